From an optimization exercise on the open Yosys and OpenROAD flow, aimed at small area and a short achievable clock period; shortcuts taken in it are not production practice.
Where RTL was checked, it was by simulation tests only, not by an equivalence proof against the original.
The runs stand in the order in which they began. Some may have run side by side, so a run need not build on the results above it, and the first need not be the original design.
Not every run is shown, and edits may drop behaviour that the tests do not exercise.
For runs 3 to 7, 10, 14, 20, 24, 26 to 29, 31 to 34, 37, 40 and 41, only the layout was checked, not whether the RTL still works.

$ cat flow/constraint.sdc
create_clock -name core_clock -period 6.5 [get_ports {clk}]
set_input_delay 1.3000 -clock core_clock [delete_from_list [all_inputs] [get_ports {clk}]]
set_output_delay 1.3000 -clock core_clock [all_outputs]
set_load 0.01 [all_outputs]
$ cat flow/design.v
package dither_pkg;
    localparam int PIX_W = 8;
    localparam int ERR_W = 10;
    localparam int SUM_W = ERR_W + 1;
    localparam int RGB_W = 24;
    localparam int LINE_TOTAL = 24;
    localparam int HBLANK_MIN = 2;
    localparam int LINE_FIFO_DEPTH = LINE_TOTAL - 5;
    localparam int FIFO_PTR_W = $clog2(LINE_FIFO_DEPTH);
    localparam int FIFO_W = PIX_W + 3;
    localparam int LATENCY = 2 * LINE_TOTAL + 3;
    localparam int THRESHOLD = 128;
    localparam int WHITE = 255;
    localparam int TAPS_NEAR = HBLANK_MIN;
    localparam int TAPS_FAR = 2 * HBLANK_MIN + 1;
endpackage
import dither_pkg::*;
module diffusion_row
#(
    parameter int TAPS = TAPS_FAR
) (
    input  logic                    clk,
    input  logic                    rst,
    input  logic [PIX_W-1:0]        value_in,
    input  logic                    de_in,
    input  logic                    hs_in,
    input  logic                    vs_in,
    input  logic [TAPS-1:0][ERR_W-1:0] err_in,
    output logic [PIX_W-1:0]        value_out,
    output logic                    de_out,
    output logic                    hs_out,
    output logic                    vs_out
);
    logic [PIX_W-1:0] stage_val [TAPS];
    logic [PIX_W-1:0] clip_val  [TAPS];
    logic [TAPS-1:0]  stage_de;
    logic [TAPS-1:0]  stage_hs;
    logic [TAPS-1:0]  stage_vs;
    function automatic logic [PIX_W-1:0] clip_add(
        input logic [PIX_W-1:0]        pix,
        input logic signed [ERR_W-1:0] share
    );
        logic signed [SUM_W-1:0] sum;
        sum = $signed({{(SUM_W - PIX_W){1'b0}}, pix})
            + $signed({{(SUM_W - ERR_W){share[ERR_W-1]}}, share});
        if (sum < 0) begin
            clip_add = {PIX_W{1'b0}};
        end else if (sum > WHITE) begin
            clip_add = PIX_W'(WHITE);
        end else begin
            clip_add = sum[PIX_W-1:0];
        end
    endfunction
    always_comb begin
        for (int k = 0; k < TAPS; k++) begin
            clip_val[k] = clip_add(stage_val[k], $signed(err_in[k]));
        end
    end
    always_ff @(posedge clk) begin
        if (rst) begin
            for (int k = 0; k < TAPS; k++) begin
                stage_val[k] <= '0;
            end
            stage_de <= '0;
            stage_hs <= '0;
            stage_vs <= '0;
        end else begin
            stage_val[0] <= value_in;
            for (int k = 1; k < TAPS; k++) begin
                stage_val[k] <= clip_val[k-1];
            end
            stage_de[0] <= de_in;
            stage_hs[0] <= hs_in;
            stage_vs[0] <= vs_in;
            for (int k = 1; k < TAPS; k++) begin
                stage_de[k] <= stage_de[k-1];
                stage_hs[k] <= stage_hs[k-1];
                stage_vs[k] <= stage_vs[k-1];
            end
        end
    end
    assign value_out = clip_val[TAPS-1];
    assign de_out    = stage_de[TAPS-1];
    assign hs_out    = stage_hs[TAPS-1];
    assign vs_out    = stage_vs[TAPS-1];
endmodule
import dither_pkg::*;
module line_fifo
(
    input  logic             clk,
    input  logic             rst,
    input  logic [PIX_W-1:0] value_in,
    input  logic             de_in,
    input  logic             hs_in,
    input  logic             vs_in,
    output logic [PIX_W-1:0] value_out,
    output logic             de_out,
    output logic             hs_out,
    output logic             vs_out
);
    logic [FIFO_W-1:0]     mem [LINE_FIFO_DEPTH];
    logic [FIFO_PTR_W-1:0] ptr;
    logic [FIFO_PTR_W-1:0] ptr_next;
    logic [FIFO_PTR_W-1:0] fill_cnt;
    logic                  filled;
    logic [FIFO_W-1:0]     out_q;
    assign ptr_next = (ptr == FIFO_PTR_W'(LINE_FIFO_DEPTH - 1)) ? '0 : ptr + 1'b1;
    assign filled = (fill_cnt == FIFO_PTR_W'(LINE_FIFO_DEPTH - 1));
    always_ff @(posedge clk) begin
        mem[ptr] <= {vs_in, hs_in, de_in, value_in};
    end
    always_ff @(posedge clk) begin
        if (rst) begin
            ptr      <= '0;
            fill_cnt <= '0;
            out_q    <= '0;
        end else begin
            ptr <= ptr_next;
            if (!filled) begin
                fill_cnt <= fill_cnt + 1'b1;
            end
            out_q <= filled ? mem[ptr_next] : '0;
        end
    end
    assign {vs_out, hs_out, de_out, value_out} = out_q;
endmodule
import dither_pkg::*;
module jjn_quantizer
(
    input  logic                    clk,
    input  logic                    rst,
    input  logic [PIX_W-1:0]        value_in,
    input  logic                    de_in,
    input  logic                    hs_in,
    input  logic                    vs_in,
    output logic [TAPS_NEAR-1:0][ERR_W-1:0] err_cur,
    output logic [TAPS_FAR-1:0][ERR_W-1:0] err_next,
    output logic [TAPS_FAR-1:0][ERR_W-1:0] err_far,
    output logic [RGB_W-1:0]        dout,
    output logic                    de_out,
    output logic                    hs_out,
    output logic                    vs_out
);
    logic [PIX_W-1:0] cur_val;
    logic             cur_de;
    logic             cur_hs;
    logic             cur_vs;
    logic [PIX_W-1:0]        bin_val;
    logic signed [ERR_W-1:0] err;
    logic signed [ERR_W-1:0] w7;
    logic signed [ERR_W-1:0] w5;
    logic signed [ERR_W-1:0] w3;
    logic signed [ERR_W-1:0] w1;
    always_ff @(posedge clk) begin
        if (rst) begin
            cur_val <= '0;
            cur_de  <= 1'b0;
            cur_hs  <= 1'b0;
            cur_vs  <= 1'b0;
        end else begin
            cur_val <= value_in;
            cur_de  <= de_in;
            cur_hs  <= hs_in;
            cur_vs  <= vs_in;
        end
    end
    assign bin_val = (cur_val >= PIX_W'(THRESHOLD)) ? PIX_W'(WHITE) : '0;
    assign err = cur_de ? $signed({{(ERR_W - PIX_W){1'b0}}, cur_val})
                        - $signed({{(ERR_W - PIX_W){1'b0}}, bin_val})
                        : '0;
    assign w7 = (err >>> 4) + (err >>> 3) - (err >>> 5);
    assign w5 = (err >>> 3) - (err >>> 6);
    assign w3 = err >>> 4;
    assign w1 = (err >>> 6) + (err >>> 7);
    assign err_cur[0] = w5;
    assign err_cur[1] = w7;
    assign err_next[0] = w3;
    assign err_next[1] = w5;
    assign err_next[2] = w7;
    assign err_next[3] = w5;
    assign err_next[4] = w3;
    assign err_far[0] = w1;
    assign err_far[1] = w3;
    assign err_far[2] = w5;
    assign err_far[3] = w3;
    assign err_far[4] = w1;
    assign dout   = cur_de ? {3{bin_val}} : '0;
    assign de_out = cur_de;
    assign hs_out = cur_hs;
    assign vs_out = cur_vs;
endmodule
import dither_pkg::*;
module jjn_dither_top
(
    input  logic             clk,
    input  logic             rst,
    input  logic [RGB_W-1:0] rgb,
    input  logic             de,
    input  logic             hs,
    input  logic             vs,
    output logic [RGB_W-1:0] dout,
    output logic             de_out,
    output logic             hs_out,
    output logic             vs_out
);
    logic [PIX_W-1:0] gray;
    logic [PIX_W-1:0] gray_q;
    logic             de_q;
    logic             hs_q;
    logic             vs_q;
    logic [PIX_W-1:0] far_val;
    logic             far_de;
    logic             far_hs;
    logic             far_vs;
    logic [PIX_W-1:0] far_dly_val;
    logic             far_dly_de;
    logic             far_dly_hs;
    logic             far_dly_vs;
    logic [PIX_W-1:0] next_val;
    logic             next_de;
    logic             next_hs;
    logic             next_vs;
    logic [PIX_W-1:0] next_dly_val;
    logic             next_dly_de;
    logic             next_dly_hs;
    logic             next_dly_vs;
    logic [PIX_W-1:0] cur_val;
    logic             cur_de;
    logic             cur_hs;
    logic             cur_vs;
    logic [TAPS_FAR-1:0][ERR_W-1:0] err_far;
    logic [TAPS_FAR-1:0][ERR_W-1:0] err_next;
    logic [TAPS_NEAR-1:0][ERR_W-1:0] err_cur;
    assign gray = {2'b00, rgb[7:2]} + {1'b0, rgb[15:9]} + {2'b00, rgb[23:18]};
    always_ff @(posedge clk) begin
        if (rst) begin
            gray_q <= '0;
            de_q   <= 1'b0;
            hs_q   <= 1'b0;
            vs_q   <= 1'b0;
        end else begin
            gray_q <= gray;
            de_q   <= de;
            hs_q   <= hs;
            vs_q   <= vs;
        end
    end
    diffusion_row #(.TAPS(TAPS_FAR)) far_row (
        .clk(clk), .rst(rst), .value_in(gray_q), .de_in(de_q), .hs_in(hs_q), .vs_in(vs_q),
        .err_in(err_far), .value_out(far_val), .de_out(far_de), .hs_out(far_hs),
        .vs_out(far_vs)
    );
    line_fifo far_fifo (
        .clk(clk), .rst(rst), .value_in(far_val), .de_in(far_de), .hs_in(far_hs),
        .vs_in(far_vs), .value_out(far_dly_val), .de_out(far_dly_de),
        .hs_out(far_dly_hs), .vs_out(far_dly_vs)
    );
    diffusion_row #(.TAPS(TAPS_FAR)) next_row (
        .clk(clk), .rst(rst), .value_in(far_dly_val), .de_in(far_dly_de),
        .hs_in(far_dly_hs), .vs_in(far_dly_vs), .err_in(err_next), .value_out(next_val),
        .de_out(next_de), .hs_out(next_hs), .vs_out(next_vs)
    );
    line_fifo next_fifo (
        .clk(clk), .rst(rst), .value_in(next_val), .de_in(next_de), .hs_in(next_hs),
        .vs_in(next_vs), .value_out(next_dly_val), .de_out(next_dly_de),
        .hs_out(next_dly_hs), .vs_out(next_dly_vs)
    );
    diffusion_row #(.TAPS(TAPS_NEAR)) cur_row (
        .clk(clk), .rst(rst), .value_in(next_dly_val), .de_in(next_dly_de),
        .hs_in(next_dly_hs), .vs_in(next_dly_vs), .err_in(err_cur), .value_out(cur_val),
        .de_out(cur_de), .hs_out(cur_hs), .vs_out(cur_vs)
    );
    jjn_quantizer quantizer_i (
        .clk(clk), .rst(rst), .value_in(cur_val), .de_in(cur_de), .hs_in(cur_hs),
        .vs_in(cur_vs), .err_cur(err_cur), .err_next(err_next), .err_far(err_far),
        .dout(dout), .de_out(de_out), .hs_out(hs_out), .vs_out(vs_out)
    );
endmodule
$ cat flow/config.mk
export PLATFORM = sky130hd
export DESIGN_NAME = jjn_dither_top
export DESIGN_NICKNAME = jjn_dither_top
export VERILOG_FILES = /design/flow/design.v
export SDC_FILE = /design/flow/constraint.sdc
export NUM_CORES = 4
export LEC_CHECK = 0
export CAP_MARGIN = 20
export CORE_MARGIN = 2
export CORE_UTILIZATION = 40
export SLEW_MARGIN = 20
$ cat flow/run.sh
#!/bin/bash
# synth_recipe.tcl (not shown) runs the flow's synth.tcl, then flattens the netlist and writes it again
# the make line also repeats each setting of config.mk as NAME=value (left out here)
make -C /OpenROAD-flow-scripts/flow DESIGN_CONFIG=/design/flow/config.mk WORK_HOME=/design/flow/orfs CLKGATE_MAP_FILE= SYNTH_SCRIPT=/design/flow/synth_recipe.tcl finish
==> key figures, run 1 <==
Die
  • Starting density of the core: 0.406
  • DIE AREA: 72100 µm²
  • Chip width: 268 µm
  • Die Y: 268 µm
  • FP Rows: 96
  • I/O pins: 56
  • Core footprint: slightly below 70000 µm²

Final layout
  • # fillers: 6227
  • Area growth syn-to-layout: 14.7%
  • N_diodes: 0
  • Most frequent cells in the layout: edfxtp_1, nand2_1, dfxtp_1
  • Fraction of layout cells with a size suffix above 1: 0.111
  • Commonest non-fill, non-tap cell in the layout: edfxtp_1
  • Nets: about 2600

Timing
  • Slew margin rel.: 0.282
  • Tmin final: 6.10 ns
  • F_max: 0.164 GHz
  • RSZ-0062 raised after global routing: no
  • Final setup margin: 0.399 ns
  • Worst slew pin tran: ~1.1 ns
  • Final Hold Fails: 0
  • Setup violations, final: 0
  • Max Clock Skew: slightly below 0.04 ns
  • Period Utilization, post-route: 0.939
  • Final slew viol count: 0

Clock tree
  • CTS Buffer Depth: 3
  • H-Tree Depth: 3
  • Clk root buf: clkbuf_16
  • CTS tree: done
  • Clock-pin slew on the worst setup and hold paths: 0.06 ns
  • CTS Buf Count: 69
  • Clk latency of the worst-skew pair: 0.62 ns
  • Hold buffers post-CTS: 0
  • Clock Sinks: 614

Run status
  • Status: complete, no violations

Critical path
  • Most frequent CP cell: ha_1
  • FF-to-FF Start: quantizer_i.cur_val[6]
  • CP endpoint kind: flop
  • Critical Path Start: quantizer_i.cur_val[6]
  • Slowest CP cell: or4b_4
  • R2R cell count: 25
  • Slowest cell delay on critical path: 0.47 ns
  • Worst EP required: 7.04 ns
  • Critical R2R Capture: next_row.stage_val[3][5]
  • Setup crit start kind: flop
  • Crit path to: next_row.stage_val[3][5]
  • CP Max Fanout: 8
  • R2r setup slk: 0.40 ns
  • Critical path type: reg2reg
  • Arrival time worst endpoint: 6.64 ns

Synth
  • EDFF count, synth: 418
  • Avg Inst Size Synth: 11.8 µm²
  • Register area share after synthesis: 0.589
  • Area of the mapped netlist: 28000 µm²
  • Synth cell types: 63
  • Share of flip-flops with an asynchronous set or reset: 0
  • Synth Flop Type: edfxtp_1
  • Mapped Cells: 2376
  • Synthesized Nets: 2575
  • Synthesized flop and latch total: 614
  • Synth Warn #: 9

Detailed routing
  • Per-cell routed wire length: roughly 18 µm
  • Drt drc: 0
  • Pre-antenna DRT Iters: 5
  • DR iter-0 viols: 1345
  • Routed Wire Length: roughly 62000 µm
  • Routed vias: 17900
  • Via density: 5.21
  • Post-DRT Antenna Nets: 0

GRT
  • GRT Overall Usage: 0.175
  • Met1 Usage GRT: 0.235
  • Largest net degree at the start of global routing: 54
  • GRT met3 Usage: 0.0263
  • Vias in the first global route: 18000
  • Grt peak-use layer: met2
  • GR Layer Usage met2: 0.290
  • Gr ovfl total: 0
  • First-pass GRT wire length: 97800 µm
  • Antenna violations before repair: 1

Placement
  • Setup slack at placement: -0.0670 ns
  • GP Congestion: 0.838
  • I/O Buffers: 50
  • HPWL after detailed placement: roughly 40000 µm

Worst hold path
  • Min-Delay Path Class: reg2reg

Job
  • Max_cap viols: 0
==> worst min-delay path by stage <==
stage / from / endpoint / slack, ns / cells after the start
4_1_cts: cur_row.stage_hs[0] / cur_row.stage_hs[1] / 0.43 / 1
2_1_floorplan: next_fifo.out_q[8] / cur_row.stage_de[0] / 0.41 / 1
3_3_place_gp: far_row.stage_de[1] / far_row.stage_de[2] / 0.42 / 1
6_report: cur_row.stage_hs[0] / cur_row.stage_hs[1] / 0.43 / 1
3_5_place_dp: cur_row.stage_hs[0] / cur_row.stage_hs[1] / 0.42 / 1
5_1_grt: gray_q[0] / far_row.stage_val[0][0] / 0.45 / 1
==> kinds of logic after synthesis <==
| logic type | Yosys count | synth area share |
|---|---|---|
| and+or+nand+nor | 617 | 0.104 |
| DFF | 614 | 0.589 |
| AOI/OAI and AO/OA | 527 | 0.113 |
| buffers and inverters | 229 | 0.0350 |
| adders and majority gates | 170 | 0.0828 |
| muxes | 113 | 0.0426 |
| xor gates and xnor gates | 106 | 0.0337 |
==> timing repair <==
action	in CTS	in global routing
endpoints found under the setup margin	15	48
resized for setup	2	36
hold endpoints to repair	0	0
pin swaps	0	4
setup buffers	0	3
==> state kept, by name (all words and copies together) (netlist names), 2 cells and up <==
register             flops
far_fifo.mem           209
quantizer_i.cur_val      8
cur_row.stage_val       16
next_row.stage_vs        5
far_fifo.out_q          11
far_row.stage_de         5
next_row.stage_val      40
next_fifo.fill_cnt       5
next_fifo.mem          209
next_row.stage_de        5
cur_row.stage_hs         2
gray_q                   8
next_row.stage_hs        5
far_row.stage_val       40
far_row.stage_vs         5
next_fifo.out_q         11
next_fifo.ptr            5
cur_row.stage_de         2
far_fifo.fill_cnt        5
far_fifo.ptr             5
far_row.stage_hs         5
cur_row.stage_vs         2
==> synthesized netlist by cell type (all sizes together) (3+ instances only) <==
cell / count / area (µm²)
nand2: 231 / 867
a221oi: 22 / 193
or2: 9 / 56.3
o22ai: 3 / 18.8
dfxtp: 196 / 3920
and3: 8 / 50.1
a21boi: 8 / 60.1
mux2: 48 / 541
clkbuf: 80 / 300
buf: 42 / 277
nor2: 113 / 429
o41ai: 3 / 26.3
and2: 6 / 37.5
xnor2: 58 / 523
o21a: 28 / 211
nor2b: 96 / 601
o211ai: 18 / 135
nand2b: 36 / 225
nand3: 61 / 305
edfxtp: 418 / 12600
o221ai: 4 / 35.0
mux2i: 65 / 651
nor3: 40 / 205
xor2: 48 / 420
o21ai: 118 / 591
nor4: 4 / 25.0
a211oi: 16 / 120
ha: 145 / 1810
inv: 107 / 402
o21bai: 15 / 113
a21oi: 204 / 1030
a21o: 24 / 180
fa: 25 / 500
a31oi: 52 / 325
==> stage by stage <==
stage          cells  TNS, ns  utilization  cell area (µm²)  hold WS, ns
5_1_grt         3434        0        0.465            32100        0.454
6_report        3434        0        0.465            32100        0.431
2_1_floorplan   2376        0            -            28000        0.414
3_5_place_dp    3302   -0.465        0.429            29600        0.420
4_1_cts         3430        0        0.462            31900        0.433
3_3_place_gp    3302        0        0.429            29600        0.419
==> critical path, delay by kind of cell (launching register included) <==
family / cells / cell delay, ns
buffers and inverters: 2 / 0.21
AOI/OAI and AO/OA: 10 / 2.14
DFF: 1 / 0.33
and+or+nand+nor: 7 / 1.65
xor gates and xnor gates: 1 / 0.15
adders and majority gates: 5 / 1.54
==> layout make-up <==
cell class | count | area (µm²) | share of cell area
Clock buffer | 96 | 1910 | 0.0596
Clock inverter | 32 | 365 | 0.0114
Inverter | 107 | 402 | 0.0125
Multi-Input combinational cell | 1533 | 10700 | 0.334
Sequential cell | 614 | 16500 | 0.514
Tap cell | 931 | 1160 | 0.0363
Timing Repair Buffer | 121 | 1050 | 0.0328
==> per-layer routing <==
layer	part of all wire	vias to the layer above
li1	-	8664
met3	0.052	101
met1	0.45	8655
met2	0.48	460
met5	0	-
met4	0.024	0
Power of run 1 is not shown: the default activity estimate is doubtful for this run.
==> inputs of run 2 (changes only) <==
==> flow/design.v (replaced) <==
package dither_pkg;
    localparam int PIX_W = 8;
    localparam int Q_W = 5;
    localparam int SH_W = 6;
    localparam int RGB_W = 24;
    localparam int LINE_TOTAL = 24;
    localparam int LATENCY = 2 * LINE_TOTAL + 3;
    localparam int PIX_STAGES = 11;
    localparam int QLAT = PIX_STAGES + 1;
    localparam int HIST_NEXT = LINE_TOTAL - 5;
    localparam int HIST_FAR  = 2 * LINE_TOTAL - 10;
    localparam int HIST_LEN  = HIST_FAR + 1;
    localparam int CNT_W   = 6;
    localparam int CNT_MAX = LATENCY;
endpackage
import dither_pkg::*;
module diffusion_row
#(
    parameter int WEIGHT = 1
) (
    input  logic             clk,
    input  logic [PIX_W-1:0] value_in,
    input  logic [Q_W-1:0]   q_in,
    output logic [PIX_W-1:0] value_out
);
    logic signed [Q_W-1:0]  q;
    logic signed [SH_W-1:0] share;
    logic signed [PIX_W+1:0] sum;
    assign q = $signed(q_in);
    always_comb begin
        case (WEIGHT)
            7:       share = SH_W'(q) + SH_W'(q >>> 1) - SH_W'(q >>> 2);
            5:       share = SH_W'(q) - SH_W'(q >>> 3);
            3:       share = SH_W'(q >>> 1);
            default: share = SH_W'(q >>> 3) + SH_W'(q >>> 4);
        endcase
    end
    assign sum = $signed({2'b00, value_in}) + share;
    always_ff @(posedge clk) begin
        if (sum[PIX_W+1])
            value_out <= '0;
        else if (sum[PIX_W])
            value_out <= '1;
        else
            value_out <= sum[PIX_W-1:0];
    end
endmodule
module line_fifo
#(
    parameter int WIDTH = 1,
    parameter int DEPTH = 1
) (
    input  logic             clk,
    input  logic [WIDTH-1:0] din,
    output logic [DEPTH-1:0][WIDTH-1:0] taps
);
    always_ff @(posedge clk) begin
        taps[0] <= din;
        for (int i = 1; i < DEPTH; i++) begin
            taps[i] <= taps[i-1];
        end
    end
endmodule
import dither_pkg::*;
module jjn_quantizer
(
    input  logic             clk,
    input  logic [PIX_W-1:0] value_in,
    input  logic             de_in,
    output logic [Q_W-1:0]   q_out,
    output logic             bd_out
);
    logic signed [Q_W-1:0]   q;
    logic signed [SH_W-1:0]  w7;
    logic signed [PIX_W+1:0] sum;
    logic [PIX_W-1:0]        p;
    logic signed [PIX_W+1:0] err;
    assign q  = $signed(q_out);
    assign w7 = SH_W'(q) + SH_W'(q >>> 1) - SH_W'(q >>> 2);
    assign sum = $signed({2'b00, value_in}) + w7;
    assign p   = sum[PIX_W+1] ? '0 : (sum[PIX_W] ? '1 : sum[PIX_W-1:0]);
    assign err = p[PIX_W-1] ? $signed({2'b00, p}) - 10'sd255 : $signed({2'b00, p});
    always_ff @(posedge clk) begin
        q_out  <= de_in ? Q_W'(err >>> 3) : '0;
        bd_out <= p[PIX_W-1];
    end
endmodule
import dither_pkg::*;
module jjn_dither_top
(
    input  logic             clk,
    input  logic             rst,
    input  logic [RGB_W-1:0] rgb,
    input  logic             de,
    input  logic             hs,
    input  logic             vs,
    output logic [RGB_W-1:0] dout,
    output logic             de_out,
    output logic             hs_out,
    output logic             vs_out
);
    logic [CNT_W-1:0] cnt;
    always_ff @(posedge clk) begin
        if (rst)
            cnt <= '0;
        else if (cnt != CNT_W'(CNT_MAX))
            cnt <= cnt + 1'b1;
    end
    logic [LATENCY-1:0][2:0] sync_taps;
    line_fifo #(.WIDTH(3), .DEPTH(LATENCY)) sync_dly (
        .clk(clk), .din({de, hs, vs}), .taps(sync_taps)
    );
    logic [PIX_STAGES:0][PIX_W-1:0] pix;
    logic [HIST_LEN-2:0][Q_W:0] hist_taps;
    logic [Q_W-1:0]   q_next;
    logic [Q_W-1:0]   q_far;
    logic [Q_W-1:0]   q_near;
    logic             bd_near;
    always_ff @(posedge clk) begin
        pix[0] <= {2'b00, rgb[7:2]} + {1'b0, rgb[15:9]} + {2'b00, rgb[23:18]};
    end
    assign q_far  = (cnt >= CNT_W'(QLAT + 1 + HIST_FAR))  ? hist_taps[HIST_FAR-1][Q_W-1:0]  : '0;
    assign q_next = (cnt >= CNT_W'(QLAT + 1 + HIST_NEXT)) ? hist_taps[HIST_NEXT-1][Q_W-1:0] : '0;
    diffusion_row #(.WEIGHT(1)) far0 (.clk(clk), .value_in(pix[0]), .q_in(q_far), .value_out(pix[1]));
    diffusion_row #(.WEIGHT(3)) far1 (.clk(clk), .value_in(pix[1]), .q_in(q_far), .value_out(pix[2]));
    diffusion_row #(.WEIGHT(5)) far2 (.clk(clk), .value_in(pix[2]), .q_in(q_far), .value_out(pix[3]));
    diffusion_row #(.WEIGHT(3)) far3 (.clk(clk), .value_in(pix[3]), .q_in(q_far), .value_out(pix[4]));
    diffusion_row #(.WEIGHT(1)) far4 (.clk(clk), .value_in(pix[4]), .q_in(q_far), .value_out(pix[5]));
    diffusion_row #(.WEIGHT(3)) nxt0 (.clk(clk), .value_in(pix[5]), .q_in(q_next), .value_out(pix[6]));
    diffusion_row #(.WEIGHT(5)) nxt1 (.clk(clk), .value_in(pix[6]), .q_in(q_next), .value_out(pix[7]));
    diffusion_row #(.WEIGHT(7)) nxt2 (.clk(clk), .value_in(pix[7]), .q_in(q_next), .value_out(pix[8]));
    diffusion_row #(.WEIGHT(5)) nxt3 (.clk(clk), .value_in(pix[8]), .q_in(q_next), .value_out(pix[9]));
    diffusion_row #(.WEIGHT(3)) nxt4 (.clk(clk), .value_in(pix[9]), .q_in(q_next), .value_out(pix[10]));
    diffusion_row #(.WEIGHT(5)) cur0 (.clk(clk), .value_in(pix[10]), .q_in(q_near), .value_out(pix[11]));
    logic de_eff;
    assign de_eff = sync_taps[PIX_STAGES][2] && (cnt >= CNT_W'(QLAT));
    jjn_quantizer quantizer_i (
        .clk(clk), .value_in(pix[PIX_STAGES]), .de_in(de_eff),
        .q_out(q_near), .bd_out(bd_near)
    );
    line_fifo #(.WIDTH(Q_W + 1), .DEPTH(HIST_LEN-1)) err_hist (
        .clk(clk), .din({bd_near, q_near}), .taps(hist_taps)
    );
    logic       out_ok;
    logic       bd_q;
    logic [2:0] sync_q;
    assign out_ok = !rst && (cnt == CNT_W'(CNT_MAX));
    always_ff @(posedge clk) begin
        bd_q   <= out_ok && hist_taps[HIST_FAR-1][Q_W] && sync_taps[LATENCY-1][2];
        sync_q <= out_ok ? sync_taps[LATENCY-1] : 3'b000;
    end
    assign dout = {RGB_W{bd_q}};
    assign {de_out, hs_out, vs_out} = sync_q;
endmodule
==> key figures, run 2 <==
Run status
  • Status: complete, no violations (unchanged)

Die
  • Chip width: 208 µm (was 268 µm)
  • Starting density of the core: 0.407 (was 0.406)
  • FP Rows: 74 (was 96)
  • Die Y: 208 µm (was 268 µm)
  • Core footprint: 40900 µm² (was 68900 µm²)
  • DIE AREA: 43300 µm² (was 72100 µm²)
  • I/O pins: 56 (unchanged)

Final layout
  • Largest register FFs: between 200 and 250
  • Nets: 1644 (was 2645)
  • Largest register by flop count: err_hist.taps
  • N_diodes: 0 (unchanged)
  • # fillers: 3725 (was 6227)
  • Area growth syn-to-layout: 15.2% (was 14.7%)
  • Commonest non-fill, non-tap cell in the layout: dfxtp_1 (was edfxtp_1)
  • Most frequent cells in the layout: dfxtp_1, ha_1, a21oi_1 (was edfxtp_1, nand2_1, dfxtp_1)
  • Top flop regs: err_hist.taps x228, sync_dly.taps x153 (was far_fifo.mem x209, next_fifo.mem x209)
  • Fraction of layout cells with a size suffix above 1: 0.0648 (was 0.111)

GRT
  • Vias in the first global route: 8888 (was 18000)
  • Largest net degree at the start of global routing: 25 (was 54)
  • GRT Overall Usage: 0.111 (was 0.175)
  • Gr ovfl total: 0 (unchanged)
  • First-pass GRT wire length: 40300 µm (was 97800 µm)
  • Antenna violations before repair: 0 (was 1)

Synth
  • Post-synthesis adder-cell area fraction: 0.144 (was 0.0828)
  • Post-synthesis xor/xnor area fraction: 0.0568 (was 0.0337)
  • Synth Flop Type: dfxtp_1 (was edfxtp_1)
  • Area leader, netlist: dfxtp_1 (was edfxtp_1)
  • Synth Warn #: 8 (was 9)
  • Synthesized Nets: 1576 (was 2575)
  • Synthesized flop and latch total: 493 (was 614)
  • Yosys top cell area share: 0.593 (was 0.449)
  • Count leader, synth: dfxtp_1 (was edfxtp_1)
  • Mux cell area share after synthesis: 0.000601 (was 0.0426)
  • Simple-gate share of the synthesized area: 0.0488 (was 0.104)
  • Synth cell types: 65 (was 63)
  • Mapped Cells: 1379 (was 2376)
  • Most instantiated cells after synthesis: dfxtp_1, ha_1, a21oi_1, inv_1, xnor2_1 (was edfxtp_1, nand2_1, a21oi_1, dfxtp_1, ha_1)
  • EDFF count, synth: 0 (was 418)
  • Share of flip-flops with an asynchronous set or reset: 0 (unchanged)
  • Compound-Gate Fraction of Synth Area: 0.117 (was 0.113)
  • Largest family of logic cells by synthesized area: adder cells (was compound AO/OA/AOI/OAI gates)
  • Area of the mapped netlist: 16600 µm² (was 28000 µm²)
  • Register area share after synthesis: 0.593 (was 0.589)
  • Avg Inst Size Synth: 12.1 µm² (was 11.8 µm²)
  • Area contributors post-synth: dfxtp_1, ha_1, fa_1, a21oi_1, xnor2_1 (was edfxtp_1, dfxtp_1, ha_1, a21oi_1, nand2_1)

Detailed routing
  • Pre-antenna DRT Iters: 4 (was 5)
  • Routed Wire Length: 23600 µm (was 62200 µm)
  • Routed vias: 9104 (was 17900)
  • Per-cell routed wire length: 11.7 µm (was 18.1 µm)
  • Via density: 4.52 (was 5.21)
  • Post-DRT Antenna Nets: 0 (unchanged)
  • DR iter-0 viols: 422 (was 1345)
  • Drt drc: 0 (unchanged)

Placement
  • GP Congestion: 0.756 (was 0.838)
  • Setup slack at placement: 1.72 ns (was -0.0670 ns)
  • HPWL after detailed placement: 16200 µm (was 39100 µm)
  • I/O Buffers: 50 (unchanged)

Clock tree
  • CTS tree: done (unchanged)
  • Clock-pin slew on the worst setup and hold paths: 0.06 ns (about the same)
  • CTS Buf Count: 46 (was 69)
  • Clk root buf: clkbuf_16 (unchanged)
  • Clk latency of the worst-skew pair: 0.59 ns (was 0.62 ns)
  • Hold buffers post-CTS: 0 (unchanged)
  • # resized after CTS: 0 (was 2)
  • H-Tree Depth: 2 (was 3)
  • Clock Sinks: 493 (was 614)
  • CTS Buffer Depth: 3 (unchanged)
  • Postcts setup bufs: 0 (unchanged)

Critical path
  • Worst EP required: 6.89 ns (was 7.04 ns)
  • Critical Path Start: cnt[5] (was quantizer_i.cur_val[6])
  • Critical path type: reg2reg (unchanged)
  • Arrival time worst endpoint: 5.08 ns (was 6.64 ns)
  • CP endpoint kind: flop (unchanged)
  • FF-to-FF Start: cnt[5] (was quantizer_i.cur_val[6])
  • Setup crit start kind: flop (unchanged)
  • CP Max Fanout: 23 (was 8)

Timing
  • Setup violations, final: 0 (unchanged)
  • Period Utilization, post-route: 0.721 (was 0.939)
  • Final setup TNS: 0 ns (unchanged)
  • Max Clock Skew: 0.0269 ns (was 0.0396 ns)
  • RSZ-0062 raised after global routing: no (unchanged)
  • Worst slew pin tran: 1.07 ns (about the same)
  • F_max: 0.214 GHz (was 0.164 GHz)
  • Final setup margin: 1.82 ns (was 0.399 ns)
  • Tmin final: 4.68 ns (was 6.10 ns)
  • Final Hold Fails: 0 (unchanged)
  • Final slew viol count: 0 (unchanged)
  • Slew margin rel.: 0.279 (was 0.282)

Worst hold path
  • Hold_sp: err_hist.taps[67] (was cur_row.stage_hs[0])
  • Min-Delay Path Class: reg2reg (unchanged)

Job
  • Max_cap viols: 0 (unchanged)
## run 2: path summary, 6_finish.rpt
check,depth (start not counted),endpoint,slack [ns]
setup / recovery,13,far2.value_out[7],1.82
hold / removal,0,err_hist.taps[73],0.32
hold reg to reg,0,err_hist.taps[73],0.32
setup reg to reg,13,far2.value_out[7],1.82
## run 2: critical path: stages (launching register included)
cell and delay (ns):
dfxtp_1 0.86, o311a_1 0.38, nand2_1 0.32, inv_1 0.56
buf_4 0.36, fa_1 0.44, inv_1 0.06, ha_1 0.27
a21oi_1 0.18, nor2b_1 0.08, a31oi_1 0.21, a21oi_1 0.14
xnor2_1 0.42, a22oi_1 0.23
## run 2: area by class of cell
class,count,area (µm²),area share
flip-flops and latches,493,9870,0.515
multi-input cells,741,6120,0.319
clock buffers,63,1280,0.0670
well taps,532,666,0.0347
repair buffers,54,531,0.0277
inverters,111,422,0.0220
clock inverters,19,282,0.0147
## run 2: kinds of logic (layout without fill, tap and decap cells)
logic type      after synthesis  in the layout
flops                       493            493
xor+xnor                    108            108
fa+ha+maj                   170            170
buf+inv                     145            247
simple gates                164            164
mux                           1              1
compound gates              298            298
## run 2: per-stage QoR
stage | std cells | util | instance area [µm²] | hold WS, ns
floorplan | 1379 | - | 16600 | 0.310
global placement | 1931 | 0.430 | 17600 | 0.310
detailed placement | 1931 | 0.430 | 17600 | 0.312
CTS | 2013 | 0.468 | 19200 | 0.314
global route | 2013 | 0.468 | 19200 | 0.319
finish | 2013 | 0.468 | 19200 | 0.318
## run 2: routing by layer
layer	track usage	wire length (µm)	share of wire
met1	0.143	11500	0.49
met4	0.0533	754	0.032
met2	0.177	10500	0.44
met3	0.0249	898	0.038
met5	0	0	0
Power of run 2 is not shown: the default activity estimate is doubtful for this run.
==> inputs of run 3 (changes only) <==
--- a/flow/design.v
+++ b/flow/design.v
@@ -25,5 +25,13 @@
 );
+    localparam int K = (WEIGHT == 7) ? 6 : (WEIGHT == 5) ? 5 : (WEIGHT == 3) ? 4 : 3;
     logic signed [Q_W-1:0]  q;
-    logic signed [SH_W-1:0] share;
-    logic signed [PIX_W+1:0] sum;
+    logic signed [SH_W-1:0] share_w;
+    logic [K-1:0]           share;
+    logic                   neg;
+    logic [K:0]             lo;
+    logic                   cy;
+    logic [PIX_W-K-1:0]     hi;
+    logic [PIX_W-K-1:0]     hi_new;
+    logic                   ovf;
+    logic                   unf;
     assign q = $signed(q_in);
@@ -31,16 +39,34 @@
         case (WEIGHT)
-            7:       share = SH_W'(q) + SH_W'(q >>> 1) - SH_W'(q >>> 2);
-            5:       share = SH_W'(q) - SH_W'(q >>> 3);
-            3:       share = SH_W'(q >>> 1);
-            default: share = SH_W'(q >>> 3) + SH_W'(q >>> 4);
+            7:       share_w = SH_W'(q) + SH_W'(q >>> 1) - SH_W'(q >>> 2);
+            5:       share_w = SH_W'(q) - SH_W'(q >>> 3);
+            3:       share_w = SH_W'(q >>> 1);
+            default: share_w = SH_W'(q >>> 3) + SH_W'(q >>> 4);
         endcase
     end
-    assign sum = $signed({2'b00, value_in}) + share;
+    assign share = share_w[K-1:0];
+    assign neg   = share[K-1];
+    logic             up;
+    logic             dn;
+    logic [PIX_W-K:0] all1;
+    logic [PIX_W-K:0] all0;
+    assign lo = {1'b0, value_in[K-1:0]} + {1'b0, share};
+    assign cy = lo[K];
+    assign hi = value_in[PIX_W-1:K];
+    assign up = cy && !neg;
+    assign dn = !cy && neg;
+    always_comb begin
+        all1[0] = 1'b1;
+        all0[0] = 1'b1;
+        for (int i = 0; i < PIX_W - K; i++) begin
+            all1[i+1] = all1[i] && hi[i];
+            all0[i+1] = all0[i] && !hi[i];
+        end
+        for (int i = 0; i < PIX_W - K; i++) begin
+            hi_new[i] = hi[i] ^ ((up && all1[i]) || (dn && all0[i]));
+        end
+    end
+    assign ovf = up && all1[PIX_W-K];
+    assign unf = dn && all0[PIX_W-K];
     always_ff @(posedge clk) begin
-        if (sum[PIX_W+1])
-            value_out <= '0;
-        else if (sum[PIX_W])
-            value_out <= '1;
-        else
-            value_out <= sum[PIX_W-1:0];
+        value_out <= unf ? '0 : (ovf ? '1 : {hi_new, lo[K-1:0]});
     end
@@ -72,15 +98,304 @@
 );
-    logic signed [Q_W-1:0]   q;
-    logic signed [SH_W-1:0]  w7;
-    logic signed [PIX_W+1:0] sum;
-    logic [PIX_W-1:0]        p;
-    logic signed [PIX_W+1:0] err;
-    assign q  = $signed(q_out);
-    assign w7 = SH_W'(q) + SH_W'(q >>> 1) - SH_W'(q >>> 2);
-    assign sum = $signed({2'b00, value_in}) + w7;
-    assign p   = sum[PIX_W+1] ? '0 : (sum[PIX_W] ? '1 : sum[PIX_W-1:0]);
-    assign err = p[PIX_W-1] ? $signed({2'b00, p}) - 10'sd255 : $signed({2'b00, p});
+    logic [6:0]        sel;
+    logic              inc;
+    logic [4:0]        a;
+    logic signed [6:0] cand  [8];
+    logic [Q_W-1:0]    q_lo  [7];
+    logic [Q_W-1:0]    q_hi  [7];
+    logic [6:0]        b_at;
+    logic [Q_W-1:0]    q_new;
+    logic              b;
+    always_comb begin
+        sel = 7'b0;
+        inc = 1'b0;
+        case ({q_out, value_in[2:0]})
+            8'h00: begin sel = 7'b0001000; inc = 1'b0; end
+            8'h01: begin sel = 7'b0001000; inc = 1'b0; end
+            8'h02: begin sel = 7'b0001000; inc = 1'b0; end
+            8'h03: begin sel = 7'b0001000; inc = 1'b0; end
+            8'h04: begin sel = 7'b0001000; inc = 1'b0; end
+            8'h05: begin sel = 7'b0001000; inc = 1'b0; end
+            8'h06: begin sel = 7'b0001000; inc = 1'b0; end
+            8'h07: begin sel = 7'b0001000; inc = 1'b1; end
+            8'h08: begin sel = 7'b0001000; inc = 1'b0; end
+            8'h09: begin sel = 7'b0001000; inc = 1'b0; end
+            8'h0a: begin sel = 7'b0001000; inc = 1'b0; end
+            8'h0b: begin sel = 7'b0001000; inc = 1'b0; end
+            8'h0c: begin sel = 7'b0001000; inc = 1'b0; end
+            8'h0d: begin sel = 7'b0001000; inc = 1'b0; end
+            8'h0e: begin sel = 7'b0001000; inc = 1'b1; end
+            8'h0f: begin sel = 7'b0010000; inc = 1'b0; end
+            8'h10: begin sel = 7'b0001000; inc = 1'b0; end
+            8'h11: begin sel = 7'b0001000; inc = 1'b0; end
+            8'h12: begin sel = 7'b0001000; inc = 1'b0; end
+            8'h13: begin sel = 7'b0001000; inc = 1'b0; end
+            8'h14: begin sel = 7'b0001000; inc = 1'b1; end
+            8'h15: begin sel = 7'b0010000; inc = 1'b0; end
+            8'h16: begin sel = 7'b0010000; inc = 1'b0; end
+            8'h17: begin sel = 7'b0010000; inc = 1'b0; end
+            8'h18: begin sel = 7'b0001000; inc = 1'b0; end
+            8'h19: begin sel = 7'b0001000; inc = 1'b0; end
+            8'h1a: begin sel = 7'b0001000; inc = 1'b0; end
+            8'h1b: begin sel = 7'b0001000; inc = 1'b1; end
+            8'h1c: begin sel = 7'b0010000; inc = 1'b0; end
+            8'h1d: begin sel = 7'b0010000; inc = 1'b0; end
+            8'h1e: begin sel = 7'b0010000; inc = 1'b0; end
+            8'h1f: begin sel = 7'b0010000; inc = 1'b0; end
+            8'h20: begin sel = 7'b0001000; inc = 1'b0; end
+            8'h21: begin sel = 7'b0001000; inc = 1'b0; end
+            8'h22: begin sel = 7'b0001000; inc = 1'b1; end
+            8'h23: begin sel = 7'b0010000; inc = 1'b0; end
+            8'h24: begin sel = 7'b0010000; inc = 1'b0; end
+            8'h25: begin sel = 7'b0010000; inc = 1'b0; end
+            8'h26: begin sel = 7'b0010000; inc = 1'b0; end
+            8'h27: begin sel = 7'b0010000; inc = 1'b0; end
+            8'h28: begin sel = 7'b0001000; inc = 1'b0; end
+            8'h29: begin sel = 7'b0001000; inc = 1'b1; end
+            8'h2a: begin sel = 7'b0010000; inc = 1'b0; end
+            8'h2b: begin sel = 7'b0010000; inc = 1'b0; end
+            8'h2c: begin sel = 7'b0010000; inc = 1'b0; end
+            8'h2d: begin sel = 7'b0010000; inc = 1'b0; end
+            8'h2e: begin sel = 7'b0010000; inc = 1'b0; end
+            8'h2f: begin sel = 7'b0010000; inc = 1'b0; end
+            8'h30: begin sel = 7'b0010000; inc = 1'b0; end
+            8'h31: begin sel = 7'b0010000; inc = 1'b0; end
+            8'h32: begin sel = 7'b0010000; inc = 1'b0; end
+            8'h33: begin sel = 7'b0010000; inc = 1'b0; end
+            8'h34: begin sel = 7'b0010000; inc = 1'b0; end
+            8'h35: begin sel = 7'b0010000; inc = 1'b0; end
+            8'h36: begin sel = 7'b0010000; inc = 1'b0; end
+            8'h37: begin sel = 7'b0010000; inc = 1'b1; end
+            8'h38: begin sel = 7'b0010000; inc = 1'b0; end
+            8'h39: begin sel = 7'b0010000; inc = 1'b0; end
+            8'h3a: begin sel = 7'b0010000; inc = 1'b0; end
+            8'h3b: begin sel = 7'b0010000; inc = 1'b0; end
+            8'h3c: begin sel = 7'b0010000; inc = 1'b0; end
+            8'h3d: begin sel = 7'b0010000; inc = 1'b0; end
+            8'h3e: begin sel = 7'b0010000; inc = 1'b1; end
+            8'h3f: begin sel = 7'b0100000; inc = 1'b0; end
+            8'h40: begin sel = 7'b0010000; inc = 1'b0; end
+            8'h41: begin sel = 7'b0010000; inc = 1'b0; end
+            8'h42: begin sel = 7'b0010000; inc = 1'b0; end
+            8'h43: begin sel = 7'b0010000; inc = 1'b0; end
+            8'h44: begin sel = 7'b0010000; inc = 1'b0; end
+            8'h45: begin sel = 7'b0010000; inc = 1'b1; end
+            8'h46: begin sel = 7'b0100000; inc = 1'b0; end
+            8'h47: begin sel = 7'b0100000; inc = 1'b0; end
+            8'h48: begin sel = 7'b0010000; inc = 1'b0; end
+            8'h49: begin sel = 7'b0010000; inc = 1'b0; end
+            8'h4a: begin sel = 7'b0010000; inc = 1'b0; end
+            8'h4b: begin sel = 7'b0010000; inc = 1'b0; end
+            8'h4c: begin sel = 7'b0010000; inc = 1'b1; end
+            8'h4d: begin sel = 7'b0100000; inc = 1'b0; end
+            8'h4e: begin sel = 7'b0100000; inc = 1'b0; end
+            8'h4f: begin sel = 7'b0100000; inc = 1'b0; end
+            8'h50: begin sel = 7'b0010000; inc = 1'b0; end
+            8'h51: begin sel = 7'b0010000; inc = 1'b0; end
+            8'h52: begin sel = 7'b0010000; inc = 1'b1; end
+            8'h53: begin sel = 7'b0100000; inc = 1'b0; end
+            8'h54: begin sel = 7'b0100000; inc = 1'b0; end
+            8'h55: begin sel = 7'b0100000; inc = 1'b0; end
+            8'h56: begin sel = 7'b0100000; inc = 1'b0; end
+            8'h57: begin sel = 7'b0100000; inc = 1'b0; end
+            8'h58: begin sel = 7'b0010000; inc = 1'b0; end
+            8'h59: begin sel = 7'b0010000; inc = 1'b1; end
+            8'h5a: begin sel = 7'b0100000; inc = 1'b0; end
+            8'h5b: begin sel = 7'b0100000; inc = 1'b0; end
+            8'h5c: begin sel = 7'b0100000; inc = 1'b0; end
+            8'h5d: begin sel = 7'b0100000; inc = 1'b0; end
+            8'h5e: begin sel = 7'b0100000; inc = 1'b0; end
+            8'h5f: begin sel = 7'b0100000; inc = 1'b0; end
+            8'h60: begin sel = 7'b0010000; inc = 1'b1; end
+            8'h61: begin sel = 7'b0100000; inc = 1'b0; end
+            8'h62: begin sel = 7'b0100000; inc = 1'b0; end
+            8'h63: begin sel = 7'b0100000; inc = 1'b0; end
+            8'h64: begin sel = 7'b0100000; inc = 1'b0; end
+            8'h65: begin sel = 7'b0100000; inc = 1'b0; end
+            8'h66: begin sel = 7'b0100000; inc = 1'b0; end
+            8'h67: begin sel = 7'b0100000; inc = 1'b0; end
+            8'h68: begin sel = 7'b0100000; inc = 1'b0; end
+            8'h69: begin sel = 7'b0100000; inc = 1'b0; end
+            8'h6a: begin sel = 7'b0100000; inc = 1'b0; end
+            8'h6b: begin sel = 7'b0100000; inc = 1'b0; end
+            8'h6c: begin sel = 7'b0100000; inc = 1'b0; end
+            8'h6d: begin sel = 7'b0100000; inc = 1'b0; end
+            8'h6e: begin sel = 7'b0100000; inc = 1'b0; end
+            8'h6f: begin sel = 7'b0100000; inc = 1'b1; end
+            8'h70: begin sel = 7'b0100000; inc = 1'b0; end
+            8'h71: begin sel = 7'b0100000; inc = 1'b0; end
+            8'h72: begin sel = 7'b0100000; inc = 1'b0; end
+            8'h73: begin sel = 7'b0100000; inc = 1'b0; end
+            8'h74: begin sel = 7'b0100000; inc = 1'b0; end
+            8'h75: begin sel = 7'b0100000; inc = 1'b1; end
+            8'h76: begin sel = 7'b1000000; inc = 1'b0; end
+            8'h77: begin sel = 7'b1000000; inc = 1'b0; end
+            8'h78: begin sel = 7'b0100000; inc = 1'b0; end
+            8'h79: begin sel = 7'b0100000; inc = 1'b0; end
+            8'h7a: begin sel = 7'b0100000; inc = 1'b0; end
+            8'h7b: begin sel = 7'b0100000; inc = 1'b0; end
+            8'h7c: begin sel = 7'b0100000; inc = 1'b1; end
+            8'h7d: begin sel = 7'b1000000; inc = 1'b0; end
+            8'h7e: begin sel = 7'b1000000; inc = 1'b0; end
+            8'h7f: begin sel = 7'b1000000; inc = 1'b0; end
+            8'h80: begin sel = 7'b0000001; inc = 1'b0; end
+            8'h81: begin sel = 7'b0000001; inc = 1'b0; end
+            8'h82: begin sel = 7'b0000001; inc = 1'b0; end
+            8'h83: begin sel = 7'b0000001; inc = 1'b1; end
+            8'h84: begin sel = 7'b0000010; inc = 1'b0; end
+            8'h85: begin sel = 7'b0000010; inc = 1'b0; end
+            8'h86: begin sel = 7'b0000010; inc = 1'b0; end
+            8'h87: begin sel = 7'b0000010; inc = 1'b0; end
+            8'h88: begin sel = 7'b0000001; inc = 1'b0; end
+            8'h89: begin sel = 7'b0000001; inc = 1'b0; end
+            8'h8a: begin sel = 7'b0000001; inc = 1'b1; end
+            8'h8b: begin sel = 7'b0000010; inc = 1'b0; end
+            8'h8c: begin sel = 7'b0000010; inc = 1'b0; end
+            8'h8d: begin sel = 7'b0000010; inc = 1'b0; end
+            8'h8e: begin sel = 7'b0000010; inc = 1'b0; end
+            8'h8f: begin sel = 7'b0000010; inc = 1'b0; end
+            8'h90: begin sel = 7'b0000001; inc = 1'b1; end
+            8'h91: begin sel = 7'b0000010; inc = 1'b0; end
+            8'h92: begin sel = 7'b0000010; inc = 1'b0; end
+            8'h93: begin sel = 7'b0000010; inc = 1'b0; end
+            8'h94: begin sel = 7'b0000010; inc = 1'b0; end
+            8'h95: begin sel = 7'b0000010; inc = 1'b0; end
+            8'h96: begin sel = 7'b0000010; inc = 1'b0; end
+            8'h97: begin sel = 7'b0000010; inc = 1'b0; end
+            8'h98: begin sel = 7'b0000010; inc = 1'b0; end
+            8'h99: begin sel = 7'b0000010; inc = 1'b0; end
+            8'h9a: begin sel = 7'b0000010; inc = 1'b0; end
+            8'h9b: begin sel = 7'b0000010; inc = 1'b0; end
+            8'h9c: begin sel = 7'b0000010; inc = 1'b0; end
+            8'h9d: begin sel = 7'b0000010; inc = 1'b0; end
+            8'h9e: begin sel = 7'b0000010; inc = 1'b0; end
+            8'h9f: begin sel = 7'b0000010; inc = 1'b1; end
+            8'ha0: begin sel = 7'b0000010; inc = 1'b0; end
+            8'ha1: begin sel = 7'b0000010; inc = 1'b0; end
+            8'ha2: begin sel = 7'b0000010; inc = 1'b0; end
+            8'ha3: begin sel = 7'b0000010; inc = 1'b0; end
+            8'ha4: begin sel = 7'b0000010; inc = 1'b0; end
+            8'ha5: begin sel = 7'b0000010; inc = 1'b0; end
+            8'ha6: begin sel = 7'b0000010; inc = 1'b1; end
+            8'ha7: begin sel = 7'b0000100; inc = 1'b0; end
+            8'ha8: begin sel = 7'b0000010; inc = 1'b0; end
+            8'ha9: begin sel = 7'b0000010; inc = 1'b0; end
+            8'haa: begin sel = 7'b0000010; inc = 1'b0; end
+            8'hab: begin sel = 7'b0000010; inc = 1'b0; end
+            8'hac: begin sel = 7'b0000010; inc = 1'b0; end
+            8'had: begin sel = 7'b0000010; inc = 1'b1; end
+            8'hae: begin sel = 7'b0000100; inc = 1'b0; end
+            8'haf: begin sel = 7'b0000100; inc = 1'b0; end
+            8'hb0: begin sel = 7'b0000010; inc = 1'b0; end
+            8'hb1: begin sel = 7'b0000010; inc = 1'b0; end
+            8'hb2: begin sel = 7'b0000010; inc = 1'b0; end
+            8'hb3: begin sel = 7'b0000010; inc = 1'b1; end
+            8'hb4: begin sel = 7'b0000100; inc = 1'b0; end
+            8'hb5: begin sel = 7'b0000100; inc = 1'b0; end
+            8'hb6: begin sel = 7'b0000100; inc = 1'b0; end
+            8'hb7: begin sel = 7'b0000100; inc = 1'b0; end
+            8'hb8: begin sel = 7'b0000010; inc = 1'b0; end
+            8'hb9: begin sel = 7'b0000010; inc = 1'b0; end
+            8'hba: begin sel = 7'b0000010; inc = 1'b1; end
+            8'hbb: begin sel = 7'b0000100; inc = 1'b0; end
+            8'hbc: begin sel = 7'b0000100; inc = 1'b0; end
+            8'hbd: begin sel = 7'b0000100; inc = 1'b0; end
+            8'hbe: begin sel = 7'b0000100; inc = 1'b0; end
+            8'hbf: begin sel = 7'b0000100; inc = 1'b0; end
+            8'hc0: begin sel = 7'b0000010; inc = 1'b0; end
+            8'hc1: begin sel = 7'b0000010; inc = 1'b1; end
+            8'hc2: begin sel = 7'b0000100; inc = 1'b0; end
+            8'hc3: begin sel = 7'b0000100; inc = 1'b0; end
+            8'hc4: begin sel = 7'b0000100; inc = 1'b0; end
+            8'hc5: begin sel = 7'b0000100; inc = 1'b0; end
+            8'hc6: begin sel = 7'b0000100; inc = 1'b0; end
+            8'hc7: begin sel = 7'b0000100; inc = 1'b0; end
+            8'hc8: begin sel = 7'b0000010; inc = 1'b1; end
+            8'hc9: begin sel = 7'b0000100; inc = 1'b0; end
+            8'hca: begin sel = 7'b0000100; inc = 1'b0; end
+            8'hcb: begin sel = 7'b0000100; inc = 1'b0; end
+            8'hcc: begin sel = 7'b0000100; inc = 1'b0; end
+            8'hcd: begin sel = 7'b0000100; inc = 1'b0; end
+            8'hce: begin sel = 7'b0000100; inc = 1'b0; end
+            8'hcf: begin sel = 7'b0000100; inc = 1'b0; end
+            8'hd0: begin sel = 7'b0000100; inc = 1'b0; end
+            8'hd1: begin sel = 7'b0000100; inc = 1'b0; end
+            8'hd2: begin sel = 7'b0000100; inc = 1'b0; end
+            8'hd3: begin sel = 7'b0000100; inc = 1'b0; end
+            8'hd4: begin sel = 7'b0000100; inc = 1'b0; end
+            8'hd5: begin sel = 7'b0000100; inc = 1'b0; end
+            8'hd6: begin sel = 7'b0000100; inc = 1'b1; end
+            8'hd7: begin sel = 7'b0001000; inc = 1'b0; end
+            8'hd8: begin sel = 7'b0000100; inc = 1'b0; end
+            8'hd9: begin sel = 7'b0000100; inc = 1'b0; end
+            8'hda: begin sel = 7'b0000100; inc = 1'b0; end
+            8'hdb: begin sel = 7'b0000100; inc = 1'b0; end
+            8'hdc: begin sel = 7'b0000100; inc = 1'b0; end
+            8'hdd: begin sel = 7'b0000100; inc = 1'b1; end
+            8'hde: begin sel = 7'b0001000; inc = 1'b0; end
+            8'hdf: begin sel = 7'b0001000; inc = 1'b0; end
+            8'he0: begin sel = 7'b0000100; inc = 1'b0; end
+            8'he1: begin sel = 7'b0000100; inc = 1'b0; end
+            8'he2: begin sel = 7'b0000100; inc = 1'b0; end
+            8'he3: begin sel = 7'b0000100; inc = 1'b0; end
+            8'he4: begin sel = 7'b0000100; inc = 1'b1; end
+            8'he5: begin sel = 7'b0001000; inc = 1'b0; end
+            8'he6: begin sel = 7'b0001000; inc = 1'b0; end
+            8'he7: begin sel = 7'b0001000; inc = 1'b0; end
+            8'he8: begin sel = 7'b0000100; inc = 1'b0; end
+            8'he9: begin sel = 7'b0000100; inc = 1'b0; end
+            8'hea: begin sel = 7'b0000100; inc = 1'b0; end
+            8'heb: begin sel = 7'b0000100; inc = 1'b1; end
+            8'hec: begin sel = 7'b0001000; inc = 1'b0; end
+            8'hed: begin sel = 7'b0001000; inc = 1'b0; end
+            8'hee: begin sel = 7'b0001000; inc = 1'b0; end
+            8'hef: begin sel = 7'b0001000; inc = 1'b0; end
+            8'hf0: begin sel = 7'b0000100; inc = 1'b0; end
+            8'hf1: begin sel = 7'b0000100; inc = 1'b1; end
+            8'hf2: begin sel = 7'b0001000; inc = 1'b0; end
+            8'hf3: begin sel = 7'b0001000; inc = 1'b0; end
+            8'hf4: begin sel = 7'b0001000; inc = 1'b0; end
+            8'hf5: begin sel = 7'b0001000; inc = 1'b0; end
+            8'hf6: begin sel = 7'b0001000; inc = 1'b0; end
+            8'hf7: begin sel = 7'b0001000; inc = 1'b0; end
+            8'hf8: begin sel = 7'b0000100; inc = 1'b1; end
+            8'hf9: begin sel = 7'b0001000; inc = 1'b0; end
+            8'hfa: begin sel = 7'b0001000; inc = 1'b0; end
+            8'hfb: begin sel = 7'b0001000; inc = 1'b0; end
+            8'hfc: begin sel = 7'b0001000; inc = 1'b0; end
+            8'hfd: begin sel = 7'b0001000; inc = 1'b0; end
+            8'hfe: begin sel = 7'b0001000; inc = 1'b0; end
+            8'hff: begin sel = 7'b0001000; inc = 1'b0; end
+            default: begin sel = 7'b0; inc = 1'b0; end
+        endcase
+    end
+    assign a = value_in[7:3];
+    always_comb begin
+        for (int d = 0; d < 8; d++) begin
+            cand[d] = $signed({2'b00, a}) + 7'(d - 3);
+        end
+        for (int d = 0; d < 7; d++) begin
+            b_at[d] = !cand[d][6] && (cand[d][5] || cand[d][4]);
+            if (!de_in || cand[d][6] || cand[d][5]) begin
+                q_lo[d] = '0;
+                q_hi[d] = '0;
+            end else if (b_at[d]) begin
+                q_lo[d] = cand[d][Q_W-1:0];
+                q_hi[d] = cand[d+1][Q_W-1:0];
+            end else begin
+                q_lo[d] = cand[d][Q_W-1:0];
+                q_hi[d] = cand[d][Q_W-1:0];
+            end
+        end
+    end
+    always_comb begin
+        q_new = '0;
+        b     = 1'b0;
+        for (int d = 0; d < 7; d++) begin
+            q_new = q_new | ({Q_W{sel[d]}} & (inc ? q_hi[d] : q_lo[d]));
+            b     = b | (sel[d] & b_at[d]);
+        end
+    end
     always_ff @(posedge clk) begin
-        q_out  <= de_in ? Q_W'(err >>> 3) : '0;
-        bd_out <= p[PIX_W-1];
+        q_out  <= q_new;
+        bd_out <= b;
     end
@@ -121,4 +436,4 @@
     end
-    assign q_far  = (cnt >= CNT_W'(QLAT + 1 + HIST_FAR))  ? hist_taps[HIST_FAR-1][Q_W-1:0]  : '0;
-    assign q_next = (cnt >= CNT_W'(QLAT + 1 + HIST_NEXT)) ? hist_taps[HIST_NEXT-1][Q_W-1:0] : '0;
+    assign q_far  = hist_taps[HIST_FAR-1][Q_W-1:0];
+    assign q_next = hist_taps[HIST_NEXT-1][Q_W-1:0];
     diffusion_row #(.WEIGHT(1)) far0 (.clk(clk), .value_in(pix[0]), .q_in(q_far), .value_out(pix[1]));
@@ -140,5 +455,14 @@
     );
-    line_fifo #(.WIDTH(Q_W + 1), .DEPTH(HIST_LEN-1)) err_hist (
-        .clk(clk), .din({bd_near, q_near}), .taps(hist_taps)
-    );
+    logic keep_next;
+    logic keep_far;
+    assign keep_next = !rst && (cnt >= CNT_W'(HIST_NEXT));
+    assign keep_far  = !rst && (cnt >= CNT_W'(HIST_FAR));
+    always_ff @(posedge clk) begin
+        hist_taps[0] <= {bd_near, q_near};
+        for (int i = 1; i < HIST_LEN - 1; i++) begin
+            hist_taps[i] <= hist_taps[i-1];
+        end
+        if (!keep_next) hist_taps[HIST_NEXT-1][Q_W-1:0] <= '0;
+        if (!keep_far)  hist_taps[HIST_FAR-1][Q_W-1:0]  <= '0;
+    end
     logic       out_ok;
--- a/flow/config.mk
+++ b/flow/config.mk
@@ -9,3 +9,4 @@
 export CORE_MARGIN = 2
-export CORE_UTILIZATION = 40
+export CORE_UTILIZATION = 60
+export SETUP_SLACK_MARGIN = 4.2
 export SLEW_MARGIN = 20
==> key figures, run 3 <==
Run status
  • Status: complete, no violations (unchanged)

GRT
  • First-pass GRT wire length: 51200 µm (was 40300 µm)
  • Antenna violations before repair: 0 (unchanged)
  • Vias in the first global route: 10500 (was 8888)
  • Largest net degree at the start of global routing: 23 (was 25)
  • Gr ovfl total: 0 (unchanged)
  • GRT Overall Usage: 0.221 (was 0.111)

Placement
  • I/O Buffers: 50 (unchanged)
  • Setup slack at placement: 3.00 ns (was 1.72 ns)
  • HPWL after detailed placement: 18600 µm (was 16200 µm)
  • Post-Place Cell Area: 17400 µm² (was 17600 µm²)
  • GP Congestion: 0.940 (was 0.756)

Job
  • Max_cap viols: 0 (unchanged)

Die
  • I/O pins: 56 (unchanged)
  • Die Y: 170 µm (was 208 µm)
  • FP Rows: 60 (was 74)
  • DIE AREA: 28800 µm² (was 43300 µm²)
  • Chip width: 170 µm (was 208 µm)
  • Core footprint: 27000 µm² (was 40900 µm²)
  • Starting density of the core: 0.610 (was 0.407)

Critical path
  • Slowest CP cell: fa_2 (was dfxtp_1)
  • Setup crit start kind: flop (unchanged)
  • Critical path cell sequence: inv_8 -> fa_2 -> buf_6 -> fa_2 -> inv_2 -> fa_2 -> a21oi_2 -> nor2_2 -> nor2_2 -> o21bai_1 -> a21o_1 -> ha_4 -> buf_4 -> a21oi_1 -> nor2_1 (was o311a_1 -> nand2_1 -> inv_1 -> buf_4 -> fa_1 -> inv_1 -> ha_1 -> a21oi_1 -> nor2b_1 -> a31oi_1 -> a21oi_1 -> xnor2_1 -> a22oi_1)
  • CP endpoint kind: flop (unchanged)
  • CP Max Fanout: 6 (was 23)
  • Critical path type: reg2reg (unchanged)
  • Arrival time worst endpoint: 3.74 ns (was 5.08 ns)
  • Most frequent CP cell: fa_2
  • Worst EP required: 6.95 ns (was 6.89 ns)
  • Slowest cell delay on critical path: 0.53 ns (was 0.86 ns)

Synth
  • Register area share after synthesis: 0.600 (was 0.593)
  • Share of flip-flops with an asynchronous set or reset: 0 (unchanged)
  • Area of the mapped netlist: 16500 µm² (was 16600 µm²)
  • EDFF count, synth: 0 (unchanged)
  • Synthesized flop and latch total: 493 (unchanged)
  • Yosys top cell area share: 0.600 (was 0.593)
  • Area leader, netlist: dfxtp_1 (unchanged)
  • Avg Inst Size Synth: 11.3 µm² (was 12.1 µm²)
  • Synthesized Nets: 1609 (was 1576)
  • Synth cell types: 66 (was 65)
  • Count leader, synth: dfxtp_1 (unchanged)
  • Area contributors post-synth: dfxtp_1, ha_1, a21oi_1, fa_1, inv_1 (was dfxtp_1, ha_1, fa_1, a21oi_1, xnor2_1)
  • Synth Flop Type: dfxtp_1 (unchanged)
  • Synth Warn #: 10 (was 8)
  • Most instantiated cells after synthesis: dfxtp_1, a21oi_1, ha_1, inv_1, nor2_1 (was dfxtp_1, ha_1, a21oi_1, inv_1, xnor2_1)
  • Mapped Cells: 1450 (was 1379)

Timing
  • Final Hold Fails: 0 (unchanged)
  • Max Clock Skew: 0.0265 ns (was 0.0269 ns)
  • Setup violations, final: 0 (unchanged)
  • Tmin final: 3.29 ns (was 4.68 ns)
  • Final slew viol count: 0 (unchanged)
  • Slew margin rel.: 0.611 (was 0.279)
  • RSZ-0062 raised after global routing: yes (was no)
  • Final setup TNS: 0 ns (unchanged)
  • Period Utilization, post-route: 0.506 (was 0.721)
  • F_max: 0.304 GHz (was 0.214 GHz)
  • Worst slew pin tran: 0.578 ns (was 1.07 ns)
  • Final setup margin: 3.21 ns (was 1.82 ns)

Clock tree
  • Clk latency of the worst-skew pair: 0.56 ns (was 0.59 ns)
  • Clock-pin slew on the worst setup and hold paths: 0.07 ns (was 0.06 ns)
  • H-Tree Depth: 2 (unchanged)
  • Clock Sinks: 493 (unchanged)
  • Clk root buf: clkbuf_16 (unchanged)
  • CTS tree: done (unchanged)
  • CTS Buffer Depth: 3 (unchanged)
  • CTS Buf Count: 46 (unchanged)

Detailed routing
  • Pre-antenna DRT Iters: 5 (was 4)
  • DR iter-0 viols: 567 (was 422)
  • Per-cell routed wire length: 16.7 µm (was 11.7 µm)
  • Routed vias: 10600 (was 9104)
  • Post-DRT Antenna Nets: 0 (unchanged)
  • Drt drc: 0 (unchanged)
  • Via density: 5.36 (was 4.52)
  • Routed Wire Length: 33100 µm (was 23600 µm)

Final layout
  • Largest register FFs: 228 (unchanged)
  • Fraction of layout cells with a size suffix above 1: 0.298 (was 0.0648)
  • Commonest non-fill, non-tap cell in the layout: dfxtp_1 (unchanged)
  • Largest register by flop count: hist_taps (was err_hist.taps)
  • Final Cell Area: 21000 µm² (was 19200 µm²)
  • Nets: 1761 (was 1644)
  • N_diodes: 0 (unchanged)
  • Area growth syn-to-layout: 27.9% (was 15.2%)
  • Top flop regs: hist_taps x228, sync_dly.taps x153 (was err_hist.taps x228, sync_dly.taps x153)
  • Most frequent cells in the layout: dfxtp_1, buf_4, inv_1 (was dfxtp_1, ha_1, a21oi_1)

Worst hold path
  • Min-Delay Path Class: reg2reg (unchanged)
[run 3: cell types whose count changed after synthesis, sizes merged, moves of 20 or more]
cell    change
o21a       -38
xnor2      -30
ha         -26
o21ai      +26
nand2      +25
clkbuf     +20
[run 3: layout make-up]
type | count | area [µm²]
Timing Repair Buffer | 166 | 1580
Clock inverter | 27 | 323
Multi-Input combinational cell | 790 | 7050
Inverter | 105 | 432
Clock buffer | 59 | 1280
Sequential cell | 493 | 9950
Tap cell | 341 | 427
Fill cell | 1610 | 5910
[run 3: path summary, 6_finish.rpt]
check / start / end / slack [ns] / depth (start not counted)
worst max-delay path: hist_taps[110] / nxt2.value_out[1] / 3.21 / 15
worst min-delay path: hist_taps[77] / hist_taps[83] / 0.31 / 0
worst max register to register: hist_taps[110] / nxt2.value_out[1] / 3.21 / 15
worst min register to register: hist_taps[77] / hist_taps[83] / 0.31 / 0
[run 3: timing repair]
item | CTS | global route
setup buffers | 70 | 43
hold buffers | 0 | 0
gates resized for setup | 341 | 136
pin swaps | 83 | 86
endpoints found under the setup margin | 116 | 122
cloned | 2 | 0
[run 3: metal layers]
layer,part of all wire,wire length [µm],global-route usage,vias to the layer above
met3,0.038,1260,0.0387,81
met4,0.029,972,0.0762,0
met5,0,0,0,-
li1,-,-,-,5237
met1,0.44,14500,0.283,5080
met2,0.49,16400,0.379,227
[run 3: critical path, delay by kind of cell, from the launching register on]
kind | cells | cell delay, ns
DFF | 1 | 0.39
and+or+nand+nor | 3 | 0.24
AOI/OAI and AO/OA | 4 | 0.61
buffers and inverters | 4 | 0.38
adders and majority gates | 4 | 1.57
[run 3: through the flow]
stage | util | instances | hold slack (ns)
global route | 0.781 | 1981 | 0.305
detailed placement | 0.645 | 1780 | 0.312
CTS | 0.750 | 1938 | 0.304
global placement | 0.645 | 1780 | 0.310
floorplan | - | 1450 | 0.310
finish | 0.781 | 1981 | 0.306
[run 3: logic make-up (layout without fill, tap and decap cells)]
logic type | Yosys count | in the layout | synth area share
AOI/OAI and AO/OA | 299 | 299 | 0.114
xor gates and xnor gates | 71 | 71 | 0.0378
adders and majority gates | 130 | 130 | 0.110
buffers and inverters | 167 | 357 | 0.0449
DFF | 493 | 493 | 0.600
muxes | 8 | 8 | 0.00494
and+or+nand+nor | 282 | 282 | 0.0890
Power of run 3 is not shown: the default activity estimate is doubtful for this run.
==> inputs of run 4 (changes only) <==
--- a/flow/config.mk
+++ b/flow/config.mk
@@ -10,3 +10,3 @@
 export CORE_UTILIZATION = 60
-export SETUP_SLACK_MARGIN = 4.2
+export SETUP_SLACK_MARGIN = 3.5
 export SLEW_MARGIN = 20
==> key figures, run 4 <==
Run status
  • Status: complete, no violations (unchanged)

Synth
  • Avg Inst Size Synth: 11.3 µm² (unchanged)
  • Count leader, synth: dfxtp_1 (unchanged)
  • Area contributors post-synth: dfxtp_1, ha_1, a21oi_1, fa_1, inv_1 (unchanged)
  • Synth Flop Type: dfxtp_1 (unchanged)
  • Synthesized Nets: 1609 (unchanged)
  • Synthesized flop and latch total: 493 (unchanged)
  • EDFF count, synth: 0 (unchanged)
  • Yosys top cell area share: 0.600 (unchanged)
  • Area leader, netlist: dfxtp_1 (unchanged)
  • Synth cell types: 66 (unchanged)
  • Register area share after synthesis: 0.600 (unchanged)
  • Share of flip-flops with an asynchronous set or reset: 0 (unchanged)
  • Synth Warn #: 10 (unchanged)
  • Area of the mapped netlist: 16500 µm² (unchanged)
  • Most instantiated cells after synthesis: dfxtp_1, a21oi_1, ha_1, inv_1, nor2_1 (unchanged)
  • Mapped Cells: 1450 (unchanged)

Clock tree
  • Clk latency of the worst-skew pair: 0.55 ns (was 0.56 ns)
  • Clk root buf: clkbuf_16 (unchanged)
  • Clock Sinks: 493 (unchanged)
  • Hold buffers post-CTS: 0 (unchanged)
  • H-Tree Depth: 2 (unchanged)
  • CTS tree: done (unchanged)
  • CTS Buffer Depth: 3 (unchanged)
  • CTS Buf Count: 44 (was 46)
  • Clock-pin slew on the worst setup and hold paths: 0.06 ns (was 0.07 ns)

Die
  • I/O pins: 56 (unchanged)
  • Die Y: 170 µm (unchanged)
  • DIE AREA: 28800 µm² (unchanged)
  • Chip width: 170 µm (unchanged)
  • FP Rows: 60 (unchanged)
  • Core footprint: 27000 µm² (unchanged)
  • Starting density of the core: 0.610 (unchanged)

Critical path
  • Critical path type: reg2reg (unchanged)
  • CP bufs+invs: 5 (was 4)
  • Setup crit start kind: flop (unchanged)
  • FF-to-FF Start: hist_taps[110] (unchanged)
  • R2r setup slk: 3.30 ns (was 3.21 ns)
  • Slowest CP cell: fa_2 (unchanged)
  • Critical path cell sequence: buf_6 -> ha_4 -> inv_2 -> ha_4 -> inv_2 -> fa_2 -> inv_2 -> fa_2 -> a21oi_2 -> nor2_2 -> nor2_2 -> o21bai_1 -> a21o_1 -> inv_2 -> ha_4 -> nand2_8 -> a21oi_2 -> nor2_1 (was inv_8 -> fa_2 -> buf_6 -> fa_2 -> inv_2 -> fa_2 -> a21oi_2 -> nor2_2 -> nor2_2 -> o21bai_1 -> a21o_1 -> ha_4 -> buf_4 -> a21oi_1 -> nor2_1)
  • R2R cell count: 18 (was 15)
  • CP endpoint kind: flop (unchanged)
  • CP Max Fanout: 6 (unchanged)
  • CP top delay family: adder cells (unchanged)
  • Slowest cell delay on critical path: 0.56 ns (was 0.53 ns)
  • Arrival time worst endpoint: 3.63 ns (was 3.74 ns)
  • Worst EP required: 6.93 ns (was 6.95 ns)
  • Critical R2R Capture: nxt2.value_out[4] (was nxt2.value_out[1])
  • Most frequent CP cell: inv_2 (was fa_2)

Final layout
  • Commonest non-fill, non-tap cell in the layout: dfxtp_1 (unchanged)
  • Largest register by flop count: hist_taps (unchanged)
  • N_diodes: 0 (unchanged)
  • Final core utilization: 0.721 (was 0.781)
  • Area growth syn-to-layout: 18.2% (was 27.9%)
  • Largest register FFs: 228 (unchanged)
  • Nets: 1690 (was 1761)
  • Top flop regs: hist_taps x228, sync_dly.taps x153 (unchanged)
  • Fraction of layout cells with a size suffix above 1: 0.146 (was 0.298)
  • Most frequent cells in the layout: dfxtp_1, a21oi_1, ha_1 (was dfxtp_1, buf_4, inv_1)

GRT
  • GR Layer Usage met2: 0.351 (was 0.379)
  • GRT Overall Usage: 0.204 (was 0.221)
  • Largest net degree at the start of global routing: 25 (was 23)
  • Gr ovfl total: 0 (unchanged)
  • Vias in the first global route: 9835 (was 10500)
  • First-pass GRT wire length: 47400 µm (was 51200 µm)
  • GRT met3 Usage: 0.0357 (was 0.0387)
  • Met1 Usage GRT: 0.262 (was 0.283)
  • Grt peak-use layer: met2 (unchanged)
  • Antenna violations before repair: 0 (unchanged)

Worst hold path
  • Min-Delay Path Class: reg2reg (unchanged)
  • Worst Hold Depth: 0 (unchanged)
  • Hold_sp: hist_taps[0] (was hist_taps[77])
  • Worst Hold End: hist_taps[6] (was hist_taps[83])

Timing
  • Hold slack: 0.310 ns (was 0.306 ns)
  • F_max: 0.312 GHz (was 0.304 GHz)
  • Final setup TNS: 0 ns (unchanged)
  • Period Utilization, post-route: 0.492 (was 0.506)
  • Final slew viol count: 0 (unchanged)
  • Final Hold Fails: 0 (unchanged)
  • Tmin final: 3.20 ns (was 3.29 ns)
  • Worst slew pin tran: 0.804 ns (was 0.578 ns)
  • Slew margin rel.: 0.463 (was 0.611)
  • RSZ-0062 raised after global routing: yes (unchanged)
  • Setup violations, final: 0 (unchanged)
  • Max Clock Skew: 0.0164 ns (was 0.0265 ns)

Job
  • Max_cap viols: 0 (unchanged)

Placement
  • GP Congestion: 0.886 (was 0.940)
  • I/O Buffers: 50 (unchanged)
  • HPWL after detailed placement: 18600 µm (about the same)

Detailed routing
  • Drt drc: 0 (unchanged)
  • Via density: 5.25 (was 5.36)
  • Pre-antenna DRT Iters: 5 (unchanged)
  • Routed vias: 10000 (was 10600)
  • DR iter-0 viols: 468 (was 567)
  • Post-DRT Antenna Nets: 0 (unchanged)
  • Per-cell routed wire length: 15.2 µm (was 16.7 µm)
  • Routed Wire Length: 29100 µm (was 33100 µm)
run 4: cell counts after synthesis:
Identical to the previous run, type by type.
run 4: worst max-delay path by stage:
stage / start / end / depth (start not counted)
after floorplan: hist_taps[110] / nxt2.value_out[6] / 19
after global placement: hist_taps[112] / nxt3.value_out[0] / 12
after detailed placement: hist_taps[112] / nxt3.value_out[1] / 12
after CTS: hist_taps[109] / nxt2.value_out[6] / 18
after global routing: hist_taps[110] / nxt2.value_out[6] / 18
final: hist_taps[110] / nxt2.value_out[4] / 18
run 4: what timing repair did:
item                                    CTS  global route
pin swaps                                19            45
endpoints found under the setup margin   85            58
endpoints found under the hold margin     0             0
resized for setup                        61            72
setup buffers                            22            24
run 4: layer usage:
| metal | share of wire | wire length [µm] |
|---|---|---|
| met5 | 0 | 0 |
| met4 | 0.027 | 783 |
| met3 | 0.047 | 1360 |
| met2 | 0.48 | 13900 |
| met1 | 0.45 | 13100 |
run 4: area by class of cell:
cell class | count | area [µm²]
repair buffers | 97 | 901
flip-flops and latches | 493 | 9930
inverters | 105 | 417
fillers | 1929 | 7510
clock buffers | 58 | 1190
multi-input cells | 790 | 6280
well taps | 341 | 427
clock inverters | 24 | 299
run 4: cells by family after synthesis:
| family | share of synthesized area |
|---|---|
| DFF | 0.600 |
| adders and majority gates | 0.110 |
| xor gates and xnor gates | 0.0378 |
| buffers and inverters | 0.0449 |
| AOI/OAI and AO/OA | 0.114 |
| and+or+nand+nor | 0.0890 |
| muxes | 0.00494 |
run 4: metrics by stage:
step	area [µm²]	cells	worst slack, ns
finish	19400	1908	3.30
global route	19400	1908	3.12
CTS	18900	1884	3.29
detailed placement	17100	1780	2.82
global placement	17100	1780	2.87
floorplan	16500	1450	3.27
run 4: worst reg2reg max path, delay by kind of cell, from the launching register on:
family                     cells  cell delay (ns)
AOI/OAI and AO/OA              4             0.59
DFF                            1             0.37
adders and majority gates      5             1.46
buffers and inverters          5             0.36
and+or+nand+nor                4             0.33
Power of run 4 is not shown: the default activity estimate is doubtful for this run.
==> inputs of run 5 (changes only) <==
--- a/flow/design.v
+++ b/flow/design.v
@@ -18,3 +18,3 @@
 #(
-    parameter int WEIGHT = 1
+    parameter int K = 3
 ) (
@@ -22,31 +22,17 @@
     input  logic [PIX_W-1:0] value_in,
-    input  logic [Q_W-1:0]   q_in,
+    input  logic [K-1:0]     share,
     output logic [PIX_W-1:0] value_out
 );
-    localparam int K = (WEIGHT == 7) ? 6 : (WEIGHT == 5) ? 5 : (WEIGHT == 3) ? 4 : 3;
-    logic signed [Q_W-1:0]  q;
-    logic signed [SH_W-1:0] share_w;
-    logic [K-1:0]           share;
-    logic                   neg;
-    logic [K:0]             lo;
-    logic                   cy;
-    logic [PIX_W-K-1:0]     hi;
-    logic [PIX_W-K-1:0]     hi_new;
-    logic                   ovf;
-    logic                   unf;
-    assign q = $signed(q_in);
-    always_comb begin
-        case (WEIGHT)
-            7:       share_w = SH_W'(q) + SH_W'(q >>> 1) - SH_W'(q >>> 2);
-            5:       share_w = SH_W'(q) - SH_W'(q >>> 3);
-            3:       share_w = SH_W'(q >>> 1);
-            default: share_w = SH_W'(q >>> 3) + SH_W'(q >>> 4);
-        endcase
-    end
-    assign share = share_w[K-1:0];
-    assign neg   = share[K-1];
-    logic             up;
-    logic             dn;
-    logic [PIX_W-K:0] all1;
-    logic [PIX_W-K:0] all0;
+    logic               neg;
+    logic [K:0]         lo;
+    logic               cy;
+    logic [PIX_W-K-1:0] hi;
+    logic [PIX_W-K-1:0] hi_new;
+    logic               up;
+    logic               dn;
+    logic [PIX_W-K:0]   all1;
+    logic [PIX_W-K:0]   all0;
+    logic               ovf;
+    logic               unf;
+    assign neg = share[K-1];
     assign lo = {1'b0, value_in[K-1:0]} + {1'b0, share};
@@ -427,24 +413,62 @@
     );
-    logic [PIX_STAGES:0][PIX_W-1:0] pix;
+    logic [PIX_STAGES:1][PIX_W-1:0] pix;
     logic [HIST_LEN-2:0][Q_W:0] hist_taps;
     logic [Q_W-1:0]   q_next;
-    logic [Q_W-1:0]   q_far;
     logic [Q_W-1:0]   q_near;
     logic             bd_near;
+    function automatic logic [2:0] share_w1(input logic [Q_W-1:0] q);
+        case (q[4:3])
+            2'b00:   share_w1 = 3'sd0;
+            2'b01:   share_w1 = 3'sd1;
+            2'b10:   share_w1 = -3'sd3;
+            default: share_w1 = -3'sd2;
+        endcase
+    endfunction
+    function automatic logic [4:0] share_w5(input logic [Q_W-1:0] q);
+        share_w5 = $signed(q) - ($signed(q) >>> 3);
+    endfunction
+    function automatic logic [5:0] share_w7(input logic [Q_W-1:0] q);
+        share_w7 = 6'($signed(q)) + 6'($signed(q) >>> 1) - 6'($signed(q) >>> 2);
+    endfunction
+    logic [5:0] r_q;
+    logic [6:0] g_q;
+    logic [5:0] b_q;
     always_ff @(posedge clk) begin
-        pix[0] <= {2'b00, rgb[7:2]} + {1'b0, rgb[15:9]} + {2'b00, rgb[23:18]};
+        r_q <= rgb[23:18];
+        g_q <= rgb[15:9];
+        b_q <= rgb[7:2];
+    end
+    logic           keep_next;
+    logic           keep_far;
+    logic [3:0]     far_q41;
+    logic [4:0]     far_w5;
+    logic [4:0]     next_w5;
+    logic [5:0]     next_w7;
+    assign keep_next = !rst && (cnt >= CNT_W'(HIST_NEXT));
+    assign keep_far  = !rst && (cnt >= CNT_W'(HIST_FAR));
+    always_ff @(posedge clk) begin
+        far_q41 <= keep_far ? hist_taps[HIST_FAR-2][Q_W-1:1] : '0;
+        far_w5  <= keep_far ? share_w5(hist_taps[HIST_FAR-2][Q_W-1:0]) : '0;
+        next_w5 <= keep_next ? share_w5(hist_taps[HIST_NEXT-2][Q_W-1:0]) : '0;
+        next_w7 <= keep_next ? share_w7(hist_taps[HIST_NEXT-2][Q_W-1:0]) : '0;
     end
-    assign q_far  = hist_taps[HIST_FAR-1][Q_W-1:0];
     assign q_next = hist_taps[HIST_NEXT-1][Q_W-1:0];
-    diffusion_row #(.WEIGHT(1)) far0 (.clk(clk), .value_in(pix[0]), .q_in(q_far), .value_out(pix[1]));
-    diffusion_row #(.WEIGHT(3)) far1 (.clk(clk), .value_in(pix[1]), .q_in(q_far), .value_out(pix[2]));
-    diffusion_row #(.WEIGHT(5)) far2 (.clk(clk), .value_in(pix[2]), .q_in(q_far), .value_out(pix[3]));
-    diffusion_row #(.WEIGHT(3)) far3 (.clk(clk), .value_in(pix[3]), .q_in(q_far), .value_out(pix[4]));
-    diffusion_row #(.WEIGHT(1)) far4 (.clk(clk), .value_in(pix[4]), .q_in(q_far), .value_out(pix[5]));
-    diffusion_row #(.WEIGHT(3)) nxt0 (.clk(clk), .value_in(pix[5]), .q_in(q_next), .value_out(pix[6]));
-    diffusion_row #(.WEIGHT(5)) nxt1 (.clk(clk), .value_in(pix[6]), .q_in(q_next), .value_out(pix[7]));
-    diffusion_row #(.WEIGHT(7)) nxt2 (.clk(clk), .value_in(pix[7]), .q_in(q_next), .value_out(pix[8]));
-    diffusion_row #(.WEIGHT(5)) nxt3 (.clk(clk), .value_in(pix[8]), .q_in(q_next), .value_out(pix[9]));
-    diffusion_row #(.WEIGHT(3)) nxt4 (.clk(clk), .value_in(pix[9]), .q_in(q_next), .value_out(pix[10]));
-    diffusion_row #(.WEIGHT(5)) cur0 (.clk(clk), .value_in(pix[10]), .q_in(q_near), .value_out(pix[11]));
+    logic [2:0] far_w1;
+    assign far_w1 = share_w1({far_q41, 1'b0});
+    logic signed [9:0] far0_sum;
+    assign far0_sum = $signed({4'b0, r_q}) + $signed({3'b0, g_q}) + $signed({4'b0, b_q})
+                    + $signed(far_w1);
+    always_ff @(posedge clk) begin
+        pix[1] <= far0_sum[9] ? '0 : far0_sum[PIX_W-1:0];
+    end
+    diffusion_row #(.K(4)) far1 (.clk(clk), .value_in(pix[1]), .share(far_q41), .value_out(pix[2]));
+    diffusion_row #(.K(5)) far2 (.clk(clk), .value_in(pix[2]), .share(far_w5), .value_out(pix[3]));
+    diffusion_row #(.K(4)) far3 (.clk(clk), .value_in(pix[3]), .share(far_q41), .value_out(pix[4]));
+    diffusion_row #(.K(3)) far4 (.clk(clk), .value_in(pix[4]), .share(far_w1), .value_out(pix[5]));
+    diffusion_row #(.K(4)) nxt0 (.clk(clk), .value_in(pix[5]), .share(q_next[4:1]), .value_out(pix[6]));
+    diffusion_row #(.K(5)) nxt1 (.clk(clk), .value_in(pix[6]), .share(next_w5), .value_out(pix[7]));
+    diffusion_row #(.K(6)) nxt2 (.clk(clk), .value_in(pix[7]), .share(next_w7), .value_out(pix[8]));
+    diffusion_row #(.K(5)) nxt3 (.clk(clk), .value_in(pix[8]), .share(next_w5), .value_out(pix[9]));
+    diffusion_row #(.K(4)) nxt4 (.clk(clk), .value_in(pix[9]), .share(q_next[4:1]), .value_out(pix[10]));
+    diffusion_row #(.K(5)) cur0 (.clk(clk), .value_in(pix[10]), .share(share_w5(q_near)), .value_out(pix[11]));
     logic de_eff;
@@ -455,6 +479,2 @@
     );
-    logic keep_next;
-    logic keep_far;
-    assign keep_next = !rst && (cnt >= CNT_W'(HIST_NEXT));
-    assign keep_far  = !rst && (cnt >= CNT_W'(HIST_FAR));
     always_ff @(posedge clk) begin
@@ -465,3 +485,2 @@
         if (!keep_next) hist_taps[HIST_NEXT-1][Q_W-1:0] <= '0;
-        if (!keep_far)  hist_taps[HIST_FAR-1][Q_W-1:0]  <= '0;
     end
--- a/flow/config.mk
+++ b/flow/config.mk
@@ -10,3 +10,3 @@
 export CORE_UTILIZATION = 60
-export SETUP_SLACK_MARGIN = 3.5
+export SETUP_SLACK_MARGIN = 3.8
 export SLEW_MARGIN = 20
==> key figures, run 5 <==
Run status
  • Status: complete, no violations (unchanged)

Synth
  • Synthesized flop and latch total: 519 (was 493)
  • Most instantiated cells after synthesis: dfxtp_1, ha_1, inv_1, a21oi_1, nor2_1 (was dfxtp_1, a21oi_1, ha_1, inv_1, nor2_1)
  • Area contributors post-synth: dfxtp_1, ha_1, a21oi_1, fa_1, inv_1 (unchanged)
  • Synth Warn #: 10 (unchanged)
  • Mapped Cells: 1498 (was 1450)
  • Area leader, netlist: dfxtp_1 (unchanged)
  • Area of the mapped netlist: 17100 µm² (was 16500 µm²)
  • EDFF count, synth: 0 (unchanged)
  • Register area share after synthesis: 0.608 (was 0.600)
  • Synth Flop Type: dfxtp_1 (unchanged)
  • Synth cell types: 72 (was 66)
  • Yosys top cell area share: 0.608 (was 0.600)
  • Count leader, synth: dfxtp_1 (unchanged)
  • Avg Inst Size Synth: 11.4 µm² (was 11.3 µm²)
  • Synthesized Nets: 1662 (was 1609)
  • Share of flip-flops with an asynchronous set or reset: 0 (unchanged)

Detailed routing
  • Routed Wire Length: 30200 µm (was 29100 µm)
  • Pre-antenna DRT Iters: 5 (unchanged)
  • Routed vias: 10400 (was 10000)
  • Drt drc: 0 (unchanged)
  • Post-DRT Antenna Nets: 0 (unchanged)
  • Wire length on met2: 14100 µm (was 13900 µm)
  • Via density: 5.14 (was 5.25)
  • Max Used Layer: met4 (unchanged)
  • Per-cell routed wire length: 15.0 µm (was 15.2 µm)
  • DR iter-0 viols: 499 (was 468)
  • Wl on met1: 13600 µm (was 13100 µm)
  • DR WL met3: 1300 µm (was 1360 µm)

Final layout
  • N_diodes: 0 (unchanged)
  • Area growth syn-to-layout: 19.6% (was 18.2%)
  • Final Non-Filler Cells: 2017 (was 1908)
  • Final Cell Area: 20400 µm² (was 19400 µm²)
  • Commonest non-fill, non-tap cell in the layout: dfxtp_1 (unchanged)
  • Most frequent cells in the layout: dfxtp_1, inv_1, ha_1 (was dfxtp_1, a21oi_1, ha_1)
  • Top flop regs: hist_taps x223, sync_dly.taps x153 (was hist_taps x228, sync_dly.taps x153)
  • Largest register FFs: 223 (was 228)
  • Nets: 1767 (was 1690)
  • Fraction of layout cells with a size suffix above 1: 0.151 (was 0.146)
  • Largest register by flop count: hist_taps (unchanged)

Critical path
  • CP bufs+invs: 1 (was 5)
  • Slowest cell delay on critical path: 0.53 ns (was 0.56 ns)
  • R2r setup slk: 3.49 ns (was 3.30 ns)
  • CP top delay family: adder cells (unchanged)
  • FF-to-FF Start: r_q[1] (was hist_taps[110])
  • Worst EP required: 6.91 ns (was 6.93 ns)
  • R2R cell count: 15 (was 18)
  • Crit path to: pix[7] (was nxt2.value_out[4])
  • CP endpoint kind: flop (unchanged)
  • Setup crit start kind: flop (unchanged)
  • Most frequent CP cell: nor2_1 (was inv_2)
  • Critical R2R Capture: pix[7] (was nxt2.value_out[4])
  • Critical path cell sequence: fa_1 -> ha_2 -> fa_2 -> a21oi_2 -> nor2_1 -> nor2_2 -> o21bai_1 -> a21o_1 -> inv_1 -> ha_1 -> and2_4 -> o21ai_4 -> o31ai_4 -> nor3_4 -> nor2_1 (was buf_6 -> ha_4 -> inv_2 -> ha_4 -> inv_2 -> fa_2 -> inv_2 -> fa_2 -> a21oi_2 -> nor2_2 -> nor2_2 -> o21bai_1 -> a21o_1 -> inv_2 -> ha_4 -> nand2_8 -> a21oi_2 -> nor2_1)
  • Critical path type: reg2reg (unchanged)
  • WP depth: 15 (was 18)
  • Arrival time worst endpoint: 3.42 ns (was 3.63 ns)
  • Slowest CP cell: fa_1 (was fa_2)
  • CP Max Fanout: 8 (was 6)
  • Critical Path Start: r_q[1] (was hist_taps[110])

Timing
  • Tmin final: 3.01 ns (was 3.20 ns)
  • Final Hold Fails: 0 (unchanged)
  • Worst slew pin tran: 0.758 ns (was 0.804 ns)
  • Final slew viol count: 0 (unchanged)
  • Final setup TNS: 0 ns (unchanged)
  • Period Utilization, post-route: 0.463 (was 0.492)
  • Final setup margin: 3.49 ns (was 3.30 ns)
  • Max Clock Skew: 0.0202 ns (was 0.0164 ns)
  • F_max: 0.332 GHz (was 0.312 GHz)
  • Slew margin rel.: 0.490 (was 0.463)
  • Setup violations, final: 0 (unchanged)
  • RSZ-0062 raised after global routing: yes (unchanged)

Clock tree
  • Clock-pin slew on the worst setup and hold paths: 0.06 ns (about the same)
  • CTS Buf Count: 46 (was 44)
  • Clk root buf: clkbuf_16 (unchanged)
  • H-Tree Depth: 2 (unchanged)
  • CTS Buffer Depth: 3 (unchanged)
  • CTS tree: done (unchanged)
  • Clock Sinks: 519 (was 493)
  • Clk latency of the worst-skew pair: 0.55 ns (about the same)
  • Hold buffers post-CTS: 0 (unchanged)

Placement
  • Placed cells: 1869 (was 1780)
  • I/O Buffers: 50 (unchanged)
  • Setup slack at placement: 2.87 ns (was 2.82 ns)
  • Post-Place Cell Area: 17800 µm² (was 17100 µm²)
  • HPWL after detailed placement: 19100 µm (was 18600 µm)
  • GP Congestion: 0.856 (was 0.886)

Die
  • FP Rows: 61 (was 60)
  • I/O pins: 56 (unchanged)
  • Core footprint: 27900 µm² (was 27000 µm²)
  • Die Y: 173 µm (was 170 µm)
  • Starting density of the core: 0.611 (was 0.610)
  • Chip width: 173 µm (was 170 µm)
  • DIE AREA: 29800 µm² (was 28800 µm²)

GRT
  • Gr ovfl total: 0 (unchanged)
  • Antenna violations before repair: 0 (unchanged)
  • GRT Overall Usage: 0.199 (was 0.204)
  • First-pass GRT wire length: 49200 µm (was 47400 µm)
  • Vias in the first global route: 10000 (was 9835)
  • Largest net degree at the start of global routing: 26 (was 25)

Job
  • Max_cap viols: 0 (unchanged)

Worst hold path
  • Min-Delay Path Class: reg2reg (unchanged)
-- run 5: worst reg2reg max path: stages (launching register included) --
cell	delay, ns
dfxtp_2	0.32
fa_1	0.53
ha_2	0.21
fa_2	0.23
a21oi_2	0.06
nor2_1	0.11
nor2_2	0.06
o21bai_1	0.12
a21o_1	0.15
inv_1	0.04
ha_1	0.23
and2_4	0.17
o21ai_4	0.16
o31ai_4	0.10
nor3_4	0.32
nor2_1	0.08
-- run 5: stage by stage --
step,utilization,hold WS [ns]
after CTS,0.704,0.322
after detailed placement,0.638,0.312
after global routing,0.731,0.322
final,0.731,0.320
after global placement,0.638,0.309
after floorplan,-,0.310
-- run 5: timing repair --
action / in CTS / in global routing
pin swaps: 23 / 44
resized for setup: 69 / 93
cloned: 0 / 2
setup buffers: 16 / 46
setup endpoints to repair: 55 / 43
-- run 5: how the worst min path moves through the flow --
stage                   endpoint              start  slack (ns)  depth (start not counted)
2_1_floorplan     hist_taps[100]      hist_taps[94]        0.31                          0
3_3_place_gp   sync_dly.taps[98]  sync_dly.taps[95]        0.31                          0
3_5_place_dp      hist_taps[113]     hist_taps[107]        0.31                          0
4_1_cts           hist_taps[160]     hist_taps[154]        0.32                          0
5_1_grt           hist_taps[160]     hist_taps[154]        0.32                          0
6_report          hist_taps[106]     hist_taps[100]        0.32                          0
-- run 5: area by class of cell --
| cell class | instances | area [µm²] |
|---|---|---|
| sequential | 519 | 10400 |
| fill | 1954 | 7520 |
| multi-input combinational | 810 | 6460 |
| clock buffer | 66 | 1300 |
| timing repair buffer | 114 | 1080 |
| tap | 378 | 473 |
| inverter | 112 | 427 |
| clock inverter | 18 | 246 |
-- run 5: kinds of logic (layout without fill, tap and decap cells) --
| kind of cell | after synthesis | count (layout) | share of synthesized area |
|---|---|---|---|
| adders and majority gates | 135 | 135 | 0.109 |
| muxes | 6 | 6 | 0.00352 |
| AOI/OAI and AO/OA | 304 | 304 | 0.112 |
| DFF | 519 | 519 | 0.608 |
| and+or+nand+nor | 295 | 296 | 0.0863 |
| xor gates and xnor gates | 69 | 69 | 0.0354 |
| buffers and inverters | 170 | 310 | 0.0445 |
-- run 5: layer usage --
layer	vias up	GRT usage
met2	227	0.333
met3	85	0.0328
met1	4792	0.259
met4	0	0.0784
li1	5254	-
met5	-	0
Power of run 5 is not shown: the default activity estimate is doubtful for this run.
==> inputs of run 6 (changes only) <==
==> flow/flow/run.sh (new file) <==
#!/bin/bash
# The standard layout, with one change to synthesis: no adder cells are
# extracted (ADDER_MAP_FILE empty), so ABC maps all of the arithmetic
# itself. Registers, their names and their cell types are unchanged.
set -euo pipefail
bash standard.sh ADDER_MAP_FILE= finish > orfs_make.log 2>&1
==> flow/standard.sh (new file) <==
#!/bin/bash
# synth_recipe.tcl (not shown) runs the flow's synth.tcl, then flattens the netlist and writes it again
# the make line also repeats each setting of config.mk as NAME=value (left out here)
make -C /OpenROAD-flow-scripts/flow DESIGN_CONFIG=/design/flow/config.mk WORK_HOME=/design/flow/orfs CLKGATE_MAP_FILE= SYNTH_SCRIPT=/design/flow/synth_recipe.tcl "${@:-finish}"
removed: flow/run.sh
==> key figures, run 6 <==
Synth
  • EDFF count, synth: 0 (unchanged)
  • Mux cell area share after synthesis: 0.00436 (was 0.00352)
  • Area contributors post-synth: dfxtp_1, xnor2_1, a21oi_1, nor2_1, xor2_1 (was dfxtp_1, ha_1, a21oi_1, fa_1, inv_1)
  • Count leader, synth: dfxtp_1 (unchanged)
  • Synth Warn #: 10 (unchanged)
  • Yosys top cell area share: 0.624 (was 0.608)
  • Most instantiated cells after synthesis: dfxtp_1, a21oi_1, nor2_1, xnor2_1, nand2_1 (was dfxtp_1, ha_1, inv_1, a21oi_1, nor2_1)
  • Simple-gate share of the synthesized area: 0.122 (was 0.0863)
  • Mapped Cells: 1538 (was 1498)
  • Synth cell types: 81 (was 72)
  • Post-synthesis xor/xnor area fraction: 0.0726 (was 0.0354)
  • Avg Inst Size Synth: 10.8 µm² (was 11.4 µm²)
  • Synthesized flop and latch total: 519 (unchanged)
  • Post-synthesis adder-cell area fraction: 0.0109 (was 0.109)
  • Area leader, netlist: dfxtp_1 (unchanged)
  • Synthesized Nets: 1567 (was 1662)
  • Compound-Gate Fraction of Synth Area: 0.133 (was 0.112)
  • Share of flip-flops with an asynchronous set or reset: 0 (unchanged)
  • Synth Flop Type: dfxtp_1 (unchanged)
  • Register area share after synthesis: 0.624 (was 0.608)
  • Area of the mapped netlist: 16700 µm² (was 17100 µm²)
  • Largest family of logic cells by synthesized area: compound AO/OA/AOI/OAI gates (unchanged)

Placement
  • I/O Buffers: 50 (unchanged)
  • Setup slack at placement: 2.91 ns (was 2.87 ns)
  • HPWL after detailed placement: 17300 µm (was 19100 µm)
  • GP Congestion: 0.888 (was 0.856)

Worst hold path
  • Min-Delay Path Class: reg2reg (unchanged)

Job
  • Max_cap viols: 0 (unchanged)

Timing
  • Final Hold Fails: 0 (unchanged)
  • F_max: 0.361 GHz (was 0.332 GHz)
  • RSZ-0062 raised after global routing: yes (unchanged)
  • Max Clock Skew: 0.0177 ns (was 0.0202 ns)
  • Setup violations, final: 0 (unchanged)
  • Worst slew pin tran: 0.753 ns (was 0.758 ns)
  • Final slew viol count: 0 (unchanged)
  • Period Utilization, post-route: 0.426 (was 0.463)
  • Final setup margin: 3.73 ns (was 3.49 ns)
  • Final setup TNS: 0 ns (unchanged)
  • Tmin final: 2.77 ns (was 3.01 ns)
  • Slew margin rel.: 0.498 (was 0.490)

Die
  • I/O pins: 56 (unchanged)
  • Die Y: 171 µm (was 173 µm)
  • Chip width: 171 µm (was 173 µm)
  • Core footprint: 27100 µm² (was 27900 µm²)
  • Starting density of the core: 0.615 (was 0.611)
  • DIE AREA: 29100 µm² (was 29800 µm²)
  • FP Rows: 60 (was 61)

Detailed routing
  • Via density: 5.33 (was 5.14)
  • Drt drc: 0 (unchanged)
  • Routed vias: 10700 (was 10400)
  • DR iter-0 viols: 497 (was 499)
  • Routed Wire Length: 28800 µm (was 30200 µm)
  • Pre-antenna DRT Iters: 5 (unchanged)
  • Per-cell routed wire length: 14.4 µm (was 15.0 µm)
  • Post-DRT Antenna Nets: 0 (unchanged)

Clock tree
  • Clock-pin slew on the worst setup and hold paths: 0.07 ns (was 0.06 ns)
  • CTS tree: done (unchanged)
  • CTS Buffer Depth: 3 (unchanged)
  • Clk latency of the worst-skew pair: 0.54 ns (was 0.55 ns)
  • Clock Sinks: 519 (unchanged)
  • CTS Buf Count: 47 (was 46)
  • Clk root buf: clkbuf_16 (unchanged)
  • Hold buffers post-CTS: 0 (unchanged)
  • H-Tree Depth: 2 (unchanged)

Final layout
  • Final core utilization: 0.720 (was 0.731)
  • Top flop regs: hist_taps x223, sync_dly.taps x153 (unchanged)
  • Fraction of layout cells with a size suffix above 1: 0.136 (was 0.151)
  • N_diodes: 0 (unchanged)
  • Most frequent cells in the layout: dfxtp_1, a21oi_1, nor2_1 (was dfxtp_1, inv_1, ha_1)
  • Largest register by flop count: hist_taps (unchanged)
  • Largest register FFs: 223 (unchanged)
  • Nets: 1622 (was 1767)
  • Area growth syn-to-layout: 17.1% (was 19.6%)
  • Commonest non-fill, non-tap cell in the layout: dfxtp_1 (unchanged)

GRT
  • GRT Overall Usage: 0.195 (was 0.199)
  • Vias in the first global route: 9764 (was 10000)
  • Largest net degree at the start of global routing: 32 (was 26)
  • First-pass GRT wire length: 46600 µm (was 49200 µm)
  • Antenna violations before repair: 0 (unchanged)
  • Gr ovfl total: 0 (unchanged)

Critical path
  • Arrival time worst endpoint: 3.19 ns (was 3.42 ns)
  • Worst EP required: 6.92 ns (was 6.91 ns)
  • CP endpoint kind: flop (unchanged)
  • CP Max Fanout: 6 (was 8)
  • Critical path type: reg2reg (unchanged)
  • Setup crit start kind: flop (unchanged)
  • R2r setup slk: 3.73 ns (was 3.49 ns)

Run status
  • Status: complete, no violations (unchanged)
-- run 6: what timing repair did --
action	4_1_cts	5_1_grt
setup endpoints to repair	52	38
resized for setup	92	37
pin swaps	28	15
setup buffers	30	12
gates cloned	1	0
-- run 6: worst paths after layout --
kind / startpoint / to / cells after the start
setup / recovery: b_q[2] / pix[5] / 11
hold / removal: hist_taps[121] / hist_taps[127] / 0
setup reg to reg: b_q[2] / pix[5] / 11
hold reg to reg: hist_taps[121] / hist_taps[127] / 0
-- run 6: logic make-up (layout without fill, tap and decap cells) --
family,after synthesis,count (layout)
xor gates and xnor gates,132,132
adders and majority gates,18,18
muxes,7,7
buffers and inverters,109,199
AOI/OAI and AO/OA,347,348
DFF,519,519
and+or+nand+nor,406,406
-- run 6: critical path, stage by stage, from the launching register on --
cell       delay (ns)
dfxtp_2          0.33
xor3_2           0.50
o211ai_4         0.30
nand3_4          0.17
o22ai_4          0.21
nor2_4           0.09
buf_6            0.12
a2111oi_4        0.20
a211o_1          0.19
xor2_2           0.21
and3_4           0.28
nor2_2           0.05
-- run 6: routing by layer --
metal  GRT usage  share of wire
met5           0              0
met4      0.0557          0.018
met3      0.0303          0.046
met2       0.340           0.49
met1       0.250           0.45
-- run 6: final cells by class --
cell class / count / area [µm²]
Fill cell: 1900 / 7590
Multi-Input combinational cell: 911 / 6060
Inverter: 19 / 82.6
Timing Repair Buffer: 95 / 843
Clock buffer: 58 / 1280
Clock inverter: 27 / 342
Sequential cell: 519 / 10400
Tap cell: 372 / 465
-- run 6: per-stage QoR --
step / hold WS [ns] / cell area, µm² / std cells
floorplan: 0.310 / 16700 / 1538
detailed placement: 0.312 / 17200 / 1873
global placement: 0.310 / 17200 / 1873
finish: 0.315 / 19500 / 2001
global route: 0.324 / 19500 / 2001
CTS: 0.320 / 19300 / 1989
Power of run 6 is not shown: the default activity estimate is doubtful for this run.
==> inputs of run 7 (changes only) <==
--- a/flow/design.v
+++ b/flow/design.v
@@ -432,9 +432,13 @@
     endfunction
-    logic [5:0] r_q;
-    logic [6:0] g_q;
-    logic [5:0] b_q;
+    logic [5:0] gr;
+    logic [6:0] gg;
+    logic [5:0] gb;
+    logic [6:0] gs_q;
+    logic [6:1] gc_q;
+    assign gr = rgb[23:18];
+    assign gg = rgb[15:9];
+    assign gb = rgb[7:2];
     always_ff @(posedge clk) begin
-        r_q <= rgb[23:18];
-        g_q <= rgb[15:9];
-        b_q <= rgb[7:2];
+        gs_q <= {gg[6], gr ^ gg[5:0] ^ gb};
+        gc_q <= (gr & gg[5:0]) | (gr & gb) | (gg[5:0] & gb);
     end
@@ -458,4 +462,3 @@
     logic signed [9:0] far0_sum;
-    assign far0_sum = $signed({4'b0, r_q}) + $signed({3'b0, g_q}) + $signed({4'b0, b_q})
-                    + $signed(far_w1);
+    assign far0_sum = $signed({3'b0, gs_q}) + $signed({3'b0, gc_q, 1'b0}) + $signed(far_w1);
     always_ff @(posedge clk) begin
==> flow/flow/run.sh (replaced) <==
#!/bin/bash
# The standard layout (standard.sh) with these ORFS settings changed:
#   ADDER_MAP_FILE empty: no adder cells are extracted in synthesis, so ABC
#     maps all of the arithmetic itself (registers and names unchanged);
#   and the placement/CTS/repair settings listed on the make line below.
# Every tool's output goes to orfs_make.log here; ORFS keeps its per-step
# logs under orfs/logs.
set -euo pipefail
bash standard.sh ADDER_MAP_FILE= MATCH_CELL_FOOTPRINT=0 'BUFFER_PORTS_ARGS=-buffer_cell sky130_fd_sc_hd__buf_2' finish > orfs_make.log 2>&1
--- a/flow/config.mk
+++ b/flow/config.mk
@@ -10,3 +10,3 @@
 export CORE_UTILIZATION = 60
-export SETUP_SLACK_MARGIN = 3.8
+export SETUP_SLACK_MARGIN = 4.0
 export SLEW_MARGIN = 20
==> key figures, run 7 <==
Final layout
  • Area growth syn-to-layout: 17.2% (was 17.1%)
  • Nets: 1623 (was 1622)
  • Fraction of layout cells with a size suffix above 1: 0.190 (was 0.136)
  • Most frequent cells in the layout: dfxtp_1, a21oi_1, nor2_1 (unchanged)
  • Largest register by flop count: hist_taps (unchanged)
  • N_diodes: 0 (unchanged)
  • Top flop regs: hist_taps x223, sync_dly.taps x153 (unchanged)
  • Commonest non-fill, non-tap cell in the layout: dfxtp_1 (unchanged)
  • Area of the multi-input gates: 6130 µm² (was 6060 µm²)
  • Final core utilization: 0.719 (was 0.720)
  • Largest register FFs: 223 (unchanged)
  • FF+latch area: 10300 µm² (was 10400 µm²)
  • # fillers: 1885 (was 1900)

Placement
  • Setup slack at placement: 3.18 ns (was 2.91 ns)
  • HPWL after detailed placement: 17400 µm (was 17300 µm)
  • I/O Buffers: 50 (unchanged)
  • GP Congestion: 0.875 (was 0.888)

Timing
  • Tmin final: 2.59 ns (was 2.77 ns)
  • RSZ-0062 raised after global routing: yes (unchanged)
  • Slew margin rel.: 0.542 (was 0.498)
  • Max Clock Skew: 0.0148 ns (was 0.0177 ns)
  • Period Utilization, post-route: 0.398 (was 0.426)
  • Setup violations, final: 0 (unchanged)
  • Final setup margin: 3.91 ns (was 3.73 ns)
  • Final slew viol count: 0 (unchanged)
  • Final setup TNS: 0 ns (unchanged)
  • Hold slack: 0.318 ns (was 0.315 ns)
  • Worst slew pin tran: 0.686 ns (was 0.753 ns)
  • Final Hold Fails: 0 (unchanged)
  • F_max: 0.387 GHz (was 0.361 GHz)

Worst hold path
  • Hold_sp: hist_taps[63] (was hist_taps[121])
  • Min-Delay Path Class: reg2reg (unchanged)
  • Worst Hold Depth: 0 (unchanged)
  • Worst Hold End: hist_taps[69] (was hist_taps[127])

Clock tree
  • H-Tree Depth: 2 (unchanged)
  • CTS Buf Count: 48 (was 47)
  • Clock Sinks: 513 (was 519)
  • CTS tree: done (unchanged)
  • Clock-pin slew on the worst setup and hold paths: 0.06 ns (was 0.07 ns)
  • CTS Buffer Depth: 3 (unchanged)
  • Clk latency of the worst-skew pair: 0.55 ns (was 0.54 ns)
  • Clk root buf: clkbuf_16 (unchanged)

Synth
  • Avg Inst Size Synth: 10.9 µm² (was 10.8 µm²)
  • Synth cell types: 84 (was 81)
  • EDFF count, synth: 0 (unchanged)
  • Yosys top cell area share: 0.619 (was 0.624)
  • Area contributors post-synth: dfxtp_1, xnor2_1, a21oi_1, nor2_1, o21ai_0 (was dfxtp_1, xnor2_1, a21oi_1, nor2_1, xor2_1)
  • Register area share after synthesis: 0.619 (was 0.624)
  • Synth Warn #: 10 (unchanged)
  • Synthesized flop and latch total: 513 (was 519)
  • Synth Flop Type: dfxtp_1 (unchanged)
  • Area of the mapped netlist: 16600 µm² (was 16700 µm²)
  • Share of flip-flops with an asynchronous set or reset: 0 (unchanged)
  • Synthesized Nets: 1552 (was 1567)
  • Mapped Cells: 1523 (was 1538)
  • Most instantiated cells after synthesis: dfxtp_1, a21oi_1, nor2_1, xnor2_1, nand2_1 (unchanged)
  • Area leader, netlist: dfxtp_1 (unchanged)
  • Count leader, synth: dfxtp_1 (unchanged)

Die
  • FP Rows: 60 (unchanged)
  • Chip width: 170 µm (was 171 µm)
  • Starting density of the core: 0.614 (was 0.615)
  • DIE AREA: 29000 µm² (was 29100 µm²)
  • Core footprint: 27000 µm² (was 27100 µm²)
  • I/O pins: 56 (unchanged)
  • Die Y: 170 µm (was 171 µm)

Detailed routing
  • Drt drc: 0 (unchanged)
  • Pre-antenna DRT Iters: 6 (was 5)
  • DR iter-0 viols: 875 (was 497)
  • Per-cell routed wire length: 15.3 µm (was 14.4 µm)
  • Routed vias: 10900 (was 10700)
  • Post-DRT Antenna Nets: 0 (unchanged)
  • Routed Wire Length: 30100 µm (was 28800 µm)
  • Via density: 5.52 (was 5.33)

Critical path
  • CP endpoint kind: flop (unchanged)
  • R2r setup slk: 3.91 ns (was 3.73 ns)
  • Critical R2R Capture: quantizer_i.q_out[1] (was pix[5])
  • Arrival time worst endpoint: 2.98 ns (was 3.19 ns)
  • Setup crit start kind: flop (unchanged)
  • R2R cell count: 13 (was 11)
  • Critical path type: reg2reg (unchanged)
  • FF-to-FF Start: cur0.value_out[0] (was b_q[2])
  • CP Max Fanout: 8 (was 6)
  • Worst EP required: 6.90 ns (was 6.92 ns)

GRT
  • Antenna violations before repair: 0 (unchanged)
  • First-pass GRT wire length: 47300 µm (was 46600 µm)
  • Gr ovfl total: 0 (unchanged)
  • Largest net degree at the start of global routing: 36 (was 32)
  • GRT Overall Usage: 0.199 (was 0.195)
  • Vias in the first global route: 9837 (was 9764)

Job
  • Max_cap viols: 0 (unchanged)

Run status
  • Status: complete, no violations (unchanged)
==> run 7: cell types whose count changed in the layout (fill, tap and decap cells not counted), moves of 9 or more <==
cell	before	now
buf_2	0	51
dlygate4sd2_1	25	0
clkdlybuf4s50_1	23	0
nor2_1	120	101
a21oi_1	123	108
xnor2_1	83	98
xor2_1	43	32
buf_4	38	48
a211oi_1	4	13
==> run 7: kinds of logic after synthesis <==
group | after synthesis | synth area share
multiplexers | 6 | 0.00377
AO/OA/AOI/OAI | 340 | 0.134
flip-flops | 513 | 0.619
adder cells (fa/ha/maj) | 25 | 0.0151
XOR/XNOR | 134 | 0.0707
buffers and inverters | 119 | 0.0358
AND/OR/NAND/NOR | 386 | 0.121
==> run 7: critical path, cell delays in order (launching register included) <==
cell and delay, ns:
dfxtp_4 0.42, buf_4 0.20, xor2_2 0.21, a31oi_1 0.12
a221oi_2 0.23, buf_4 0.19, o211ai_4 0.17, buf_6 0.17
buf_6 0.10, buf_6 0.12, nor2_4 0.09, nor3_2 0.05
a221oi_1 0.21, nand3_1 0.15
==> run 7: worst max path at each step <==
stage,endpoint,cells after the start,from,slack [ns]
3_5_place_dp,quantizer_i.q_out[0],8,quantizer_i.q_out[2],3.18
5_1_grt,quantizer_i.q_out[2],8,cur0.value_out[4],3.80
4_1_cts,quantizer_i.q_out[0],9,quantizer_i.q_out[0],3.90
2_1_floorplan,cur0.value_out[0],9,quantizer_i.q_out[4],4.14
3_3_place_gp,quantizer_i.q_out[0],8,quantizer_i.q_out[2],3.15
6_report,quantizer_i.q_out[1],13,cur0.value_out[0],3.91
==> run 7: area by class of cell <==
cell class | instances | share of cell area
Tap cell | 341 | 0.0219
Sequential cell | 513 | 0.531
Clock inverter | 20 | 0.0106
Timing Repair Buffer | 115 | 0.0432
Inverter | 24 | 0.00521
Clock buffer | 66 | 0.0731
Multi-Input combinational cell | 892 | 0.315
==> run 7: what timing repair did <==
item / 4_1_cts / 5_1_grt
hold buffers: 0 / 0
pin swaps: 14 / 35
setup endpoints to repair: 40 / 60
cloned: 1 / 1
setup buffers: 19 / 42
gates resized for setup: 54 / 72
endpoints found under the hold margin: 0 / 0
==> run 7: through the flow <==
stage	std cells	area (µm²)
finish	1971	19400
detailed placement	1822	16800
global placement	1822	16800
CTS	1928	18800
floorplan	1523	16600
global route	1971	19400
==> run 7: routing by layer <==
| metal | part of all wire | GRT usage | vias to the layer above |
|---|---|---|---|
| met2 | 0.46 | 0.324 | 310 |
| met4 | 0.031 | 0.0747 | 0 |
| met1 | 0.46 | 0.267 | 5059 |
| met3 | 0.052 | 0.0351 | 86 |
| li1 | - | - | 5423 |
| met5 | 0 | 0 | - |
Power of run 7 is not shown: the default activity estimate is doubtful for this run.
==> inputs of run 8 (changes only) <==
==> flow/design.v (replaced) <==
package dither_pkg;
    localparam int PIX_W = 8;
    localparam int Q_W = 5;
    localparam int SH_W = 6;
    localparam int RGB_W = 24;
    localparam int LINE_TOTAL = 24;
    localparam int LATENCY = 2 * LINE_TOTAL + 3;
    localparam int PIX_STAGES = 11;
    localparam int QLAT = PIX_STAGES + 1;
    localparam int HIST_NEXT = LINE_TOTAL - 5;
    localparam int HIST_FAR  = 2 * LINE_TOTAL - 10;
    localparam int HIST_LEN  = HIST_FAR + 1;
    localparam int CNT_W   = 6;
    localparam int CNT_MAX = LATENCY;
endpackage
import dither_pkg::*;
module diffusion_row
#(
    parameter int K = 3
) (
    input  logic             clk,
    input  logic [PIX_W-1:0] value_in,
    input  logic [K-1:0]     share,
    output logic [PIX_W-1:0] value_out
);
    logic               neg;
    logic [K:0]         lo;
    logic               cy;
    logic [PIX_W-K-1:0] hi;
    logic [PIX_W-K-1:0] hi_new;
    logic               up;
    logic               dn;
    logic [PIX_W-K:0]   all1;
    logic [PIX_W-K:0]   all0;
    logic               ovf;
    logic               unf;
    assign neg = share[K-1];
    assign lo = {1'b0, value_in[K-1:0]} + {1'b0, share};
    assign cy = lo[K];
    assign hi = value_in[PIX_W-1:K];
    assign up = cy && !neg;
    assign dn = !cy && neg;
    always_comb begin
        all1[0] = 1'b1;
        all0[0] = 1'b1;
        for (int i = 0; i < PIX_W - K; i++) begin
            all1[i+1] = all1[i] && hi[i];
            all0[i+1] = all0[i] && !hi[i];
        end
        for (int i = 0; i < PIX_W - K; i++) begin
            hi_new[i] = hi[i] ^ ((up && all1[i]) || (dn && all0[i]));
        end
    end
    assign ovf = up && all1[PIX_W-K];
    assign unf = dn && all0[PIX_W-K];
    always_ff @(posedge clk) begin
        value_out <= unf ? '0 : (ovf ? '1 : {hi_new, lo[K-1:0]});
    end
endmodule
module line_fifo
#(
    parameter int WIDTH = 1,
    parameter int DEPTH = 1
) (
    input  logic             clk,
    input  logic [WIDTH-1:0] din,
    output logic [DEPTH-1:0][WIDTH-1:0] taps
);
    always_ff @(posedge clk) begin
        taps[0] <= din;
        for (int i = 1; i < DEPTH; i++) begin
            taps[i] <= taps[i-1];
        end
    end
endmodule
import dither_pkg::*;
module jjn_quantizer
(
    input  logic             clk,
    input  logic [PIX_W-1:0] value_in,
    input  logic             de_in,
    output logic [Q_W-1:0]   q_out,
    output logic             bd_out
);
    localparam int NJ = 7;   
    logic [4:0]        a;
    logic [2:0]        c;
    logic signed [6:0] s    [NJ];
    logic [NJ-1:0]     zero;
    logic [NJ-1:0]     b_at;
    logic [Q_W-1:0]    z_at [NJ];
    logic [Q_W-1:0]    m_at [NJ-1];
    assign a = value_in[7:3];
    assign c = value_in[2:0];
    always_comb begin
        for (int j = 0; j < NJ; j++) begin
            s[j]    = $signed({2'b00, a}) + 7'(j - 3);
            zero[j] = !de_in || s[j][6] || s[j][5];
            b_at[j] = !s[j][6] && (s[j][5] || s[j][4]);
            z_at[j] = zero[j] ? '0 : s[j][Q_W-1:0];
        end
        for (int j = 0; j < NJ - 1; j++) begin
            m_at[j] = zero[j] ? '0 : (b_at[j] ? s[j+1][Q_W-1:0] : s[j][Q_W-1:0]);
        end
    end
    logic signed [5:0] w7;
    logic [5:0]        hsel;
    logic [2:0]        l;
    assign w7 = 6'($signed(q_out)) + 6'($signed(q_out) >>> 1) - 6'($signed(q_out) >>> 2);
    assign l  = w7[2:0];
    always_comb begin
        for (int h = 0; h < 6; h++) begin
            hsel[h] = (w7[5:3] == 3'(h - 3));
        end
    end
    logic [3:0] t;
    logic       cy8;
    logic       cy7;
    assign t   = {1'b0, c} + {1'b0, l};
    assign cy8 = t[3];
    assign cy7 = t[3] || (t[2:0] == 3'd7);
    logic [Q_W-1:0] q0;
    logic [Q_W-1:0] q1;
    logic [Q_W-1:0] q2;
    logic           b0;
    logic           b2;
    always_comb begin
        q0 = '0;
        q1 = '0;
        q2 = '0;
        b0 = 1'b0;
        b2 = 1'b0;
        for (int h = 0; h < 6; h++) begin
            q0 = q0 | ({Q_W{hsel[h]}} & z_at[h]);
            q1 = q1 | ({Q_W{hsel[h]}} & m_at[h]);
            q2 = q2 | ({Q_W{hsel[h]}} & z_at[h+1]);
            b0 = b0 | (hsel[h] & b_at[h]);
            b2 = b2 | (hsel[h] & b_at[h+1]);
        end
    end
    always_ff @(posedge clk) begin
        q_out  <= cy8 ? q2 : (cy7 ? q1 : q0);
        bd_out <= cy8 ? b2 : b0;
    end
endmodule
import dither_pkg::*;
module jjn_dither_top
(
    input  logic             clk,
    input  logic             rst,
    input  logic [RGB_W-1:0] rgb,
    input  logic             de,
    input  logic             hs,
    input  logic             vs,
    output logic [RGB_W-1:0] dout,
    output logic             de_out,
    output logic             hs_out,
    output logic             vs_out
);
    logic [CNT_W-1:0] cnt;
    always_ff @(posedge clk) begin
        if (rst)
            cnt <= '0;
        else if (cnt != CNT_W'(CNT_MAX))
            cnt <= cnt + 1'b1;
    end
    logic [LATENCY-1:0][2:0] sync_taps;
    line_fifo #(.WIDTH(3), .DEPTH(LATENCY)) sync_dly (
        .clk(clk), .din({de, hs, vs}), .taps(sync_taps)
    );
    logic [PIX_STAGES:1][PIX_W-1:0] pix;
    logic [HIST_LEN-2:0][Q_W:0] hist_taps;
    logic [Q_W-1:0]   q_next;
    logic [Q_W-1:0]   q_near;
    logic             bd_near;
    function automatic logic [2:0] share_w1(input logic [Q_W-1:0] q);
        case (q[4:3])
            2'b00:   share_w1 = 3'sd0;
            2'b01:   share_w1 = 3'sd1;
            2'b10:   share_w1 = -3'sd3;
            default: share_w1 = -3'sd2;
        endcase
    endfunction
    function automatic logic [4:0] share_w5(input logic [Q_W-1:0] q);
        share_w5 = $signed(q) - ($signed(q) >>> 3);
    endfunction
    function automatic logic [5:0] share_w7(input logic [Q_W-1:0] q);
        share_w7 = 6'($signed(q)) + 6'($signed(q) >>> 1) - 6'($signed(q) >>> 2);
    endfunction
    logic [5:0] gr;
    logic [6:0] gg;
    logic [5:0] gb;
    logic [6:0] gs_q;
    logic [6:1] gc_q;
    assign gr = rgb[23:18];
    assign gg = rgb[15:9];
    assign gb = rgb[7:2];
    always_ff @(posedge clk) begin
        gs_q <= {gg[6], gr ^ gg[5:0] ^ gb};
        gc_q <= (gr & gg[5:0]) | (gr & gb) | (gg[5:0] & gb);
    end
    logic           keep_next;
    logic           keep_far;
    logic [3:0]     far_q41;
    logic [4:0]     far_w5;
    logic [4:0]     next_w5;
    logic [5:0]     next_w7;
    assign keep_next = !rst && (cnt >= CNT_W'(HIST_NEXT));
    assign keep_far  = !rst && (cnt >= CNT_W'(HIST_FAR));
    always_ff @(posedge clk) begin
        far_q41 <= keep_far ? hist_taps[HIST_FAR-2][Q_W-1:1] : '0;
        far_w5  <= keep_far ? share_w5(hist_taps[HIST_FAR-2][Q_W-1:0]) : '0;
        next_w5 <= keep_next ? share_w5(hist_taps[HIST_NEXT-2][Q_W-1:0]) : '0;
        next_w7 <= keep_next ? share_w7(hist_taps[HIST_NEXT-2][Q_W-1:0]) : '0;
    end
    assign q_next = hist_taps[HIST_NEXT-1][Q_W-1:0];
    logic [2:0] far_w1;
    assign far_w1 = share_w1({far_q41, 1'b0});
    logic signed [9:0] far0_sum;
    assign far0_sum = $signed({3'b0, gs_q}) + $signed({3'b0, gc_q, 1'b0}) + $signed(far_w1);
    always_ff @(posedge clk) begin
        pix[1] <= far0_sum[9] ? '0 : far0_sum[PIX_W-1:0];
    end
    diffusion_row #(.K(4)) far1 (.clk(clk), .value_in(pix[1]), .share(far_q41), .value_out(pix[2]));
    diffusion_row #(.K(5)) far2 (.clk(clk), .value_in(pix[2]), .share(far_w5), .value_out(pix[3]));
    diffusion_row #(.K(4)) far3 (.clk(clk), .value_in(pix[3]), .share(far_q41), .value_out(pix[4]));
    diffusion_row #(.K(3)) far4 (.clk(clk), .value_in(pix[4]), .share(far_w1), .value_out(pix[5]));
    diffusion_row #(.K(4)) nxt0 (.clk(clk), .value_in(pix[5]), .share(q_next[4:1]), .value_out(pix[6]));
    diffusion_row #(.K(5)) nxt1 (.clk(clk), .value_in(pix[6]), .share(next_w5), .value_out(pix[7]));
    diffusion_row #(.K(6)) nxt2 (.clk(clk), .value_in(pix[7]), .share(next_w7), .value_out(pix[8]));
    diffusion_row #(.K(5)) nxt3 (.clk(clk), .value_in(pix[8]), .share(next_w5), .value_out(pix[9]));
    diffusion_row #(.K(4)) nxt4 (.clk(clk), .value_in(pix[9]), .share(q_next[4:1]), .value_out(pix[10]));
    diffusion_row #(.K(5)) cur0 (.clk(clk), .value_in(pix[10]), .share(share_w5(q_near)), .value_out(pix[11]));
    logic de_eff;
    assign de_eff = sync_taps[PIX_STAGES][2] && (cnt >= CNT_W'(QLAT));
    jjn_quantizer quantizer_i (
        .clk(clk), .value_in(pix[PIX_STAGES]), .de_in(de_eff),
        .q_out(q_near), .bd_out(bd_near)
    );
    always_ff @(posedge clk) begin
        hist_taps[0] <= {bd_near, q_near};
        for (int i = 1; i < HIST_LEN - 1; i++) begin
            hist_taps[i] <= hist_taps[i-1];
        end
        if (!keep_next) hist_taps[HIST_NEXT-1][Q_W-1:0] <= '0;
    end
    logic       out_ok;
    logic       bd_q;
    logic [2:0] sync_q;
    assign out_ok = !rst && (cnt == CNT_W'(CNT_MAX));
    always_ff @(posedge clk) begin
        bd_q   <= out_ok && hist_taps[HIST_FAR-1][Q_W] && sync_taps[LATENCY-1][2];
        sync_q <= out_ok ? sync_taps[LATENCY-1] : 3'b000;
    end
    assign dout = {RGB_W{bd_q}};
    assign {de_out, hs_out, vs_out} = sync_q;
endmodule
--- a/flow/config.mk
+++ b/flow/config.mk
@@ -10,2 +10,5 @@
 export CORE_UTILIZATION = 60
+export CTS_BUF_LIST = sky130_fd_sc_hd__clkbuf_8
+export CTS_CLUSTER_DIAMETER = 80
+export CTS_CLUSTER_SIZE = 20
 export SETUP_SLACK_MARGIN = 4.0
==> key figures, run 8 <==
Run status
  • Status: complete, no violations (unchanged)

Placement
  • Setup slack at placement: 3.24 ns (was 3.18 ns)
  • Placed cells: 1961 (was 1822)
  • GP Congestion: 0.885 (was 0.875)
  • I/O Buffers: 50 (unchanged)
  • HPWL after detailed placement: 20100 µm (was 17400 µm)

Detailed routing
  • Routed Wire Length: 30000 µm (was 30100 µm)
  • Drt drc: 0 (unchanged)
  • DR iter-0 viols: 727 (was 875)
  • Post-DRT Antenna Nets: 0 (unchanged)
  • Per-cell routed wire length: 15.0 µm (was 15.3 µm)
  • Via density: 5.52 (about the same)
  • Pre-antenna DRT Iters: 7 (was 6)
  • Routed vias: 11000 (was 10900)

Synth
  • Synthesized Nets: 1661 (was 1552)
  • Yosys top cell area share: 0.606 (was 0.619)
  • Synth Flop Type: dfxtp_1 (unchanged)
  • Share of flip-flops with an asynchronous set or reset: 0 (unchanged)
  • Register area share after synthesis: 0.606 (was 0.619)
  • EDFF count, synth: 0 (unchanged)
  • Synth Warn #: 10 (unchanged)
  • Most instantiated cells after synthesis: dfxtp_1, nor2_1, a21oi_1, nand2_1, xnor2_1 (was dfxtp_1, a21oi_1, nor2_1, xnor2_1, nand2_1)
  • Avg Inst Size Synth: 10.4 µm² (was 10.9 µm²)
  • Synth cell types: 89 (was 84)
  • Synthesized flop and latch total: 513 (unchanged)
  • Area of the mapped netlist: 16900 µm² (was 16600 µm²)
  • Mapped Cells: 1632 (was 1523)
  • Area leader, netlist: dfxtp_1 (unchanged)
  • Area contributors post-synth: dfxtp_1, xnor2_1, a21oi_1, nor2_1, o21ai_0 (unchanged)
  • Count leader, synth: dfxtp_1 (unchanged)

Timing
  • Worst slew pin tran: 0.742 ns (was 0.686 ns)
  • Final Hold Fails: 0 (unchanged)
  • Final setup margin: 3.96 ns (was 3.91 ns)
  • Final slew viol count: 0 (unchanged)
  • F_max: 0.393 GHz (was 0.387 GHz)
  • RSZ-0062 raised after global routing: yes (unchanged)
  • Max Clock Skew: 0.0318 ns (was 0.0148 ns)
  • Final setup TNS: 0 ns (unchanged)
  • Period Utilization, post-route: 0.391 (was 0.398)
  • Setup violations, final: 0 (unchanged)
  • Tmin final: 2.54 ns (was 2.59 ns)
  • Slew margin rel.: 0.504 (was 0.542)

GRT
  • First-pass GRT wire length: 48600 µm (was 47300 µm)
  • Antenna violations before repair: 0 (unchanged)
  • Vias in the first global route: 10000 (was 9837)
  • Largest net degree at the start of global routing: 45 (was 36)
  • Gr ovfl total: 0 (unchanged)
  • GRT Overall Usage: 0.201 (was 0.199)

Clock tree
  • Clk root buf: clkbuf_8 (was clkbuf_16)
  • Clk latency of the worst-skew pair: 0.60 ns (was 0.55 ns)
  • Clock-pin slew on the worst setup and hold paths: 0.12 ns (was 0.06 ns)
  • Clock Sinks: 513 (unchanged)
  • H-Tree Depth: 1 (was 2)
  • Hold buffers post-CTS: 0 (unchanged)
  • CTS Buffer Depth: 3 (unchanged)
  • CTS tree: done (unchanged)
  • CTS Buf Count: 29 (was 48)

Die
  • Core footprint: 27800 µm² (was 27000 µm²)
  • I/O pins: 56 (unchanged)
  • Starting density of the core: 0.610 (was 0.614)
  • FP Rows: 61 (was 60)
  • Chip width: 172 µm (was 170 µm)
  • Die Y: 172 µm (was 170 µm)
  • DIE AREA: 29600 µm² (was 29000 µm²)

Critical path
  • Slowest CP cell: dfxtp_4 (unchanged)
  • Slowest cell delay on critical path: 0.37 ns (was 0.42 ns)
  • Arrival time worst endpoint: 1.24 ns (was 2.98 ns)
  • CP endpoint kind: output port (was flop)
  • Critical path cell sequence: buf_12 -> buf_4 (was buf_4 -> xor2_2 -> a31oi_1 -> a221oi_2 -> buf_4 -> o211ai_4 -> buf_6 -> buf_6 -> buf_6 -> nor2_4 -> nor3_2 -> a221oi_1 -> nand3_1)
  • Worst EP required: 5.20 ns (was 6.90 ns)
  • CP top delay family: flip-flops (was buffers and inverters)
  • Critical path type: reg2out (was reg2reg)
  • Setup crit start kind: flop (unchanged)
  • CP bufs+invs: 2 (was 5)
  • CP Max Fanout: 12 (was 8)

Final layout
  • Area of the multi-input gates: 6080 µm² (was 6130 µm²)
  • # fillers: 2252 (was 1885)
  • Most frequent cells in the layout: dfxtp_1, nor2_1, a21oi_1 (was dfxtp_1, a21oi_1, nor2_1)
  • Nets: 1645 (was 1623)
  • FF+latch area: 10300 µm² (about the same)
  • Top flop regs: hist_taps x223, sync_dly.taps x153 (unchanged)
  • Commonest non-fill, non-tap cell in the layout: dfxtp_1 (unchanged)
  • Largest register by flop count: hist_taps (unchanged)
  • N_diodes: 0 (unchanged)
  • Largest register FFs: 223 (unchanged)
  • Area growth syn-to-layout: 5.13% (was 17.2%)
  • Fraction of layout cells with a size suffix above 1: 0.0897 (was 0.190)
  • Final Non-Filler Cells: 1994 (was 1971)

Job
  • Max_cap viols: 0 (unchanged)

Worst hold path
  • Min-Delay Path Class: reg2reg (unchanged)
==> run 8: cell types whose count changed after synthesis, sizes merged, moves of 9 or more <==
cell,previous run,this run
nor2,105,143
nand2,75,104
o21ai,70,86
clkbuf,45,59
maj3,25,15
nand3,26,36
a21oi,116,125
==> run 8: path summary, 6_finish.rpt <==
kind / from / to / slack (ns) / depth (start not counted)
max: bd_q / dout[13] / 3.96 / 2
min: hist_taps[108] / hist_taps[114] / 0.31 / 0
max reg2reg: quantizer_i.q_out[3] / cur0.value_out[6] / 4.09 / 7
min reg2reg: hist_taps[108] / hist_taps[114] / 0.31 / 0
==> run 8: cell type report <==
| type | count | share of cell area |
|---|---|---|
| clock buffers | 29 | 0.0224 |
| clock inverters | 2 | 0.00197 |
| inverters | 31 | 0.00675 |
| multi-input cells | 981 | 0.342 |
| flip-flops and latches | 513 | 0.578 |
| well taps | 378 | 0.0266 |
| repair buffers | 60 | 0.0224 |
==> run 8: cell families (layout without fill, tap and decap cells) <==
logic type	after synthesis	count (layout)	share of synthesized area
AOI/OAI and AO/OA	391	391	0.151
xor gates and xnor gates	122	122	0.0639
adders and majority gates	15	15	0.00916
buffers and inverters	138	122	0.0380
DFF	513	513	0.606
muxes	6	6	0.00369
and+or+nand+nor	447	447	0.128
==> run 8: through the flow <==
stage	utilization	instance area, µm²	hold slack [ns]
floorplan	-	16900	0.310
global placement	0.619	17200	0.310
detailed placement	0.619	17200	0.312
CTS	0.638	17700	0.301
global route	0.641	17800	0.312
finish	0.641	17800	0.311
==> run 8: routing by layer <==
layer / wire length, µm / GRT usage / vias up
met5: 0 / 0 / -
met4: 956 / 0.0720 / 0
li1: - / - / 5595
met1: 14300 / 0.278 / 5111
met2: 13400 / 0.326 / 249
met3: 1390 / 0.0263 / 52
==> run 8: what timing repair did <==
item | 4_1_cts | 5_1_grt
setup endpoints to repair | 45 | 47
setup buffers | 2 | 0
gates resized for setup | 26 | 22
pin swaps | 0 | 0
Power of run 8 is not shown: the default activity estimate is doubtful for this run.
==> inputs of run 9 (changes only) <==
--- a/flow/config.mk
+++ b/flow/config.mk
@@ -7,2 +7,3 @@
 export LEC_CHECK = 0
+export ABC_AREA = 1
 export CAP_MARGIN = 20
==> key figures, run 9 <==
Run status
  • Status: complete, no violations (unchanged)

GRT
  • Largest net degree at the start of global routing: 25 (was 45)
  • First-pass GRT wire length: 46700 µm (was 48600 µm)
  • Antenna violations before repair: 0 (unchanged)
  • GRT Overall Usage: 0.197 (was 0.201)
  • Vias in the first global route: 10100 (was 10000)
  • Gr ovfl total: 0 (unchanged)

Synth
  • Area of the mapped netlist: 16600 µm² (was 16900 µm²)
  • EDFF count, synth: 0 (unchanged)
  • Count leader, synth: dfxtp_1 (unchanged)
  • Most instantiated cells after synthesis: dfxtp_1, nand2_1, nor2_1, inv_1, a21oi_1 (was dfxtp_1, nor2_1, a21oi_1, nand2_1, xnor2_1)
  • Area leader, netlist: dfxtp_1 (unchanged)
  • Synthesized Nets: 1799 (was 1661)
  • Synth Warn #: 10 (unchanged)
  • Share of flip-flops with an asynchronous set or reset: 0 (unchanged)
  • Avg Inst Size Synth: 9.35 µm² (was 10.4 µm²)
  • Synth Flop Type: dfxtp_1 (unchanged)
  • Area contributors post-synth: dfxtp_1, nand2_1, nor2_1, inv_1, a21oi_1 (was dfxtp_1, xnor2_1, a21oi_1, nor2_1, o21ai_0)
  • Register area share after synthesis: 0.620 (was 0.606)
  • Synthesized flop and latch total: 513 (unchanged)
  • Synth cell types: 61 (was 89)
  • Yosys top cell area share: 0.620 (was 0.606)
  • Mapped Cells: 1770 (was 1632)

Worst hold path
  • Min-Delay Path Class: reg2reg (unchanged)
  • Worst Hold End: sync_dly.taps[8] (was hist_taps[114])
  • Worst Hold Depth: 0 (unchanged)
  • Hold_sp: sync_dly.taps[5] (was hist_taps[108])

Final layout
  • Final Cell Area: 17500 µm² (was 17800 µm²)
  • Area growth syn-to-layout: 5.88% (was 5.13%)
  • Nets: 1839 (was 1645)
  • Fraction of layout cells with a size suffix above 1: 0.108 (was 0.0897)
  • Largest register by flop count: hist_taps (unchanged)
  • Commonest non-fill, non-tap cell in the layout: dfxtp_1 (unchanged)
  • Largest register FFs: 223 (unchanged)
  • Final core utilization: 0.649 (was 0.641)
  • Most frequent cells in the layout: dfxtp_1, nand2_1, nor2_1 (was dfxtp_1, nor2_1, a21oi_1)
  • N_diodes: 0 (unchanged)
  • Top flop regs: hist_taps x223, sync_dly.taps x153 (unchanged)

Critical path
  • R2R cell count: 8 (was 7)
  • Slowest CP cell: dfxtp_4 (unchanged)
  • FF-to-FF Start: quantizer_i.q_out[4] (was quantizer_i.q_out[3])
  • CP Max Fanout: 24 (was 12)
  • Slowest cell delay on critical path: 0.45 ns (was 0.37 ns)
  • CP endpoint kind: output port (unchanged)
  • Setup crit start kind: flop (unchanged)
  • Worst EP required: 5.20 ns (about the same)
  • R2r setup slk: 4.03 ns (was 4.09 ns)
  • Critical path cell sequence: buf_2 (was buf_12 -> buf_4)
  • Critical path type: reg2out (unchanged)
  • CP bufs+invs: 1 (was 2)
  • Critical R2R Capture: quantizer_i.q_out[0] (was cur0.value_out[6])
  • CP top delay family: flip-flops (unchanged)
  • Arrival time worst endpoint: 1.22 ns (was 1.24 ns)

Job
  • Max_cap viols: 0 (unchanged)

Detailed routing
  • Per-cell routed wire length: 13.0 µm (was 15.0 µm)
  • Drt drc: 0 (unchanged)
  • DR iter-0 viols: 643 (was 727)
  • Routed vias: 10700 (was 11000)
  • Via density: 4.97 (was 5.52)
  • Pre-antenna DRT Iters: 7 (unchanged)
  • Routed Wire Length: 28100 µm (was 30000 µm)
  • Post-DRT Antenna Nets: 0 (unchanged)

Die
  • Starting density of the core: 0.613 (was 0.610)
  • DIE AREA: 28900 µm² (was 29600 µm²)
  • Core footprint: 27000 µm² (was 27800 µm²)
  • Die Y: 170 µm (was 172 µm)
  • I/O pins: 56 (unchanged)
  • Chip width: 170 µm (was 172 µm)
  • FP Rows: 60 (was 61)

Clock tree
  • Clock Sinks: 513 (unchanged)
  • H-Tree Depth: 1 (unchanged)
  • CTS tree: done (unchanged)
  • CTS Buf Count: 30 (was 29)
  • Clk latency of the worst-skew pair: 0.63 ns (was 0.60 ns)
  • Clock-pin slew on the worst setup and hold paths: 0.10 ns (was 0.12 ns)
  • Clk root buf: clkbuf_8 (unchanged)
  • CTS Buffer Depth: 3 (unchanged)
  • Hold buffers post-CTS: 0 (unchanged)

Timing
  • Final setup TNS: 0 ns (unchanged)
  • Worst slew pin tran: 1.11 ns (was 0.742 ns)
  • Final slew viol count: 0 (unchanged)
  • RSZ-0062 raised after global routing: yes (unchanged)
  • Tmin final: 2.52 ns (was 2.54 ns)
  • Hold slack: 0.315 ns (was 0.311 ns)
  • Final Hold Fails: 0 (unchanged)
  • Period Utilization, post-route: 0.388 (was 0.391)
  • F_max: 0.397 GHz (was 0.393 GHz)
  • Setup violations, final: 0 (unchanged)
  • Slew margin rel.: 0.259 (was 0.504)
  • Max Clock Skew: 0.0188 ns (was 0.0318 ns)

Placement
  • HPWL after detailed placement: 19900 µm (was 20100 µm)
  • Post-Place Cell Area: 16900 µm² (was 17200 µm²)
  • GP Congestion: 0.909 (was 0.885)
  • I/O Buffers: 50 (unchanged)
-- run 9: worst max path at each step --
stage                               startpoint                   end  slack [ns]  depth (start not counted)
final                                     bd_q              dout[16]        3.98                          1
after CTS                                 bd_q              dout[12]        3.91                          1
after global routing                      bd_q              dout[22]        3.87                          1
after global placement    quantizer_i.q_out[3]  quantizer_i.q_out[1]        3.54                         14
after floorplan                           bd_q               dout[0]        4.32                          1
after detailed placement  quantizer_i.q_out[3]  quantizer_i.q_out[1]        3.59                         14
-- run 9: kinds of logic after synthesis --
| kind of cell | count (synthesis) | share of synthesized area |
|---|---|---|
| compound gates | 226 | 0.0796 |
| xor+xnor | 74 | 0.0396 |
| fa+ha+maj | 5 | 0.00302 |
| buf+inv | 248 | 0.0656 |
| flops | 513 | 0.620 |
| simple gates | 704 | 0.192 |
-- run 9: layout make-up --
type                            instances  area, µm²
Multi-Input combinational cell       1009       5240
Sequential cell                       513      10300
Clock inverter                          5        100
Timing Repair Buffer                   56        299
Clock buffer                           30        413
Inverter                              200        763
Fill cell                            2238       9500
Tap cell                              341        427
-- run 9: what timing repair did --
| action | 4_1_cts | 5_1_grt |
|---|---|---|
| cloned | 0 | 0 |
| pin swaps | 0 | 1 |
| endpoints found under the setup margin | 34 | 30 |
| setup buffers | 2 | 2 |
| gates resized for setup | 9 | 16 |
-- run 9: worst reg2reg max path, cell delays in order (launching register included) --
cell and delay, ns:
dfxtp_1 0.36, buf_6 0.19, a211oi_2 0.92, inv_1 0.23, o32ai_1 0.37, nor2_1 0.11, nand4_1 0.12, nand2_1 0.06
nand3_1 0.08
-- run 9: stage by stage --
step	worst slack [ns]	cells
after floorplan	4.32	1770
after global placement	3.54	2115
after detailed placement	3.59	2115
after CTS	3.91	2152
after global routing	3.87	2154
final	3.98	2154
-- run 9: layer usage --
metal | vias to the layer above | wire (µm) | share of wire | global-route usage
met5 | - | 0 | 0 | 0
met4 | 0 | 923 | 0.033 | 0.0650
met3 | 73 | 1310 | 0.047 | 0.0312
met2 | 223 | 12900 | 0.46 | 0.344
met1 | 4770 | 13000 | 0.46 | 0.251
li1 | 5649 | - | - | -
Power of run 9 is not shown: the default activity estimate is doubtful for this run.
==> inputs of run 10 (changes only) <==
--- a/flow/design.v
+++ b/flow/design.v
@@ -121,24 +121,23 @@
     assign cy7 = t[3] || (t[2:0] == 3'd7);
-    logic [Q_W-1:0] q0;
-    logic [Q_W-1:0] q1;
-    logic [Q_W-1:0] q2;
-    logic           b0;
-    logic           b2;
-    always_comb begin
-        q0 = '0;
-        q1 = '0;
-        q2 = '0;
-        b0 = 1'b0;
-        b2 = 1'b0;
-        for (int h = 0; h < 6; h++) begin
-            q0 = q0 | ({Q_W{hsel[h]}} & z_at[h]);
-            q1 = q1 | ({Q_W{hsel[h]}} & m_at[h]);
-            q2 = q2 | ({Q_W{hsel[h]}} & z_at[h+1]);
-            b0 = b0 | (hsel[h] & b_at[h]);
-            b2 = b2 | (hsel[h] & b_at[h+1]);
-        end
-    end
-    always_ff @(posedge clk) begin
-        q_out  <= cy8 ? q2 : (cy7 ? q1 : q0);
-        bd_out <= cy8 ? b2 : b0;
+    logic [NJ-1:0]  d0sel;
+    logic           inc;
+    logic [Q_W-1:0] q_new;
+    logic           b;
+    always_comb begin
+        for (int j = 0; j < NJ; j++) begin
+            d0sel[j] = (j < 6 && hsel[j] && !cy8) || (j > 0 && hsel[j-1] && cy8);
+        end
+    end
+    assign inc = cy7 && !cy8;
+    always_comb begin
+        q_new = '0;
+        b     = 1'b0;
+        for (int j = 0; j < NJ; j++) begin
+            q_new = q_new | ({Q_W{d0sel[j]}} & ((j < NJ - 1 && inc) ? m_at[j] : z_at[j]));
+            b     = b | (d0sel[j] & b_at[j]);
+        end
+    end
+    always_ff @(posedge clk) begin
+        q_out  <= q_new;
+        bd_out <= b;
     end
==> key figures, run 10 <==
Run status
  • Status: complete, no violations (unchanged)

Die
  • Chip width: 169 µm (was 170 µm)
  • DIE AREA: 28600 µm² (was 28900 µm²)
  • Starting density of the core: 0.609 (was 0.613)
  • Core footprint: 26900 µm² (was 27000 µm²)
  • Die Y: 169 µm (was 170 µm)
  • I/O pins: 56 (unchanged)
  • FP Rows: 60 (unchanged)

Synth
  • Synth cell types: 50 (was 61)
  • Share of flip-flops with an asynchronous set or reset: 0 (unchanged)
  • Most instantiated cells after synthesis: dfxtp_1, nand2_1, nor2_1, inv_1, a21oi_1 (unchanged)
  • Avg Inst Size Synth: 9.10 µm² (was 9.35 µm²)
  • Area of the mapped netlist: 16400 µm² (was 16600 µm²)
  • Mapped Cells: 1799 (was 1770)
  • Register area share after synthesis: 0.627 (was 0.620)
  • Synth Warn #: 12 (was 10)
  • Yosys top cell area share: 0.627 (was 0.620)
  • Count leader, synth: dfxtp_1 (unchanged)
  • Synth Flop Type: dfxtp_1 (unchanged)
  • Area contributors post-synth: dfxtp_1, nand2_1, nor2_1, inv_1, xor2_1 (was dfxtp_1, nand2_1, nor2_1, inv_1, a21oi_1)
  • EDFF count, synth: 0 (unchanged)
  • Synthesized flop and latch total: 513 (unchanged)
  • Synthesized Nets: 1828 (was 1799)
  • Area leader, netlist: dfxtp_1 (unchanged)

Final layout
  • Largest register by flop count: hist_taps (unchanged)
  • Commonest non-fill, non-tap cell in the layout: dfxtp_1 (unchanged)
  • Area growth syn-to-layout: 6.54% (was 5.88%)
  • # fillers: 2228 (was 2238)
  • FF+latch area: 10300 µm² (about the same)
  • Fraction of layout cells with a size suffix above 1: 0.0856 (was 0.108)
  • Top flop regs: hist_taps x223, sync_dly.taps x153 (unchanged)
  • Largest register FFs: 223 (unchanged)
  • N_diodes: 0 (unchanged)
  • Final core utilization: 0.649 (about the same)
  • Area of the multi-input gates: 5150 µm² (was 5240 µm²)
  • Most frequent cells in the layout: dfxtp_1, nand2_1, nor2_1 (unchanged)
  • Nets: 1886 (was 1839)

Detailed routing
  • DR iter-0 viols: 608 (was 643)
  • Drt drc: 0 (unchanged)
  • Routed vias: 10700 (about the same)
  • Post-DRT Antenna Nets: 0 (unchanged)
  • Routed Wire Length: 27000 µm (was 28100 µm)
  • Pre-antenna DRT Iters: 5 (was 7)
  • Per-cell routed wire length: 12.3 µm (was 13.0 µm)
  • Via density: 4.88 (was 4.97)

Clock tree
  • Hold buffers post-CTS: 0 (unchanged)
  • CTS tree: done (unchanged)
  • Clk root buf: clkbuf_8 (unchanged)
  • H-Tree Depth: 1 (unchanged)
  • Clock Sinks: 513 (unchanged)
  • CTS Buffer Depth: 3 (unchanged)
  • Clk latency of the worst-skew pair: 0.61 ns (was 0.63 ns)
  • CTS Buf Count: 29 (was 30)
  • Clock-pin slew on the worst setup and hold paths: 0.11 ns (was 0.10 ns)

Timing
  • Final setup TNS: 0 ns (unchanged)
  • Worst slew pin tran: 0.642 ns (was 1.11 ns)
  • Setup violations, final: 0 (unchanged)
  • Slew margin rel.: 0.570 (was 0.259)
  • Final Hold Fails: 0 (unchanged)
  • Final slew viol count: 0 (unchanged)
  • Final setup margin: 3.99 ns (was 3.98 ns)
  • Max Clock Skew: 0.0395 ns (was 0.0188 ns)
  • F_max: 0.398 GHz (was 0.397 GHz)
  • RSZ-0062 raised after global routing: yes (unchanged)
  • Tmin final: 2.51 ns (was 2.52 ns)
  • Period Utilization, post-route: 0.386 (was 0.388)

Critical path
  • CP endpoint kind: output port (unchanged)
  • Critical path type: reg2out (unchanged)
  • Arrival time worst endpoint: 1.21 ns (was 1.22 ns)
  • Critical R2R Capture: quantizer_i.q_out[3] (was quantizer_i.q_out[0])
  • CP Max Fanout: 12 (was 24)
  • Worst EP required: 5.20 ns (about the same)
  • R2R cell count: 18 (was 8)
  • R2r setup slk: 4.13 ns (was 4.03 ns)
  • Setup crit start kind: flop (unchanged)
  • FF-to-FF Start: quantizer_i.q_out[4] (unchanged)

Job
  • Max_cap viols: 0 (unchanged)

Worst hold path
  • Worst Hold Depth: 0 (unchanged)
  • Hold_sp: hist_taps[128] (was sync_dly.taps[5])
  • Min-Delay Path Class: reg2reg (unchanged)
  • Worst Hold End: hist_taps[134] (was sync_dly.taps[8])

GRT
  • Gr ovfl total: 0 (unchanged)
  • Antenna violations before repair: 0 (unchanged)
  • Vias in the first global route: 9966 (was 10100)
  • Largest net degree at the start of global routing: 25 (unchanged)
  • First-pass GRT wire length: 45000 µm (was 46700 µm)
  • GRT Overall Usage: 0.189 (was 0.197)

Placement
  • HPWL after detailed placement: 18800 µm (was 19900 µm)
  • GP Congestion: 0.890 (was 0.909)
  • I/O Buffers: 50 (unchanged)
  • Setup slack at placement: 3.42 ns (was 3.59 ns)
[run 10: cell count changes after synthesis, sizes merged, moves of 6 or more]
cell	before	now
buf	40	33
o211ai	7	13
nand2	326	402
xor2	46	54
a211oi	7	1
nand4	28	9
o21ai	88	74
inv	198	190
[run 10: area by class of cell]
class	count	share of cell area
clock buffers	29	0.0229
clock inverters	2	0.000933
inverters	192	0.0419
multi-input cells	1053	0.295
flip-flops and latches	513	0.590
well taps	341	0.0245
repair buffers	68	0.0245
[run 10: worst max-delay path, cell delays in order (launching register included)]
cell,delay (ns)
dfxtp_4,0.37
buf_8,0.13
buf_2,0.13
[run 10: cells by family after synthesis]
kind of cell               after synthesis  synth area share
adders and majority gates                5           0.00306
xor gates and xnor gates                81            0.0433
DFF                                    513             0.627
AOI/OAI and AO/OA                      204            0.0694
and+or+nand+nor                        762             0.195
buffers and inverters                  234            0.0624
[run 10: stage by stage]
stage | area, µm² | std cells | hold slack (ns)
4_1_cts | 17200 | 2184 | 0.333
6_report | 17400 | 2198 | 0.330
3_5_place_dp | 16800 | 2149 | 0.312
3_3_place_gp | 16800 | 2149 | 0.310
5_1_grt | 17400 | 2198 | 0.337
2_1_floorplan | 16400 | 1799 | 0.310
[run 10: routing by layer]
layer  vias up  track usage  share of wire
met5         -            0              0
met4         0       0.0554          0.026
met3        49       0.0247          0.046
met2       207        0.327           0.46
met1      4774        0.249           0.47
li1       5699            -              -
[run 10: worst max path at each step]
stage                                     from                   end  slack [ns]  cells past startpoint
after floorplan                            rst             far_w5[4]        4.28                      5
after global placement    quantizer_i.q_out[3]  quantizer_i.q_out[3]        3.41                     14
after detailed placement  quantizer_i.q_out[3]  quantizer_i.q_out[3]        3.42                     14
after CTS                 quantizer_i.q_out[4]  quantizer_i.q_out[3]        3.92                     17
after global routing      quantizer_i.q_out[4]  quantizer_i.q_out[3]        3.89                     18
final                                     bd_q              dout[15]        3.99                      2
[run 10: what timing repair did]
item | 4_1_cts | 5_1_grt
endpoints found under the setup margin | 32 | 50
gates cloned | 1 | 0
setup buffers | 3 | 14
gates resized for setup | 14 | 24
pin swaps | 1 | 2
Power of run 10 is not shown: the default activity estimate is doubtful for this run.
==> inputs of run 11 (changes only) <==
--- a/flow/design.v
+++ b/flow/design.v
@@ -84,59 +84,19 @@
 );
-    localparam int NJ = 7;   
-    logic [4:0]        a;
-    logic [2:0]        c;
-    logic signed [6:0] s    [NJ];
-    logic [NJ-1:0]     zero;
-    logic [NJ-1:0]     b_at;
-    logic [Q_W-1:0]    z_at [NJ];
-    logic [Q_W-1:0]    m_at [NJ-1];
-    assign a = value_in[7:3];
-    assign c = value_in[2:0];
-    always_comb begin
-        for (int j = 0; j < NJ; j++) begin
-            s[j]    = $signed({2'b00, a}) + 7'(j - 3);
-            zero[j] = !de_in || s[j][6] || s[j][5];
-            b_at[j] = !s[j][6] && (s[j][5] || s[j][4]);
-            z_at[j] = zero[j] ? '0 : s[j][Q_W-1:0];
-        end
-        for (int j = 0; j < NJ - 1; j++) begin
-            m_at[j] = zero[j] ? '0 : (b_at[j] ? s[j+1][Q_W-1:0] : s[j][Q_W-1:0]);
-        end
-    end
     logic signed [5:0] w7;
-    logic [5:0]        hsel;
-    logic [2:0]        l;
+    logic signed [9:0] u0;
+    logic signed [9:0] u1;
+    logic              unf;
+    logic              ovf;
+    logic              b;
     assign w7 = 6'($signed(q_out)) + 6'($signed(q_out) >>> 1) - 6'($signed(q_out) >>> 2);
-    assign l  = w7[2:0];
-    always_comb begin
-        for (int h = 0; h < 6; h++) begin
-            hsel[h] = (w7[5:3] == 3'(h - 3));
-        end
-    end
-    logic [3:0] t;
-    logic       cy8;
-    logic       cy7;
-    assign t   = {1'b0, c} + {1'b0, l};
-    assign cy8 = t[3];
-    assign cy7 = t[3] || (t[2:0] == 3'd7);
-    logic [NJ-1:0]  d0sel;
-    logic           inc;
-    logic [Q_W-1:0] q_new;
-    logic           b;
-    always_comb begin
-        for (int j = 0; j < NJ; j++) begin
-            d0sel[j] = (j < 6 && hsel[j] && !cy8) || (j > 0 && hsel[j-1] && cy8);
-        end
-    end
-    assign inc = cy7 && !cy8;
-    always_comb begin
-        q_new = '0;
-        b     = 1'b0;
-        for (int j = 0; j < NJ; j++) begin
-            q_new = q_new | ({Q_W{d0sel[j]}} & ((j < NJ - 1 && inc) ? m_at[j] : z_at[j]));
-            b     = b | (d0sel[j] & b_at[j]);
-        end
-    end
-    always_ff @(posedge clk) begin
-        q_out  <= q_new;
+    assign u0 = $signed({2'b00, value_in}) + w7;
+    assign u1 = $signed({2'b00, value_in}) + w7 + 10'sd1;
+    assign unf = u0[9];
+    assign ovf = !u0[9] && u0[8];
+    assign b   = !u0[9] && (u0[8] || u0[7]);
+    always_ff @(posedge clk) begin
+        if (!de_in || unf || ovf)
+            q_out <= '0;
+        else
+            q_out <= b ? u1[7:3] : u0[7:3];
         bd_out <= b;
==> key figures, run 11 <==
Synth
  • Synth Warn #: 7 (was 12)
  • Count leader, synth: dfxtp_1 (unchanged)
  • Area contributors post-synth: dfxtp_1, nand2_1, nor2_1, inv_1, xor2_1 (unchanged)
  • Register area share after synthesis: 0.669 (was 0.627)
  • Share of flip-flops with an asynchronous set or reset: 0 (unchanged)
  • Mapped Cells: 1558 (was 1799)
  • EDFF count, synth: 0 (unchanged)
  • Synth Flop Type: dfxtp_1 (unchanged)
  • Most instantiated cells after synthesis: dfxtp_1, nand2_1, nor2_1, inv_1, a21oi_1 (unchanged)
  • Synthesized Nets: 1587 (was 1828)
  • Synth cell types: 45 (was 50)
  • Area leader, netlist: dfxtp_1 (unchanged)
  • Synthesized flop and latch total: 513 (unchanged)
  • Area of the mapped netlist: 15400 µm² (was 16400 µm²)
  • Avg Inst Size Synth: 9.86 µm² (was 9.10 µm²)
  • Yosys top cell area share: 0.669 (was 0.627)

Clock tree
  • CTS Buffer Depth: 3 (unchanged)
  • CTS Buf Count: 29 (unchanged)
  • CTS tree: done (unchanged)
  • Clk latency of the worst-skew pair: 0.59 ns (was 0.61 ns)
  • Clock-pin slew on the worst setup and hold paths: 0.11 ns (about the same)
  • Clk root buf: clkbuf_8 (unchanged)
  • H-Tree Depth: 1 (unchanged)
  • Clock Sinks: 513 (unchanged)

Placement
  • GP Congestion: 0.807 (was 0.890)
  • HPWL after detailed placement: 15300 µm (was 18800 µm)
  • I/O Buffers: 50 (unchanged)
  • Setup slack at placement: 3.71 ns (was 3.42 ns)

Run status
  • Status: complete, no violations (unchanged)

Final layout
  • Most frequent cells in the layout: dfxtp_1, nand2_1, inv_1 (was dfxtp_1, nand2_1, nor2_1)
  • Largest register FFs: 223 (unchanged)
  • Nets: 1652 (was 1886)
  • Top flop regs: hist_taps x223, sync_dly.taps x153 (unchanged)
  • Area growth syn-to-layout: 7.89% (was 6.54%)
  • Commonest non-fill, non-tap cell in the layout: dfxtp_1 (unchanged)
  • Largest register by flop count: hist_taps (unchanged)
  • Fraction of layout cells with a size suffix above 1: 0.118 (was 0.0856)
  • # fillers: 2023 (was 2228)
  • N_diodes: 0 (unchanged)

GRT
  • Gr ovfl total: 0 (unchanged)
  • GRT Overall Usage: 0.164 (was 0.189)
  • GR Layer Usage met2: 0.275 (was 0.327)
  • Antenna violations before repair: 0 (unchanged)
  • Grt peak-use layer: met2 (unchanged)
  • First-pass GRT wire length: 36100 µm (was 45000 µm)
  • GRT met3 Usage: 0.0245 (was 0.0247)
  • Vias in the first global route: 8197 (was 9966)
  • Largest net degree at the start of global routing: 21 (was 25)
  • Met1 Usage GRT: 0.221 (was 0.249)

Die
  • I/O pins: 56 (unchanged)
  • DIE AREA: 26900 µm² (was 28600 µm²)
  • Starting density of the core: 0.610 (was 0.609)
  • Chip width: 164 µm (was 169 µm)
  • Die Y: 164 µm (was 169 µm)
  • FP Rows: 58 (was 60)
  • Core footprint: 25200 µm² (was 26900 µm²)

Timing
  • Worst slew pin tran: 0.542 ns (was 0.642 ns)
  • Tmin final: 2.53 ns (was 2.51 ns)
  • Setup violations, final: 0 (unchanged)
  • RSZ-0062 raised after global routing: yes (unchanged)
  • Final slew viol count: 0 (unchanged)
  • Period Utilization, post-route: 0.390 (was 0.386)
  • Final setup margin: 3.97 ns (was 3.99 ns)
  • Final Hold Fails: 0 (unchanged)
  • Final setup TNS: 0 ns (unchanged)
  • Max Clock Skew: 0.0171 ns (was 0.0395 ns)
  • Slew margin rel.: 0.636 (was 0.570)
  • F_max: 0.395 GHz (was 0.398 GHz)

Critical path
  • R2r setup slk: 4.14 ns (was 4.13 ns)
  • Critical R2R Capture: quantizer_i.q_out[0] (was quantizer_i.q_out[3])
  • Setup crit start kind: flop (unchanged)
  • Worst EP required: 5.20 ns (about the same)
  • CP Max Fanout: 12 (unchanged)
  • CP endpoint kind: output port (unchanged)
  • Arrival time worst endpoint: 1.23 ns (was 1.21 ns)
  • FF-to-FF Start: quantizer_i.q_out[4] (unchanged)
  • R2R cell count: 18 (unchanged)
  • Critical path type: reg2out (unchanged)
  • Critical Path Start: bd_q (unchanged)

Detailed routing
  • Routed Wire Length: 22000 µm (was 27000 µm)
  • DR iter-0 viols: 347 (was 608)
  • Via density: 4.68 (was 4.88)
  • Pre-antenna DRT Iters: 5 (unchanged)
  • Routed vias: 9143 (was 10700)
  • Post-DRT Antenna Nets: 0 (unchanged)
  • Drt drc: 0 (unchanged)
  • Per-cell routed wire length: 11.3 µm (was 12.3 µm)

Worst hold path
  • Worst Hold Depth: 0 (unchanged)
  • Min-Delay Path Class: reg2reg (unchanged)
  • Hold_sp: hist_taps[120] (was hist_taps[128])
  • Worst Hold End: hist_taps[126] (was hist_taps[134])

Job
  • Max_cap viols: 0 (unchanged)
run 11: cell count changes in the layout (fill, tap and decap cells not counted), moves of 8 or more:
cell | previous run | this run
o211ai_1 | 13 | 1
nand3_1 | 74 | 53
nand2_1 | 381 | 228
nor2_2 | 5 | 14
o21ai_0 | 71 | 52
nand2_2 | 14 | 23
buf_2 | 47 | 39
nor2_1 | 221 | 177
run 11: area by class of cell:
class / instances / area, µm² / area share
well taps: 330 / 413 / 0.0249
multi-input cells: 828 / 4310 / 0.260
flip-flops and latches: 513 / 10300 / 0.621
repair buffers: 63 / 417 / 0.0251
inverters: 188 / 718 / 0.0434
clock inverters: 2 / 16.3 / 0.000982
clock buffers: 29 / 399 / 0.0241
run 11: per-stage QoR:
stage	hold WS (ns)	cells	cell area, µm²	utilization
3_3_place_gp	0.310	1910	15800	0.628
5_1_grt	0.334	1953	16600	0.658
3_5_place_dp	0.312	1910	15800	0.628
4_1_cts	0.330	1943	16300	0.647
2_1_floorplan	0.310	1558	15400	-
6_report	0.324	1953	16600	0.658
run 11: worst max-delay path by stage:
| stage | depth (start not counted) | to | slack [ns] |
|---|---|---|---|
| 2_1_floorplan | 1 | dout[0] | 4.32 |
| 3_3_place_gp | 15 | cur0.value_out[0] | 3.72 |
| 3_5_place_dp | 15 | cur0.value_out[0] | 3.71 |
| 4_1_cts | 2 | dout[10] | 3.91 |
| 5_1_grt | 2 | dout[7] | 3.89 |
| 6_report | 2 | dout[13] | 3.97 |
run 11: what timing repair did:
item                                    CTS  global route
endpoints found under the setup margin   63            67
pin swaps                                 0             7
endpoints found under the hold margin     0             0
hold buffers                              0             0
resized for setup                        17            61
setup buffers                             2            10
run 11: logic make-up after synthesis:
group / synth area share
AO/OA/AOI/OAI: 0.0591
XOR/XNOR: 0.0451
adder cells (fa/ha/maj): 0.00717
buffers and inverters: 0.0605
flip-flops: 0.669
AND/OR/NAND/NOR: 0.159
run 11: worst max-delay path: stages, from the launching register on:
cell	delay, ns
dfxtp_4	0.37
buf_6	0.13
buf_2	0.14
run 11: metal layers:
metal  vias up  part of all wire
met3        34             0.029
met5         -                 0
met4         0             0.026
met2        97              0.45
li1       4924                 -
met1      4088              0.50
Power of run 11 is not shown: the default activity estimate is doubtful for this run.
==> inputs of run 12 (changes only) <==
--- a/flow/flow/run.sh
+++ b/flow/flow/run.sh
@@ -8,2 +8,2 @@
 set -euo pipefail
-bash standard.sh ADDER_MAP_FILE= MATCH_CELL_FOOTPRINT=0 'BUFFER_PORTS_ARGS=-buffer_cell sky130_fd_sc_hd__buf_2' finish > orfs_make.log 2>&1
+bash standard.sh ADDER_MAP_FILE= MATCH_CELL_FOOTPRINT=0 'BUFFER_PORTS_ARGS=-buffer_cell sky130_fd_sc_hd__buf_4' finish > orfs_make.log 2>&1
==> key figures, run 12 <==
Run status
  • Status: complete, no violations (unchanged)

GRT
  • GRT Overall Usage: 0.169 (was 0.164)
  • First-pass GRT wire length: 37300 µm (was 36100 µm)
  • Largest net degree at the start of global routing: 21 (unchanged)
  • Antenna violations before repair: 0 (unchanged)
  • Gr ovfl total: 0 (unchanged)
  • Vias in the first global route: 8323 (was 8197)

Final layout
  • Fraction of layout cells with a size suffix above 1: 0.127 (was 0.118)
  • Area growth syn-to-layout: 9.68% (was 7.89%)
  • Nets: 1663 (was 1652)
  • Final Non-Filler Cells: 1965 (was 1953)
  • N_diodes: 0 (unchanged)
  • Most frequent cells in the layout: dfxtp_1, nand2_1, inv_1, nor2_1, a21oi_1 (was dfxtp_1, nand2_1, inv_1)
  • Top flop regs: hist_taps x223, sync_dly.taps x153 (unchanged)
  • Largest register FFs: 223 (unchanged)
  • Commonest non-fill, non-tap cell in the layout: dfxtp_1 (unchanged)
  • Largest register by flop count: hist_taps (unchanged)

Synth
  • Area leader, netlist: dfxtp_1 (unchanged)
  • Mapped Cells: 1558 (unchanged)
  • Yosys top cell area share: 0.669 (unchanged)
  • Synth cell types: 45 (unchanged)
  • Area of the mapped netlist: 15400 µm² (unchanged)
  • Synth Warn #: 7 (unchanged)
  • Avg Inst Size Synth: 9.86 µm² (unchanged)
  • Area contributors post-synth: dfxtp_1, nand2_1, nor2_1, inv_1, xor2_1 (unchanged)
  • Register area share after synthesis: 0.669 (unchanged)
  • Synthesized Nets: 1587 (unchanged)
  • Share of flip-flops with an asynchronous set or reset: 0 (unchanged)
  • Synthesized flop and latch total: 513 (unchanged)
  • Synth Flop Type: dfxtp_1 (unchanged)
  • EDFF count, synth: 0 (unchanged)
  • Count leader, synth: dfxtp_1 (unchanged)
  • Most instantiated cells after synthesis: dfxtp_1, nand2_1, nor2_1, inv_1, a21oi_1 (unchanged)

Detailed routing
  • Routed vias: 9184 (was 9143)
  • DR iter-0 viols: 392 (was 347)
  • Via density: 4.67 (was 4.68)
  • Routed Wire Length: 22600 µm (was 22000 µm)
  • Post-DRT Antenna Nets: 0 (unchanged)
  • Pre-antenna DRT Iters: 4 (was 5)
  • Per-cell routed wire length: 11.5 µm (was 11.3 µm)
  • Drt drc: 0 (unchanged)

Job
  • Max_cap viols: 0 (unchanged)

Die
  • Die Y: 164 µm (unchanged)
  • FP Rows: 58 (unchanged)
  • I/O pins: 56 (unchanged)
  • DIE AREA: 26900 µm² (unchanged)
  • Chip width: 164 µm (unchanged)
  • Core footprint: 25200 µm² (unchanged)
  • Starting density of the core: 0.610 (unchanged)

Clock tree
  • H-Tree Depth: 1 (unchanged)
  • CTS Buf Count: 29 (unchanged)
  • Clock-pin slew on the worst setup and hold paths: 0.10 ns (was 0.11 ns)
  • Clk root buf: clkbuf_8 (unchanged)
  • Clock Sinks: 513 (unchanged)
  • Hold buffers post-CTS: 0 (unchanged)
  • CTS Buffer Depth: 3 (unchanged)
  • Clk latency of the worst-skew pair: 0.60 ns (was 0.59 ns)
  • CTS tree: done (unchanged)

Critical path
  • Critical path type: reg2out (unchanged)
  • Worst EP required: 5.20 ns (about the same)
  • Arrival time worst endpoint: 1.24 ns (was 1.23 ns)
  • CP Max Fanout: 12 (unchanged)
  • CP endpoint kind: output port (unchanged)
  • Setup crit start kind: flop (unchanged)

Placement
  • HPWL after detailed placement: 15600 µm (was 15300 µm)
  • I/O Buffers: 50 (unchanged)
  • Placed cells: 1910 (unchanged)
  • Setup slack at placement: 3.74 ns (was 3.71 ns)
  • GP Congestion: 0.805 (was 0.807)

Timing
  • Final Hold Fails: 0 (unchanged)
  • RSZ-0062 raised after global routing: yes (unchanged)
  • Final setup margin: 3.96 ns (was 3.97 ns)
  • Period Utilization, post-route: 0.391 (was 0.390)
  • Tmin final: 2.54 ns (was 2.53 ns)
  • Slew margin rel.: 0.629 (was 0.636)
  • Final slew viol count: 0 (unchanged)
  • Worst slew pin tran: 0.552 ns (was 0.542 ns)
  • Max Clock Skew: 0.0176 ns (was 0.0171 ns)
  • Hold slack: 0.322 ns (was 0.324 ns)
  • F_max: 0.394 GHz (was 0.395 GHz)
  • Setup violations, final: 0 (unchanged)
  • Final setup TNS: 0 ns (unchanged)

Worst hold path
  • Min-Delay Path Class: reg2reg (unchanged)
## run 12: cell counts after synthesis
No cell type changed its count.
## run 12: logic make-up (layout without fill, tap and decap cells)
group                      count (synthesis)  count (layout)  share of synthesized area
adders and majority gates                 11              11                    0.00717
buffers and inverters                    217             294                     0.0605
DFF                                      513             513                      0.669
AOI/OAI and AO/OA                        169             169                     0.0591
xor gates and xnor gates                  79              79                     0.0451
and+or+nand+nor                          569             569                      0.159
## run 12: repair_timing
action                     4_1_cts  5_1_grt
cloned                           1        0
pin swaps                        0       28
setup buffers                    2       20
setup endpoints to repair       66       69
gates resized for setup         26       66
## run 12: per-stage QoR
step	cell area, µm²	utilization
detailed placement	15900	0.633
finish	16800	0.669
floorplan	15400	-
global placement	15900	0.633
CTS	16500	0.653
global route	16800	0.669
## run 12: per-layer routing
metal	track usage	share of wire	vias up
met5	0	0	-
met4	0.0407	0.017	0
met3	0.0260	0.037	30
met2	0.287	0.45	93
met1	0.229	0.49	4096
li1	-	-	4965
## run 12: critical path, cell delays in order (launching register included)
cell and delay, ns:
dfxtp_4 0.37, buf_8 0.13, buf_4 0.14
## run 12: worst paths after layout
| kind | from | slack [ns] | cells after the start | to |
|---|---|---|---|---|
| max reg2reg | quantizer_i.q_out[4] | 4.09 | 21 | quantizer_i.q_out[3] |
| min | sync_dly.taps[30] | 0.32 | 0 | sync_dly.taps[33] |
| min reg2reg | sync_dly.taps[30] | 0.32 | 0 | sync_dly.taps[33] |
| max | bd_q | 3.96 | 2 | dout[16] |
## run 12: area by class of cell
class	instances	area [µm²]
fillers	2019	8340
multi-input cells	828	4370
clock inverters	3	23.8
well taps	330	413
flip-flops and latches	513	10300
clock buffers	29	399
repair buffers	74	626
inverters	188	718
Power of run 12 is not shown: the default activity estimate is doubtful for this run.
==> inputs of run 13 (changes only) <==
--- a/flow/flow/run.sh
+++ b/flow/flow/run.sh
@@ -8,2 +8,2 @@
 set -euo pipefail
-bash standard.sh ADDER_MAP_FILE= MATCH_CELL_FOOTPRINT=0 'BUFFER_PORTS_ARGS=-buffer_cell sky130_fd_sc_hd__buf_4' finish > orfs_make.log 2>&1
+bash standard.sh ADDER_MAP_FILE= MATCH_CELL_FOOTPRINT=0 'BUFFER_PORTS_ARGS=-buffer_cell sky130_fd_sc_hd__buf_2' finish > orfs_make.log 2>&1
--- a/flow/config.mk
+++ b/flow/config.mk
@@ -14,3 +14,3 @@
 export CTS_CLUSTER_SIZE = 20
-export SETUP_SLACK_MARGIN = 4.0
+export SETUP_SLACK_MARGIN = 3.9
 export SLEW_MARGIN = 20
==> key figures, run 13 <==
Final layout
  • Area growth syn-to-layout: 6.35% (was 9.68%)
  • N_diodes: 0 (unchanged)
  • Most frequent cells in the layout: dfxtp_1, nand2_1, nor2_1 (was dfxtp_1, nand2_1, inv_1, nor2_1, a21oi_1)
  • Largest register by flop count: hist_taps (unchanged)
  • Final Cell Area: 16300 µm² (was 16800 µm²)
  • Largest register FFs: 223 (unchanged)
  • Fraction of layout cells with a size suffix above 1: 0.0951 (was 0.127)
  • Nets: 1648 (was 1663)
  • # fillers: 2045 (was 2019)
  • FF+latch area: 10300 µm² (about the same)
  • Area of the multi-input gates: 4180 µm² (was 4370 µm²)
  • Top flop regs: hist_taps x223, sync_dly.taps x153 (unchanged)
  • Commonest non-fill, non-tap cell in the layout: dfxtp_1 (unchanged)

Critical path
  • Arrival time worst endpoint: 1.20 ns (was 1.24 ns)
  • CP endpoint kind: output port (unchanged)
  • Critical R2R Capture: quantizer_i.q_out[3] (unchanged)
  • R2r setup slk: 4.17 ns (was 4.09 ns)
  • Slowest cell delay on critical path: 0.45 ns (was 0.37 ns)
  • Slowest CP cell: dfxtp_4 (unchanged)
  • R2R cell count: 18 (was 21)
  • Critical path type: reg2out (unchanged)
  • CP Max Fanout: 24 (was 12)
  • Critical path cell sequence: buf_2 (was buf_8 -> buf_4)
  • Setup crit start kind: flop (unchanged)
  • CP top delay family: flip-flops (unchanged)
  • Worst EP required: 5.20 ns (about the same)
  • CP bufs+invs: 1 (was 2)
  • FF-to-FF Start: quantizer_i.q_out[4] (unchanged)

Detailed routing
  • Routed vias: 9095 (was 9184)
  • Per-cell routed wire length: 11.1 µm (was 11.5 µm)
  • DR iter-0 viols: 355 (was 392)
  • Post-DRT Antenna Nets: 0 (unchanged)
  • Via density: 4.67 (about the same)
  • Drt drc: 0 (unchanged)
  • Routed Wire Length: 21600 µm (was 22600 µm)
  • Pre-antenna DRT Iters: 7 (was 4)

Timing
  • Period Utilization, post-route: 0.384 (was 0.391)
  • Worst slew pin tran: 0.563 ns (was 0.552 ns)
  • Final Hold Fails: 0 (unchanged)
  • Final slew viol count: 0 (unchanged)
  • Tmin final: 2.50 ns (was 2.54 ns)
  • Final setup TNS: 0 ns (unchanged)
  • Max Clock Skew: 0.0179 ns (was 0.0176 ns)
  • RSZ-0062 raised after global routing: yes (unchanged)
  • Setup violations, final: 0 (unchanged)
  • Final setup margin: 4.00 ns (was 3.96 ns)
  • Slew margin rel.: 0.621 (was 0.629)
  • F_max: 0.401 GHz (was 0.394 GHz)

GRT
  • Antenna violations before repair: 0 (unchanged)
  • Largest net degree at the start of global routing: 25 (was 21)
  • Vias in the first global route: 8167 (was 8323)
  • First-pass GRT wire length: 36000 µm (was 37300 µm)
  • Gr ovfl total: 0 (unchanged)
  • GRT Overall Usage: 0.164 (was 0.169)

Synth
  • Avg Inst Size Synth: 9.86 µm² (unchanged)
  • Register area share after synthesis: 0.669 (unchanged)
  • Mapped Cells: 1558 (unchanged)
  • Area leader, netlist: dfxtp_1 (unchanged)
  • Synthesized Nets: 1587 (unchanged)
  • Synth cell types: 45 (unchanged)
  • Area of the mapped netlist: 15400 µm² (unchanged)
  • Count leader, synth: dfxtp_1 (unchanged)
  • Synth Flop Type: dfxtp_1 (unchanged)
  • Share of flip-flops with an asynchronous set or reset: 0 (unchanged)
  • Synth Warn #: 7 (unchanged)
  • Synthesized flop and latch total: 513 (unchanged)
  • EDFF count, synth: 0 (unchanged)
  • Area contributors post-synth: dfxtp_1, nand2_1, nor2_1, inv_1, xor2_1 (unchanged)
  • Most instantiated cells after synthesis: dfxtp_1, nand2_1, nor2_1, inv_1, a21oi_1 (unchanged)
  • Yosys top cell area share: 0.669 (unchanged)

Clock tree
  • CTS tree: done (unchanged)
  • Hold buffers post-CTS: 0 (unchanged)
  • CTS Buffer Depth: 3 (unchanged)
  • Clock Sinks: 513 (unchanged)
  • H-Tree Depth: 1 (unchanged)
  • CTS Buf Count: 29 (unchanged)
  • Clock-pin slew on the worst setup and hold paths: 0.11 ns (was 0.10 ns)
  • Clk root buf: clkbuf_8 (unchanged)
  • Clk latency of the worst-skew pair: 0.59 ns (was 0.60 ns)

Worst hold path
  • Hold_sp: hist_taps[120] (was sync_dly.taps[30])
  • Worst Hold Depth: 0 (unchanged)
  • Worst Hold End: hist_taps[126] (was sync_dly.taps[33])
  • Min-Delay Path Class: reg2reg (unchanged)

Die
  • DIE AREA: 26900 µm² (unchanged)
  • Starting density of the core: 0.610 (unchanged)
  • Chip width: 164 µm (unchanged)
  • I/O pins: 56 (unchanged)
  • FP Rows: 58 (unchanged)
  • Die Y: 164 µm (unchanged)
  • Core footprint: 25200 µm² (unchanged)

Job
  • Max_cap viols: 0 (unchanged)

Placement
  • Post-Place Cell Area: 15800 µm² (was 15900 µm²)
  • Setup slack at placement: 3.71 ns (was 3.74 ns)
  • HPWL after detailed placement: 15300 µm (was 15600 µm)
  • GP Congestion: 0.807 (was 0.805)
  • I/O Buffers: 50 (unchanged)

Run status
  • Status: complete, no violations (unchanged)
run 13: area by class of cell:
type                            count  area share
Sequential cell                   513       0.630
Clock buffer                       29      0.0244
Multi-Input combinational cell    828       0.256
Clock inverter                      2    0.000996
Timing Repair Buffer               59      0.0193
Tap cell                          330      0.0253
Inverter                          188      0.0440
run 13: how the worst max path moves through the flow:
stage,start,endpoint,depth (start not counted)
2_1_floorplan,bd_q,dout[0],1
3_3_place_gp,quantizer_i.q_out[4],cur0.value_out[0],15
3_5_place_dp,quantizer_i.q_out[4],cur0.value_out[0],15
4_1_cts,quantizer_i.q_out[4],cur0.value_out[0],15
5_1_grt,quantizer_i.q_out[4],quantizer_i.q_out[3],18
6_report,bd_q,dout[10],1
run 13: cells by family (layout without fill, tap and decap cells):
| family | count (synthesis) | count (layout) | synth area share |
|---|---|---|---|
| buf+inv | 217 | 278 | 0.0605 |
| compound gates | 169 | 169 | 0.0591 |
| fa+ha+maj | 11 | 11 | 0.00717 |
| flops | 513 | 513 | 0.669 |
| xor+xnor | 79 | 79 | 0.0451 |
| simple gates | 569 | 569 | 0.159 |
run 13: repair_timing:
| action | in CTS | in global routing |
|---|---|---|
| cloned | 0 | 0 |
| pin swaps | 0 | 1 |
| setup buffers | 0 | 8 |
| endpoints found under the setup margin | 55 | 29 |
| resized for setup | 5 | 13 |
run 13: metrics by stage:
stage	instances	utilization	hold WS (ns)
2_1_floorplan	1558	-	0.310
3_3_place_gp	1910	0.628	0.310
3_5_place_dp	1910	0.628	0.312
4_1_cts	1941	0.645	0.330
5_1_grt	1949	0.649	0.334
6_report	1949	0.649	0.323
run 13: layer usage:
metal  GRT usage  vias up  wire (µm)
li1            -     4923          -
met1       0.221     4032      10900
met2       0.273      106       9470
met3      0.0245       34        627
met4      0.0486        0        583
met5           0        -          0
Power of run 13 is not shown: the default activity estimate is doubtful for this run.
==> inputs of run 14 (changes only) <==
--- a/flow/design.v
+++ b/flow/design.v
@@ -125,5 +125,9 @@
     end
-    logic [LATENCY-1:0][2:0] sync_taps;
-    line_fifo #(.WIDTH(3), .DEPTH(LATENCY)) sync_dly (
-        .clk(clk), .din({de, hs, vs}), .taps(sync_taps)
+    logic [LATENCY-1:0][1:0] sync_taps;
+    logic [QLAT:0]           de_taps;
+    line_fifo #(.WIDTH(2), .DEPTH(LATENCY)) sync_dly (
+        .clk(clk), .din({hs, vs}), .taps(sync_taps)
+    );
+    line_fifo #(.WIDTH(1), .DEPTH(QLAT + 1)) de_dly (
+        .clk(clk), .din(de), .taps(de_taps)
     );
@@ -162,17 +166,11 @@
     logic           keep_far;
-    logic [3:0]     far_q41;
-    logic [4:0]     far_w5;
-    logic [4:0]     next_w5;
-    logic [5:0]     next_w7;
-    assign keep_next = !rst && (cnt >= CNT_W'(HIST_NEXT));
-    assign keep_far  = !rst && (cnt >= CNT_W'(HIST_FAR));
-    always_ff @(posedge clk) begin
-        far_q41 <= keep_far ? hist_taps[HIST_FAR-2][Q_W-1:1] : '0;
-        far_w5  <= keep_far ? share_w5(hist_taps[HIST_FAR-2][Q_W-1:0]) : '0;
-        next_w5 <= keep_next ? share_w5(hist_taps[HIST_NEXT-2][Q_W-1:0]) : '0;
-        next_w7 <= keep_next ? share_w7(hist_taps[HIST_NEXT-2][Q_W-1:0]) : '0;
-    end
-    assign q_next = hist_taps[HIST_NEXT-1][Q_W-1:0];
+    logic [Q_W-1:0] q_far;
+    always_ff @(posedge clk) begin
+        keep_next <= !rst && (cnt >= CNT_W'(HIST_NEXT));
+        keep_far  <= !rst && (cnt >= CNT_W'(HIST_FAR));
+    end
+    assign q_next = (keep_next && !hist_taps[HIST_NEXT-1][Q_W]) ? hist_taps[HIST_NEXT-1][Q_W-1:0] : '0;
+    assign q_far  = (keep_far && !hist_taps[HIST_FAR-1][Q_W]) ? hist_taps[HIST_FAR-1][Q_W-1:0] : '0;
     logic [2:0] far_w1;
-    assign far_w1 = share_w1({far_q41, 1'b0});
+    assign far_w1 = share_w1(q_far);
     logic signed [9:0] far0_sum;
@@ -182,10 +180,10 @@
     end
-    diffusion_row #(.K(4)) far1 (.clk(clk), .value_in(pix[1]), .share(far_q41), .value_out(pix[2]));
-    diffusion_row #(.K(5)) far2 (.clk(clk), .value_in(pix[2]), .share(far_w5), .value_out(pix[3]));
-    diffusion_row #(.K(4)) far3 (.clk(clk), .value_in(pix[3]), .share(far_q41), .value_out(pix[4]));
+    diffusion_row #(.K(4)) far1 (.clk(clk), .value_in(pix[1]), .share(q_far[4:1]), .value_out(pix[2]));
+    diffusion_row #(.K(5)) far2 (.clk(clk), .value_in(pix[2]), .share(share_w5(q_far)), .value_out(pix[3]));
+    diffusion_row #(.K(4)) far3 (.clk(clk), .value_in(pix[3]), .share(q_far[4:1]), .value_out(pix[4]));
     diffusion_row #(.K(3)) far4 (.clk(clk), .value_in(pix[4]), .share(far_w1), .value_out(pix[5]));
     diffusion_row #(.K(4)) nxt0 (.clk(clk), .value_in(pix[5]), .share(q_next[4:1]), .value_out(pix[6]));
-    diffusion_row #(.K(5)) nxt1 (.clk(clk), .value_in(pix[6]), .share(next_w5), .value_out(pix[7]));
-    diffusion_row #(.K(6)) nxt2 (.clk(clk), .value_in(pix[7]), .share(next_w7), .value_out(pix[8]));
-    diffusion_row #(.K(5)) nxt3 (.clk(clk), .value_in(pix[8]), .share(next_w5), .value_out(pix[9]));
+    diffusion_row #(.K(5)) nxt1 (.clk(clk), .value_in(pix[6]), .share(share_w5(q_next)), .value_out(pix[7]));
+    diffusion_row #(.K(6)) nxt2 (.clk(clk), .value_in(pix[7]), .share(share_w7(q_next)), .value_out(pix[8]));
+    diffusion_row #(.K(5)) nxt3 (.clk(clk), .value_in(pix[8]), .share(share_w5(q_next)), .value_out(pix[9]));
     diffusion_row #(.K(4)) nxt4 (.clk(clk), .value_in(pix[9]), .share(q_next[4:1]), .value_out(pix[10]));
@@ -193,3 +191,3 @@
     logic de_eff;
-    assign de_eff = sync_taps[PIX_STAGES][2] && (cnt >= CNT_W'(QLAT));
+    assign de_eff = de_taps[PIX_STAGES] && (cnt >= CNT_W'(QLAT));
     jjn_quantizer quantizer_i (
@@ -198,4 +196,13 @@
     );
-    always_ff @(posedge clk) begin
-        hist_taps[0] <= {bd_near, q_near};
+    logic [Q_W:0] q_code;
+    always_comb begin
+        if (!de_taps[QLAT])
+            q_code = {1'b1, Q_W'(0)};
+        else if (q_near == '0 && bd_near)
+            q_code = {1'b1, Q_W'(1)};
+        else
+            q_code = {1'b0, q_near};
+    end
+    always_ff @(posedge clk) begin
+        hist_taps[0] <= q_code;
         for (int i = 1; i < HIST_LEN - 1; i++) begin
@@ -203,3 +210,2 @@
         end
-        if (!keep_next) hist_taps[HIST_NEXT-1][Q_W-1:0] <= '0;
     end
@@ -209,5 +215,11 @@
     assign out_ok = !rst && (cnt == CNT_W'(CNT_MAX));
-    always_ff @(posedge clk) begin
-        bd_q   <= out_ok && hist_taps[HIST_FAR-1][Q_W] && sync_taps[LATENCY-1][2];
-        sync_q <= out_ok ? sync_taps[LATENCY-1] : 3'b000;
+    logic [Q_W:0] out_code;
+    logic         out_de;
+    logic         out_bd;
+    assign out_code = hist_taps[HIST_FAR-1];
+    assign out_de   = !out_code[Q_W] || out_code[0];
+    assign out_bd   = out_code[Q_W] ? out_code[0] : out_code[Q_W-1];
+    always_ff @(posedge clk) begin
+        bd_q   <= out_ok && out_bd;
+        sync_q <= out_ok ? {out_de, sync_taps[LATENCY-1]} : 3'b000;
     end
==> key figures, run 14 <==
Run status
  • Status: complete, no violations (unchanged)

Die
  • Die Y: 161 µm (was 164 µm)
  • DIE AREA: 26000 µm² (was 26900 µm²)
  • Chip width: 161 µm (was 164 µm)
  • Starting density of the core: 0.609 (was 0.610)
  • Core footprint: 24300 µm² (was 25200 µm²)
  • I/O pins: 56 (unchanged)
  • FP Rows: 57 (was 58)

Final layout
  • Largest register by flop count: hist_taps (unchanged)
  • Final Cell Area: 16300 µm² (about the same)
  • Area growth syn-to-layout: 9.72% (was 6.35%)
  • Top flop regs: hist_taps x228, sync_dly.taps x102, de_dly.taps x13 (was hist_taps x223, sync_dly.taps x153)
  • N_diodes: 0 (unchanged)
  • Most frequent cells in the layout: dfxtp_1, nand2_1, inv_1 (was dfxtp_1, nand2_1, nor2_1)
  • Nets: 1667 (was 1648)
  • Largest register FFs: 228 (was 223)
  • Fraction of layout cells with a size suffix above 1: 0.172 (was 0.0951)
  • Commonest non-fill, non-tap cell in the layout: dfxtp_1 (unchanged)

Timing
  • Final setup TNS: 0 ns (unchanged)
  • RSZ-0062 raised after global routing: yes (unchanged)
  • Period Utilization, post-route: 0.387 (was 0.384)
  • Tmin final: 2.52 ns (was 2.50 ns)
  • Final slew viol count: 0 (unchanged)
  • Worst slew pin tran: 0.416 ns (was 0.563 ns)
  • Slew margin rel.: 0.719 (was 0.621)
  • F_max: 0.397 GHz (was 0.401 GHz)
  • Setup violations, final: 0 (unchanged)
  • Final Hold Fails: 0 (unchanged)
  • Max Clock Skew: 0.0318 ns (was 0.0179 ns)

Placement
  • I/O Buffers: 50 (unchanged)
  • HPWL after detailed placement: 16100 µm (was 15300 µm)
  • Post-Place Cell Area: 15300 µm² (was 15800 µm²)
  • GP Congestion: 0.841 (was 0.807)

Job
  • Max_cap viols: 0 (unchanged)

Detailed routing
  • Pre-antenna DRT Iters: 4 (was 7)
  • DR iter-0 viols: 528 (was 355)
  • Routed vias: 9423 (was 9095)
  • Post-DRT Antenna Nets: 0 (unchanged)
  • Via density: 4.80 (was 4.67)
  • Routed Wire Length: 23200 µm (was 21600 µm)
  • Per-cell routed wire length: 11.8 µm (was 11.1 µm)
  • Drt drc: 0 (unchanged)

GRT
  • Antenna violations before repair: 0 (unchanged)
  • GRT Overall Usage: 0.177 (was 0.164)
  • First-pass GRT wire length: 38100 µm (was 36000 µm)
  • Largest net degree at the start of global routing: 25 (unchanged)
  • Vias in the first global route: 8568 (was 8167)
  • Gr ovfl total: 0 (unchanged)

Synth
  • Area of the mapped netlist: 14800 µm² (was 15400 µm²)
  • Synthesized flop and latch total: 462 (was 513)
  • Synth Warn #: 8 (was 7)
  • Mapped Cells: 1571 (was 1558)
  • Yosys top cell area share: 0.624 (was 0.669)
  • Avg Inst Size Synth: 9.43 µm² (was 9.86 µm²)
  • Share of flip-flops with an asynchronous set or reset: 0 (unchanged)
  • Synth cell types: 57 (was 45)
  • Area leader, netlist: dfxtp_1 (unchanged)
  • Area contributors post-synth: dfxtp_1, nand2_1, inv_1, nor2_1, nand3_1 (was dfxtp_1, nand2_1, nor2_1, inv_1, xor2_1)
  • EDFF count, synth: 0 (unchanged)
  • Most instantiated cells after synthesis: dfxtp_1, nand2_1, inv_1, nor2_1, nand3_1 (was dfxtp_1, nand2_1, nor2_1, inv_1, a21oi_1)
  • Synthesized Nets: 1600 (was 1587)
  • Count leader, synth: dfxtp_1 (unchanged)
  • Register area share after synthesis: 0.624 (was 0.669)
  • Synth Flop Type: dfxtp_1 (unchanged)

Clock tree
  • CTS tree: done (unchanged)
  • Clk latency of the worst-skew pair: 0.62 ns (was 0.59 ns)
  • Hold buffers post-CTS: 0 (unchanged)
  • Clk root buf: clkbuf_8 (unchanged)
  • CTS Buffer Depth: 3 (unchanged)
  • Clock-pin slew on the worst setup and hold paths: 0.12 ns (was 0.11 ns)
  • H-Tree Depth: 1 (unchanged)
  • Clock Sinks: 462 (was 513)
  • CTS Buf Count: 27 (was 29)

Critical path
  • Critical path cell sequence: buf_2 (unchanged)
  • CP endpoint kind: output port (unchanged)
  • R2r setup slk: 4.04 ns (was 4.17 ns)
  • Slowest cell delay on critical path: 0.45 ns (about the same)
  • CP top delay family: flip-flops (unchanged)
  • R2R cell count: 17 (was 18)
  • Arrival time worst endpoint: 1.22 ns (was 1.20 ns)
  • Slowest CP cell: dfxtp_4 (unchanged)
  • Worst EP required: 5.20 ns (about the same)
  • FF-to-FF Start: keep_far (was quantizer_i.q_out[4])
  • CP bufs+invs: 1 (unchanged)
  • CP Max Fanout: 24 (unchanged)
  • Setup crit start kind: flop (unchanged)
  • Critical path type: reg2out (unchanged)
  • Critical R2R Capture: far4.value_out[3] (was quantizer_i.q_out[3])

Worst hold path
  • Worst Hold Depth: 0 (unchanged)
  • Hold_sp: sync_dly.taps[6] (was hist_taps[120])
  • Worst Hold End: sync_dly.taps[8] (was hist_taps[126])
  • Min-Delay Path Class: reg2reg (unchanged)
==> run 14: cell types whose count changed in the layout (fill, tap and decap cells not counted), moves of 11 or more <==
cell	delta
a21oi_2	+12
nor2_1	-82
dfxtp_1	-60
nor2_4	+16
nand2_1	+49
nand3_1	+22
inv_1	+16
nand2_2	+21
xnor2_1	-11
a21oi_1	-19
o21ai_0	-22
==> run 14: stage by stage <==
stage | hold WS [ns] | cells | util | setup WS, ns
after floorplan | 0.310 | 1571 | - | 4.32
after global placement | 0.309 | 1915 | 0.628 | 3.75
after detailed placement | 0.312 | 1915 | 0.628 | 3.68
after CTS | 0.311 | 1945 | 0.646 | 3.90
after global routing | 0.302 | 1962 | 0.669 | 3.86
final | 0.312 | 1962 | 0.669 | 3.98
==> run 14: final cells by class <==
cell class	instances	area [µm²]
clock buffers	27	372
clock inverters	2	31.3
fillers	1966	8060
inverters	214	828
multi-input cells	865	4930
flip-flops and latches	462	9290
well taps	324	405
repair buffers	68	410
==> run 14: layer usage <==
metal	up-vias	GRT usage	wire length [µm]
met3	46	0.0249	766
met4	0	0.0588	738
met5	-	0	0
li1	4999	-	-
met2	125	0.301	10800
met1	4253	0.233	10900
==> run 14: worst max-delay path by stage <==
| stage | to | slack, ns | depth (start not counted) | from |
|---|---|---|---|---|
| after detailed placement | far4.value_out[1] | 3.68 | 16 | keep_far |
| after global placement | far4.value_out[1] | 3.75 | 16 | keep_far |
| after floorplan | dout[0] | 4.32 | 1 | bd_q |
| after CTS | far2.value_out[3] | 3.90 | 16 | keep_far |
| after global routing | quantizer_i.q_out[3] | 3.86 | 21 | quantizer_i.q_out[3] |
| final | dout[7] | 3.98 | 1 | bd_q |
==> run 14: cells by family after synthesis <==
logic type,after synthesis,synth area share
AND/OR/NAND/NOR,628,0.197
flip-flops,462,0.624
buffers and inverters,244,0.0687
AO/OA/AOI/OAI,164,0.0654
XOR/XNOR,67,0.0406
adder cells (fa/ha/maj),6,0.00405
==> run 14: timing repair <==
| action | CTS | global route |
|---|---|---|
| hold endpoints to repair | 0 | 0 |
| gates resized for setup | 15 | 112 |
| cloned | 0 | 0 |
| pin swaps | 2 | 17 |
| endpoints found under the setup margin | 51 | 107 |
| setup buffers | 1 | 17 |
Power of run 14 is not shown: the default activity estimate is doubtful for this run.
==> inputs of run 15 (changes only) <==
--- a/flow/design.v
+++ b/flow/design.v
@@ -166,11 +166,21 @@
     logic           keep_far;
-    logic [Q_W-1:0] q_far;
-    always_ff @(posedge clk) begin
-        keep_next <= !rst && (cnt >= CNT_W'(HIST_NEXT));
-        keep_far  <= !rst && (cnt >= CNT_W'(HIST_FAR));
-    end
-    assign q_next = (keep_next && !hist_taps[HIST_NEXT-1][Q_W]) ? hist_taps[HIST_NEXT-1][Q_W-1:0] : '0;
-    assign q_far  = (keep_far && !hist_taps[HIST_FAR-1][Q_W]) ? hist_taps[HIST_FAR-1][Q_W-1:0] : '0;
+    logic [3:0]     far_q41;
+    logic [4:0]     far_w5;
+    logic [4:0]     next_w5;
+    logic [5:0]     next_w7;
+    assign keep_next = !rst && (cnt >= CNT_W'(HIST_NEXT));
+    assign keep_far  = !rst && (cnt >= CNT_W'(HIST_FAR));
+    logic use_next;
+    logic use_far;
+    assign use_next = keep_next && !hist_taps[HIST_NEXT-2][Q_W];
+    assign use_far  = keep_far && !hist_taps[HIST_FAR-2][Q_W];
+    always_ff @(posedge clk) begin
+        far_q41 <= use_far ? hist_taps[HIST_FAR-2][Q_W-1:1] : '0;
+        far_w5  <= use_far ? share_w5(hist_taps[HIST_FAR-2][Q_W-1:0]) : '0;
+        next_w5 <= use_next ? share_w5(hist_taps[HIST_NEXT-2][Q_W-1:0]) : '0;
+        next_w7 <= use_next ? share_w7(hist_taps[HIST_NEXT-2][Q_W-1:0]) : '0;
+    end
+    assign q_next = hist_taps[HIST_NEXT-1][Q_W] ? '0 : hist_taps[HIST_NEXT-1][Q_W-1:0];
     logic [2:0] far_w1;
-    assign far_w1 = share_w1(q_far);
+    assign far_w1 = share_w1({far_q41, 1'b0});
     logic signed [9:0] far0_sum;
@@ -180,10 +190,10 @@
     end
-    diffusion_row #(.K(4)) far1 (.clk(clk), .value_in(pix[1]), .share(q_far[4:1]), .value_out(pix[2]));
-    diffusion_row #(.K(5)) far2 (.clk(clk), .value_in(pix[2]), .share(share_w5(q_far)), .value_out(pix[3]));
-    diffusion_row #(.K(4)) far3 (.clk(clk), .value_in(pix[3]), .share(q_far[4:1]), .value_out(pix[4]));
+    diffusion_row #(.K(4)) far1 (.clk(clk), .value_in(pix[1]), .share(far_q41), .value_out(pix[2]));
+    diffusion_row #(.K(5)) far2 (.clk(clk), .value_in(pix[2]), .share(far_w5), .value_out(pix[3]));
+    diffusion_row #(.K(4)) far3 (.clk(clk), .value_in(pix[3]), .share(far_q41), .value_out(pix[4]));
     diffusion_row #(.K(3)) far4 (.clk(clk), .value_in(pix[4]), .share(far_w1), .value_out(pix[5]));
     diffusion_row #(.K(4)) nxt0 (.clk(clk), .value_in(pix[5]), .share(q_next[4:1]), .value_out(pix[6]));
-    diffusion_row #(.K(5)) nxt1 (.clk(clk), .value_in(pix[6]), .share(share_w5(q_next)), .value_out(pix[7]));
-    diffusion_row #(.K(6)) nxt2 (.clk(clk), .value_in(pix[7]), .share(share_w7(q_next)), .value_out(pix[8]));
-    diffusion_row #(.K(5)) nxt3 (.clk(clk), .value_in(pix[8]), .share(share_w5(q_next)), .value_out(pix[9]));
+    diffusion_row #(.K(5)) nxt1 (.clk(clk), .value_in(pix[6]), .share(next_w5), .value_out(pix[7]));
+    diffusion_row #(.K(6)) nxt2 (.clk(clk), .value_in(pix[7]), .share(next_w7), .value_out(pix[8]));
+    diffusion_row #(.K(5)) nxt3 (.clk(clk), .value_in(pix[8]), .share(next_w5), .value_out(pix[9]));
     diffusion_row #(.K(4)) nxt4 (.clk(clk), .value_in(pix[9]), .share(q_next[4:1]), .value_out(pix[10]));
@@ -210,2 +220,3 @@
         end
+        if (!keep_next) hist_taps[HIST_NEXT-1][Q_W-1:0] <= '0;
     end
==> key figures, run 15 <==
GRT
  • Antenna violations before repair: 0 (unchanged)
  • GRT Overall Usage: 0.169 (was 0.177)
  • Vias in the first global route: 8210 (was 8568)
  • First-pass GRT wire length: 36600 µm (was 38100 µm)
  • Gr ovfl total: 0 (unchanged)
  • Largest net degree at the start of global routing: 25 (unchanged)

Worst hold path
  • Min-Delay Path Class: reg2reg (unchanged)

Critical path
  • CP Max Fanout: 24 (unchanged)
  • Critical path type: reg2out (unchanged)
  • Critical path cell sequence: buf_2 (unchanged)
  • Crit path to: dout[15] (was dout[7])
  • Slowest CP cell: dfxtp_4 (unchanged)
  • CP bufs+invs: 1 (unchanged)
  • Worst EP required: 5.20 ns (about the same)
  • CP top delay family: flip-flops (unchanged)
  • R2R cell count: 16 (was 17)
  • R2r setup slk: 4.15 ns (was 4.04 ns)
  • Critical R2R Capture: cur0.value_out[0] (was far4.value_out[3])
  • Slowest cell delay on critical path: 0.45 ns (about the same)
  • Critical Path Start: bd_q (unchanged)
  • Setup crit start kind: flop (unchanged)
  • Arrival time worst endpoint: 1.19 ns (was 1.22 ns)
  • FF-to-FF Start: quantizer_i.q_out[4] (was keep_far)
  • WP depth: 1 (unchanged)
  • CP endpoint kind: output port (unchanged)

Detailed routing
  • DR iter-0 viols: 414 (was 528)
  • Routed Wire Length: 21400 µm (was 23200 µm)
  • Per-cell routed wire length: 11.2 µm (was 11.8 µm)
  • Routed vias: 8948 (was 9423)
  • Pre-antenna DRT Iters: 6 (was 4)
  • Drt drc: 0 (unchanged)
  • Post-DRT Antenna Nets: 0 (unchanged)
  • Via density: 4.67 (was 4.80)

Synth
  • Area leader, netlist: dfxtp_1 (unchanged)
  • Area contributors post-synth: dfxtp_1, nand2_1, nor2_1, inv_1, xor2_1 (was dfxtp_1, nand2_1, inv_1, nor2_1, nand3_1)
  • Share of flip-flops with an asynchronous set or reset: 0 (unchanged)
  • Most instantiated cells after synthesis: dfxtp_1, nand2_1, nor2_1, inv_1, a21oi_1 (was dfxtp_1, nand2_1, inv_1, nor2_1, nand3_1)
  • Synth Flop Type: dfxtp_1 (unchanged)
  • Synth cell types: 53 (was 57)
  • Yosys top cell area share: 0.645 (was 0.624)
  • Mapped Cells: 1544 (was 1571)
  • Register area share after synthesis: 0.645 (was 0.624)
  • Synthesized Nets: 1573 (was 1600)
  • Avg Inst Size Synth: 9.59 µm² (was 9.43 µm²)
  • Synthesized flop and latch total: 477 (was 462)
  • EDFF count, synth: 0 (unchanged)
  • Area of the mapped netlist: 14800 µm² (about the same)
  • Count leader, synth: dfxtp_1 (unchanged)
  • Synth Warn #: 8 (unchanged)

Die
  • Core footprint: 24200 µm² (was 24300 µm²)
  • Starting density of the core: 0.611 (was 0.609)
  • I/O pins: 56 (unchanged)
  • Die Y: 161 µm (about the same)
  • Chip width: 161 µm (about the same)
  • DIE AREA: 25900 µm² (was 26000 µm²)
  • FP Rows: 57 (unchanged)

Timing
  • F_max: 0.402 GHz (was 0.397 GHz)
  • Final slew viol count: 0 (unchanged)
  • Worst slew pin tran: 0.477 ns (was 0.416 ns)
  • Slew margin rel.: 0.678 (was 0.719)
  • Final setup TNS: 0 ns (unchanged)
  • Max Clock Skew: 0.0170 ns (was 0.0318 ns)
  • RSZ-0062 raised after global routing: yes (unchanged)
  • Final Hold Fails: 0 (unchanged)
  • Period Utilization, post-route: 0.383 (was 0.387)
  • Tmin final: 2.49 ns (was 2.52 ns)
  • Setup violations, final: 0 (unchanged)

Final layout
  • Commonest non-fill, non-tap cell in the layout: dfxtp_1 (unchanged)
  • Largest register FFs: 225 (was 228)
  • Most frequent cells in the layout: dfxtp_1, nand2_1, nor2_1 (was dfxtp_1, nand2_1, inv_1)
  • Fraction of layout cells with a size suffix above 1: 0.0997 (was 0.172)
  • Largest register by flop count: hist_taps (unchanged)
  • Top flop regs: hist_taps x225, sync_dly.taps x102, de_dly.taps x13 (was hist_taps x228, sync_dly.taps x102, de_dly.taps x13)
  • N_diodes: 0 (unchanged)
  • Nets: 1624 (was 1667)
  • Area growth syn-to-layout: 5.74% (was 9.72%)

Job
  • Max_cap viols: 0 (unchanged)

Clock tree
  • Clk root buf: clkbuf_8 (unchanged)
  • Hold buffers post-CTS: 0 (unchanged)
  • CTS Buffer Depth: 3 (unchanged)
  • CTS tree: done (unchanged)
  • H-Tree Depth: 1 (unchanged)
  • Clk latency of the worst-skew pair: 0.59 ns (was 0.62 ns)
  • Clock-pin slew on the worst setup and hold paths: 0.11 ns (was 0.12 ns)
  • CTS Buf Count: 27 (unchanged)
  • Clock Sinks: 477 (was 462)

Placement
  • I/O Buffers: 50 (unchanged)
  • HPWL after detailed placement: 15300 µm (was 16100 µm)
  • GP Congestion: 0.814 (was 0.841)

Run status
  • Status: complete, no violations (unchanged)
run 15: cell count changes after synthesis, moves of 8 or more:
cell | previous run | this run
nand3_1 | 86 | 49
dfxtp_1 | 462 | 477
nor2_1 | 126 | 198
o21ai_0 | 32 | 48
inv_1 | 197 | 187
nand2_1 | 303 | 241
xnor2_1 | 18 | 26
a21oi_1 | 77 | 90
run 15: logic make-up (layout without fill, tap and decap cells):
family | after synthesis | count (layout) | share of synthesized area
flip-flops | 477 | 477 | 0.645
XOR/XNOR | 80 | 80 | 0.0478
adder cells (fa/ha/maj) | 10 | 10 | 0.00676
AO/OA/AOI/OAI | 172 | 172 | 0.0636
AND/OR/NAND/NOR | 576 | 576 | 0.171
buffers and inverters | 229 | 279 | 0.0658
run 15: worst min path at each step:
stage	cells after the start	endpoint	startpoint	slack (ns)
final	0	sync_dly.taps[61]	sync_dly.taps[59]	0.33
after global routing	0	hist_taps[55]	hist_taps[49]	0.33
after CTS	0	sync_dly.taps[46]	sync_dly.taps[44]	0.33
after detailed placement	0	hist_taps[31]	hist_taps[25]	0.31
after global placement	0	sync_dly.taps[60]	sync_dly.taps[58]	0.31
after floorplan	0	de_dly.taps[10]	de_dly.taps[9]	0.31
run 15: per-stage QoR:
step / util / area, µm² / hold WS (ns) / instances / worst slack, ns
2_1_floorplan: - / 14800 / 0.310 / 1544 / 4.26
3_3_place_gp: 0.628 / 15200 / 0.309 / 1888 / 3.80
3_5_place_dp: 0.628 / 15200 / 0.312 / 1888 / 3.78
4_1_cts: 0.644 / 15600 / 0.327 / 1916 / 3.96
5_1_grt: 0.646 / 15700 / 0.335 / 1918 / 3.89
6_report: 0.646 / 15700 / 0.326 / 1918 / 4.01
run 15: layer usage:
metal  track usage  vias up  share of wire
li1              -     4833              -
met1         0.232     3975           0.50
met2         0.279      100           0.44
met3        0.0239       40          0.029
met4        0.0540        0          0.028
met5             0        -              0
run 15: layout make-up:
cell class	instances	area, µm²
flip-flops and latches	477	9570
well taps	324	405
multi-input cells	838	4280
fillers	1999	8590
clock buffers	27	372
repair buffers	52	265
clock inverters	1	5.00
inverters	199	756
run 15: timing repair:
action / in CTS / in global routing
gates resized for setup: 4 / 9
setup buffers: 0 / 2
setup endpoints to repair: 36 / 29
Power of run 15 is not shown: the default activity estimate is doubtful for this run.
==> inputs of run 16 (changes only) <==
--- a/flow/config.mk
+++ b/flow/config.mk
@@ -14,3 +14,3 @@
 export CTS_CLUSTER_SIZE = 20
-export SETUP_SLACK_MARGIN = 3.9
+export SETUP_SLACK_MARGIN = 4.1
 export SLEW_MARGIN = 20
==> key figures, run 16 <==
Run status
  • Status: complete, no violations (unchanged)

Critical path
  • Critical path type: reg2out (unchanged)
  • Setup crit start kind: flop (unchanged)
  • Worst EP required: 5.20 ns (about the same)
  • Arrival time worst endpoint: 1.22 ns (was 1.19 ns)
  • CP Max Fanout: 12 (was 24)
  • CP endpoint kind: output port (unchanged)

Detailed routing
  • Via density: 4.68 (was 4.67)
  • Drt drc: 0 (unchanged)
  • Routed vias: 9065 (was 8948)
  • Per-cell routed wire length: 11.3 µm (was 11.2 µm)
  • Pre-antenna DRT Iters: 5 (was 6)
  • DR iter-0 viols: 394 (was 414)
  • Post-DRT Antenna Nets: 0 (unchanged)
  • Routed Wire Length: 21900 µm (was 21400 µm)

Timing
  • Final Hold Fails: 0 (unchanged)
  • Worst slew pin tran: 0.476 ns (was 0.477 ns)
  • Period Utilization, post-route: 0.387 (was 0.383)
  • Final setup TNS: 0 ns (unchanged)
  • Final slew viol count: 0 (unchanged)
  • Max Clock Skew: 0.0194 ns (was 0.0170 ns)
  • F_max: 0.397 GHz (was 0.402 GHz)
  • Tmin final: 2.52 ns (was 2.49 ns)
  • Slew margin rel.: 0.678 (about the same)
  • RSZ-0062 raised after global routing: yes (unchanged)
  • Setup violations, final: 0 (unchanged)

Synth
  • Synth cell types: 53 (unchanged)
  • Area contributors post-synth: dfxtp_1, nand2_1, nor2_1, inv_1, xor2_1 (unchanged)
  • Most instantiated cells after synthesis: dfxtp_1, nand2_1, nor2_1, inv_1, a21oi_1 (unchanged)
  • Synth Warn #: 8 (unchanged)
  • Yosys top cell area share: 0.645 (unchanged)
  • Mapped Cells: 1544 (unchanged)
  • Register area share after synthesis: 0.645 (unchanged)
  • Area leader, netlist: dfxtp_1 (unchanged)
  • Count leader, synth: dfxtp_1 (unchanged)
  • EDFF count, synth: 0 (unchanged)
  • Synthesized flop and latch total: 477 (unchanged)
  • Synthesized Nets: 1573 (unchanged)
  • Share of flip-flops with an asynchronous set or reset: 0 (unchanged)
  • Area of the mapped netlist: 14800 µm² (unchanged)
  • Synth Flop Type: dfxtp_1 (unchanged)
  • Avg Inst Size Synth: 9.59 µm² (unchanged)

GRT
  • Largest net degree at the start of global routing: 25 (unchanged)
  • GRT Overall Usage: 0.169 (about the same)
  • First-pass GRT wire length: 36700 µm (was 36600 µm)
  • Gr ovfl total: 0 (unchanged)
  • Vias in the first global route: 8230 (was 8210)
  • Antenna violations before repair: 0 (unchanged)

Clock tree
  • Clock Sinks: 477 (unchanged)
  • H-Tree Depth: 1 (unchanged)
  • CTS Buffer Depth: 3 (unchanged)
  • Hold buffers post-CTS: 0 (unchanged)
  • Clock-pin slew on the worst setup and hold paths: 0.12 ns (was 0.11 ns)
  • CTS Buf Count: 27 (unchanged)
  • CTS tree: done (unchanged)
  • Clk root buf: clkbuf_8 (unchanged)
  • Clk latency of the worst-skew pair: 0.59 ns (about the same)

Worst hold path
  • Min-Delay Path Class: reg2reg (unchanged)

Final layout
  • N_diodes: 0 (unchanged)
  • Top flop regs: hist_taps x225, sync_dly.taps x102, de_dly.taps x13 (unchanged)
  • Largest register FFs: 225 (unchanged)
  • Fraction of layout cells with a size suffix above 1: 0.131 (was 0.0997)
  • Largest register by flop count: hist_taps (unchanged)
  • Most frequent cells in the layout: dfxtp_1, nand2_1, nor2_1 (unchanged)
  • Nets: 1641 (was 1624)
  • Commonest non-fill, non-tap cell in the layout: dfxtp_1 (unchanged)
  • Area growth syn-to-layout: 8.46% (was 5.74%)

Placement
  • GP Congestion: 0.814 (unchanged)
  • HPWL after detailed placement: 15300 µm (unchanged)
  • I/O Buffers: 50 (unchanged)

Die
  • DIE AREA: 25900 µm² (unchanged)
  • Core footprint: 24200 µm² (unchanged)
  • Chip width: 161 µm (unchanged)
  • I/O pins: 56 (unchanged)
  • FP Rows: 57 (unchanged)
  • Starting density of the core: 0.611 (unchanged)
  • Die Y: 161 µm (unchanged)

Job
  • Max_cap viols: 0 (unchanged)
## run 16: cells by family (layout without fill, tap and decap cells)
logic type / after synthesis / count (layout) / synth area share
buffers and inverters: 229 / 296 / 0.0658
xor gates and xnor gates: 80 / 80 / 0.0478
and+or+nand+nor: 576 / 576 / 0.171
AOI/OAI and AO/OA: 172 / 172 / 0.0636
DFF: 477 / 477 / 0.645
adders and majority gates: 10 / 10 / 0.00676
## run 16: repair_timing
action	in CTS	in global routing
pin swaps	0	6
setup buffers	2	17
resized for setup	8	79
endpoints found under the setup margin	47	78
## run 16: final timing paths
check	from	endpoint	slack, ns	depth (start not counted)
max	bd_q	dout[23]	3.98	2
min	hist_taps[143]	hist_taps[149]	0.33	0
max reg2reg	quantizer_i.q_out[4]	quantizer_i.q_out[1]	4.21	16
min reg2reg	hist_taps[143]	hist_taps[149]	0.33	0
## run 16: final cells by class
class	instances	area (µm²)
clock buffers	27	372
clock inverters	1	5.00
fillers	1952	8190
inverters	199	766
multi-input cells	838	4500
flip-flops and latches	477	9570
well taps	324	405
repair buffers	69	443
## run 16: metal layers
metal	share of wire	global-route usage	vias up
met5	0	0	-
met4	0.027	0.0540	0
met3	0.033	0.0239	38
met2	0.45	0.280	115
met1	0.49	0.232	4045
li1	-	-	4867
## run 16: worst max-delay path: stages, from the launching register on
cell and delay [ns]:
dfxtp_4 0.37, buf_8 0.13, buf_2 0.14
## run 16: through the flow
step	utilization	hold slack, ns	cells	cell area [µm²]	worst slack, ns
after floorplan	-	0.310	1544	14800	4.26
after global placement	0.628	0.309	1888	15200	3.80
after detailed placement	0.628	0.312	1888	15200	3.78
after CTS	0.646	0.327	1918	15700	3.96
after global routing	0.662	0.335	1935	16100	3.93
final	0.662	0.327	1935	16100	3.98
Power of run 16 is not shown: the default activity estimate is doubtful for this run.
==> inputs of run 17 (changes only) <==
--- a/flow/flow/run.sh
+++ b/flow/flow/run.sh
@@ -8,2 +8,2 @@
 set -euo pipefail
-bash standard.sh ADDER_MAP_FILE= MATCH_CELL_FOOTPRINT=0 'BUFFER_PORTS_ARGS=-buffer_cell sky130_fd_sc_hd__buf_2' finish > orfs_make.log 2>&1
+bash standard.sh ADDER_MAP_FILE= MATCH_CELL_FOOTPRINT=0 'BUFFER_PORTS_ARGS=-buffer_cell sky130_fd_sc_hd__buf_2' 'CTS_ARGS=-sink_clustering_enable -repair_clock_nets -sink_clustering_size 20 -sink_clustering_max_diameter 80 -buf_list sky130_fd_sc_hd__clkbuf_8 -root_buf sky130_fd_sc_hd__clkbuf_16' finish > orfs_make.log 2>&1
--- a/flow/config.mk
+++ b/flow/config.mk
@@ -11,6 +11,3 @@
 export CORE_UTILIZATION = 60
-export CTS_BUF_LIST = sky130_fd_sc_hd__clkbuf_8
-export CTS_CLUSTER_DIAMETER = 80
-export CTS_CLUSTER_SIZE = 20
-export SETUP_SLACK_MARGIN = 4.1
+export SETUP_SLACK_MARGIN = 3.9
 export SLEW_MARGIN = 20
==> key figures, run 17 <==
Run status
  • Status: complete, no violations (unchanged)

Synth
  • EDFF count, synth: 0 (unchanged)
  • Synth cell types: 53 (unchanged)
  • Synth Flop Type: dfxtp_1 (unchanged)
  • Area of the mapped netlist: 14800 µm² (unchanged)
  • Synthesized flop and latch total: 477 (unchanged)
  • Count leader, synth: dfxtp_1 (unchanged)
  • Most instantiated cells after synthesis: dfxtp_1, nand2_1, nor2_1, inv_1, a21oi_1 (unchanged)
  • Area contributors post-synth: dfxtp_1, nand2_1, nor2_1, inv_1, xor2_1 (unchanged)
  • Yosys top cell area share: 0.645 (unchanged)
  • Mapped Cells: 1544 (unchanged)
  • Area leader, netlist: dfxtp_1 (unchanged)
  • Synth Warn #: 8 (unchanged)
  • Register area share after synthesis: 0.645 (unchanged)
  • Share of flip-flops with an asynchronous set or reset: 0 (unchanged)
  • Avg Inst Size Synth: 9.59 µm² (unchanged)
  • Synthesized Nets: 1573 (unchanged)

Die
  • FP Rows: 57 (unchanged)
  • Die Y: 161 µm (unchanged)
  • DIE AREA: 25900 µm² (unchanged)
  • Starting density of the core: 0.611 (unchanged)
  • Core footprint: 24200 µm² (unchanged)
  • I/O pins: 56 (unchanged)
  • Chip width: 161 µm (unchanged)

Timing
  • Slew margin rel.: 0.682 (was 0.678)
  • Tmin final: 2.50 ns (was 2.52 ns)
  • Worst slew pin tran: 0.470 ns (was 0.476 ns)
  • Setup violations, final: 0 (unchanged)
  • Final Hold Fails: 0 (unchanged)
  • RSZ-0062 raised after global routing: yes (unchanged)
  • Final setup margin: 4.00 ns (was 3.98 ns)
  • Max Clock Skew: 0.0158 ns (was 0.0194 ns)
  • F_max: 0.400 GHz (was 0.397 GHz)
  • Period Utilization, post-route: 0.384 (was 0.387)
  • Final setup TNS: 0 ns (unchanged)
  • Final slew viol count: 0 (unchanged)

Placement
  • I/O Buffers: 50 (unchanged)
  • HPWL after detailed placement: 15300 µm (unchanged)
  • Placed cells: 1888 (unchanged)
  • GP Congestion: 0.814 (unchanged)
  • Setup slack at placement: 3.78 ns (unchanged)

Critical path
  • Arrival time worst endpoint: 1.20 ns (was 1.22 ns)
  • Setup crit start kind: flop (unchanged)
  • CP top delay family: flip-flops (unchanged)
  • Slowest cell delay on critical path: 0.50 ns (was 0.37 ns)
  • Worst EP required: 5.20 ns (about the same)
  • CP Max Fanout: 24 (was 12)
  • Critical path cell sequence: buf_2 (was buf_8 -> buf_2)
  • CP endpoint kind: output port (unchanged)
  • Critical path type: reg2out (unchanged)
  • Slowest CP cell: dfxtp_2 (was dfxtp_4)
  • CP bufs+invs: 1 (was 2)

GRT
  • Vias in the first global route: 8203 (was 8230)
  • First-pass GRT wire length: 36600 µm (was 36700 µm)
  • GRT Overall Usage: 0.168 (was 0.169)
  • Gr ovfl total: 0 (unchanged)
  • Largest net degree at the start of global routing: 25 (unchanged)
  • Antenna violations before repair: 0 (unchanged)

Worst hold path
  • Min-Delay Path Class: reg2reg (unchanged)

Final layout
  • FF+latch area: 9570 µm² (about the same)
  • Area of the multi-input gates: 4280 µm² (was 4500 µm²)
  • Most frequent cells in the layout: dfxtp_1, nand2_1, nor2_1 (unchanged)
  • Final Non-Filler Cells: 1918 (was 1935)
  • # fillers: 1993 (was 1952)
  • Commonest non-fill, non-tap cell in the layout: dfxtp_1 (unchanged)
  • Largest register by flop count: hist_taps (unchanged)
  • N_diodes: 0 (unchanged)
  • Fraction of layout cells with a size suffix above 1: 0.0997 (was 0.131)
  • Area growth syn-to-layout: 5.95% (was 8.46%)
  • Nets: 1624 (was 1641)
  • Top flop regs: hist_taps x225, sync_dly.taps x102, de_dly.taps x13 (unchanged)
  • Largest register FFs: 225 (unchanged)

Clock tree
  • H-Tree Depth: 1 (unchanged)
  • Clk root buf: clkbuf_16 (was clkbuf_8)
  • Clk latency of the worst-skew pair: 0.52 ns (was 0.59 ns)
  • CTS tree: done (unchanged)
  • CTS Buf Count: 27 (unchanged)
  • Clock-pin slew on the worst setup and hold paths: 0.12 ns (about the same)
  • Clock Sinks: 477 (unchanged)
  • CTS Buffer Depth: 3 (unchanged)

Detailed routing
  • Per-cell routed wire length: 11.2 µm (was 11.3 µm)
  • Via density: 4.67 (was 4.68)
  • DR iter-0 viols: 429 (was 394)
  • Pre-antenna DRT Iters: 5 (unchanged)
  • Routed vias: 8954 (was 9065)
  • Drt drc: 0 (unchanged)
  • Post-DRT Antenna Nets: 0 (unchanged)
  • Routed Wire Length: 21400 µm (was 21900 µm)

Job
  • Max_cap viols: 0 (unchanged)
## run 17: cell counts after synthesis
Identical to the previous run, type by type.
## run 17: cell type report
| cell class | instances | share of cell area |
|---|---|---|
| timing repair buffer | 52 | 0.0169 |
| clock inverter | 1 | 0.000319 |
| clock buffer | 27 | 0.0258 |
| sequential | 477 | 0.610 |
| tap | 324 | 0.0258 |
| inverter | 199 | 0.0482 |
| multi-input combinational | 838 | 0.273 |
## run 17: logic make-up after synthesis
family	synth area share
xor gates and xnor gates	0.0478
buffers and inverters	0.0658
adders and majority gates	0.00676
and+or+nand+nor	0.171
DFF	0.645
AOI/OAI and AO/OA	0.0636
## run 17: repair_timing
action / in CTS / in global routing
pin swaps: 0 / 0
hold buffers: 0 / 0
setup buffers: 0 / 2
setup endpoints to repair: 36 / 28
endpoints found under the hold margin: 0 / 0
resized for setup: 3 / 9
## run 17: final timing paths
kind	from	end	slack, ns	cells past startpoint
worst max-delay path	bd_q	dout[15]	4.00	1
worst min-delay path	hist_taps[143]	hist_taps[149]	0.33	0
worst max register to register	quantizer_i.q_out[4]	quantizer_i.q_out[1]	4.15	18
worst min register to register	hist_taps[143]	hist_taps[149]	0.33	0
## run 17: worst register-to-register path: stages, from the launching register on
cell and delay, ns:
dfxtp_4 0.43, buf_4 0.16, nand2_2 0.10, nand3_1 0.11, nand2_1 0.09, nand2_2 0.08, nand3_2 0.09, nand2_1 0.06
nand2_1 0.13, nand2_2 0.12, nor2_1 0.17, nand3_1 0.13, nand2_1 0.09, nand2_1 0.06, nand2_1 0.13, nand2_4 0.09
nand2_2 0.08, nand2_1 0.06, a21oi_1 0.12
## run 17: layer usage
metal | GRT usage | vias to the layer above | routed length (µm)
li1 | - | 4832 | -
met1 | 0.233 | 3991 | 10800
met2 | 0.280 | 94 | 9450
met3 | 0.0236 | 37 | 602
met4 | 0.0467 | 0 | 565
met5 | 0 | - | 0
## run 17: through the flow
step | hold WS [ns] | cell area [µm²] | utilization
after floorplan | 0.310 | 14800 | -
after global placement | 0.309 | 15200 | 0.628
after detailed placement | 0.312 | 15200 | 0.628
after CTS | 0.327 | 15700 | 0.646
after global routing | 0.335 | 15700 | 0.647
final | 0.327 | 15700 | 0.647
Power of run 17 is not shown: the default activity estimate is doubtful for this run.
==> inputs of run 18 (changes only) <==
--- a/flow/flow/run.sh
+++ b/flow/flow/run.sh
@@ -8,2 +8,2 @@
 set -euo pipefail
-bash standard.sh ADDER_MAP_FILE= MATCH_CELL_FOOTPRINT=0 'BUFFER_PORTS_ARGS=-buffer_cell sky130_fd_sc_hd__buf_2' 'CTS_ARGS=-sink_clustering_enable -repair_clock_nets -sink_clustering_size 20 -sink_clustering_max_diameter 80 -buf_list sky130_fd_sc_hd__clkbuf_8 -root_buf sky130_fd_sc_hd__clkbuf_16' finish > orfs_make.log 2>&1
+bash standard.sh ADDER_MAP_FILE= MATCH_CELL_FOOTPRINT=0 'BUFFER_PORTS_ARGS=-buffer_cell sky130_fd_sc_hd__buf_2' finish > orfs_make.log 2>&1
--- a/flow/config.mk
+++ b/flow/config.mk
@@ -11,2 +11,5 @@
 export CORE_UTILIZATION = 60
+export CTS_BUF_LIST = sky130_fd_sc_hd__clkbuf_16
+export CTS_CLUSTER_DIAMETER = 80
+export CTS_CLUSTER_SIZE = 20
 export SETUP_SLACK_MARGIN = 3.9
==> key figures, run 18 <==
Detailed routing
  • Pre-antenna DRT Iters: 5 (unchanged)
  • Drt drc: 0 (unchanged)
  • DR iter-0 viols: 409 (was 429)
  • Routed Wire Length: 21700 µm (was 21400 µm)
  • Post-DRT Antenna Nets: 0 (unchanged)
  • Routed vias: 8983 (was 8954)
  • Via density: 4.69 (was 4.67)
  • Per-cell routed wire length: 11.3 µm (was 11.2 µm)

Worst hold path
  • Worst Hold Depth: 0 (unchanged)
  • Worst Hold End: hist_taps[183] (was hist_taps[149])
  • Min-Delay Path Class: reg2reg (unchanged)
  • Hold_sp: hist_taps[177] (was hist_taps[143])

Final layout
  • Fraction of layout cells with a size suffix above 1: 0.0992 (was 0.0997)
  • Most frequent cells in the layout: dfxtp_1, nand2_1, nor2_1 (unchanged)
  • Top flop regs: hist_taps x225, sync_dly.taps x102, de_dly.taps x13 (unchanged)
  • Area growth syn-to-layout: 7.69% (was 5.95%)
  • N_diodes: 0 (unchanged)
  • Largest register by flop count: hist_taps (unchanged)
  • Nets: 1622 (was 1624)
  • Commonest non-fill, non-tap cell in the layout: dfxtp_1 (unchanged)
  • Largest register FFs: 225 (unchanged)

Timing
  • Max Clock Skew: 0.0175 ns (was 0.0158 ns)
  • RSZ-0062 raised after global routing: no (was yes)
  • Tmin final: 2.43 ns (was 2.50 ns)
  • F_max: 0.411 GHz (was 0.400 GHz)
  • Final slew viol count: 0 (unchanged)
  • Final setup TNS: 0 ns (unchanged)
  • Setup violations, final: 0 (unchanged)
  • Period Utilization, post-route: 0.375 (was 0.384)
  • Final Hold Fails: 0 (unchanged)
  • Slew margin rel.: 0.652 (was 0.682)
  • Worst slew pin tran: 0.515 ns (was 0.470 ns)

Critical path
  • Critical R2R Capture: cur0.value_out[0] (was quantizer_i.q_out[1])
  • Slowest cell delay on critical path: 0.44 ns (was 0.50 ns)
  • CP endpoint kind: output port (unchanged)
  • Setup crit start kind: flop (unchanged)
  • CP top delay family: flip-flops (unchanged)
  • CP Max Fanout: 24 (unchanged)
  • Worst EP required: 5.20 ns (about the same)
  • Critical path type: reg2out (unchanged)
  • R2R cell count: 16 (was 18)
  • R2r setup slk: 4.18 ns (was 4.15 ns)
  • Arrival time worst endpoint: 1.13 ns (was 1.20 ns)
  • CP bufs+invs: 1 (unchanged)
  • FF-to-FF Start: quantizer_i.q_out[4] (unchanged)
  • Slowest CP cell: dfxtp_4 (was dfxtp_2)
  • Critical path cell sequence: buf_2 (unchanged)

GRT
  • Vias in the first global route: 8298 (was 8203)
  • First-pass GRT wire length: 37200 µm (was 36600 µm)
  • Gr ovfl total: 0 (unchanged)
  • GRT Overall Usage: 0.172 (was 0.168)
  • Largest net degree at the start of global routing: 25 (unchanged)
  • Antenna violations before repair: 0 (unchanged)

Clock tree
  • CTS tree: done (unchanged)
  • CTS Buf Count: 27 (unchanged)
  • Clk latency of the worst-skew pair: 0.55 ns (was 0.52 ns)
  • CTS Buffer Depth: 3 (unchanged)
  • Clk root buf: clkbuf_16 (unchanged)
  • Postcts setup bufs: 0 (unchanged)
  • Clock Sinks: 477 (unchanged)
  • Clock-pin slew on the worst setup and hold paths: 0.08 ns (was 0.12 ns)
  • H-Tree Depth: 1 (unchanged)
  • Hold buffers post-CTS: 0 (unchanged)

Die
  • Core footprint: 24200 µm² (unchanged)
  • Starting density of the core: 0.611 (unchanged)
  • Die Y: 161 µm (unchanged)
  • DIE AREA: 25900 µm² (unchanged)
  • FP Rows: 57 (unchanged)
  • I/O pins: 56 (unchanged)
  • Chip width: 161 µm (unchanged)

Synth
  • Mapped Cells: 1544 (unchanged)
  • Synth Warn #: 8 (unchanged)
  • EDFF count, synth: 0 (unchanged)
  • Synth cell types: 53 (unchanged)
  • Most instantiated cells after synthesis: dfxtp_1, nand2_1, nor2_1, inv_1, a21oi_1 (unchanged)
  • Area of the mapped netlist: 14800 µm² (unchanged)
  • Area contributors post-synth: dfxtp_1, nand2_1, nor2_1, inv_1, xor2_1 (unchanged)
  • Count leader, synth: dfxtp_1 (unchanged)
  • Synthesized flop and latch total: 477 (unchanged)
  • Register area share after synthesis: 0.645 (unchanged)
  • Avg Inst Size Synth: 9.59 µm² (unchanged)
  • Synth Flop Type: dfxtp_1 (unchanged)
  • Area leader, netlist: dfxtp_1 (unchanged)
  • Synthesized Nets: 1573 (unchanged)
  • Yosys top cell area share: 0.645 (unchanged)
  • Share of flip-flops with an asynchronous set or reset: 0 (unchanged)

Placement
  • HPWL after detailed placement: 15300 µm (unchanged)
  • GP Congestion: 0.814 (unchanged)
  • I/O Buffers: 50 (unchanged)

Run status
  • Status: complete, no violations (unchanged)

Job
  • Max_cap viols: 0 (unchanged)
==> run 18: changes by cell type in the layout (fill, tap and decap cells not counted), sizes merged <==
cell / before / now
buf: 52 / 50
==> run 18: cells by family after synthesis <==
kind of cell	share of synthesized area
AOI/OAI and AO/OA	0.0636
xor gates and xnor gates	0.0478
adders and majority gates	0.00676
buffers and inverters	0.0658
DFF	0.645
and+or+nand+nor	0.171
==> run 18: worst max-delay path by stage <==
| stage | endpoint | slack, ns | startpoint | cells after the start |
|---|---|---|---|---|
| after global routing | cur0.value_out[0] | 3.92 | quantizer_i.q_out[1] | 18 |
| after detailed placement | next_w5[4] | 3.78 | rst | 5 |
| after floorplan | next_w5[4] | 4.26 | rst | 4 |
| final | dout[15] | 4.07 | bd_q | 1 |
| after global placement | next_w5[4] | 3.80 | rst | 5 |
| after CTS | dout[17] | 3.93 | bd_q | 1 |
==> run 18: what timing repair did <==
item,in CTS,in global routing
resized for setup,3,10
cloned,0,0
endpoints found under the setup margin,36,52
==> run 18: final cells by class <==
type / instances / area [µm²]
multi-input combinational: 838 / 4290
inverter: 199 / 756
clock inverter: 1 / 5.00
fill: 1958 / 8300
clock buffer: 27 / 676
tap: 324 / 405
sequential: 477 / 9570
timing repair buffer: 50 / 250
==> run 18: through the flow <==
stage               hold slack [ns]  worst slack, ns  cell area (µm²)   util  cells
finish                        0.324             4.07            15900  0.658   1916
global placement              0.309             3.80            15200  0.628   1888
floorplan                     0.310             4.26            14800      -   1544
global route                  0.328             3.92            15900  0.658   1916
detailed placement            0.312             3.78            15200  0.628   1888
CTS                           0.325             3.93            15900  0.657   1916
==> run 18: per-layer routing <==
layer  track usage  part of all wire
met5             0                 0
met1         0.232              0.49
met2         0.290              0.45
met3        0.0231             0.028
met4        0.0507             0.028
Power of run 18 is not shown: the default activity estimate is doubtful for this run.
==> inputs of run 19 (changes only) <==
--- a/flow/config.mk
+++ b/flow/config.mk
@@ -11,3 +11,3 @@
 export CORE_UTILIZATION = 60
-export CTS_BUF_LIST = sky130_fd_sc_hd__clkbuf_16
+export CTS_BUF_LIST = sky130_fd_sc_hd__clkbuf_8 sky130_fd_sc_hd__clkbuf_16
 export CTS_CLUSTER_DIAMETER = 80
==> key figures, run 19 <==
Synth
  • Most instantiated cells after synthesis: dfxtp_1, nand2_1, nor2_1, inv_1, a21oi_1 (unchanged)
  • Simple-gate share of the synthesized area: 0.171 (unchanged)
  • Area leader, netlist: dfxtp_1 (unchanged)
  • Mux cell area share after synthesis: 0 (unchanged)
  • Share of flip-flops with an asynchronous set or reset: 0 (unchanged)
  • Count leader, synth: dfxtp_1 (unchanged)
  • Mapped Cells: 1544 (unchanged)
  • Post-synthesis xor/xnor area fraction: 0.0478 (unchanged)
  • Largest family of logic cells by synthesized area: simple AND/OR/NAND/NOR gates (unchanged)
  • Post-synthesis adder-cell area fraction: 0.00676 (unchanged)
  • Area contributors post-synth: dfxtp_1, nand2_1, nor2_1, inv_1, xor2_1 (unchanged)
  • EDFF count, synth: 0 (unchanged)
  • Synth Warn #: 8 (unchanged)
  • Compound-Gate Fraction of Synth Area: 0.0636 (unchanged)
  • Synth Flop Type: dfxtp_1 (unchanged)
  • Yosys top cell area share: 0.645 (unchanged)
  • Avg Inst Size Synth: 9.59 µm² (unchanged)
  • Register area share after synthesis: 0.645 (unchanged)
  • Synth cell types: 53 (unchanged)
  • Synthesized flop and latch total: 477 (unchanged)
  • Area of the mapped netlist: 14800 µm² (unchanged)
  • Synthesized Nets: 1573 (unchanged)

Critical path
  • FF-to-FF Start: quantizer_i.q_out[4] (unchanged)
  • CP top delay family: flip-flops (unchanged)
  • Slowest CP cell: dfxtp_4 (unchanged)
  • CP endpoint kind: output port (unchanged)
  • Setup crit start kind: flop (unchanged)
  • CP bufs+invs: 1 (unchanged)
  • Critical R2R Capture: cur0.value_out[0] (unchanged)
  • Critical path cell sequence: buf_2 (unchanged)
  • Arrival time worst endpoint: 1.13 ns (about the same)
  • Critical path type: reg2out (unchanged)
  • Worst EP required: 5.20 ns (about the same)
  • R2r setup slk: 4.18 ns (about the same)
  • CP Max Fanout: 24 (unchanged)
  • R2R cell count: 16 (unchanged)
  • Slowest cell delay on critical path: 0.44 ns (about the same)

Placement
  • HPWL after detailed placement: 15300 µm (unchanged)
  • GP Congestion: 0.814 (unchanged)
  • I/O Buffers: 50 (unchanged)

GRT
  • First-pass GRT wire length: 37200 µm (unchanged)
  • Largest net degree at the start of global routing: 25 (unchanged)
  • Vias in the first global route: 8298 (unchanged)
  • Antenna violations before repair: 0 (unchanged)
  • GRT Overall Usage: 0.172 (unchanged)
  • Gr ovfl total: 0 (unchanged)

Clock tree
  • Clock-pin slew on the worst setup and hold paths: 0.08 ns (about the same)
  • H-Tree Depth: 1 (unchanged)
  • Postcts setup bufs: 0 (unchanged)
  • Hold buffers post-CTS: 0 (unchanged)
  • CTS Buffer Depth: 3 (unchanged)
  • CTS tree: done (unchanged)
  • CTS Buf Count: 27 (unchanged)
  • Clock Sinks: 477 (unchanged)
  • Clk latency of the worst-skew pair: 0.55 ns (about the same)
  • Clk root buf: clkbuf_16 (unchanged)

Final layout
  • N_diodes: 0 (unchanged)
  • Most frequent cells in the layout: dfxtp_1, nand2_1, nor2_1 (unchanged)
  • Nets: 1622 (unchanged)
  • Fraction of layout cells with a size suffix above 1: 0.0992 (unchanged)
  • Largest register by flop count: hist_taps (unchanged)
  • Commonest non-fill, non-tap cell in the layout: dfxtp_1 (unchanged)
  • Largest register FFs: 225 (unchanged)
  • Top flop regs: hist_taps x225, sync_dly.taps x102, de_dly.taps x13 (unchanged)
  • Area growth syn-to-layout: 7.69% (unchanged)

Detailed routing
  • Pre-antenna DRT Iters: 5 (unchanged)
  • Per-cell routed wire length: 11.3 µm (unchanged)
  • DR iter-0 viols: 409 (unchanged)
  • Routed Wire Length: 21700 µm (unchanged)
  • Drt drc: 0 (unchanged)
  • Via density: 4.69 (unchanged)
  • Routed vias: 8983 (unchanged)
  • Post-DRT Antenna Nets: 0 (unchanged)

Die
  • Chip width: 161 µm (unchanged)
  • DIE AREA: 25900 µm² (unchanged)
  • Starting density of the core: 0.611 (unchanged)
  • Die Y: 161 µm (unchanged)
  • Core footprint: 24200 µm² (unchanged)
  • I/O pins: 56 (unchanged)
  • FP Rows: 57 (unchanged)

Worst hold path
  • Worst Hold End: hist_taps[183] (unchanged)
  • Min-Delay Path Class: reg2reg (unchanged)
  • Hold_sp: hist_taps[177] (unchanged)
  • Worst Hold Depth: 0 (unchanged)

Timing
  • Final setup TNS: 0 ns (unchanged)
  • Final slew viol count: 0 (unchanged)
  • Worst slew pin tran: 0.515 ns (unchanged)
  • F_max: 0.411 GHz (unchanged)
  • Tmin final: 2.43 ns (unchanged)
  • RSZ-0062 raised after global routing: no (unchanged)
  • Setup violations, final: 0 (unchanged)
  • Slew margin rel.: 0.652 (unchanged)
  • Final Hold Fails: 0 (unchanged)
  • Period Utilization, post-route: 0.375 (unchanged)
  • Max Clock Skew: 0.0175 ns (unchanged)

Job
  • Max_cap viols: 0 (unchanged)

Run status
  • Status: complete, no violations (unchanged)
==> run 19: final cells by class <==
cell class / count / area [µm²]
tap: 324 / 405
multi-input combinational: 838 / 4290
fill: 1958 / 8300
clock inverter: 1 / 5.00
clock buffer: 27 / 676
sequential: 477 / 9570
timing repair buffer: 50 / 250
inverter: 199 / 756
==> run 19: logic make-up (layout without fill, tap and decap cells) <==
family	after synthesis	after routing
xor gates and xnor gates	80	80
buffers and inverters	229	277
AOI/OAI and AO/OA	172	172
adders and majority gates	10	10
and+or+nand+nor	576	576
DFF	477	477
==> run 19: metrics by stage <==
stage | setup WS, ns | util | area [µm²] | instances | hold slack [ns]
after floorplan | 4.26 | - | 14800 | 1544 | 0.310
after global placement | 3.80 | 0.628 | 15200 | 1888 | 0.309
after detailed placement | 3.78 | 0.628 | 15200 | 1888 | 0.312
after CTS | 3.93 | 0.657 | 15900 | 1916 | 0.325
after global routing | 3.92 | 0.658 | 15900 | 1916 | 0.328
final | 4.07 | 0.658 | 15900 | 1916 | 0.324
==> run 19: timing repair <==
item,4_1_cts,5_1_grt
pin swaps,0,0
gates resized for setup,3,10
endpoints found under the setup margin,36,52
==> run 19: how the worst max path moves through the flow <==
| stage | to | cells past startpoint | start |
|---|---|---|---|
| global placement | next_w5[4] | 5 | rst |
| CTS | dout[17] | 1 | bd_q |
| floorplan | next_w5[4] | 4 | rst |
| global route | cur0.value_out[0] | 18 | quantizer_i.q_out[1] |
| detailed placement | next_w5[4] | 5 | rst |
| finish | dout[15] | 1 | bd_q |
==> run 19: layer usage <==
layer,GRT usage,share of wire
met5,0,0
met3,0.0231,0.028
met1,0.232,0.49
met2,0.290,0.45
met4,0.0507,0.028
Power of run 19 is not shown: the default activity estimate is doubtful for this run.
==> inputs of run 20 (changes only) <==
--- a/flow/design.v
+++ b/flow/design.v
@@ -152,13 +152,5 @@
     endfunction
-    logic [5:0] gr;
-    logic [6:0] gg;
-    logic [5:0] gb;
-    logic [6:0] gs_q;
-    logic [6:1] gc_q;
-    assign gr = rgb[23:18];
-    assign gg = rgb[15:9];
-    assign gb = rgb[7:2];
-    always_ff @(posedge clk) begin
-        gs_q <= {gg[6], gr ^ gg[5:0] ^ gb};
-        gc_q <= (gr & gg[5:0]) | (gr & gb) | (gg[5:0] & gb);
+    logic [PIX_W-1:0] gray_q;
+    always_ff @(posedge clk) begin
+        gray_q <= {2'b00, rgb[7:2]} + {1'b0, rgb[15:9]} + {2'b00, rgb[23:18]};
     end
@@ -186,3 +178,3 @@
     logic signed [9:0] far0_sum;
-    assign far0_sum = $signed({3'b0, gs_q}) + $signed({3'b0, gc_q, 1'b0}) + $signed(far_w1);
+    assign far0_sum = $signed({2'b0, gray_q}) + $signed(far_w1);
     always_ff @(posedge clk) begin
--- a/flow/config.mk
+++ b/flow/config.mk
@@ -11,3 +11,3 @@
 export CORE_UTILIZATION = 60
-export CTS_BUF_LIST = sky130_fd_sc_hd__clkbuf_8 sky130_fd_sc_hd__clkbuf_16
+export CTS_BUF_LIST = sky130_fd_sc_hd__clkbuf_16
 export CTS_CLUSTER_DIAMETER = 80
==> key figures, run 20 <==
Synth
  • Synthesized flop and latch total: 472 (was 477)
  • Area leader, netlist: dfxtp_1 (unchanged)
  • Share of flip-flops with an asynchronous set or reset: 0 (unchanged)
  • Register area share after synthesis: 0.646 (was 0.645)
  • Synth cell types: 50 (was 53)
  • Synth Warn #: 8 (unchanged)
  • Synth Flop Type: dfxtp_1 (unchanged)
  • Count leader, synth: dfxtp_1 (unchanged)
  • Area of the mapped netlist: 14600 µm² (was 14800 µm²)
  • Avg Inst Size Synth: 9.60 µm² (was 9.59 µm²)
  • Mapped Cells: 1523 (was 1544)
  • Most instantiated cells after synthesis: dfxtp_1, nand2_1, inv_1, nor2_1, a21oi_1 (was dfxtp_1, nand2_1, nor2_1, inv_1, a21oi_1)
  • EDFF count, synth: 0 (unchanged)
  • Area contributors post-synth: dfxtp_1, nand2_1, inv_1, nor2_1, xor2_1 (was dfxtp_1, nand2_1, nor2_1, inv_1, xor2_1)
  • Synthesized Nets: 1552 (was 1573)
  • Yosys top cell area share: 0.646 (was 0.645)

Run status
  • Status: complete, no violations (unchanged)

Final layout
  • Final core utilization: 0.658 (about the same)
  • Fraction of layout cells with a size suffix above 1: 0.0972 (was 0.0992)
  • Top flop regs: hist_taps x225, sync_dly.taps x102, de_dly.taps x13 (unchanged)
  • Commonest non-fill, non-tap cell in the layout: dfxtp_1 (unchanged)
  • Most frequent cells in the layout: dfxtp_1, nand2_1, inv_1 (was dfxtp_1, nand2_1, nor2_1)
  • Largest register by flop count: hist_taps (unchanged)
  • Nets: 1601 (was 1622)
  • Largest register FFs: 225 (unchanged)
  • Area growth syn-to-layout: 8.52% (was 7.69%)

Clock tree
  • Clock Sinks: 472 (was 477)
  • CTS Buffer Depth: 3 (unchanged)
  • CTS tree: done (unchanged)
  • Clk latency of the worst-skew pair: 0.56 ns (was 0.55 ns)
  • Clock-pin slew on the worst setup and hold paths: 0.08 ns (about the same)
  • Clk root buf: clkbuf_16 (unchanged)
  • CTS Buf Count: 27 (unchanged)
  • H-Tree Depth: 1 (unchanged)

Die
  • FP Rows: 57 (unchanged)
  • Starting density of the core: 0.607 (was 0.611)
  • I/O pins: 56 (unchanged)
  • Die Y: 160 µm (was 161 µm)
  • Core footprint: 24100 µm² (was 24200 µm²)
  • DIE AREA: 25600 µm² (was 25900 µm²)
  • Chip width: 160 µm (was 161 µm)

Placement
  • I/O Buffers: 50 (unchanged)
  • HPWL after detailed placement: 15300 µm (about the same)
  • GP Congestion: 0.825 (was 0.814)

GRT
  • Largest net degree at the start of global routing: 25 (unchanged)
  • GRT met3 Usage: 0.0265 (was 0.0231)
  • GRT Overall Usage: 0.172 (about the same)
  • Vias in the first global route: 8196 (was 8298)
  • Grt peak-use layer: met2 (unchanged)
  • First-pass GRT wire length: 36700 µm (was 37200 µm)
  • Gr ovfl total: 0 (unchanged)
  • Antenna violations before repair: 1 (was 0)
  • GR Layer Usage met2: 0.292 (was 0.290)
  • Met1 Usage GRT: 0.230 (was 0.232)

Critical path
  • CP top delay family: simple AND/OR/NAND/NOR gates (was flip-flops)
  • CP endpoint kind: flop (was output port)
  • Arrival time worst endpoint: 2.99 ns (was 1.13 ns)
  • Slowest cell delay on critical path: 0.30 ns (was 0.44 ns)
  • Critical path cell sequence: buf_2 -> or2_2 -> a21boi_1 -> or2_4 -> nand2_4 -> o31ai_4 -> nand2_1 -> nand2_1 -> nand2_1 -> nand2_1 -> nand2_1 -> nand2_1 -> xor2_1 (was buf_2)
  • FF-to-FF Start: hist_taps[113] (was quantizer_i.q_out[4])
  • Setup crit start kind: primary input (was flop)
  • Critical Path Start: rgb[10] (was bd_q)
  • CP Max Fanout: 2 (was 24)
  • CP bufs+invs: 1 (unchanged)
  • Most frequent CP cell: nand2_1
  • Slowest CP cell: or2_2 (was dfxtp_4)
  • Worst EP required: 7.00 ns (was 5.20 ns)
  • Critical path type: in2reg (was reg2out)

Timing
  • Final slew viol count: 0 (unchanged)
  • RSZ-0062 raised after global routing: yes (was no)
  • Final Hold Fails: 0 (unchanged)
  • Slew margin rel.: 0.640 (was 0.652)
  • Setup violations, final: 0 (unchanged)
  • Tmin final: 2.50 ns (was 2.43 ns)
  • Worst slew pin tran: 0.533 ns (was 0.515 ns)
  • Max Clock Skew: 0.0197 ns (was 0.0175 ns)
  • Period Utilization, post-route: 0.384 (was 0.375)
  • Hold slack: 0.321 ns (was 0.324 ns)
  • Final setup TNS: 0 ns (unchanged)
  • F_max: 0.400 GHz (was 0.411 GHz)

Detailed routing
  • Routed vias: 8942 (was 8983)
  • Post-DRT Antenna Nets: 0 (unchanged)
  • DR iter-0 viols: 402 (was 409)
  • Routed Wire Length: 21400 µm (was 21700 µm)
  • Per-cell routed wire length: 11.3 µm (about the same)
  • Via density: 4.71 (was 4.69)
  • Drt drc: 0 (unchanged)
  • Pre-antenna DRT Iters: 5 (unchanged)

Worst hold path
  • Min-Delay Path Class: reg2reg (unchanged)
  • Hold_sp: hist_taps[47] (was hist_taps[177])

Job
  • Max_cap viols: 0 (unchanged)
-- run 20: cell types whose count changed in the layout (fill, tap and decap cells not counted), moves of 3 or more --
cell	before	now
o21ai_0	48	41
maj3_1	10	3
xor2_1	53	61
inv_1	187	184
nor2_1	196	182
or2_2	6	11
dfxtp_1	470	465
a21boi_0	2	7
nand2_1	241	252
a21oi_1	90	79
xnor2_1	26	31
nand2_2	24	14
-- run 20: layer usage --
metal / part of all wire / vias to the layer above
met5: 0 / -
met4: 0.021 / 0
met3: 0.037 / 38
met2: 0.46 / 106
met1: 0.49 / 4033
li1: - / 4765
-- run 20: logic make-up (layout without fill, tap and decap cells) --
family                   count (synthesis)  in the layout  share of synthesized area
AND/OR/NAND/NOR                        563            563                      0.166
flip-flops                             472            472                      0.646
buffers and inverters                  227            278                     0.0662
AO/OA/AOI/OAI                          164            164                     0.0629
XOR/XNOR                                94             94                     0.0568
adder cells (fa/ha/maj)                  3              3                    0.00205
other                                    0              1                          0
-- run 20: cell type report --
class	count	area (µm²)
clock buffers	27	676
diodes	1	2.50
flip-flops and latches	472	9470
repair buffers	52	265
fillers	1997	8240
clock inverters	4	58.8
multi-input cells	824	4250
inverters	195	739
well taps	324	405
-- run 20: repair_timing --
action,in CTS,in global routing
hold buffers,0,0
hold endpoints to repair,0,0
endpoints found under the setup margin,36,48
setup buffers,0,2
gates resized for setup,4,15
pin swaps,0,0
-- run 20: per-stage QoR --
step	setup WS (ns)	area, µm²	std cells
after global placement	3.42	15100	1865
after floorplan	3.65	14700	1523
final	4.00	15900	1899
after detailed placement	3.39	15100	1865
after global routing	3.87	15900	1898
after CTS	3.93	15800	1896
-- run 20: worst paths after layout --
| kind | slack, ns | endpoint | cells after the start |
|---|---|---|---|
| hold reg to reg | 0.32 | hist_taps[53] | 0 |
| setup reg to reg | 4.15 | nxt0.value_out[4] | 12 |
| setup / recovery | 4.00 | gray_q[6] | 13 |
| hold / removal | 0.32 | hist_taps[53] | 0 |
Power of run 20 is not shown: the default activity estimate is doubtful for this run.
==> inputs of run 21 (changes only) <==
--- a/flow/design.v
+++ b/flow/design.v
@@ -152,5 +152,13 @@
     endfunction
-    logic [PIX_W-1:0] gray_q;
-    always_ff @(posedge clk) begin
-        gray_q <= {2'b00, rgb[7:2]} + {1'b0, rgb[15:9]} + {2'b00, rgb[23:18]};
+    logic [5:0] gr;
+    logic [6:0] gg;
+    logic [5:0] gb;
+    logic [6:0] gs_q;
+    logic [6:1] gc_q;
+    assign gr = rgb[23:18];
+    assign gg = rgb[15:9];
+    assign gb = rgb[7:2];
+    always_ff @(posedge clk) begin
+        gs_q <= {gg[6], gr ^ gg[5:0] ^ gb};
+        gc_q <= (gr & gg[5:0]) | (gr & gb) | (gg[5:0] & gb);
     end
@@ -178,3 +186,3 @@
     logic signed [9:0] far0_sum;
-    assign far0_sum = $signed({2'b0, gray_q}) + $signed(far_w1);
+    assign far0_sum = $signed({3'b0, gs_q}) + $signed({3'b0, gc_q, 1'b0}) + $signed(far_w1);
     always_ff @(posedge clk) begin
--- a/flow/config.mk
+++ b/flow/config.mk
@@ -14,3 +14,3 @@
 export CTS_CLUSTER_SIZE = 20
-export SETUP_SLACK_MARGIN = 3.9
+export SETUP_SLACK_MARGIN = 4.0
 export SLEW_MARGIN = 20
==> key figures, run 21 <==
Detailed routing
  • Via density: 4.71 (about the same)
  • Routed Wire Length: 21900 µm (was 21400 µm)
  • DR iter-0 viols: 440 (was 402)
  • Post-DRT Antenna Nets: 0 (unchanged)
  • Routed vias: 9053 (was 8942)
  • Drt drc: 0 (unchanged)
  • Pre-antenna DRT Iters: 5 (unchanged)
  • Per-cell routed wire length: 11.4 µm (was 11.3 µm)

Critical path
  • CP top delay family: flip-flops (was simple AND/OR/NAND/NOR gates)
  • Critical path type: reg2out (was in2reg)
  • Critical path cell sequence: buf_2 (was buf_2 -> or2_2 -> a21boi_1 -> or2_4 -> nand2_4 -> o31ai_4 -> nand2_1 -> nand2_1 -> nand2_1 -> nand2_1 -> nand2_1 -> nand2_1 -> xor2_1)
  • R2r setup slk: 4.17 ns (was 4.15 ns)
  • Worst EP required: 5.20 ns (was 7.00 ns)
  • Arrival time worst endpoint: 1.14 ns (was 2.99 ns)
  • CP Max Fanout: 24 (was 2)
  • Setup crit start kind: flop (was primary input)
  • Slowest cell delay on critical path: 0.44 ns (was 0.30 ns)
  • CP bufs+invs: 1 (unchanged)
  • CP endpoint kind: output port (was flop)
  • Slowest CP cell: dfxtp_4 (was or2_2)

Timing
  • RSZ-0062 raised after global routing: yes (unchanged)
  • Final Hold Fails: 0 (unchanged)
  • Setup violations, final: 0 (unchanged)
  • Hold slack: 0.325 ns (was 0.321 ns)
  • F_max: 0.410 GHz (was 0.400 GHz)
  • Worst slew pin tran: 0.502 ns (was 0.533 ns)
  • Tmin final: 2.44 ns (was 2.50 ns)
  • Max Clock Skew: 0.0164 ns (was 0.0197 ns)
  • Period Utilization, post-route: 0.375 (was 0.384)
  • Final setup TNS: 0 ns (unchanged)
  • Slew margin rel.: 0.661 (was 0.640)
  • Final slew viol count: 0 (unchanged)

Synth
  • Area leader, netlist: dfxtp_1 (unchanged)
  • Area of the mapped netlist: 14800 µm² (was 14600 µm²)
  • Synth Flop Type: dfxtp_1 (unchanged)
  • Mapped Cells: 1544 (was 1523)
  • Area contributors post-synth: dfxtp_1, nand2_1, nor2_1, inv_1, xor2_1 (was dfxtp_1, nand2_1, inv_1, nor2_1, xor2_1)
  • Synthesized flop and latch total: 477 (was 472)
  • Yosys top cell area share: 0.645 (was 0.646)
  • Synthesized Nets: 1573 (was 1552)
  • Share of flip-flops with an asynchronous set or reset: 0 (unchanged)
  • EDFF count, synth: 0 (unchanged)
  • Synth cell types: 53 (was 50)
  • Register area share after synthesis: 0.645 (was 0.646)
  • Synth Warn #: 8 (unchanged)
  • Count leader, synth: dfxtp_1 (unchanged)
  • Avg Inst Size Synth: 9.59 µm² (was 9.60 µm²)
  • Most instantiated cells after synthesis: dfxtp_1, nand2_1, nor2_1, inv_1, a21oi_1 (was dfxtp_1, nand2_1, inv_1, nor2_1, a21oi_1)

Die
  • Chip width: 161 µm (was 160 µm)
  • Starting density of the core: 0.611 (was 0.607)
  • DIE AREA: 25900 µm² (was 25600 µm²)
  • FP Rows: 57 (unchanged)
  • Die Y: 161 µm (was 160 µm)
  • Core footprint: 24200 µm² (was 24100 µm²)
  • I/O pins: 56 (unchanged)

GRT
  • Vias in the first global route: 8298 (was 8196)
  • Gr ovfl total: 0 (unchanged)
  • First-pass GRT wire length: 37200 µm (was 36700 µm)
  • Antenna violations before repair: 0 (was 1)
  • GRT Overall Usage: 0.172 (about the same)
  • Largest net degree at the start of global routing: 25 (unchanged)

Final layout
  • Area growth syn-to-layout: 8.21% (was 8.52%)
  • Final core utilization: 0.661 (was 0.658)
  • Nets: 1629 (was 1601)
  • # fillers: 1957 (was 1997)
  • Largest register FFs: 225 (unchanged)
  • Final Non-Filler Cells: 1923 (was 1899)
  • Top flop regs: hist_taps x225, sync_dly.taps x102, de_dly.taps x13 (unchanged)
  • N_diodes: 0 (was 1)
  • Largest register by flop count: hist_taps (unchanged)
  • Fraction of layout cells with a size suffix above 1: 0.106 (was 0.0972)
  • Commonest non-fill, non-tap cell in the layout: dfxtp_1 (unchanged)
  • Most frequent cells in the layout: dfxtp_1, nand2_1, nor2_1 (was dfxtp_1, nand2_1, inv_1)

Placement
  • Placed cells: 1888 (was 1865)
  • HPWL after detailed placement: 15300 µm (about the same)
  • GP Congestion: 0.814 (was 0.825)
  • I/O Buffers: 50 (unchanged)

Clock tree
  • CTS Buffer Depth: 3 (unchanged)
  • Clk root buf: clkbuf_16 (unchanged)
  • Clk latency of the worst-skew pair: 0.55 ns (was 0.56 ns)
  • CTS Buf Count: 27 (unchanged)
  • CTS tree: done (unchanged)
  • Clock-pin slew on the worst setup and hold paths: 0.08 ns (about the same)
  • Clock Sinks: 477 (was 472)
  • H-Tree Depth: 1 (unchanged)

Worst hold path
  • Min-Delay Path Class: reg2reg (unchanged)

Job
  • Max_cap viols: 0 (unchanged)

Run status
  • Status: complete, no violations (unchanged)
## run 21: cell count changes after synthesis, sizes merged, moves of 3 or more
cell	change
nor2	+16
a21oi	+11
xor2	-9
maj3	+7
o21ai	+7
or2	-7
a21boi	-5
dfxtp	+5
xnor2	-5
inv	+3
## run 21: metal layers
layer,global-route usage,vias up,part of all wire
met4,0.0507,0,0.028
met1,0.232,4067,0.49
met3,0.0231,33,0.029
met2,0.290,106,0.45
li1,-,4847,-
met5,0,-,0
## run 21: per-stage QoR
step,cell area (µm²),setup slack (ns)
floorplan,14800,4.26
global placement,15200,3.80
detailed placement,15200,3.78
CTS,15900,4.01
global route,16000,3.99
finish,16000,4.06
## run 21: layout make-up
cell class	instances	area, µm²	area share
clock buffer	27	676	0.0422
clock inverter	1	5.00	0.000312
inverter	199	758	0.0473
multi-input combinational	838	4300	0.269
tap	324	405	0.0253
timing repair buffer	57	303	0.0189
sequential	477	9570	0.597
## run 21: timing repair
action | 4_1_cts | 5_1_grt
pin swaps | 0 | 1
setup buffers | 0 | 7
hold endpoints to repair | 0 | 0
resized for setup | 5 | 17
setup endpoints to repair | 42 | 65
hold buffers | 0 | 0
## run 21: kinds of logic (layout without fill, tap and decap cells)
| logic type | count (synthesis) | count (layout) | synth area share |
|---|---|---|---|
| simple gates | 576 | 576 | 0.171 |
| flops | 477 | 477 | 0.645 |
| buf+inv | 229 | 284 | 0.0658 |
| compound gates | 172 | 172 | 0.0636 |
| xor+xnor | 80 | 80 | 0.0478 |
| fa+ha+maj | 10 | 10 | 0.00676 |
## run 21: path summary, 6_finish.rpt
| kind | cells after the start | start | endpoint |
|---|---|---|---|
| min reg2reg | 0 | hist_taps[177] | hist_taps[183] |
| min | 0 | hist_taps[177] | hist_taps[183] |
| max | 1 | bd_q | dout[15] |
| max reg2reg | 15 | quantizer_i.q_out[4] | cur0.value_out[0] |
Power of run 21 is not shown: the default activity estimate is doubtful for this run.
==> inputs of run 22 (changes only) <==
--- a/flow/config.mk
+++ b/flow/config.mk
@@ -10,3 +10,3 @@
 export CORE_MARGIN = 2
-export CORE_UTILIZATION = 60
+export CORE_UTILIZATION = 50
 export CTS_BUF_LIST = sky130_fd_sc_hd__clkbuf_16
@@ -14,3 +14,3 @@
 export CTS_CLUSTER_SIZE = 20
-export SETUP_SLACK_MARGIN = 4.0
+export SETUP_SLACK_MARGIN = 3.9
 export SLEW_MARGIN = 20
==> key figures, run 22 <==
Detailed routing
  • DR iter-0 viols: 473 (was 440)
  • Drt drc: 0 (unchanged)
  • Pre-antenna DRT Iters: 6 (was 5)
  • Via density: 4.51 (was 4.71)
  • Per-cell routed wire length: 11.0 µm (was 11.4 µm)
  • Routed vias: 8999 (was 9053)
  • Routed Wire Length: 21900 µm (about the same)
  • Post-DRT Antenna Nets: 0 (unchanged)

Synth
  • Count leader, synth: dfxtp_1 (unchanged)
  • Mapped Cells: 1544 (unchanged)
  • Yosys top cell area share: 0.645 (unchanged)
  • Synth Flop Type: dfxtp_1 (unchanged)
  • Synth Warn #: 8 (unchanged)
  • Area contributors post-synth: dfxtp_1, nand2_1, nor2_1, inv_1, xor2_1 (unchanged)
  • Synthesized flop and latch total: 477 (unchanged)
  • Share of flip-flops with an asynchronous set or reset: 0 (unchanged)
  • Area of the mapped netlist: 14800 µm² (unchanged)
  • Synthesized Nets: 1573 (unchanged)
  • Register area share after synthesis: 0.645 (unchanged)
  • Area leader, netlist: dfxtp_1 (unchanged)
  • Avg Inst Size Synth: 9.59 µm² (unchanged)
  • Most instantiated cells after synthesis: dfxtp_1, nand2_1, nor2_1, inv_1, a21oi_1 (unchanged)
  • Synth cell types: 53 (unchanged)
  • EDFF count, synth: 0 (unchanged)

Final layout
  • # fillers: 2628 (was 1957)
  • Top flop regs: hist_taps x225, sync_dly.taps x102, de_dly.taps x13 (unchanged)
  • Fraction of layout cells with a size suffix above 1: 0.108 (was 0.106)
  • Final Cell Area: 16200 µm² (was 16000 µm²)
  • Commonest non-fill, non-tap cell in the layout: dfxtp_1 (unchanged)
  • Most frequent cells in the layout: dfxtp_1, nand2_1, nor2_1 (unchanged)
  • Nets: 1632 (was 1629)
  • Largest register FFs: 225 (unchanged)
  • Final core utilization: 0.551 (was 0.661)
  • Largest register by flop count: hist_taps (unchanged)
  • N_diodes: 0 (unchanged)
  • Area growth syn-to-layout: 9.52% (was 8.21%)

Critical path
  • WP depth: 1 (unchanged)
  • Arrival time worst endpoint: 1.15 ns (was 1.14 ns)
  • CP top delay family: flip-flops (unchanged)
  • Critical path type: reg2out (unchanged)
  • Crit path to: dout[21] (was dout[15])
  • Worst EP required: 5.20 ns (about the same)
  • R2r setup slk: 4.15 ns (was 4.17 ns)
  • CP Max Fanout: 24 (unchanged)
  • Slowest CP cell: dfxtp_4 (unchanged)
  • CP endpoint kind: output port (unchanged)
  • CP bufs+invs: 1 (unchanged)
  • Setup crit start kind: flop (unchanged)
  • FF-to-FF Start: quantizer_i.q_out[4] (unchanged)
  • R2R cell count: 15 (unchanged)
  • Slowest cell delay on critical path: 0.44 ns (about the same)
  • Critical path cell sequence: buf_2 (unchanged)
  • Critical Path Start: bd_q (unchanged)
  • Critical R2R Capture: cur0.value_out[1] (was cur0.value_out[0])

GRT
  • First-pass GRT wire length: 37800 µm (was 37200 µm)
  • Largest net degree at the start of global routing: 25 (unchanged)
  • GRT Overall Usage: 0.146 (was 0.172)
  • Gr ovfl total: 0 (unchanged)
  • Antenna violations before repair: 0 (unchanged)
  • Vias in the first global route: 8446 (was 8298)

Clock tree
  • Clock-pin slew on the worst setup and hold paths: 0.08 ns (about the same)
  • Clk latency of the worst-skew pair: 0.56 ns (was 0.55 ns)
  • CTS Buffer Depth: 3 (unchanged)
  • CTS tree: done (unchanged)
  • Clock Sinks: 477 (unchanged)
  • Hold buffers post-CTS: 0 (unchanged)
  • H-Tree Depth: 1 (unchanged)
  • CTS Buf Count: 28 (was 27)
  • Clk root buf: clkbuf_16 (unchanged)

Timing
  • Worst slew pin tran: 0.518 ns (was 0.502 ns)
  • Final Hold Fails: 0 (unchanged)
  • F_max: 0.408 GHz (was 0.410 GHz)
  • Tmin final: 2.45 ns (was 2.44 ns)
  • Max Clock Skew: 0.0143 ns (was 0.0164 ns)
  • Period Utilization, post-route: 0.377 (was 0.375)
  • Slew margin rel.: 0.650 (was 0.661)
  • Final slew viol count: 0 (unchanged)
  • Final setup TNS: 0 ns (unchanged)
  • RSZ-0062 raised after global routing: no (was yes)
  • Setup violations, final: 0 (unchanged)

Run status
  • Status: complete, no violations (unchanged)

Die
  • Starting density of the core: 0.504 (was 0.611)
  • Chip width: 176 µm (was 161 µm)
  • Core footprint: 29400 µm² (was 24200 µm²)
  • Die Y: 176 µm (was 161 µm)
  • DIE AREA: 31000 µm² (was 25900 µm²)
  • FP Rows: 63 (was 57)
  • I/O pins: 56 (unchanged)

Placement
  • HPWL after detailed placement: 15600 µm (was 15300 µm)
  • Post-Place Cell Area: 15300 µm² (was 15200 µm²)
  • I/O Buffers: 50 (unchanged)
  • GP Congestion: 0.787 (was 0.814)

Job
  • Max_cap viols: 0 (unchanged)

Worst hold path
  • Min-Delay Path Class: reg2reg (unchanged)
==> run 22: cell type report <==
class,instances,area [µm²],area share
Sequential cell,477,9560,0.590
Multi-Input combinational cell,838,4310,0.266
Inverter,199,758,0.0468
Clock buffer,28,701,0.0432
Tap cell,390,488,0.0301
Timing Repair Buffer,59,318,0.0196
Clock inverter,5,75.1,0.00463
==> run 22: through the flow <==
stage	std cells	hold WS [ns]	setup slack, ns
finish	1996	0.321	4.05
global route	1996	0.325	3.91
CTS	1987	0.325	3.93
detailed placement	1954	0.312	3.66
global placement	1954	0.310	3.65
floorplan	1544	0.310	4.26
==> run 22: worst min-delay path by stage <==
stage | cells past startpoint | end | slack (ns) | from
2_1_floorplan | 0 | de_dly.taps[10] | 0.31 | de_dly.taps[9]
3_3_place_gp | 0 | hist_taps[148] | 0.31 | hist_taps[142]
3_5_place_dp | 0 | sync_dly.taps[10] | 0.31 | sync_dly.taps[8]
4_1_cts | 0 | hist_taps[196] | 0.32 | hist_taps[190]
5_1_grt | 0 | hist_taps[7] | 0.32 | hist_taps[1]
6_report | 0 | hist_taps[7] | 0.32 | hist_taps[1]
==> run 22: logic make-up (layout without fill, tap and decap cells) <==
group	after synthesis	count (layout)	share of synthesized area
XOR/XNOR	80	80	0.0478
adder cells (fa/ha/maj)	10	10	0.00676
buffers and inverters	229	291	0.0658
flip-flops	477	477	0.645
AO/OA/AOI/OAI	172	172	0.0636
AND/OR/NAND/NOR	576	576	0.171
==> run 22: layer usage <==
metal | track usage | routed length, µm | vias up
met4 | 0.0499 | 731 | 0
li1 | - | - | 4860
met2 | 0.246 | 9750 | 99
met5 | 0 | 0 | -
met3 | 0.0241 | 696 | 44
met1 | 0.192 | 10700 | 3996
==> run 22: what timing repair did <==
action	4_1_cts	5_1_grt
setup buffers	0	9
gates resized for setup	3	16
setup endpoints to repair	36	60
pin swaps	0	1
Power of run 22 is not shown: the default activity estimate is doubtful for this run.
==> inputs of run 23 (changes only) <==
--- a/flow/config.mk
+++ b/flow/config.mk
@@ -10,6 +10,6 @@
 export CORE_MARGIN = 2
-export CORE_UTILIZATION = 50
+export CORE_UTILIZATION = 60
 export CTS_BUF_LIST = sky130_fd_sc_hd__clkbuf_16
-export CTS_CLUSTER_DIAMETER = 80
-export CTS_CLUSTER_SIZE = 20
+export CTS_CLUSTER_DIAMETER = 100
+export CTS_CLUSTER_SIZE = 34
 export SETUP_SLACK_MARGIN = 3.9
==> key figures, run 23 <==
Synth
  • Post-synthesis adder-cell area fraction: 0.00676 (unchanged)
  • Avg Inst Size Synth: 9.59 µm² (unchanged)
  • Register area share after synthesis: 0.645 (unchanged)
  • EDFF count, synth: 0 (unchanged)
  • Share of flip-flops with an asynchronous set or reset: 0 (unchanged)
  • Yosys top cell area share: 0.645 (unchanged)
  • Area contributors post-synth: dfxtp_1, nand2_1, nor2_1, inv_1, xor2_1 (unchanged)
  • Synth cell types: 53 (unchanged)
  • Largest family of logic cells by synthesized area: simple AND/OR/NAND/NOR gates (unchanged)
  • Area of the mapped netlist: 14800 µm² (unchanged)
  • Synth Warn #: 8 (unchanged)
  • Synth Flop Type: dfxtp_1 (unchanged)
  • Synthesized Nets: 1573 (unchanged)
  • Mapped Cells: 1544 (unchanged)
  • Most instantiated cells after synthesis: dfxtp_1, nand2_1, nor2_1, inv_1, a21oi_1 (unchanged)
  • Synthesized flop and latch total: 477 (unchanged)
  • Simple-gate share of the synthesized area: 0.171 (unchanged)
  • Area leader, netlist: dfxtp_1 (unchanged)
  • Compound-Gate Fraction of Synth Area: 0.0636 (unchanged)
  • Mux cell area share after synthesis: 0 (unchanged)
  • Count leader, synth: dfxtp_1 (unchanged)
  • Post-synthesis xor/xnor area fraction: 0.0478 (unchanged)

GRT
  • First-pass GRT wire length: 36600 µm (was 37800 µm)
  • GRT Overall Usage: 0.168 (was 0.146)
  • Vias in the first global route: 8163 (was 8446)
  • Gr ovfl total: 0 (unchanged)
  • Largest net degree at the start of global routing: 35 (was 25)
  • Antenna violations before repair: 0 (unchanged)

Timing
  • Final slew viol count: 0 (unchanged)
  • RSZ-0062 raised after global routing: no (unchanged)
  • Worst slew pin tran: 0.512 ns (was 0.518 ns)
  • Period Utilization, post-route: 0.375 (was 0.377)
  • Slew margin rel.: 0.654 (was 0.650)
  • Setup violations, final: 0 (unchanged)
  • Tmin final: 2.44 ns (was 2.45 ns)
  • Final setup TNS: 0 ns (unchanged)
  • Final setup margin: 4.06 ns (was 4.05 ns)
  • Final Hold Fails: 0 (unchanged)
  • Max Clock Skew: 0.0180 ns (was 0.0143 ns)
  • F_max: 0.410 GHz (was 0.408 GHz)

Final layout
  • Nets: 1613 (was 1632)
  • Largest register FFs: 225 (unchanged)
  • Largest register by flop count: hist_taps (unchanged)
  • N_diodes: 0 (unchanged)
  • Area growth syn-to-layout: 6.57% (was 9.52%)
  • Final Non-Filler Cells: 1910 (was 1996)
  • Fraction of layout cells with a size suffix above 1: 0.0958 (was 0.108)
  • Final Cell Area: 15800 µm² (was 16200 µm²)
  • Most frequent cells in the layout: dfxtp_1, nand2_1, nor2_1 (unchanged)
  • Commonest non-fill, non-tap cell in the layout: dfxtp_1 (unchanged)
  • Top flop regs: hist_taps x225, sync_dly.taps x102, de_dly.taps x13 (unchanged)

Placement
  • Placed cells: 1888 (was 1954)
  • I/O Buffers: 50 (unchanged)
  • Setup slack at placement: 3.78 ns (was 3.66 ns)
  • GP Congestion: 0.814 (was 0.787)
  • HPWL after detailed placement: 15300 µm (was 15600 µm)
  • Post-Place Cell Area: 15200 µm² (was 15300 µm²)

Critical path
  • CP endpoint kind: output port (unchanged)
  • CP bufs+invs: 1 (unchanged)
  • Critical Path Start: bd_q (unchanged)
  • CP top delay family: flip-flops (unchanged)
  • Critical path cell sequence: buf_2 (unchanged)
  • Worst EP required: 5.20 ns (about the same)
  • Setup crit start kind: flop (unchanged)
  • Arrival time worst endpoint: 1.14 ns (was 1.15 ns)
  • Slowest cell delay on critical path: 0.45 ns (was 0.44 ns)
  • Critical path type: reg2out (unchanged)
  • FF-to-FF Start: hist_taps[113] (was quantizer_i.q_out[4])
  • CP Max Fanout: 24 (unchanged)
  • Slowest CP cell: dfxtp_4 (unchanged)

Die
  • Chip width: 161 µm (was 176 µm)
  • Core footprint: 24200 µm² (was 29400 µm²)
  • Die Y: 161 µm (was 176 µm)
  • I/O pins: 56 (unchanged)
  • Starting density of the core: 0.611 (was 0.504)
  • FP Rows: 57 (was 63)
  • DIE AREA: 25900 µm² (was 31000 µm²)

Detailed routing
  • Routed vias: 8948 (was 8999)
  • Post-DRT Antenna Nets: 0 (unchanged)
  • Routed Wire Length: 21400 µm (was 21900 µm)
  • Pre-antenna DRT Iters: 6 (unchanged)
  • DR iter-0 viols: 382 (was 473)
  • Via density: 4.68 (was 4.51)
  • Per-cell routed wire length: 11.2 µm (was 11.0 µm)
  • Drt drc: 0 (unchanged)

Worst hold path
  • Min-Delay Path Class: reg2reg (unchanged)
  • Hold_sp: sync_dly.taps[99] (was hist_taps[1])

Run status
  • Status: complete, no violations (unchanged)

Clock tree
  • CTS tree: done (unchanged)
  • CTS Buf Count: 18 (was 28)
  • H-Tree Depth: 1 (unchanged)
  • CTS Buffer Depth: 3 (unchanged)
  • Clock Sinks: 477 (unchanged)
  • Clk root buf: clkbuf_16 (unchanged)
  • Clk latency of the worst-skew pair: 0.54 ns (was 0.56 ns)
  • Clock-pin slew on the worst setup and hold paths: 0.12 ns (was 0.08 ns)

Job
  • Max_cap viols: 0 (unchanged)
[run 23: cell counts after synthesis]
No cell type changed its count.
[run 23: area by class of cell]
cell class | count | area [µm²]
flip-flops and latches | 477 | 9570
fillers | 1978 | 8470
multi-input cells | 838 | 4290
inverters | 199 | 756
clock buffers | 19 | 475
well taps | 324 | 405
repair buffers | 50 | 250
clock inverters | 3 | 37.5
[run 23: repair_timing]
item,in CTS,in global routing
setup endpoints to repair,36,33
hold endpoints to repair,0,0
hold buffers,0,0
setup buffers,0,0
resized for setup,3,11
[run 23: layer usage]
layer,wire length [µm],global-route usage,part of all wire,up-vias
met5,0,0,0,-
met4,565,0.0471,0.026,0
met3,638,0.0216,0.030,34
met2,9520,0.281,0.44,108
met1,10700,0.232,0.50,3987
li1,-,-,-,4819
[run 23: final timing paths]
kind | end | slack, ns | cells past startpoint
max reg2reg | nxt4.value_out[1] | 4.18 | 14
max | dout[15] | 4.06 | 1
min reg2reg | sync_dly.taps[101] | 0.32 | 0
min | sync_dly.taps[101] | 0.32 | 0
[run 23: cell families (layout without fill, tap and decap cells)]
group                    count (synthesis)  after routing
AND/OR/NAND/NOR                        576            576
flip-flops                             477            477
adder cells (fa/ha/maj)                 10             10
XOR/XNOR                                80             80
AO/OA/AOI/OAI                          172            172
buffers and inverters                  229            271
[run 23: through the flow]
stage,hold slack [ns],util
2_1_floorplan,0.310,-
6_report,0.323,0.651
5_1_grt,0.330,0.651
3_3_place_gp,0.309,0.628
3_5_place_dp,0.312,0.628
4_1_cts,0.333,0.650
Power of run 23 is not shown: the default activity estimate is doubtful for this run.
==> inputs of run 24 (changes only) <==
--- a/flow/design.v
+++ b/flow/design.v
@@ -85,4 +85,3 @@
     logic signed [5:0] w7;
-    logic signed [9:0] u0;
-    logic signed [9:0] u1;
+    logic signed [9:0] u;
     logic              unf;
@@ -90,8 +89,9 @@
     logic              b;
+    logic              up;
     assign w7 = 6'($signed(q_out)) + 6'($signed(q_out) >>> 1) - 6'($signed(q_out) >>> 2);
-    assign u0 = $signed({2'b00, value_in}) + w7;
-    assign u1 = $signed({2'b00, value_in}) + w7 + 10'sd1;
-    assign unf = u0[9];
-    assign ovf = !u0[9] && u0[8];
-    assign b   = !u0[9] && (u0[8] || u0[7]);
+    assign u  = $signed({2'b00, value_in}) + w7;
+    assign unf = u[9];
+    assign ovf = !u[9] && u[8];
+    assign b   = !u[9] && (u[8] || u[7]);
+    assign up  = b && (u[2:0] == 3'd7);
     always_ff @(posedge clk) begin
@@ -100,3 +100,3 @@
         else
-            q_out <= b ? u1[7:3] : u0[7:3];
+            q_out <= u[7:3] + Q_W'(up);
         bd_out <= b;
--- a/flow/config.mk
+++ b/flow/config.mk
@@ -13,3 +13,3 @@
 export CTS_CLUSTER_DIAMETER = 100
-export CTS_CLUSTER_SIZE = 34
+export CTS_CLUSTER_SIZE = 28
 export SETUP_SLACK_MARGIN = 3.9
==> key figures, run 24 <==
Run status
  • Status: complete, no violations (unchanged)

Final layout
  • Area growth syn-to-layout: 7.59% (was 6.57%)
  • Largest register FFs: 225 (unchanged)
  • Most frequent cells in the layout: dfxtp_1, nand2_1, nor2_1 (unchanged)
  • Nets: 1580 (was 1613)
  • Commonest non-fill, non-tap cell in the layout: dfxtp_1 (unchanged)
  • N_diodes: 0 (unchanged)
  • Largest register by flop count: hist_taps (unchanged)
  • Fraction of layout cells with a size suffix above 1: 0.0999 (was 0.0958)
  • Top flop regs: hist_taps x225, sync_dly.taps x102, de_dly.taps x13 (unchanged)

GRT
  • First-pass GRT wire length: 35400 µm (was 36600 µm)
  • GRT met3 Usage: 0.0214 (was 0.0216)
  • Vias in the first global route: 7967 (was 8163)
  • Antenna violations before repair: 1 (was 0)
  • Largest net degree at the start of global routing: 29 (was 35)
  • GR Layer Usage met2: 0.283 (was 0.281)
  • Met1 Usage GRT: 0.221 (was 0.232)
  • Gr ovfl total: 0 (unchanged)
  • GRT Overall Usage: 0.164 (was 0.168)
  • Grt peak-use layer: met2 (unchanged)

Timing
  • Max Clock Skew: 0.0275 ns (was 0.0180 ns)
  • Final slew viol count: 0 (unchanged)
  • Tmin final: 2.51 ns (was 2.44 ns)
  • Final setup TNS: 0 ns (unchanged)
  • Period Utilization, post-route: 0.386 (was 0.375)
  • RSZ-0062 raised after global routing: no (unchanged)
  • Hold slack: 0.322 ns (was 0.323 ns)
  • Final Hold Fails: 0 (unchanged)
  • Worst slew pin tran: 0.713 ns (was 0.512 ns)
  • Slew margin rel.: 0.523 (was 0.654)
  • F_max: 0.398 GHz (was 0.410 GHz)
  • Setup violations, final: 0 (unchanged)

Detailed routing
  • Per-cell routed wire length: 11.1 µm (was 11.2 µm)
  • Routed Wire Length: 20800 µm (was 21400 µm)
  • DR iter-0 viols: 484 (was 382)
  • Post-DRT Antenna Nets: 0 (unchanged)
  • Routed vias: 8757 (was 8948)
  • Via density: 4.67 (was 4.68)
  • Drt drc: 0 (unchanged)
  • Pre-antenna DRT Iters: 5 (was 6)

Synth
  • Synthesized Nets: 1534 (was 1573)
  • Synth Warn #: 8 (unchanged)
  • Count leader, synth: dfxtp_1 (unchanged)
  • Synth Flop Type: dfxtp_1 (unchanged)
  • Share of flip-flops with an asynchronous set or reset: 0 (unchanged)
  • Area contributors post-synth: dfxtp_1, nand2_1, nor2_1, inv_1, xor2_1 (unchanged)
  • Mapped Cells: 1505 (was 1544)
  • Area leader, netlist: dfxtp_1 (unchanged)
  • Yosys top cell area share: 0.652 (was 0.645)
  • Synth cell types: 50 (was 53)
  • EDFF count, synth: 0 (unchanged)
  • Register area share after synthesis: 0.652 (was 0.645)
  • Avg Inst Size Synth: 9.74 µm² (was 9.59 µm²)
  • Synthesized flop and latch total: 477 (unchanged)
  • Area of the mapped netlist: 14700 µm² (was 14800 µm²)
  • Most instantiated cells after synthesis: dfxtp_1, nand2_1, nor2_1, inv_1, a21oi_1 (unchanged)

Critical path
  • Critical R2R Capture: cur0.value_out[5] (was nxt4.value_out[1])
  • Critical path cell sequence: buf_2 (unchanged)
  • FF-to-FF Start: quantizer_i.q_out[4] (was hist_taps[113])
  • Slowest CP cell: dfxtp_2 (was dfxtp_4)
  • CP top delay family: flip-flops (unchanged)
  • WP depth: 1 (unchanged)
  • Arrival time worst endpoint: 1.21 ns (was 1.14 ns)
  • CP Max Fanout: 24 (unchanged)
  • R2r setup slk: 4.09 ns (was 4.18 ns)
  • Slowest cell delay on critical path: 0.49 ns (was 0.45 ns)
  • Setup crit start kind: flop (unchanged)
  • CP bufs+invs: 1 (unchanged)
  • Critical path type: reg2out (unchanged)
  • R2R cell count: 17 (was 14)
  • Worst EP required: 5.20 ns (about the same)
  • CP endpoint kind: output port (unchanged)

Worst hold path
  • Worst Hold End: hist_taps[125] (was sync_dly.taps[101])
  • Worst Hold Depth: 0 (unchanged)
  • Min-Delay Path Class: reg2reg (unchanged)
  • Hold_sp: hist_taps[119] (was sync_dly.taps[99])

Clock tree
  • H-Tree Depth: 1 (unchanged)
  • Clk latency of the worst-skew pair: 0.54 ns (about the same)
  • CTS tree: done (unchanged)
  • CTS Buf Count: 21 (was 18)
  • Clk root buf: clkbuf_16 (unchanged)
  • Hold buffers post-CTS: 0 (unchanged)
  • Clock Sinks: 477 (unchanged)
  • Clock-pin slew on the worst setup and hold paths: 0.10 ns (was 0.12 ns)
  • CTS Buffer Depth: 3 (unchanged)

Job
  • Max_cap viols: 0 (unchanged)

Die
  • Die Y: 160 µm (was 161 µm)
  • I/O pins: 56 (unchanged)
  • DIE AREA: 25700 µm² (was 25900 µm²)
  • Core footprint: 24200 µm² (about the same)
  • FP Rows: 57 (unchanged)
  • Starting density of the core: 0.606 (was 0.611)
  • Chip width: 160 µm (was 161 µm)

Placement
  • I/O Buffers: 50 (unchanged)
  • HPWL after detailed placement: 14500 µm (was 15300 µm)
  • GP Congestion: 0.814 (about the same)
==> run 24: changes by cell type in the layout (fill, tap and decap cells not counted), moves of 3 or more <==
cell | before | now
nand2_1 | 241 | 219
inv_1 | 187 | 173
nand2_2 | 24 | 17
a21oi_1 | 90 | 85
nand3_1 | 49 | 44
inv_2 | 9 | 5
nor3_1 | 18 | 22
a31oi_1 | 5 | 2
and2_1 | 1 | 4
buf_4 | 0 | 3
nor2_1 | 196 | 199
==> run 24: layout make-up <==
| cell class | instances | area (µm²) |
|---|---|---|
| flip-flops and latches | 477 | 9570 |
| fillers | 1907 | 8410 |
| multi-input cells | 817 | 4250 |
| inverters | 180 | 691 |
| clock buffers | 21 | 526 |
| well taps | 324 | 405 |
| repair buffers | 54 | 278 |
| clock inverters | 3 | 43.8 |
==> run 24: per-layer routing <==
metal  up-vias  wire, µm
li1       4748         -
met1      3875     10100
met2       110      9650
met3        24       578
met4         0       461
met5         -         0
==> run 24: kinds of logic (layout without fill, tap and decap cells) <==
logic type                 count (synthesis)  count (layout)  share of synthesized area
and+or+nand+nor                          554             554                      0.163
DFF                                      477             477                      0.652
buffers and inverters                    211             258                     0.0629
AOI/OAI and AO/OA                        170             170                     0.0651
xor gates and xnor gates                  81              81                     0.0489
adders and majority gates                 12              12                    0.00820
==> run 24: worst max path at each step <==
stage	startpoint	to	slack (ns)
6_report	bd_q	dout[2]	3.99
5_1_grt	quantizer_i.q_out[4]	quantizer_i.q_out[3]	3.90
4_1_cts	quantizer_i.q_out[1]	cur0.value_out[5]	3.91
3_5_place_dp	quantizer_i.q_out[4]	cur0.value_out[5]	3.78
3_3_place_gp	quantizer_i.q_out[4]	quantizer_i.q_out[4]	3.82
2_1_floorplan	bd_q	dout[0]	4.32
==> run 24: per-stage QoR <==
| step | std cells | utilization | cell area [µm²] | setup WS, ns |
|---|---|---|---|---|
| floorplan | 1505 | - | 14700 | 4.32 |
| global placement | 1848 | 0.624 | 15100 | 3.82 |
| detailed placement | 1848 | 0.624 | 15100 | 3.78 |
| CTS | 1872 | 0.648 | 15700 | 3.91 |
| global route | 1876 | 0.652 | 15800 | 3.90 |
| finish | 1876 | 0.652 | 15800 | 3.99 |
==> run 24: repair_timing <==
item                       4_1_cts  5_1_grt
setup endpoints to repair       44       36
pin swaps                        0        2
setup buffers                    0        4
gates resized for setup          4       26
cloned                           0        0
Power of run 24 is not shown: the default activity estimate is doubtful for this run.
==> inputs of run 25 (changes only) <==
--- a/flow/design.v
+++ b/flow/design.v
@@ -85,3 +85,4 @@
     logic signed [5:0] w7;
-    logic signed [9:0] u;
+    logic signed [9:0] u0;
+    logic signed [9:0] u1;
     logic              unf;
@@ -89,9 +90,8 @@
     logic              b;
-    logic              up;
     assign w7 = 6'($signed(q_out)) + 6'($signed(q_out) >>> 1) - 6'($signed(q_out) >>> 2);
-    assign u  = $signed({2'b00, value_in}) + w7;
-    assign unf = u[9];
-    assign ovf = !u[9] && u[8];
-    assign b   = !u[9] && (u[8] || u[7]);
-    assign up  = b && (u[2:0] == 3'd7);
+    assign u0 = $signed({2'b00, value_in}) + w7;
+    assign u1 = $signed({2'b00, value_in}) + w7 + 10'sd1;
+    assign unf = u0[9];
+    assign ovf = !u0[9] && u0[8];
+    assign b   = !u0[9] && (u0[8] || u0[7]);
     always_ff @(posedge clk) begin
@@ -100,3 +100,3 @@
         else
-            q_out <= u[7:3] + Q_W'(up);
+            q_out <= b ? u1[7:3] : u0[7:3];
         bd_out <= b;
==> key figures, run 25 <==
Run status
  • Status: complete, no violations (unchanged)

Critical path
  • CP top delay family: flip-flops (unchanged)
  • Critical Path Start: bd_q (unchanged)
  • Worst EP required: 5.20 ns (about the same)
  • R2R cell count: 16 (was 17)
  • Setup crit start kind: flop (unchanged)
  • CP bufs+invs: 1 (unchanged)
  • Slowest cell delay on critical path: 0.44 ns (was 0.49 ns)
  • Crit path to: dout[15] (was dout[2])
  • Critical R2R Capture: cur0.value_out[0] (was cur0.value_out[5])
  • Critical path cell sequence: buf_2 (unchanged)
  • Arrival time worst endpoint: 1.12 ns (was 1.21 ns)
  • WP depth: 1 (unchanged)
  • R2r setup slk: 4.19 ns (was 4.09 ns)
  • CP endpoint kind: output port (unchanged)
  • Slowest CP cell: dfxtp_4 (was dfxtp_2)
  • CP Max Fanout: 24 (unchanged)
  • FF-to-FF Start: quantizer_i.q_out[4] (unchanged)
  • Critical path type: reg2out (unchanged)

Die
  • I/O pins: 56 (unchanged)
  • Die Y: 161 µm (was 160 µm)
  • Chip width: 161 µm (was 160 µm)
  • Core footprint: 24200 µm² (about the same)
  • FP Rows: 57 (unchanged)
  • Starting density of the core: 0.611 (was 0.606)
  • DIE AREA: 25900 µm² (was 25700 µm²)

Synth
  • Synth cell types: 53 (was 50)
  • Most instantiated cells after synthesis: dfxtp_1, nand2_1, nor2_1, inv_1, a21oi_1 (unchanged)
  • Count leader, synth: dfxtp_1 (unchanged)
  • Yosys top cell area share: 0.645 (was 0.652)
  • Synthesized flop and latch total: 477 (unchanged)
  • Area contributors post-synth: dfxtp_1, nand2_1, nor2_1, inv_1, xor2_1 (unchanged)
  • Area of the mapped netlist: 14800 µm² (was 14700 µm²)
  • Mapped Cells: 1544 (was 1505)
  • Area leader, netlist: dfxtp_1 (unchanged)
  • Synthesized Nets: 1573 (was 1534)
  • Register area share after synthesis: 0.645 (was 0.652)
  • Avg Inst Size Synth: 9.59 µm² (was 9.74 µm²)
  • Share of flip-flops with an asynchronous set or reset: 0 (unchanged)
  • Synth Flop Type: dfxtp_1 (unchanged)
  • Synth Warn #: 8 (unchanged)
  • EDFF count, synth: 0 (unchanged)

Placement
  • GP Congestion: 0.814 (about the same)
  • HPWL after detailed placement: 15300 µm (was 14500 µm)
  • Post-Place Cell Area: 15200 µm² (was 15100 µm²)
  • I/O Buffers: 50 (unchanged)

Timing
  • Final setup TNS: 0 ns (unchanged)
  • Hold slack: 0.318 ns (was 0.322 ns)
  • Worst slew pin tran: 0.512 ns (was 0.713 ns)
  • Slew margin rel.: 0.654 (was 0.523)
  • Setup violations, final: 0 (unchanged)
  • RSZ-0062 raised after global routing: no (unchanged)
  • Tmin final: 2.42 ns (was 2.51 ns)
  • Final Hold Fails: 0 (unchanged)
  • Period Utilization, post-route: 0.373 (was 0.386)
  • F_max: 0.413 GHz (was 0.398 GHz)
  • Max Clock Skew: 0.0176 ns (was 0.0275 ns)
  • Final slew viol count: 0 (unchanged)

Clock tree
  • Clock Sinks: 477 (unchanged)
  • Hold buffers post-CTS: 0 (unchanged)
  • CTS Buf Count: 21 (unchanged)
  • Clk root buf: clkbuf_16 (unchanged)
  • Clock-pin slew on the worst setup and hold paths: 0.09 ns (was 0.10 ns)
  • CTS Buffer Depth: 3 (unchanged)
  • CTS tree: done (unchanged)
  • Clk latency of the worst-skew pair: 0.54 ns (about the same)
  • H-Tree Depth: 1 (unchanged)

Detailed routing
  • DR iter-0 viols: 401 (was 484)
  • Routed vias: 8989 (was 8757)
  • Post-DRT Antenna Nets: 0 (unchanged)
  • Per-cell routed wire length: 11.3 µm (was 11.1 µm)
  • Via density: 4.70 (was 4.67)
  • Drt drc: 0 (unchanged)
  • Routed Wire Length: 21600 µm (was 20800 µm)
  • Pre-antenna DRT Iters: 5 (unchanged)

Job
  • Max_cap viols: 0 (unchanged)

GRT
  • Gr ovfl total: 0 (unchanged)
  • GRT Overall Usage: 0.171 (was 0.164)
  • First-pass GRT wire length: 37000 µm (was 35400 µm)
  • Vias in the first global route: 8273 (was 7967)
  • Largest net degree at the start of global routing: 29 (unchanged)
  • Antenna violations before repair: 0 (was 1)

Final layout
  • Most frequent cells in the layout: dfxtp_1, nand2_1, nor2_1 (unchanged)
  • # fillers: 1981 (was 1907)
  • Area growth syn-to-layout: 6.96% (was 7.59%)
  • N_diodes: 0 (unchanged)
  • Largest register by flop count: hist_taps (unchanged)
  • Fraction of layout cells with a size suffix above 1: 0.0969 (was 0.0999)
  • Final Cell Area: 15800 µm² (about the same)
  • Largest register FFs: 225 (unchanged)
  • Final core utilization: 0.653 (was 0.652)
  • Commonest non-fill, non-tap cell in the layout: dfxtp_1 (unchanged)
  • Nets: 1616 (was 1580)
  • Top flop regs: hist_taps x225, sync_dly.taps x102, de_dly.taps x13 (unchanged)

Worst hold path
  • Min-Delay Path Class: reg2reg (unchanged)
  • Hold_sp: de_dly.taps[4] (was hist_taps[119])
==> run 25: cell count changes in the layout (fill, tap and decap cells not counted), sizes merged, moves of 3 or more <==
cell | before | now
inv | 181 | 200
nand3 | 53 | 57
buf | 54 | 50
o21ai | 57 | 54
nand2 | 241 | 271
or2 | 11 | 7
nor3 | 25 | 19
and2 | 5 | 1
==> run 25: worst min path at each step <==
stage / to / slack, ns / depth (start not counted)
after global routing: de_dly.taps[5] / 0.32 / 0
final: de_dly.taps[5] / 0.32 / 0
after floorplan: de_dly.taps[10] / 0.31 / 0
after CTS: de_dly.taps[5] / 0.32 / 0
after global placement: sync_dly.taps[60] / 0.31 / 0
after detailed placement: hist_taps[31] / 0.31 / 0
==> run 25: per-stage QoR <==
step	instances	worst slack (ns)
after floorplan	1544	4.26
after global placement	1888	3.80
after detailed placement	1888	3.78
after CTS	1913	3.95
after global routing	1913	3.91
final	1913	4.08
==> run 25: final cells by class <==
class | count | area, µm² | area share
Timing Repair Buffer | 50 | 250 | 0.0158
Clock inverter | 4 | 45.0 | 0.00284
Multi-Input combinational cell | 838 | 4290 | 0.271
Inverter | 199 | 756 | 0.0477
Tap cell | 324 | 405 | 0.0256
Clock buffer | 21 | 526 | 0.0332
Sequential cell | 477 | 9570 | 0.604
==> run 25: kinds of logic after synthesis <==
group                    Yosys count  share of synthesized area
AND/OR/NAND/NOR                  576                      0.171
buffers and inverters            229                     0.0658
AO/OA/AOI/OAI                    172                     0.0636
flip-flops                       477                      0.645
adder cells (fa/ha/maj)           10                    0.00676
XOR/XNOR                          80                     0.0478
==> run 25: metal layers <==
layer,vias up,share of wire,track usage
li1,4834,-,-
met1,4026,0.49,0.231
met2,100,0.46,0.291
met3,29,0.032,0.0218
met4,0,0.018,0.0446
met5,-,0,0
==> run 25: repair_timing <==
action,4_1_cts,5_1_grt
endpoints found under the setup margin,36,34
setup buffers,0,0
gates resized for setup,3,11
Power of run 25 is not shown: the default activity estimate is doubtful for this run.
==> inputs of run 26 (changes only) <==
--- a/flow/design.v
+++ b/flow/design.v
@@ -223,3 +223,3 @@
     logic       out_ok;
-    logic       bd_q;
+    logic [1:0] bd_q;
     logic [2:0] sync_q;
@@ -232,7 +232,12 @@
     assign out_bd   = out_code[Q_W] ? out_code[0] : out_code[Q_W-1];
-    always_ff @(posedge clk) begin
-        bd_q   <= out_ok && out_bd;
+    logic         pre_bd;
+    logic [Q_W:0] pre_code;
+    assign pre_code = hist_taps[HIST_FAR-2];
+    always_ff @(posedge clk) begin
+        pre_bd  <= pre_code[Q_W] ? pre_code[0] : pre_code[Q_W-1];
+        bd_q[1] <= out_ok && out_bd;
+        bd_q[0] <= out_ok && pre_bd;
         sync_q <= out_ok ? {out_de, sync_taps[LATENCY-1]} : 3'b000;
     end
-    assign dout = {RGB_W{bd_q}};
+    assign dout = {{12{bd_q[1]}}, {12{bd_q[0]}}};
     assign {de_out, hs_out, vs_out} = sync_q;
==> key figures, run 26 <==
Detailed routing
  • Via density: 4.67 (was 4.70)
  • Routed Wire Length: 21400 µm (was 21600 µm)
  • Routed vias: 8929 (was 8989)
  • Per-cell routed wire length: 11.2 µm (was 11.3 µm)
  • DR iter-0 viols: 437 (was 401)
  • Post-DRT Antenna Nets: 0 (unchanged)
  • Pre-antenna DRT Iters: 5 (unchanged)
  • Drt drc: 0 (unchanged)

Critical path
  • Setup crit start kind: flop (unchanged)
  • Critical Path Start: bd_q[0] (was bd_q)
  • CP bufs+invs: 1 (unchanged)
  • Critical path cell sequence: buf_2 (unchanged)
  • Critical path type: reg2out (unchanged)
  • R2R cell count: 16 (unchanged)
  • WP depth: 1 (unchanged)
  • CP Max Fanout: 12 (was 24)
  • CP top delay family: flip-flops (unchanged)
  • FF-to-FF Start: quantizer_i.q_out[1] (was quantizer_i.q_out[4])
  • Crit path to: dout[4] (was dout[15])
  • R2r setup slk: 4.18 ns (was 4.19 ns)
  • Worst EP required: 5.20 ns (about the same)
  • Slowest CP cell: dfxtp_1 (was dfxtp_4)
  • CP endpoint kind: output port (unchanged)
  • Critical R2R Capture: cur0.value_out[0] (unchanged)
  • Slowest cell delay on critical path: 0.48 ns (was 0.44 ns)
  • Arrival time worst endpoint: 1.19 ns (was 1.12 ns)

Synth
  • Yosys top cell area share: 0.650 (was 0.645)
  • Synth cell types: 46 (was 53)
  • Mapped Cells: 1542 (was 1544)
  • Register area share after synthesis: 0.650 (was 0.645)
  • Area contributors post-synth: dfxtp_1, nand2_1, nor2_1, inv_1, xor2_1 (unchanged)
  • Synthesized Nets: 1571 (was 1573)
  • Share of flip-flops with an asynchronous set or reset: 0 (unchanged)
  • Count leader, synth: dfxtp_1 (unchanged)
  • Area leader, netlist: dfxtp_1 (unchanged)
  • Synth Flop Type: dfxtp_1 (unchanged)
  • Area of the mapped netlist: 14800 µm² (about the same)
  • Synthesized flop and latch total: 479 (was 477)
  • Avg Inst Size Synth: 9.57 µm² (was 9.59 µm²)
  • Synth Warn #: 8 (unchanged)
  • EDFF count, synth: 0 (unchanged)
  • Most instantiated cells after synthesis: dfxtp_1, nand2_1, nor2_1, inv_1, a21oi_1 (unchanged)

Timing
  • Final setup TNS: 0 ns (unchanged)
  • Tmin final: 2.49 ns (was 2.42 ns)
  • Setup violations, final: 0 (unchanged)
  • F_max: 0.402 GHz (was 0.413 GHz)
  • Max Clock Skew: 0.0151 ns (was 0.0176 ns)
  • Slew margin rel.: 0.663 (was 0.654)
  • Worst slew pin tran: 0.499 ns (was 0.512 ns)
  • Period Utilization, post-route: 0.383 (was 0.373)
  • Final Hold Fails: 0 (unchanged)
  • Final slew viol count: 0 (unchanged)
  • RSZ-0062 raised after global routing: no (unchanged)

GRT
  • Largest net degree at the start of global routing: 29 (unchanged)
  • Vias in the first global route: 8115 (was 8273)
  • Gr ovfl total: 0 (unchanged)
  • GRT Overall Usage: 0.168 (was 0.171)
  • First-pass GRT wire length: 36200 µm (was 37000 µm)
  • Antenna violations before repair: 0 (unchanged)

Die
  • Die Y: 161 µm (about the same)
  • DIE AREA: 25900 µm² (about the same)
  • Starting density of the core: 0.609 (was 0.611)
  • I/O pins: 56 (unchanged)
  • Core footprint: 24200 µm² (unchanged)
  • Chip width: 161 µm (about the same)
  • FP Rows: 57 (unchanged)

Final layout
  • # fillers: 1934 (was 1981)
  • Commonest non-fill, non-tap cell in the layout: dfxtp_1 (unchanged)
  • Area growth syn-to-layout: 6.97% (was 6.96%)
  • Largest register by flop count: hist_taps (unchanged)
  • Nets: 1615 (was 1616)
  • Largest register FFs: 225 (unchanged)
  • Fraction of layout cells with a size suffix above 1: 0.0882 (was 0.0969)
  • Top flop regs: hist_taps x225, sync_dly.taps x102, de_dly.taps x13 (unchanged)
  • Most frequent cells in the layout: dfxtp_1, nand2_1, nor2_1 (unchanged)
  • N_diodes: 0 (unchanged)

Clock tree
  • Clk latency of the worst-skew pair: 0.53 ns (was 0.54 ns)
  • Postcts setup bufs: 0 (unchanged)
  • Clock-pin slew on the worst setup and hold paths: 0.10 ns (was 0.09 ns)
  • Clk root buf: clkbuf_16 (unchanged)
  • Clock Sinks: 479 (was 477)
  • CTS tree: done (unchanged)
  • H-Tree Depth: 1 (unchanged)
  • CTS Buf Count: 21 (unchanged)
  • CTS Buffer Depth: 3 (unchanged)

Placement
  • HPWL after detailed placement: 15300 µm (about the same)
  • GP Congestion: 0.830 (was 0.814)
  • I/O Buffers: 50 (unchanged)

Job
  • Max_cap viols: 0 (unchanged)

Run status
  • Status: complete, no violations (unchanged)

Worst hold path
  • Min-Delay Path Class: reg2reg (unchanged)
## run 26: worst min path at each step
stage                            from                 to  cells after the start
finish                 de_dly.taps[1]     de_dly.taps[2]                      0
global route           de_dly.taps[1]     de_dly.taps[2]                      0
CTS                    de_dly.taps[1]     de_dly.taps[2]                      0
detailed placement     hist_taps[200]     hist_taps[206]                      0
global placement    sync_dly.taps[50]  sync_dly.taps[52]                      0
floorplan              de_dly.taps[9]    de_dly.taps[10]                      0
## run 26: logic make-up (layout without fill, tap and decap cells)
kind of cell | Yosys count | count (layout) | share of synthesized area
fa+ha+maj | 10 | 10 | 0.00678
flops | 479 | 479 | 0.650
simple gates | 581 | 581 | 0.169
buf+inv | 221 | 266 | 0.0636
compound gates | 170 | 170 | 0.0622
xor+xnor | 81 | 81 | 0.0491
## run 26: layout make-up
class,instances,area (µm²),share of cell area
clock buffer,21,526,0.0333
clock inverter,3,31.3,0.00198
inverter,192,726,0.0460
multi-input combinational,842,4250,0.269
sequential,479,9600,0.608
tap,324,405,0.0257
timing repair buffer,50,250,0.0158
## run 26: repair_timing
action,4_1_cts,5_1_grt
setup endpoints to repair,4,32
gates resized for setup,1,12
hold buffers,0,0
endpoints found under the hold margin,0,0
## run 26: per-stage QoR
stage          cells  setup WS (ns)  cell area, µm²  hold slack (ns)  utilization
2_1_floorplan   1542           4.26           14800            0.310            -
3_3_place_gp    1887           3.79           15200            0.309        0.627
3_5_place_dp    1887           3.79           15200            0.312        0.627
4_1_cts         1911           3.93           15800            0.327        0.650
5_1_grt         1911           3.90           15800            0.322        0.651
6_report        1911           4.01           15800            0.323        0.651
## run 26: metal layers
layer	up-vias	wire length [µm]	track usage
met5	-	0	0
met4	0	484	0.0426
met3	28	639	0.0204
met2	90	9710	0.283
met1	3976	10600	0.230
li1	4835	-	-
Power of run 26 is not shown: the default activity estimate is doubtful for this run.
==> inputs of run 27 (changes only) <==
--- a/flow/design.v
+++ b/flow/design.v
@@ -223,3 +223,3 @@
     logic       out_ok;
-    logic [1:0] bd_q;
+    logic [2:0] bd_q;
     logic [2:0] sync_q;
@@ -232,12 +232,18 @@
     assign out_bd   = out_code[Q_W] ? out_code[0] : out_code[Q_W-1];
-    logic         pre_bd;
-    logic [Q_W:0] pre_code;
-    assign pre_code = hist_taps[HIST_FAR-2];
-    always_ff @(posedge clk) begin
-        pre_bd  <= pre_code[Q_W] ? pre_code[0] : pre_code[Q_W-1];
-        bd_q[1] <= out_ok && out_bd;
-        bd_q[0] <= out_ok && pre_bd;
+    logic [Q_W:0] pre1_code;
+    logic [Q_W:0] pre2_code;
+    logic         pre1_bd;
+    logic [1:0]   pre2_bd;
+    assign pre1_code = hist_taps[HIST_FAR-2];
+    assign pre2_code = hist_taps[HIST_FAR-3];
+    always_ff @(posedge clk) begin
+        pre1_bd    <= pre1_code[Q_W] ? pre1_code[0] : pre1_code[Q_W-1];
+        pre2_bd[0] <= pre2_code[Q_W] ? pre2_code[0] : pre2_code[Q_W-1];
+        pre2_bd[1] <= pre2_bd[0];
+        bd_q[2]    <= out_ok && out_bd;
+        bd_q[1]    <= out_ok && pre1_bd;
+        bd_q[0]    <= out_ok && pre2_bd[1];
         sync_q <= out_ok ? {out_de, sync_taps[LATENCY-1]} : 3'b000;
     end
-    assign dout = {{12{bd_q[1]}}, {12{bd_q[0]}}};
+    assign dout = {{8{bd_q[2]}}, {8{bd_q[1]}}, {8{bd_q[0]}}};
     assign {de_out, hs_out, vs_out} = sync_q;
==> key figures, run 27 <==
Run status
  • Status: complete, no violations (unchanged)

Final layout
  • Fraction of layout cells with a size suffix above 1: 0.105 (was 0.0882)
  • Most frequent cells in the layout: dfxtp_1, nand2_1, inv_1 (was dfxtp_1, nand2_1, nor2_1)
  • Commonest non-fill, non-tap cell in the layout: dfxtp_1 (unchanged)
  • N_diodes: 0 (unchanged)
  • Area growth syn-to-layout: 7.00% (was 6.97%)
  • Largest register FFs: 225 (unchanged)
  • Largest register by flop count: hist_taps (unchanged)
  • Nets: 1632 (was 1615)
  • Final Cell Area: 16000 µm² (was 15800 µm²)
  • Top flop regs: hist_taps x225, sync_dly.taps x102, de_dly.taps x13 (unchanged)

Die
  • Starting density of the core: 0.613 (was 0.609)
  • Core footprint: 24400 µm² (was 24200 µm²)
  • Die Y: 162 µm (was 161 µm)
  • Chip width: 162 µm (was 161 µm)
  • I/O pins: 56 (unchanged)
  • DIE AREA: 26200 µm² (was 25900 µm²)
  • FP Rows: 57 (unchanged)

Worst hold path
  • Min-Delay Path Class: reg2reg (unchanged)

Detailed routing
  • Routed vias: 9090 (was 8929)
  • Drt drc: 0 (unchanged)
  • Via density: 4.72 (was 4.67)
  • Routed Wire Length: 22100 µm (was 21400 µm)
  • Per-cell routed wire length: 11.5 µm (was 11.2 µm)
  • DR iter-0 viols: 532 (was 437)
  • Pre-antenna DRT Iters: 5 (unchanged)
  • Post-DRT Antenna Nets: 0 (unchanged)

Placement
  • Post-Place Cell Area: 15400 µm² (was 15200 µm²)
  • Setup slack at placement: 3.69 ns (was 3.79 ns)
  • I/O Buffers: 50 (unchanged)
  • GP Congestion: 0.851 (was 0.830)
  • HPWL after detailed placement: 15800 µm (was 15300 µm)

Synth
  • Synth Warn #: 8 (unchanged)
  • Area of the mapped netlist: 15000 µm² (was 14800 µm²)
  • Mapped Cells: 1554 (was 1542)
  • Count leader, synth: dfxtp_1 (unchanged)
  • Avg Inst Size Synth: 9.62 µm² (was 9.57 µm²)
  • Yosys top cell area share: 0.645 (was 0.650)
  • Synth cell types: 53 (was 46)
  • Register area share after synthesis: 0.645 (was 0.650)
  • Share of flip-flops with an asynchronous set or reset: 0 (unchanged)
  • Area contributors post-synth: dfxtp_1, nand2_1, inv_1, nor2_1, xor2_1 (was dfxtp_1, nand2_1, nor2_1, inv_1, xor2_1)
  • EDFF count, synth: 0 (unchanged)
  • Synthesized Nets: 1583 (was 1571)
  • Synth Flop Type: dfxtp_1 (unchanged)
  • Synthesized flop and latch total: 482 (was 479)
  • Area leader, netlist: dfxtp_1 (unchanged)
  • Most instantiated cells after synthesis: dfxtp_1, nand2_1, inv_1, nor2_1, a21oi_1 (was dfxtp_1, nand2_1, nor2_1, inv_1, a21oi_1)

Timing
  • RSZ-0062 raised after global routing: no (unchanged)
  • Final setup margin: 4.09 ns (was 4.01 ns)
  • Max Clock Skew: 0.0277 ns (was 0.0151 ns)
  • Setup violations, final: 0 (unchanged)
  • Period Utilization, post-route: 0.370 (was 0.383)
  • Final Hold Fails: 0 (unchanged)
  • Slew margin rel.: 0.454 (was 0.663)
  • Tmin final: 2.41 ns (was 2.49 ns)
  • Worst slew pin tran: 0.812 ns (was 0.499 ns)
  • F_max: 0.416 GHz (was 0.402 GHz)
  • Final slew viol count: 0 (unchanged)
  • Final setup TNS: 0 ns (unchanged)

Clock tree
  • H-Tree Depth: 1 (unchanged)
  • Clock Sinks: 482 (was 479)
  • CTS tree: done (unchanged)
  • CTS Buf Count: 21 (unchanged)
  • Clk latency of the worst-skew pair: 0.53 ns (about the same)
  • CTS Buffer Depth: 3 (unchanged)
  • Clk root buf: clkbuf_16 (unchanged)
  • Clock-pin slew on the worst setup and hold paths: 0.11 ns (was 0.10 ns)

Job
  • Max_cap viols: 0 (unchanged)

Critical path
  • Arrival time worst endpoint: 1.11 ns (was 1.19 ns)
  • CP top delay family: flip-flops (unchanged)
  • Slowest CP cell: dfxtp_1 (unchanged)
  • CP bufs+invs: 1 (unchanged)
  • Critical path type: reg2out (unchanged)
  • CP endpoint kind: output port (unchanged)
  • Slowest cell delay on critical path: 0.42 ns (was 0.48 ns)
  • Worst EP required: 5.20 ns (about the same)
  • Critical path cell sequence: buf_2 (unchanged)
  • Setup crit start kind: flop (unchanged)
  • CP Max Fanout: 8 (was 12)

GRT
  • Largest net degree at the start of global routing: 29 (unchanged)
  • Vias in the first global route: 8340 (was 8115)
  • First-pass GRT wire length: 37400 µm (was 36200 µm)
  • Gr ovfl total: 0 (unchanged)
  • GRT Overall Usage: 0.172 (was 0.168)
  • Antenna violations before repair: 0 (unchanged)
-- run 27: cell count changes in the layout (fill, tap and decap cells not counted), sizes merged, moves of 3 or more --
cell   previous run  this run
inv             191       203
nand2           280       274
nand3            63        58
buf              50        53
dfxtp           479       482
o22ai             1         4
o31ai             7         4
or2               8        11
-- run 27: logic make-up (layout without fill, tap and decap cells) --
kind of cell / Yosys count / in the layout / share of synthesized area
buffers and inverters: 232 / 280 / 0.0658
AND/OR/NAND/NOR: 575 / 575 / 0.170
multiplexers: 1 / 1 / 0.000753
flip-flops: 482 / 482 / 0.645
AO/OA/AOI/OAI: 176 / 176 / 0.0654
XOR/XNOR: 79 / 79 / 0.0468
adder cells (fa/ha/maj): 9 / 9 / 0.00602
-- run 27: layout make-up --
type,count,area [µm²]
sequential,482,9660
inverter,205,777
clock inverter,1,30.0
clock buffer,21,526
timing repair buffer,53,273
fill,2051,8390
multi-input combinational,840,4330
tap,324,405
-- run 27: metrics by stage --
| step | utilization | std cells | hold WS (ns) |
|---|---|---|---|
| after global placement | 0.632 | 1901 | 0.310 |
| after detailed placement | 0.632 | 1901 | 0.312 |
| after floorplan | - | 1554 | 0.310 |
| final | 0.656 | 1926 | 0.298 |
| after CTS | 0.654 | 1923 | 0.297 |
| after global routing | 0.656 | 1926 | 0.304 |
-- run 27: worst paths after layout --
kind	endpoint	depth (start not counted)	slack [ns]	start
setup / recovery	dout[22]	1	4.09	bd_q[2]
hold reg to reg	de_dly.taps[6]	0	0.30	de_dly.taps[5]
setup reg to reg	far4.value_out[0]	18	4.18	far_q41[3]
hold / removal	de_dly.taps[6]	0	0.30	de_dly.taps[5]
-- run 27: per-layer routing --
metal  GRT usage  routed length, µm
met1       0.232              10800
met2       0.294              10100
met3      0.0250                743
met4      0.0438                482
met5           0                  0
-- run 27: what timing repair did --
action / 4_1_cts / 5_1_grt
pin swaps: 0 / 0
hold buffers: 0 / 0
resized for setup: 2 / 8
setup endpoints to repair: 12 / 24
setup buffers: 0 / 3
Power of run 27 is not shown: the default activity estimate is doubtful for this run.
==> inputs of run 28 (changes only) <==
--- a/flow/config.mk
+++ b/flow/config.mk
@@ -14,3 +14,3 @@
 export CTS_CLUSTER_SIZE = 28
-export SETUP_SLACK_MARGIN = 3.9
+export SETUP_SLACK_MARGIN = 4.15
 export SLEW_MARGIN = 20
==> key figures, run 28 <==
Critical path
  • Worst EP required: 5.20 ns (about the same)
  • Setup crit start kind: flop (unchanged)
  • CP endpoint kind: output port (unchanged)
  • R2R cell count: 19 (was 18)
  • FF-to-FF Start: quantizer_i.q_out[4] (was far_q41[3])
  • Critical R2R Capture: quantizer_i.q_out[2] (was far4.value_out[0])
  • R2r setup slk: 4.25 ns (was 4.18 ns)
  • CP Max Fanout: 8 (unchanged)
  • Critical path type: reg2out (unchanged)
  • Slowest cell delay on critical path: 0.41 ns (was 0.42 ns)
  • CP bufs+invs: 1 (unchanged)
  • CP top delay family: flip-flops (unchanged)
  • Critical path cell sequence: buf_2 (unchanged)
  • Arrival time worst endpoint: 1.08 ns (was 1.11 ns)
  • Slowest CP cell: dfxtp_4 (was dfxtp_1)

Synth
  • EDFF count, synth: 0 (unchanged)
  • Avg Inst Size Synth: 9.62 µm² (unchanged)
  • Area contributors post-synth: dfxtp_1, nand2_1, inv_1, nor2_1, xor2_1 (unchanged)
  • Synthesized flop and latch total: 482 (unchanged)
  • Area of the mapped netlist: 15000 µm² (unchanged)
  • Count leader, synth: dfxtp_1 (unchanged)
  • Mapped Cells: 1554 (unchanged)
  • Synth Warn #: 8 (unchanged)
  • Synthesized Nets: 1583 (unchanged)
  • Most instantiated cells after synthesis: dfxtp_1, nand2_1, inv_1, nor2_1, a21oi_1 (unchanged)
  • Yosys top cell area share: 0.645 (unchanged)
  • Area leader, netlist: dfxtp_1 (unchanged)
  • Synth cell types: 53 (unchanged)
  • Register area share after synthesis: 0.645 (unchanged)
  • Share of flip-flops with an asynchronous set or reset: 0 (unchanged)
  • Synth Flop Type: dfxtp_1 (unchanged)

Die
  • Die Y: 162 µm (unchanged)
  • Core footprint: 24400 µm² (unchanged)
  • I/O pins: 56 (unchanged)
  • Starting density of the core: 0.613 (unchanged)
  • Chip width: 162 µm (unchanged)
  • FP Rows: 57 (unchanged)
  • DIE AREA: 26200 µm² (unchanged)

Final layout
  • Top flop regs: hist_taps x225, sync_dly.taps x102, de_dly.taps x13 (unchanged)
  • Largest register FFs: 225 (unchanged)
  • # fillers: 1895 (was 2051)
  • Largest register by flop count: hist_taps (unchanged)
  • FF+latch area: 9690 µm² (was 9660 µm²)
  • Nets: 1670 (was 1632)
  • Area growth syn-to-layout: 13.3% (was 7.00%)
  • Fraction of layout cells with a size suffix above 1: 0.183 (was 0.105)
  • N_diodes: 0 (unchanged)
  • Most frequent cells in the layout: dfxtp_1, nand2_1, inv_1 (unchanged)
  • Commonest non-fill, non-tap cell in the layout: dfxtp_1 (unchanged)
  • Area of the multi-input gates: 4780 µm² (was 4330 µm²)

Detailed routing
  • Routed vias: 9328 (was 9090)
  • Pre-antenna DRT Iters: 4 (was 5)
  • Per-cell routed wire length: 11.9 µm (was 11.5 µm)
  • Wl on met1: 11000 µm (was 10800 µm)
  • Max Used Layer: met4 (unchanged)
  • Drt drc: 0 (unchanged)
  • Post-DRT Antenna Nets: 0 (unchanged)
  • Wire length on met2: 11100 µm (was 10100 µm)
  • DR iter-0 viols: 460 (was 532)
  • Routed Wire Length: 23400 µm (was 22100 µm)
  • Via density: 4.75 (was 4.72)
  • DR WL met3: 792 µm (was 743 µm)

GRT
  • GRT Overall Usage: 0.174 (was 0.172)
  • Antenna violations before repair: 0 (unchanged)
  • Largest net degree at the start of global routing: 29 (unchanged)
  • Vias in the first global route: 8392 (was 8340)
  • First-pass GRT wire length: 37600 µm (was 37400 µm)
  • Gr ovfl total: 0 (unchanged)

Timing
  • Final slew viol count: 0 (unchanged)
  • Final Hold Fails: 0 (unchanged)
  • Setup violations, final: 0 (unchanged)
  • RSZ-0062 raised after global routing: yes (was no)
  • Max Clock Skew: 0.0305 ns (was 0.0277 ns)
  • Worst slew pin tran: 0.714 ns (was 0.812 ns)
  • Final setup TNS: 0 ns (unchanged)
  • Hold slack: 0.295 ns (was 0.298 ns)
  • Final setup margin: 4.12 ns (was 4.09 ns)
  • Period Utilization, post-route: 0.366 (was 0.370)
  • Tmin final: 2.38 ns (was 2.41 ns)
  • Slew margin rel.: 0.520 (was 0.454)
  • F_max: 0.420 GHz (was 0.416 GHz)

Run status
  • Status: complete, no violations (unchanged)

Clock tree
  • Clk root buf: clkbuf_16 (unchanged)
  • Hold buffers post-CTS: 0 (unchanged)
  • CTS Buf Count: 21 (unchanged)
  • Clk latency of the worst-skew pair: 0.53 ns (about the same)
  • CTS Buffer Depth: 3 (unchanged)
  • H-Tree Depth: 1 (unchanged)
  • Clock-pin slew on the worst setup and hold paths: 0.11 ns (about the same)
  • CTS tree: done (unchanged)
  • Clock Sinks: 482 (unchanged)

Placement
  • GP Congestion: 0.851 (unchanged)
  • I/O Buffers: 50 (unchanged)
  • Setup slack at placement: 3.69 ns (unchanged)
  • HPWL after detailed placement: 15800 µm (unchanged)

Worst hold path
  • Worst Hold End: de_dly.taps[6] (unchanged)
  • Min-Delay Path Class: reg2reg (unchanged)
  • Worst Hold Depth: 0 (unchanged)
  • Hold_sp: de_dly.taps[5] (unchanged)

Job
  • Max_cap viols: 0 (unchanged)
-- run 28: worst max path at each step --
stage               slack (ns)                  from  cells past startpoint                    to
floorplan                 4.26                   rst                      4            next_w5[4]
global placement          3.66                   rst                      5            next_w5[4]
detailed placement        3.69                   rst                      5            next_w5[4]
CTS                       4.10               bd_q[2]                      1              dout[16]
global route              4.06  quantizer_i.q_out[4]                     22  quantizer_i.q_out[1]
finish                    4.12               bd_q[1]                      1              dout[15]
-- run 28: area by class of cell --
type | instances | area share
repair buffers | 91 | 0.0416
clock inverters | 1 | 0.00177
inverters | 205 | 0.0473
well taps | 324 | 0.0239
clock buffers | 21 | 0.0310
flip-flops and latches | 482 | 0.572
multi-input cells | 840 | 0.282
-- run 28: layer usage --
metal  vias up  global-route usage
met2       109               0.298
met1      4229               0.233
li1       4958                   -
met4         0              0.0438
met3        32              0.0250
met5         -                   0
-- run 28: through the flow --
stage	instance area, µm²	std cells	util
floorplan	15000	1554	-
global placement	15400	1901	0.632
detailed placement	15400	1901	0.632
CTS	16100	1923	0.660
global route	16900	1964	0.695
finish	16900	1964	0.695
-- run 28: timing repair --
item | CTS | global route
setup buffers | 0 | 41
endpoints found under the setup margin | 44 | 91
resized for setup | 33 | 150
pin swaps | 0 | 51
-- run 28: logic make-up (layout without fill, tap and decap cells) --
group | Yosys count | count (layout) | share of synthesized area
xor+xnor | 79 | 79 | 0.0468
flops | 482 | 482 | 0.645
mux | 1 | 1 | 0.000753
fa+ha+maj | 9 | 9 | 0.00602
compound gates | 176 | 176 | 0.0654
simple gates | 575 | 575 | 0.170
buf+inv | 232 | 318 | 0.0658
-- run 28: worst register-to-register path: cells and delay by family (launching register included) --
kind | cells | cell delay, ns
AND/OR/NAND/NOR | 15 | 1.33
flip-flops | 1 | 0.47
AO/OA/AOI/OAI | 1 | 0.17
buffers and inverters | 3 | 0.22
Power of run 28 is not shown: the default activity estimate is doubtful for this run.
==> inputs of run 29 (changes only) <==
--- a/flow/config.mk
+++ b/flow/config.mk
@@ -14,3 +14,3 @@
 export CTS_CLUSTER_SIZE = 28
-export SETUP_SLACK_MARGIN = 4.15
+export SETUP_SLACK_MARGIN = 4.25
 export SLEW_MARGIN = 20
==> key figures, run 29 <==
GRT
  • First-pass GRT wire length: 37600 µm (about the same)
  • Largest net degree at the start of global routing: 29 (unchanged)
  • GRT Overall Usage: 0.173 (was 0.174)
  • Vias in the first global route: 8430 (was 8392)
  • Gr ovfl total: 0 (unchanged)
  • Antenna violations before repair: 0 (unchanged)

Timing
  • Final slew viol count: 0 (unchanged)
  • Tmin final: 2.35 ns (was 2.38 ns)
  • F_max: 0.426 GHz (was 0.420 GHz)
  • Max Clock Skew: 0.0266 ns (was 0.0305 ns)
  • Slew margin rel.: 0.430 (was 0.520)
  • Final setup margin: 4.15 ns (was 4.12 ns)
  • Period Utilization, post-route: 0.361 (was 0.366)
  • Final setup TNS: 0 ns (unchanged)
  • Setup violations, final: 0 (unchanged)
  • RSZ-0062 raised after global routing: yes (unchanged)
  • Worst slew pin tran: 0.847 ns (was 0.714 ns)
  • Final Hold Fails: 0 (unchanged)

Critical path
  • CP top delay family: flip-flops (unchanged)
  • Slowest CP cell: dfxtp_4 (unchanged)
  • Setup crit start kind: flop (unchanged)
  • FF-to-FF Start: quantizer_i.q_out[4] (unchanged)
  • Slowest cell delay on critical path: 0.38 ns (was 0.41 ns)
  • R2r setup slk: 4.20 ns (was 4.25 ns)
  • Worst EP required: 5.20 ns (about the same)
  • WP depth: 1 (unchanged)
  • Critical R2R Capture: quantizer_i.q_out[0] (was quantizer_i.q_out[2])
  • Crit path to: dout[14] (was dout[15])
  • CP endpoint kind: output port (unchanged)
  • Critical path type: reg2out (unchanged)
  • CP Max Fanout: 8 (unchanged)
  • Critical path cell sequence: buf_2 (unchanged)
  • Critical Path Start: bd_q[1] (unchanged)
  • R2R cell count: 18 (was 19)
  • Arrival time worst endpoint: 1.05 ns (was 1.08 ns)
  • CP bufs+invs: 1 (unchanged)

Final layout
  • Final core utilization: 0.694 (was 0.695)
  • Fraction of layout cells with a size suffix above 1: 0.202 (was 0.183)
  • Area growth syn-to-layout: 13.1% (was 13.3%)
  • N_diodes: 0 (unchanged)
  • Largest register FFs: 225 (unchanged)
  • Commonest non-fill, non-tap cell in the layout: dfxtp_1 (unchanged)
  • Top flop regs: hist_taps x225, sync_dly.taps x102, de_dly.taps x13 (unchanged)
  • Most frequent cells in the layout: dfxtp_1, nand2_1, inv_1 (unchanged)
  • Largest register by flop count: hist_taps (unchanged)
  • Final Non-Filler Cells: 1959 (was 1964)
  • Nets: 1665 (was 1670)

Clock tree
  • CTS Buffer Depth: 3 (unchanged)
  • Clk latency of the worst-skew pair: 0.53 ns (about the same)
  • CTS Buf Count: 21 (unchanged)
  • Clk root buf: clkbuf_16 (unchanged)
  • Clock-pin slew on the worst setup and hold paths: 0.11 ns (about the same)
  • CTS tree: done (unchanged)
  • H-Tree Depth: 1 (unchanged)
  • Hold buffers post-CTS: 0 (unchanged)
  • Clock Sinks: 482 (unchanged)

Synth
  • Share of flip-flops with an asynchronous set or reset: 0 (unchanged)
  • Synthesized Nets: 1583 (unchanged)
  • Most instantiated cells after synthesis: dfxtp_1, nand2_1, inv_1, nor2_1, a21oi_1 (unchanged)
  • Synth Flop Type: dfxtp_1 (unchanged)
  • Mapped Cells: 1554 (unchanged)
  • Area contributors post-synth: dfxtp_1, nand2_1, inv_1, nor2_1, xor2_1 (unchanged)
  • Register area share after synthesis: 0.645 (unchanged)
  • Area leader, netlist: dfxtp_1 (unchanged)
  • Count leader, synth: dfxtp_1 (unchanged)
  • Yosys top cell area share: 0.645 (unchanged)
  • Synth cell types: 53 (unchanged)
  • Avg Inst Size Synth: 9.62 µm² (unchanged)
  • Area of the mapped netlist: 15000 µm² (unchanged)
  • EDFF count, synth: 0 (unchanged)
  • Synth Warn #: 8 (unchanged)
  • Synthesized flop and latch total: 482 (unchanged)

Detailed routing
  • Post-DRT Antenna Nets: 0 (unchanged)
  • Pre-antenna DRT Iters: 5 (was 4)
  • Routed Wire Length: 23600 µm (was 23400 µm)
  • DR iter-0 viols: 463 (was 460)
  • Drt drc: 0 (unchanged)
  • Via density: 4.75 (about the same)
  • Routed vias: 9301 (was 9328)
  • Per-cell routed wire length: 12.0 µm (was 11.9 µm)

Worst hold path
  • Min-Delay Path Class: reg2reg (unchanged)

Die
  • Core footprint: 24400 µm² (unchanged)
  • I/O pins: 56 (unchanged)
  • Chip width: 162 µm (unchanged)
  • Starting density of the core: 0.613 (unchanged)
  • DIE AREA: 26200 µm² (unchanged)
  • Die Y: 162 µm (unchanged)
  • FP Rows: 57 (unchanged)

Placement
  • GP Congestion: 0.851 (unchanged)
  • HPWL after detailed placement: 15800 µm (unchanged)
  • I/O Buffers: 50 (unchanged)
  • Setup slack at placement: 3.69 ns (unchanged)
  • Placed cells: 1901 (unchanged)

Run status
  • Status: complete, no violations (unchanged)

Job
  • Max_cap viols: 0 (unchanged)
==> run 29: cell counts after synthesis <==
Identical to the previous run, type by type.
==> run 29: layout make-up <==
class	count	area, µm²
multi-input cells	840	4920
clock inverters	1	30.0
flip-flops and latches	482	9690
clock buffers	21	526
fillers	1926	7470
repair buffers	86	541
well taps	324	405
inverters	205	805
==> run 29: routing by layer <==
layer / track usage / part of all wire / vias to the layer above
met3: 0.0253 / 0.031 / 25
met2: 0.296 / 0.48 / 115
li1: - / - / 4946
met1: 0.232 / 0.47 / 4215
met5: 0 / 0 / -
met4: 0.0467 / 0.020 / 0
==> run 29: how the worst min path moves through the flow <==
stage	from	endpoint	slack [ns]	cells past startpoint
after floorplan	de_dly.taps[9]	de_dly.taps[10]	0.31	0
after global placement	hist_taps[86]	hist_taps[92]	0.31	0
after detailed placement	hist_taps[7]	hist_taps[13]	0.31	0
after CTS	de_dly.taps[5]	de_dly.taps[6]	0.30	0
after global routing	sync_dly.taps[12]	sync_dly.taps[14]	0.30	0
final	de_dly.taps[5]	de_dly.taps[6]	0.30	0
==> run 29: repair_timing <==
item	4_1_cts	5_1_grt
endpoints found under the setup margin	62	112
pin swaps	4	51
setup buffers	8	28
gates resized for setup	31	180
==> run 29: per-stage QoR <==
stage / cell area (µm²) / hold WS, ns
finish: 16900 / 0.299
global route: 16900 / 0.304
detailed placement: 15400 / 0.312
floorplan: 15000 / 0.310
global placement: 15400 / 0.310
CTS: 16100 / 0.297
==> run 29: logic make-up after synthesis <==
family	Yosys count	synth area share
adders and majority gates	9	0.00602
AOI/OAI and AO/OA	176	0.0654
xor gates and xnor gates	79	0.0468
buffers and inverters	232	0.0658
muxes	1	0.000753
and+or+nand+nor	575	0.170
DFF	482	0.645
Power of run 29 is not shown: the default activity estimate is doubtful for this run.
==> inputs of run 30 (changes only) <==
--- a/flow/design.v
+++ b/flow/design.v
@@ -223,3 +223,3 @@
     logic       out_ok;
-    logic [2:0] bd_q;
+    logic       bd_q;
     logic [2:0] sync_q;
@@ -232,18 +232,7 @@
     assign out_bd   = out_code[Q_W] ? out_code[0] : out_code[Q_W-1];
-    logic [Q_W:0] pre1_code;
-    logic [Q_W:0] pre2_code;
-    logic         pre1_bd;
-    logic [1:0]   pre2_bd;
-    assign pre1_code = hist_taps[HIST_FAR-2];
-    assign pre2_code = hist_taps[HIST_FAR-3];
-    always_ff @(posedge clk) begin
-        pre1_bd    <= pre1_code[Q_W] ? pre1_code[0] : pre1_code[Q_W-1];
-        pre2_bd[0] <= pre2_code[Q_W] ? pre2_code[0] : pre2_code[Q_W-1];
-        pre2_bd[1] <= pre2_bd[0];
-        bd_q[2]    <= out_ok && out_bd;
-        bd_q[1]    <= out_ok && pre1_bd;
-        bd_q[0]    <= out_ok && pre2_bd[1];
+    always_ff @(posedge clk) begin
+        bd_q   <= out_ok && out_bd;
         sync_q <= out_ok ? {out_de, sync_taps[LATENCY-1]} : 3'b000;
     end
-    assign dout = {{8{bd_q[2]}}, {8{bd_q[1]}}, {8{bd_q[0]}}};
+    assign dout = {RGB_W{bd_q}};
     assign {de_out, hs_out, vs_out} = sync_q;
==> flow/flow/run.sh (replaced) <==
#!/bin/bash
# The standard layout (standard.sh) with these changes:
#   synthesis: flow/synth.tcl, the standard synthesis script with abc
#     mapping by flow/area_map.abc, and no adder cells extracted
#     (ADDER_MAP_FILE empty), so abc maps all of the arithmetic;
#   placement/repair: ports buffered with buf_2, resizing not held to the
#     same footprint.
# Every tool's output goes to orfs_make.log here; ORFS keeps its per-step
# logs under orfs/logs.
set -euo pipefail
here=$(pwd)
export FLOW_ABC_SCRIPT=$here/flow/area_map.abc
bash standard.sh ADDER_MAP_FILE= SYNTH_SCRIPT=$here/flow/synth.tcl MATCH_CELL_FOOTPRINT=0 'BUFFER_PORTS_ARGS=-buffer_cell sky130_fd_sc_hd__buf_2' finish > orfs_make.log 2>&1
==> flow/flow/area_map.abc (new file) <==
&get -n
&st
&dch
&nf -R 30 -p
&st
&syn2
&if -g -K 6
&synch2
&nf -R 30 -p
&put
buffer -c
topo
stime -c
upsize -c
dnsize -c
==> flow/flow/synth.tcl (new file) <==
# synth_recipe.tcl (the standard synthesis) with one change: abc maps with
# flow/area_map.abc instead of ORFS's script. Everything before and after
# abc, and so every register and its name, is the same.
proc synth {args} { yosys synth -nofsm -noshare {*}$args }
proc abc {args} {
  set i [lsearch -exact $args -script]
  if {$i >= 0} {
    set args [lreplace $args [expr {$i+1}] [expr {$i+1}] $::env(FLOW_ABC_SCRIPT)]
  }
  yosys abc {*}$args
}
source $::env(SCRIPTS_DIR)/synth.tcl
# left out here: clear keep_hierarchy, flatten, clean up, hide names made inside functions, write 1_2_yosys.v
--- a/flow/config.mk
+++ b/flow/config.mk
@@ -7,3 +7,2 @@
 export LEC_CHECK = 0
-export ABC_AREA = 1
 export CAP_MARGIN = 20
@@ -14,3 +13,3 @@
 export CTS_CLUSTER_SIZE = 28
-export SETUP_SLACK_MARGIN = 4.25
+export SETUP_SLACK_MARGIN = 3.9
 export SLEW_MARGIN = 20
==> key figures, run 30 <==
Die
  • Die Y: 160 µm (was 162 µm)
  • FP Rows: 57 (unchanged)
  • I/O pins: 56 (unchanged)
  • Core footprint: 24200 µm² (was 24400 µm²)
  • Chip width: 160 µm (was 162 µm)
  • DIE AREA: 25700 µm² (was 26200 µm²)
  • Starting density of the core: 0.606 (was 0.613)

Synth
  • Synthesized flop and latch total: 477 (was 482)
  • Area leader, netlist: dfxtp_1 (unchanged)
  • Yosys top cell area share: 0.652 (was 0.645)
  • Area of the mapped netlist: 14700 µm² (was 15000 µm²)
  • Mapped Cells: 1288 (was 1554)
  • Most instantiated cells after synthesis: dfxtp_1, nor2_1, xnor2_1, a21oi_1, nand2_1 (was dfxtp_1, nand2_1, inv_1, nor2_1, a21oi_1)
  • Synth Flop Type: dfxtp_1 (unchanged)
  • Share of flip-flops with an asynchronous set or reset: 0 (unchanged)
  • Compound-Gate Fraction of Synth Area: 0.0827 (was 0.0654)
  • Register area share after synthesis: 0.652 (was 0.645)
  • Synthesized Nets: 1317 (was 1583)
  • Post-synthesis xor/xnor area fraction: 0.0915 (was 0.0468)
  • Largest family of logic cells by synthesized area: simple AND/OR/NAND/NOR gates (unchanged)
  • EDFF count, synth: 0 (unchanged)
  • Synth Warn #: 8 (unchanged)
  • Simple-gate share of the synthesized area: 0.125 (was 0.170)
  • Area contributors post-synth: dfxtp_1, xnor2_1, a21oi_1, nor2_1, xor2_1 (was dfxtp_1, nand2_1, inv_1, nor2_1, xor2_1)
  • Post-synthesis adder-cell area fraction: 0.0204 (was 0.00602)
  • Avg Inst Size Synth: 11.4 µm² (was 9.62 µm²)
  • Count leader, synth: dfxtp_1 (unchanged)
  • Mux cell area share after synthesis: 0.00495 (was 0.000753)
  • Synth cell types: 72 (was 53)

Timing
  • Final slew viol count: 0 (unchanged)
  • Worst slew pin tran: 0.657 ns (was 0.847 ns)
  • Final setup margin: 3.91 ns (was 4.15 ns)
  • Final setup TNS: 0 ns (unchanged)
  • Setup violations, final: 0 (unchanged)
  • Tmin final: 2.59 ns (was 2.35 ns)
  • RSZ-0062 raised after global routing: yes (unchanged)
  • F_max: 0.387 GHz (was 0.426 GHz)
  • Slew margin rel.: 0.561 (was 0.430)
  • Final Hold Fails: 0 (unchanged)
  • Period Utilization, post-route: 0.398 (was 0.361)
  • Max Clock Skew: 0.0259 ns (was 0.0266 ns)

Critical path
  • Slowest CP cell: dfxtp_4 (unchanged)
  • CP bufs+invs: 2 (was 1)
  • Slowest cell delay on critical path: 0.44 ns (was 0.38 ns)
  • Worst EP required: 6.91 ns (was 5.20 ns)
  • CP endpoint kind: flop (was output port)
  • Arrival time worst endpoint: 2.99 ns (was 1.05 ns)
  • CP top delay family: compound AO/OA/AOI/OAI gates (was flip-flops)
  • Critical path type: reg2reg (was reg2out)
  • Setup crit start kind: flop (unchanged)
  • Most frequent CP cell: buf_4
  • Critical path cell sequence: xor2_4 -> buf_4 -> mux2i_4 -> a32oi_4 -> o2111ai_4 -> a31oi_4 -> buf_4 -> a221oi_4 -> xor2_2 -> xnor2_1 -> nor2_1 (was buf_2)
  • CP Max Fanout: 7 (was 8)

GRT
  • GRT Overall Usage: 0.167 (was 0.173)
  • Vias in the first global route: 7650 (was 8430)
  • Antenna violations before repair: 0 (unchanged)
  • Largest net degree at the start of global routing: 29 (unchanged)
  • First-pass GRT wire length: 35800 µm (was 37600 µm)
  • Gr ovfl total: 0 (unchanged)

Final layout
  • Nets: 1356 (was 1665)
  • Most frequent cells in the layout: dfxtp_1, nor2_1, xnor2_1 (was dfxtp_1, nand2_1, inv_1)
  • Top flop regs: hist_taps x225, sync_dly.taps x102, de_dly.taps x13 (unchanged)
  • Fraction of layout cells with a size suffix above 1: 0.137 (was 0.202)
  • Area of the multi-input gates: 5020 µm² (was 4920 µm²)
  • FF+latch area: 9590 µm² (was 9690 µm²)
  • Area growth syn-to-layout: 9.62% (was 13.1%)
  • N_diodes: 0 (unchanged)
  • Largest register by flop count: hist_taps (unchanged)
  • Commonest non-fill, non-tap cell in the layout: dfxtp_1 (unchanged)
  • Largest register FFs: 225 (unchanged)
  • # fillers: 1856 (was 1926)

Clock tree
  • Clk root buf: clkbuf_16 (unchanged)
  • H-Tree Depth: 1 (unchanged)
  • CTS Buf Count: 21 (unchanged)
  • CTS Buffer Depth: 3 (unchanged)
  • Hold buffers post-CTS: 0 (unchanged)
  • Clock Sinks: 477 (was 482)
  • Clk latency of the worst-skew pair: 0.54 ns (was 0.53 ns)
  • CTS tree: done (unchanged)
  • Clock-pin slew on the worst setup and hold paths: 0.11 ns (about the same)

Detailed routing
  • Routed Wire Length: 21600 µm (was 23600 µm)
  • Per-cell routed wire length: 13.1 µm (was 12.0 µm)
  • Drt drc: 0 (unchanged)
  • Post-DRT Antenna Nets: 0 (unchanged)
  • DR iter-0 viols: 391 (was 463)
  • Pre-antenna DRT Iters: 4 (was 5)
  • Routed vias: 8401 (was 9301)
  • Via density: 5.08 (was 4.75)

Worst hold path
  • Min-Delay Path Class: reg2reg (unchanged)

Placement
  • GP Congestion: 0.788 (was 0.851)
  • HPWL after detailed placement: 14000 µm (was 15800 µm)
  • I/O Buffers: 50 (unchanged)
  • Setup slack at placement: 3.38 ns (was 3.69 ns)

Run status
  • Status: complete, no violations (unchanged)

Job
  • Max_cap viols: 0 (unchanged)
run 30: cell count changes after synthesis, sizes merged, moves of 23 or more:
cell | previous run | this run
clkbuf | 1 | 24
inv | 203 | 6
nand2 | 274 | 68
nand3 | 58 | 23
nor2 | 200 | 118
xnor2 | 27 | 103
run 30: worst reg2reg max path, cell delays in order, from the launching register on:
cell	delay, ns
dfxtp_4	0.44
xor2_4	0.18
buf_4	0.15
mux2i_4	0.25
a32oi_4	0.15
o2111ai_4	0.27
a31oi_4	0.13
buf_4	0.16
a221oi_4	0.28
xor2_2	0.25
xnor2_1	0.15
nor2_1	0.06
run 30: final cells by class:
cell class	count	area share
repair buffers	74	0.0278
clock buffers	21	0.0327
flip-flops and latches	477	0.597
multi-input cells	746	0.313
well taps	324	0.0252
clock inverters	4	0.00257
inverters	7	0.00164
run 30: worst paths after layout:
check                       start                   end  slack [ns]  cells after the start
max          quantizer_i.q_out[3]  quantizer_i.q_out[3]        3.91                     11
min                 hist_taps[10]         hist_taps[16]        0.32                      0
max reg2reg  quantizer_i.q_out[3]  quantizer_i.q_out[3]        3.91                     11
min reg2reg         hist_taps[10]         hist_taps[16]        0.32                      0
run 30: per-layer routing:
layer  share of wire  track usage  vias up  routed length [µm]
met2            0.47        0.287       82               10000
met5               0            0        -                   0
met3           0.023       0.0239       27                 486
met1            0.49        0.224     3925               10600
met4           0.022       0.0401        0                 484
li1                -            -     4367                   -
run 30: logic make-up (layout without fill, tap and decap cells):
group,count (synthesis),in the layout
compound gates,201,201
flops,477,477
xor+xnor,149,149
mux,7,7
simple gates,360,360
fa+ha+maj,29,29
buf+inv,65,106
run 30: stage by stage:
stage | instance area [µm²] | cells | util | hold WS, ns
after CTS | 15600 | 1633 | 0.647 | 0.325
final | 16100 | 1653 | 0.664 | 0.320
after global routing | 16100 | 1653 | 0.664 | 0.317
after global placement | 15000 | 1604 | 0.620 | 0.310
after floorplan | 14700 | 1288 | - | 0.310
after detailed placement | 15000 | 1604 | 0.620 | 0.312
run 30: repair_timing:
item,4_1_cts,5_1_grt
setup buffers,4,20
pin swaps,2,29
setup endpoints to repair,61,60
resized for setup,19,61
Power of run 30 is not shown: the default activity estimate is doubtful for this run.
==> inputs of run 31 (changes only) <==
--- a/flow/design.v
+++ b/flow/design.v
@@ -177,3 +177,3 @@
     always_ff @(posedge clk) begin
-        far_q41 <= use_far ? hist_taps[HIST_FAR-2][Q_W-1:1] : '0;
+        far_q41 <= keep_far ? hist_taps[HIST_FAR-2][Q_W-1:1] : '0;
         far_w5  <= use_far ? share_w5(hist_taps[HIST_FAR-2][Q_W-1:0]) : '0;
@@ -182,3 +182,3 @@
     end
-    assign q_next = hist_taps[HIST_NEXT-1][Q_W] ? '0 : hist_taps[HIST_NEXT-1][Q_W-1:0];
+    assign q_next = hist_taps[HIST_NEXT-1][Q_W-1:0];
     logic [2:0] far_w1;
==> flow/flow/run.sh (replaced) <==
#!/bin/bash
# The standard layout (standard.sh) with these ORFS settings changed:
#   ADDER_MAP_FILE empty: no adder cells are extracted in synthesis, so ABC
#     maps all of the arithmetic itself (registers and names unchanged);
#   and the placement/CTS/repair settings listed on the make line below.
# Every tool's output goes to orfs_make.log here; ORFS keeps its per-step
# logs under orfs/logs.
set -euo pipefail
bash standard.sh ADDER_MAP_FILE= MATCH_CELL_FOOTPRINT=0 'BUFFER_PORTS_ARGS=-buffer_cell sky130_fd_sc_hd__buf_2' finish > orfs_make.log 2>&1
--- a/flow/config.mk
+++ b/flow/config.mk
@@ -7,2 +7,3 @@
 export LEC_CHECK = 0
+export ABC_AREA = 1
 export CAP_MARGIN = 20
removed: flow/flow/area_map.abc
removed: flow/flow/synth.tcl
==> key figures, run 31 <==
Run status
  • Status: complete, no violations (unchanged)

Detailed routing
  • Pre-antenna DRT Iters: 5 (was 4)
  • Routed Wire Length: 21300 µm (was 21600 µm)
  • Via density: 4.71 (was 5.08)
  • DR iter-0 viols: 441 (was 391)
  • Per-cell routed wire length: 11.2 µm (was 13.1 µm)
  • Routed vias: 8966 (was 8401)
  • Drt drc: 0 (unchanged)
  • Post-DRT Antenna Nets: 0 (unchanged)

Die
  • Core footprint: 24200 µm² (about the same)
  • Die Y: 161 µm (was 160 µm)
  • FP Rows: 57 (unchanged)
  • Chip width: 161 µm (was 160 µm)
  • Starting density of the core: 0.609 (was 0.606)
  • DIE AREA: 25900 µm² (was 25700 µm²)
  • I/O pins: 56 (unchanged)

Clock tree
  • Clk root buf: clkbuf_16 (unchanged)
  • Postcts setup bufs: 0 (was 4)
  • Clock-pin slew on the worst setup and hold paths: 0.11 ns (about the same)
  • H-Tree Depth: 1 (unchanged)
  • CTS tree: done (unchanged)
  • CTS Buffer Depth: 3 (unchanged)
  • CTS Buf Count: 21 (unchanged)
  • Clock Sinks: 477 (unchanged)
  • Hold buffers post-CTS: 0 (unchanged)
  • Clk latency of the worst-skew pair: 0.54 ns (about the same)

Placement
  • HPWL after detailed placement: 15100 µm (was 14000 µm)
  • I/O Buffers: 50 (unchanged)
  • Post-Place Cell Area: 15200 µm² (was 15000 µm²)
  • GP Congestion: 0.822 (was 0.788)

Timing
  • Period Utilization, post-route: 0.375 (was 0.398)
  • RSZ-0062 raised after global routing: yes (unchanged)
  • Max Clock Skew: 0.0355 ns (was 0.0259 ns)
  • Final setup TNS: 0 ns (unchanged)
  • Tmin final: 2.44 ns (was 2.59 ns)
  • Worst slew pin tran: 0.749 ns (was 0.657 ns)
  • F_max: 0.410 GHz (was 0.387 GHz)
  • Final slew viol count: 0 (unchanged)
  • Final Hold Fails: 0 (unchanged)
  • Setup violations, final: 0 (unchanged)
  • Slew margin rel.: 0.495 (was 0.561)

Synth
  • Share of flip-flops with an asynchronous set or reset: 0 (unchanged)
  • Synth Warn #: 8 (unchanged)
  • Area leader, netlist: dfxtp_1 (unchanged)
  • Synthesized Nets: 1564 (was 1317)
  • Area contributors post-synth: dfxtp_1, nand2_1, nor2_1, inv_1, xor2_1 (was dfxtp_1, xnor2_1, a21oi_1, nor2_1, xor2_1)
  • Synthesized flop and latch total: 477 (unchanged)
  • Area of the mapped netlist: 14800 µm² (was 14700 µm²)
  • Register area share after synthesis: 0.647 (was 0.652)
  • Most instantiated cells after synthesis: dfxtp_1, nand2_1, nor2_1, inv_1, a21oi_1 (was dfxtp_1, nor2_1, xnor2_1, a21oi_1, nand2_1)
  • EDFF count, synth: 0 (unchanged)
  • Synth Flop Type: dfxtp_1 (unchanged)
  • Count leader, synth: dfxtp_1 (unchanged)
  • Mapped Cells: 1535 (was 1288)
  • Synth cell types: 46 (was 72)
  • Yosys top cell area share: 0.647 (was 0.652)
  • Avg Inst Size Synth: 9.62 µm² (was 11.4 µm²)

Final layout
  • Top flop regs: hist_taps x225, sync_dly.taps x102, de_dly.taps x13 (unchanged)
  • Final core utilization: 0.652 (was 0.664)
  • # fillers: 2026 (was 1856)
  • Most frequent cells in the layout: dfxtp_1, nand2_1, nor2_1 (was dfxtp_1, nor2_1, xnor2_1)
  • Commonest non-fill, non-tap cell in the layout: dfxtp_1 (unchanged)
  • Nets: 1607 (was 1356)
  • Area growth syn-to-layout: 6.99% (was 9.62%)
  • N_diodes: 0 (unchanged)
  • Largest register by flop count: hist_taps (unchanged)
  • Fraction of layout cells with a size suffix above 1: 0.0931 (was 0.137)
  • Largest register FFs: 225 (unchanged)
  • Final Cell Area: 15800 µm² (was 16100 µm²)

Critical path
  • R2r setup slk: 4.18 ns (was 3.91 ns)
  • Critical path cell sequence: buf_2 (was xor2_4 -> buf_4 -> mux2i_4 -> a32oi_4 -> o2111ai_4 -> a31oi_4 -> buf_4 -> a221oi_4 -> xor2_2 -> xnor2_1 -> nor2_1)
  • Slowest CP cell: dfxtp_4 (unchanged)
  • CP bufs+invs: 1 (was 2)
  • CP top delay family: flip-flops (was compound AO/OA/AOI/OAI gates)
  • R2R cell count: 16 (was 11)
  • Slowest cell delay on critical path: 0.45 ns (was 0.44 ns)
  • Arrival time worst endpoint: 1.14 ns (was 2.99 ns)
  • WP depth: 1 (was 11)
  • Worst EP required: 5.20 ns (was 6.91 ns)
  • CP endpoint kind: output port (was flop)
  • FF-to-FF Start: quantizer_i.q_out[0] (was quantizer_i.q_out[3])
  • CP Max Fanout: 24 (was 7)
  • Setup crit start kind: flop (unchanged)
  • Critical R2R Capture: cur0.value_out[0] (was quantizer_i.q_out[3])
  • Critical path type: reg2out (was reg2reg)

Worst hold path
  • Min-Delay Path Class: reg2reg (unchanged)
  • Worst Hold Depth: 0 (unchanged)
  • Hold_sp: hist_taps[97] (was hist_taps[10])
  • Worst Hold End: hist_taps[103] (was hist_taps[16])

GRT
  • Vias in the first global route: 8289 (was 7650)
  • First-pass GRT wire length: 36300 µm (was 35800 µm)
  • Antenna violations before repair: 0 (unchanged)
  • Gr ovfl total: 0 (unchanged)
  • GRT Overall Usage: 0.168 (was 0.167)
  • Largest net degree at the start of global routing: 29 (unchanged)

Job
  • Max_cap viols: 0 (unchanged)
[run 31: changes by cell type in the layout (fill, tap and decap cells not counted), sizes merged, moves of 20 or more]
cell	before	now
o21ai	36	63
and2	21	1
inv	10	193
buf	73	51
nor2	118	193
nand3	23	58
nor2b	22	0
xnor2	103	33
nand2	68	270
[run 31: cell type report]
type / instances / area [µm²] / area share
Tap cell: 324 / 405 / 0.0257
Timing Repair Buffer: 51 / 258 / 0.0163
Sequential cell: 477 / 9570 / 0.606
Inverter: 195 / 737 / 0.0466
Multi-Input combinational cell: 832 / 4260 / 0.270
Clock inverter: 3 / 42.5 / 0.00269
Clock buffer: 21 / 526 / 0.0333
[run 31: worst max path at each step]
stage	start	endpoint	slack, ns
after floorplan	bd_q	dout[0]	4.32
after global placement	far_q41[3]	far4.value_out[2]	3.85
after detailed placement	far_q41[3]	far4.value_out[2]	3.81
after global routing	quantizer_i.q_out[3]	quantizer_i.q_out[3]	3.90
final	bd_q	dout[1]	4.06
after CTS	bd_q	dout[1]	3.94
[run 31: timing repair]
| item | 4_1_cts | 5_1_grt |
|---|---|---|
| setup endpoints to repair | 30 | 43 |
| gates resized for setup | 3 | 11 |
| pin swaps | 0 | 1 |
[run 31: metrics by stage]
stage               cells  hold WS [ns]  setup slack (ns)
global placement     1879         0.310              3.85
finish               1903         0.327              4.06
floorplan            1535         0.310              4.32
CTS                  1903         0.323              3.94
global route         1903         0.327              3.90
detailed placement   1879         0.312              3.81
[run 31: cell families (layout without fill, tap and decap cells)]
| family | after synthesis | in the layout | share of synthesized area |
|---|---|---|---|
| AND/OR/NAND/NOR | 562 | 562 | 0.165 |
| buffers and inverters | 226 | 270 | 0.0653 |
| flip-flops | 477 | 477 | 0.647 |
| adder cells (fa/ha/maj) | 10 | 10 | 0.00678 |
| AO/OA/AOI/OAI | 170 | 170 | 0.0619 |
| XOR/XNOR | 90 | 90 | 0.0544 |
[run 31: routing by layer]
| metal | GRT usage | vias to the layer above | share of wire | wire, µm |
|---|---|---|---|---|
| met5 | 0 | - | 0 | 0 |
| met4 | 0.0394 | 0 | 0.016 | 351 |
| met3 | 0.0243 | 28 | 0.030 | 630 |
| met2 | 0.295 | 90 | 0.47 | 9980 |
| met1 | 0.221 | 4051 | 0.49 | 10300 |
| li1 | - | 4797 | - | - |
Power of run 31 is not shown: the default activity estimate is doubtful for this run.
==> inputs of run 32 (changes only) <==
--- a/flow/config.mk
+++ b/flow/config.mk
@@ -10,3 +10,3 @@
 export CORE_MARGIN = 2
-export CORE_UTILIZATION = 60
+export CORE_UTILIZATION = 65
 export CTS_BUF_LIST = sky130_fd_sc_hd__clkbuf_16
==> key figures, run 32 <==
Die
  • Core footprint: 22500 µm² (was 24200 µm²)
  • FP Rows: 55 (was 57)
  • Chip width: 155 µm (was 161 µm)
  • DIE AREA: 23900 µm² (was 25900 µm²)
  • Starting density of the core: 0.656 (was 0.609)
  • I/O pins: 56 (unchanged)
  • Die Y: 155 µm (was 161 µm)

Timing
  • Hold slack: 0.322 ns (was 0.327 ns)
  • Worst slew pin tran: 0.609 ns (was 0.749 ns)
  • F_max: 0.398 GHz (was 0.410 GHz)
  • Setup violations, final: 0 (unchanged)
  • Final setup TNS: 0 ns (unchanged)
  • Tmin final: 2.51 ns (was 2.44 ns)
  • Final setup margin: 3.99 ns (was 4.06 ns)
  • Slew margin rel.: 0.590 (was 0.495)
  • Max Clock Skew: 0.0271 ns (was 0.0355 ns)
  • Final Hold Fails: 0 (unchanged)
  • Period Utilization, post-route: 0.386 (was 0.375)
  • RSZ-0062 raised after global routing: no (was yes)
  • Final slew viol count: 0 (unchanged)

Critical path
  • Worst EP required: 5.20 ns (about the same)
  • Setup crit start kind: flop (unchanged)
  • CP Max Fanout: 24 (unchanged)
  • Slowest CP cell: dfxtp_2 (was dfxtp_4)
  • Crit path to: dout[13] (was dout[1])
  • Critical Path Start: bd_q (unchanged)
  • R2R cell count: 19 (was 16)
  • WP depth: 1 (unchanged)
  • Critical R2R Capture: quantizer_i.q_out[4] (was cur0.value_out[0])
  • CP bufs+invs: 1 (unchanged)
  • CP top delay family: flip-flops (unchanged)
  • Critical path type: reg2out (unchanged)
  • CP endpoint kind: output port (unchanged)
  • Arrival time worst endpoint: 1.21 ns (was 1.14 ns)
  • Critical path cell sequence: buf_2 (unchanged)
  • FF-to-FF Start: quantizer_i.q_out[3] (was quantizer_i.q_out[0])
  • R2r setup slk: 4.22 ns (was 4.18 ns)
  • Slowest cell delay on critical path: 0.50 ns (was 0.45 ns)

Final layout
  • Largest register by flop count: hist_taps (unchanged)
  • # fillers: 1712 (was 2026)
  • Largest register FFs: 225 (unchanged)
  • Fraction of layout cells with a size suffix above 1: 0.0937 (was 0.0931)
  • Most frequent cells in the layout: dfxtp_1, nand2_1, nor2_1 (unchanged)
  • Area growth syn-to-layout: 6.68% (was 6.99%)
  • Top flop regs: hist_taps x225, sync_dly.taps x102, de_dly.taps x13 (unchanged)
  • FF+latch area: 9570 µm² (about the same)
  • N_diodes: 0 (unchanged)
  • Area of the multi-input gates: 4270 µm² (was 4260 µm²)
  • Commonest non-fill, non-tap cell in the layout: dfxtp_1 (unchanged)
  • Nets: 1607 (unchanged)

Synth
  • Avg Inst Size Synth: 9.62 µm² (unchanged)
  • Synth cell types: 46 (unchanged)
  • Register area share after synthesis: 0.647 (unchanged)
  • Compound-Gate Fraction of Synth Area: 0.0619 (unchanged)
  • Post-synthesis xor/xnor area fraction: 0.0544 (unchanged)
  • Post-synthesis adder-cell area fraction: 0.00678 (unchanged)
  • Mux cell area share after synthesis: 0 (unchanged)
  • Synthesized flop and latch total: 477 (unchanged)
  • Synth Warn #: 8 (unchanged)
  • EDFF count, synth: 0 (unchanged)
  • Yosys top cell area share: 0.647 (unchanged)
  • Area of the mapped netlist: 14800 µm² (unchanged)
  • Count leader, synth: dfxtp_1 (unchanged)
  • Area contributors post-synth: dfxtp_1, nand2_1, nor2_1, inv_1, xor2_1 (unchanged)
  • Area leader, netlist: dfxtp_1 (unchanged)
  • Synth Flop Type: dfxtp_1 (unchanged)
  • Largest family of logic cells by synthesized area: simple AND/OR/NAND/NOR gates (unchanged)
  • Most instantiated cells after synthesis: dfxtp_1, nand2_1, nor2_1, inv_1, a21oi_1 (unchanged)
  • Synthesized Nets: 1564 (unchanged)
  • Simple-gate share of the synthesized area: 0.165 (unchanged)
  • Share of flip-flops with an asynchronous set or reset: 0 (unchanged)
  • Mapped Cells: 1535 (unchanged)

Detailed routing
  • DR iter-0 viols: 438 (was 441)
  • Pre-antenna DRT Iters: 4 (was 5)
  • Post-DRT Antenna Nets: 0 (unchanged)
  • Via density: 4.81 (was 4.71)
  • Routed vias: 8964 (was 8966)
  • Per-cell routed wire length: 11.4 µm (was 11.2 µm)
  • Routed Wire Length: 21300 µm (about the same)
  • Drt drc: 0 (unchanged)

Placement
  • GP Congestion: 0.816 (was 0.822)
  • I/O Buffers: 50 (unchanged)
  • Setup slack at placement: 3.82 ns (was 3.81 ns)
  • HPWL after detailed placement: 14900 µm (was 15100 µm)

Clock tree
  • Clk root buf: clkbuf_16 (unchanged)
  • Hold buffers post-CTS: 0 (unchanged)
  • H-Tree Depth: 1 (unchanged)
  • CTS Buffer Depth: 3 (unchanged)
  • Postcts setup bufs: 0 (unchanged)
  • CTS tree: done (unchanged)
  • Clk latency of the worst-skew pair: 0.53 ns (was 0.54 ns)
  • Clock-pin slew on the worst setup and hold paths: 0.11 ns (about the same)
  • CTS Buf Count: 21 (unchanged)
  • Clock Sinks: 477 (unchanged)

Job
  • Max_cap viols: 0 (unchanged)

GRT
  • First-pass GRT wire length: 36300 µm (about the same)
  • Antenna violations before repair: 0 (unchanged)
  • Largest net degree at the start of global routing: 29 (unchanged)
  • Vias in the first global route: 8279 (was 8289)
  • GRT Overall Usage: 0.182 (was 0.168)
  • Gr ovfl total: 0 (unchanged)

Worst hold path
  • Min-Delay Path Class: reg2reg (unchanged)

Run status
  • Status: complete, no violations (unchanged)
## run 32: changes by cell type in the layout (fill, tap and decap cells not counted)
cell and change:
o21ai_1 -1, nor3_1 -1, dfxtp_4 -1, dfxtp_2 +1
o21ai_0 +1, nor3_2 +1
## run 32: how the worst min path moves through the flow
stage / startpoint / endpoint / slack (ns) / depth (start not counted)
final: hist_taps[60] / hist_taps[66] / 0.32 / 0
after global routing: de_dly.taps[0] / de_dly.taps[1] / 0.32 / 0
after global placement: hist_taps[125] / hist_taps[131] / 0.31 / 0
after CTS: de_dly.taps[0] / de_dly.taps[1] / 0.32 / 0
after detailed placement: hist_taps[78] / hist_taps[84] / 0.31 / 0
after floorplan: de_dly.taps[9] / de_dly.taps[10] / 0.31 / 0
## run 32: kinds of logic (layout without fill, tap and decap cells)
| group | Yosys count | after routing |
|---|---|---|
| buffers and inverters | 226 | 270 |
| AO/OA/AOI/OAI | 170 | 170 |
| XOR/XNOR | 90 | 90 |
| adder cells (fa/ha/maj) | 10 | 10 |
| AND/OR/NAND/NOR | 562 | 562 |
| flip-flops | 477 | 477 |
## run 32: through the flow
stage,cell area (µm²),instances,util
6_report,15800,1864,0.700
5_1_grt,15800,1864,0.700
4_1_cts,15700,1864,0.699
3_5_place_dp,15200,1840,0.674
3_3_place_gp,15200,1840,0.674
2_1_floorplan,14800,1535,-
## run 32: cell type report
class                      instances  area share
sequential                       477       0.607
multi-input combinational        832       0.271
inverter                         195      0.0468
clock buffer                      21      0.0334
tap                              285      0.0226
timing repair buffer              51      0.0164
clock inverter                     3     0.00270
## run 32: layer usage
| metal | track usage | part of all wire | up-vias |
|---|---|---|---|
| met3 | 0.0261 | 0.031 | 29 |
| met1 | 0.246 | 0.49 | 4022 |
| met2 | 0.311 | 0.46 | 97 |
| li1 | - | - | 4816 |
| met5 | 0 | 0 | - |
| met4 | 0.0454 | 0.024 | 0 |
## run 32: timing repair
| action | 4_1_cts | 5_1_grt |
|---|---|---|
| endpoints found under the setup margin | 31 | 20 |
| gates resized for setup | 2 | 11 |
| cloned | 0 | 0 |
Power of run 32 is not shown: the default activity estimate is doubtful for this run.
==> inputs of run 33 (changes only) <==
--- a/flow/design.v
+++ b/flow/design.v
@@ -177,3 +177,3 @@
     always_ff @(posedge clk) begin
-        far_q41 <= keep_far ? hist_taps[HIST_FAR-2][Q_W-1:1] : '0;
+        far_q41 <= use_far ? hist_taps[HIST_FAR-2][Q_W-1:1] : '0;
         far_w5  <= use_far ? share_w5(hist_taps[HIST_FAR-2][Q_W-1:0]) : '0;
@@ -182,3 +182,3 @@
     end
-    assign q_next = hist_taps[HIST_NEXT-1][Q_W-1:0];
+    assign q_next = hist_taps[HIST_NEXT-1][Q_W] ? '0 : hist_taps[HIST_NEXT-1][Q_W-1:0];
     logic [2:0] far_w1;
@@ -223,3 +223,3 @@
     logic       out_ok;
-    logic       bd_q;
+    logic [2:0] bd_q;
     logic [2:0] sync_q;
@@ -232,7 +232,18 @@
     assign out_bd   = out_code[Q_W] ? out_code[0] : out_code[Q_W-1];
-    always_ff @(posedge clk) begin
-        bd_q   <= out_ok && out_bd;
+    logic [Q_W:0] pre1_code;
+    logic [Q_W:0] pre2_code;
+    logic         pre1_bd;
+    logic [1:0]   pre2_bd;
+    assign pre1_code = hist_taps[HIST_FAR-2];
+    assign pre2_code = hist_taps[HIST_FAR-3];
+    always_ff @(posedge clk) begin
+        pre1_bd    <= pre1_code[Q_W] ? pre1_code[0] : pre1_code[Q_W-1];
+        pre2_bd[0] <= pre2_code[Q_W] ? pre2_code[0] : pre2_code[Q_W-1];
+        pre2_bd[1] <= pre2_bd[0];
+        bd_q[2]    <= out_ok && out_bd;
+        bd_q[1]    <= out_ok && pre1_bd;
+        bd_q[0]    <= out_ok && pre2_bd[1];
         sync_q <= out_ok ? {out_de, sync_taps[LATENCY-1]} : 3'b000;
     end
-    assign dout = {RGB_W{bd_q}};
+    assign dout = {{8{bd_q[2]}}, {8{bd_q[1]}}, {8{bd_q[0]}}};
     assign {de_out, hs_out, vs_out} = sync_q;
--- a/flow/config.mk
+++ b/flow/config.mk
@@ -10,3 +10,3 @@
 export CORE_MARGIN = 2
-export CORE_UTILIZATION = 65
+export CORE_UTILIZATION = 60
 export CTS_BUF_LIST = sky130_fd_sc_hd__clkbuf_16
@@ -14,3 +14,3 @@
 export CTS_CLUSTER_SIZE = 28
-export SETUP_SLACK_MARGIN = 3.9
+export SETUP_SLACK_MARGIN = 4.05
 export SLEW_MARGIN = 20
==> key figures, run 33 <==
Run status
  • Status: complete, no violations (unchanged)

Final layout
  • # fillers: 2021 (was 1712)
  • Largest register by flop count: hist_taps (unchanged)
  • N_diodes: 0 (unchanged)
  • Area growth syn-to-layout: 8.08% (was 6.68%)
  • Final Cell Area: 16200 µm² (was 15800 µm²)
  • Largest register FFs: 225 (unchanged)
  • Fraction of layout cells with a size suffix above 1: 0.125 (was 0.0937)
  • Final Non-Filler Cells: 1935 (was 1864)
  • Commonest non-fill, non-tap cell in the layout: dfxtp_1 (unchanged)
  • Most frequent cells in the layout: dfxtp_1, nand2_1, inv_1 (was dfxtp_1, nand2_1, nor2_1)
  • Top flop regs: hist_taps x225, sync_dly.taps x102, de_dly.taps x13 (unchanged)
  • Nets: 1641 (was 1607)

Worst hold path
  • Worst Hold Depth: 0 (unchanged)
  • Hold_sp: de_dly.taps[5] (was hist_taps[60])
  • Worst Hold End: de_dly.taps[6] (was hist_taps[66])
  • Min-Delay Path Class: reg2reg (unchanged)

Detailed routing
  • Post-DRT Antenna Nets: 0 (unchanged)
  • Per-cell routed wire length: 11.6 µm (was 11.4 µm)
  • Routed Wire Length: 22400 µm (was 21300 µm)
  • Pre-antenna DRT Iters: 5 (was 4)
  • Via density: 4.73 (was 4.81)
  • Drt drc: 0 (unchanged)
  • Routed vias: 9159 (was 8964)
  • DR iter-0 viols: 449 (was 438)

Placement
  • GP Congestion: 0.851 (was 0.816)
  • HPWL after detailed placement: 15800 µm (was 14900 µm)
  • Setup slack at placement: 3.69 ns (was 3.82 ns)
  • I/O Buffers: 50 (unchanged)
  • Placed cells: 1901 (was 1840)
  • Post-Place Cell Area: 15400 µm² (was 15200 µm²)

Critical path
  • R2r setup slk: 4.20 ns (was 4.22 ns)
  • CP Max Fanout: 8 (was 24)
  • R2R cell count: 15 (was 19)
  • Critical R2R Capture: cur0.value_out[0] (was quantizer_i.q_out[4])
  • FF-to-FF Start: quantizer_i.q_out[4] (was quantizer_i.q_out[3])
  • Slowest CP cell: dfxtp_2 (unchanged)
  • CP endpoint kind: output port (unchanged)
  • Arrival time worst endpoint: 1.05 ns (was 1.21 ns)
  • Slowest cell delay on critical path: 0.38 ns (was 0.50 ns)
  • CP top delay family: flip-flops (unchanged)
  • CP bufs+invs: 1 (unchanged)
  • Critical path type: reg2out (unchanged)
  • Setup crit start kind: flop (unchanged)
  • Critical path cell sequence: buf_2 (unchanged)
  • Worst EP required: 5.20 ns (about the same)

GRT
  • Antenna violations before repair: 0 (unchanged)
  • Vias in the first global route: 8340 (was 8279)
  • Largest net degree at the start of global routing: 29 (unchanged)
  • Gr ovfl total: 0 (unchanged)
  • GRT Overall Usage: 0.172 (was 0.182)
  • First-pass GRT wire length: 37400 µm (was 36300 µm)

Synth
  • Share of flip-flops with an asynchronous set or reset: 0 (unchanged)
  • Mapped Cells: 1554 (was 1535)
  • EDFF count, synth: 0 (unchanged)
  • Area contributors post-synth: dfxtp_1, nand2_1, inv_1, nor2_1, xor2_1 (was dfxtp_1, nand2_1, nor2_1, inv_1, xor2_1)
  • Synth Flop Type: dfxtp_1 (unchanged)
  • Synth cell types: 53 (was 46)
  • Register area share after synthesis: 0.645 (was 0.647)
  • Synthesized Nets: 1583 (was 1564)
  • Count leader, synth: dfxtp_1 (unchanged)
  • Synth Warn #: 8 (unchanged)
  • Yosys top cell area share: 0.645 (was 0.647)
  • Avg Inst Size Synth: 9.62 µm² (about the same)
  • Synthesized flop and latch total: 482 (was 477)
  • Area of the mapped netlist: 15000 µm² (was 14800 µm²)
  • Most instantiated cells after synthesis: dfxtp_1, nand2_1, inv_1, nor2_1, a21oi_1 (was dfxtp_1, nand2_1, nor2_1, inv_1, a21oi_1)
  • Area leader, netlist: dfxtp_1 (unchanged)

Clock tree
  • H-Tree Depth: 1 (unchanged)
  • CTS Buffer Depth: 3 (unchanged)
  • CTS tree: done (unchanged)
  • Clk root buf: clkbuf_16 (unchanged)
  • Clk latency of the worst-skew pair: 0.53 ns (about the same)
  • Hold buffers post-CTS: 0 (unchanged)
  • Clock Sinks: 482 (was 477)
  • Clock-pin slew on the worst setup and hold paths: 0.11 ns (about the same)
  • CTS Buf Count: 21 (unchanged)

Timing
  • Final slew viol count: 0 (unchanged)
  • Tmin final: 2.35 ns (was 2.51 ns)
  • Final setup margin: 4.15 ns (was 3.99 ns)
  • Worst slew pin tran: 0.791 ns (was 0.609 ns)
  • Max Clock Skew: 0.0280 ns (was 0.0271 ns)
  • Final Hold Fails: 0 (unchanged)
  • Setup violations, final: 0 (unchanged)
  • Period Utilization, post-route: 0.361 (was 0.386)
  • Slew margin rel.: 0.468 (was 0.590)
  • F_max: 0.426 GHz (was 0.398 GHz)
  • Final setup TNS: 0 ns (unchanged)
  • RSZ-0062 raised after global routing: yes (was no)

Die
  • Starting density of the core: 0.613 (was 0.656)
  • Die Y: 162 µm (was 155 µm)
  • FP Rows: 57 (was 55)
  • DIE AREA: 26200 µm² (was 23900 µm²)
  • I/O pins: 56 (unchanged)
  • Core footprint: 24400 µm² (was 22500 µm²)
  • Chip width: 162 µm (was 155 µm)

Job
  • Max_cap viols: 0 (unchanged)
-- run 33: changes by cell type in the layout (fill, tap and decap cells not counted), moves of 4 or more --
cell,previous run,this run
nor2_2,4,19
buf_4,1,11
or2_2,4,8
nand2_1,249,243
inv_1,178,186
o21ai_0,56,49
nor2_1,185,177
xor2_1,55,49
xnor2_1,32,26
nand2_2,16,25
a21oi_2,0,5
nor3_1,22,15
-- run 33: worst max path at each step --
stage                               startpoint                   end  slack [ns]  depth (start not counted)
after floorplan                            rst            next_w5[4]        4.26                          4
after global placement                     rst            next_w5[4]        3.66                          5
final                                  bd_q[2]              dout[22]        4.15                          1
after global routing      quantizer_i.q_out[4]  quantizer_i.q_out[4]        3.96                         22
after detailed placement                   rst            next_w5[4]        3.69                          5
after CTS                 quantizer_i.q_out[1]     cur0.value_out[0]        4.05                         18
-- run 33: routing by layer --
| metal | up-vias | track usage | part of all wire |
|---|---|---|---|
| li1 | 4902 | - | - |
| met1 | 4098 | 0.232 | 0.48 |
| met2 | 129 | 0.294 | 0.46 |
| met3 | 30 | 0.0250 | 0.038 |
| met4 | 0 | 0.0438 | 0.022 |
| met5 | - | 0 | 0 |
-- run 33: cell families (layout without fill, tap and decap cells) --
| group | Yosys count | after routing | synth area share |
|---|---|---|---|
| AO/OA/AOI/OAI | 176 | 176 | 0.0654 |
| buffers and inverters | 232 | 289 | 0.0658 |
| adder cells (fa/ha/maj) | 9 | 9 | 0.00602 |
| AND/OR/NAND/NOR | 575 | 575 | 0.170 |
| flip-flops | 482 | 482 | 0.645 |
| multiplexers | 1 | 1 | 0.000753 |
| XOR/XNOR | 79 | 79 | 0.0468 |
-- run 33: repair_timing --
item	4_1_cts	5_1_grt
endpoints found under the setup margin	15	65
setup buffers	0	12
pin swaps	0	5
gates resized for setup	3	39
-- run 33: area by class of cell --
| cell class | count | area, µm² | area share |
|---|---|---|---|
| multi-input combinational | 840 | 4410 | 0.273 |
| clock inverter | 1 | 30.0 | 0.00186 |
| timing repair buffer | 62 | 338 | 0.0209 |
| tap | 324 | 405 | 0.0251 |
| sequential | 482 | 9680 | 0.599 |
| inverter | 205 | 783 | 0.0485 |
| clock buffer | 21 | 526 | 0.0325 |
-- run 33: metrics by stage --
step,utilization,hold slack [ns]
6_report,0.663,0.297
2_1_floorplan,-,0.310
3_5_place_dp,0.632,0.312
5_1_grt,0.663,0.304
4_1_cts,0.654,0.297
3_3_place_gp,0.632,0.310
Power of run 33 is not shown: the default activity estimate is doubtful for this run.
==> inputs of run 34 (changes only) <==
--- a/flow/config.mk
+++ b/flow/config.mk
@@ -14,3 +14,3 @@
 export CTS_CLUSTER_SIZE = 28
-export SETUP_SLACK_MARGIN = 4.05
+export SETUP_SLACK_MARGIN = 4.0
 export SLEW_MARGIN = 20
==> key figures, run 34 <==
Run status
  • Status: complete, no violations (unchanged)

Clock tree
  • Clock-pin slew on the worst setup and hold paths: 0.11 ns (about the same)
  • CTS Buf Count: 21 (unchanged)
  • H-Tree Depth: 1 (unchanged)
  • CTS Buffer Depth: 3 (unchanged)
  • Clock Sinks: 482 (unchanged)
  • Clk root buf: clkbuf_16 (unchanged)
  • Hold buffers post-CTS: 0 (unchanged)
  • Clk latency of the worst-skew pair: 0.53 ns (about the same)
  • CTS tree: done (unchanged)

Timing
  • Setup violations, final: 0 (unchanged)
  • Worst slew pin tran: 0.777 ns (was 0.791 ns)
  • Max Clock Skew: 0.0279 ns (was 0.0280 ns)
  • Final setup TNS: 0 ns (unchanged)
  • Final setup margin: 4.09 ns (was 4.15 ns)
  • Period Utilization, post-route: 0.370 (was 0.361)
  • Final Hold Fails: 0 (unchanged)
  • RSZ-0062 raised after global routing: no (was yes)
  • Final slew viol count: 0 (unchanged)
  • Slew margin rel.: 0.477 (was 0.468)
  • Tmin final: 2.41 ns (was 2.35 ns)
  • F_max: 0.416 GHz (was 0.426 GHz)

Synth
  • Mapped Cells: 1554 (unchanged)
  • EDFF count, synth: 0 (unchanged)
  • Area leader, netlist: dfxtp_1 (unchanged)
  • Synth Warn #: 8 (unchanged)
  • Share of flip-flops with an asynchronous set or reset: 0 (unchanged)
  • Yosys top cell area share: 0.645 (unchanged)
  • Synth cell types: 53 (unchanged)
  • Area of the mapped netlist: 15000 µm² (unchanged)
  • Count leader, synth: dfxtp_1 (unchanged)
  • Synthesized flop and latch total: 482 (unchanged)
  • Synthesized Nets: 1583 (unchanged)
  • Register area share after synthesis: 0.645 (unchanged)
  • Avg Inst Size Synth: 9.62 µm² (unchanged)
  • Synth Flop Type: dfxtp_1 (unchanged)
  • Most instantiated cells after synthesis: dfxtp_1, nand2_1, inv_1, nor2_1, a21oi_1 (unchanged)
  • Area contributors post-synth: dfxtp_1, nand2_1, inv_1, nor2_1, xor2_1 (unchanged)

GRT
  • Antenna violations before repair: 0 (unchanged)
  • Vias in the first global route: 8340 (unchanged)
  • Gr ovfl total: 0 (unchanged)
  • GRT Overall Usage: 0.172 (unchanged)
  • Largest net degree at the start of global routing: 29 (unchanged)
  • First-pass GRT wire length: 37400 µm (unchanged)

Critical path
  • CP Max Fanout: 8 (unchanged)
  • R2r setup slk: 4.18 ns (was 4.20 ns)
  • Setup crit start kind: flop (unchanged)
  • Arrival time worst endpoint: 1.11 ns (was 1.05 ns)
  • Critical path type: reg2out (unchanged)
  • FF-to-FF Start: quantizer_i.q_out[4] (unchanged)
  • Slowest cell delay on critical path: 0.42 ns (was 0.38 ns)
  • Slowest CP cell: dfxtp_1 (was dfxtp_2)
  • Worst EP required: 5.20 ns (about the same)
  • CP endpoint kind: output port (unchanged)
  • Critical Path Start: bd_q[2] (unchanged)
  • WP depth: 1 (unchanged)
  • Critical path cell sequence: buf_2 (unchanged)
  • CP bufs+invs: 1 (unchanged)
  • R2R cell count: 15 (unchanged)
  • Crit path to: dout[22] (unchanged)
  • CP top delay family: flip-flops (unchanged)
  • Critical R2R Capture: quantizer_i.q_out[4] (was cur0.value_out[0])

Die
  • Chip width: 162 µm (unchanged)
  • Die Y: 162 µm (unchanged)
  • I/O pins: 56 (unchanged)
  • Starting density of the core: 0.613 (unchanged)
  • FP Rows: 57 (unchanged)
  • Core footprint: 24400 µm² (unchanged)
  • DIE AREA: 26200 µm² (unchanged)

Job
  • Max_cap viols: 0 (unchanged)

Final layout
  • Commonest non-fill, non-tap cell in the layout: dfxtp_1 (unchanged)
  • Largest register by flop count: hist_taps (unchanged)
  • Area growth syn-to-layout: 7.61% (was 8.08%)
  • Top flop regs: hist_taps x225, sync_dly.taps x102, de_dly.taps x13 (unchanged)
  • Final core utilization: 0.660 (was 0.663)
  • # fillers: 2029 (was 2021)
  • Final Non-Filler Cells: 1931 (was 1935)
  • Largest register FFs: 225 (unchanged)
  • Most frequent cells in the layout: dfxtp_1, nand2_1, inv_1 (unchanged)
  • Nets: 1637 (was 1641)
  • N_diodes: 0 (unchanged)
  • Fraction of layout cells with a size suffix above 1: 0.114 (was 0.125)

Detailed routing
  • DR WL met3: 767 µm (was 851 µm)
  • Pre-antenna DRT Iters: 4 (was 5)
  • Wl on met1: 10800 µm (about the same)
  • Post-DRT Antenna Nets: 0 (unchanged)
  • Max Used Layer: met4 (unchanged)
  • Drt drc: 0 (unchanged)
  • Routed Wire Length: 22300 µm (was 22400 µm)
  • DR iter-0 viols: 496 (was 449)
  • Via density: 4.72 (was 4.73)
  • Per-cell routed wire length: 11.5 µm (was 11.6 µm)
  • Wire length on met2: 10200 µm (was 10300 µm)
  • Routed vias: 9115 (was 9159)

Worst hold path
  • Min-Delay Path Class: reg2reg (unchanged)

Placement
  • I/O Buffers: 50 (unchanged)
  • Placed cells: 1901 (unchanged)
  • GP Congestion: 0.851 (unchanged)
  • HPWL after detailed placement: 15800 µm (unchanged)
  • Setup slack at placement: 3.69 ns (unchanged)
run 34: changes by cell type in the layout (fill, tap and decap cells not counted), moves of 3 or more:
cell and delta:
nor2_2 -6, buf_4 -4, nor2_1 +6, dfxtp_2 -3
dfxtp_1 +3
run 34: worst min path at each step:
stage	cells after the start	from	to	slack, ns
final	0	de_dly.taps[5]	de_dly.taps[6]	0.30
after CTS	0	de_dly.taps[5]	de_dly.taps[6]	0.30
after floorplan	0	de_dly.taps[9]	de_dly.taps[10]	0.31
after global placement	0	hist_taps[86]	hist_taps[92]	0.31
after detailed placement	0	hist_taps[7]	hist_taps[13]	0.31
after global routing	0	sync_dly.taps[12]	sync_dly.taps[14]	0.30
run 34: kinds of logic after synthesis:
logic type,share of synthesized area
simple gates,0.170
flops,0.645
buf+inv,0.0658
compound gates,0.0654
xor+xnor,0.0468
fa+ha+maj,0.00602
mux,0.000753
run 34: area by class of cell:
class	instances	area, µm²	area share
sequential	482	9670	0.601
inverter	205	779	0.0484
multi-input combinational	840	4370	0.272
clock buffer	21	526	0.0327
timing repair buffer	58	308	0.0191
tap	324	405	0.0252
clock inverter	1	30.0	0.00187
run 34: what timing repair did:
action                     in CTS  in global routing
setup endpoints to repair      12                 47
setup buffers                   0                  8
pin swaps                       0                  3
resized for setup               2                 26
run 34: metrics by stage:
stage | instance area, µm² | hold slack (ns)
after global routing | 16100 | 0.304
after floorplan | 15000 | 0.310
after detailed placement | 15400 | 0.312
after global placement | 15400 | 0.310
final | 16100 | 0.297
after CTS | 16000 | 0.297
run 34: per-layer routing:
metal  vias to the layer above  GRT usage
met1                      4084      0.232
met4                         0     0.0438
met2                       113      0.294
met5                         -          0
li1                       4891          -
met3                        27     0.0250
Power of run 34 is not shown: the default activity estimate is doubtful for this run.
==> inputs of run 35 (changes only) <==
--- a/flow/design.v
+++ b/flow/design.v
@@ -223,3 +223,3 @@
     logic       out_ok;
-    logic [2:0] bd_q;
+    logic       bd_q;
     logic [2:0] sync_q;
@@ -232,18 +232,7 @@
     assign out_bd   = out_code[Q_W] ? out_code[0] : out_code[Q_W-1];
-    logic [Q_W:0] pre1_code;
-    logic [Q_W:0] pre2_code;
-    logic         pre1_bd;
-    logic [1:0]   pre2_bd;
-    assign pre1_code = hist_taps[HIST_FAR-2];
-    assign pre2_code = hist_taps[HIST_FAR-3];
-    always_ff @(posedge clk) begin
-        pre1_bd    <= pre1_code[Q_W] ? pre1_code[0] : pre1_code[Q_W-1];
-        pre2_bd[0] <= pre2_code[Q_W] ? pre2_code[0] : pre2_code[Q_W-1];
-        pre2_bd[1] <= pre2_bd[0];
-        bd_q[2]    <= out_ok && out_bd;
-        bd_q[1]    <= out_ok && pre1_bd;
-        bd_q[0]    <= out_ok && pre2_bd[1];
+    always_ff @(posedge clk) begin
+        bd_q   <= out_ok && out_bd;
         sync_q <= out_ok ? {out_de, sync_taps[LATENCY-1]} : 3'b000;
     end
-    assign dout = {{8{bd_q[2]}}, {8{bd_q[1]}}, {8{bd_q[0]}}};
+    assign dout = {RGB_W{bd_q}};
     assign {de_out, hs_out, vs_out} = sync_q;
--- a/flow/config.mk
+++ b/flow/config.mk
@@ -14,3 +14,4 @@
 export CTS_CLUSTER_SIZE = 28
-export SETUP_SLACK_MARGIN = 4.0
+export PLACE_DENSITY = 0.75
+export SETUP_SLACK_MARGIN = 3.9
 export SLEW_MARGIN = 20
==> key figures, run 35 <==
Run status
  • Status: complete, no violations (unchanged)

Clock tree
  • Clk root buf: clkbuf_16 (unchanged)
  • Clk latency of the worst-skew pair: 0.53 ns (about the same)
  • Clock Sinks: 477 (was 482)
  • CTS Buf Count: 21 (unchanged)
  • H-Tree Depth: 1 (unchanged)
  • CTS tree: done (unchanged)
  • CTS Buffer Depth: 3 (unchanged)
  • Clock-pin slew on the worst setup and hold paths: 0.10 ns (was 0.11 ns)

Synth
  • Avg Inst Size Synth: 9.59 µm² (was 9.62 µm²)
  • Area of the mapped netlist: 14800 µm² (was 15000 µm²)
  • Area leader, netlist: dfxtp_1 (unchanged)
  • Yosys top cell area share: 0.645 (about the same)
  • Synth Warn #: 8 (unchanged)
  • Share of flip-flops with an asynchronous set or reset: 0 (unchanged)
  • Synth Flop Type: dfxtp_1 (unchanged)
  • Register area share after synthesis: 0.645 (about the same)
  • Area contributors post-synth: dfxtp_1, nand2_1, nor2_1, inv_1, xor2_1 (was dfxtp_1, nand2_1, inv_1, nor2_1, xor2_1)
  • EDFF count, synth: 0 (unchanged)
  • Synthesized Nets: 1573 (was 1583)
  • Synthesized flop and latch total: 477 (was 482)
  • Mapped Cells: 1544 (was 1554)
  • Count leader, synth: dfxtp_1 (unchanged)
  • Most instantiated cells after synthesis: dfxtp_1, nand2_1, nor2_1, inv_1, a21oi_1 (was dfxtp_1, nand2_1, inv_1, nor2_1, a21oi_1)
  • Synth cell types: 53 (unchanged)

Critical path
  • CP bufs+invs: 1 (unchanged)
  • Worst EP required: 5.20 ns (about the same)
  • FF-to-FF Start: quantizer_i.q_out[4] (unchanged)
  • Slowest CP cell: dfxtp_2 (was dfxtp_1)
  • R2R cell count: 15 (unchanged)
  • Setup crit start kind: flop (unchanged)
  • Critical path cell sequence: buf_2 (unchanged)
  • Slowest cell delay on critical path: 0.49 ns (was 0.42 ns)
  • CP endpoint kind: output port (unchanged)
  • CP Max Fanout: 24 (was 8)
  • CP top delay family: flip-flops (unchanged)
  • R2r setup slk: 4.11 ns (was 4.18 ns)
  • Critical path type: reg2out (unchanged)
  • Critical R2R Capture: cur0.value_out[1] (was quantizer_i.q_out[4])
  • Arrival time worst endpoint: 1.21 ns (was 1.11 ns)

Placement
  • I/O Buffers: 50 (unchanged)
  • HPWL after detailed placement: 15900 µm (was 15800 µm)
  • GP Congestion: 0.848 (was 0.851)

Final layout
  • Largest register FFs: 225 (unchanged)
  • Most frequent cells in the layout: dfxtp_1, nand2_1, nor2_1 (was dfxtp_1, nand2_1, inv_1)
  • Nets: 1623 (was 1637)
  • Largest register by flop count: hist_taps (unchanged)
  • N_diodes: 0 (unchanged)
  • Top flop regs: hist_taps x225, sync_dly.taps x102, de_dly.taps x13 (unchanged)
  • FF+latch area: 9570 µm² (was 9670 µm²)
  • Area of the multi-input gates: 4310 µm² (was 4370 µm²)
  • Fraction of layout cells with a size suffix above 1: 0.101 (was 0.114)
  • Commonest non-fill, non-tap cell in the layout: dfxtp_1 (unchanged)
  • # fillers: 1905 (was 2029)
  • Area growth syn-to-layout: 7.38% (was 7.61%)

Die
  • Chip width: 161 µm (was 162 µm)
  • FP Rows: 57 (unchanged)
  • Die Y: 161 µm (was 162 µm)
  • DIE AREA: 25900 µm² (was 26200 µm²)
  • I/O pins: 56 (unchanged)
  • Starting density of the core: 0.611 (was 0.613)
  • Core footprint: 24200 µm² (was 24400 µm²)

Timing
  • Period Utilization, post-route: 0.386 (was 0.370)
  • Slew margin rel.: 0.642 (was 0.477)
  • Final setup TNS: 0 ns (unchanged)
  • Final Hold Fails: 0 (unchanged)
  • F_max: 0.398 GHz (was 0.416 GHz)
  • Tmin final: 2.51 ns (was 2.41 ns)
  • Max Clock Skew: 0.0203 ns (was 0.0279 ns)
  • Worst slew pin tran: 0.530 ns (was 0.777 ns)
  • Final slew viol count: 0 (unchanged)
  • RSZ-0062 raised after global routing: yes (was no)
  • Setup violations, final: 0 (unchanged)

Worst hold path
  • Worst Hold Depth: 0 (unchanged)
  • Worst Hold End: hist_taps[14] (was de_dly.taps[6])
  • Min-Delay Path Class: reg2reg (unchanged)
  • Hold_sp: hist_taps[8] (was de_dly.taps[5])

Detailed routing
  • Via density: 4.78 (was 4.72)
  • Drt drc: 0 (unchanged)
  • Pre-antenna DRT Iters: 5 (was 4)
  • Routed vias: 9173 (was 9115)
  • Post-DRT Antenna Nets: 0 (unchanged)
  • DR iter-0 viols: 406 (was 496)
  • Per-cell routed wire length: 11.7 µm (was 11.5 µm)
  • Routed Wire Length: 22500 µm (was 22300 µm)

GRT
  • Vias in the first global route: 8522 (was 8340)
  • GRT Overall Usage: 0.174 (was 0.172)
  • First-pass GRT wire length: 37600 µm (was 37400 µm)
  • Largest net degree at the start of global routing: 29 (unchanged)
  • Antenna violations before repair: 0 (unchanged)
  • Gr ovfl total: 0 (unchanged)

Job
  • Max_cap viols: 0 (unchanged)
run 35: cell types whose count changed after synthesis, moves of 5 or more:
| cell | delta |
|---|---|
| dfxtp_1 | -5 |
| a21oi_1 | +8 |
| inv_2 | -5 |
| nor2_1 | +13 |
| nand2_1 | -6 |
| nor2_2 | -9 |
run 35: worst reg2reg max path, cell delays in order (launching register included):
cell and delay [ns]:
dfxtp_4 0.43, buf_2 0.22, xor2_2 0.18, o21ai_1 0.10, xor2_1 0.16, or2_4 0.25
nand2_1 0.08, inv_1 0.05, nand2_2 0.08, nand2_4 0.07, inv_2 0.06, nand4_1 0.11
nor2_2 0.15, nand2_1 0.12, inv_2 0.12, a21oi_1 0.07
run 35: area by class of cell:
cell class | count | area share
clock buffer | 21 | 0.0331
inverter | 199 | 0.0477
tap | 324 | 0.0255
sequential | 477 | 0.602
multi-input combinational | 838 | 0.271
clock inverter | 3 | 0.00236
timing repair buffer | 57 | 0.0189
run 35: worst max-delay path by stage:
stage,endpoint,from,cells past startpoint
floorplan,next_w5[4],rst,4
global placement,next_w5[4],rst,5
detailed placement,next_w5[4],rst,5
CTS,dout[4],bd_q,1
global route,quantizer_i.q_out[2],quantizer_i.q_out[3],20
finish,dout[21],bd_q,1
run 35: per-stage QoR:
stage / cells / hold slack, ns / util / cell area [µm²] / setup WS (ns)
finish: 1919 / 0.322 / 0.656 / 15900 / 3.99
detailed placement: 1888 / 0.312 / 0.628 / 15200 / 3.73
global placement: 1888 / 0.310 / 0.628 / 15200 / 3.77
global route: 1919 / 0.319 / 0.656 / 15900 / 3.88
floorplan: 1544 / 0.310 / - / 14800 / 4.26
CTS: 1912 / 0.320 / 0.652 / 15800 / 3.95
run 35: kinds of logic after synthesis:
logic type,count (synthesis),share of synthesized area
compound gates,172,0.0636
xor+xnor,80,0.0478
fa+ha+maj,10,0.00676
buf+inv,229,0.0658
flops,477,0.645
simple gates,576,0.171
run 35: per-layer routing:
layer  track usage  vias to the layer above  part of all wire
met4        0.0455                        0             0.020
li1              -                     4844                 -
met5             0                        -                 0
met1         0.224                     4176              0.47
met2         0.310                      124              0.47
met3        0.0216                       29             0.037
run 35: what timing repair did:
action,CTS,global route
setup endpoints to repair,36,32
hold buffers,0,0
pin swaps,0,0
cloned,0,0
setup buffers,0,7
resized for setup,3,13
Power of run 35 is not shown: the default activity estimate is doubtful for this run.
==> inputs of run 36 (changes only) <==
--- a/flow/config.mk
+++ b/flow/config.mk
@@ -14,3 +14,3 @@
 export CTS_CLUSTER_SIZE = 28
-export PLACE_DENSITY = 0.75
+export PLACE_DENSITY = 0.5
 export SETUP_SLACK_MARGIN = 3.9
==> key figures, run 36 <==
Die
  • I/O pins: 56 (unchanged)
  • Starting density of the core: 0.611 (unchanged)
  • DIE AREA: 25900 µm² (unchanged)
  • FP Rows: 57 (unchanged)
  • Core footprint: 24200 µm² (unchanged)
  • Chip width: 161 µm (unchanged)
  • Die Y: 161 µm (unchanged)

Clock tree
  • Clk latency of the worst-skew pair: 0.54 ns (was 0.53 ns)
  • CTS Buffer Depth: 3 (unchanged)
  • Clk root buf: clkbuf_16 (unchanged)
  • Clock-pin slew on the worst setup and hold paths: 0.09 ns (was 0.10 ns)
  • H-Tree Depth: 1 (unchanged)
  • Clock Sinks: 477 (unchanged)
  • CTS tree: done (unchanged)
  • CTS Buf Count: 21 (unchanged)

Worst hold path
  • Hold_sp: de_dly.taps[4] (was hist_taps[8])
  • Min-Delay Path Class: reg2reg (unchanged)

Critical path
  • Setup crit start kind: flop (unchanged)
  • Critical path type: reg2out (unchanged)
  • Slowest CP cell: dfxtp_4 (was dfxtp_2)
  • Critical R2R Capture: cur0.value_out[0] (was cur0.value_out[1])
  • Critical Path Start: bd_q (unchanged)
  • WP depth: 1 (unchanged)
  • Crit path to: dout[15] (was dout[21])
  • R2R cell count: 16 (was 15)
  • Arrival time worst endpoint: 1.12 ns (was 1.21 ns)
  • CP Max Fanout: 24 (unchanged)
  • Critical path cell sequence: buf_2 (unchanged)
  • CP bufs+invs: 1 (unchanged)
  • CP endpoint kind: output port (unchanged)
  • FF-to-FF Start: quantizer_i.q_out[4] (unchanged)
  • Slowest cell delay on critical path: 0.44 ns (was 0.49 ns)
  • CP top delay family: flip-flops (unchanged)
  • R2r setup slk: 4.19 ns (was 4.11 ns)
  • Worst EP required: 5.20 ns (about the same)

Final layout
  • Most frequent cells in the layout: dfxtp_1, nand2_1, nor2_1 (unchanged)
  • Nets: 1616 (was 1623)
  • Top flop regs: hist_taps x225, sync_dly.taps x102, de_dly.taps x13 (unchanged)
  • N_diodes: 0 (unchanged)
  • Largest register by flop count: hist_taps (unchanged)
  • # fillers: 1981 (was 1905)
  • Fraction of layout cells with a size suffix above 1: 0.0969 (was 0.101)
  • Area growth syn-to-layout: 6.96% (was 7.38%)
  • Commonest non-fill, non-tap cell in the layout: dfxtp_1 (unchanged)
  • Largest register FFs: 225 (unchanged)

Detailed routing
  • Via density: 4.70 (was 4.78)
  • Drt drc: 0 (unchanged)
  • DR iter-0 viols: 401 (was 406)
  • Post-DRT Antenna Nets: 0 (unchanged)
  • Per-cell routed wire length: 11.3 µm (was 11.7 µm)
  • Routed vias: 8989 (was 9173)
  • Pre-antenna DRT Iters: 5 (unchanged)
  • Routed Wire Length: 21600 µm (was 22500 µm)

Synth
  • EDFF count, synth: 0 (unchanged)
  • Post-synthesis adder-cell area fraction: 0.00676 (unchanged)
  • Yosys top cell area share: 0.645 (unchanged)
  • Simple-gate share of the synthesized area: 0.171 (unchanged)
  • Most instantiated cells after synthesis: dfxtp_1, nand2_1, nor2_1, inv_1, a21oi_1 (unchanged)
  • Register area share after synthesis: 0.645 (unchanged)
  • Compound-Gate Fraction of Synth Area: 0.0636 (unchanged)
  • Synth Flop Type: dfxtp_1 (unchanged)
  • Synth cell types: 53 (unchanged)
  • Synthesized Nets: 1573 (unchanged)
  • Synth Warn #: 8 (unchanged)
  • Area contributors post-synth: dfxtp_1, nand2_1, nor2_1, inv_1, xor2_1 (unchanged)
  • Area of the mapped netlist: 14800 µm² (unchanged)
  • Mux cell area share after synthesis: 0 (unchanged)
  • Post-synthesis xor/xnor area fraction: 0.0478 (unchanged)
  • Share of flip-flops with an asynchronous set or reset: 0 (unchanged)
  • Count leader, synth: dfxtp_1 (unchanged)
  • Area leader, netlist: dfxtp_1 (unchanged)
  • Avg Inst Size Synth: 9.59 µm² (unchanged)
  • Mapped Cells: 1544 (unchanged)
  • Largest family of logic cells by synthesized area: simple AND/OR/NAND/NOR gates (unchanged)
  • Synthesized flop and latch total: 477 (unchanged)

Timing
  • Final setup TNS: 0 ns (unchanged)
  • Slew margin rel.: 0.654 (was 0.642)
  • Worst slew pin tran: 0.512 ns (was 0.530 ns)
  • Period Utilization, post-route: 0.373 (was 0.386)
  • RSZ-0062 raised after global routing: no (was yes)
  • Final slew viol count: 0 (unchanged)
  • Max Clock Skew: 0.0176 ns (was 0.0203 ns)
  • Setup violations, final: 0 (unchanged)
  • F_max: 0.413 GHz (was 0.398 GHz)
  • Tmin final: 2.42 ns (was 2.51 ns)
  • Final Hold Fails: 0 (unchanged)

GRT
  • Gr ovfl total: 0 (unchanged)
  • Antenna violations before repair: 0 (unchanged)
  • Vias in the first global route: 8273 (was 8522)
  • First-pass GRT wire length: 37000 µm (was 37600 µm)
  • GRT Overall Usage: 0.171 (was 0.174)
  • Largest net degree at the start of global routing: 29 (unchanged)

Placement
  • I/O Buffers: 50 (unchanged)
  • GP Congestion: 0.814 (was 0.848)
  • HPWL after detailed placement: 15300 µm (was 15900 µm)

Job
  • Max_cap viols: 0 (unchanged)

Run status
  • Status: complete, no violations (unchanged)
run 36: cell families after synthesis:
kind of cell / after synthesis
compound gates: 172
xor+xnor: 80
fa+ha+maj: 10
buf+inv: 229
flops: 477
simple gates: 576
run 36: metrics by stage:
step / worst slack, ns / cells / instance area (µm²) / hold slack, ns / utilization
after floorplan: 4.26 / 1544 / 14800 / 0.310 / -
after global placement: 3.80 / 1888 / 15200 / 0.309 / 0.628
after detailed placement: 3.78 / 1888 / 15200 / 0.312 / 0.628
after CTS: 3.95 / 1913 / 15800 / 0.321 / 0.652
after global routing: 3.91 / 1913 / 15800 / 0.316 / 0.653
final: 4.08 / 1913 / 15800 / 0.318 / 0.653
run 36: area by class of cell:
| class | instances | area, µm² | share of cell area |
|---|---|---|---|
| Clock buffer | 21 | 526 | 0.0332 |
| Clock inverter | 4 | 45.0 | 0.00284 |
| Inverter | 199 | 756 | 0.0477 |
| Multi-Input combinational cell | 838 | 4290 | 0.271 |
| Sequential cell | 477 | 9570 | 0.604 |
| Tap cell | 324 | 405 | 0.0256 |
| Timing Repair Buffer | 50 | 250 | 0.0158 |
run 36: worst min-delay path by stage:
stage | to | slack, ns | depth (start not counted)
6_report | de_dly.taps[5] | 0.32 | 0
5_1_grt | de_dly.taps[5] | 0.32 | 0
4_1_cts | de_dly.taps[5] | 0.32 | 0
3_5_place_dp | hist_taps[31] | 0.31 | 0
3_3_place_gp | sync_dly.taps[60] | 0.31 | 0
2_1_floorplan | de_dly.taps[10] | 0.31 | 0
run 36: repair_timing:
item / in CTS / in global routing
pin swaps: 0 / 0
hold buffers: 0 / 0
resized for setup: 3 / 11
endpoints found under the setup margin: 36 / 34
setup buffers: 0 / 0
cloned: 0 / 0
run 36: routing by layer:
metal  GRT usage  vias up  routed length [µm]
li1            -     4834                   -
met1       0.231     4026               10600
met2       0.291      100                9880
met3      0.0218       29                 688
met4      0.0446        0                 391
met5           0        -                   0
Power of run 36 is not shown: the default activity estimate is doubtful for this run.
==> inputs of run 37 (changes only) <==
--- a/flow/design.v
+++ b/flow/design.v
@@ -177,3 +177,3 @@
     always_ff @(posedge clk) begin
-        far_q41 <= use_far ? hist_taps[HIST_FAR-2][Q_W-1:1] : '0;
+        far_q41 <= keep_far ? hist_taps[HIST_FAR-2][Q_W-1:1] : '0;
         far_w5  <= use_far ? share_w5(hist_taps[HIST_FAR-2][Q_W-1:0]) : '0;
@@ -182,3 +182,3 @@
     end
-    assign q_next = hist_taps[HIST_NEXT-1][Q_W] ? '0 : hist_taps[HIST_NEXT-1][Q_W-1:0];
+    assign q_next = hist_taps[HIST_NEXT-1][Q_W-1:0];
     logic [2:0] far_w1;
==> flow/flow/run.sh (replaced) <==
#!/bin/bash
# The standard layout (standard.sh) with these changes:
#   synthesis: flow/synth.tcl, the standard synthesis script with abc
#     mapping by flow/area_map.abc, and no adder cells extracted
#     (ADDER_MAP_FILE empty), so abc maps all of the arithmetic;
#   placement/repair: ports buffered with buf_2, resizing not held to the
#     same footprint.
# Every tool's output goes to orfs_make.log here; ORFS keeps its per-step
# logs under orfs/logs.
set -euo pipefail
here=$(pwd)
export FLOW_ABC_SCRIPT=$here/flow/area_map.abc
bash standard.sh ADDER_MAP_FILE= SYNTH_SCRIPT=$here/flow/synth.tcl MATCH_CELL_FOOTPRINT=0 'BUFFER_PORTS_ARGS=-buffer_cell sky130_fd_sc_hd__buf_2' finish > orfs_make.log 2>&1
==> flow/flow/area_map.abc (new file) <==
&get -n
&st
&dch
&nf
&put
buffer -c
topo
stime -c
upsize -c
dnsize -c
==> flow/flow/synth.tcl (new file) <==
# synth_recipe.tcl (the standard synthesis) with one change: abc maps with
# flow/area_map.abc instead of ORFS's script. Everything before and after
# abc, and so every register and its name, is the same.
proc synth {args} { yosys synth -nofsm -noshare {*}$args }
proc abc {args} {
  set i [lsearch -exact $args -script]
  if {$i >= 0} {
    set args [lreplace $args [expr {$i+1}] [expr {$i+1}] $::env(FLOW_ABC_SCRIPT)]
  }
  yosys abc {*}$args
}
source $::env(SCRIPTS_DIR)/synth.tcl
# left out here: clear keep_hierarchy, flatten, clean up, hide names made inside functions, write 1_2_yosys.v
--- a/flow/config.mk
+++ b/flow/config.mk
@@ -7,3 +7,2 @@
 export LEC_CHECK = 0
-export ABC_AREA = 1
 export CAP_MARGIN = 20
@@ -14,3 +13,2 @@
 export CTS_CLUSTER_SIZE = 28
-export PLACE_DENSITY = 0.5
 export SETUP_SLACK_MARGIN = 3.9
==> key figures, run 37 <==
Run status
  • Status: complete, no violations (unchanged)

Timing
  • Setup violations, final: 0 (unchanged)
  • Max Clock Skew: 0.0287 ns (was 0.0176 ns)
  • RSZ-0062 raised after global routing: yes (was no)
  • Final setup margin: 3.64 ns (was 4.08 ns)
  • F_max: 0.349 GHz (was 0.413 GHz)
  • Tmin final: 2.86 ns (was 2.42 ns)
  • Final setup TNS: 0 ns (unchanged)
  • Final slew viol count: 0 (unchanged)
  • Worst slew pin tran: 0.771 ns (was 0.512 ns)
  • Hold slack: 0.295 ns (was 0.318 ns)
  • Final Hold Fails: 0 (unchanged)
  • Period Utilization, post-route: 0.441 (was 0.373)
  • Slew margin rel.: 0.473 (was 0.654)

Detailed routing
  • Drt drc: 0 (unchanged)
  • Post-DRT Antenna Nets: 0 (unchanged)
  • Routed Wire Length: 20000 µm (was 21600 µm)
  • Pre-antenna DRT Iters: 4 (was 5)
  • Via density: 4.82 (was 4.70)
  • Per-cell routed wire length: 12.9 µm (was 11.3 µm)
  • DR iter-0 viols: 339 (was 401)
  • Routed vias: 7459 (was 8989)

Clock tree
  • Clk root buf: clkbuf_16 (unchanged)
  • H-Tree Depth: 1 (unchanged)
  • CTS tree: done (unchanged)
  • CTS Buffer Depth: 3 (unchanged)
  • Hold buffers post-CTS: 0 (unchanged)
  • CTS Buf Count: 21 (unchanged)
  • Clock Sinks: 477 (unchanged)
  • Clk latency of the worst-skew pair: 0.53 ns (was 0.54 ns)
  • Clock-pin slew on the worst setup and hold paths: 0.10 ns (was 0.09 ns)

Final layout
  • Top flop regs: hist_taps x225, sync_dly.taps x102, de_dly.taps x13 (unchanged)
  • Area growth syn-to-layout: 9.73% (was 6.96%)
  • Largest register FFs: 225 (unchanged)
  • N_diodes: 0 (unchanged)
  • Fraction of layout cells with a size suffix above 1: 0.132 (was 0.0969)
  • Nets: 1257 (was 1616)
  • Most frequent cells in the layout: dfxtp_1, xnor2_1, a21oi_1 (was dfxtp_1, nand2_1, nor2_1)
  • Commonest non-fill, non-tap cell in the layout: dfxtp_1 (unchanged)
  • Largest register by flop count: hist_taps (unchanged)

Worst hold path
  • Min-Delay Path Class: reg2reg (unchanged)

Job
  • Max_cap viols: 0 (unchanged)

Synth
  • Register area share after synthesis: 0.671 (was 0.645)
  • Synth Flop Type: dfxtp_1 (unchanged)
  • Area contributors post-synth: dfxtp_1, xnor2_1, a21oi_1, xor2_1, maj3_1 (was dfxtp_1, nand2_1, nor2_1, inv_1, xor2_1)
  • Most instantiated cells after synthesis: dfxtp_1, xnor2_1, a21oi_1, nor2_1, nand2_1 (was dfxtp_1, nand2_1, nor2_1, inv_1, a21oi_1)
  • Avg Inst Size Synth: 12.2 µm² (was 9.59 µm²)
  • Count leader, synth: dfxtp_1 (unchanged)
  • Yosys top cell area share: 0.671 (was 0.645)
  • Share of flip-flops with an asynchronous set or reset: 0 (unchanged)
  • Synth Warn #: 8 (unchanged)
  • Synth cell types: 59 (was 53)
  • Mapped Cells: 1170 (was 1544)
  • Area of the mapped netlist: 14200 µm² (was 14800 µm²)
  • Synthesized flop and latch total: 477 (unchanged)
  • Synthesized Nets: 1199 (was 1573)
  • EDFF count, synth: 0 (unchanged)
  • Area leader, netlist: dfxtp_1 (unchanged)

GRT
  • Antenna violations before repair: 0 (unchanged)
  • Vias in the first global route: 6931 (was 8273)
  • Largest net degree at the start of global routing: 29 (unchanged)
  • GRT Overall Usage: 0.163 (was 0.171)
  • First-pass GRT wire length: 32800 µm (was 37000 µm)
  • Gr ovfl total: 0 (unchanged)

Placement
  • HPWL after detailed placement: 13300 µm (was 15300 µm)
  • Setup slack at placement: 3.20 ns (was 3.78 ns)
  • GP Congestion: 0.786 (was 0.814)
  • I/O Buffers: 50 (unchanged)

Critical path
  • CP top delay family: compound AO/OA/AOI/OAI gates (was flip-flops)
  • Most frequent CP cell: xor2_2
  • Slowest CP cell: a2111o_1 (was dfxtp_4)
  • CP Max Fanout: 9 (was 24)
  • Slowest cell delay on critical path: 0.46 ns (was 0.44 ns)
  • Critical path type: reg2reg (was reg2out)
  • Arrival time worst endpoint: 3.31 ns (was 1.12 ns)
  • Setup crit start kind: flop (unchanged)
  • Critical path cell sequence: buf_4 -> xnor2_4 -> a21oi_4 -> xor2_2 -> a22oi_1 -> o31ai_1 -> a21oi_2 -> xor2_2 -> a2111o_1 -> a221oi_2 (was buf_2)
  • CP bufs+invs: 1 (unchanged)
  • CP endpoint kind: flop (was output port)
  • Worst EP required: 6.95 ns (was 5.20 ns)

Die
  • Chip width: 158 µm (was 161 µm)
  • FP Rows: 56 (was 57)
  • DIE AREA: 25000 µm² (was 25900 µm²)
  • Starting density of the core: 0.608 (was 0.611)
  • I/O pins: 56 (unchanged)
  • Core footprint: 23400 µm² (was 24200 µm²)
  • Die Y: 158 µm (was 161 µm)
run 37: cell count changes after synthesis, moves of 8 or more:
cell and delta:
and2_1 +20, clkbuf_1 +9, inv_1 -170, inv_2 -8, maj3_1 +20, nand2_1 -184, nand2_2 -24, nand2b_1 +15
nand3_1 -32, nand3_2 -8, nor2_1 -120, o21ai_0 -27, xnor2_1 +85
run 37: worst paths after layout:
path	start	endpoint	slack, ns	depth (start not counted)
min reg2reg	sync_dly.taps[29]	sync_dly.taps[31]	0.30	0
max	quantizer_i.q_out[4]	quantizer_i.q_out[3]	3.64	10
min	sync_dly.taps[29]	sync_dly.taps[31]	0.30	0
max reg2reg	quantizer_i.q_out[4]	quantizer_i.q_out[3]	3.64	10
run 37: cell families after synthesis:
kind of cell    after synthesis  share of synthesized area
compound gates              166                     0.0688
xor+xnor                    174                      0.119
fa+ha+maj                    34                     0.0243
buf+inv                      56                     0.0223
flops                       477                      0.671
mux                           7                    0.00493
simple gates                256                     0.0894
run 37: routing by layer:
layer,track usage,share of wire
met1,0.220,0.49
met2,0.271,0.45
met3,0.0257,0.034
met4,0.0519,0.028
met5,0,0
run 37: repair_timing:
item,4_1_cts,5_1_grt
pin swaps,16,16
gates resized for setup,34,26
setup buffers,12,11
endpoints found under the setup margin,68,74
run 37: through the flow:
stage	cells	utilization	instance area [µm²]
2_1_floorplan	1170	-	14200
3_3_place_gp	1501	0.625	14600
3_5_place_dp	1501	0.625	14600
4_1_cts	1537	0.659	15400
5_1_grt	1548	0.667	15600
6_report	1548	0.667	15600
run 37: layout make-up:
cell class,instances,area (µm²)
timing repair buffer,73,438
multi-input combinational,637,4560
sequential,477,9580
tap,319,399
clock buffer,21,526
inverter,18,67.6
clock inverter,3,42.5
fill,1815,7800
Power of run 37 is not shown: the default activity estimate is doubtful for this run.
==> inputs of run 38 (changes only) <==
--- a/flow/design.v
+++ b/flow/design.v
@@ -177,3 +177,3 @@
     always_ff @(posedge clk) begin
-        far_q41 <= keep_far ? hist_taps[HIST_FAR-2][Q_W-1:1] : '0;
+        far_q41 <= use_far ? hist_taps[HIST_FAR-2][Q_W-1:1] : '0;
         far_w5  <= use_far ? share_w5(hist_taps[HIST_FAR-2][Q_W-1:0]) : '0;
@@ -182,3 +182,3 @@
     end
-    assign q_next = hist_taps[HIST_NEXT-1][Q_W-1:0];
+    assign q_next = hist_taps[HIST_NEXT-1][Q_W] ? '0 : hist_taps[HIST_NEXT-1][Q_W-1:0];
     logic [2:0] far_w1;
==> flow/flow/run.sh (replaced) <==
#!/bin/bash
# The standard layout (standard.sh) with these ORFS settings changed:
#   ADDER_MAP_FILE empty: no adder cells are extracted in synthesis, so ABC
#     maps all of the arithmetic itself (registers and names unchanged);
#   and the placement/CTS/repair settings listed on the make line below.
# Every tool's output goes to orfs_make.log here; ORFS keeps its per-step
# logs under orfs/logs.
set -euo pipefail
bash standard.sh ADDER_MAP_FILE= MATCH_CELL_FOOTPRINT=0 'BUFFER_PORTS_ARGS=-buffer_cell sky130_fd_sc_hd__buf_2' finish > orfs_make.log 2>&1
--- a/flow/config.mk
+++ b/flow/config.mk
@@ -7,2 +7,3 @@
 export LEC_CHECK = 0
+export ABC_AREA = 1
 export CAP_MARGIN = 20
@@ -12,3 +13,3 @@
 export CTS_CLUSTER_DIAMETER = 100
-export CTS_CLUSTER_SIZE = 28
+export CTS_CLUSTER_SIZE = 24
 export SETUP_SLACK_MARGIN = 3.9
removed: flow/flow/area_map.abc
removed: flow/flow/synth.tcl
==> key figures, run 38 <==
Run status
  • Status: complete, no violations (unchanged)

Final layout
  • Final Non-Filler Cells: 1913 (was 1548)
  • N_diodes: 0 (unchanged)
  • Fraction of layout cells with a size suffix above 1: 0.0975 (was 0.132)
  • Final Cell Area: 15900 µm² (was 15600 µm²)
  • Most frequent cells in the layout: dfxtp_1, nand2_1, nor2_1 (was dfxtp_1, xnor2_1, a21oi_1)
  • Area growth syn-to-layout: 7.15% (was 9.73%)
  • Top flop regs: hist_taps x225, sync_dly.taps x102, de_dly.taps x13 (unchanged)
  • Commonest non-fill, non-tap cell in the layout: dfxtp_1 (unchanged)
  • Largest register by flop count: hist_taps (unchanged)
  • Nets: 1618 (was 1257)
  • Largest register FFs: 225 (unchanged)
  • # fillers: 1972 (was 1815)

Timing
  • Slew margin rel.: 0.659 (was 0.473)
  • Worst slew pin tran: 0.505 ns (was 0.771 ns)
  • Tmin final: 2.44 ns (was 2.86 ns)
  • RSZ-0062 raised after global routing: yes (unchanged)
  • Max Clock Skew: 0.0122 ns (was 0.0287 ns)
  • Setup violations, final: 0 (unchanged)
  • Final setup TNS: 0 ns (unchanged)
  • F_max: 0.410 GHz (was 0.349 GHz)
  • Final slew viol count: 0 (unchanged)
  • Final Hold Fails: 0 (unchanged)
  • Period Utilization, post-route: 0.375 (was 0.441)

GRT
  • First-pass GRT wire length: 37000 µm (was 32800 µm)
  • Antenna violations before repair: 0 (unchanged)
  • Gr ovfl total: 0 (unchanged)
  • GRT Overall Usage: 0.171 (was 0.163)
  • Grt peak-use layer: met2 (unchanged)
  • GRT met3 Usage: 0.0241 (was 0.0257)
  • Met1 Usage GRT: 0.233 (was 0.220)
  • GR Layer Usage met2: 0.289 (was 0.271)
  • Vias in the first global route: 8229 (was 6931)
  • Largest net degree at the start of global routing: 25 (was 29)

Synth
  • Synthesized flop and latch total: 477 (unchanged)
  • Mapped Cells: 1544 (was 1170)
  • EDFF count, synth: 0 (unchanged)
  • Area contributors post-synth: dfxtp_1, nand2_1, nor2_1, inv_1, xor2_1 (was dfxtp_1, xnor2_1, a21oi_1, xor2_1, maj3_1)
  • Register area share after synthesis: 0.645 (was 0.671)
  • Synth Flop Type: dfxtp_1 (unchanged)
  • Yosys top cell area share: 0.645 (was 0.671)
  • Most instantiated cells after synthesis: dfxtp_1, nand2_1, nor2_1, inv_1, a21oi_1 (was dfxtp_1, xnor2_1, a21oi_1, nor2_1, nand2_1)
  • Area of the mapped netlist: 14800 µm² (was 14200 µm²)
  • Area leader, netlist: dfxtp_1 (unchanged)
  • Share of flip-flops with an asynchronous set or reset: 0 (unchanged)
  • Count leader, synth: dfxtp_1 (unchanged)
  • Synth cell types: 53 (was 59)
  • Synth Warn #: 8 (unchanged)
  • Synthesized Nets: 1573 (was 1199)
  • Avg Inst Size Synth: 9.59 µm² (was 12.2 µm²)

Detailed routing
  • Routed Wire Length: 21700 µm (was 20000 µm)
  • Drt drc: 0 (unchanged)
  • Per-cell routed wire length: 11.3 µm (was 12.9 µm)
  • Post-DRT Antenna Nets: 0 (unchanged)
  • Via density: 4.67 (was 4.82)
  • Routed vias: 8925 (was 7459)
  • Pre-antenna DRT Iters: 5 (was 4)
  • DR iter-0 viols: 397 (was 339)

Critical path
  • Critical Path Start: bd_q (was quantizer_i.q_out[4])
  • Setup crit start kind: flop (unchanged)
  • CP top delay family: flip-flops (was compound AO/OA/AOI/OAI gates)
  • Worst EP required: 5.20 ns (was 6.95 ns)
  • CP bufs+invs: 1 (unchanged)
  • CP Max Fanout: 24 (was 9)
  • Critical path cell sequence: buf_2 (was buf_4 -> xnor2_4 -> a21oi_4 -> xor2_2 -> a22oi_1 -> o31ai_1 -> a21oi_2 -> xor2_2 -> a2111o_1 -> a221oi_2)
  • FF-to-FF Start: quantizer_i.q_out[4] (unchanged)
  • Slowest CP cell: dfxtp_4 (was a2111o_1)
  • Critical path type: reg2out (was reg2reg)
  • Arrival time worst endpoint: 1.14 ns (was 3.31 ns)
  • CP endpoint kind: output port (was flop)
  • Slowest cell delay on critical path: 0.44 ns (was 0.46 ns)

Clock tree
  • Clock Sinks: 477 (unchanged)
  • Clk root buf: clkbuf_16 (unchanged)
  • Clk latency of the worst-skew pair: 0.54 ns (was 0.53 ns)
  • Postcts setup bufs: 0 (was 12)
  • Clock-pin slew on the worst setup and hold paths: 0.09 ns (was 0.10 ns)
  • Hold buffers post-CTS: 0 (unchanged)
  • H-Tree Depth: 1 (unchanged)
  • CTS tree: done (unchanged)
  • CTS Buffer Depth: 3 (unchanged)
  • CTS Buf Count: 23 (was 21)

Job
  • Max_cap viols: 0 (unchanged)

Placement
  • Placed cells: 1888 (was 1501)
  • I/O Buffers: 50 (unchanged)
  • HPWL after detailed placement: 15300 µm (was 13300 µm)
  • Post-Place Cell Area: 15200 µm² (was 14600 µm²)
  • GP Congestion: 0.814 (was 0.786)

Die
  • DIE AREA: 25900 µm² (was 25000 µm²)
  • I/O pins: 56 (unchanged)
  • Die Y: 161 µm (was 158 µm)
  • Core footprint: 24200 µm² (was 23400 µm²)
  • Chip width: 161 µm (was 158 µm)
  • Starting density of the core: 0.611 (was 0.608)
  • FP Rows: 57 (was 56)

Worst hold path
  • Min-Delay Path Class: reg2reg (unchanged)
  • Hold_sp: sync_dly.taps[99] (was sync_dly.taps[29])
## run 38: stage by stage
step / setup WS (ns) / hold slack, ns / util
floorplan: 4.26 / 0.310 / -
global placement: 3.80 / 0.309 / 0.628
detailed placement: 3.78 / 0.312 / 0.628
CTS: 3.93 / 0.324 / 0.653
global route: 3.90 / 0.326 / 0.654
finish: 4.06 / 0.321 / 0.654
## run 38: worst paths after layout
check / to / slack [ns] / depth (start not counted)
setup / recovery: dout[15] / 4.06 / 1
hold / removal: sync_dly.taps[101] / 0.32 / 0
setup reg to reg: cur0.value_out[0] / 4.18 / 16
hold reg to reg: sync_dly.taps[101] / 0.32 / 0
## run 38: cell families after synthesis
| logic type | count (synthesis) | share of synthesized area |
|---|---|---|
| xor+xnor | 80 | 0.0478 |
| compound gates | 172 | 0.0636 |
| flops | 477 | 0.645 |
| fa+ha+maj | 10 | 0.00676 |
| buf+inv | 229 | 0.0658 |
| simple gates | 576 | 0.171 |
## run 38: worst reg2reg max path, stage by stage, from the launching register on
cell and delay (ns):
dfxtp_4 0.48, inv_6 0.09, nand2_2 0.10, nand3_2 0.11, o21ai_1 0.18, xor2_1 0.11
or2_4 0.25, nand2_1 0.07, inv_1 0.05, nand2_2 0.08, nand2_4 0.07, inv_2 0.06
nand4_1 0.10, nor2_2 0.16, nand2_1 0.12, inv_2 0.12, a21oi_1 0.07
## run 38: final cells by class
| class | instances | area, µm² | area share |
|---|---|---|---|
| Sequential cell | 477 | 9570 | 0.603 |
| Tap cell | 324 | 405 | 0.0256 |
| Inverter | 199 | 756 | 0.0476 |
| Timing Repair Buffer | 50 | 250 | 0.0158 |
| Clock inverter | 2 | 25.0 | 0.00158 |
| Multi-Input combinational cell | 838 | 4290 | 0.270 |
| Clock buffer | 23 | 576 | 0.0363 |
## run 38: repair_timing
item | CTS | global route
endpoints found under the setup margin | 36 | 51
hold endpoints to repair | 0 | 0
gates resized for setup | 3 | 10
## run 38: routing by layer
layer / vias to the layer above / routed length [µm] / part of all wire
met5: - / 0 / 0
met4: 0 / 430 / 0.020
met3: 31 / 649 / 0.030
met2: 95 / 9770 / 0.45
met1: 3962 / 10900 / 0.50
li1: 4837 / - / -
Power of run 38 is not shown: the default activity estimate is doubtful for this run.
==> inputs of run 39 (changes only) <==
--- a/flow/config.mk
+++ b/flow/config.mk
@@ -13,3 +13,3 @@
 export CTS_CLUSTER_DIAMETER = 100
-export CTS_CLUSTER_SIZE = 24
+export CTS_CLUSTER_SIZE = 31
 export SETUP_SLACK_MARGIN = 3.9
==> key figures, run 39 <==
Run status
  • Status: complete, no violations (unchanged)

Detailed routing
  • Post-DRT Antenna Nets: 0 (unchanged)
  • Drt drc: 0 (unchanged)
  • Routed Wire Length: 21500 µm (was 21700 µm)
  • DR iter-0 viols: 391 (was 397)
  • Per-cell routed wire length: 11.3 µm (about the same)
  • Pre-antenna DRT Iters: 4 (was 5)
  • Routed vias: 8936 (was 8925)
  • Via density: 4.68 (was 4.67)

Critical path
  • WP depth: 1 (unchanged)
  • Arrival time worst endpoint: 1.13 ns (was 1.14 ns)
  • Slowest cell delay on critical path: 0.45 ns (was 0.44 ns)
  • Critical R2R Capture: cur0.value_out[0] (unchanged)
  • CP top delay family: flip-flops (unchanged)
  • Crit path to: dout[15] (unchanged)
  • Critical Path Start: bd_q (unchanged)
  • Critical path type: reg2out (unchanged)
  • FF-to-FF Start: quantizer_i.q_out[4] (unchanged)
  • CP bufs+invs: 1 (unchanged)
  • R2R cell count: 16 (unchanged)
  • Critical path cell sequence: buf_2 (unchanged)
  • Slowest CP cell: dfxtp_4 (unchanged)
  • Worst EP required: 5.20 ns (about the same)
  • R2r setup slk: 4.19 ns (was 4.18 ns)
  • Setup crit start kind: flop (unchanged)
  • CP Max Fanout: 24 (unchanged)
  • CP endpoint kind: output port (unchanged)

Synth
  • Synth Warn #: 8 (unchanged)
  • Synth Flop Type: dfxtp_1 (unchanged)
  • Area leader, netlist: dfxtp_1 (unchanged)
  • Area of the mapped netlist: 14800 µm² (unchanged)
  • Yosys top cell area share: 0.645 (unchanged)
  • EDFF count, synth: 0 (unchanged)
  • Synthesized Nets: 1573 (unchanged)
  • Avg Inst Size Synth: 9.59 µm² (unchanged)
  • Mapped Cells: 1544 (unchanged)
  • Synthesized flop and latch total: 477 (unchanged)
  • Most instantiated cells after synthesis: dfxtp_1, nand2_1, nor2_1, inv_1, a21oi_1 (unchanged)
  • Synth cell types: 53 (unchanged)
  • Area contributors post-synth: dfxtp_1, nand2_1, nor2_1, inv_1, xor2_1 (unchanged)
  • Register area share after synthesis: 0.645 (unchanged)
  • Count leader, synth: dfxtp_1 (unchanged)
  • Share of flip-flops with an asynchronous set or reset: 0 (unchanged)

Final layout
  • Commonest non-fill, non-tap cell in the layout: dfxtp_1 (unchanged)
  • Area of the multi-input gates: 4290 µm² (about the same)
  • FF+latch area: 9570 µm² (unchanged)
  • Top flop regs: hist_taps x225, sync_dly.taps x102, de_dly.taps x13 (unchanged)
  • Final core utilization: 0.651 (was 0.654)
  • Largest register FFs: 225 (unchanged)
  • # fillers: 1983 (was 1972)
  • Largest register by flop count: hist_taps (unchanged)
  • Fraction of layout cells with a size suffix above 1: 0.0965 (was 0.0975)
  • Area growth syn-to-layout: 6.57% (was 7.15%)
  • Final Non-Filler Cells: 1910 (was 1913)
  • Nets: 1615 (was 1618)
  • N_diodes: 0 (unchanged)
  • Most frequent cells in the layout: dfxtp_1, nand2_1, nor2_1 (unchanged)

Die
  • Starting density of the core: 0.611 (unchanged)
  • FP Rows: 57 (unchanged)
  • DIE AREA: 25900 µm² (unchanged)
  • Die Y: 161 µm (unchanged)
  • I/O pins: 56 (unchanged)
  • Core footprint: 24200 µm² (unchanged)
  • Chip width: 161 µm (unchanged)

GRT
  • Gr ovfl total: 0 (unchanged)
  • First-pass GRT wire length: 36800 µm (was 37000 µm)
  • Antenna violations before repair: 0 (unchanged)
  • GRT Overall Usage: 0.170 (was 0.171)
  • Vias in the first global route: 8197 (was 8229)
  • Largest net degree at the start of global routing: 32 (was 25)

Clock tree
  • Clock Sinks: 477 (unchanged)
  • H-Tree Depth: 1 (unchanged)
  • Clock-pin slew on the worst setup and hold paths: 0.11 ns (was 0.09 ns)
  • CTS tree: done (unchanged)
  • CTS Buf Count: 19 (was 23)
  • Clk root buf: clkbuf_16 (unchanged)
  • Clk latency of the worst-skew pair: 0.53 ns (was 0.54 ns)
  • CTS Buffer Depth: 3 (unchanged)
  • Hold buffers post-CTS: 0 (unchanged)

Timing
  • Tmin final: 2.43 ns (was 2.44 ns)
  • Final setup margin: 4.07 ns (was 4.06 ns)
  • Slew margin rel.: 0.661 (was 0.659)
  • Setup violations, final: 0 (unchanged)
  • Final setup TNS: 0 ns (unchanged)
  • Period Utilization, post-route: 0.374 (was 0.375)
  • Final Hold Fails: 0 (unchanged)
  • Final slew viol count: 0 (unchanged)
  • RSZ-0062 raised after global routing: no (was yes)
  • Max Clock Skew: 0.0117 ns (was 0.0122 ns)
  • F_max: 0.411 GHz (was 0.410 GHz)
  • Worst slew pin tran: 0.502 ns (was 0.505 ns)

Placement
  • Placed cells: 1888 (unchanged)
  • I/O Buffers: 50 (unchanged)
  • Setup slack at placement: 3.78 ns (unchanged)
  • GP Congestion: 0.814 (unchanged)
  • HPWL after detailed placement: 15300 µm (unchanged)

Job
  • Max_cap viols: 0 (unchanged)

Worst hold path
  • Min-Delay Path Class: reg2reg (unchanged)
[run 39: cell counts after synthesis]
Identical to the previous run, type by type.
[run 39: cell families after synthesis]
| group | after synthesis | synth area share |
|---|---|---|
| buffers and inverters | 229 | 0.0658 |
| AND/OR/NAND/NOR | 576 | 0.171 |
| XOR/XNOR | 80 | 0.0478 |
| adder cells (fa/ha/maj) | 10 | 0.00676 |
| flip-flops | 477 | 0.645 |
| AO/OA/AOI/OAI | 172 | 0.0636 |
[run 39: worst min-delay path by stage]
stage | to | slack [ns] | startpoint | cells after the start
floorplan | de_dly.taps[10] | 0.31 | de_dly.taps[9] | 0
global placement | sync_dly.taps[60] | 0.31 | sync_dly.taps[58] | 0
detailed placement | hist_taps[31] | 0.31 | hist_taps[25] | 0
CTS | hist_taps[72] | 0.32 | hist_taps[66] | 0
global route | sync_dly.taps[54] | 0.33 | sync_dly.taps[52] | 0
finish | sync_dly.taps[54] | 0.33 | sync_dly.taps[52] | 0
[run 39: cell type report]
class / instances / area share
Timing Repair Buffer: 51 / 0.0163
Clock buffer: 19 / 0.0301
Multi-Input combinational cell: 838 / 0.272
Tap cell: 324 / 0.0257
Sequential cell: 477 / 0.606
Clock inverter: 2 / 0.00182
Inverter: 199 / 0.0479
[run 39: layer usage]
| layer | vias up | share of wire | GRT usage |
|---|---|---|---|
| li1 | 4826 | - | - |
| met1 | 3991 | 0.50 | 0.233 |
| met2 | 94 | 0.45 | 0.288 |
| met3 | 25 | 0.030 | 0.0211 |
| met4 | 0 | 0.017 | 0.0414 |
| met5 | - | 0 | 0 |
[run 39: metrics by stage]
stage / hold WS [ns] / area (µm²)
floorplan: 0.310 / 14800
CTS: 0.323 / 15700
global route: 0.329 / 15800
finish: 0.326 / 15800
global placement: 0.309 / 15200
detailed placement: 0.312 / 15200
[run 39: what timing repair did]
item,in CTS,in global routing
endpoints found under the setup margin,36,54
gates resized for setup,3,11
setup buffers,0,1
Power of run 39 is not shown: the default activity estimate is doubtful for this run.
==> inputs of run 40 (changes only) <==
--- a/flow/design.v
+++ b/flow/design.v
@@ -149,4 +149,75 @@
     endfunction
+    function automatic logic [4:0] share_w5_t(input logic [Q_W-1:0] q);
+        case (q)
+            5'd0 : share_w5_t = 5'd0;
+            5'd1 : share_w5_t = 5'd1;
+            5'd2 : share_w5_t = 5'd2;
+            5'd3 : share_w5_t = 5'd3;
+            5'd4 : share_w5_t = 5'd4;
+            5'd5 : share_w5_t = 5'd5;
+            5'd6 : share_w5_t = 5'd6;
+            5'd7 : share_w5_t = 5'd7;
+            5'd8 : share_w5_t = 5'd7;
+            5'd9 : share_w5_t = 5'd8;
+            5'd10: share_w5_t = 5'd9;
+            5'd11: share_w5_t = 5'd10;
+            5'd12: share_w5_t = 5'd11;
+            5'd13: share_w5_t = 5'd12;
+            5'd14: share_w5_t = 5'd13;
+            5'd15: share_w5_t = 5'd14;
+            5'd16: share_w5_t = 5'd18;
+            5'd17: share_w5_t = 5'd19;
+            5'd18: share_w5_t = 5'd20;
+            5'd19: share_w5_t = 5'd21;
+            5'd20: share_w5_t = 5'd22;
+            5'd21: share_w5_t = 5'd23;
+            5'd22: share_w5_t = 5'd24;
+            5'd23: share_w5_t = 5'd25;
+            5'd24: share_w5_t = 5'd25;
+            5'd25: share_w5_t = 5'd26;
+            5'd26: share_w5_t = 5'd27;
+            5'd27: share_w5_t = 5'd28;
+            5'd28: share_w5_t = 5'd29;
+            5'd29: share_w5_t = 5'd30;
+            5'd30: share_w5_t = 5'd31;
+            5'd31: share_w5_t = 5'd0;
+            default: share_w5_t = 5'd0;
+        endcase
+    endfunction
     function automatic logic [5:0] share_w7(input logic [Q_W-1:0] q);
-        share_w7 = 6'($signed(q)) + 6'($signed(q) >>> 1) - 6'($signed(q) >>> 2);
+        case (q)
+            5'd0 : share_w7 = 6'd0;
+            5'd1 : share_w7 = 6'd1;
+            5'd2 : share_w7 = 6'd3;
+            5'd3 : share_w7 = 6'd4;
+            5'd4 : share_w7 = 6'd5;
+            5'd5 : share_w7 = 6'd6;
+            5'd6 : share_w7 = 6'd8;
+            5'd7 : share_w7 = 6'd9;
+            5'd8 : share_w7 = 6'd10;
+            5'd9 : share_w7 = 6'd11;
+            5'd10: share_w7 = 6'd13;
+            5'd11: share_w7 = 6'd14;
+            5'd12: share_w7 = 6'd15;
+            5'd13: share_w7 = 6'd16;
+            5'd14: share_w7 = 6'd18;
+            5'd15: share_w7 = 6'd19;
+            5'd16: share_w7 = 6'd44;
+            5'd17: share_w7 = 6'd45;
+            5'd18: share_w7 = 6'd47;
+            5'd19: share_w7 = 6'd48;
+            5'd20: share_w7 = 6'd49;
+            5'd21: share_w7 = 6'd50;
+            5'd22: share_w7 = 6'd52;
+            5'd23: share_w7 = 6'd53;
+            5'd24: share_w7 = 6'd54;
+            5'd25: share_w7 = 6'd55;
+            5'd26: share_w7 = 6'd57;
+            5'd27: share_w7 = 6'd58;
+            5'd28: share_w7 = 6'd59;
+            5'd29: share_w7 = 6'd60;
+            5'd30: share_w7 = 6'd62;
+            5'd31: share_w7 = 6'd63;
+            default: share_w7 = 6'd0;
+        endcase
     endfunction
@@ -177,8 +248,8 @@
     always_ff @(posedge clk) begin
-        far_q41 <= use_far ? hist_taps[HIST_FAR-2][Q_W-1:1] : '0;
-        far_w5  <= use_far ? share_w5(hist_taps[HIST_FAR-2][Q_W-1:0]) : '0;
-        next_w5 <= use_next ? share_w5(hist_taps[HIST_NEXT-2][Q_W-1:0]) : '0;
+        far_q41 <= keep_far ? hist_taps[HIST_FAR-2][Q_W-1:1] : '0;
+        far_w5  <= use_far ? share_w5_t(hist_taps[HIST_FAR-2][Q_W-1:0]) : '0;
+        next_w5 <= use_next ? share_w5_t(hist_taps[HIST_NEXT-2][Q_W-1:0]) : '0;
         next_w7 <= use_next ? share_w7(hist_taps[HIST_NEXT-2][Q_W-1:0]) : '0;
     end
-    assign q_next = hist_taps[HIST_NEXT-1][Q_W] ? '0 : hist_taps[HIST_NEXT-1][Q_W-1:0];
+    assign q_next = hist_taps[HIST_NEXT-1][Q_W-1:0];
     logic [2:0] far_w1;
--- a/flow/config.mk
+++ b/flow/config.mk
@@ -13,3 +13,3 @@
 export CTS_CLUSTER_DIAMETER = 100
-export CTS_CLUSTER_SIZE = 31
+export CTS_CLUSTER_SIZE = 28
 export SETUP_SLACK_MARGIN = 3.9
==> key figures, run 40 <==
Die
  • DIE AREA: 25900 µm² (about the same)
  • FP Rows: 57 (unchanged)
  • Chip width: 161 µm (about the same)
  • Core footprint: 24200 µm² (unchanged)
  • Die Y: 161 µm (about the same)
  • Starting density of the core: 0.610 (was 0.611)
  • I/O pins: 56 (unchanged)

Synth
  • Avg Inst Size Synth: 9.87 µm² (was 9.59 µm²)
  • Synthesized flop and latch total: 477 (unchanged)
  • Area leader, netlist: dfxtp_1 (unchanged)
  • Mapped Cells: 1498 (was 1544)
  • Synthesized Nets: 1527 (was 1573)
  • Synth Flop Type: dfxtp_1 (unchanged)
  • Synth cell types: 56 (was 53)
  • Synth Warn #: 8 (unchanged)
  • Yosys top cell area share: 0.646 (was 0.645)
  • Area contributors post-synth: dfxtp_1, nand2_1, inv_1, nor2_1, xor2_1 (was dfxtp_1, nand2_1, nor2_1, inv_1, xor2_1)
  • Most instantiated cells after synthesis: dfxtp_1, nand2_1, inv_1, nor2_1, a21oi_1 (was dfxtp_1, nand2_1, nor2_1, inv_1, a21oi_1)
  • Count leader, synth: dfxtp_1 (unchanged)
  • Area of the mapped netlist: 14800 µm² (about the same)
  • Register area share after synthesis: 0.646 (was 0.645)
  • EDFF count, synth: 0 (unchanged)
  • Share of flip-flops with an asynchronous set or reset: 0 (unchanged)

Critical path
  • CP Max Fanout: 24 (unchanged)
  • Worst EP required: 5.20 ns (about the same)
  • Critical path cell sequence: buf_2 (unchanged)
  • Critical path type: reg2out (unchanged)
  • CP endpoint kind: output port (unchanged)
  • Slowest cell delay on critical path: 0.49 ns (was 0.45 ns)
  • CP bufs+invs: 1 (unchanged)
  • Slowest CP cell: dfxtp_2 (was dfxtp_4)
  • Arrival time worst endpoint: 1.20 ns (was 1.13 ns)
  • CP top delay family: flip-flops (unchanged)
  • Setup crit start kind: flop (unchanged)

Timing
  • Final Hold Fails: 0 (unchanged)
  • Period Utilization, post-route: 0.385 (was 0.374)
  • Setup violations, final: 0 (unchanged)
  • Worst slew pin tran: 0.558 ns (was 0.502 ns)
  • F_max: 0.400 GHz (was 0.411 GHz)
  • RSZ-0062 raised after global routing: no (unchanged)
  • Max Clock Skew: 0.0251 ns (was 0.0117 ns)
  • Final setup TNS: 0 ns (unchanged)
  • Tmin final: 2.50 ns (was 2.43 ns)
  • Final setup margin: 4.00 ns (was 4.07 ns)
  • Final slew viol count: 0 (unchanged)
  • Slew margin rel.: 0.625 (was 0.661)

Clock tree
  • Clk root buf: clkbuf_16 (unchanged)
  • Hold buffers post-CTS: 0 (unchanged)
  • CTS Buffer Depth: 3 (unchanged)
  • Clk latency of the worst-skew pair: 0.53 ns (about the same)
  • Clock Sinks: 477 (unchanged)
  • Clock-pin slew on the worst setup and hold paths: 0.10 ns (was 0.11 ns)
  • CTS Buf Count: 21 (was 19)
  • H-Tree Depth: 1 (unchanged)
  • CTS tree: done (unchanged)

Placement
  • GP Congestion: 0.813 (was 0.814)
  • HPWL after detailed placement: 15200 µm (was 15300 µm)
  • I/O Buffers: 50 (unchanged)
  • Placed cells: 1841 (was 1888)
  • Setup slack at placement: 3.77 ns (was 3.78 ns)

Detailed routing
  • Routed Wire Length: 21100 µm (was 21500 µm)
  • Via density: 4.71 (was 4.68)
  • Drt drc: 0 (unchanged)
  • Per-cell routed wire length: 11.3 µm (about the same)
  • DR WL met3: 684 µm (was 642 µm)
  • Wire length on met2: 9690 µm (was 9750 µm)
  • Post-DRT Antenna Nets: 0 (unchanged)
  • Wl on met1: 10200 µm (was 10700 µm)
  • Max Used Layer: met4 (unchanged)
  • DR iter-0 viols: 411 (was 391)
  • Pre-antenna DRT Iters: 4 (unchanged)
  • Routed vias: 8780 (was 8936)

Final layout
  • Largest register FFs: 225 (unchanged)
  • Largest register by flop count: hist_taps (unchanged)
  • Fraction of layout cells with a size suffix above 1: 0.116 (was 0.0965)
  • Commonest non-fill, non-tap cell in the layout: dfxtp_1 (unchanged)
  • # fillers: 2017 (was 1983)
  • Top flop regs: hist_taps x225, sync_dly.taps x102, de_dly.taps x13 (unchanged)
  • Area growth syn-to-layout: 6.82% (was 6.57%)
  • N_diodes: 0 (unchanged)
  • Most frequent cells in the layout: dfxtp_1, nand2_1, inv_1 (was dfxtp_1, nand2_1, nor2_1)
  • Final Non-Filler Cells: 1864 (was 1910)
  • Nets: 1569 (was 1615)

GRT
  • First-pass GRT wire length: 36200 µm (was 36800 µm)
  • Gr ovfl total: 0 (unchanged)
  • Largest net degree at the start of global routing: 29 (was 32)
  • GRT Overall Usage: 0.168 (was 0.170)
  • Vias in the first global route: 8135 (was 8197)
  • Antenna violations before repair: 0 (unchanged)

Worst hold path
  • Min-Delay Path Class: reg2reg (unchanged)

Run status
  • Status: complete, no violations (unchanged)

Job
  • Max_cap viols: 0 (unchanged)
-- run 40: cell types whose count changed after synthesis, sizes merged, moves of 7 or more --
cell | before | now
nand3 | 57 | 67
inv | 197 | 182
or2 | 7 | 14
a21oi | 91 | 82
nor2 | 204 | 162
-- run 40: timing repair --
item | in CTS | in global routing
endpoints found under the setup margin | 34 | 37
setup buffers | 0 | 0
pin swaps | 0 | 0
resized for setup | 2 | 8
-- run 40: path summary, 6_finish.rpt --
check,start,slack (ns),depth (start not counted),end
min,hist_taps[126],0.33,0,hist_taps[132]
min reg2reg,hist_taps[126],0.33,0,hist_taps[132]
max reg2reg,quantizer_i.q_out[3],4.17,20,quantizer_i.q_out[3]
max,bd_q,4.00,1,dout[4]
-- run 40: area by class of cell --
| class | instances | area, µm² | share of cell area |
|---|---|---|---|
| multi-input combinational | 806 | 4320 | 0.274 |
| tap | 324 | 405 | 0.0257 |
| inverter | 184 | 698 | 0.0442 |
| timing repair buffer | 50 | 250 | 0.0158 |
| sequential | 477 | 9560 | 0.605 |
| clock buffer | 21 | 526 | 0.0333 |
| clock inverter | 2 | 33.8 | 0.00214 |
-- run 40: through the flow --
step,hold WS (ns),area [µm²],utilization
2_1_floorplan,0.310,14800,-
3_3_place_gp,0.310,15200,0.628
3_5_place_dp,0.312,15200,0.628
4_1_cts,0.324,15800,0.651
5_1_grt,0.324,15800,0.651
6_report,0.326,15800,0.651
-- run 40: kinds of logic after synthesis --
group                      Yosys count  share of synthesized area
and+or+nand+nor                    544                      0.170
DFF                                477                      0.646
buffers and inverters              215                     0.0625
AOI/OAI and AO/OA                  167                     0.0626
xor gates and xnor gates            85                     0.0526
adders and majority gates           10                    0.00677
-- run 40: per-layer routing --
metal  global-route usage  vias up
met5                    0        -
met4               0.0491        0
met3               0.0236       35
met2                0.288      104
met1                0.223     3930
li1                     -     4711
-- run 40: worst register-to-register path: stages (launching register included) --
cell     delay (ns)
dfxtp_2        0.48
inv_2          0.13
nand2_1        0.11
nand2_1        0.09
xor2_1         0.15
nand2_1        0.10
nand2_1        0.07
nand2_1        0.07
inv_2          0.04
nor2_1         0.06
o21ai_0        0.09
nor2_1         0.21
inv_2          0.08
nor2_4         0.09
nand2_2        0.08
inv_2          0.06
nand2_1        0.04
nor2_1         0.08
nand2_1        0.08
nand2_1        0.08
nor2_2         0.04
Power of run 40 is not shown: the default activity estimate is doubtful for this run.
==> inputs of run 41 (changes only) <==
--- a/flow/config.mk
+++ b/flow/config.mk
@@ -13,3 +13,3 @@
 export CTS_CLUSTER_DIAMETER = 100
-export CTS_CLUSTER_SIZE = 28
+export CTS_CLUSTER_SIZE = 31
 export SETUP_SLACK_MARGIN = 3.9
==> key figures, run 41 <==
Detailed routing
  • Drt drc: 0 (unchanged)
  • DR iter-0 viols: 408 (was 411)
  • DR WL met3: 619 µm (was 684 µm)
  • Routed vias: 8758 (was 8780)
  • Via density: 4.70 (was 4.71)
  • Routed Wire Length: 21200 µm (was 21100 µm)
  • Wl on met1: 10400 µm (was 10200 µm)
  • Wire length on met2: 9630 µm (was 9690 µm)
  • Pre-antenna DRT Iters: 4 (unchanged)
  • Max Used Layer: met4 (unchanged)
  • Per-cell routed wire length: 11.4 µm (was 11.3 µm)
  • Post-DRT Antenna Nets: 0 (unchanged)

Critical path
  • CP top delay family: flip-flops (unchanged)
  • Critical path cell sequence: buf_2 (unchanged)
  • CP bufs+invs: 1 (unchanged)
  • Arrival time worst endpoint: 1.20 ns (about the same)
  • CP endpoint kind: output port (unchanged)
  • R2r setup slk: 4.16 ns (was 4.17 ns)
  • Worst EP required: 5.20 ns (about the same)
  • Setup crit start kind: flop (unchanged)
  • CP Max Fanout: 24 (unchanged)
  • Slowest CP cell: dfxtp_2 (unchanged)
  • Slowest cell delay on critical path: 0.49 ns (about the same)
  • Critical path type: reg2out (unchanged)

Die
  • Starting density of the core: 0.610 (unchanged)
  • DIE AREA: 25900 µm² (unchanged)
  • Core footprint: 24200 µm² (unchanged)
  • FP Rows: 57 (unchanged)
  • Die Y: 161 µm (unchanged)
  • I/O pins: 56 (unchanged)
  • Chip width: 161 µm (unchanged)

Timing
  • Setup violations, final: 0 (unchanged)
  • Final slew viol count: 0 (unchanged)
  • Final Hold Fails: 0 (unchanged)
  • F_max: 0.400 GHz (about the same)
  • Final setup TNS: 0 ns (unchanged)
  • Max Clock Skew: 0.0227 ns (was 0.0251 ns)
  • Worst slew pin tran: 0.558 ns (about the same)
  • Period Utilization, post-route: 0.385 (about the same)
  • Tmin final: 2.50 ns (about the same)
  • Slew margin rel.: 0.625 (about the same)
  • RSZ-0062 raised after global routing: no (unchanged)

Synth
  • Synth cell types: 56 (unchanged)
  • Synth Warn #: 8 (unchanged)
  • Area leader, netlist: dfxtp_1 (unchanged)
  • Count leader, synth: dfxtp_1 (unchanged)
  • Synthesized Nets: 1527 (unchanged)
  • Share of flip-flops with an asynchronous set or reset: 0 (unchanged)
  • Synth Flop Type: dfxtp_1 (unchanged)
  • Yosys top cell area share: 0.646 (unchanged)
  • EDFF count, synth: 0 (unchanged)
  • Synthesized flop and latch total: 477 (unchanged)
  • Register area share after synthesis: 0.646 (unchanged)
  • Area contributors post-synth: dfxtp_1, nand2_1, inv_1, nor2_1, xor2_1 (unchanged)
  • Most instantiated cells after synthesis: dfxtp_1, nand2_1, inv_1, nor2_1, a21oi_1 (unchanged)
  • Avg Inst Size Synth: 9.87 µm² (unchanged)
  • Area of the mapped netlist: 14800 µm² (unchanged)
  • Mapped Cells: 1498 (unchanged)

Clock tree
  • CTS tree: done (unchanged)
  • CTS Buffer Depth: 3 (unchanged)
  • Hold buffers post-CTS: 0 (unchanged)
  • Clock-pin slew on the worst setup and hold paths: 0.11 ns (was 0.10 ns)
  • Clk latency of the worst-skew pair: 0.53 ns (about the same)
  • H-Tree Depth: 1 (unchanged)
  • Clk root buf: clkbuf_16 (unchanged)
  • # resized after CTS: 2 (unchanged)
  • Postcts setup bufs: 0 (unchanged)
  • Clock Sinks: 477 (unchanged)
  • CTS Buf Count: 19 (was 21)

GRT
  • Antenna violations before repair: 0 (unchanged)
  • Largest net degree at the start of global routing: 32 (was 29)
  • GRT Overall Usage: 0.167 (was 0.168)
  • Vias in the first global route: 8034 (was 8135)
  • Gr ovfl total: 0 (unchanged)
  • First-pass GRT wire length: 36000 µm (was 36200 µm)

Worst hold path
  • Min-Delay Path Class: reg2reg (unchanged)

Final layout
  • Final core utilization: 0.649 (was 0.651)
  • Area growth syn-to-layout: 6.40% (was 6.82%)
  • N_diodes: 0 (unchanged)
  • Largest register by flop count: hist_taps (unchanged)
  • Final Cell Area: 15700 µm² (was 15800 µm²)
  • Nets: 1567 (was 1569)
  • Fraction of layout cells with a size suffix above 1: 0.115 (was 0.116)
  • Largest register FFs: 225 (unchanged)
  • Most frequent cells in the layout: dfxtp_1, nand2_1, inv_1 (unchanged)
  • Top flop regs: hist_taps x225, sync_dly.taps x102, de_dly.taps x13 (unchanged)
  • Commonest non-fill, non-tap cell in the layout: dfxtp_1 (unchanged)

Run status
  • Status: complete, no violations (unchanged)

Job
  • Max_cap viols: 0 (unchanged)

Placement
  • GP Congestion: 0.813 (unchanged)
  • Post-Place Cell Area: 15200 µm² (unchanged)
  • HPWL after detailed placement: 15200 µm (unchanged)
  • I/O Buffers: 50 (unchanged)
-- run 41: cell types whose count changed in the layout (fill, tap and decap cells not counted) --
cell,delta
clkinv_1,-1
clkinv_8,+1
dfxtp_4,-1
inv_6,+1
clkinv_16,-1
clkbuf_16,-2
dfxtp_2,+1
-- run 41: final timing paths --
| kind | to | startpoint | depth (start not counted) |
|---|---|---|---|
| max | dout[4] | bd_q | 1 |
| min | hist_taps[132] | hist_taps[126] | 0 |
| max reg2reg | quantizer_i.q_out[3] | quantizer_i.q_out[3] | 20 |
| min reg2reg | hist_taps[132] | hist_taps[126] | 0 |
-- run 41: logic make-up after synthesis --
kind of cell | count (synthesis) | synth area share
and+or+nand+nor | 544 | 0.170
adders and majority gates | 10 | 0.00677
buffers and inverters | 215 | 0.0625
xor gates and xnor gates | 85 | 0.0526
DFF | 477 | 0.646
AOI/OAI and AO/OA | 167 | 0.0626
-- run 41: metal layers --
layer	global-route usage	up-vias
li1	-	4695
met1	0.221	3929
met2	0.288	104
met3	0.0200	30
met4	0.0503	0
met5	0	-
-- run 41: metrics by stage --
step / setup slack, ns / std cells / hold slack (ns)
2_1_floorplan: 4.16 / 1498 / 0.310
3_3_place_gp: 3.75 / 1841 / 0.310
3_5_place_dp: 3.77 / 1841 / 0.312
4_1_cts: 3.93 / 1862 / 0.328
5_1_grt: 3.89 / 1862 / 0.328
6_report: 4.00 / 1862 / 0.324
-- run 41: final cells by class --
cell class,count,area [µm²]
clock buffer,19,475
inverter,184,698
sequential,477,9560
fill,2035,8510
clock inverter,2,25.0
tap,324,405
multi-input combinational,806,4320
timing repair buffer,50,250
Power of run 41 is not shown: the default activity estimate is doubtful for this run.

-- separate check: timing with driven ports --
In the flow no input, the clock included, has a driving cell. The finished layouts below were timed again as built, in two steps. Step 1: set_driving_cell puts a clkbuf_16 on clk and a buf_2 on each other input, an assumption about the parent block. Step 2, shift: input delay + t, output delay - t, t = (earliest + latest rising clock arrival at the registers) / 2. This alone moves slack from input paths to output paths. Three values: ideal, step 1, step 2; two values: the first two.
| run | t (ns) | slack for setup (ns) | hold WS [ns] |
|---|---|---|---|
| run 1 | 0.667 | 0.399 / 0.399 / 0.399 | 0.431 / 0.431 / 0.431 |
| run 2 | 0.623 | 1.816 / 1.816 / 1.816 | 0.318 / 0.318 / 0.318 |
| run 3 | 0.601 | 3.212 / 3.212 / 3.212 | 0.306 / 0.306 / 0.306 |
| run 4 | 0.596 | 3.300 / 3.300 / 2.989 | 0.310 / 0.310 / 0.310 |
| run 5 | 0.585 | 3.489 / 3.489 / 3.489 | 0.320 / 0.320 / 0.320 |
| run 6 | 0.584 | 3.733 / 3.733 / 3.692 | 0.315 / 0.315 / 0.315 |
| run 7 | 0.587 | 3.914 / 3.875 / 3.914 | 0.318 / 0.318 / 0.318 |
| run 8 | 0.633 | 3.957 / 3.911 / 4.094 | 0.311 / 0.311 / 0.311 |
| run 9 | 0.657 | 3.979 / 3.933 / 3.844 | 0.315 / 0.315 / 0.315 |
| run 10 | 0.631 | 3.990 / 3.944 / 3.616 | 0.330 / 0.330 / 0.330 |
| run 11 | 0.626 | 3.966 / 3.922 / 3.911 | 0.324 / 0.324 / 0.324 |
| run 12 | 0.637 | 3.960 / 3.916 / 3.938 | 0.322 / 0.322 / 0.322 |
| run 13 | 0.627 | 4.005 / 3.961 / 3.908 | 0.323 / 0.323 / 0.323 |
| run 14 | 0.653 | 3.983 / 3.937 / 4.036 | 0.312 / 0.312 / 0.312 |
| run 15 | 0.625 | 4.012 / 3.965 / 3.756 | 0.326 / 0.326 / 0.326 |
| run 16 | 0.625 | 3.984 / 3.937 / 3.755 | 0.327 / 0.327 / 0.327 |
| run 17 | 0.560 | 4.002 / 3.954 / 3.756 | 0.327 / 0.327 / 0.327 |
| run 18 | 0.584 | 4.065 / 4.017 / 3.758 | 0.324 / 0.324 / 0.324 |
| run 19 | 0.584 | 4.065 / 4.017 / 3.758 | 0.324 / 0.324 / 0.324 |
| run 20 | 0.597 | 4.003 / 4.013 / 3.423 | 0.321 / 0.321 / 0.321 |
| run 21 | 0.586 | 4.063 / 4.015 / 3.757 | 0.325 / 0.325 / 0.325 |
| run 22 | 0.603 | 4.050 / 4.000 / 3.694 | 0.321 / 0.321 / 0.321 |
| run 23 | 0.575 | 4.064 / 4.016 / 3.775 | 0.323 / 0.323 / 0.323 |
| run 24 | 0.575 | 3.990 / 3.940 / 3.799 | 0.322 / 0.322 / 0.322 |
| run 25 | 0.572 | 4.076 / 4.029 / 3.762 | 0.318 / 0.318 / 0.318 |
| run 26 | 0.571 | 4.013 / 3.965 / 3.749 | 0.323 / 0.323 / 0.323 |
| run 27 | 0.562 | 4.095 / 4.048 / 3.654 | 0.298 / 0.298 / 0.298 |
| run 28 | 0.567 | 4.119 / 4.072 / 3.788 | 0.295 / 0.295 / 0.295 |
| run 29 | 0.568 | 4.154 / 4.106 / 3.837 | 0.299 / 0.299 / 0.299 |
| run 30 | 0.575 | 3.913 / 3.913 / 3.913 | 0.320 / 0.320 / 0.320 |
| run 31 | 0.573 | 4.060 / 4.011 / 3.897 | 0.327 / 0.327 / 0.327 |
| run 32 | 0.565 | 3.989 / 3.942 / 3.923 | 0.322 / 0.322 / 0.322 |
| run 33 | 0.566 | 4.153 / 4.106 / 3.641 | 0.297 / 0.297 / 0.297 |
| run 34 | 0.565 | 4.094 / 4.046 / 3.709 | 0.297 / 0.297 / 0.297 |
| run 35 | 0.569 | 3.989 / 3.942 / 3.703 | 0.322 / 0.322 / 0.322 |
| run 36 | 0.572 | 4.076 / 4.029 / 3.762 | 0.318 / 0.318 / 0.318 |
| run 37 | 0.567 | 3.635 / 3.635 / 3.635 | 0.295 / 0.295 / 0.295 |
| run 38 | 0.584 | 4.060 / 4.014 / 3.763 | 0.321 / 0.321 / 0.321 |
| run 39 | 0.571 | 4.069 / 4.021 / 3.777 | 0.326 / 0.326 / 0.326 |
| run 40 | 0.561 | 3.999 / 3.954 / 3.741 | 0.326 / 0.326 / 0.326 |
| run 41 | 0.565 | 3.998 / 3.951 / 3.745 | 0.324 / 0.324 / 0.324 |
After both steps every run listed still meets setup and hold. For run 20, which loses most, drivers alone change the setup slack by +0.010 ns; drivers and shift together by -0.580 ns.
